This design comes from an exercise in tuning for small area and few clock cycles per item on the open sky130 flow, not from production work. RTL that was checked went through simulation tests only; none was proved equivalent to the original. Runs are listed by start time; runs that overlapped did not see each other's results, and the first one shown may already differ from the original design. The series may have gaps, and a smaller design here may also do less where the tests do not look. Function not checked in runs 3, 5 to 7, 9, 12 and 13: the RTL went through the layout flow alone. Power figures rest on the tool's default switching activity, not on a simulated workload.

File: flow/design.v
package dot_pkg;
    typedef logic signed [8-1:0] sample_t;
    typedef logic [4*8-1:0] sample_vec_t;
    typedef logic signed [12-1:0] product_t;
    typedef logic [4*12-1:0] product_vec_t;
    typedef logic signed [(12 + 2)-1:0] sum_t;
endpackage
`timescale 1ns/1ps
module lane_mul_stage (
    input  logic         clk,
    input  logic         rst,
    input  dot_pkg::sample_vec_t  a_data,
    input  logic         a_last,
    input  logic         a_valid,
    output logic         a_ready,
    input  dot_pkg::sample_vec_t  b_data,
    input  logic         b_valid,
    output logic         b_ready,
    output dot_pkg::product_vec_t out_data,
    output logic         out_last,
    output logic         out_valid,
    input  logic         out_ready
);
    logic         stage_ready;
    logic         join_fire;
    dot_pkg::product_vec_t prod_next;
    assign stage_ready = ~out_valid | out_ready;
    assign a_ready   = b_valid & stage_ready;
    assign b_ready   = a_valid & stage_ready;
    assign join_fire = a_valid & b_valid & stage_ready;
    for (genvar i = 0; i < 4; i++) begin : g_lane
        dot_pkg::sample_t                           a_s;
        dot_pkg::sample_t                           b_s;
        logic signed [2*8-1:0] raw;
        logic signed [2*8-1:0] scaled;
        dot_pkg::product_t                          prod;
        assign a_s = a_data[i*8 +: 8];
        assign b_s = b_data[i*8 +: 8];
        assign raw = (2*8)'(a_s) * (2*8)'(b_s);
        assign scaled = raw >>> (2 * 7 - 10);
        assign prod   = scaled[12-1:0];
        assign prod_next[i*12 +: 12] = prod;
    end
    always_ff @(posedge clk) begin
        if (rst) begin
            out_valid <= 1'b0;
        end else if (join_fire) begin
            out_valid <= 1'b1;
        end else if (out_ready) begin
            out_valid <= 1'b0;
        end
    end
    always_ff @(posedge clk) begin
        if (join_fire) begin
            out_data <= prod_next;
            out_last <= a_last;
        end
    end
endmodule
`timescale 1ns/1ps
module tree_level #(
    parameter int in_count = 4,
    parameter int in_width = 12
) (
    input  logic                                 clk,
    input  logic                                 rst,
    input  logic [in_count*in_width-1:0]         in_data,
    input  logic                                 in_last,
    input  logic                                 in_valid,
    output logic                                 in_ready,
    output logic [(in_count/2)*(in_width+1)-1:0] out_data,
    output logic                                 out_last,
    output logic                                 out_valid,
    input  logic                                 out_ready
);
    localparam int out_count = in_count / 2;
    localparam int out_width = in_width + 1;
    logic                           in_fire;
    logic [out_count*out_width-1:0] sum_next;
    if (in_count % 2 != 0) begin : g_check
        $error("tree_level needs an even operand count");
    end
    assign in_ready = ~out_valid | out_ready;
    assign in_fire  = in_valid & in_ready;
    for (genvar i = 0; i < out_count; i++) begin : g_pair
        logic [in_width-1:0] op_a;
        logic [in_width-1:0] op_b;
        assign op_a = in_data[(2*i)*in_width +: in_width];
        assign op_b = in_data[(2*i+1)*in_width +: in_width];
        assign sum_next[i*out_width +: out_width] =
            {op_a[in_width-1], op_a} + {op_b[in_width-1], op_b};
    end
    always_ff @(posedge clk) begin
        if (rst) begin
            out_valid <= 1'b0;
        end else if (in_fire) begin
            out_valid <= 1'b1;
        end else if (out_ready) begin
            out_valid <= 1'b0;
        end
    end
    always_ff @(posedge clk) begin
        if (in_fire) begin
            out_data <= sum_next;
            out_last <= in_last;
        end
    end
endmodule
`timescale 1ns/1ps
module add_tree (
    input  logic         clk,
    input  logic         rst,
    input  dot_pkg::product_vec_t in_data,
    input  logic         in_last,
    input  logic         in_valid,
    output logic         in_ready,
    output dot_pkg::sum_t         out_data,
    output logic         out_last,
    output logic         out_valid,
    input  logic         out_ready
);
    localparam int mid_w     = 12 + 1;
    localparam int mid_count = 4 / 2;
    logic [mid_count*mid_w-1:0] mid_data;
    logic                       mid_last;
    logic                       mid_valid;
    logic                       mid_ready;
    dot_pkg::sum_t                       tree_sum;
    tree_level #(
        .in_count(4),
        .in_width(12)
    ) level0_i (
        .clk      (clk),
        .rst      (rst),
        .in_data  (in_data),
        .in_last  (in_last),
        .in_valid (in_valid),
        .in_ready (in_ready),
        .out_data (mid_data),
        .out_last (mid_last),
        .out_valid(mid_valid),
        .out_ready(mid_ready)
    );
    tree_level #(
        .in_count(mid_count),
        .in_width(mid_w)
    ) level1_i (
        .clk      (clk),
        .rst      (rst),
        .in_data  (mid_data),
        .in_last  (mid_last),
        .in_valid (mid_valid),
        .in_ready (mid_ready),
        .out_data (tree_sum),
        .out_last (out_last),
        .out_valid(out_valid),
        .out_ready(out_ready)
    );
    assign out_data = tree_sum;
endmodule
`timescale 1ns/1ps
module skid_slice (
    input  logic   clk,
    input  logic   rst,
    input  dot_pkg::sum_t   in_data,
    input  logic   in_last,
    input  logic   in_valid,
    output logic   in_ready,
    output dot_pkg::sum_t   out_data,
    output logic   out_last,
    output logic   out_valid,
    input  logic   out_ready
);
    dot_pkg::sum_t       data_mem [2];
    logic       last_mem [2];
    logic       wr_ptr;
    logic       rd_ptr;
    logic [1:0] count;
    logic       in_fire;
    logic       out_fire;
    assign in_ready  = count < 2'd2;
    assign out_valid = count != 2'd0;
    assign in_fire   = in_valid & in_ready;
    assign out_fire  = out_valid & out_ready;
    always_ff @(posedge clk) begin
        if (rst) begin
            wr_ptr <= 1'b0;
            rd_ptr <= 1'b0;
            count  <= 2'd0;
        end else begin
            if (in_fire) begin
                wr_ptr <= ~wr_ptr;
            end
            if (out_fire) begin
                rd_ptr <= ~rd_ptr;
            end
            case ({in_fire, out_fire})
                2'b10:   count <= count + 2'd1;
                2'b01:   count <= count - 2'd1;
                default: count <= count;
            endcase
        end
    end
    always_ff @(posedge clk) begin
        if (in_fire) begin
            data_mem[wr_ptr] <= in_data;
            last_mem[wr_ptr] <= in_last;
        end
    end
    assign out_data = data_mem[rd_ptr];
    assign out_last = last_mem[rd_ptr];
endmodule
`timescale 1ns/1ps
module dot_top (
    input  logic        clk,
    input  logic        rst,
    input  dot_pkg::sample_vec_t a_data,
    input  logic        a_last,
    input  logic        a_valid,
    output logic        a_ready,
    input  dot_pkg::sample_vec_t b_data,
    input  logic        b_valid,
    output logic        b_ready,
    output dot_pkg::sum_t        out_data,
    output logic        out_last,
    output logic        out_valid,
    input  logic        out_ready
);
    dot_pkg::product_vec_t mul_data;
    logic         mul_last;
    logic         mul_valid;
    logic         mul_ready;
    dot_pkg::sum_t         sum_data;
    logic         sum_last;
    logic         sum_valid;
    logic         sum_ready;
    lane_mul_stage mul_i (
        .clk      (clk),
        .rst      (rst),
        .a_data   (a_data),
        .a_last   (a_last),
        .a_valid  (a_valid),
        .a_ready  (a_ready),
        .b_data   (b_data),
        .b_valid  (b_valid),
        .b_ready  (b_ready),
        .out_data (mul_data),
        .out_last (mul_last),
        .out_valid(mul_valid),
        .out_ready(mul_ready)
    );
    add_tree tree_i (
        .clk      (clk),
        .rst      (rst),
        .in_data  (mul_data),
        .in_last  (mul_last),
        .in_valid (mul_valid),
        .in_ready (mul_ready),
        .out_data (sum_data),
        .out_last (sum_last),
        .out_valid(sum_valid),
        .out_ready(sum_ready)
    );
    skid_slice slice_i (
        .clk      (clk),
        .rst      (rst),
        .in_data  (sum_data),
        .in_last  (sum_last),
        .in_valid (sum_valid),
        .in_ready (sum_ready),
        .out_data (out_data),
        .out_last (out_last),
        .out_valid(out_valid),
        .out_ready(out_ready)
    );
endmodule
File: flow/run.sh
#!/bin/bash
# synth_recipe.tcl (not shown) runs the flow's synth.tcl, then flattens the netlist and writes it again
# the make line also repeats each setting of config.mk as NAME=value (left out here)
make -C /OpenROAD-flow-scripts/flow DESIGN_CONFIG=/design/flow/config.mk WORK_HOME=/design/flow/orfs CLKGATE_MAP_FILE= SYNTH_SCRIPT=/design/flow/synth_recipe.tcl finish
File: flow/config.mk
export PLATFORM = sky130hd
export DESIGN_NAME = dot_top
export DESIGN_NICKNAME = dot_top
export VERILOG_FILES = /design/flow/design.v
export SDC_FILE = /design/flow/constraint.sdc
export NUM_CORES = 4
export LEC_CHECK = 0
export CAP_MARGIN = 20
export CORE_MARGIN = 2
export CORE_UTILIZATION = 40
export SLEW_MARGIN = 20
File: flow/constraint.sdc
create_clock -name core_clock -period 5.5 [get_ports {clk}]
set_input_delay 1.1000 -clock core_clock [delete_from_list [all_inputs] [get_ports {clk}]]
set_output_delay 1.1000 -clock core_clock [all_outputs]
set_load 0.01 [all_outputs]
==> results of run 1 <==
[cell usage after synthesis, drive strengths merged (4+ instances only)]
cell type | count | area (µm²)
a21boi | 5 | 37.53
a21o | 14 | 105.1
a21oi | 44 | 224.0
and2 | 158 | 991.0
and3 | 10 | 62.56
clkbuf | 4 | 15.01
dfxtp | 8 | 160.2
edfxtp | 121 | 3633
fa | 219 | 4384
ha | 150 | 1877
inv | 334 | 1254
mux2 | 19 | 214.0
nand2 | 75 | 281.5
nand2b | 15 | 93.84
nand3 | 12 | 60.06
nand3b | 4 | 30.03
nor2 | 45 | 168.9
nor2b | 40 | 250.2
nor3 | 13 | 65.06
o21a | 9 | 67.56
o21ai | 39 | 195.2
o21bai | 8 | 60.06
o31a | 5 | 43.79
o41ai | 4 | 76.33
or3 | 4 | 25.02
xnor2 | 74 | 648.1
xor2 | 19 | 166.4
[final cells by class]
| type | count | share of cell area (%) |
|---|---|---|
| tap | 518 | 3.484 |
| clock buffer | 25 | 2.960 |
| sequential | 129 | 20.40 |
| multi-input combinational | 1023 | 56.22 |
| clock inverter | 7 | 0.3162 |
| inverter | 334 | 6.740 |
| timing repair buffer | 216 | 9.888 |
[stage by stage]
step	power [µW]	setup TNS (ns)	hold slack [ns]
2_1_floorplan	5893	0	0.4003
3_3_place_gp	7234	-0.3755	0.4107
3_5_place_dp	7390	-0.8756	0.4093
4_1_cts	8548	0	0.4157
5_1_grt	9331	0	0.4144
6_report	8425	0	0.4133
[per-layer routing]
| metal | vias to the layer above | wire, µm | track usage [%] |
|---|---|---|---|
| li1 | 5183 | - | - |
| met1 | 5008 | 13580 | 20.21 |
| met2 | 104 | 14700 | 26.88 |
| met3 | 26 | 613 | 2.175 |
| met4 | 0 | 363 | 2.963 |
| met5 | - | 0 | 0 |
[report_power, final]
| group | internal [µW] | switching [µW] |
|---|---|---|
| Combinational | 2690 | 2820 |
| Sequential | 1660 | 130 |
| Clock | 703 | 416 |
[cells in the final DEF, fill, tap and decap left out, types with 25 or more instances in the layout]
cell type and instances:
clkdlybuf4s50_1 87, fa_1 219, o21ai_0 25, inv_1 334, nor2_1 43, and2_1 157
a21oi_1 42, buf_4 129, nand2_1 75, xnor2_1 74, edfxtp_1 121, ha_1 150
nor2b_1 39
[final timing paths]
check,cells past startpoint,slack [ns],to
max,17,0.25,mul_i.out_data[23]
min,0,0.41,tree_i.level1_i.out_last
max reg2reg,9,3.10,tree_i.level0_i.out_data[25]
min reg2reg,0,0.41,tree_i.level1_i.out_last
[registers in the layout, indices dropped and copies added (netlist names), 2 cells and up, named ones only]
| register | count |
|---|---|
| mul_i.out_data | 48 |
| tree_i.level0_i.out_data | 26 |
| slice_i.count | 2 |
| tree_i.level1_i.out_data | 14 |
| slice_i.last_mem | 2 |
| slice_i.data_mem | 28 |
[logic make-up (layout without fill, tap and decap cells)]
kind of cell | Yosys count | in the layout | synth area share [%]
AO/OA/AOI/OAI | 152 | 152 | 6.522
flip-flops | 129 | 129 | 24.48
XOR/XNOR | 93 | 93 | 5.255
buffers and inverters | 338 | 582 | 8.185
AND/OR/NAND/NOR | 389 | 389 | 13.72
multiplexers | 20 | 20 | 1.445
adder cells (fa/ha/maj) | 369 | 369 | 40.39
==> flow_metrics.env, run 1 <==
export IMPL_status="finished clean"
export IMPL_worstSetupPathType="primary input to register"
export IMPL_fin_crit_ns=5.248
export IMPL_root_buffer="clkbuf_16"
export IMPL_hp_start="tree_i.level0_i.out_last"
export IMPL_critical_path_endpoint_type="register"
export IMPL_fmax_ghz=0.1906
export IMPL_start_util_pct=40.29
export IMPL_slew_violations=0
export IMPL_die_h_um=200.9
export IMPL_avgSynthCellArea_um2=10.40
export IMPL_synth_seq_area_share_pct=24.48
export IMPL_seqCellArea_mm2=0.003794
export IMPL_grt_pass1_vias=11170
export IMPL_ant_nets=0
export IMPL_max_cap_violations=0
export IMPL_drc=0
export IMPL_cts_tree="done"
export IMPL_core_area_mm2=0.03847
export IMPL_cts_hold_buf=0
export IMPL_synth_edff_count=121
export IMPL_grt_pass1_wl_mm=51.46
export IMPL_nFillCells=3613
export IMPL_io_buffers=87
export IMPL_crit_chain="clkdlybuf4s50_1 -> and2_1 -> fa_1 -> inv_1 -> fa_1 -> inv_1 -> fa_1 -> inv_1 -> fa_1 -> inv_1 -> ha_1 -> a21oi_1 -> nor2b_1 -> o31a_1 -> a41o_1 -> o41ai_2 -> xnor2_1"
export IMPL_clk_pin_slew_ns=0.06
export IMPL_route_vias_total=10320
export IMPL_dpl_worst_slack_ns=-0.1913
export IMPL_fin_worst_skew_ns=0.01026
export IMPL_placed_area_mm2=0.01799
export IMPL_postCtsSetupBuffers=0
export IMPL_placementRows=72
export IMPL_synth_seq_cells=129
export IMPL_dp_hpwl_mm=25.35
export IMPL_htree_levels=4
export IMPL_crit_path_start_kind="primary input"
export IMPL_drt_total_wl_mm=29.26
export IMPL_setup_slack_ns=0.2520
export IMPL_numCtsBuffers=17
export IMPL_clock_sinks=129
export IMPL_synthFlopType="edfxtp_1"
export IMPL_async_reset_ff_share_pct=0
export IMPL_gp_congestion=0.8208
export IMPL_leakagePower_uw=0.008536
export IMPL_worst_slew_pin_slew_ns=0.7789
export IMPL_n_antenna_cell=0
export IMPL_slowest_stage="fa_1"
export IMPL_rsz0062_at_grt="no"
export IMPL_synth_area_mm2=0.01550
export IMPL_vdd_drop_max_uv=296.9
export IMPL_power_density_mw_per_mm2=453.0
export IMPL_reg2reg_from="mul_i.out_data[36]"
export IMPL_clock_latency_ns=0.41
export IMPL_track_usage_pct=15.29
export IMPL_synth_cells=1490
export IMPL_final_area_mm2=0.01860
export IMPL_finalNetCount=2160
export IMPL_layout_cells_non_filler=2252
export IMPL_grt_remaining_overflow=0
export IMPL_setup_viol=0
export IMPL_cp_startpoint="b_data[9]"
export IMPL_routedWlPerCell_um=12.99
export IMPL_cp_arrival_ns=5.41
export IMPL_cpPeakStageDelay_ns=0.53
export IMPL_cp_top_family="adder cells"
export IMPL_critPathMaxFanout=7
export IMPL_cts_repair_resized=0
export IMPL_hold_viol_final=0
export IMPL_synthDistinctLibCells=54
export IMPL_required_ns=5.66
export IMPL_min_path_type="register to register"
export IMPL_drt_pass1_iterations=5
export IMPL_die_w_um=200.9
export IMPL_ys_warnings_count=4
export IMPL_multi_input_area_mm2=0.01046
export IMPL_place_inst=2220
export IMPL_area_growth_pct=20.00
export IMPL_antenna_found_initial=0
export IMPL_cts_buffer_depth=2
export IMPL_dieArea_mm2=0.04034
export IMPL_final_util_pct=48.35
export IMPL_post_route_period_util_pct=95.42
export IMPL_synth_net_count=1929
export IMPL_io_pins=88
export IMPL_grt_start_max_net_pins=50
export IMPL_critPathBufInv=5
export IMPL_drive_gt1_share_pct=10.96
export IMPL_relSlewSlack_pct=48.02
export IMPL_via_per_inst=4.583
export IMPL_first_iter_violations=344
Testbench counts, summed over its fixed seeds: cycles 16,032, items 16,000.
==> run 2, diff against run 1 <==
==> flow/design.v (replaced) <==
package dot_pkg;
    typedef logic signed [8-1:0] sample_t;
    typedef logic [4*8-1:0] sample_vec_t;
    typedef logic signed [12-1:0] product_t;
    typedef logic [4*12-1:0] product_vec_t;
    typedef logic signed [(12 + 2)-1:0] sum_t;
endpackage
`timescale 1ns/1ps
module dot_fa (
    input  logic a,
    input  logic b,
    input  logic ci,
    output logic s,
    output logic co
);
    assign s  = a ^ b ^ ci;
    assign co = (a & b) | (a & ci) | (b & ci);
endmodule
`timescale 1ns/1ps
module dot_top (
    input  logic        clk,
    input  logic        rst,
    input  dot_pkg::sample_vec_t a_data,
    input  logic        a_last,
    input  logic        a_valid,
    output logic        a_ready,
    input  dot_pkg::sample_vec_t b_data,
    input  logic        b_valid,
    output logic        b_ready,
    output dot_pkg::sum_t        out_data,
    output logic        out_last,
    output logic        out_valid,
    input  logic        out_ready
);
    logic stage_ready;
    logic join_fire;
    assign stage_ready = ~out_valid | out_ready;
    assign a_ready   = b_valid & stage_ready;
    assign b_ready   = a_valid & stage_ready;
    assign join_fire = a_valid & b_valid & stage_ready;
    always_ff @(posedge clk) begin
        if (rst) begin
            out_valid <= 1'b0;
        end else if (join_fire) begin
            out_valid <= 1'b1;
        end else if (out_ready) begin
            out_valid <= 1'b0;
        end
    end
    logic n1, n2, n3, n4, n5, n6, n7, n8, n9, k10, s11, c12, k13, s14, c15, s16, c17, k18, n19, n20, n21, p22, n23, n24, n25, n26, p27, n28, n29, n30, n31, n32, p33, n34, n35, n36, n37, n38, n39, p40, n41, n42, n43, n44, n45, n46, n47, p48, n49, n50, n51, n52, n53, n54, n55, p56, n57, n58, n59, n60, n61, n62, n63, p64, p65, p66, p67, p68, p69, p70, p71, n72, n73, n74, n75, n76, n77, n78, n79, n80, n81, k82, s83, c84, k85, s86, c87, s88, c89, k90, n91, n92, n93, p94, n95, n96, n97, n98, p99, n100, n101, n102, n103, n104, p105, n106, n107, n108, n109, n110, n111, p112, n113, n114, n115, n116, n117, n118, n119, p120, n121, n122, n123, n124, n125, n126, n127, p128, n129, n130, n131, n132, n133, n134, n135, p136, p137, p138, p139, p140, p141, p142, p143, n144, n145, n146, n147, n148, n149, n150, n151, n152, n153, k154, s155, c156, k157, s158, c159, s160, c161, k162, n163, n164, n165, p166, n167, n168, n169, n170, p171, n172, n173, n174, n175, n176, p177, n178, n179, n180, n181, n182, n183, p184, n185, n186, n187, n188, n189, n190, n191, p192, n193, n194, n195, n196, n197, n198, n199, p200, n201, n202, n203, n204, n205, n206, n207, p208, p209, p210, p211, p212, p213, p214, p215, n216, n217, n218, n219, n220, n221, n222, n223, n224, n225, k226, s227, c228, k229, s230, c231, s232, c233, k234, n235, n236, n237, p238, n239, n240, n241, n242, p243, n244, n245, n246, n247, n248, p249, n250, n251, n252, n253, n254, n255, p256, n257, n258, n259, n260, n261, n262, n263, p264, n265, n266, n267, n268, n269, n270, n271, p272, n273, n274, n275, n276, n277, n278, n279, p280, p281, p282, p283, p284, p285, p286, p287, n288, s289, c290, s291, c292, s293, c294, s295, c296, s297, c298, s299, c300, s301, c302, s303, c304, s305, c306, s307, c308, s309, c310, s311, c312, s313, c314, s315, c316, s317, c318, s319, c320, s321, c322, s323, c324, s325, c326, s327, c328, s329, c330, s331, c332, s333, c334, s335, c336, s337, c338, s339, c340, s341, c342, s343, c344, s345, c346, s347, c348, s349, c350, s351, c352, s353, c354, s355, c356, s357, c358, s359, c360, s361, c362, s363, c364, s365, c366, s367, c368, s369, c370, s371, c372, s373, c374, s375, c376, s377, c378, s379, c380, s381, c382, s383, c384, s385, c386, s387, c388, s389, c390, s391, c392, s393, c394, s395, c396, s397, c398, s399, c400, s401, c402, s403, c404, s405, c406, s407, c408, s409, c410, s411, c412, s413, c414, s415, c416, s417, c418, s419, c420, s421, c422, s423, c424, s425, c426, s427, c428, s429, c430, s431, c432, s433, c434, s435, c436, s437, c438, s439, c440, s441, c442, s443, c444, s445, c446, s447, c448, s449, c450, s451, c452, s453, c454, s455, c456, s457, c458, s459, c460, s461, c462, s463, c464, s465, c466, s467, c468, s469, c470, s471, c472, s473, c474, s475, c476, s477, c478, s479, c480, s481, c482, s483, c484, s485, c486, s487, c488, s489, c490, s491, c492, s493, c494, s495, c496, s497, c498, s499, c500, s501, c502, s503, c504, s505, c506, s507, c508, s509, c510, s511, c512, s513, c514, s515, c516, s517, c518, s519, c520, s521, c522, s523, c524, s525, c526, s527, c528, s529, c530, s531, c532, s533, c534, s535, c536, s537, c538, s539, c540, s541, c542, s543, c544, s545, c546, s547, c548, s549, c550, s551, c552, s553, c554, s555, c556, s557, c558, s559, c560, s561, c562, s563, c564, s565, c566, s567, c568, s569, c570, s571, c572, s573, c574, s575, c576, s577, c578, s579, c580, s581, c582, s583, c584, s585, c586, s587, c588, s589, c590, s591, c592, s593, c594, s595, c596, s597, c598, s599, c600, s601, c602, s603, c604, s605, c606, s607, c608, s609, c610, s611, c612, s613, c614, s615, c616, s617, c618, s619, c620, s621, c622, s623, c624, s625, c626, s627, c628, s629, c630, s631, c632, s633, c634, s635, c636, s637, c638, s639, c640, s641, c642, s643, c644, s645, c646, s647, c648, s649, c650, s651, c652, s653, c654, s655, c656, s657, c658, s659, c660, s661, c662, s663, c664, s665, c666, s667, c668, s669, c670, s671, c672, s673, c674, s675, c676, s677, c678, s679, c680, s681, c682, s683, c684, s685, c686, s687, c688, s689, c690, s691, c692, s693, c694, s695, c696, s697, c698, s699, c700, s701, c702, s703, c704;
    logic r0_0, r0_1, r1_0, r2_0, r2_1, r2_2, r3_0, r3_1, r4_0, r4_1, r5_0, r5_1, r6_0, r6_1, r6_2, r6_3, r7_0, r7_1, r8_0, r8_1, r8_2, r9_0, r10_0, r10_1, r11_0, r11_1, r12_0, r12_1;
    assign n1 = ~(a_data[0] & b_data[1]);
    assign n2 = ~(a_data[0] & b_data[2]);
    assign n3 = ~(a_data[0] & b_data[3]);
    assign n4 = ~(a_data[1] & b_data[0]);
    assign n5 = ~(a_data[1] & b_data[1]);
    assign n6 = ~(a_data[1] & b_data[2]);
    assign n7 = ~(a_data[2] & b_data[0]);
    assign n8 = ~(a_data[2] & b_data[1]);
    assign n9 = ~(a_data[3] & b_data[0]);
    assign k10 = n4 | n1;
    dot_fa u_fa1 (.a(n2), .b(n5), .ci(n7), .s(s11), .co(c12));
    assign k13 = s11 | k10;
    dot_fa u_fa2 (.a(n6), .b(n8), .ci(n9), .s(s14), .co(c15));
    dot_fa u_fa3 (.a(n3), .b(c12), .ci(k13), .s(s16), .co(c17));
    assign k18 = s14 | s16;
    assign n19 = ~(a_data[0] & b_data[4]);
    assign n20 = ~(a_data[0] & b_data[5]);
    assign n21 = ~(a_data[0] & b_data[6]);
    assign p22 = a_data[0] & b_data[7];
    assign n23 = ~(a_data[1] & b_data[3]);
    assign n24 = ~(a_data[1] & b_data[4]);
    assign n25 = ~(a_data[1] & b_data[5]);
    assign n26 = ~(a_data[1] & b_data[6]);
    assign p27 = a_data[1] & b_data[7];
    assign n28 = ~(a_data[2] & b_data[2]);
    assign n29 = ~(a_data[2] & b_data[3]);
    assign n30 = ~(a_data[2] & b_data[4]);
    assign n31 = ~(a_data[2] & b_data[5]);
    assign n32 = ~(a_data[2] & b_data[6]);
    assign p33 = a_data[2] & b_data[7];
    assign n34 = ~(a_data[3] & b_data[1]);
    assign n35 = ~(a_data[3] & b_data[2]);
    assign n36 = ~(a_data[3] & b_data[3]);
    assign n37 = ~(a_data[3] & b_data[4]);
    assign n38 = ~(a_data[3] & b_data[5]);
    assign n39 = ~(a_data[3] & b_data[6]);
    assign p40 = a_data[3] & b_data[7];
    assign n41 = ~(a_data[4] & b_data[0]);
    assign n42 = ~(a_data[4] & b_data[1]);
    assign n43 = ~(a_data[4] & b_data[2]);
    assign n44 = ~(a_data[4] & b_data[3]);
    assign n45 = ~(a_data[4] & b_data[4]);
    assign n46 = ~(a_data[4] & b_data[5]);
    assign n47 = ~(a_data[4] & b_data[6]);
    assign p48 = a_data[4] & b_data[7];
    assign n49 = ~(a_data[5] & b_data[0]);
    assign n50 = ~(a_data[5] & b_data[1]);
    assign n51 = ~(a_data[5] & b_data[2]);
    assign n52 = ~(a_data[5] & b_data[3]);
    assign n53 = ~(a_data[5] & b_data[4]);
    assign n54 = ~(a_data[5] & b_data[5]);
    assign n55 = ~(a_data[5] & b_data[6]);
    assign p56 = a_data[5] & b_data[7];
    assign n57 = ~(a_data[6] & b_data[0]);
    assign n58 = ~(a_data[6] & b_data[1]);
    assign n59 = ~(a_data[6] & b_data[2]);
    assign n60 = ~(a_data[6] & b_data[3]);
    assign n61 = ~(a_data[6] & b_data[4]);
    assign n62 = ~(a_data[6] & b_data[5]);
    assign n63 = ~(a_data[6] & b_data[6]);
    assign p64 = a_data[6] & b_data[7];
    assign p65 = a_data[7] & b_data[0];
    assign p66 = a_data[7] & b_data[1];
    assign p67 = a_data[7] & b_data[2];
    assign p68 = a_data[7] & b_data[3];
    assign p69 = a_data[7] & b_data[4];
    assign p70 = a_data[7] & b_data[5];
    assign p71 = a_data[7] & b_data[6];
    assign n72 = ~(a_data[7] & b_data[7]);
    assign n73 = ~(a_data[8] & b_data[9]);
    assign n74 = ~(a_data[8] & b_data[10]);
    assign n75 = ~(a_data[8] & b_data[11]);
    assign n76 = ~(a_data[9] & b_data[8]);
    assign n77 = ~(a_data[9] & b_data[9]);
    assign n78 = ~(a_data[9] & b_data[10]);
    assign n79 = ~(a_data[10] & b_data[8]);
    assign n80 = ~(a_data[10] & b_data[9]);
    assign n81 = ~(a_data[11] & b_data[8]);
    assign k82 = n76 | n73;
    dot_fa u_fa4 (.a(n74), .b(n77), .ci(n79), .s(s83), .co(c84));
    assign k85 = s83 | k82;
    dot_fa u_fa5 (.a(n78), .b(n80), .ci(n81), .s(s86), .co(c87));
    dot_fa u_fa6 (.a(n75), .b(c84), .ci(k85), .s(s88), .co(c89));
    assign k90 = s86 | s88;
    assign n91 = ~(a_data[8] & b_data[12]);
    assign n92 = ~(a_data[8] & b_data[13]);
    assign n93 = ~(a_data[8] & b_data[14]);
    assign p94 = a_data[8] & b_data[15];
    assign n95 = ~(a_data[9] & b_data[11]);
    assign n96 = ~(a_data[9] & b_data[12]);
    assign n97 = ~(a_data[9] & b_data[13]);
    assign n98 = ~(a_data[9] & b_data[14]);
    assign p99 = a_data[9] & b_data[15];
    assign n100 = ~(a_data[10] & b_data[10]);
    assign n101 = ~(a_data[10] & b_data[11]);
    assign n102 = ~(a_data[10] & b_data[12]);
    assign n103 = ~(a_data[10] & b_data[13]);
    assign n104 = ~(a_data[10] & b_data[14]);
    assign p105 = a_data[10] & b_data[15];
    assign n106 = ~(a_data[11] & b_data[9]);
    assign n107 = ~(a_data[11] & b_data[10]);
    assign n108 = ~(a_data[11] & b_data[11]);
    assign n109 = ~(a_data[11] & b_data[12]);
    assign n110 = ~(a_data[11] & b_data[13]);
    assign n111 = ~(a_data[11] & b_data[14]);
    assign p112 = a_data[11] & b_data[15];
    assign n113 = ~(a_data[12] & b_data[8]);
    assign n114 = ~(a_data[12] & b_data[9]);
    assign n115 = ~(a_data[12] & b_data[10]);
    assign n116 = ~(a_data[12] & b_data[11]);
    assign n117 = ~(a_data[12] & b_data[12]);
    assign n118 = ~(a_data[12] & b_data[13]);
    assign n119 = ~(a_data[12] & b_data[14]);
    assign p120 = a_data[12] & b_data[15];
    assign n121 = ~(a_data[13] & b_data[8]);
    assign n122 = ~(a_data[13] & b_data[9]);
    assign n123 = ~(a_data[13] & b_data[10]);
    assign n124 = ~(a_data[13] & b_data[11]);
    assign n125 = ~(a_data[13] & b_data[12]);
    assign n126 = ~(a_data[13] & b_data[13]);
    assign n127 = ~(a_data[13] & b_data[14]);
    assign p128 = a_data[13] & b_data[15];
    assign n129 = ~(a_data[14] & b_data[8]);
    assign n130 = ~(a_data[14] & b_data[9]);
    assign n131 = ~(a_data[14] & b_data[10]);
    assign n132 = ~(a_data[14] & b_data[11]);
    assign n133 = ~(a_data[14] & b_data[12]);
    assign n134 = ~(a_data[14] & b_data[13]);
    assign n135 = ~(a_data[14] & b_data[14]);
    assign p136 = a_data[14] & b_data[15];
    assign p137 = a_data[15] & b_data[8];
    assign p138 = a_data[15] & b_data[9];
    assign p139 = a_data[15] & b_data[10];
    assign p140 = a_data[15] & b_data[11];
    assign p141 = a_data[15] & b_data[12];
    assign p142 = a_data[15] & b_data[13];
    assign p143 = a_data[15] & b_data[14];
    assign n144 = ~(a_data[15] & b_data[15]);
    assign n145 = ~(a_data[16] & b_data[17]);
    assign n146 = ~(a_data[16] & b_data[18]);
    assign n147 = ~(a_data[16] & b_data[19]);
    assign n148 = ~(a_data[17] & b_data[16]);
    assign n149 = ~(a_data[17] & b_data[17]);
    assign n150 = ~(a_data[17] & b_data[18]);
    assign n151 = ~(a_data[18] & b_data[16]);
    assign n152 = ~(a_data[18] & b_data[17]);
    assign n153 = ~(a_data[19] & b_data[16]);
    assign k154 = n148 | n145;
    dot_fa u_fa7 (.a(n146), .b(n149), .ci(n151), .s(s155), .co(c156));
    assign k157 = s155 | k154;
    dot_fa u_fa8 (.a(n150), .b(n152), .ci(n153), .s(s158), .co(c159));
    dot_fa u_fa9 (.a(n147), .b(c156), .ci(k157), .s(s160), .co(c161));
    assign k162 = s158 | s160;
    assign n163 = ~(a_data[16] & b_data[20]);
    assign n164 = ~(a_data[16] & b_data[21]);
    assign n165 = ~(a_data[16] & b_data[22]);
    assign p166 = a_data[16] & b_data[23];
    assign n167 = ~(a_data[17] & b_data[19]);
    assign n168 = ~(a_data[17] & b_data[20]);
    assign n169 = ~(a_data[17] & b_data[21]);
    assign n170 = ~(a_data[17] & b_data[22]);
    assign p171 = a_data[17] & b_data[23];
    assign n172 = ~(a_data[18] & b_data[18]);
    assign n173 = ~(a_data[18] & b_data[19]);
    assign n174 = ~(a_data[18] & b_data[20]);
    assign n175 = ~(a_data[18] & b_data[21]);
    assign n176 = ~(a_data[18] & b_data[22]);
    assign p177 = a_data[18] & b_data[23];
    assign n178 = ~(a_data[19] & b_data[17]);
    assign n179 = ~(a_data[19] & b_data[18]);
    assign n180 = ~(a_data[19] & b_data[19]);
    assign n181 = ~(a_data[19] & b_data[20]);
    assign n182 = ~(a_data[19] & b_data[21]);
    assign n183 = ~(a_data[19] & b_data[22]);
    assign p184 = a_data[19] & b_data[23];
    assign n185 = ~(a_data[20] & b_data[16]);
    assign n186 = ~(a_data[20] & b_data[17]);
    assign n187 = ~(a_data[20] & b_data[18]);
    assign n188 = ~(a_data[20] & b_data[19]);
    assign n189 = ~(a_data[20] & b_data[20]);
    assign n190 = ~(a_data[20] & b_data[21]);
    assign n191 = ~(a_data[20] & b_data[22]);
    assign p192 = a_data[20] & b_data[23];
    assign n193 = ~(a_data[21] & b_data[16]);
    assign n194 = ~(a_data[21] & b_data[17]);
    assign n195 = ~(a_data[21] & b_data[18]);
    assign n196 = ~(a_data[21] & b_data[19]);
    assign n197 = ~(a_data[21] & b_data[20]);
    assign n198 = ~(a_data[21] & b_data[21]);
    assign n199 = ~(a_data[21] & b_data[22]);
    assign p200 = a_data[21] & b_data[23];
    assign n201 = ~(a_data[22] & b_data[16]);
    assign n202 = ~(a_data[22] & b_data[17]);
    assign n203 = ~(a_data[22] & b_data[18]);
    assign n204 = ~(a_data[22] & b_data[19]);
    assign n205 = ~(a_data[22] & b_data[20]);
    assign n206 = ~(a_data[22] & b_data[21]);
    assign n207 = ~(a_data[22] & b_data[22]);
    assign p208 = a_data[22] & b_data[23];
    assign p209 = a_data[23] & b_data[16];
    assign p210 = a_data[23] & b_data[17];
    assign p211 = a_data[23] & b_data[18];
    assign p212 = a_data[23] & b_data[19];
    assign p213 = a_data[23] & b_data[20];
    assign p214 = a_data[23] & b_data[21];
    assign p215 = a_data[23] & b_data[22];
    assign n216 = ~(a_data[23] & b_data[23]);
    assign n217 = ~(a_data[24] & b_data[25]);
    assign n218 = ~(a_data[24] & b_data[26]);
    assign n219 = ~(a_data[24] & b_data[27]);
    assign n220 = ~(a_data[25] & b_data[24]);
    assign n221 = ~(a_data[25] & b_data[25]);
    assign n222 = ~(a_data[25] & b_data[26]);
    assign n223 = ~(a_data[26] & b_data[24]);
    assign n224 = ~(a_data[26] & b_data[25]);
    assign n225 = ~(a_data[27] & b_data[24]);
    assign k226 = n220 | n217;
    dot_fa u_fa10 (.a(n218), .b(n221), .ci(n223), .s(s227), .co(c228));
    assign k229 = s227 | k226;
    dot_fa u_fa11 (.a(n222), .b(n224), .ci(n225), .s(s230), .co(c231));
    dot_fa u_fa12 (.a(n219), .b(c228), .ci(k229), .s(s232), .co(c233));
    assign k234 = s230 | s232;
    assign n235 = ~(a_data[24] & b_data[28]);
    assign n236 = ~(a_data[24] & b_data[29]);
    assign n237 = ~(a_data[24] & b_data[30]);
    assign p238 = a_data[24] & b_data[31];
    assign n239 = ~(a_data[25] & b_data[27]);
    assign n240 = ~(a_data[25] & b_data[28]);
    assign n241 = ~(a_data[25] & b_data[29]);
    assign n242 = ~(a_data[25] & b_data[30]);
    assign p243 = a_data[25] & b_data[31];
    assign n244 = ~(a_data[26] & b_data[26]);
    assign n245 = ~(a_data[26] & b_data[27]);
    assign n246 = ~(a_data[26] & b_data[28]);
    assign n247 = ~(a_data[26] & b_data[29]);
    assign n248 = ~(a_data[26] & b_data[30]);
    assign p249 = a_data[26] & b_data[31];
    assign n250 = ~(a_data[27] & b_data[25]);
    assign n251 = ~(a_data[27] & b_data[26]);
    assign n252 = ~(a_data[27] & b_data[27]);
    assign n253 = ~(a_data[27] & b_data[28]);
    assign n254 = ~(a_data[27] & b_data[29]);
    assign n255 = ~(a_data[27] & b_data[30]);
    assign p256 = a_data[27] & b_data[31];
    assign n257 = ~(a_data[28] & b_data[24]);
    assign n258 = ~(a_data[28] & b_data[25]);
    assign n259 = ~(a_data[28] & b_data[26]);
    assign n260 = ~(a_data[28] & b_data[27]);
    assign n261 = ~(a_data[28] & b_data[28]);
    assign n262 = ~(a_data[28] & b_data[29]);
    assign n263 = ~(a_data[28] & b_data[30]);
    assign p264 = a_data[28] & b_data[31];
    assign n265 = ~(a_data[29] & b_data[24]);
    assign n266 = ~(a_data[29] & b_data[25]);
    assign n267 = ~(a_data[29] & b_data[26]);
    assign n268 = ~(a_data[29] & b_data[27]);
    assign n269 = ~(a_data[29] & b_data[28]);
    assign n270 = ~(a_data[29] & b_data[29]);
    assign n271 = ~(a_data[29] & b_data[30]);
    assign p272 = a_data[29] & b_data[31];
    assign n273 = ~(a_data[30] & b_data[24]);
    assign n274 = ~(a_data[30] & b_data[25]);
    assign n275 = ~(a_data[30] & b_data[26]);
    assign n276 = ~(a_data[30] & b_data[27]);
    assign n277 = ~(a_data[30] & b_data[28]);
    assign n278 = ~(a_data[30] & b_data[29]);
    assign n279 = ~(a_data[30] & b_data[30]);
    assign p280 = a_data[30] & b_data[31];
    assign p281 = a_data[31] & b_data[24];
    assign p282 = a_data[31] & b_data[25];
    assign p283 = a_data[31] & b_data[26];
    assign p284 = a_data[31] & b_data[27];
    assign p285 = a_data[31] & b_data[28];
    assign p286 = a_data[31] & b_data[29];
    assign p287 = a_data[31] & b_data[30];
    assign n288 = ~(a_data[31] & b_data[31]);
    dot_fa u_fa13 (.a(n100), .b(n106), .ci(n113), .s(s289), .co(c290));
    dot_fa u_fa14 (.a(n163), .b(n167), .ci(n172), .s(s291), .co(c292));
    dot_fa u_fa15 (.a(n178), .b(n185), .ci(n19), .s(s293), .co(c294));
    dot_fa u_fa16 (.a(n23), .b(n235), .ci(n239), .s(s295), .co(c296));
    dot_fa u_fa17 (.a(n244), .b(n250), .ci(n257), .s(s297), .co(c298));
    dot_fa u_fa18 (.a(n28), .b(n34), .ci(n41), .s(s299), .co(c300));
    dot_fa u_fa19 (.a(n91), .b(n95), .ci(c15), .s(s301), .co(c302));
    dot_fa u_fa20 (.a(c159), .b(c231), .ci(c87), .s(s303), .co(c304));
    dot_fa u_fa21 (.a(s289), .b(s291), .ci(s293), .s(s305), .co(c306));
    dot_fa u_fa22 (.a(s295), .b(s297), .ci(s299), .s(s307), .co(c308));
    dot_fa u_fa23 (.a(s301), .b(s303), .ci(s305), .s(s309), .co(c310));
    dot_fa u_fa24 (.a(s307), .b(c161), .ci(c17), .s(s311), .co(c312));
    dot_fa u_fa25 (.a(c233), .b(c89), .ci(k162), .s(s313), .co(c314));
    dot_fa u_fa26 (.a(k18), .b(k234), .ci(k90), .s(s315), .co(c316));
    dot_fa u_fa27 (.a(s309), .b(s311), .ci(s313), .s(s317), .co(c318));
    dot_fa u_fa28 (.a(n101), .b(n107), .ci(n114), .s(s319), .co(c320));
    dot_fa u_fa29 (.a(n121), .b(n164), .ci(n168), .s(s321), .co(c322));
    dot_fa u_fa30 (.a(n173), .b(n179), .ci(n186), .s(s323), .co(c324));
    dot_fa u_fa31 (.a(n193), .b(n20), .ci(n236), .s(s325), .co(c326));
    dot_fa u_fa32 (.a(n24), .b(n240), .ci(n245), .s(s327), .co(c328));
    dot_fa u_fa33 (.a(n251), .b(n258), .ci(n265), .s(s329), .co(c330));
    dot_fa u_fa34 (.a(n29), .b(n35), .ci(n42), .s(s331), .co(c332));
    dot_fa u_fa35 (.a(n49), .b(n92), .ci(n96), .s(s333), .co(c334));
    dot_fa u_fa36 (.a(c290), .b(c292), .ci(c294), .s(s335), .co(c336));
    dot_fa u_fa37 (.a(c296), .b(c298), .ci(c300), .s(s337), .co(c338));
    dot_fa u_fa38 (.a(s319), .b(s321), .ci(s323), .s(s339), .co(c340));
    dot_fa u_fa39 (.a(s325), .b(s327), .ci(s329), .s(s341), .co(c342));
    dot_fa u_fa40 (.a(s331), .b(s333), .ci(c302), .s(s343), .co(c344));
    dot_fa u_fa41 (.a(c304), .b(c306), .ci(c308), .s(s345), .co(c346));
    dot_fa u_fa42 (.a(s335), .b(s337), .ci(s339), .s(s347), .co(c348));
    dot_fa u_fa43 (.a(s341), .b(s343), .ci(c310), .s(s349), .co(c350));
    dot_fa u_fa44 (.a(s345), .b(c312), .ci(s347), .s(s351), .co(c352));
    dot_fa u_fa45 (.a(c314), .b(c316), .ci(s349), .s(s353), .co(c354));
    dot_fa u_fa46 (.a(s351), .b(c318), .ci(s353), .s(s355), .co(c356));
    dot_fa u_fa47 (.a(n102), .b(n108), .ci(n115), .s(s357), .co(c358));
    dot_fa u_fa48 (.a(n122), .b(n129), .ci(n165), .s(s359), .co(c360));
    dot_fa u_fa49 (.a(n169), .b(n174), .ci(n180), .s(s361), .co(c362));
    dot_fa u_fa50 (.a(n187), .b(n194), .ci(n201), .s(s363), .co(c364));
    dot_fa u_fa51 (.a(n21), .b(n237), .ci(n241), .s(s365), .co(c366));
    dot_fa u_fa52 (.a(n246), .b(n25), .ci(n252), .s(s367), .co(c368));
    dot_fa u_fa53 (.a(n259), .b(n266), .ci(n273), .s(s369), .co(c370));
    dot_fa u_fa54 (.a(n30), .b(n36), .ci(n43), .s(s371), .co(c372));
    dot_fa u_fa55 (.a(n50), .b(n57), .ci(n93), .s(s373), .co(c374));
    dot_fa u_fa56 (.a(n97), .b(c320), .ci(c322), .s(s375), .co(c376));
    dot_fa u_fa57 (.a(c324), .b(c326), .ci(c328), .s(s377), .co(c378));
    dot_fa u_fa58 (.a(c330), .b(c332), .ci(c334), .s(s379), .co(c380));
    dot_fa u_fa59 (.a(s357), .b(s359), .ci(s361), .s(s381), .co(c382));
    dot_fa u_fa60 (.a(s363), .b(s365), .ci(s367), .s(s383), .co(c384));
    dot_fa u_fa61 (.a(s369), .b(s371), .ci(s373), .s(s385), .co(c386));
    dot_fa u_fa62 (.a(c336), .b(c338), .ci(s375), .s(s387), .co(c388));
    dot_fa u_fa63 (.a(c340), .b(c342), .ci(s377), .s(s389), .co(c390));
    dot_fa u_fa64 (.a(s379), .b(s381), .ci(s383), .s(s391), .co(c392));
    dot_fa u_fa65 (.a(s385), .b(c344), .ci(c346), .s(s393), .co(c394));
    dot_fa u_fa66 (.a(s387), .b(c348), .ci(s389), .s(s395), .co(c396));
    dot_fa u_fa67 (.a(s391), .b(c350), .ci(s393), .s(s397), .co(c398));
    dot_fa u_fa68 (.a(c352), .b(s395), .ci(c354), .s(s399), .co(c400));
    dot_fa u_fa69 (.a(n103), .b(n109), .ci(n116), .s(s401), .co(c402));
    dot_fa u_fa70 (.a(n123), .b(n130), .ci(n170), .s(s403), .co(c404));
    dot_fa u_fa71 (.a(n175), .b(n181), .ci(n188), .s(s405), .co(c406));
    dot_fa u_fa72 (.a(n195), .b(n202), .ci(n242), .s(s407), .co(c408));
    dot_fa u_fa73 (.a(n247), .b(n253), .ci(n26), .s(s409), .co(c410));
    dot_fa u_fa74 (.a(n260), .b(n267), .ci(n274), .s(s411), .co(c412));
    dot_fa u_fa75 (.a(n31), .b(n37), .ci(n44), .s(s413), .co(c414));
    dot_fa u_fa76 (.a(n51), .b(n58), .ci(n98), .s(s415), .co(c416));
    dot_fa u_fa77 (.a(p137), .b(p166), .ci(p209), .s(s417), .co(c418));
    dot_fa u_fa78 (.a(p22), .b(p238), .ci(p281), .s(s419), .co(c420));
    dot_fa u_fa79 (.a(p65), .b(p94), .ci(c358), .s(s421), .co(c422));
    dot_fa u_fa80 (.a(c360), .b(c362), .ci(c364), .s(s423), .co(c424));
    dot_fa u_fa81 (.a(c366), .b(c368), .ci(c370), .s(s425), .co(c426));
    dot_fa u_fa82 (.a(c372), .b(c374), .ci(s401), .s(s427), .co(c428));
    dot_fa u_fa83 (.a(s403), .b(s405), .ci(s407), .s(s429), .co(c430));
    dot_fa u_fa84 (.a(s409), .b(s411), .ci(s413), .s(s431), .co(c432));
    dot_fa u_fa85 (.a(s415), .b(s417), .ci(s419), .s(s433), .co(c434));
    dot_fa u_fa86 (.a(c376), .b(c378), .ci(c380), .s(s435), .co(c436));
    dot_fa u_fa87 (.a(s421), .b(c382), .ci(c384), .s(s437), .co(c438));
    dot_fa u_fa88 (.a(c386), .b(s423), .ci(s425), .s(s439), .co(c440));
    dot_fa u_fa89 (.a(s427), .b(s429), .ci(s431), .s(s441), .co(c442));
    dot_fa u_fa90 (.a(s433), .b(c388), .ci(s435), .s(s443), .co(c444));
    dot_fa u_fa91 (.a(c390), .b(c392), .ci(s437), .s(s445), .co(c446));
    dot_fa u_fa92 (.a(s439), .b(s441), .ci(c394), .s(s447), .co(c448));
    dot_fa u_fa93 (.a(s443), .b(c396), .ci(s445), .s(s449), .co(c450));
    dot_fa u_fa94 (.a(c398), .b(s447), .ci(s449), .s(s451), .co(c452));
    dot_fa u_fa95 (.a(n104), .b(n110), .ci(n117), .s(s453), .co(c454));
    dot_fa u_fa96 (.a(n124), .b(n131), .ci(n176), .s(s455), .co(c456));
    dot_fa u_fa97 (.a(n182), .b(n189), .ci(n196), .s(s457), .co(c458));
    dot_fa u_fa98 (.a(n203), .b(n248), .ci(n254), .s(s459), .co(c460));
    dot_fa u_fa99 (.a(n261), .b(n268), .ci(n275), .s(s461), .co(c462));
    dot_fa u_fa100 (.a(n32), .b(n38), .ci(n45), .s(s463), .co(c464));
    dot_fa u_fa101 (.a(n52), .b(n59), .ci(p138), .s(s465), .co(c466));
    dot_fa u_fa102 (.a(p171), .b(p210), .ci(p243), .s(s467), .co(c468));
    dot_fa u_fa103 (.a(p27), .b(p282), .ci(p66), .s(s469), .co(c470));
    dot_fa u_fa104 (.a(p99), .b(c402), .ci(c404), .s(s471), .co(c472));
    dot_fa u_fa105 (.a(c406), .b(c408), .ci(c410), .s(s473), .co(c474));
    dot_fa u_fa106 (.a(c412), .b(c414), .ci(c416), .s(s475), .co(c476));
    dot_fa u_fa107 (.a(c418), .b(c420), .ci(s453), .s(s477), .co(c478));
    dot_fa u_fa108 (.a(s455), .b(s457), .ci(s459), .s(s479), .co(c480));
    dot_fa u_fa109 (.a(s461), .b(s463), .ci(s465), .s(s481), .co(c482));
    dot_fa u_fa110 (.a(s467), .b(s469), .ci(c422), .s(s483), .co(c484));
    dot_fa u_fa111 (.a(c424), .b(c426), .ci(c428), .s(s485), .co(c486));
    dot_fa u_fa112 (.a(s471), .b(c430), .ci(c432), .s(s487), .co(c488));
    dot_fa u_fa113 (.a(c434), .b(s473), .ci(s475), .s(s489), .co(c490));
    dot_fa u_fa114 (.a(s477), .b(s479), .ci(s481), .s(s491), .co(c492));
    dot_fa u_fa115 (.a(c436), .b(s483), .ci(c438), .s(s493), .co(c494));
    dot_fa u_fa116 (.a(c440), .b(s485), .ci(c442), .s(s495), .co(c496));
    dot_fa u_fa117 (.a(s487), .b(s489), .ci(s491), .s(s497), .co(c498));
    dot_fa u_fa118 (.a(c444), .b(s493), .ci(c446), .s(s499), .co(c500));
    dot_fa u_fa119 (.a(s495), .b(s497), .ci(c448), .s(s501), .co(c502));
    dot_fa u_fa120 (.a(c450), .b(s499), .ci(s501), .s(s503), .co(c504));
    dot_fa u_fa121 (.a(n111), .b(n118), .ci(n125), .s(s505), .co(c506));
    dot_fa u_fa122 (.a(n132), .b(n183), .ci(n190), .s(s507), .co(c508));
    dot_fa u_fa123 (.a(n197), .b(n204), .ci(n255), .s(s509), .co(c510));
    dot_fa u_fa124 (.a(n262), .b(n269), .ci(n276), .s(s511), .co(c512));
    dot_fa u_fa125 (.a(n39), .b(n46), .ci(n53), .s(s513), .co(c514));
    dot_fa u_fa126 (.a(n60), .b(p105), .ci(p139), .s(s515), .co(c516));
    dot_fa u_fa127 (.a(p177), .b(p211), .ci(p249), .s(s517), .co(c518));
    dot_fa u_fa128 (.a(p283), .b(p33), .ci(p67), .s(s519), .co(c520));
    dot_fa u_fa129 (.a(c454), .b(c456), .ci(c458), .s(s521), .co(c522));
    dot_fa u_fa130 (.a(c460), .b(c462), .ci(c464), .s(s523), .co(c524));
    dot_fa u_fa131 (.a(c466), .b(c468), .ci(c470), .s(s525), .co(c526));
    dot_fa u_fa132 (.a(s505), .b(s507), .ci(s509), .s(s527), .co(c528));
    dot_fa u_fa133 (.a(s511), .b(s513), .ci(s515), .s(s529), .co(c530));
    dot_fa u_fa134 (.a(s517), .b(s519), .ci(c472), .s(s531), .co(c532));
    dot_fa u_fa135 (.a(c474), .b(c476), .ci(c478), .s(s533), .co(c534));
    dot_fa u_fa136 (.a(c480), .b(c482), .ci(s521), .s(s535), .co(c536));
    dot_fa u_fa137 (.a(s523), .b(s525), .ci(s527), .s(s537), .co(c538));
    dot_fa u_fa138 (.a(s529), .b(c484), .ci(c486), .s(s539), .co(c540));
    dot_fa u_fa139 (.a(s531), .b(c488), .ci(c490), .s(s541), .co(c542));
    dot_fa u_fa140 (.a(s533), .b(c492), .ci(s535), .s(s543), .co(c544));
    dot_fa u_fa141 (.a(s537), .b(c494), .ci(s539), .s(s545), .co(c546));
    dot_fa u_fa142 (.a(c496), .b(s541), .ci(c498), .s(s547), .co(c548));
    dot_fa u_fa143 (.a(s543), .b(c500), .ci(s545), .s(s549), .co(c550));
    dot_fa u_fa144 (.a(s547), .b(c502), .ci(s549), .s(s551), .co(c552));
    dot_fa u_fa145 (.a(n119), .b(n126), .ci(n133), .s(s553), .co(c554));
    dot_fa u_fa146 (.a(n191), .b(n198), .ci(n205), .s(s555), .co(c556));
    dot_fa u_fa147 (.a(n263), .b(n270), .ci(n277), .s(s557), .co(c558));
    dot_fa u_fa148 (.a(n47), .b(n54), .ci(n61), .s(s559), .co(c560));
    dot_fa u_fa149 (.a(p112), .b(p140), .ci(p184), .s(s561), .co(c562));
    dot_fa u_fa150 (.a(p212), .b(p256), .ci(p284), .s(s563), .co(c564));
    dot_fa u_fa151 (.a(p40), .b(p68), .ci(c506), .s(s565), .co(c566));
    dot_fa u_fa152 (.a(c508), .b(c510), .ci(c512), .s(s567), .co(c568));
    dot_fa u_fa153 (.a(c514), .b(c516), .ci(c518), .s(s569), .co(c570));
    dot_fa u_fa154 (.a(c520), .b(s553), .ci(s555), .s(s571), .co(c572));
    dot_fa u_fa155 (.a(s557), .b(s559), .ci(s561), .s(s573), .co(c574));
    dot_fa u_fa156 (.a(s563), .b(c522), .ci(c524), .s(s575), .co(c576));
    dot_fa u_fa157 (.a(c526), .b(s565), .ci(c528), .s(s577), .co(c578));
    dot_fa u_fa158 (.a(c530), .b(s567), .ci(s569), .s(s579), .co(c580));
    dot_fa u_fa159 (.a(s571), .b(s573), .ci(c532), .s(s581), .co(c582));
    dot_fa u_fa160 (.a(c534), .b(s575), .ci(c536), .s(s583), .co(c584));
    dot_fa u_fa161 (.a(c538), .b(s577), .ci(s579), .s(s585), .co(c586));
    dot_fa u_fa162 (.a(c540), .b(s581), .ci(c542), .s(s587), .co(c588));
    dot_fa u_fa163 (.a(c544), .b(s583), .ci(s585), .s(s589), .co(c590));
    dot_fa u_fa164 (.a(c546), .b(s587), .ci(c548), .s(s591), .co(c592));
    dot_fa u_fa165 (.a(n127), .b(n134), .ci(n199), .s(s593), .co(c594));
    dot_fa u_fa166 (.a(n206), .b(n271), .ci(n278), .s(s595), .co(c596));
    dot_fa u_fa167 (.a(n55), .b(n62), .ci(p120), .s(s597), .co(c598));
    dot_fa u_fa168 (.a(p141), .b(p192), .ci(p213), .s(s599), .co(c600));
    dot_fa u_fa169 (.a(p264), .b(p285), .ci(p48), .s(s601), .co(c602));
    dot_fa u_fa170 (.a(p69), .b(c554), .ci(c556), .s(s603), .co(c604));
    dot_fa u_fa171 (.a(c558), .b(c560), .ci(c562), .s(s605), .co(c606));
    dot_fa u_fa172 (.a(c564), .b(s593), .ci(s595), .s(s607), .co(c608));
    dot_fa u_fa173 (.a(s597), .b(s599), .ci(s601), .s(s609), .co(c610));
    dot_fa u_fa174 (.a(c566), .b(c568), .ci(c570), .s(s611), .co(c612));
    dot_fa u_fa175 (.a(c572), .b(s603), .ci(c574), .s(s613), .co(c614));
    dot_fa u_fa176 (.a(s605), .b(s607), .ci(s609), .s(s615), .co(c616));
    dot_fa u_fa177 (.a(c576), .b(c578), .ci(s611), .s(s617), .co(c618));
    dot_fa u_fa178 (.a(c580), .b(s613), .ci(s615), .s(s619), .co(c620));
    dot_fa u_fa179 (.a(c582), .b(c584), .ci(s617), .s(s621), .co(c622));
    dot_fa u_fa180 (.a(c586), .b(s619), .ci(c588), .s(s623), .co(c624));
    dot_fa u_fa181 (.a(s621), .b(c590), .ci(s623), .s(s625), .co(c626));
    dot_fa u_fa182 (.a(n135), .b(n207), .ci(n279), .s(s627), .co(c628));
    dot_fa u_fa183 (.a(n63), .b(p128), .ci(p142), .s(s629), .co(c630));
    dot_fa u_fa184 (.a(p200), .b(p214), .ci(p272), .s(s631), .co(c632));
    dot_fa u_fa185 (.a(p286), .b(p56), .ci(p70), .s(s633), .co(c634));
    dot_fa u_fa186 (.a(c594), .b(c596), .ci(c598), .s(s635), .co(c636));
    dot_fa u_fa187 (.a(c600), .b(c602), .ci(s627), .s(s637), .co(c638));
    dot_fa u_fa188 (.a(s629), .b(s631), .ci(s633), .s(s639), .co(c640));
    dot_fa u_fa189 (.a(c604), .b(c606), .ci(c608), .s(s641), .co(c642));
    dot_fa u_fa190 (.a(c610), .b(s635), .ci(s637), .s(s643), .co(c644));
    dot_fa u_fa191 (.a(s639), .b(c612), .ci(c614), .s(s645), .co(c646));
    dot_fa u_fa192 (.a(s641), .b(c616), .ci(s643), .s(s647), .co(c648));
    dot_fa u_fa193 (.a(c618), .b(s645), .ci(c620), .s(s649), .co(c650));
    dot_fa u_fa194 (.a(s647), .b(c622), .ci(s649), .s(s651), .co(c652));
    dot_fa u_fa195 (.a(p136), .b(p143), .ci(p208), .s(s653), .co(c654));
    dot_fa u_fa196 (.a(p215), .b(p280), .ci(p287), .s(s655), .co(c656));
    dot_fa u_fa197 (.a(p64), .b(p71), .ci(c628), .s(s657), .co(c658));
    dot_fa u_fa198 (.a(c630), .b(c632), .ci(c634), .s(s659), .co(c660));
    dot_fa u_fa199 (.a(s653), .b(s655), .ci(c636), .s(s661), .co(c662));
    dot_fa u_fa200 (.a(c638), .b(s657), .ci(c640), .s(s663), .co(c664));
    dot_fa u_fa201 (.a(s659), .b(c642), .ci(s661), .s(s665), .co(c666));
    dot_fa u_fa202 (.a(c644), .b(s663), .ci(c646), .s(s667), .co(c668));
    dot_fa u_fa203 (.a(s665), .b(c648), .ci(s667), .s(s669), .co(c670));
    dot_fa u_fa204 (.a(c650), .b(s669), .ci(c652), .s(s671), .co(c672));
    dot_fa u_fa205 (.a(n144), .b(n216), .ci(n288), .s(s673), .co(c674));
    dot_fa u_fa206 (.a(n72), .b(c654), .ci(c656), .s(s675), .co(c676));
    dot_fa u_fa207 (.a(s673), .b(c658), .ci(c660), .s(s677), .co(c678));
    dot_fa u_fa208 (.a(s675), .b(c662), .ci(c664), .s(s679), .co(c680));
    dot_fa u_fa209 (.a(s677), .b(c666), .ci(s679), .s(s681), .co(c682));
    dot_fa u_fa210 (.a(c668), .b(s681), .ci(c670), .s(s683), .co(c684));
    dot_fa u_fa211 (.a(c674), .b(c676), .ci(c678), .s(s685), .co(c686));
    dot_fa u_fa212 (.a(c680), .b(s685), .ci(c682), .s(s687), .co(c688));
    always_ff @(posedge clk) begin
        if (join_fire) begin
            out_last <= a_last;
            r0_0 <= s315;
            r0_1 <= s317;
            r1_0 <= s355;
            r2_0 <= s397;
            r2_1 <= c356;
            r2_2 <= s399;
            r3_0 <= c400;
            r3_1 <= s451;
            r4_0 <= c452;
            r4_1 <= s503;
            r5_0 <= c504;
            r5_1 <= s551;
            r6_0 <= s589;
            r6_1 <= c550;
            r6_2 <= s591;
            r6_3 <= c552;
            r7_0 <= c592;
            r7_1 <= s625;
            r8_0 <= c624;
            r8_1 <= s651;
            r8_2 <= c626;
            r9_0 <= s671;
            r10_0 <= s683;
            r10_1 <= c672;
            r11_0 <= s687;
            r11_1 <= c684;
            r12_0 <= c686;
            r12_1 <= c688;
        end
    end
    dot_fa u_fa213 (.a(r2_0), .b(r2_1), .ci(r2_2), .s(s689), .co(c690));
    dot_fa u_fa214 (.a(r3_0), .b(r3_1), .ci(c690), .s(s691), .co(c692));
    dot_fa u_fa215 (.a(r4_0), .b(r4_1), .ci(c692), .s(s693), .co(c694));
    dot_fa u_fa216 (.a(r5_0), .b(r5_1), .ci(c694), .s(s695), .co(c696));
    dot_fa u_fa217 (.a(r6_0), .b(r6_1), .ci(r6_2), .s(s697), .co(c698));
    dot_fa u_fa218 (.a(r6_3), .b(s697), .ci(c696), .s(s699), .co(c700));
    dot_fa u_fa219 (.a(r7_0), .b(r7_1), .ci(c698), .s(s701), .co(c702));
    dot_fa u_fa220 (.a(r8_0), .b(r8_1), .ci(r8_2), .s(s703), .co(c704));
    logic [13:0] row0, row1;
    assign row0 = {1'b0, r12_0, r11_0, r10_0, r9_0, s703, s701, s699, s695, s693, s691, s689, r1_0, r0_0};
    assign row1 = {1'b0, r12_1, r11_1, r10_1, c704, c702, c700, 1'b0, 1'b0, 1'b0, 1'b0, 1'b0, 1'b0, r0_1};
    assign out_data = 14'd8128 - row0 - row1;
endmodule
--- a/flow/config.mk
+++ b/flow/config.mk
@@ -9,3 +9,5 @@
 export CORE_MARGIN = 2
 export CORE_UTILIZATION = 40
 export SLEW_MARGIN = 20
+export SYNTH_HIERARCHICAL = 1
+export SYNTH_MINIMUM_KEEP_SIZE = 0
==> flow_metrics.env, run 2 <==
export IMPL_ff2ff_setup_slack_ns=4.03
export IMPL_seqPwrFrac_pct=10.0
export IMPL_critical_path_endpoint_type="output pin"
export IMPL_critPathMaxFanout=3
export IMPL_antenna_found_initial=0
export IMPL_gp_congestion=1.010
export IMPL_drt_total_wl_mm=18.80
export IMPL_placed_area_mm2=0.008399
export IMPL_avgSynthCellArea_um2=11.49
export IMPL_clock_latency_ns=0.28
export IMPL_io_pins=88
export IMPL_grt_pass1_wl_mm=30.54
export IMPL_synth_seq_area_share_pct=12.32
export IMPL_synth_most_common_cell="fa_1"
export IMPL_dpl_worst_slack_ns=-0.01284
export IMPL_dieArea_mm2=0.01917
export IMPL_die_w_um=138.4
export IMPL_power_density_mw_per_mm2=708.1
export IMPL_track_usage_pct=20.64
export IMPL_vdd_drop_max_uv=646.1
export IMPL_n_antenna_cell=0
export IMPL_relSlewSlack_pct=58.66
export IMPL_yosysTopAreaCell="fa_1"
export IMPL_core_area_mm2=0.01784
export IMPL_drc=0
export IMPL_ys_warnings_count=7
export IMPL_synth_area_top_cells="fa_1 (61%), edfxtp_1 (12%), nand2_1 (10%)"
export IMPL_drt_pass1_iterations=6
export IMPL_cp_arrival_ns=4.22
export IMPL_route_vias_total=5168
export IMPL_hp_start="out_valid"
export IMPL_fin_worst_skew_ns=0.004625
export IMPL_reg2reg_depth=4
export IMPL_finalNetCount=1025
export IMPL_reg2reg_to="r4_1"
export IMPL_dp_hpwl_mm=16.60
export IMPL_drive_gt1_share_pct=4.469
export IMPL_status="finished clean"
export IMPL_first_iter_violations=407
export IMPL_rsz0062_at_grt="no"
export IMPL_synth_cells=629
export IMPL_p_clk_share_pct=5.1
export IMPL_cts_buffer_depth=2
export IMPL_grt_pass1_vias=5700
export IMPL_place_inst=936
export IMPL_setup_slack_ns=0.1762
export IMPL_synth_common_cells="fa_1 (220), nand2_1 (198), and2_1 (59)"
export IMPL_reg2reg_from="out_valid"
export IMPL_via_per_inst=5.469
export IMPL_layout_cells_non_filler=945
export IMPL_hold_depth=2
export IMPL_setup_tns_ns=0
export IMPL_clk_pin_slew_ns=0.05
export IMPL_htree_levels=2
export IMPL_layout_common_cells="fa_1 (220), nand2_1 (198), clkdlybuf4s50_1 (81), and2_1 (58), edfxtp_1 (29)"
export IMPL_min_path_type="register to register"
export IMPL_synthDistinctLibCells=34
export IMPL_required_ns=4.40
export IMPL_power_frac_comb_pct=84.9
export IMPL_hold_viol_final=0
export IMPL_cts_hold_buf=0
export IMPL_fmax_ghz=0.1878
export IMPL_worstSetupPathType="register to output pin"
export IMPL_post_route_period_util_pct=96.80
export IMPL_synth_edff_count=29
export IMPL_nFillCells=1595
export IMPL_clock_sinks=30
export IMPL_slew_violations=0
export IMPL_grt_remaining_overflow=0
export IMPL_hold_path_endpoint="out_valid"
export IMPL_numCtsBuffers=5
export IMPL_synth_top_cell_area_share_pct=60.92
export IMPL_synth_area_mm2=0.007229
export IMPL_cts_tree="done"
export IMPL_die_h_um=138.4
export IMPL_final_area_mm2=0.008603
export IMPL_swShare_pct=44.66
export IMPL_area_growth_pct=19.00
export IMPL_routedWlPerCell_um=19.90
export IMPL_grt_start_max_net_pins=30
export IMPL_synth_seq_cells=30
export IMPL_async_reset_ff_share_pct=0
export IMPL_setup_viol=0
export IMPL_ant_nets=0
export IMPL_crit_path_start_kind="register"
export IMPL_root_buffer="clkbuf_16"
export IMPL_synthFlopType="edfxtp_1"
export IMPL_io_buffers=87
export IMPL_synth_net_count=939
export IMPL_worst_slew_pin_slew_ns=0.6192
export IMPL_start_util_pct=40.52
export IMPL_internal_power_uw=3371
export IMPL_placementRows=49
export IMPL_leakagePower_uw=0.003145
export IMPL_fin_crit_ns=5.324
export IMPL_final_common_cell="fa_1"
export IMPL_max_cap_violations=0
export IMPL_p_sw_uw=2721
[run 2: power groups by stage]
stage / logic (µW) / registers, µW / clock network, µW
detailed placement: 5180 / 616 / 0
finish: 5170 / 609 / 308
CTS: 5160 / 612 / 318
global route: 5850 / 624 / 331
floorplan: 3160 / 605 / 0
global placement: 5040 / 612 / 0
[run 2: layout make-up]
cell class | instances | area, µm² | area share (%)
clock buffers | 5 | 125.1 | 1.454
clock inverters | 3 | 40.04 | 0.4654
inverters | 23 | 86.33 | 1.003
multi-input cells | 556 | 6207 | 72.15
flip-flops and latches | 30 | 890.9 | 10.35
well taps | 229 | 286.5 | 3.330
repair buffers | 99 | 967.2 | 11.24
[run 2: kinds of logic (layout without fill, tap and decap cells)]
kind of cell / after synthesis / count (layout) / share of synthesized area (%)
mux: 4 / 4 / 0.5538
simple gates: 281 / 281 / 17.31
buf+inv: 43 / 130 / 2.336
fa+ha+maj: 240 / 240 / 64.38
compound gates: 23 / 23 / 2.129
xor+xnor: 8 / 8 / 0.9692
flops: 30 / 30 / 12.32
[run 2: how the worst max path moves through the flow]
stage	startpoint	end	cells past startpoint
floorplan	r2_0	out_data[13]	12
global placement	r2_0	out_data[13]	13
detailed placement	b_data[3]	r5_1	9
CTS	r2_0	out_data[8]	13
global route	r2_0	out_data[11]	14
finish	r2_0	out_data[11]	14
[run 2: stage by stage]
step	power (µW)	hold WS (ns)	util, %
final	6092	0.5039	48.22
after global routing	6803	0.5550	48.22
after CTS	6087	0.5110	48.05
after detailed placement	5800	0.5014	47.08
after global placement	5653	0.4861	47.08
after floorplan	3767	0.5137	-
[run 2: repair_timing]
action | in CTS | in global routing
setup buffers | 0 | 1
endpoints found under the setup margin | 6 | 6
pin swaps | 1 | 4
resized for setup | 8 | 9
[run 2: metal layers]
| metal | track usage, % | part of all wire [%] | vias up |
|---|---|---|---|
| met2 | 35.07 | 51 | 319 |
| met3 | 3.949 | 8.2 | 43 |
| li1 | - | - | 2120 |
| met5 | 0 | 0 | - |
| met1 | 27.78 | 38 | 2686 |
| met4 | 4.780 | 2.9 | 0 |
[run 2: Yosys stat by module, one instance, submodules excluded]
module   copies in the design  area, µm²  flops+latches
dot_fa                    220      20.02              0
dot_top                     1       2825             30
[run 2: critical path, cell delays in order (launching register included)]
cell	delay (ns)
edfxtp_1	0.39
fa_1	0.44
fa_1	0.38
fa_1	0.39
fa_1	0.38
fa_1	0.48
inv_1	0.06
ha_4	0.22
a21oi_2	0.17
and2_4	0.17
a31o_1	0.19
buf_4	0.14
mux2i_1	0.18
nand2_1	0.07
dlygate4sd2_1	0.29
Testbench counts for the RTL of run 2, summed over its fixed seeds: cycles 16,008, items 16,000.
==> run 3, diff against run 2 <==
==> flow/design.v (replaced) <==
package dot_pkg;
    typedef logic signed [8-1:0] sample_t;
    typedef logic [4*8-1:0] sample_vec_t;
    typedef logic signed [12-1:0] product_t;
    typedef logic [4*12-1:0] product_vec_t;
    typedef logic signed [(12 + 2)-1:0] sum_t;
endpackage
`timescale 1ns/1ps
module dot_and (
    input  logic a,
    input  logic b,
    output logic y
);
    assign y = a & b;
endmodule
module dot_nand (
    input  logic a,
    input  logic b,
    output logic y
);
    assign y = ~(a & b);
endmodule
module dot_or (
    input  logic a,
    input  logic b,
    output logic y
);
    assign y = a | b;
endmodule
module dot_nor (
    input  logic a,
    input  logic b,
    output logic y
);
    assign y = ~(a | b);
endmodule
module dot_xor (
    input  logic a,
    input  logic b,
    output logic y
);
    assign y = a ^ b;
endmodule
module dot_xnor (
    input  logic a,
    input  logic b,
    output logic y
);
    assign y = ~(a ^ b);
endmodule
module dot_aoi (
    input  logic g,
    input  logic p,
    input  logic c,
    output logic y
);
    assign y = ~(g | (p & c));
endmodule
module dot_oai (
    input  logic gn,
    input  logic pn,
    input  logic cn,
    output logic y
);
    assign y = ~(gn & (pn | cn));
endmodule
`timescale 1ns/1ps
module dot_fa (
    input  logic a,
    input  logic b,
    input  logic ci,
    output logic s,
    output logic co
);
    assign s  = a ^ b ^ ci;
    assign co = (a & b) | (a & ci) | (b & ci);
endmodule
module dot_fa1 (
    input  logic a,
    input  logic b,
    output logic s,
    output logic co
);
    assign s  = ~(a ^ b);
    assign co = a | b;
endmodule
`timescale 1ns/1ps
module dot_top (
    input  logic        clk,
    input  logic        rst,
    input  dot_pkg::sample_vec_t a_data,
    input  logic        a_last,
    input  logic        a_valid,
    output logic        a_ready,
    input  dot_pkg::sample_vec_t b_data,
    input  logic        b_valid,
    output logic        b_ready,
    output dot_pkg::sum_t        out_data,
    output logic        out_last,
    output logic        out_valid,
    input  logic        out_ready
);
    logic stage_ready;
    logic join_fire;
    assign stage_ready = ~out_valid | out_ready;
    assign a_ready   = b_valid & stage_ready;
    assign b_ready   = a_valid & stage_ready;
    assign join_fire = a_valid & b_valid & stage_ready;
    always_ff @(posedge clk) begin
        if (rst) begin
            out_valid <= 1'b0;
        end else if (join_fire) begin
            out_valid <= 1'b1;
        end else if (out_ready) begin
            out_valid <= 1'b0;
        end
    end
    logic n1, n2, n3, n4, n5, n6, n7, n8, n9, k10, s11, c12, k13, s14, c15, s16, c17, k18, n19, n20, n21, p22, n23, n24, n25, n26, p27, n28, n29, n30, n31, n32, p33, n34, n35, n36, n37, n38, n39, p40, n41, n42, n43, n44, n45, n46, n47, p48, n49, n50, n51, n52, n53, n54, n55, p56, n57, n58, n59, n60, n61, n62, n63, p64, p65, p66, p67, p68, p69, p70, p71, n72, n73, n74, n75, n76, n77, n78, n79, n80, n81, k82, s83, c84, k85, s86, c87, s88, c89, k90, n91, n92, n93, p94, n95, n96, n97, n98, p99, n100, n101, n102, n103, n104, p105, n106, n107, n108, n109, n110, n111, p112, n113, n114, n115, n116, n117, n118, n119, p120, n121, n122, n123, n124, n125, n126, n127, p128, n129, n130, n131, n132, n133, n134, n135, p136, p137, p138, p139, p140, p141, p142, p143, n144, n145, n146, n147, n148, n149, n150, n151, n152, n153, k154, s155, c156, k157, s158, c159, s160, c161, k162, n163, n164, n165, p166, n167, n168, n169, n170, p171, n172, n173, n174, n175, n176, p177, n178, n179, n180, n181, n182, n183, p184, n185, n186, n187, n188, n189, n190, n191, p192, n193, n194, n195, n196, n197, n198, n199, p200, n201, n202, n203, n204, n205, n206, n207, p208, p209, p210, p211, p212, p213, p214, p215, n216, n217, n218, n219, n220, n221, n222, n223, n224, n225, k226, s227, c228, k229, s230, c231, s232, c233, k234, n235, n236, n237, p238, n239, n240, n241, n242, p243, n244, n245, n246, n247, n248, p249, n250, n251, n252, n253, n254, n255, p256, n257, n258, n259, n260, n261, n262, n263, p264, n265, n266, n267, n268, n269, n270, n271, p272, n273, n274, n275, n276, n277, n278, n279, p280, p281, p282, p283, p284, p285, p286, p287, n288, s289, c290, s291, c292, s293, c294, s295, c296, s297, c298, s299, c300, s301, c302, s303, c304, s305, c306, s307, c308, s309, c310, s311, c312, s313, c314, s315, c316, s317, c318, s319, c320, s321, c322, s323, c324, s325, c326, s327, c328, s329, c330, s331, c332, s333, c334, s335, c336, s337, c338, s339, c340, s341, c342, s343, c344, s345, c346, s347, c348, s349, c350, s351, c352, s353, c354, s355, c356, s357, c358, s359, c360, s361, c362, s363, c364, s365, c366, s367, c368, s369, c370, s371, c372, s373, c374, s375, c376, s377, c378, s379, c380, s381, c382, s383, c384, s385, c386, s387, c388, s389, c390, s391, c392, s393, c394, s395, c396, s397, c398, s399, c400, s401, c402, s403, c404, s405, c406, s407, c408, s409, c410, s411, c412, s413, c414, s415, c416, s417, c418, s419, c420, s421, c422, s423, c424, s425, c426, s427, c428, s429, c430, s431, c432, s433, c434, s435, c436, s437, c438, s439, c440, s441, c442, s443, c444, s445, c446, s447, c448, s449, c450, s451, c452, s453, c454, s455, c456, s457, c458, s459, c460, s461, c462, s463, c464, s465, c466, s467, c468, s469, c470, s471, c472, s473, c474, s475, c476, s477, c478, s479, c480, s481, c482, s483, c484, s485, c486, s487, c488, s489, c490, s491, c492, s493, c494, s495, c496, s497, c498, s499, c500, s501, c502, s503, c504, s505, c506, s507, c508, s509, c510, s511, c512, s513, c514, s515, c516, s517, c518, s519, c520, s521, c522, s523, c524, s525, c526, s527, c528, s529, c530, s531, c532, s533, c534, s535, c536, s537, c538, s539, c540, s541, c542, s543, c544, s545, c546, s547, c548, s549, c550, s551, c552, s553, c554, s555, c556, s557, c558, s559, c560, s561, c562, s563, c564, s565, c566, s567, c568, s569, c570, s571, c572, s573, c574, s575, c576, s577, c578, s579, c580, s581, c582, s583, c584, s585, c586, s587, c588, s589, c590, s591, c592, s593, c594, s595, c596, s597, c598, s599, c600, s601, c602, s603, c604, s605, c606, s607, c608, s609, c610, s611, c612, s613, c614, s615, c616, s617, c618, s619, c620, s621, c622, s623, c624, s625, c626, s627, c628, s629, c630, s631, c632, s633, c634, s635, c636, s637, c638, s639, c640, s641, c642, s643, c644, s645, c646, s647, c648, s649, c650, s651, c652, s653, c654, s655, c656, s657, c658, s659, c660, s661, c662, s663, c664, s665, c666, s667, c668, s669, c670, s671, c672, s673, c674, s675, c676, s677, c678, s679, c680, s681, c682, s683, c684, s685, c686, s687, c688, s689, c690, s691, c692, s693, c694, s695, c696, s697, c698, s699, c700, s701, c702, s703, c704, o705, q706, o707, q708, o709, q710, o711, q712, o713, q714, o715, q716, o717, q718, g719, p720, q721, o722, g723, p724, q725, o726, g727, p728, q729, o730, g731, p732, q733, o734, g735, p736, q737, o738, g739, p740, q741, o742, o743;
    logic r0_0, r0_1, r1_0, r2_0, r3_0, r3_1, r3_2, r4_0, r4_1, r5_0, r5_1, r6_0, r6_1, r7_0, r7_1, r7_2, r8_0, r8_1, r8_2, r9_0, r10_0, r10_1, r11_0, r11_1, r12_0, r12_1;
    assign n1 = ~(a_data[0] & b_data[1]);
    assign n2 = ~(a_data[0] & b_data[2]);
    assign n3 = ~(a_data[0] & b_data[3]);
    assign n4 = ~(a_data[1] & b_data[0]);
    assign n5 = ~(a_data[1] & b_data[1]);
    assign n6 = ~(a_data[1] & b_data[2]);
    assign n7 = ~(a_data[2] & b_data[0]);
    assign n8 = ~(a_data[2] & b_data[1]);
    assign n9 = ~(a_data[3] & b_data[0]);
    assign k10 = n4 | n1;
    dot_fa u1 (.a(n7), .b(n5), .ci(n2), .s(s11), .co(c12));
    assign k13 = s11 | k10;
    dot_fa u2 (.a(n9), .b(n8), .ci(n6), .s(s14), .co(c15));
    dot_fa u3 (.a(n3), .b(c12), .ci(k13), .s(s16), .co(c17));
    assign k18 = s14 | s16;
    assign n19 = ~(a_data[0] & b_data[4]);
    assign n20 = ~(a_data[0] & b_data[5]);
    assign n21 = ~(a_data[0] & b_data[6]);
    assign p22 = a_data[0] & b_data[7];
    assign n23 = ~(a_data[1] & b_data[3]);
    assign n24 = ~(a_data[1] & b_data[4]);
    assign n25 = ~(a_data[1] & b_data[5]);
    assign n26 = ~(a_data[1] & b_data[6]);
    assign p27 = a_data[1] & b_data[7];
    assign n28 = ~(a_data[2] & b_data[2]);
    assign n29 = ~(a_data[2] & b_data[3]);
    assign n30 = ~(a_data[2] & b_data[4]);
    assign n31 = ~(a_data[2] & b_data[5]);
    assign n32 = ~(a_data[2] & b_data[6]);
    assign p33 = a_data[2] & b_data[7];
    assign n34 = ~(a_data[3] & b_data[1]);
    assign n35 = ~(a_data[3] & b_data[2]);
    assign n36 = ~(a_data[3] & b_data[3]);
    assign n37 = ~(a_data[3] & b_data[4]);
    assign n38 = ~(a_data[3] & b_data[5]);
    assign n39 = ~(a_data[3] & b_data[6]);
    assign p40 = a_data[3] & b_data[7];
    assign n41 = ~(a_data[4] & b_data[0]);
    assign n42 = ~(a_data[4] & b_data[1]);
    assign n43 = ~(a_data[4] & b_data[2]);
    assign n44 = ~(a_data[4] & b_data[3]);
    assign n45 = ~(a_data[4] & b_data[4]);
    assign n46 = ~(a_data[4] & b_data[5]);
    assign n47 = ~(a_data[4] & b_data[6]);
    assign p48 = a_data[4] & b_data[7];
    assign n49 = ~(a_data[5] & b_data[0]);
    assign n50 = ~(a_data[5] & b_data[1]);
    assign n51 = ~(a_data[5] & b_data[2]);
    assign n52 = ~(a_data[5] & b_data[3]);
    assign n53 = ~(a_data[5] & b_data[4]);
    assign n54 = ~(a_data[5] & b_data[5]);
    assign n55 = ~(a_data[5] & b_data[6]);
    assign p56 = a_data[5] & b_data[7];
    assign n57 = ~(a_data[6] & b_data[0]);
    assign n58 = ~(a_data[6] & b_data[1]);
    assign n59 = ~(a_data[6] & b_data[2]);
    assign n60 = ~(a_data[6] & b_data[3]);
    assign n61 = ~(a_data[6] & b_data[4]);
    assign n62 = ~(a_data[6] & b_data[5]);
    assign n63 = ~(a_data[6] & b_data[6]);
    assign p64 = a_data[6] & b_data[7];
    assign p65 = a_data[7] & b_data[0];
    assign p66 = a_data[7] & b_data[1];
    assign p67 = a_data[7] & b_data[2];
    assign p68 = a_data[7] & b_data[3];
    assign p69 = a_data[7] & b_data[4];
    assign p70 = a_data[7] & b_data[5];
    assign p71 = a_data[7] & b_data[6];
    assign n72 = ~(a_data[7] & b_data[7]);
    assign n73 = ~(a_data[8] & b_data[9]);
    assign n74 = ~(a_data[8] & b_data[10]);
    assign n75 = ~(a_data[8] & b_data[11]);
    assign n76 = ~(a_data[9] & b_data[8]);
    assign n77 = ~(a_data[9] & b_data[9]);
    assign n78 = ~(a_data[9] & b_data[10]);
    assign n79 = ~(a_data[10] & b_data[8]);
    assign n80 = ~(a_data[10] & b_data[9]);
    assign n81 = ~(a_data[11] & b_data[8]);
    assign k82 = n76 | n73;
    dot_fa u4 (.a(n79), .b(n77), .ci(n74), .s(s83), .co(c84));
    assign k85 = s83 | k82;
    dot_fa u5 (.a(n81), .b(n80), .ci(n78), .s(s86), .co(c87));
    dot_fa u6 (.a(n75), .b(c84), .ci(k85), .s(s88), .co(c89));
    assign k90 = s86 | s88;
    assign n91 = ~(a_data[8] & b_data[12]);
    assign n92 = ~(a_data[8] & b_data[13]);
    assign n93 = ~(a_data[8] & b_data[14]);
    assign p94 = a_data[8] & b_data[15];
    assign n95 = ~(a_data[9] & b_data[11]);
    assign n96 = ~(a_data[9] & b_data[12]);
    assign n97 = ~(a_data[9] & b_data[13]);
    assign n98 = ~(a_data[9] & b_data[14]);
    assign p99 = a_data[9] & b_data[15];
    assign n100 = ~(a_data[10] & b_data[10]);
    assign n101 = ~(a_data[10] & b_data[11]);
    assign n102 = ~(a_data[10] & b_data[12]);
    assign n103 = ~(a_data[10] & b_data[13]);
    assign n104 = ~(a_data[10] & b_data[14]);
    assign p105 = a_data[10] & b_data[15];
    assign n106 = ~(a_data[11] & b_data[9]);
    assign n107 = ~(a_data[11] & b_data[10]);
    assign n108 = ~(a_data[11] & b_data[11]);
    assign n109 = ~(a_data[11] & b_data[12]);
    assign n110 = ~(a_data[11] & b_data[13]);
    assign n111 = ~(a_data[11] & b_data[14]);
    assign p112 = a_data[11] & b_data[15];
    assign n113 = ~(a_data[12] & b_data[8]);
    assign n114 = ~(a_data[12] & b_data[9]);
    assign n115 = ~(a_data[12] & b_data[10]);
    assign n116 = ~(a_data[12] & b_data[11]);
    assign n117 = ~(a_data[12] & b_data[12]);
    assign n118 = ~(a_data[12] & b_data[13]);
    assign n119 = ~(a_data[12] & b_data[14]);
    assign p120 = a_data[12] & b_data[15];
    assign n121 = ~(a_data[13] & b_data[8]);
    assign n122 = ~(a_data[13] & b_data[9]);
    assign n123 = ~(a_data[13] & b_data[10]);
    assign n124 = ~(a_data[13] & b_data[11]);
    assign n125 = ~(a_data[13] & b_data[12]);
    assign n126 = ~(a_data[13] & b_data[13]);
    assign n127 = ~(a_data[13] & b_data[14]);
    assign p128 = a_data[13] & b_data[15];
    assign n129 = ~(a_data[14] & b_data[8]);
    assign n130 = ~(a_data[14] & b_data[9]);
    assign n131 = ~(a_data[14] & b_data[10]);
    assign n132 = ~(a_data[14] & b_data[11]);
    assign n133 = ~(a_data[14] & b_data[12]);
    assign n134 = ~(a_data[14] & b_data[13]);
    assign n135 = ~(a_data[14] & b_data[14]);
    assign p136 = a_data[14] & b_data[15];
    assign p137 = a_data[15] & b_data[8];
    assign p138 = a_data[15] & b_data[9];
    assign p139 = a_data[15] & b_data[10];
    assign p140 = a_data[15] & b_data[11];
    assign p141 = a_data[15] & b_data[12];
    assign p142 = a_data[15] & b_data[13];
    assign p143 = a_data[15] & b_data[14];
    assign n144 = ~(a_data[15] & b_data[15]);
    assign n145 = ~(a_data[16] & b_data[17]);
    assign n146 = ~(a_data[16] & b_data[18]);
    assign n147 = ~(a_data[16] & b_data[19]);
    assign n148 = ~(a_data[17] & b_data[16]);
    assign n149 = ~(a_data[17] & b_data[17]);
    assign n150 = ~(a_data[17] & b_data[18]);
    assign n151 = ~(a_data[18] & b_data[16]);
    assign n152 = ~(a_data[18] & b_data[17]);
    assign n153 = ~(a_data[19] & b_data[16]);
    assign k154 = n148 | n145;
    dot_fa u7 (.a(n151), .b(n149), .ci(n146), .s(s155), .co(c156));
    assign k157 = s155 | k154;
    dot_fa u8 (.a(n153), .b(n152), .ci(n150), .s(s158), .co(c159));
    dot_fa u9 (.a(n147), .b(c156), .ci(k157), .s(s160), .co(c161));
    assign k162 = s158 | s160;
    assign n163 = ~(a_data[16] & b_data[20]);
    assign n164 = ~(a_data[16] & b_data[21]);
    assign n165 = ~(a_data[16] & b_data[22]);
    assign p166 = a_data[16] & b_data[23];
    assign n167 = ~(a_data[17] & b_data[19]);
    assign n168 = ~(a_data[17] & b_data[20]);
    assign n169 = ~(a_data[17] & b_data[21]);
    assign n170 = ~(a_data[17] & b_data[22]);
    assign p171 = a_data[17] & b_data[23];
    assign n172 = ~(a_data[18] & b_data[18]);
    assign n173 = ~(a_data[18] & b_data[19]);
    assign n174 = ~(a_data[18] & b_data[20]);
    assign n175 = ~(a_data[18] & b_data[21]);
    assign n176 = ~(a_data[18] & b_data[22]);
    assign p177 = a_data[18] & b_data[23];
    assign n178 = ~(a_data[19] & b_data[17]);
    assign n179 = ~(a_data[19] & b_data[18]);
    assign n180 = ~(a_data[19] & b_data[19]);
    assign n181 = ~(a_data[19] & b_data[20]);
    assign n182 = ~(a_data[19] & b_data[21]);
    assign n183 = ~(a_data[19] & b_data[22]);
    assign p184 = a_data[19] & b_data[23];
    assign n185 = ~(a_data[20] & b_data[16]);
    assign n186 = ~(a_data[20] & b_data[17]);
    assign n187 = ~(a_data[20] & b_data[18]);
    assign n188 = ~(a_data[20] & b_data[19]);
    assign n189 = ~(a_data[20] & b_data[20]);
    assign n190 = ~(a_data[20] & b_data[21]);
    assign n191 = ~(a_data[20] & b_data[22]);
    assign p192 = a_data[20] & b_data[23];
    assign n193 = ~(a_data[21] & b_data[16]);
    assign n194 = ~(a_data[21] & b_data[17]);
    assign n195 = ~(a_data[21] & b_data[18]);
    assign n196 = ~(a_data[21] & b_data[19]);
    assign n197 = ~(a_data[21] & b_data[20]);
    assign n198 = ~(a_data[21] & b_data[21]);
    assign n199 = ~(a_data[21] & b_data[22]);
    assign p200 = a_data[21] & b_data[23];
    assign n201 = ~(a_data[22] & b_data[16]);
    assign n202 = ~(a_data[22] & b_data[17]);
    assign n203 = ~(a_data[22] & b_data[18]);
    assign n204 = ~(a_data[22] & b_data[19]);
    assign n205 = ~(a_data[22] & b_data[20]);
    assign n206 = ~(a_data[22] & b_data[21]);
    assign n207 = ~(a_data[22] & b_data[22]);
    assign p208 = a_data[22] & b_data[23];
    assign p209 = a_data[23] & b_data[16];
    assign p210 = a_data[23] & b_data[17];
    assign p211 = a_data[23] & b_data[18];
    assign p212 = a_data[23] & b_data[19];
    assign p213 = a_data[23] & b_data[20];
    assign p214 = a_data[23] & b_data[21];
    assign p215 = a_data[23] & b_data[22];
    assign n216 = ~(a_data[23] & b_data[23]);
    assign n217 = ~(a_data[24] & b_data[25]);
    assign n218 = ~(a_data[24] & b_data[26]);
    assign n219 = ~(a_data[24] & b_data[27]);
    assign n220 = ~(a_data[25] & b_data[24]);
    assign n221 = ~(a_data[25] & b_data[25]);
    assign n222 = ~(a_data[25] & b_data[26]);
    assign n223 = ~(a_data[26] & b_data[24]);
    assign n224 = ~(a_data[26] & b_data[25]);
    assign n225 = ~(a_data[27] & b_data[24]);
    assign k226 = n220 | n217;
    dot_fa u10 (.a(n223), .b(n221), .ci(n218), .s(s227), .co(c228));
    assign k229 = s227 | k226;
    dot_fa u11 (.a(n225), .b(n224), .ci(n222), .s(s230), .co(c231));
    dot_fa u12 (.a(n219), .b(c228), .ci(k229), .s(s232), .co(c233));
    assign k234 = s230 | s232;
    assign n235 = ~(a_data[24] & b_data[28]);
    assign n236 = ~(a_data[24] & b_data[29]);
    assign n237 = ~(a_data[24] & b_data[30]);
    assign p238 = a_data[24] & b_data[31];
    assign n239 = ~(a_data[25] & b_data[27]);
    assign n240 = ~(a_data[25] & b_data[28]);
    assign n241 = ~(a_data[25] & b_data[29]);
    assign n242 = ~(a_data[25] & b_data[30]);
    assign p243 = a_data[25] & b_data[31];
    assign n244 = ~(a_data[26] & b_data[26]);
    assign n245 = ~(a_data[26] & b_data[27]);
    assign n246 = ~(a_data[26] & b_data[28]);
    assign n247 = ~(a_data[26] & b_data[29]);
    assign n248 = ~(a_data[26] & b_data[30]);
    assign p249 = a_data[26] & b_data[31];
    assign n250 = ~(a_data[27] & b_data[25]);
    assign n251 = ~(a_data[27] & b_data[26]);
    assign n252 = ~(a_data[27] & b_data[27]);
    assign n253 = ~(a_data[27] & b_data[28]);
    assign n254 = ~(a_data[27] & b_data[29]);
    assign n255 = ~(a_data[27] & b_data[30]);
    assign p256 = a_data[27] & b_data[31];
    assign n257 = ~(a_data[28] & b_data[24]);
    assign n258 = ~(a_data[28] & b_data[25]);
    assign n259 = ~(a_data[28] & b_data[26]);
    assign n260 = ~(a_data[28] & b_data[27]);
    assign n261 = ~(a_data[28] & b_data[28]);
    assign n262 = ~(a_data[28] & b_data[29]);
    assign n263 = ~(a_data[28] & b_data[30]);
    assign p264 = a_data[28] & b_data[31];
    assign n265 = ~(a_data[29] & b_data[24]);
    assign n266 = ~(a_data[29] & b_data[25]);
    assign n267 = ~(a_data[29] & b_data[26]);
    assign n268 = ~(a_data[29] & b_data[27]);
    assign n269 = ~(a_data[29] & b_data[28]);
    assign n270 = ~(a_data[29] & b_data[29]);
    assign n271 = ~(a_data[29] & b_data[30]);
    assign p272 = a_data[29] & b_data[31];
    assign n273 = ~(a_data[30] & b_data[24]);
    assign n274 = ~(a_data[30] & b_data[25]);
    assign n275 = ~(a_data[30] & b_data[26]);
    assign n276 = ~(a_data[30] & b_data[27]);
    assign n277 = ~(a_data[30] & b_data[28]);
    assign n278 = ~(a_data[30] & b_data[29]);
    assign n279 = ~(a_data[30] & b_data[30]);
    assign p280 = a_data[30] & b_data[31];
    assign p281 = a_data[31] & b_data[24];
    assign p282 = a_data[31] & b_data[25];
    assign p283 = a_data[31] & b_data[26];
    assign p284 = a_data[31] & b_data[27];
    assign p285 = a_data[31] & b_data[28];
    assign p286 = a_data[31] & b_data[29];
    assign p287 = a_data[31] & b_data[30];
    assign n288 = ~(a_data[31] & b_data[31]);
    dot_fa u13 (.a(n19), .b(n23), .ci(n28), .s(s289), .co(c290));
    dot_fa u14 (.a(n34), .b(n41), .ci(n91), .s(s291), .co(c292));
    dot_fa u15 (.a(n95), .b(n100), .ci(n106), .s(s293), .co(c294));
    dot_fa u16 (.a(n113), .b(n163), .ci(n167), .s(s295), .co(c296));
    dot_fa u17 (.a(n172), .b(n178), .ci(n185), .s(s297), .co(c298));
    dot_fa u18 (.a(n235), .b(n239), .ci(n244), .s(s299), .co(c300));
    dot_fa u19 (.a(n250), .b(n257), .ci(c15), .s(s301), .co(c302));
    dot_fa u20 (.a(c87), .b(c159), .ci(c231), .s(s303), .co(c304));
    dot_fa u21 (.a(s289), .b(s291), .ci(s293), .s(s305), .co(c306));
    dot_fa u22 (.a(s295), .b(s297), .ci(s299), .s(s307), .co(c308));
    dot_fa u23 (.a(s301), .b(s303), .ci(s305), .s(s309), .co(c310));
    dot_fa u24 (.a(s307), .b(c17), .ci(c89), .s(s311), .co(c312));
    dot_fa u25 (.a(c161), .b(c233), .ci(k18), .s(s313), .co(c314));
    dot_fa u26 (.a(k90), .b(k162), .ci(k234), .s(s315), .co(c316));
    dot_fa u27 (.a(s309), .b(s311), .ci(s313), .s(s317), .co(c318));
    dot_fa u28 (.a(n20), .b(n24), .ci(n29), .s(s319), .co(c320));
    dot_fa u29 (.a(n35), .b(n42), .ci(n49), .s(s321), .co(c322));
    dot_fa u30 (.a(n92), .b(n96), .ci(n101), .s(s323), .co(c324));
    dot_fa u31 (.a(n107), .b(n114), .ci(n121), .s(s325), .co(c326));
    dot_fa u32 (.a(n164), .b(n168), .ci(n173), .s(s327), .co(c328));
    dot_fa u33 (.a(n179), .b(n186), .ci(n193), .s(s329), .co(c330));
    dot_fa u34 (.a(n236), .b(n240), .ci(n245), .s(s331), .co(c332));
    dot_fa u35 (.a(n251), .b(n258), .ci(n265), .s(s333), .co(c334));
    dot_fa u36 (.a(c290), .b(c292), .ci(c294), .s(s335), .co(c336));
    dot_fa u37 (.a(c296), .b(c298), .ci(c300), .s(s337), .co(c338));
    dot_fa u38 (.a(s319), .b(s321), .ci(s323), .s(s339), .co(c340));
    dot_fa u39 (.a(s325), .b(s327), .ci(s329), .s(s341), .co(c342));
    dot_fa u40 (.a(s331), .b(s333), .ci(c302), .s(s343), .co(c344));
    dot_fa u41 (.a(c304), .b(c306), .ci(c308), .s(s345), .co(c346));
    dot_fa u42 (.a(s335), .b(s337), .ci(s339), .s(s347), .co(c348));
    dot_fa u43 (.a(s341), .b(s343), .ci(c310), .s(s349), .co(c350));
    dot_fa u44 (.a(s345), .b(c312), .ci(s347), .s(s351), .co(c352));
    dot_fa u45 (.a(c314), .b(c316), .ci(s349), .s(s353), .co(c354));
    dot_fa u46 (.a(s351), .b(c318), .ci(s353), .s(s355), .co(c356));
    dot_fa u47 (.a(n21), .b(n25), .ci(n30), .s(s357), .co(c358));
    dot_fa u48 (.a(n36), .b(n43), .ci(n50), .s(s359), .co(c360));
    dot_fa u49 (.a(n57), .b(n93), .ci(n97), .s(s361), .co(c362));
    dot_fa u50 (.a(n102), .b(n108), .ci(n115), .s(s363), .co(c364));
    dot_fa u51 (.a(n122), .b(n129), .ci(n165), .s(s365), .co(c366));
    dot_fa u52 (.a(n169), .b(n174), .ci(n180), .s(s367), .co(c368));
    dot_fa u53 (.a(n187), .b(n194), .ci(n201), .s(s369), .co(c370));
    dot_fa u54 (.a(n237), .b(n241), .ci(n246), .s(s371), .co(c372));
    dot_fa u55 (.a(n252), .b(n259), .ci(n266), .s(s373), .co(c374));
    dot_fa u56 (.a(n273), .b(c320), .ci(c322), .s(s375), .co(c376));
    dot_fa u57 (.a(c324), .b(c326), .ci(c328), .s(s377), .co(c378));
    dot_fa u58 (.a(c330), .b(c332), .ci(c334), .s(s379), .co(c380));
    dot_fa u59 (.a(s357), .b(s359), .ci(s361), .s(s381), .co(c382));
    dot_fa u60 (.a(s363), .b(s365), .ci(s367), .s(s383), .co(c384));
    dot_fa u61 (.a(s369), .b(s371), .ci(s373), .s(s385), .co(c386));
    dot_fa u62 (.a(c336), .b(c338), .ci(s375), .s(s387), .co(c388));
    dot_fa u63 (.a(c340), .b(c342), .ci(s377), .s(s389), .co(c390));
    dot_fa u64 (.a(s379), .b(s381), .ci(s383), .s(s391), .co(c392));
    dot_fa u65 (.a(s385), .b(c344), .ci(c346), .s(s393), .co(c394));
    dot_fa u66 (.a(s387), .b(c348), .ci(s389), .s(s395), .co(c396));
    dot_fa u67 (.a(s391), .b(c350), .ci(s393), .s(s397), .co(c398));
    dot_fa u68 (.a(c352), .b(s395), .ci(c354), .s(s399), .co(c400));
    dot_fa u69 (.a(s397), .b(c356), .ci(s399), .s(s401), .co(c402));
    dot_fa u70 (.a(p22), .b(n26), .ci(n31), .s(s403), .co(c404));
    dot_fa u71 (.a(n37), .b(n44), .ci(n51), .s(s405), .co(c406));
    dot_fa u72 (.a(n58), .b(p65), .ci(p94), .s(s407), .co(c408));
    dot_fa u73 (.a(n98), .b(n103), .ci(n109), .s(s409), .co(c410));
    dot_fa u74 (.a(n116), .b(n123), .ci(n130), .s(s411), .co(c412));
    dot_fa u75 (.a(p137), .b(p166), .ci(n170), .s(s413), .co(c414));
    dot_fa u76 (.a(n175), .b(n181), .ci(n188), .s(s415), .co(c416));
    dot_fa u77 (.a(n195), .b(n202), .ci(p209), .s(s417), .co(c418));
    dot_fa u78 (.a(p238), .b(n242), .ci(n247), .s(s419), .co(c420));
    dot_fa u79 (.a(n253), .b(n260), .ci(n267), .s(s421), .co(c422));
    dot_fa u80 (.a(n274), .b(p281), .ci(c358), .s(s423), .co(c424));
    dot_fa u81 (.a(c360), .b(c362), .ci(c364), .s(s425), .co(c426));
    dot_fa u82 (.a(c366), .b(c368), .ci(c370), .s(s427), .co(c428));
    dot_fa u83 (.a(c372), .b(c374), .ci(s403), .s(s429), .co(c430));
    dot_fa u84 (.a(s405), .b(s407), .ci(s409), .s(s431), .co(c432));
    dot_fa u85 (.a(s411), .b(s413), .ci(s415), .s(s433), .co(c434));
    dot_fa u86 (.a(s417), .b(s419), .ci(s421), .s(s435), .co(c436));
    dot_fa u87 (.a(c376), .b(c378), .ci(c380), .s(s437), .co(c438));
    dot_fa u88 (.a(s423), .b(c382), .ci(c384), .s(s439), .co(c440));
    dot_fa u89 (.a(c386), .b(s425), .ci(s427), .s(s441), .co(c442));
    dot_fa u90 (.a(s429), .b(s431), .ci(s433), .s(s443), .co(c444));
    dot_fa u91 (.a(s435), .b(c388), .ci(s437), .s(s445), .co(c446));
    dot_fa u92 (.a(c390), .b(c392), .ci(s439), .s(s447), .co(c448));
    dot_fa u93 (.a(s441), .b(s443), .ci(c394), .s(s449), .co(c450));
    dot_fa u94 (.a(s445), .b(c396), .ci(s447), .s(s451), .co(c452));
    dot_fa u95 (.a(c398), .b(s449), .ci(s451), .s(s453), .co(c454));
    dot_fa u96 (.a(p27), .b(n32), .ci(n38), .s(s455), .co(c456));
    dot_fa u97 (.a(n45), .b(n52), .ci(n59), .s(s457), .co(c458));
    dot_fa u98 (.a(p66), .b(p99), .ci(n104), .s(s459), .co(c460));
    dot_fa u99 (.a(n110), .b(n117), .ci(n124), .s(s461), .co(c462));
    dot_fa u100 (.a(n131), .b(p138), .ci(p171), .s(s463), .co(c464));
    dot_fa u101 (.a(n176), .b(n182), .ci(n189), .s(s465), .co(c466));
    dot_fa u102 (.a(n196), .b(n203), .ci(p210), .s(s467), .co(c468));
    dot_fa u103 (.a(p243), .b(n248), .ci(n254), .s(s469), .co(c470));
    dot_fa u104 (.a(n261), .b(n268), .ci(n275), .s(s471), .co(c472));
    dot_fa u105 (.a(p282), .b(c404), .ci(c406), .s(s473), .co(c474));
    dot_fa u106 (.a(c408), .b(c410), .ci(c412), .s(s475), .co(c476));
    dot_fa u107 (.a(c414), .b(c416), .ci(c418), .s(s477), .co(c478));
    dot_fa u108 (.a(c420), .b(c422), .ci(s455), .s(s479), .co(c480));
    dot_fa u109 (.a(s457), .b(s459), .ci(s461), .s(s481), .co(c482));
    dot_fa u110 (.a(s463), .b(s465), .ci(s467), .s(s483), .co(c484));
    dot_fa u111 (.a(s469), .b(s471), .ci(c424), .s(s485), .co(c486));
    dot_fa u112 (.a(c426), .b(c428), .ci(c430), .s(s487), .co(c488));
    dot_fa u113 (.a(s473), .b(c432), .ci(c434), .s(s489), .co(c490));
    dot_fa u114 (.a(c436), .b(s475), .ci(s477), .s(s491), .co(c492));
    dot_fa u115 (.a(s479), .b(s481), .ci(s483), .s(s493), .co(c494));
    dot_fa u116 (.a(c438), .b(s485), .ci(c440), .s(s495), .co(c496));
    dot_fa u117 (.a(c442), .b(s487), .ci(c444), .s(s497), .co(c498));
    dot_fa u118 (.a(s489), .b(s491), .ci(s493), .s(s499), .co(c500));
    dot_fa u119 (.a(c446), .b(s495), .ci(c448), .s(s501), .co(c502));
    dot_fa u120 (.a(s497), .b(s499), .ci(c450), .s(s503), .co(c504));
    dot_fa u121 (.a(c452), .b(s501), .ci(s503), .s(s505), .co(c506));
    dot_fa u122 (.a(p33), .b(n39), .ci(n46), .s(s507), .co(c508));
    dot_fa u123 (.a(n53), .b(n60), .ci(p67), .s(s509), .co(c510));
    dot_fa u124 (.a(p105), .b(n111), .ci(n118), .s(s511), .co(c512));
    dot_fa u125 (.a(n125), .b(n132), .ci(p139), .s(s513), .co(c514));
    dot_fa u126 (.a(p177), .b(n183), .ci(n190), .s(s515), .co(c516));
    dot_fa u127 (.a(n197), .b(n204), .ci(p211), .s(s517), .co(c518));
    dot_fa u128 (.a(p249), .b(n255), .ci(n262), .s(s519), .co(c520));
    dot_fa u129 (.a(n269), .b(n276), .ci(p283), .s(s521), .co(c522));
    dot_fa u130 (.a(c456), .b(c458), .ci(c460), .s(s523), .co(c524));
    dot_fa u131 (.a(c462), .b(c464), .ci(c466), .s(s525), .co(c526));
    dot_fa u132 (.a(c468), .b(c470), .ci(c472), .s(s527), .co(c528));
    dot_fa u133 (.a(s507), .b(s509), .ci(s511), .s(s529), .co(c530));
    dot_fa u134 (.a(s513), .b(s515), .ci(s517), .s(s531), .co(c532));
    dot_fa u135 (.a(s519), .b(s521), .ci(c474), .s(s533), .co(c534));
    dot_fa u136 (.a(c476), .b(c478), .ci(c480), .s(s535), .co(c536));
    dot_fa u137 (.a(c482), .b(c484), .ci(s523), .s(s537), .co(c538));
    dot_fa u138 (.a(s525), .b(s527), .ci(s529), .s(s539), .co(c540));
    dot_fa u139 (.a(s531), .b(c486), .ci(c488), .s(s541), .co(c542));
    dot_fa u140 (.a(s533), .b(c490), .ci(c492), .s(s543), .co(c544));
    dot_fa u141 (.a(s535), .b(c494), .ci(s537), .s(s545), .co(c546));
    dot_fa u142 (.a(s539), .b(c496), .ci(s541), .s(s547), .co(c548));
    dot_fa u143 (.a(c498), .b(s543), .ci(c500), .s(s549), .co(c550));
    dot_fa u144 (.a(s545), .b(c502), .ci(s547), .s(s551), .co(c552));
    dot_fa u145 (.a(s549), .b(c504), .ci(s551), .s(s553), .co(c554));
    dot_fa u146 (.a(p40), .b(n47), .ci(n54), .s(s555), .co(c556));
    dot_fa u147 (.a(n61), .b(p68), .ci(p112), .s(s557), .co(c558));
    dot_fa u148 (.a(n119), .b(n126), .ci(n133), .s(s559), .co(c560));
    dot_fa u149 (.a(p140), .b(p184), .ci(n191), .s(s561), .co(c562));
    dot_fa u150 (.a(n198), .b(n205), .ci(p212), .s(s563), .co(c564));
    dot_fa u151 (.a(p256), .b(n263), .ci(n270), .s(s565), .co(c566));
    dot_fa u152 (.a(n277), .b(p284), .ci(c508), .s(s567), .co(c568));
    dot_fa u153 (.a(c510), .b(c512), .ci(c514), .s(s569), .co(c570));
    dot_fa u154 (.a(c516), .b(c518), .ci(c520), .s(s571), .co(c572));
    dot_fa u155 (.a(c522), .b(s555), .ci(s557), .s(s573), .co(c574));
    dot_fa u156 (.a(s559), .b(s561), .ci(s563), .s(s575), .co(c576));
    dot_fa u157 (.a(s565), .b(c524), .ci(c526), .s(s577), .co(c578));
    dot_fa u158 (.a(c528), .b(s567), .ci(c530), .s(s579), .co(c580));
    dot_fa u159 (.a(c532), .b(s569), .ci(s571), .s(s581), .co(c582));
    dot_fa u160 (.a(s573), .b(s575), .ci(c534), .s(s583), .co(c584));
    dot_fa u161 (.a(c536), .b(s577), .ci(c538), .s(s585), .co(c586));
    dot_fa u162 (.a(c540), .b(s579), .ci(s581), .s(s587), .co(c588));
    dot_fa u163 (.a(c542), .b(s583), .ci(c544), .s(s589), .co(c590));
    dot_fa u164 (.a(c546), .b(s585), .ci(s587), .s(s591), .co(c592));
    dot_fa u165 (.a(c548), .b(s589), .ci(c550), .s(s593), .co(c594));
    dot_fa u166 (.a(s591), .b(c552), .ci(s593), .s(s595), .co(c596));
    dot_fa u167 (.a(p48), .b(n55), .ci(n62), .s(s597), .co(c598));
    dot_fa u168 (.a(p69), .b(p120), .ci(n127), .s(s599), .co(c600));
    dot_fa u169 (.a(n134), .b(p141), .ci(p192), .s(s601), .co(c602));
    dot_fa u170 (.a(n199), .b(n206), .ci(p213), .s(s603), .co(c604));
    dot_fa u171 (.a(p264), .b(n271), .ci(n278), .s(s605), .co(c606));
    dot_fa u172 (.a(p285), .b(c556), .ci(c558), .s(s607), .co(c608));
    dot_fa u173 (.a(c560), .b(c562), .ci(c564), .s(s609), .co(c610));
    dot_fa u174 (.a(c566), .b(s597), .ci(s599), .s(s611), .co(c612));
    dot_fa u175 (.a(s601), .b(s603), .ci(s605), .s(s613), .co(c614));
    dot_fa u176 (.a(c568), .b(c570), .ci(c572), .s(s615), .co(c616));
    dot_fa u177 (.a(c574), .b(s607), .ci(c576), .s(s617), .co(c618));
    dot_fa u178 (.a(s609), .b(s611), .ci(s613), .s(s619), .co(c620));
    dot_fa u179 (.a(c578), .b(c580), .ci(s615), .s(s621), .co(c622));
    dot_fa u180 (.a(c582), .b(s617), .ci(s619), .s(s623), .co(c624));
    dot_fa u181 (.a(c584), .b(c586), .ci(s621), .s(s625), .co(c626));
    dot_fa u182 (.a(c588), .b(s623), .ci(c590), .s(s627), .co(c628));
    dot_fa u183 (.a(s625), .b(c592), .ci(s627), .s(s629), .co(c630));
    dot_fa u184 (.a(p56), .b(n63), .ci(p70), .s(s631), .co(c632));
    dot_fa u185 (.a(p128), .b(n135), .ci(p142), .s(s633), .co(c634));
    dot_fa u186 (.a(p200), .b(n207), .ci(p214), .s(s635), .co(c636));
    dot_fa u187 (.a(p272), .b(n279), .ci(p286), .s(s637), .co(c638));
    dot_fa u188 (.a(c598), .b(c600), .ci(c602), .s(s639), .co(c640));
    dot_fa u189 (.a(c604), .b(c606), .ci(s631), .s(s641), .co(c642));
    dot_fa u190 (.a(s633), .b(s635), .ci(s637), .s(s643), .co(c644));
    dot_fa u191 (.a(c608), .b(c610), .ci(c612), .s(s645), .co(c646));
    dot_fa u192 (.a(c614), .b(s639), .ci(s641), .s(s647), .co(c648));
    dot_fa u193 (.a(s643), .b(c616), .ci(c618), .s(s649), .co(c650));
    dot_fa u194 (.a(s645), .b(c620), .ci(s647), .s(s651), .co(c652));
    dot_fa u195 (.a(c622), .b(s649), .ci(c624), .s(s653), .co(c654));
    dot_fa u196 (.a(s651), .b(c626), .ci(s653), .s(s655), .co(c656));
    dot_fa u197 (.a(p64), .b(p71), .ci(p136), .s(s657), .co(c658));
    dot_fa u198 (.a(p143), .b(p208), .ci(p215), .s(s659), .co(c660));
    dot_fa u199 (.a(p280), .b(p287), .ci(c632), .s(s661), .co(c662));
    dot_fa u200 (.a(c634), .b(c636), .ci(c638), .s(s663), .co(c664));
    dot_fa u201 (.a(s657), .b(s659), .ci(c640), .s(s665), .co(c666));
    dot_fa u202 (.a(c642), .b(s661), .ci(c644), .s(s667), .co(c668));
    dot_fa u203 (.a(s663), .b(c646), .ci(s665), .s(s669), .co(c670));
    dot_fa u204 (.a(c648), .b(s667), .ci(c650), .s(s671), .co(c672));
    dot_fa u205 (.a(s669), .b(c652), .ci(s671), .s(s673), .co(c674));
    dot_fa u206 (.a(c654), .b(s673), .ci(c656), .s(s675), .co(c676));
    dot_fa u207 (.a(n72), .b(n144), .ci(n216), .s(s677), .co(c678));
    dot_fa u208 (.a(n288), .b(c658), .ci(c660), .s(s679), .co(c680));
    dot_fa u209 (.a(s677), .b(c662), .ci(c664), .s(s681), .co(c682));
    dot_fa u210 (.a(s679), .b(c666), .ci(c668), .s(s683), .co(c684));
    dot_fa u211 (.a(s681), .b(c670), .ci(s683), .s(s685), .co(c686));
    dot_fa u212 (.a(c672), .b(s685), .ci(c674), .s(s687), .co(c688));
    dot_fa u213 (.a(c678), .b(c680), .ci(c682), .s(s689), .co(c690));
    dot_fa u214 (.a(c684), .b(s689), .ci(c686), .s(s691), .co(c692));
    always_ff @(posedge clk) begin
        if (join_fire) begin
            out_last <= a_last;
            r0_0 <= s315;
            r0_1 <= s317;
            r1_0 <= s355;
            r2_0 <= s401;
            r3_0 <= c400;
            r3_1 <= s453;
            r3_2 <= c402;
            r4_0 <= c454;
            r4_1 <= s505;
            r5_0 <= c506;
            r5_1 <= s553;
            r6_0 <= c554;
            r6_1 <= s595;
            r7_0 <= c594;
            r7_1 <= s629;
            r7_2 <= c596;
            r8_0 <= c628;
            r8_1 <= s655;
            r8_2 <= c630;
            r9_0 <= s675;
            r10_0 <= c676;
            r10_1 <= s687;
            r11_0 <= c688;
            r11_1 <= s691;
            r12_0 <= c690;
            r12_1 <= c692;
        end
    end
    dot_fa u215 (.a(r3_0), .b(r3_1), .ci(r3_2), .s(s693), .co(c694));
    dot_fa u216 (.a(r4_0), .b(r4_1), .ci(c694), .s(s695), .co(c696));
    dot_fa u217 (.a(r5_0), .b(r5_1), .ci(c696), .s(s697), .co(c698));
    dot_fa u218 (.a(r6_0), .b(r6_1), .ci(c698), .s(s699), .co(c700));
    dot_fa u219 (.a(r7_0), .b(r7_1), .ci(r7_2), .s(s701), .co(c702));
    dot_fa u220 (.a(r8_0), .b(r8_1), .ci(r8_2), .s(s703), .co(c704));
    assign o705 = ~r0_0 ^ ~r0_1;
    assign q706 = ~r0_0 & ~r0_1;
    assign o707 = ~r1_0 ^ q706;
    assign q708 = ~r1_0 & q706;
    assign o709 = ~r2_0 ^ q708;
    assign q710 = ~r2_0 & q708;
    assign o711 = ~s693 ^ q710;
    assign q712 = ~s693 & q710;
    assign o713 = ~s695 ^ q712;
    assign q714 = ~s695 & q712;
    assign o715 = ~s697 ^ q714;
    assign q716 = ~s697 & q714;
    assign o717 = ~(~s699 ^ q716);
    assign q718 = ~s699 | q716;
    dot_nor u221 (.a(c700), .b(s701), .y(g719));
    dot_xor u222 (.a(c700), .b(s701), .y(p720));
    dot_aoi u223 (.g(g719), .p(p720), .c(q718), .y(q721));
    assign o722 = p720 ^ q718;
    dot_or u224 (.a(c702), .b(s703), .y(g723));
    dot_xnor u225 (.a(c702), .b(s703), .y(p724));
    dot_oai u226 (.gn(g723), .pn(p724), .cn(q721), .y(q725));
    assign o726 = p724 ^ q721;
    dot_nor u227 (.a(r9_0), .b(c704), .y(g727));
    dot_xor u228 (.a(r9_0), .b(c704), .y(p728));
    dot_aoi u229 (.g(g727), .p(p728), .c(q725), .y(q729));
    assign o730 = p728 ^ q725;
    dot_or u230 (.a(r10_0), .b(r10_1), .y(g731));
    dot_xnor u231 (.a(r10_0), .b(r10_1), .y(p732));
    dot_oai u232 (.gn(g731), .pn(p732), .cn(q729), .y(q733));
    assign o734 = p732 ^ q729;
    dot_nor u233 (.a(r11_0), .b(r11_1), .y(g735));
    dot_xor u234 (.a(r11_0), .b(r11_1), .y(p736));
    dot_aoi u235 (.g(g735), .p(p736), .c(q733), .y(q737));
    assign o738 = p736 ^ q733;
    dot_or u236 (.a(r12_0), .b(r12_1), .y(g739));
    dot_xnor u237 (.a(r12_0), .b(r12_1), .y(p740));
    dot_oai u238 (.gn(g739), .pn(p740), .cn(q737), .y(q741));
    assign o742 = p740 ^ q737;
    assign o743 = ~q741;
    assign out_data = {o743, o742, o738, o734, o730, o726, o722, o717, o715, o713, o711, o709, o707, o705};
endmodule
==> flow/flow/run.sh (new file) <==
#!/bin/bash
# The standard layout (standard.sh, all of it), with the port
# buffers made from the smallest buffer cell. Every tool's output is in
# standard.log here and in ORFS's own logs under orfs/logs.
set -e
export BUFFER_PORTS_ARGS="-buffer_cell sky130_fd_sc_hd__buf_1"
bash standard.sh > standard.log 2>&1
==> flow/standard.sh (new file) <==
#!/bin/bash
# synth_recipe.tcl (not shown) runs the flow's synth.tcl, then flattens the netlist and writes it again
# the make line also repeats each setting of config.mk as NAME=value (left out here)
make -C /OpenROAD-flow-scripts/flow DESIGN_CONFIG=/design/flow/config.mk WORK_HOME=/design/flow/orfs CLKGATE_MAP_FILE= SYNTH_SCRIPT=/design/flow/synth_recipe.tcl "${@:-finish}"
removed: flow/run.sh
==> flow_metrics.env, run 3 <==
export IMPL_first_iter_violations=271
export IMPL_p_clk_share_pct=5.9
export IMPL_ys_warnings_count=7
export IMPL_antenna_found_initial=0
export IMPL_cts_repair_resized=0
export IMPL_drt_total_wl_mm=16.87
export IMPL_critPathBufInv=1
export IMPL_fin_crit_ns=4.999
export IMPL_nFillCells=1632
export IMPL_synth_area_top_cells="fa_1 (64%), edfxtp_1 (12%), nand2_1 (10%)"
export IMPL_drive_gt1_share_pct=4.000
export IMPL_critical_path_endpoint_type="register"
export IMPL_crit_chain="buf_1 -> nand2_1 -> fa_1 -> or3_1 -> fa_1 -> or2_2 -> fa_1 -> fa_1 -> fa_1 -> fa_1"
export IMPL_routedWlPerCell_um=19.39
export IMPL_power_density_mw_per_mm2=498.9
export IMPL_swShare_pct=45.54
export IMPL_timing_critical_path_mode_cell="fa_1"
export IMPL_grt_pass1_wl_mm=27.43
export IMPL_critPathMaxFanout=8
export IMPL_die_h_um=135.2
export IMPL_worstSetupPathType="primary input to register"
export IMPL_synth_cells=586
export IMPL_leakagePower_uw=0.002599
export IMPL_htree_levels=1
export IMPL_io_pins=88
export IMPL_final_common_cell="fa_1"
export IMPL_relSlewSlack_pct=66.24
export IMPL_setup_viol=0
export IMPL_area_growth_pct=8.407
export IMPL_slowest_stage="fa_1"
export IMPL_cts_buffer_depth=2
export IMPL_core_area_mm2=0.01670
export IMPL_synth_top_cell_area_share_pct=63.92
export IMPL_synth_seq_cells=28
export IMPL_min_path_type="register to register"
export IMPL_grt_remaining_overflow=0
export IMPL_synth_edff_count=27
export IMPL_start_util_pct=41.26
export IMPL_internal_power_uw=2029
export IMPL_cts_hold_buf=0
export IMPL_cp_arrival_ns=5.02
export IMPL_yosysTopAreaCell="fa_1"
export IMPL_ant_nets=0
export IMPL_avgSynthCellArea_um2=11.76
export IMPL_postCtsSetupBuffers=0
export IMPL_finalNetCount=948
export IMPL_vdd_drop_max_uv=404.2
export IMPL_status="finished clean"
export IMPL_placementRows=47
export IMPL_clock_latency_ns=0.27
export IMPL_synth_net_count=883
export IMPL_crit_path_start_kind="primary input"
export IMPL_dp_hpwl_mm=15.33
export IMPL_cp_top_family="adder cells"
export IMPL_dieArea_mm2=0.01829
export IMPL_synth_most_common_cell="fa_1"
export IMPL_slew_violations=0
export IMPL_route_vias_total=4497
export IMPL_n_antenna_cell=0
export IMPL_hold_viol_final=0
export IMPL_synth_common_cells="fa_1 (220), nand2_1 (189), and2_1 (54)"
export IMPL_synth_seq_area_share_pct=12.06
export IMPL_drt_pass1_iterations=5
export IMPL_required_ns=5.52
export IMPL_multi_input_area_mm2=0.005838
export IMPL_post_route_period_util_pct=90.89
export IMPL_die_w_um=135.2
export IMPL_power_total_uw=3726
export IMPL_p_sw_uw=1697
export IMPL_cpPeakStageDelay_ns=0.52
export IMPL_async_reset_ff_share_pct=0
export IMPL_synth_area_mm2=0.006890
export IMPL_clock_sinks=28
export IMPL_layout_common_cells="fa_1 (220), nand2_1 (189), buf_1 (87), and2_1 (54), edfxtp_1 (27)"
export IMPL_fmax_ghz=0.2000
export IMPL_gp_congestion=0.9334
export IMPL_drc=0
export IMPL_rsz0062_at_grt="no"
export IMPL_root_buffer="clkbuf_16"
export IMPL_numCtsBuffers=3
export IMPL_synthDistinctLibCells=22
export IMPL_via_per_inst=5.169
export IMPL_power_frac_comb_pct=77.5
export IMPL_io_buffers=87
export IMPL_clk_pin_slew_ns=0.07
export IMPL_grt_start_max_net_pins=28
export IMPL_fin_worst_skew_ns=0.009119
export IMPL_layout_cells_non_filler=870
export IMPL_worst_slew_pin_slew_ns=0.5064
export IMPL_setup_tns_ns=0
export IMPL_synthFlopType="edfxtp_1"
export IMPL_max_cap_violations=0
export IMPL_seqCellArea_um2=830.8
export IMPL_place_inst=866
export IMPL_grt_pass1_vias=5174
export IMPL_cts_tree="done"
export IMPL_track_usage_pct=19.94
export IMPL_seqPwrFrac_pct=16.7
[run 3: path summary, 6_finish.rpt]
| check | startpoint | endpoint | slack [ns] | depth (start not counted) |
|---|---|---|---|---|
| setup / recovery | b_data[26] | r2_0 | 0.50 | 10 |
| hold / removal | out_valid | out_valid | 0.55 | 2 |
| setup reg to reg | out_valid | r8_1 | 4.20 | 3 |
| hold reg to reg | out_valid | out_valid | 0.55 | 2 |
[run 3: logic make-up (layout without fill, tap and decap cells)]
| kind of cell | Yosys count | count (layout) | share of synthesized area (%) |
|---|---|---|---|
| xor gates and xnor gates | 12 | 12 | 1.525 |
| buffers and inverters | 45 | 109 | 3.214 |
| DFF | 28 | 28 | 12.06 |
| and+or+nand+nor | 267 | 267 | 17.34 |
| AOI/OAI and AO/OA | 7 | 7 | 0.6718 |
| adders and majority gates | 227 | 227 | 65.19 |
[run 3: cell type report]
class                      instances  share of cell area [%]
clock inverter                     1                  0.4020
tap                              220                   3.685
sequential                        28                   11.12
clock buffer                       3                   1.005
inverter                          11                  0.5528
multi-input combinational        513                   78.16
timing repair buffer              94                   5.075
[run 3: worst reg2reg max path, cell delays in order (launching register included)]
cell	delay [ns]
dfxtp_1	0.32
nand2b_1	0.12
and3_1	0.17
buf_4	0.34
[run 3: stage by stage]
step	worst slack, ns	hold slack (ns)	util (%)	area, µm²
global route	0.3524	0.5852	44.73	7470
global placement	0.3203	0.5079	44.10	7365
floorplan	0.5693	0.5293	-	6890
finish	0.5008	0.5496	44.73	7470
detailed placement	0.2188	0.5402	44.10	7365
CTS	0.5123	0.5508	44.73	7470
[run 3: per-module statistics from Yosys (local to each module, per instance)]
module    cells inside  cell area [µm²]  flops+latches
dot_top            348             2362             28
dot_aoi              1            8.758              0
dot_nor              1            3.754              0
dot_oai              1            5.005              0
dot_xnor             1            8.758              0
dot_xor              1            8.758              0
dot_or               1            6.256              0
dot_fa               1            20.02              0
[run 3: layer usage]
metal  vias to the layer above  wire (µm)  track usage [%]
li1                       1888          -                -
met5                         -          0                0
met2                       182       8750            34.69
met1                      2411       6764            27.67
met4                         0        276            2.778
met3                        16       1078            2.656
[run 3: power by group through the flow]
stage / sequential (µW) / clock [µW] / combinational, µW
after floorplan: 617 / 0 / 2370
after global placement: 624 / 0 / 2910
after detailed placement: 630 / 0 / 3000
after CTS: 624 / 224 / 3020
after global routing: 634 / 232 / 3310
final: 621 / 218 / 2890
==> run 4, diff against run 3 <==
--- a/flow/design.v
+++ b/flow/design.v
@@ -84,6 +84,15 @@
     assign s  = ~(a ^ b);
     assign co = a | b;
 endmodule
+module dot_fa1n (
+    input  logic a,
+    input  logic b,
+    output logic s,
+    output logic co
+);
+    assign s  = ~(a ^ b);
+    assign co = ~(a & b);
+endmodule
 `timescale 1ns/1ps
 module dot_top (
     input  logic        clk,
==> flow_metrics.env, run 4 <==
export IMPL_status="finished clean"
export IMPL_cts_hold_buf=0
export IMPL_cts_repair_resized=0
export IMPL_die_h_um=135.2
export IMPL_clk_pin_slew_ns=0.07
export IMPL_track_usage_pct=19.94
export IMPL_final_util_pct=44.73
export IMPL_drive_gt1_share_pct=4.000
export IMPL_routedWlPerCell_um=19.39
export IMPL_crit_path_start_kind="primary input"
export IMPL_placementRows=47
export IMPL_n_antenna_cell=0
export IMPL_slew_violations=0
export IMPL_avgSynthCellArea_um2=11.76
export IMPL_start_util_pct=41.26
export IMPL_grt_remaining_overflow=0
export IMPL_required_ns=5.52
export IMPL_numCtsBuffers=3
export IMPL_hold_viol_final=0
export IMPL_layout_common_cells="fa_1 (220), nand2_1 (189), buf_1 (87), and2_1 (54), edfxtp_1 (27)"
export IMPL_critical_path_endpoint_type="register"
export IMPL_fmax_ghz=0.2000
export IMPL_fin_crit_ns=4.999
export IMPL_worstSetupPathType="primary input to register"
export IMPL_dpl_worst_slack_ns=0.2188
export IMPL_ant_nets=0
export IMPL_synth_most_common_cell="fa_1"
export IMPL_drt_pass1_iterations=5
export IMPL_worst_slew_pin_slew_ns=0.5064
export IMPL_rsz0062_at_grt="no"
export IMPL_nFillCells=1632
export IMPL_synth_area_mm2=0.006890
export IMPL_dp_hpwl_mm=15.33
export IMPL_synth_area_top_cells="fa_1 (64%), edfxtp_1 (12%), nand2_1 (10%)"
export IMPL_synthDistinctLibCells=22
export IMPL_async_reset_ff_share_pct=0
export IMPL_min_path_type="register to register"
export IMPL_io_buffers=87
export IMPL_cts_buffer_depth=2
export IMPL_ys_warnings_count=7
export IMPL_critPathMaxFanout=8
export IMPL_synthFlopType="edfxtp_1"
export IMPL_cts_tree="done"
export IMPL_synth_top_cell_area_share_pct=63.92
export IMPL_relSlewSlack_pct=66.24
export IMPL_core_area_mm2=0.01670
export IMPL_drc=0
export IMPL_final_common_cell="fa_1"
export IMPL_grt_start_max_net_pins=28
export IMPL_first_iter_violations=271
export IMPL_power_density_mw_per_mm2=498.9
export IMPL_synth_common_cells="fa_1 (220), nand2_1 (189), and2_1 (54)"
export IMPL_synth_seq_area_share_pct=12.06
export IMPL_synth_edff_count=27
export IMPL_cpPeakStageDelay_ns=0.52
export IMPL_synth_seq_cells=28
export IMPL_drt_total_wl_mm=16.87
export IMPL_cp_arrival_ns=5.02
export IMPL_clock_sinks=28
export IMPL_route_vias_total=4497
export IMPL_cp_top_family="adder cells"
export IMPL_grt_pass1_wl_mm=27.43
export IMPL_max_cap_violations=0
export IMPL_via_per_inst=5.169
export IMPL_clock_latency_ns=0.27
export IMPL_setup_viol=0
export IMPL_leakagePower_uw=0.002599
export IMPL_area_growth_pct=8.407
export IMPL_fin_worst_skew_ns=0.009119
export IMPL_root_buffer="clkbuf_16"
export IMPL_setup_slack_ns=0.5008
export IMPL_crit_chain="buf_1 -> nand2_1 -> fa_1 -> or3_1 -> fa_1 -> or2_2 -> fa_1 -> fa_1 -> fa_1 -> fa_1"
export IMPL_power_total_uw=3726
export IMPL_post_route_period_util_pct=90.89
export IMPL_grt_pass1_vias=5174
export IMPL_critPathBufInv=1
export IMPL_die_w_um=135.2
export IMPL_antenna_found_initial=0
export IMPL_setup_tns_ns=0
export IMPL_synth_net_count=883
export IMPL_yosysTopAreaCell="fa_1"
export IMPL_io_pins=88
export IMPL_dieArea_mm2=0.01829
export IMPL_vdd_drop_max_uv=404.2
export IMPL_finalNetCount=948
export IMPL_slowest_stage="fa_1"
export IMPL_gp_congestion=0.9334
export IMPL_synth_cells=586
export IMPL_htree_levels=1
export IMPL_postCtsSetupBuffers=0
export IMPL_timing_critical_path_mode_cell="fa_1"
## run 4: cell counts in the layout (fill, tap and decap cells not counted)
No cell type changed its count.
## run 4: per-module statistics from Yosys (local to each module, per instance)
module | cell area [µm²] | cells inside | flops+latches | copies in the design
dot_or | 6.256 | 1 | 0 | 3
dot_oai | 5.005 | 1 | 0 | 3
dot_fa | 20.02 | 1 | 0 | 220
dot_top | 2362 | 348 | 28 | 1
dot_xnor | 8.758 | 1 | 0 | 3
dot_aoi | 8.758 | 1 | 0 | 3
dot_nor | 3.754 | 1 | 0 | 3
dot_xor | 8.758 | 1 | 0 | 3
## run 4: worst paths after layout
path / slack [ns] / end / depth (start not counted) / start
max: 0.50 / r2_0 / 10 / b_data[26]
min: 0.55 / out_valid / 2 / out_valid
max reg2reg: 4.20 / r8_1 / 3 / out_valid
min reg2reg: 0.55 / out_valid / 2 / out_valid
## run 4: stage by stage
step | hold WS, ns | cell area [µm²] | instances
after floorplan | 0.5293 | 6890 | 586
after global placement | 0.5079 | 7365 | 866
after detailed placement | 0.5402 | 7365 | 866
after CTS | 0.5508 | 7470 | 870
after global routing | 0.5852 | 7470 | 870
final | 0.5496 | 7470 | 870
## run 4: tightest hold or removal path: cells and delay by family, from the launching register on
kind             cells  cell delay (ns)
flip-flops           1             0.32
AND/OR/NAND/NOR      1             0.12
AO/OA/AOI/OAI        1             0.07
## run 4: layer usage
layer  GRT usage, %  routed length, µm
met1          27.67               6764
met2          34.69               8750
met3          2.656               1078
met4          2.778                276
met5              0                  0
## run 4: layout make-up
cell class                 count  area [µm²]  area share (%)
multi-input combinational    513        5838           78.16
sequential                    28       830.8           11.12
timing repair buffer          94       379.1           5.075
tap                          220       275.3           3.685
clock buffer                   3       75.07           1.005
inverter                      11       41.29          0.5528
clock inverter                 1       30.03          0.4020
## run 4: power breakdown
group	total, µW	internal [µW]	switching, µW	leakage [µW]
clock	218	145	73.3	0.0000511
combinational	2890	1310	1580	0.00229
sequential	621	575	46.1	0.000259
## run 4: cell families (layout without fill, tap and decap cells)
family / count (synthesis) / after routing / synth area share, %
fa+ha+maj: 227 / 227 / 65.19
flops: 28 / 28 / 12.06
simple gates: 267 / 267 / 17.34
buf+inv: 45 / 109 / 3.214
compound gates: 7 / 7 / 0.6718
xor+xnor: 12 / 12 / 1.525
Testbench counts for the RTL of run 4, summed over its fixed seeds: cycles 16,008, items 16,000.
==> run 5, diff against run 4 <==
--- a/flow/design.v
+++ b/flow/design.v
@@ -64,6 +64,38 @@
 );
     assign y = ~(gn & (pn | cn));
 endmodule
+module dot_a22oi (
+    input  logic a,
+    input  logic b,
+    input  logic c,
+    input  logic d,
+    output logic y
+);
+    assign y = ~((a & b) | (c & d));
+endmodule
+module dot_o21a (
+    input  logic a,
+    input  logic b,
+    input  logic c,
+    output logic y
+);
+    assign y = (a | b) & c;
+endmodule
+module dot_andn (
+    input  logic a,
+    input  logic b,
+    output logic y
+);
+    assign y = ~a & b;
+endmodule
+module dot_negsel (
+    input  logic h,
+    input  logic m,
+    input  logic lo,
+    output logic y
+);
+    assign y = h & ~(m & lo);
+endmodule
 `timescale 1ns/1ps
 module dot_fa (
     input  logic a,
@@ -93,6 +125,15 @@
     assign s  = ~(a ^ b);
     assign co = ~(a & b);
 endmodule
+module dot_ha (
+    input  logic a,
+    input  logic b,
+    output logic s,
+    output logic co
+);
+    assign s  = a ^ b;
+    assign co = a & b;
+endmodule
 `timescale 1ns/1ps
 module dot_top (
     input  logic        clk,
@@ -124,8 +165,8 @@
             out_valid <= 1'b0;
         end
     end
-    logic n1, n2, n3, n4, n5, n6, n7, n8, n9, k10, s11, c12, k13, s14, c15, s16, c17, k18, n19, n20, n21, p22, n23, n24, n25, n26, p27, n28, n29, n30, n31, n32, p33, n34, n35, n36, n37, n38, n39, p40, n41, n42, n43, n44, n45, n46, n47, p48, n49, n50, n51, n52, n53, n54, n55, p56, n57, n58, n59, n60, n61, n62, n63, p64, p65, p66, p67, p68, p69, p70, p71, n72, n73, n74, n75, n76, n77, n78, n79, n80, n81, k82, s83, c84, k85, s86, c87, s88, c89, k90, n91, n92, n93, p94, n95, n96, n97, n98, p99, n100, n101, n102, n103, n104, p105, n106, n107, n108, n109, n110, n111, p112, n113, n114, n115, n116, n117, n118, n119, p120, n121, n122, n123, n124, n125, n126, n127, p128, n129, n130, n131, n132, n133, n134, n135, p136, p137, p138, p139, p140, p141, p142, p143, n144, n145, n146, n147, n148, n149, n150, n151, n152, n153, k154, s155, c156, k157, s158, c159, s160, c161, k162, n163, n164, n165, p166, n167, n168, n169, n170, p171, n172, n173, n174, n175, n176, p177, n178, n179, n180, n181, n182, n183, p184, n185, n186, n187, n188, n189, n190, n191, p192, n193, n194, n195, n196, n197, n198, n199, p200, n201, n202, n203, n204, n205, n206, n207, p208, p209, p210, p211, p212, p213, p214, p215, n216, n217, n218, n219, n220, n221, n222, n223, n224, n225, k226, s227, c228, k229, s230, c231, s232, c233, k234, n235, n236, n237, p238, n239, n240, n241, n242, p243, n244, n245, n246, n247, n248, p249, n250, n251, n252, n253, n254, n255, p256, n257, n258, n259, n260, n261, n262, n263, p264, n265, n266, n267, n268, n269, n270, n271, p272, n273, n274, n275, n276, n277, n278, n279, p280, p281, p282, p283, p284, p285, p286, p287, n288, s289, c290, s291, c292, s293, c294, s295, c296, s297, c298, s299, c300, s301, c302, s303, c304, s305, c306, s307, c308, s309, c310, s311, c312, s313, c314, s315, c316, s317, c318, s319, c320, s321, c322, s323, c324, s325, c326, s327, c328, s329, c330, s331, c332, s333, c334, s335, c336, s337, c338, s339, c340, s341, c342, s343, c344, s345, c346, s347, c348, s349, c350, s351, c352, s353, c354, s355, c356, s357, c358, s359, c360, s361, c362, s363, c364, s365, c366, s367, c368, s369, c370, s371, c372, s373, c374, s375, c376, s377, c378, s379, c380, s381, c382, s383, c384, s385, c386, s387, c388, s389, c390, s391, c392, s393, c394, s395, c396, s397, c398, s399, c400, s401, c402, s403, c404, s405, c406, s407, c408, s409, c410, s411, c412, s413, c414, s415, c416, s417, c418, s419, c420, s421, c422, s423, c424, s425, c426, s427, c428, s429, c430, s431, c432, s433, c434, s435, c436, s437, c438, s439, c440, s441, c442, s443, c444, s445, c446, s447, c448, s449, c450, s451, c452, s453, c454, s455, c456, s457, c458, s459, c460, s461, c462, s463, c464, s465, c466, s467, c468, s469, c470, s471, c472, s473, c474, s475, c476, s477, c478, s479, c480, s481, c482, s483, c484, s485, c486, s487, c488, s489, c490, s491, c492, s493, c494, s495, c496, s497, c498, s499, c500, s501, c502, s503, c504, s505, c506, s507, c508, s509, c510, s511, c512, s513, c514, s515, c516, s517, c518, s519, c520, s521, c522, s523, c524, s525, c526, s527, c528, s529, c530, s531, c532, s533, c534, s535, c536, s537, c538, s539, c540, s541, c542, s543, c544, s545, c546, s547, c548, s549, c550, s551, c552, s553, c554, s555, c556, s557, c558, s559, c560, s561, c562, s563, c564, s565, c566, s567, c568, s569, c570, s571, c572, s573, c574, s575, c576, s577, c578, s579, c580, s581, c582, s583, c584, s585, c586, s587, c588, s589, c590, s591, c592, s593, c594, s595, c596, s597, c598, s599, c600, s601, c602, s603, c604, s605, c606, s607, c608, s609, c610, s611, c612, s613, c614, s615, c616, s617, c618, s619, c620, s621, c622, s623, c624, s625, c626, s627, c628, s629, c630, s631, c632, s633, c634, s635, c636, s637, c638, s639, c640, s641, c642, s643, c644, s645, c646, s647, c648, s649, c650, s651, c652, s653, c654, s655, c656, s657, c658, s659, c660, s661, c662, s663, c664, s665, c666, s667, c668, s669, c670, s671, c672, s673, c674, s675, c676, s677, c678, s679, c680, s681, c682, s683, c684, s685, c686, s687, c688, s689, c690, s691, c692, s693, c694, s695, c696, s697, c698, s699, c700, s701, c702, s703, c704, o705, q706, o707, q708, o709, q710, o711, q712, o713, q714, o715, q716, o717, q718, g719, p720, q721, o722, g723, p724, q725, o726, g727, p728, q729, o730, g731, p732, q733, o734, g735, p736, q737, o738, g739, p740, q741, o742, o743;
-    logic r0_0, r0_1, r1_0, r2_0, r3_0, r3_1, r3_2, r4_0, r4_1, r5_0, r5_1, r6_0, r6_1, r7_0, r7_1, r7_2, r8_0, r8_1, r8_2, r9_0, r10_0, r10_1, r11_0, r11_1, r12_0, r12_1;
+    logic n1, n2, n3, n4, n5, n6, n7, n8, n9, k10, s11, c12, k13, s14, c15, s16, c17, k18, n19, n20, n21, p22, n23, n24, n25, n26, p27, n28, n29, n30, n31, n32, p33, n34, n35, n36, n37, n38, n39, p40, n41, n42, n43, n44, n45, n46, n47, p48, n49, n50, n51, n52, n53, n54, n55, p56, n57, n58, n59, n60, n61, n62, n63, p64, p65, p66, p67, p68, p69, p70, p71, n72, n73, n74, n75, n76, n77, n78, n79, n80, n81, k82, s83, c84, k85, s86, c87, s88, c89, k90, n91, n92, n93, p94, n95, n96, n97, n98, p99, n100, n101, n102, n103, n104, p105, n106, n107, n108, n109, n110, n111, p112, n113, n114, n115, n116, n117, n118, n119, p120, n121, n122, n123, n124, n125, n126, n127, p128, n129, n130, n131, n132, n133, n134, n135, p136, p137, p138, p139, p140, p141, p142, p143, n144, n145, n146, n147, n148, n149, n150, n151, n152, n153, k154, s155, c156, k157, s158, c159, s160, c161, k162, n163, n164, n165, p166, n167, n168, n169, n170, p171, n172, n173, n174, n175, n176, p177, n178, n179, n180, n181, n182, n183, p184, n185, n186, n187, n188, n189, n190, n191, p192, n193, n194, n195, n196, n197, n198, n199, p200, n201, n202, n203, n204, n205, n206, n207, p208, p209, p210, p211, p212, p213, p214, p215, n216, n217, n218, n219, n220, n221, n222, n223, n224, n225, k226, s227, c228, k229, s230, c231, s232, c233, k234, n235, n236, n237, p238, n239, n240, n241, n242, p243, n244, n245, n246, n247, n248, p249, n250, n251, n252, n253, n254, n255, p256, n257, n258, n259, n260, n261, n262, n263, p264, n265, n266, n267, n268, n269, n270, n271, p272, n273, n274, n275, n276, n277, n278, n279, p280, p281, p282, p283, p284, p285, p286, p287, n288, s289, c290, s291, c292, s293, c294, s295, c296, s297, c298, s299, c300, s301, c302, s303, c304, s305, c306, s307, c308, s309, c310, s311, c312, s313, c314, s315, c316, s317, c318, s319, c320, s321, c322, s323, c324, s325, c326, s327, c328, s329, c330, s331, c332, s333, c334, s335, c336, s337, c338, s339, c340, s341, c342, s343, c344, s345, c346, s347, c348, s349, c350, s351, c352, s353, c354, s355, c356, s357, c358, s359, c360, s361, c362, s363, c364, s365, c366, s367, c368, s369, c370, s371, c372, s373, c374, s375, c376, s377, c378, s379, c380, s381, c382, s383, c384, s385, c386, s387, c388, s389, c390, s391, c392, s393, c394, s395, c396, s397, c398, s399, c400, s401, c402, s403, c404, s405, c406, s407, c408, s409, c410, s411, c412, s413, c414, s415, c416, s417, c418, s419, c420, s421, c422, s423, c424, s425, c426, s427, c428, s429, c430, s431, c432, s433, c434, s435, c436, s437, c438, s439, c440, s441, c442, s443, c444, s445, c446, s447, c448, s449, c450, s451, c452, s453, c454, s455, c456, s457, c458, s459, c460, s461, c462, s463, c464, s465, c466, s467, c468, s469, c470, s471, c472, s473, c474, s475, c476, s477, c478, s479, c480, s481, c482, s483, c484, s485, c486, s487, c488, s489, c490, s491, c492, s493, c494, s495, c496, s497, c498, s499, c500, s501, c502, s503, c504, s505, c506, s507, c508, s509, c510, s511, c512, s513, c514, s515, c516, s517, c518, s519, c520, s521, c522, s523, c524, s525, c526, s527, c528, s529, c530, s531, c532, s533, c534, s535, c536, s537, c538, s539, c540, s541, c542, s543, c544, s545, c546, s547, c548, s549, c550, s551, c552, s553, c554, s555, c556, s557, c558, s559, c560, s561, c562, s563, c564, s565, c566, s567, c568, s569, c570, s571, c572, s573, c574, s575, c576, s577, c578, s579, c580, s581, c582, s583, c584, s585, c586, s587, c588, s589, c590, s591, c592, s593, c594, s595, c596, s597, c598, s599, c600, s601, c602, s603, c604, s605, c606, s607, c608, s609, c610, s611, c612, s613, c614, s615, c616, s617, c618, s619, c620, s621, c622, s623, c624, s625, c626, s627, c628, s629, c630, s631, c632, s633, c634, s635, c636, s637, c638, s639, c640, s641, c642, s643, c644, s645, c646, s647, c648, s649, c650, s651, c652, s653, c654, s655, c656, s657, c658, s659, c660, s661, c662, s663, c664, s665, c666, s667, c668, s669, c670, s671, c672, s673, c674, s675, c676, s677, c678, s679, c680, s681, c682, s683, c684, s685, c686, s687, c688, s689, c690, s691, c692, s693, c694, s695, c696, s697, c698, s699, c700, s701, c702, s703, c704, o705, q706, o707, q708, o709, q710, o711, q712, g713, p714, q715, o716, g717, p718, q719, o720, g721, p722, q723, o724, g725, p726, q727, o728, g729, p730, q731, o732, g733, p734, q735, o736, g737, p738, q739, o740, g741, p742, q743, o744, g745, p746, q747, o748, o749;
+    logic r0_0, r0_1, r1_0, r2_0, r3_0, r4_0, r4_1, r4_2, r5_0, r5_1, r6_0, r6_1, r7_0, r8_0, r8_1, r9_0, r9_1, r10_0, r10_1, r11_0, r11_1, r12_0, r12_1;
     assign n1 = ~(a_data[0] & b_data[1]);
     assign n2 = ~(a_data[0] & b_data[2]);
     assign n3 = ~(a_data[0] & b_data[3]);
@@ -485,125 +526,128 @@
     dot_fa u93 (.a(s441), .b(s443), .ci(c394), .s(s449), .co(c450));
     dot_fa u94 (.a(s445), .b(c396), .ci(s447), .s(s451), .co(c452));
     dot_fa u95 (.a(c398), .b(s449), .ci(s451), .s(s453), .co(c454));
-    dot_fa u96 (.a(p27), .b(n32), .ci(n38), .s(s455), .co(c456));
-    dot_fa u97 (.a(n45), .b(n52), .ci(n59), .s(s457), .co(c458));
-    dot_fa u98 (.a(p66), .b(p99), .ci(n104), .s(s459), .co(c460));
-    dot_fa u99 (.a(n110), .b(n117), .ci(n124), .s(s461), .co(c462));
-    dot_fa u100 (.a(n131), .b(p138), .ci(p171), .s(s463), .co(c464));
-    dot_fa u101 (.a(n176), .b(n182), .ci(n189), .s(s465), .co(c466));
-    dot_fa u102 (.a(n196), .b(n203), .ci(p210), .s(s467), .co(c468));
-    dot_fa u103 (.a(p243), .b(n248), .ci(n254), .s(s469), .co(c470));
-    dot_fa u104 (.a(n261), .b(n268), .ci(n275), .s(s471), .co(c472));
-    dot_fa u105 (.a(p282), .b(c404), .ci(c406), .s(s473), .co(c474));
-    dot_fa u106 (.a(c408), .b(c410), .ci(c412), .s(s475), .co(c476));
-    dot_fa u107 (.a(c414), .b(c416), .ci(c418), .s(s477), .co(c478));
-    dot_fa u108 (.a(c420), .b(c422), .ci(s455), .s(s479), .co(c480));
-    dot_fa u109 (.a(s457), .b(s459), .ci(s461), .s(s481), .co(c482));
-    dot_fa u110 (.a(s463), .b(s465), .ci(s467), .s(s483), .co(c484));
-    dot_fa u111 (.a(s469), .b(s471), .ci(c424), .s(s485), .co(c486));
-    dot_fa u112 (.a(c426), .b(c428), .ci(c430), .s(s487), .co(c488));
-    dot_fa u113 (.a(s473), .b(c432), .ci(c434), .s(s489), .co(c490));
-    dot_fa u114 (.a(c436), .b(s475), .ci(s477), .s(s491), .co(c492));
-    dot_fa u115 (.a(s479), .b(s481), .ci(s483), .s(s493), .co(c494));
-    dot_fa u116 (.a(c438), .b(s485), .ci(c440), .s(s495), .co(c496));
-    dot_fa u117 (.a(c442), .b(s487), .ci(c444), .s(s497), .co(c498));
-    dot_fa u118 (.a(s489), .b(s491), .ci(s493), .s(s499), .co(c500));
-    dot_fa u119 (.a(c446), .b(s495), .ci(c448), .s(s501), .co(c502));
-    dot_fa u120 (.a(s497), .b(s499), .ci(c450), .s(s503), .co(c504));
-    dot_fa u121 (.a(c452), .b(s501), .ci(s503), .s(s505), .co(c506));
-    dot_fa u122 (.a(p33), .b(n39), .ci(n46), .s(s507), .co(c508));
-    dot_fa u123 (.a(n53), .b(n60), .ci(p67), .s(s509), .co(c510));
-    dot_fa u124 (.a(p105), .b(n111), .ci(n118), .s(s511), .co(c512));
-    dot_fa u125 (.a(n125), .b(n132), .ci(p139), .s(s513), .co(c514));
-    dot_fa u126 (.a(p177), .b(n183), .ci(n190), .s(s515), .co(c516));
-    dot_fa u127 (.a(n197), .b(n204), .ci(p211), .s(s517), .co(c518));
-    dot_fa u128 (.a(p249), .b(n255), .ci(n262), .s(s519), .co(c520));
-    dot_fa u129 (.a(n269), .b(n276), .ci(p283), .s(s521), .co(c522));
-    dot_fa u130 (.a(c456), .b(c458), .ci(c460), .s(s523), .co(c524));
-    dot_fa u131 (.a(c462), .b(c464), .ci(c466), .s(s525), .co(c526));
-    dot_fa u132 (.a(c468), .b(c470), .ci(c472), .s(s527), .co(c528));
-    dot_fa u133 (.a(s507), .b(s509), .ci(s511), .s(s529), .co(c530));
-    dot_fa u134 (.a(s513), .b(s515), .ci(s517), .s(s531), .co(c532));
-    dot_fa u135 (.a(s519), .b(s521), .ci(c474), .s(s533), .co(c534));
-    dot_fa u136 (.a(c476), .b(c478), .ci(c480), .s(s535), .co(c536));
-    dot_fa u137 (.a(c482), .b(c484), .ci(s523), .s(s537), .co(c538));
-    dot_fa u138 (.a(s525), .b(s527), .ci(s529), .s(s539), .co(c540));
-    dot_fa u139 (.a(s531), .b(c486), .ci(c488), .s(s541), .co(c542));
-    dot_fa u140 (.a(s533), .b(c490), .ci(c492), .s(s543), .co(c544));
-    dot_fa u141 (.a(s535), .b(c494), .ci(s537), .s(s545), .co(c546));
-    dot_fa u142 (.a(s539), .b(c496), .ci(s541), .s(s547), .co(c548));
-    dot_fa u143 (.a(c498), .b(s543), .ci(c500), .s(s549), .co(c550));
-    dot_fa u144 (.a(s545), .b(c502), .ci(s547), .s(s551), .co(c552));
-    dot_fa u145 (.a(s549), .b(c504), .ci(s551), .s(s553), .co(c554));
-    dot_fa u146 (.a(p40), .b(n47), .ci(n54), .s(s555), .co(c556));
-    dot_fa u147 (.a(n61), .b(p68), .ci(p112), .s(s557), .co(c558));
-    dot_fa u148 (.a(n119), .b(n126), .ci(n133), .s(s559), .co(c560));
-    dot_fa u149 (.a(p140), .b(p184), .ci(n191), .s(s561), .co(c562));
-    dot_fa u150 (.a(n198), .b(n205), .ci(p212), .s(s563), .co(c564));
-    dot_fa u151 (.a(p256), .b(n263), .ci(n270), .s(s565), .co(c566));
-    dot_fa u152 (.a(n277), .b(p284), .ci(c508), .s(s567), .co(c568));
-    dot_fa u153 (.a(c510), .b(c512), .ci(c514), .s(s569), .co(c570));
-    dot_fa u154 (.a(c516), .b(c518), .ci(c520), .s(s571), .co(c572));
-    dot_fa u155 (.a(c522), .b(s555), .ci(s557), .s(s573), .co(c574));
-    dot_fa u156 (.a(s559), .b(s561), .ci(s563), .s(s575), .co(c576));
-    dot_fa u157 (.a(s565), .b(c524), .ci(c526), .s(s577), .co(c578));
-    dot_fa u158 (.a(c528), .b(s567), .ci(c530), .s(s579), .co(c580));
-    dot_fa u159 (.a(c532), .b(s569), .ci(s571), .s(s581), .co(c582));
-    dot_fa u160 (.a(s573), .b(s575), .ci(c534), .s(s583), .co(c584));
-    dot_fa u161 (.a(c536), .b(s577), .ci(c538), .s(s585), .co(c586));
-    dot_fa u162 (.a(c540), .b(s579), .ci(s581), .s(s587), .co(c588));
-    dot_fa u163 (.a(c542), .b(s583), .ci(c544), .s(s589), .co(c590));
-    dot_fa u164 (.a(c546), .b(s585), .ci(s587), .s(s591), .co(c592));
-    dot_fa u165 (.a(c548), .b(s589), .ci(c550), .s(s593), .co(c594));
-    dot_fa u166 (.a(s591), .b(c552), .ci(s593), .s(s595), .co(c596));
-    dot_fa u167 (.a(p48), .b(n55), .ci(n62), .s(s597), .co(c598));
-    dot_fa u168 (.a(p69), .b(p120), .ci(n127), .s(s599), .co(c600));
-    dot_fa u169 (.a(n134), .b(p141), .ci(p192), .s(s601), .co(c602));
-    dot_fa u170 (.a(n199), .b(n206), .ci(p213), .s(s603), .co(c604));
-    dot_fa u171 (.a(p264), .b(n271), .ci(n278), .s(s605), .co(c606));
-    dot_fa u172 (.a(p285), .b(c556), .ci(c558), .s(s607), .co(c608));
-    dot_fa u173 (.a(c560), .b(c562), .ci(c564), .s(s609), .co(c610));
-    dot_fa u174 (.a(c566), .b(s597), .ci(s599), .s(s611), .co(c612));
-    dot_fa u175 (.a(s601), .b(s603), .ci(s605), .s(s613), .co(c614));
-    dot_fa u176 (.a(c568), .b(c570), .ci(c572), .s(s615), .co(c616));
-    dot_fa u177 (.a(c574), .b(s607), .ci(c576), .s(s617), .co(c618));
-    dot_fa u178 (.a(s609), .b(s611), .ci(s613), .s(s619), .co(c620));
-    dot_fa u179 (.a(c578), .b(c580), .ci(s615), .s(s621), .co(c622));
-    dot_fa u180 (.a(c582), .b(s617), .ci(s619), .s(s623), .co(c624));
-    dot_fa u181 (.a(c584), .b(c586), .ci(s621), .s(s625), .co(c626));
-    dot_fa u182 (.a(c588), .b(s623), .ci(c590), .s(s627), .co(c628));
-    dot_fa u183 (.a(s625), .b(c592), .ci(s627), .s(s629), .co(c630));
-    dot_fa u184 (.a(p56), .b(n63), .ci(p70), .s(s631), .co(c632));
-    dot_fa u185 (.a(p128), .b(n135), .ci(p142), .s(s633), .co(c634));
-    dot_fa u186 (.a(p200), .b(n207), .ci(p214), .s(s635), .co(c636));
-    dot_fa u187 (.a(p272), .b(n279), .ci(p286), .s(s637), .co(c638));
-    dot_fa u188 (.a(c598), .b(c600), .ci(c602), .s(s639), .co(c640));
-    dot_fa u189 (.a(c604), .b(c606), .ci(s631), .s(s641), .co(c642));
-    dot_fa u190 (.a(s633), .b(s635), .ci(s637), .s(s643), .co(c644));
-    dot_fa u191 (.a(c608), .b(c610), .ci(c612), .s(s645), .co(c646));
-    dot_fa u192 (.a(c614), .b(s639), .ci(s641), .s(s647), .co(c648));
-    dot_fa u193 (.a(s643), .b(c616), .ci(c618), .s(s649), .co(c650));
-    dot_fa u194 (.a(s645), .b(c620), .ci(s647), .s(s651), .co(c652));
-    dot_fa u195 (.a(c622), .b(s649), .ci(c624), .s(s653), .co(c654));
-    dot_fa u196 (.a(s651), .b(c626), .ci(s653), .s(s655), .co(c656));
-    dot_fa u197 (.a(p64), .b(p71), .ci(p136), .s(s657), .co(c658));
-    dot_fa u198 (.a(p143), .b(p208), .ci(p215), .s(s659), .co(c660));
-    dot_fa u199 (.a(p280), .b(p287), .ci(c632), .s(s661), .co(c662));
-    dot_fa u200 (.a(c634), .b(c636), .ci(c638), .s(s663), .co(c664));
-    dot_fa u201 (.a(s657), .b(s659), .ci(c640), .s(s665), .co(c666));
-    dot_fa u202 (.a(c642), .b(s661), .ci(c644), .s(s667), .co(c668));
-    dot_fa u203 (.a(s663), .b(c646), .ci(s665), .s(s669), .co(c670));
-    dot_fa u204 (.a(c648), .b(s667), .ci(c650), .s(s671), .co(c672));
-    dot_fa u205 (.a(s669), .b(c652), .ci(s671), .s(s673), .co(c674));
-    dot_fa u206 (.a(c654), .b(s673), .ci(c656), .s(s675), .co(c676));
-    dot_fa u207 (.a(n72), .b(n144), .ci(n216), .s(s677), .co(c678));
-    dot_fa u208 (.a(n288), .b(c658), .ci(c660), .s(s679), .co(c680));
-    dot_fa u209 (.a(s677), .b(c662), .ci(c664), .s(s681), .co(c682));
-    dot_fa u210 (.a(s679), .b(c666), .ci(c668), .s(s683), .co(c684));
-    dot_fa u211 (.a(s681), .b(c670), .ci(s683), .s(s685), .co(c686));
-    dot_fa u212 (.a(c672), .b(s685), .ci(c674), .s(s687), .co(c688));
-    dot_fa u213 (.a(c678), .b(c680), .ci(c682), .s(s689), .co(c690));
-    dot_fa u214 (.a(c684), .b(s689), .ci(c686), .s(s691), .co(c692));
+    dot_fa u96 (.a(c400), .b(s453), .ci(c402), .s(s455), .co(c456));
+    dot_fa u97 (.a(p27), .b(n32), .ci(n38), .s(s457), .co(c458));
+    dot_fa u98 (.a(n45), .b(n52), .ci(n59), .s(s459), .co(c460));
+    dot_fa u99 (.a(p66), .b(p99), .ci(n104), .s(s461), .co(c462));
+    dot_fa u100 (.a(n110), .b(n117), .ci(n124), .s(s463), .co(c464));
+    dot_fa u101 (.a(n131), .b(p138), .ci(p171), .s(s465), .co(c466));
+    dot_fa u102 (.a(n176), .b(n182), .ci(n189), .s(s467), .co(c468));
+    dot_fa u103 (.a(n196), .b(n203), .ci(p210), .s(s469), .co(c470));
+    dot_fa u104 (.a(p243), .b(n248), .ci(n254), .s(s471), .co(c472));
+    dot_fa u105 (.a(n261), .b(n268), .ci(n275), .s(s473), .co(c474));
+    dot_fa u106 (.a(p282), .b(c404), .ci(c406), .s(s475), .co(c476));
+    dot_fa u107 (.a(c408), .b(c410), .ci(c412), .s(s477), .co(c478));
+    dot_fa u108 (.a(c414), .b(c416), .ci(c418), .s(s479), .co(c480));
+    dot_fa u109 (.a(c420), .b(c422), .ci(s457), .s(s481), .co(c482));
+    dot_fa u110 (.a(s459), .b(s461), .ci(s463), .s(s483), .co(c484));
+    dot_fa u111 (.a(s465), .b(s467), .ci(s469), .s(s485), .co(c486));
+    dot_fa u112 (.a(s471), .b(s473), .ci(c424), .s(s487), .co(c488));
+    dot_fa u113 (.a(c426), .b(c428), .ci(c430), .s(s489), .co(c490));
+    dot_fa u114 (.a(s475), .b(c432), .ci(c434), .s(s491), .co(c492));
+    dot_fa u115 (.a(c436), .b(s477), .ci(s479), .s(s493), .co(c494));
+    dot_fa u116 (.a(s481), .b(s483), .ci(s485), .s(s495), .co(c496));
+    dot_fa u117 (.a(c438), .b(s487), .ci(c440), .s(s497), .co(c498));
+    dot_fa u118 (.a(c442), .b(s489), .ci(c444), .s(s499), .co(c500));
+    dot_fa u119 (.a(s491), .b(s493), .ci(s495), .s(s501), .co(c502));
+    dot_fa u120 (.a(c446), .b(s497), .ci(c448), .s(s503), .co(c504));
+    dot_fa u121 (.a(s499), .b(s501), .ci(c450), .s(s505), .co(c506));
+    dot_fa u122 (.a(c452), .b(s503), .ci(s505), .s(s507), .co(c508));
+    dot_fa u123 (.a(p33), .b(n39), .ci(n46), .s(s509), .co(c510));
+    dot_fa u124 (.a(n53), .b(n60), .ci(p67), .s(s511), .co(c512));
+    dot_fa u125 (.a(p105), .b(n111), .ci(n118), .s(s513), .co(c514));
+    dot_fa u126 (.a(n125), .b(n132), .ci(p139), .s(s515), .co(c516));
+    dot_fa u127 (.a(p177), .b(n183), .ci(n190), .s(s517), .co(c518));
+    dot_fa u128 (.a(n197), .b(n204), .ci(p211), .s(s519), .co(c520));
+    dot_fa u129 (.a(p249), .b(n255), .ci(n262), .s(s521), .co(c522));
+    dot_fa u130 (.a(n269), .b(n276), .ci(p283), .s(s523), .co(c524));
+    dot_fa u131 (.a(c458), .b(c460), .ci(c462), .s(s525), .co(c526));
+    dot_fa u132 (.a(c464), .b(c466), .ci(c468), .s(s527), .co(c528));
+    dot_fa u133 (.a(c470), .b(c472), .ci(c474), .s(s529), .co(c530));
+    dot_fa u134 (.a(s509), .b(s511), .ci(s513), .s(s531), .co(c532));
+    dot_fa u135 (.a(s515), .b(s517), .ci(s519), .s(s533), .co(c534));
+    dot_fa u136 (.a(s521), .b(s523), .ci(c476), .s(s535), .co(c536));
+    dot_fa u137 (.a(c478), .b(c480), .ci(c482), .s(s537), .co(c538));
+    dot_fa u138 (.a(c484), .b(c486), .ci(s525), .s(s539), .co(c540));
+    dot_fa u139 (.a(s527), .b(s529), .ci(s531), .s(s541), .co(c542));
+    dot_fa u140 (.a(s533), .b(c488), .ci(c490), .s(s543), .co(c544));
+    dot_fa u141 (.a(s535), .b(c492), .ci(c494), .s(s545), .co(c546));
+    dot_fa u142 (.a(s537), .b(c496), .ci(s539), .s(s547), .co(c548));
+    dot_fa u143 (.a(s541), .b(c498), .ci(s543), .s(s549), .co(c550));
+    dot_fa u144 (.a(c500), .b(s545), .ci(c502), .s(s551), .co(c552));
+    dot_fa u145 (.a(s547), .b(c504), .ci(s549), .s(s553), .co(c554));
+    dot_fa u146 (.a(s551), .b(c506), .ci(s553), .s(s555), .co(c556));
+    dot_fa u147 (.a(p40), .b(n47), .ci(n54), .s(s557), .co(c558));
+    dot_fa u148 (.a(n61), .b(p68), .ci(p112), .s(s559), .co(c560));
+    dot_fa u149 (.a(n119), .b(n126), .ci(n133), .s(s561), .co(c562));
+    dot_fa u150 (.a(p140), .b(p184), .ci(n191), .s(s563), .co(c564));
+    dot_fa u151 (.a(n198), .b(n205), .ci(p212), .s(s565), .co(c566));
+    dot_fa u152 (.a(p256), .b(n263), .ci(n270), .s(s567), .co(c568));
+    dot_fa u153 (.a(n277), .b(p284), .ci(c510), .s(s569), .co(c570));
+    dot_fa u154 (.a(c512), .b(c514), .ci(c516), .s(s571), .co(c572));
+    dot_fa u155 (.a(c518), .b(c520), .ci(c522), .s(s573), .co(c574));
+    dot_fa u156 (.a(c524), .b(s557), .ci(s559), .s(s575), .co(c576));
+    dot_fa u157 (.a(s561), .b(s563), .ci(s565), .s(s577), .co(c578));
+    dot_fa u158 (.a(s567), .b(c526), .ci(c528), .s(s579), .co(c580));
+    dot_fa u159 (.a(c530), .b(s569), .ci(c532), .s(s581), .co(c582));
+    dot_fa u160 (.a(c534), .b(s571), .ci(s573), .s(s583), .co(c584));
+    dot_fa u161 (.a(s575), .b(s577), .ci(c536), .s(s585), .co(c586));
+    dot_fa u162 (.a(c538), .b(s579), .ci(c540), .s(s587), .co(c588));
+    dot_fa u163 (.a(c542), .b(s581), .ci(s583), .s(s589), .co(c590));
+    dot_fa u164 (.a(c544), .b(s585), .ci(c546), .s(s591), .co(c592));
+    dot_fa u165 (.a(c548), .b(s587), .ci(s589), .s(s593), .co(c594));
+    dot_fa u166 (.a(c550), .b(s591), .ci(c552), .s(s595), .co(c596));
+    dot_fa u167 (.a(s593), .b(c554), .ci(s595), .s(s597), .co(c598));
+    dot_fa u168 (.a(p48), .b(n55), .ci(n62), .s(s599), .co(c600));
+    dot_fa u169 (.a(p69), .b(p120), .ci(n127), .s(s601), .co(c602));
+    dot_fa u170 (.a(n134), .b(p141), .ci(p192), .s(s603), .co(c604));
+    dot_fa u171 (.a(n199), .b(n206), .ci(p213), .s(s605), .co(c606));
+    dot_fa u172 (.a(p264), .b(n271), .ci(n278), .s(s607), .co(c608));
+    dot_fa u173 (.a(p285), .b(c558), .ci(c560), .s(s609), .co(c610));
+    dot_fa u174 (.a(c562), .b(c564), .ci(c566), .s(s611), .co(c612));
+    dot_fa u175 (.a(c568), .b(s599), .ci(s601), .s(s613), .co(c614));
+    dot_fa u176 (.a(s603), .b(s605), .ci(s607), .s(s615), .co(c616));
+    dot_fa u177 (.a(c570), .b(c572), .ci(c574), .s(s617), .co(c618));
+    dot_fa u178 (.a(c576), .b(s609), .ci(c578), .s(s619), .co(c620));
+    dot_fa u179 (.a(s611), .b(s613), .ci(s615), .s(s621), .co(c622));
+    dot_fa u180 (.a(c580), .b(c582), .ci(s617), .s(s623), .co(c624));
+    dot_fa u181 (.a(c584), .b(s619), .ci(s621), .s(s625), .co(c626));
+    dot_fa u182 (.a(c586), .b(c588), .ci(s623), .s(s627), .co(c628));
+    dot_fa u183 (.a(c590), .b(s625), .ci(c592), .s(s629), .co(c630));
+    dot_fa u184 (.a(s627), .b(c594), .ci(s629), .s(s631), .co(c632));
+    dot_fa u185 (.a(c596), .b(s631), .ci(c598), .s(s633), .co(c634));
+    dot_fa u186 (.a(p56), .b(n63), .ci(p70), .s(s635), .co(c636));
+    dot_fa u187 (.a(p128), .b(n135), .ci(p142), .s(s637), .co(c638));
+    dot_fa u188 (.a(p200), .b(n207), .ci(p214), .s(s639), .co(c640));
+    dot_fa u189 (.a(p272), .b(n279), .ci(p286), .s(s641), .co(c642));
+    dot_fa u190 (.a(c600), .b(c602), .ci(c604), .s(s643), .co(c644));
+    dot_fa u191 (.a(c606), .b(c608), .ci(s635), .s(s645), .co(c646));
+    dot_fa u192 (.a(s637), .b(s639), .ci(s641), .s(s647), .co(c648));
+    dot_fa u193 (.a(c610), .b(c612), .ci(c614), .s(s649), .co(c650));
+    dot_fa u194 (.a(c616), .b(s643), .ci(s645), .s(s651), .co(c652));
+    dot_fa u195 (.a(s647), .b(c618), .ci(c620), .s(s653), .co(c654));
+    dot_fa u196 (.a(s649), .b(c622), .ci(s651), .s(s655), .co(c656));
+    dot_fa u197 (.a(c624), .b(s653), .ci(c626), .s(s657), .co(c658));
+    dot_fa u198 (.a(s655), .b(c628), .ci(s657), .s(s659), .co(c660));
+    dot_fa u199 (.a(c630), .b(s659), .ci(c632), .s(s661), .co(c662));
+    dot_fa u200 (.a(p64), .b(p71), .ci(p136), .s(s663), .co(c664));
+    dot_fa u201 (.a(p143), .b(p208), .ci(p215), .s(s665), .co(c666));
+    dot_fa u202 (.a(p280), .b(p287), .ci(c636), .s(s667), .co(c668));
+    dot_fa u203 (.a(c638), .b(c640), .ci(c642), .s(s669), .co(c670));
+    dot_fa u204 (.a(s663), .b(s665), .ci(c644), .s(s671), .co(c672));
+    dot_fa u205 (.a(c646), .b(s667), .ci(c648), .s(s673), .co(c674));
+    dot_fa u206 (.a(s669), .b(c650), .ci(s671), .s(s675), .co(c676));
+    dot_fa u207 (.a(c652), .b(s673), .ci(c654), .s(s677), .co(c678));
+    dot_fa u208 (.a(s675), .b(c656), .ci(s677), .s(s679), .co(c680));
+    dot_fa u209 (.a(c658), .b(s679), .ci(c660), .s(s681), .co(c682));
+    dot_fa u210 (.a(n72), .b(n144), .ci(n216), .s(s683), .co(c684));
+    dot_fa u211 (.a(n288), .b(c664), .ci(c666), .s(s685), .co(c686));
+    dot_fa u212 (.a(s683), .b(c668), .ci(c670), .s(s687), .co(c688));
+    dot_fa u213 (.a(s685), .b(c672), .ci(c674), .s(s689), .co(c690));
+    dot_fa u214 (.a(s687), .b(c676), .ci(s689), .s(s691), .co(c692));
+    dot_fa u215 (.a(c678), .b(s691), .ci(c680), .s(s693), .co(c694));
+    dot_fa u216 (.a(c684), .b(c686), .ci(c688), .s(s695), .co(c696));
+    dot_fa u217 (.a(c690), .b(s695), .ci(c692), .s(s697), .co(c698));
     always_ff @(posedge clk) begin
         if (join_fire) begin
             out_last <= a_last;
@@ -611,74 +655,74 @@
             r0_1 <= s317;
             r1_0 <= s355;
             r2_0 <= s401;
-            r3_0 <= c400;
-            r3_1 <= s453;
-            r3_2 <= c402;
+            r3_0 <= s455;
             r4_0 <= c454;
-            r4_1 <= s505;
-            r5_0 <= c506;
-            r5_1 <= s553;
-            r6_0 <= c554;
-            r6_1 <= s595;
-            r7_0 <= c594;
-            r7_1 <= s629;
-            r7_2 <= c596;
-            r8_0 <= c628;
-            r8_1 <= s655;
-            r8_2 <= c630;
-            r9_0 <= s675;
-            r10_0 <= c676;
-            r10_1 <= s687;
-            r11_0 <= c688;
-            r11_1 <= s691;
-            r12_0 <= c690;
-            r12_1 <= c692;
+            r4_1 <= s507;
+            r4_2 <= c456;
+            r5_0 <= c508;
+            r5_1 <= s555;
+            r6_0 <= c556;
+            r6_1 <= s597;
+            r7_0 <= s633;
+            r8_0 <= c634;
+            r8_1 <= s661;
+            r9_0 <= c662;
+            r9_1 <= s681;
+            r10_0 <= c682;
+            r10_1 <= s693;
+            r11_0 <= c694;
+            r11_1 <= s697;
+            r12_0 <= c696;
+            r12_1 <= c698;
         end
     end
-    dot_fa u215 (.a(r3_0), .b(r3_1), .ci(r3_2), .s(s693), .co(c694));
-    dot_fa u216 (.a(r4_0), .b(r4_1), .ci(c694), .s(s695), .co(c696));
-    dot_fa u217 (.a(r5_0), .b(r5_1), .ci(c696), .s(s697), .co(c698));
-    dot_fa u218 (.a(r6_0), .b(r6_1), .ci(c698), .s(s699), .co(c700));
-    dot_fa u219 (.a(r7_0), .b(r7_1), .ci(r7_2), .s(s701), .co(c702));
-    dot_fa u220 (.a(r8_0), .b(r8_1), .ci(r8_2), .s(s703), .co(c704));
+    dot_ha u218 (.a(~r4_0), .b(~r4_1), .s(s699), .co(c700));
+    dot_ha u219 (.a(~r5_0), .b(~r5_1), .s(s701), .co(c702));
+    dot_fa1n u220 (.a(r6_0), .b(r6_1), .s(s703), .co(c704));
     assign o705 = ~r0_0 ^ ~r0_1;
     assign q706 = ~r0_0 & ~r0_1;
     assign o707 = ~r1_0 ^ q706;
     assign q708 = ~r1_0 & q706;
     assign o709 = ~r2_0 ^ q708;
     assign q710 = ~r2_0 & q708;
-    assign o711 = ~s693 ^ q710;
-    assign q712 = ~s693 & q710;
-    assign o713 = ~s695 ^ q712;
-    assign q714 = ~s695 & q712;
-    assign o715 = ~s697 ^ q714;
-    assign q716 = ~s697 & q714;
-    assign o717 = ~(~s699 ^ q716);
-    assign q718 = ~s699 | q716;
-    dot_nor u221 (.a(c700), .b(s701), .y(g719));
-    dot_xor u222 (.a(c700), .b(s701), .y(p720));
-    dot_aoi u223 (.g(g719), .p(p720), .c(q718), .y(q721));
-    assign o722 = p720 ^ q718;
-    dot_or u224 (.a(c702), .b(s703), .y(g723));
-    dot_xnor u225 (.a(c702), .b(s703), .y(p724));
-    dot_oai u226 (.gn(g723), .pn(p724), .cn(q721), .y(q725));
-    assign o726 = p724 ^ q721;
-    dot_nor u227 (.a(r9_0), .b(c704), .y(g727));
-    dot_xor u228 (.a(r9_0), .b(c704), .y(p728));
-    dot_aoi u229 (.g(g727), .p(p728), .c(q725), .y(q729));
-    assign o730 = p728 ^ q725;
-    dot_or u230 (.a(r10_0), .b(r10_1), .y(g731));
-    dot_xnor u231 (.a(r10_0), .b(r10_1), .y(p732));
-    dot_oai u232 (.gn(g731), .pn(p732), .cn(q729), .y(q733));
-    assign o734 = p732 ^ q729;
-    dot_nor u233 (.a(r11_0), .b(r11_1), .y(g735));
-    dot_xor u234 (.a(r11_0), .b(r11_1), .y(p736));
-    dot_aoi u235 (.g(g735), .p(p736), .c(q733), .y(q737));
-    assign o738 = p736 ^ q733;
-    dot_or u236 (.a(r12_0), .b(r12_1), .y(g739));
-    dot_xnor u237 (.a(r12_0), .b(r12_1), .y(p740));
-    dot_oai u238 (.gn(g739), .pn(p740), .cn(q737), .y(q741));
-    assign o742 = p740 ^ q737;
-    assign o743 = ~q741;
-    assign out_data = {o743, o742, o738, o734, o730, o726, o722, o717, o715, o713, o711, o709, o707, o705};
+    assign o711 = ~r3_0 ^ q710;
+    assign q712 = ~r3_0 & q710;
+    dot_and u221 (.a(~r4_2), .b(s699), .y(g713));
+    dot_xor u222 (.a(~r4_2), .b(s699), .y(p714));
+    dot_aoi u223 (.g(g713), .p(p714), .c(q712), .y(q715));
+    assign o716 = p714 ^ q712;
+    dot_nand u224 (.a(c700), .b(s701), .y(g717));
+    dot_xnor u225 (.a(c700), .b(s701), .y(p718));
+    dot_oai u226 (.gn(g717), .pn(p718), .cn(q715), .y(q719));
+    assign o720 = p718 ^ q715;
+    dot_and u227 (.a(c702), .b(s703), .y(g721));
+    dot_xor u228 (.a(c702), .b(s703), .y(p722));
+    dot_aoi u229 (.g(g721), .p(p722), .c(q719), .y(q723));
+    assign o724 = p722 ^ q719;
+    dot_nand u230 (.a(~r7_0), .b(c704), .y(g725));
+    dot_xnor u231 (.a(~r7_0), .b(c704), .y(p726));
+    dot_oai u232 (.gn(g725), .pn(p726), .cn(q723), .y(q727));
+    assign o728 = p726 ^ q723;
+    dot_nor u233 (.a(r8_0), .b(r8_1), .y(g729));
+    dot_xor u234 (.a(r8_0), .b(r8_1), .y(p730));
+    dot_aoi u235 (.g(g729), .p(p730), .c(q727), .y(q731));
+    assign o732 = p730 ^ q727;
+    dot_or u236 (.a(r9_0), .b(r9_1), .y(g733));
+    dot_xnor u237 (.a(r9_0), .b(r9_1), .y(p734));
+    dot_oai u238 (.gn(g733), .pn(p734), .cn(q731), .y(q735));
+    assign o736 = p734 ^ q731;
+    dot_nor u239 (.a(r10_0), .b(r10_1), .y(g737));
+    dot_xor u240 (.a(r10_0), .b(r10_1), .y(p738));
+    dot_aoi u241 (.g(g737), .p(p738), .c(q735), .y(q739));
+    assign o740 = p738 ^ q735;
+    dot_or u242 (.a(r11_0), .b(r11_1), .y(g741));
+    dot_xnor u243 (.a(r11_0), .b(r11_1), .y(p742));
+    dot_oai u244 (.gn(g741), .pn(p742), .cn(q739), .y(q743));
+    assign o744 = p742 ^ q739;
+    dot_nor u245 (.a(r12_0), .b(r12_1), .y(g745));
+    dot_xor u246 (.a(r12_0), .b(r12_1), .y(p746));
+    dot_aoi u247 (.g(g745), .p(p746), .c(q743), .y(q747));
+    assign o748 = p746 ^ q743;
+    assign o749 = ~~q747;
+    assign out_data = {o749, o748, o744, o740, o736, o732, o728, o724, o720, o716, o711, o709, o707, o705};
 endmodule
==> flow/flow/run.sh (replaced) <==
#!/bin/bash
# The standard layout (standard.sh, all of it), with two changes:
# the port buffers are the smallest buffer cell, and before floorplanning
# every combinational cell is set to its smallest drive strength
# (flow/downsize.tcl); the flow's repair steps size cells up where timing
# needs it. Every tool's output is in standard.log here and in ORFS's own
# logs under orfs/logs.
set -e
export BUFFER_PORTS_ARGS="-buffer_cell sky130_fd_sc_hd__buf_1"
export PRE_FLOORPLAN_TCL="$PWD/flow/downsize.tcl"
bash standard.sh > standard.log 2>&1
==> flow/flow/downsize.tcl (new file) <==
# Run before floorplanning (PRE_FLOORPLAN_TCL): put every combinational cell
# in the smallest drive strength of its footprint. Floorplanning's timing
# repair and the later repair steps size up again where timing needs it.
set db [ord::get_db]
set block [ord::get_db_block]
set dont_use [split $::env(DONT_USE_CELLS)]
set swapped 0
foreach inst [$block getInsts] {
  set m [$inst getMaster]
  if { [$m isSequential] } { continue }
  set name [$m getName]
  if { ![regexp {^(sky130_fd_sc_hd__[a-z0-9]+)_([0-9]+)$} $name -> base drive] } { continue }
  set best $m
  foreach d {0 1 2} {
    set cand [$db findMaster ${base}_$d]
    if { $cand eq "NULL" } { continue }
    if { [lsearch -exact $dont_use ${base}_$d] >= 0 } { continue }
    if { [$cand getWidth] < [$best getWidth] } { set best $cand }
  }
  if { $best ne $m } {
    $inst swapMaster $best
    incr swapped
  }
}
puts "downsize.tcl: swapped $swapped cells to a smaller drive strength"
==> flow_metrics.env, run 5 <==
export IMPL_status="finished clean"
export IMPL_slew_violations=0
export IMPL_max_cap_violations=0
export IMPL_htree_levels=1
export IMPL_drt_pass1_iterations=5
export IMPL_cts_buffer_depth=2
export IMPL_power_frac_comb_pct=79.3
export IMPL_p_sw_uw=1705
export IMPL_fin_crit_ns=5.319
export IMPL_start_util_pct=40.85
export IMPL_setup_tns_ns=0
export IMPL_dieArea_mm2=0.01793
export IMPL_root_buffer="clkbuf_16"
export IMPL_io_buffers=87
export IMPL_first_iter_violations=346
export IMPL_place_inst=931
export IMPL_worstSetupPathType="primary input to register"
export IMPL_placed_area_mm2=0.007717
export IMPL_min_path_type="register to register"
export IMPL_drive_gt1_share_pct=10.21
export IMPL_path_depth=11
export IMPL_via_per_inst=5.091
export IMPL_cts_tree="done"
export IMPL_postCtsSetupBuffers=0
export IMPL_layout_cells_non_filler=935
export IMPL_setup_viol=0
export IMPL_dpl_worst_slack_ns=-0.08212
export IMPL_final_common_cell="fa_1"
export IMPL_grt_remaining_overflow=0
export IMPL_crit_path_start_kind="primary input"
export IMPL_seqPwrFrac_pct=16.3
export IMPL_swShare_pct=45.34
export IMPL_placementRows=47
export IMPL_die_w_um=133.9
export IMPL_relSlewSlack_pct=61.76
export IMPL_numCtsBuffers=3
export IMPL_rsz0062_at_grt="no"
export IMPL_finalNetCount=1010
export IMPL_critPathBufInv=1
export IMPL_reg2reg_depth=2
export IMPL_cts_hold_buf=0
export IMPL_cpPeakStageDelay_ns=0.50
export IMPL_grt_pass1_wl_mm=28.43
export IMPL_cp_arrival_ns=5.33
export IMPL_drc=0
export IMPL_nFillCells=1536
export IMPL_synth_cells=594
export IMPL_grt_start_max_net_pins=25
export IMPL_drt_total_wl_mm=17.93
export IMPL_core_area_mm2=0.01652
export IMPL_ys_warnings_count=7
export IMPL_clk_pin_slew_ns=0.07
export IMPL_grt_pass1_vias=5471
export IMPL_fmax_ghz=0.1880
export IMPL_routedWlPerCell_um=19.17
export IMPL_clock_sinks=25
export IMPL_synth_net_count=888
export IMPL_worst_slew_pin_slew_ns=0.5736
export IMPL_slowest_stage="fa_1"
export IMPL_required_ns=5.51
export IMPL_cts_repair_resized=0
export IMPL_final_area_mm2=0.007801
export IMPL_p_clk_share_pct=4.4
export IMPL_setup_slack_ns=0.1812
export IMPL_io_pins=88
export IMPL_power_density_mw_per_mm2=482.1
export IMPL_route_vias_total=4760
export IMPL_n_antenna_cell=0
export IMPL_power_total_uw=3761
export IMPL_timing_critical_path_mode_cell="fa_1"
export IMPL_hold_depth=2
export IMPL_cp_top_family="adder cells"
export IMPL_hold_viol_final=0
export IMPL_gp_congestion=0.9958
export IMPL_crit_chain="buf_1 -> nand2_1 -> fa_1 -> or3_1 -> fa_1 -> or2_2 -> fa_1 -> fa_1 -> fa_1 -> fa_1 -> fa_1"
export IMPL_dp_hpwl_mm=16.46
export IMPL_leakagePower_uw=0.002856
export IMPL_antenna_found_initial=0
export IMPL_die_h_um=133.9
export IMPL_post_route_period_util_pct=96.71
export IMPL_critical_path_endpoint_type="register"
export IMPL_ant_nets=0
export IMPL_clock_latency_ns=0.26
export IMPL_track_usage_pct=21.29
export IMPL_internal_power_uw=2056
export IMPL_critPathMaxFanout=6
export IMPL_vdd_drop_max_uv=416.2
export IMPL_layout_common_cells="fa_1 (217), nand2_1 (195), buf_1 (87), buf_4 (63), and2_1 (56)"
export IMPL_fin_worst_skew_ns=0.003432
run 5: per-layer routing:
| layer | wire length (µm) | part of all wire [%] | vias to the layer above | global-route usage [%] |
|---|---|---|---|---|
| met3 | 1475 | 8.2 | 48 | 3.666 |
| met4 | 872 | 4.9 | 0 | 8.156 |
| met1 | 6853 | 38 | 2422 | 27.50 |
| met2 | 8723 | 49 | 263 | 36.13 |
| li1 | - | - | 2027 | - |
| met5 | 0 | 0 | - | 0 |
run 5: power groups by stage:
stage                     sequential (µW)  clock (µW)  combinational (µW)
after floorplan                       610           0                2270
after global placement                614           0                3050
after detailed placement              619           0                3120
after CTS                             615         172                3130
after global routing                  623         181                3510
final                                 613         166                2980
run 5: per-stage QoR:
stage | hold WS, ns | utilization (%)
2_1_floorplan | 0.5293 | -
3_3_place_gp | 0.5032 | 46.70
3_5_place_dp | 0.5376 | 46.70
4_1_cts | 0.5476 | 47.20
5_1_grt | 0.5850 | 47.21
6_report | 0.5382 | 47.21
run 5: worst paths after layout:
check | from | to | slack, ns
min | out_valid | out_valid | 0.54
min reg2reg | out_valid | out_valid | 0.54
max | b_data[26] | r3_0 | 0.18
max reg2reg | out_valid | r8_1 | 4.12
run 5: worst reg2reg max path, delay by kind of cell, from the launching register on:
family | cells | cell delay, ns
flip-flops | 1 | 0.31
AND/OR/NAND/NOR | 2 | 0.69
run 5: area by class of cell:
cell class / instances / area (µm²) / area share, %
multi-input cells: 522 / 5834 / 74.79
flip-flops and latches: 25 / 740.7 / 9.495
repair buffers: 151 / 819.5 / 10.51
inverters: 13 / 48.80 / 0.6255
well taps: 220 / 275.3 / 3.528
clock inverters: 1 / 7.507 / 0.09623
clock buffers: 3 / 75.07 / 0.9623
==> run 6, diff against run 5 <==
--- a/flow/design.v
+++ b/flow/design.v
@@ -6,133 +6,122 @@
     typedef logic signed [(12 + 2)-1:0] sum_t;
 endpackage
 `timescale 1ns/1ps
-module dot_and (
+module dot_fa (
     input  logic a,
     input  logic b,
-    output logic y
+    input  logic ci,
+    output logic s,
+    output logic co
 );
-    assign y = a & b;
+    assign s  = a ^ b ^ ci;
+    assign co = (a & b) | (a & ci) | (b & ci);
 endmodule
-module dot_nand (
-    input  logic a,
-    input  logic b,
+module dot_aoi (
+    input  logic g,
+    input  logic p,
+    input  logic c,
     output logic y
 );
-    assign y = ~(a & b);
+    assign y = ~(g | (p & c));
 endmodule
-module dot_or (
-    input  logic a,
-    input  logic b,
+module dot_oai (
+    input  logic gn,
+    input  logic pn,
+    input  logic cn,
     output logic y
 );
-    assign y = a | b;
+    assign y = ~(gn & (pn | cn));
 endmodule
-module dot_nor (
+module dot_fc1_nn (
     input  logic a,
     input  logic b,
     output logic y
 );
-    assign y = ~(a | b);
+    assign y = ~a | ~b;
 endmodule
-module dot_xor (
+module dot_fs1_nn (
     input  logic a,
     input  logic b,
     output logic y
 );
-    assign y = a ^ b;
+    assign y = ~(~a ^ ~b);
 endmodule
-module dot_xnor (
+module dot_g_np (
     input  logic a,
     input  logic b,
     output logic y
 );
-    assign y = ~(a ^ b);
+    assign y = ~a & b;
 endmodule
-module dot_aoi (
-    input  logic g,
-    input  logic p,
-    input  logic c,
+module dot_g_pp (
+    input  logic a,
+    input  logic b,
     output logic y
 );
-    assign y = ~(g | (p & c));
+    assign y = a & b;
 endmodule
-module dot_oai (
-    input  logic gn,
-    input  logic pn,
-    input  logic cn,
+module dot_gn_nn (
+    input  logic a,
+    input  logic b,
     output logic y
 );
-    assign y = ~(gn & (pn | cn));
+    assign y = ~(~a & ~b);
 endmodule
-module dot_a22oi (
+module dot_gn_np (
     input  logic a,
     input  logic b,
-    input  logic c,
-    input  logic d,
     output logic y
 );
-    assign y = ~((a & b) | (c & d));
+    assign y = ~(~a & b);
 endmodule
-module dot_o21a (
+module dot_gn_pp (
     input  logic a,
     input  logic b,
-    input  logic c,
     output logic y
 );
-    assign y = (a | b) & c;
+    assign y = ~(a & b);
 endmodule
-module dot_andn (
+module dot_hc_nn (
     input  logic a,
     input  logic b,
     output logic y
 );
-    assign y = ~a & b;
+    assign y = ~a & ~b;
 endmodule
-module dot_negsel (
-    input  logic h,
-    input  logic m,
-    input  logic lo,
+module dot_hs_nn (
+    input  logic a,
+    input  logic b,
     output logic y
 );
-    assign y = h & ~(m & lo);
+    assign y = ~a ^ ~b;
 endmodule
-`timescale 1ns/1ps
-module dot_fa (
+module dot_p_np (
     input  logic a,
     input  logic b,
-    input  logic ci,
-    output logic s,
-    output logic co
+    output logic y
 );
-    assign s  = a ^ b ^ ci;
-    assign co = (a & b) | (a & ci) | (b & ci);
+    assign y = ~a ^ b;
 endmodule
-module dot_fa1 (
+module dot_p_pp (
     input  logic a,
     input  logic b,
-    output logic s,
-    output logic co
+    output logic y
 );
-    assign s  = ~(a ^ b);
-    assign co = a | b;
+    assign y = a ^ b;
 endmodule
-module dot_fa1n (
+module dot_pn_np (
     input  logic a,
     input  logic b,
-    output logic s,
-    output logic co
+    output logic y
 );
-    assign s  = ~(a ^ b);
-    assign co = ~(a & b);
+    assign y = ~(~a ^ b);
 endmodule
-module dot_ha (
+module dot_pn_pp (
     input  logic a,
     input  logic b,
-    output logic s,
-    output logic co
+    output logic y
 );
-    assign s  = a ^ b;
-    assign co = a & b;
+    assign y = ~(a ^ b);
 endmodule
 `timescale 1ns/1ps
 module dot_top (
@@ -165,7 +154,7 @@
             out_valid <= 1'b0;
         end
     end
-    logic n1, n2, n3, n4, n5, n6, n7, n8, n9, k10, s11, c12, k13, s14, c15, s16, c17, k18, n19, n20, n21, p22, n23, n24, n25, n26, p27, n28, n29, n30, n31, n32, p33, n34, n35, n36, n37, n38, n39, p40, n41, n42, n43, n44, n45, n46, n47, p48, n49, n50, n51, n52, n53, n54, n55, p56, n57, n58, n59, n60, n61, n62, n63, p64, p65, p66, p67, p68, p69, p70, p71, n72, n73, n74, n75, n76, n77, n78, n79, n80, n81, k82, s83, c84, k85, s86, c87, s88, c89, k90, n91, n92, n93, p94, n95, n96, n97, n98, p99, n100, n101, n102, n103, n104, p105, n106, n107, n108, n109, n110, n111, p112, n113, n114, n115, n116, n117, n118, n119, p120, n121, n122, n123, n124, n125, n126, n127, p128, n129, n130, n131, n132, n133, n134, n135, p136, p137, p138, p139, p140, p141, p142, p143, n144, n145, n146, n147, n148, n149, n150, n151, n152, n153, k154, s155, c156, k157, s158, c159, s160, c161, k162, n163, n164, n165, p166, n167, n168, n169, n170, p171, n172, n173, n174, n175, n176, p177, n178, n179, n180, n181, n182, n183, p184, n185, n186, n187, n188, n189, n190, n191, p192, n193, n194, n195, n196, n197, n198, n199, p200, n201, n202, n203, n204, n205, n206, n207, p208, p209, p210, p211, p212, p213, p214, p215, n216, n217, n218, n219, n220, n221, n222, n223, n224, n225, k226, s227, c228, k229, s230, c231, s232, c233, k234, n235, n236, n237, p238, n239, n240, n241, n242, p243, n244, n245, n246, n247, n248, p249, n250, n251, n252, n253, n254, n255, p256, n257, n258, n259, n260, n261, n262, n263, p264, n265, n266, n267, n268, n269, n270, n271, p272, n273, n274, n275, n276, n277, n278, n279, p280, p281, p282, p283, p284, p285, p286, p287, n288, s289, c290, s291, c292, s293, c294, s295, c296, s297, c298, s299, c300, s301, c302, s303, c304, s305, c306, s307, c308, s309, c310, s311, c312, s313, c314, s315, c316, s317, c318, s319, c320, s321, c322, s323, c324, s325, c326, s327, c328, s329, c330, s331, c332, s333, c334, s335, c336, s337, c338, s339, c340, s341, c342, s343, c344, s345, c346, s347, c348, s349, c350, s351, c352, s353, c354, s355, c356, s357, c358, s359, c360, s361, c362, s363, c364, s365, c366, s367, c368, s369, c370, s371, c372, s373, c374, s375, c376, s377, c378, s379, c380, s381, c382, s383, c384, s385, c386, s387, c388, s389, c390, s391, c392, s393, c394, s395, c396, s397, c398, s399, c400, s401, c402, s403, c404, s405, c406, s407, c408, s409, c410, s411, c412, s413, c414, s415, c416, s417, c418, s419, c420, s421, c422, s423, c424, s425, c426, s427, c428, s429, c430, s431, c432, s433, c434, s435, c436, s437, c438, s439, c440, s441, c442, s443, c444, s445, c446, s447, c448, s449, c450, s451, c452, s453, c454, s455, c456, s457, c458, s459, c460, s461, c462, s463, c464, s465, c466, s467, c468, s469, c470, s471, c472, s473, c474, s475, c476, s477, c478, s479, c480, s481, c482, s483, c484, s485, c486, s487, c488, s489, c490, s491, c492, s493, c494, s495, c496, s497, c498, s499, c500, s501, c502, s503, c504, s505, c506, s507, c508, s509, c510, s511, c512, s513, c514, s515, c516, s517, c518, s519, c520, s521, c522, s523, c524, s525, c526, s527, c528, s529, c530, s531, c532, s533, c534, s535, c536, s537, c538, s539, c540, s541, c542, s543, c544, s545, c546, s547, c548, s549, c550, s551, c552, s553, c554, s555, c556, s557, c558, s559, c560, s561, c562, s563, c564, s565, c566, s567, c568, s569, c570, s571, c572, s573, c574, s575, c576, s577, c578, s579, c580, s581, c582, s583, c584, s585, c586, s587, c588, s589, c590, s591, c592, s593, c594, s595, c596, s597, c598, s599, c600, s601, c602, s603, c604, s605, c606, s607, c608, s609, c610, s611, c612, s613, c614, s615, c616, s617, c618, s619, c620, s621, c622, s623, c624, s625, c626, s627, c628, s629, c630, s631, c632, s633, c634, s635, c636, s637, c638, s639, c640, s641, c642, s643, c644, s645, c646, s647, c648, s649, c650, s651, c652, s653, c654, s655, c656, s657, c658, s659, c660, s661, c662, s663, c664, s665, c666, s667, c668, s669, c670, s671, c672, s673, c674, s675, c676, s677, c678, s679, c680, s681, c682, s683, c684, s685, c686, s687, c688, s689, c690, s691, c692, s693, c694, s695, c696, s697, c698, s699, c700, s701, c702, s703, c704, o705, q706, o707, q708, o709, q710, o711, q712, g713, p714, q715, o716, g717, p718, q719, o720, g721, p722, q723, o724, g725, p726, q727, o728, g729, p730, q731, o732, g733, p734, q735, o736, g737, p738, q739, o740, g741, p742, q743, o744, g745, p746, q747, o748, o749;
+    logic n1, n2, n3, n4, n5, n6, n7, n8, n9, k10, s11, c12, k13, s14, c15, s16, c17, k18, n19, n20, n21, p22, n23, n24, n25, n26, p27, n28, n29, n30, n31, n32, p33, n34, n35, n36, n37, n38, n39, p40, n41, n42, n43, n44, n45, n46, n47, p48, n49, n50, n51, n52, n53, n54, n55, p56, n57, n58, n59, n60, n61, n62, n63, p64, p65, p66, p67, p68, p69, p70, p71, n72, n73, n74, n75, n76, n77, n78, n79, n80, n81, k82, s83, c84, k85, s86, c87, s88, c89, k90, n91, n92, n93, p94, n95, n96, n97, n98, p99, n100, n101, n102, n103, n104, p105, n106, n107, n108, n109, n110, n111, p112, n113, n114, n115, n116, n117, n118, n119, p120, n121, n122, n123, n124, n125, n126, n127, p128, n129, n130, n131, n132, n133, n134, n135, p136, p137, p138, p139, p140, p141, p142, p143, n144, n145, n146, n147, n148, n149, n150, n151, n152, n153, k154, s155, c156, k157, s158, c159, s160, c161, k162, n163, n164, n165, p166, n167, n168, n169, n170, p171, n172, n173, n174, n175, n176, p177, n178, n179, n180, n181, n182, n183, p184, n185, n186, n187, n188, n189, n190, n191, p192, n193, n194, n195, n196, n197, n198, n199, p200, n201, n202, n203, n204, n205, n206, n207, p208, p209, p210, p211, p212, p213, p214, p215, n216, n217, n218, n219, n220, n221, n222, n223, n224, n225, k226, s227, c228, k229, s230, c231, s232, c233, k234, n235, n236, n237, p238, n239, n240, n241, n242, p243, n244, n245, n246, n247, n248, p249, n250, n251, n252, n253, n254, n255, p256, n257, n258, n259, n260, n261, n262, n263, p264, n265, n266, n267, n268, n269, n270, n271, p272, n273, n274, n275, n276, n277, n278, n279, p280, p281, p282, p283, p284, p285, p286, p287, n288, s289, c290, s291, c292, s293, c294, s295, c296, s297, c298, s299, c300, s301, c302, s303, c304, s305, c306, s307, c308, s309, c310, s311, c312, s313, c314, s315, c316, s317, c318, s319, c320, s321, c322, s323, c324, s325, c326, s327, c328, s329, c330, s331, c332, s333, c334, s335, c336, s337, c338, s339, c340, s341, c342, s343, c344, s345, c346, s347, c348, s349, c350, s351, c352, s353, c354, s355, c356, s357, c358, s359, c360, s361, c362, s363, c364, s365, c366, s367, c368, s369, c370, s371, c372, s373, c374, s375, c376, s377, c378, s379, c380, s381, c382, s383, c384, s385, c386, s387, c388, s389, c390, s391, c392, s393, c394, s395, c396, s397, c398, s399, c400, s401, c402, s403, c404, s405, c406, s407, c408, s409, c410, s411, c412, s413, c414, s415, c416, s417, c418, s419, c420, s421, c422, s423, c424, s425, c426, s427, c428, s429, c430, s431, c432, s433, c434, s435, c436, s437, c438, s439, c440, s441, c442, s443, c444, s445, c446, s447, c448, s449, c450, s451, c452, s453, c454, s455, c456, s457, c458, s459, c460, s461, c462, s463, c464, s465, c466, s467, c468, s469, c470, s471, c472, s473, c474, s475, c476, s477, c478, s479, c480, s481, c482, s483, c484, s485, c486, s487, c488, s489, c490, s491, c492, s493, c494, s495, c496, s497, c498, s499, c500, s501, c502, s503, c504, s505, c506, s507, c508, s509, c510, s511, c512, s513, c514, s515, c516, s517, c518, s519, c520, s521, c522, s523, c524, s525, c526, s527, c528, s529, c530, s531, c532, s533, c534, s535, c536, s537, c538, s539, c540, s541, c542, s543, c544, s545, c546, s547, c548, s549, c550, s551, c552, s553, c554, s555, c556, s557, c558, s559, c560, s561, c562, s563, c564, s565, c566, s567, c568, s569, c570, s571, c572, s573, c574, s575, c576, s577, c578, s579, c580, s581, c582, s583, c584, s585, c586, s587, c588, s589, c590, s591, c592, s593, c594, s595, c596, s597, c598, s599, c600, s601, c602, s603, c604, s605, c606, s607, c608, s609, c610, s611, c612, s613, c614, s615, c616, s617, c618, s619, c620, s621, c622, s623, c624, s625, c626, s627, c628, s629, c630, s631, c632, s633, c634, s635, c636, s637, c638, s639, c640, s641, c642, s643, c644, s645, c646, s647, c648, s649, c650, s651, c652, s653, c654, s655, c656, s657, c658, s659, c660, s661, c662, s663, c664, s665, c666, s667, c668, s669, c670, s671, c672, s673, c674, s675, c676, s677, c678, s679, c680, s681, c682, s683, c684, s685, c686, s687, c688, s689, c690, s691, c692, s693, c694, s695, c696, s697, c698, s699, c700, s701, c702, s703, c704, o705, q706, o707, q708, o709, q710, o711, q712, p713, o714, g715, q716, p717, o718, g719, q720, p721, o722, g723, q724, p725, o726, g727, q728, p729, o730, g731, q732, p733, o734, g735, q736, p737, o738, g739, q740, p741, o742, g743, q744, p745, o746, g747, q748, o749;
     logic r0_0, r0_1, r1_0, r2_0, r3_0, r4_0, r4_1, r4_2, r5_0, r5_1, r6_0, r6_1, r7_0, r8_0, r8_1, r9_0, r9_1, r10_0, r10_1, r11_0, r11_1, r12_0, r12_1;
     assign n1 = ~(a_data[0] & b_data[1]);
     assign n2 = ~(a_data[0] & b_data[2]);
@@ -676,53 +665,56 @@
             r12_1 <= c698;
         end
     end
-    dot_ha u218 (.a(~r4_0), .b(~r4_1), .s(s699), .co(c700));
-    dot_ha u219 (.a(~r5_0), .b(~r5_1), .s(s701), .co(c702));
-    dot_fa1n u220 (.a(r6_0), .b(r6_1), .s(s703), .co(c704));
+    dot_hs_nn u218 (.a(r4_0), .b(r4_1), .y(s699));
+    dot_hc_nn u219 (.a(r4_0), .b(r4_1), .y(c700));
+    dot_hs_nn u220 (.a(r5_0), .b(r5_1), .y(s701));
+    dot_hc_nn u221 (.a(r5_0), .b(r5_1), .y(c702));
+    dot_fs1_nn u222 (.a(r6_0), .b(r6_1), .y(s703));
+    dot_fc1_nn u223 (.a(r6_0), .b(r6_1), .y(c704));
     assign o705 = ~r0_0 ^ ~r0_1;
-    assign q706 = ~r0_0 & ~r0_1;
+    dot_hc_nn u224 (.a(r0_0), .b(r0_1), .y(q706));
     assign o707 = ~r1_0 ^ q706;
     assign q708 = ~r1_0 & q706;
     assign o709 = ~r2_0 ^ q708;
     assign q710 = ~r2_0 & q708;
     assign o711 = ~r3_0 ^ q710;
     assign q712 = ~r3_0 & q710;
-    dot_and u221 (.a(~r4_2), .b(s699), .y(g713));
-    dot_xor u222 (.a(~r4_2), .b(s699), .y(p714));
-    dot_aoi u223 (.g(g713), .p(p714), .c(q712), .y(q715));
-    assign o716 = p714 ^ q712;
-    dot_nand u224 (.a(c700), .b(s701), .y(g717));
-    dot_xnor u225 (.a(c700), .b(s701), .y(p718));
-    dot_oai u226 (.gn(g717), .pn(p718), .cn(q715), .y(q719));
-    assign o720 = p718 ^ q715;
-    dot_and u227 (.a(c702), .b(s703), .y(g721));
-    dot_xor u228 (.a(c702), .b(s703), .y(p722));
-    dot_aoi u229 (.g(g721), .p(p722), .c(q719), .y(q723));
-    assign o724 = p722 ^ q719;
-    dot_nand u230 (.a(~r7_0), .b(c704), .y(g725));
-    dot_xnor u231 (.a(~r7_0), .b(c704), .y(p726));
-    dot_oai u232 (.gn(g725), .pn(p726), .cn(q723), .y(q727));
-    assign o728 = p726 ^ q723;
-    dot_nor u233 (.a(r8_0), .b(r8_1), .y(g729));
-    dot_xor u234 (.a(r8_0), .b(r8_1), .y(p730));
-    dot_aoi u235 (.g(g729), .p(p730), .c(q727), .y(q731));
-    assign o732 = p730 ^ q727;
-    dot_or u236 (.a(r9_0), .b(r9_1), .y(g733));
-    dot_xnor u237 (.a(r9_0), .b(r9_1), .y(p734));
-    dot_oai u238 (.gn(g733), .pn(p734), .cn(q731), .y(q735));
-    assign o736 = p734 ^ q731;
-    dot_nor u239 (.a(r10_0), .b(r10_1), .y(g737));
-    dot_xor u240 (.a(r10_0), .b(r10_1), .y(p738));
-    dot_aoi u241 (.g(g737), .p(p738), .c(q735), .y(q739));
-    assign o740 = p738 ^ q735;
-    dot_or u242 (.a(r11_0), .b(r11_1), .y(g741));
-    dot_xnor u243 (.a(r11_0), .b(r11_1), .y(p742));
-    dot_oai u244 (.gn(g741), .pn(p742), .cn(q739), .y(q743));
-    assign o744 = p742 ^ q739;
-    dot_nor u245 (.a(r12_0), .b(r12_1), .y(g745));
-    dot_xor u246 (.a(r12_0), .b(r12_1), .y(p746));
-    dot_aoi u247 (.g(g745), .p(p746), .c(q743), .y(q747));
-    assign o748 = p746 ^ q743;
-    assign o749 = ~~q747;
-    assign out_data = {o749, o748, o744, o740, o736, o732, o728, o724, o720, o716, o711, o709, o707, o705};
+    dot_p_np u225 (.a(r4_2), .b(s699), .y(p713));
+    assign o714 = p713 ^ q712;
+    dot_g_np u226 (.a(r4_2), .b(s699), .y(g715));
+    dot_aoi u227 (.g(g715), .p(p713), .c(q712), .y(q716));
+    dot_pn_pp u228 (.a(c700), .b(s701), .y(p717));
+    assign o718 = p717 ^ q716;
+    dot_gn_pp u229 (.a(c700), .b(s701), .y(g719));
+    dot_oai u230 (.gn(g719), .pn(p717), .cn(q716), .y(q720));
+    dot_p_pp u231 (.a(c702), .b(s703), .y(p721));
+    assign o722 = p721 ^ q720;
+    dot_g_pp u232 (.a(c702), .b(s703), .y(g723));
+    dot_aoi u233 (.g(g723), .p(p721), .c(q720), .y(q724));
+    dot_pn_np u234 (.a(r7_0), .b(c704), .y(p725));
+    assign o726 = p725 ^ q724;
+    dot_gn_np u235 (.a(r7_0), .b(c704), .y(g727));
+    dot_oai u236 (.gn(g727), .pn(p725), .cn(q724), .y(q728));
+    dot_hs_nn u237 (.a(r8_0), .b(r8_1), .y(p729));
+    assign o730 = p729 ^ q728;
+    dot_hc_nn u238 (.a(r8_0), .b(r8_1), .y(g731));
+    dot_aoi u239 (.g(g731), .p(p729), .c(q728), .y(q732));
+    dot_fs1_nn u240 (.a(r9_0), .b(r9_1), .y(p733));
+    assign o734 = p733 ^ q732;
+    dot_gn_nn u241 (.a(r9_0), .b(r9_1), .y(g735));
+    dot_oai u242 (.gn(g735), .pn(p733), .cn(q732), .y(q736));
+    dot_hs_nn u243 (.a(r10_0), .b(r10_1), .y(p737));
+    assign o738 = p737 ^ q736;
+    dot_hc_nn u244 (.a(r10_0), .b(r10_1), .y(g739));
+    dot_aoi u245 (.g(g739), .p(p737), .c(q736), .y(q740));
+    dot_fs1_nn u246 (.a(r11_0), .b(r11_1), .y(p741));
+    assign o742 = p741 ^ q740;
+    dot_gn_nn u247 (.a(r11_0), .b(r11_1), .y(g743));
+    dot_oai u248 (.gn(g743), .pn(p741), .cn(q740), .y(q744));
+    dot_hs_nn u249 (.a(r12_0), .b(r12_1), .y(p745));
+    assign o746 = p745 ^ q744;
+    dot_hc_nn u250 (.a(r12_0), .b(r12_1), .y(g747));
+    dot_aoi u251 (.g(g747), .p(p745), .c(q744), .y(q748));
+    assign o749 = ~~q748;
+    assign out_data = {o749, o746, o742, o738, o734, o730, o726, o722, o718, o714, o711, o709, o707, o705};
 endmodule
==> flow_metrics.env, run 6 <==
export IMPL_slowest_stage="fa_1"
export IMPL_clk_pin_slew_ns=0.07
export IMPL_drive_gt1_share_pct=10.04
export IMPL_first_iter_violations=338
export IMPL_clock_sinks=25
export IMPL_gp_congestion=0.9551
export IMPL_layout_cells_non_filler=927
export IMPL_layout_common_cells="fa_1 (217), nand2_1 (195), buf_1 (87), buf_4 (62), and2_1 (55)"
export IMPL_p_clk_share_pct=4.3
export IMPL_min_path_type="register to register"
export IMPL_cts_buffer_depth=2
export IMPL_cp_arrival_ns=5.28
export IMPL_grt_remaining_overflow=0
export IMPL_n_antenna_cell=0
export IMPL_cts_hold_buf=0
export IMPL_timing_critical_path_mode_cell="fa_1"
export IMPL_antenna_found_initial=0
export IMPL_grt_pass1_vias=5569
export IMPL_drt_total_wl_mm=18.22
export IMPL_internal_power_uw=2082
export IMPL_power_density_mw_per_mm2=493.9
export IMPL_ys_warnings_count=7
export IMPL_worst_slew_pin_slew_ns=0.5707
export IMPL_dp_hpwl_mm=16.63
export IMPL_critPathMaxFanout=8
export IMPL_synth_cells=588
export IMPL_grt_pass1_wl_mm=29.81
export IMPL_cts_tree="done"
export IMPL_core_area_mm2=0.01652
export IMPL_critical_path_endpoint_type="register"
export IMPL_numCtsBuffers=3
export IMPL_ant_nets=0
export IMPL_finalNetCount=998
export IMPL_rsz0062_at_grt="no"
export IMPL_power_total_uw=3822
export IMPL_routedWlPerCell_um=19.65
export IMPL_postCtsSetupBuffers=0
export IMPL_crit_path_start_kind="primary input"
export IMPL_vdd_drop_max_uv=363.3
export IMPL_fin_crit_ns=5.270
export IMPL_cts_repair_resized=0
export IMPL_hold_slack_ns=0.5502
export IMPL_relSlewSlack_pct=61.95
export IMPL_grt_start_max_net_pins=25
export IMPL_met3WireLength_mm=1.339
export IMPL_final_common_cell="fa_1"
export IMPL_leakagePower_uw=0.002780
export IMPL_nFillCells=1546
export IMPL_dieArea_mm2=0.01784
export IMPL_required_ns=5.51
export IMPL_synth_net_count=878
export IMPL_status="finished clean"
export IMPL_die_h_um=133.6
export IMPL_fmax_ghz=0.1897
export IMPL_wl_met1_mm=7.122
export IMPL_setup_viol=0
export IMPL_hold_viol_final=0
export IMPL_seqPwrFrac_pct=16.4
export IMPL_power_frac_comb_pct=79.2
export IMPL_fin_worst_skew_ns=0.007886
export IMPL_htree_levels=1
export IMPL_p_sw_uw=1740
export IMPL_swShare_pct=45.53
export IMPL_start_util_pct=40.64
export IMPL_track_usage_pct=22.37
export IMPL_via_per_inst=5.119
export IMPL_drc=0
export IMPL_die_w_um=133.6
export IMPL_placementRows=47
export IMPL_crit_chain="buf_1 -> nand2_1 -> fa_1 -> fa_1 -> fa_1 -> fa_1 -> fa_1 -> fa_1 -> fa_1 -> fa_1"
export IMPL_worstSetupPathType="primary input to register"
export IMPL_cpPeakStageDelay_ns=0.51
export IMPL_io_pins=88
export IMPL_post_route_period_util_pct=95.82
export IMPL_io_buffers=87
export IMPL_route_met2_wl_mm=8.984
export IMPL_root_buffer="clkbuf_16"
export IMPL_max_cap_violations=0
export IMPL_route_vias_total=4745
export IMPL_clock_latency_ns=0.26
export IMPL_slew_violations=0
export IMPL_maxUsedRoutingLayer="met4"
export IMPL_drt_pass1_iterations=5
export IMPL_place_inst=923
==> run 6: metrics by stage <==
step | utilization [%] | setup TNS (ns) | setup WS (ns) | cell area [µm²]
6_report | 46.83 | 0 | 0.2296 | 7739
5_1_grt | 46.83 | 0 | 0.1049 | 7739
4_1_cts | 46.82 | 0 | 0.2341 | 7737
3_5_place_dp | 46.32 | -0.09523 | -0.05519 | 7655
3_3_place_gp | 46.32 | -0.04581 | -0.03535 | 7655
2_1_floorplan | - | 0 | 0.1858 | 6715
==> run 6: worst paths after layout <==
kind / startpoint / endpoint / slack, ns / cells after the start
worst min-delay path: out_valid / out_valid / 0.55 / 2
worst min register to register: out_valid / out_valid / 0.55 / 2
worst max register to register: out_valid / r11_0 / 4.11 / 2
worst max-delay path: b_data[3] / r7_0 / 0.23 / 10
==> run 6: final cells by class <==
class	instances	area (µm²)	area share [%]
Multi-Input combinational cell	526	5837	75.42
Timing Repair Buffer	149	792.0	10.23
Sequential cell	25	740.7	9.572
Tap cell	220	275.3	3.557
Clock buffer	3	75.07	0.9701
Inverter	3	11.26	0.1455
Clock inverter	1	7.507	0.09701
==> run 6: layer usage <==
metal | global-route usage (%) | vias up
met1 | 30.17 | 2445
li1 | - | 2013
met3 | 2.778 | 40
met4 | 7.447 | 0
met5 | 0 | -
met2 | 37.89 | 247
==> run 6: power by group through the flow <==
stage / Combinational [µW] / Sequential [µW] / Clock (µW)
floorplan: 2260 / 623 / 0
global placement: 3020 / 628 / 0
detailed placement: 3150 / 632 / 0
CTS: 3160 / 628 / 173
global route: 3550 / 641 / 179
finish: 3030 / 627 / 166
==> run 6: worst max-delay path, delay by kind of cell <==
kind	cells	cell delay, ns
buffers and inverters	1	0.33
and+or+nand+nor	1	0.14
adders and majority gates	8	3.71
--- run 7: outline of the changes from run 6 ---
flow/design.v: 720 -> 755 lines; modules unchanged: 10
  dot_andn_pp: new, 7 lines
  dot_bsel_pppn: new, 9 lines
  dot_bsel_pppp: new, 9 lines
  dot_bsign_ppp: new, 8 lines
  dot_fc1_np: new, 7 lines
  dot_fs1_np: new, 7 lines
  dot_hc_pp: new, 7 lines
  dot_hs_np: new, 7 lines
  dot_nneg_ppp: new, 8 lines
  dot_xor_pn: new, 7 lines
  dot_xor_pp: new, 7 lines
  dot_top: edited, 594 -> 588 lines, shown in part
  removed: dot_g_np, dot_g_pp, dot_gn_nn, dot_p_np, dot_p_pp, dot_pn_np
==> module dot_andn_pp as of run 7 <==
module dot_andn_pp (
    input  logic a,
    input  logic b,
    output logic y
);
    assign y = ~a & b;
endmodule
==> module dot_bsel_pppn as of run 7 <==
module dot_bsel_pppn (
    input  logic a,
    input  logic b,
    input  logic c,
    input  logic d,
    output logic y
);
    assign y = ~((a & b) | (c & ~d));
endmodule
==> module dot_bsel_pppp as of run 7 <==
module dot_bsel_pppp (
    input  logic a,
    input  logic b,
    input  logic c,
    input  logic d,
    output logic y
);
    assign y = ~((a & b) | (c & d));
endmodule
==> module dot_bsign_ppp as of run 7 <==
module dot_bsign_ppp (
    input  logic a,
    input  logic b,
    input  logic c,
    output logic y
);
    assign y = (a | b) & c;
endmodule
==> module dot_fc1_np as of run 7 <==
module dot_fc1_np (
    input  logic a,
    input  logic b,
    output logic y
);
    assign y = ~a | b;
endmodule
==> module dot_fs1_np as of run 7 <==
module dot_fs1_np (
    input  logic a,
    input  logic b,
    output logic y
);
    assign y = ~(~a ^ b);
endmodule
==> module dot_hc_pp as of run 7 <==
module dot_hc_pp (
    input  logic a,
    input  logic b,
    output logic y
);
    assign y = a & b;
endmodule
==> module dot_hs_np as of run 7 <==
module dot_hs_np (
    input  logic a,
    input  logic b,
    output logic y
);
    assign y = ~a ^ b;
endmodule
==> module dot_nneg_ppp as of run 7 <==
module dot_nneg_ppp (
    input  logic a,
    input  logic b,
    input  logic c,
    output logic y
);
    assign y = ~a | (b & c);
endmodule
==> module dot_xor_pn as of run 7 <==
module dot_xor_pn (
    input  logic a,
    input  logic b,
    output logic y
);
    assign y = a ^ ~b;
endmodule
==> module dot_xor_pp as of run 7 <==
module dot_xor_pp (
    input  logic a,
    input  logic b,
    output logic y
);
    assign y = a ^ b;
endmodule
==> module dot_top as of run 7, first 30 of 588 lines <==
module dot_top (
    input  logic        clk,
    input  logic        rst,
    input  dot_pkg::sample_vec_t a_data,
    input  logic        a_last,
    input  logic        a_valid,
    output logic        a_ready,
    input  dot_pkg::sample_vec_t b_data,
    input  logic        b_valid,
    output logic        b_ready,
    output dot_pkg::sum_t        out_data,
    output logic        out_last,
    output logic        out_valid,
    input  logic        out_ready
);
    logic stage_ready;
    logic join_fire;
    assign stage_ready = ~out_valid | out_ready;
    assign a_ready   = b_valid & stage_ready;
    assign b_ready   = a_valid & stage_ready;
    assign join_fire = a_valid & b_valid & stage_ready;
    always_ff @(posedge clk) begin
        if (rst) begin
            out_valid <= 1'b0;
        end else if (join_fire) begin
            out_valid <= 1'b1;
        end else if (out_ready) begin
            out_valid <= 1'b0;
        end
    end
==> flow_metrics.env, run 7 <==
export IMPL_hold_depth=2
export IMPL_cts_buffer_depth=2
export IMPL_placed_area_mm2=0.007351
export IMPL_relSlewSlack_pct=61.10
export IMPL_drive_gt1_share_pct=7.539
export IMPL_crit_path_start_kind="primary input"
export IMPL_fin_crit_ns=5.195
export IMPL_track_usage_pct=20.81
export IMPL_drt_pass1_iterations=5
export IMPL_clk_pin_slew_ns=0.06
export IMPL_die_h_um=130.9
export IMPL_ant_nets=0
export IMPL_io_pins=88
export IMPL_power_density_mw_per_mm2=563.2
export IMPL_final_util_pct=46.95
export IMPL_layout_common_cells="a22oi_1 (128), fa_1 (121), xnor2_1 (105), buf_1 (87), xor2_1 (76)"
export IMPL_met3WireLength_um=712
export IMPL_cts_repair_resized=0
export IMPL_worst_slew_pin_slew_ns=0.5822
export IMPL_route_met2_wl_mm=8.363
export IMPL_finalNetCount=898
export IMPL_route_vias_total=4944
export IMPL_hold_viol_final=0
export IMPL_vdd_drop_max_uv=317.3
export IMPL_setup_tns_ns=0
export IMPL_fmax_ghz=0.1925
export IMPL_cts_tree="done"
export IMPL_htree_levels=1
export IMPL_synth_cells=577
export IMPL_clock_latency_ns=0.25
export IMPL_place_inst=915
export IMPL_worstSetupPathType="primary input to register"
export IMPL_final_common_cell="a22oi_1"
export IMPL_grt_pass1_vias=5166
export IMPL_dieArea_mm2=0.01713
export IMPL_root_buffer="clkbuf_16"
export IMPL_fin_worst_skew_ns=0.006039
export IMPL_cts_hold_buf=0
export IMPL_layout_cells_non_filler=919
export IMPL_required_ns=5.49
export IMPL_critPathMaxFanout=10
export IMPL_hold_path_endpoint="out_valid"
export IMPL_antenna_found_initial=0
export IMPL_slew_violations=0
export IMPL_reg2reg_from="out_valid"
export IMPL_die_w_um=130.9
export IMPL_start_util_pct=40.68
export IMPL_routedWlPerCell_um=18.22
export IMPL_reg2reg_to="r5_1"
export IMPL_clock_sinks=25
export IMPL_wl_met1_mm=7.132
export IMPL_gp_congestion=0.9096
export IMPL_first_iter_violations=222
export IMPL_via_per_inst=5.380
export IMPL_placementRows=46
export IMPL_n_antenna_cell=0
export IMPL_grt_remaining_overflow=0
export IMPL_ff2ff_setup_slack_ns=4.16
export IMPL_reg2reg_depth=2
export IMPL_ys_warnings_count=7
export IMPL_cp_arrival_ns=5.19
export IMPL_post_route_period_util_pct=94.45
export IMPL_status="finished clean"
export IMPL_setup_viol=0
export IMPL_final_area_mm2=0.007431
export IMPL_core_area_mm2=0.01583
export IMPL_critical_path_endpoint_type="register"
export IMPL_min_path_type="register to register"
export IMPL_grt_pass1_wl_mm=26.99
export IMPL_io_buffers=87
export IMPL_synth_net_count=771
export IMPL_hp_start="out_valid"
export IMPL_max_cap_violations=0
export IMPL_postCtsSetupBuffers=0
export IMPL_dp_hpwl_mm=15.07
export IMPL_numCtsBuffers=3
export IMPL_drt_total_wl_mm=16.74
export IMPL_leakagePower_uw=0.002570
export IMPL_drc=0
export IMPL_maxUsedRoutingLayer="met4"
export IMPL_rsz0062_at_grt="no"
export IMPL_grt_start_max_net_pins=25
[run 7: cell types whose count changed in the layout (fill, tap and decap cells not counted), sizes merged, moves of 5 or more]
| cell | before | now |
|---|---|---|
| a22oi | 0 | 128 |
| a21bo | 0 | 12 |
| o21a | 0 | 16 |
| nand2 | 195 | 6 |
| and2 | 59 | 6 |
| nor2b | 1 | 19 |
| inv | 3 | 18 |
| fa | 217 | 121 |
| buf | 149 | 136 |
| xor2 | 17 | 76 |
| nand2b | 2 | 7 |
| xnor2 | 5 | 105 |
| or2 | 6 | 0 |
[run 7: layout make-up]
class,instances,area (µm²)
Timing Repair Buffer,136,694.4
Multi-Input combinational cell,520,5579
Clock buffer,4,78.83
Inverter,18,67.56
Tap cell,216,270.3
Sequential cell,25,740.7
Fill cell,1487,8397
[run 7: how the worst max path moves through the flow]
stage	from	endpoint	slack, ns	cells past startpoint
3_3_place_gp	b_data[29]	r10_0	0.14	11
5_1_grt	b_data[29]	r10_0	0.10	11
6_report	b_data[29]	r10_0	0.31	11
3_5_place_dp	b_data[29]	r10_0	0.03	11
2_1_floorplan	b_data[1]	r10_0	0.28	10
4_1_cts	b_data[29]	r10_0	0.31	11
[run 7: layer usage]
layer	vias to the layer above	track usage (%)
met4	0	6.195
met2	135	36.73
met3	28	1.995
met1	2479	27.29
li1	2302	-
met5	-	0
[run 7: metrics by stage]
step                setup WS, ns  hold slack, ns  power (µW)
finish                    0.3053          0.5345        4185
global route              0.1045          0.5895        4803
CTS                       0.3149          0.5372        4260
detailed placement       0.03447          0.5283        4108
global placement          0.1390          0.5030        4010
floorplan                 0.2839          0.5293        3148
[run 7: worst max-delay path, cell delays in order]
cell and delay [ns]:
buf_1 0.17, a21bo_1 0.41, xnor2_1 0.30, a22oi_1 0.17, fa_1 0.44, fa_1 0.46, fa_1 0.42, fa_1 0.46
fa_1 0.39, fa_1 0.39, fa_1 0.46
[run 7: power by group]
| group | switching (µW) | internal, µW |
|---|---|---|
| clock network | 55.9 | 98.8 |
| registers | 50.7 | 573 |
| logic | 1850 | 1550 |
==> run 8, diff against run 7 <==
--- a/flow/design.v
+++ b/flow/design.v
@@ -93,13 +93,6 @@
 );
     assign y = ~(~a ^ b);
 endmodule
-module dot_gn_np (
-    input  logic a,
-    input  logic b,
-    output logic y
-);
-    assign y = ~(~a & b);
-endmodule
 module dot_gn_pp (
     input  logic a,
     input  logic b,
@@ -195,8 +188,8 @@
             out_valid <= 1'b0;
         end
     end
-    logic e1, e2, e3, e4, e5, e6, e7, e8, e9, e10, e11, e12, e13, m14, m15, m16, m17, m18, m19, m20, m21, x22, x23, x24, x25, x26, x27, x28, x29, x30, m31, m32, m33, m34, m35, m36, m37, m38, x39, x40, x41, x42, x43, x44, x45, x46, x47, m48, m49, m50, m51, m52, m53, m54, m55, x56, x57, x58, x59, x60, x61, x62, x63, x64, m65, m66, m67, m68, m69, m70, m71, m72, x73, x74, x75, x76, x77, x78, x79, x80, x81, k82, k83, s84, c85, k86, s87, c88, k89, e90, e91, e92, e93, e94, e95, e96, e97, e98, e99, e100, e101, e102, m103, m104, m105, m106, m107, m108, m109, m110, x111, x112, x113, x114, x115, x116, x117, x118, x119, m120, m121, m122, m123, m124, m125, m126, m127, x128, x129, x130, x131, x132, x133, x134, x135, x136, m137, m138, m139, m140, m141, m142, m143, m144, x145, x146, x147, x148, x149, x150, x151, x152, x153, m154, m155, m156, m157, m158, m159, m160, m161, x162, x163, x164, x165, x166, x167, x168, x169, x170, k171, k172, s173, c174, k175, s176, c177, k178, e179, e180, e181, e182, e183, e184, e185, e186, e187, e188, e189, e190, e191, m192, m193, m194, m195, m196, m197, m198, m199, x200, x201, x202, x203, x204, x205, x206, x207, x208, m209, m210, m211, m212, m213, m214, m215, m216, x217, x218, x219, x220, x221, x222, x223, x224, x225, m226, m227, m228, m229, m230, m231, m232, m233, x234, x235, x236, x237, x238, x239, x240, x241, x242, m243, m244, m245, m246, m247, m248, m249, m250, x251, x252, x253, x254, x255, x256, x257, x258, x259, k260, k261, s262, c263, k264, s265, c266, k267, e268, e269, e270, e271, e272, e273, e274, e275, e276, e277, e278, e279, e280, m281, m282, m283, m284, m285, m286, m287, m288, x289, x290, x291, x292, x293, x294, x295, x296, x297, m298, m299, m300, m301, m302, m303, m304, m305, x306, x307, x308, x309, x310, x311, x312, x313, x314, m315, m316, m317, m318, m319, m320, m321, m322, x323, x324, x325, x326, x327, x328, x329, x330, x331, m332, m333, m334, m335, m336, m337, m338, m339, x340, x341, x342, x343, x344, x345, x346, x347, x348, k349, k350, s351, c352, k353, s354, c355, k356, s357, c358, s359, c360, s361, c362, s363, c364, s365, c366, s367, c368, s369, c370, s371, c372, s373, c374, s375, c376, s377, c378, s379, c380, s381, c382, s383, c384, s385, c386, s387, c388, s389, c390, s391, c392, s393, c394, s395, c396, s397, c398, s399, c400, s401, c402, s403, c404, s405, c406, s407, c408, s409, c410, s411, c412, s413, c414, s415, c416, s417, c418, s419, c420, s421, c422, s423, c424, s425, c426, s427, c428, s429, c430, s431, c432, s433, c434, s435, c436, s437, c438, s439, c440, s441, c442, s443, c444, s445, c446, s447, c448, s449, c450, s451, c452, s453, c454, s455, c456, s457, c458, s459, c460, s461, c462, s463, c464, s465, c466, s467, c468, s469, c470, s471, c472, s473, c474, s475, c476, s477, c478, s479, c480, s481, c482, s483, c484, s485, c486, s487, c488, s489, c490, s491, c492, s493, c494, s495, c496, s497, c498, s499, c500, s501, c502, s503, c504, s505, c506, s507, c508, s509, c510, s511, c512, s513, c514, s515, c516, s517, c518, s519, c520, s521, c522, s523, c524, s525, c526, s527, c528, s529, c530, s531, c532, s533, c534, s535, c536, s537, c538, s539, c540, s541, c542, s543, c544, s545, c546, s547, c548, s549, c550, s551, c552, s553, c554, s555, c556, s557, c558, s559, c560, s561, c562, s563, c564, s565, c566, s567, c568, s569, c570, s571, c572, s573, c574, s575, c576, s577, c578, s579, c580, s581, c582, s583, c584, s585, c586, s587, c588, s589, c590, s591, c592, s593, c594, s595, c596, s597, c598, s599, c600, s601, c602, o603, q604, o605, q606, o607, q608, p609, o610, g611, q612, p613, o614, g615, q616, p617, o618, g619, q620, p621, o622, g623, q624, p625, o626, g627, q628, p629, o630, g631, q632, p633, o634, g635, q636, p637, o638, g639, q640, o641, q642, p643, o644, g645, q646, o647;
-    logic r0_0, r0_1, r1_0, r2_0, r3_0, r3_1, r3_2, r4_0, r4_1, r5_0, r5_1, r6_0, r6_1, r7_0, r7_1, r7_2, r8_0, r8_1, r9_0, r10_0, r11_0, r11_1, r12_0;
+    logic e1, e2, e3, e4, e5, e6, e7, e8, e9, e10, e11, e12, e13, m14, m15, m16, m17, m18, m19, m20, m21, x22, x23, x24, x25, x26, x27, x28, x29, x30, m31, m32, m33, m34, m35, m36, m37, m38, x39, x40, x41, x42, x43, x44, x45, x46, x47, m48, m49, m50, m51, m52, m53, m54, m55, x56, x57, x58, x59, x60, x61, x62, x63, x64, m65, m66, m67, m68, m69, m70, m71, m72, x73, x74, x75, x76, x77, x78, x79, x80, x81, k82, k83, s84, c85, k86, s87, c88, k89, e90, e91, e92, e93, e94, e95, e96, e97, e98, e99, e100, e101, e102, m103, m104, m105, m106, m107, m108, m109, m110, x111, x112, x113, x114, x115, x116, x117, x118, x119, m120, m121, m122, m123, m124, m125, m126, m127, x128, x129, x130, x131, x132, x133, x134, x135, x136, m137, m138, m139, m140, m141, m142, m143, m144, x145, x146, x147, x148, x149, x150, x151, x152, x153, m154, m155, m156, m157, m158, m159, m160, m161, x162, x163, x164, x165, x166, x167, x168, x169, x170, k171, k172, s173, c174, k175, s176, c177, k178, e179, e180, e181, e182, e183, e184, e185, e186, e187, e188, e189, e190, e191, m192, m193, m194, m195, m196, m197, m198, m199, x200, x201, x202, x203, x204, x205, x206, x207, x208, m209, m210, m211, m212, m213, m214, m215, m216, x217, x218, x219, x220, x221, x222, x223, x224, x225, m226, m227, m228, m229, m230, m231, m232, m233, x234, x235, x236, x237, x238, x239, x240, x241, x242, m243, m244, m245, m246, m247, m248, m249, m250, x251, x252, x253, x254, x255, x256, x257, x258, x259, k260, k261, s262, c263, k264, s265, c266, k267, e268, e269, e270, e271, e272, e273, e274, e275, e276, e277, e278, e279, e280, m281, m282, m283, m284, m285, m286, m287, m288, x289, x290, x291, x292, x293, x294, x295, x296, x297, m298, m299, m300, m301, m302, m303, m304, m305, x306, x307, x308, x309, x310, x311, x312, x313, x314, m315, m316, m317, m318, m319, m320, m321, m322, x323, x324, x325, x326, x327, x328, x329, x330, x331, m332, m333, m334, m335, m336, m337, m338, m339, x340, x341, x342, x343, x344, x345, x346, x347, x348, k349, k350, s351, c352, k353, s354, c355, k356, s357, c358, s359, c360, s361, c362, s363, c364, s365, c366, s367, c368, s369, c370, s371, c372, s373, c374, s375, c376, s377, c378, s379, c380, s381, c382, s383, c384, s385, c386, s387, c388, s389, c390, s391, c392, s393, c394, s395, c396, s397, c398, s399, c400, s401, c402, s403, c404, s405, c406, s407, c408, s409, c410, s411, c412, s413, c414, s415, c416, s417, c418, s419, c420, s421, c422, s423, c424, s425, c426, s427, c428, s429, c430, s431, c432, s433, c434, s435, c436, s437, c438, s439, c440, s441, c442, s443, c444, s445, c446, s447, c448, s449, c450, s451, c452, s453, c454, s455, c456, s457, c458, s459, c460, s461, c462, s463, c464, s465, c466, s467, c468, s469, c470, s471, c472, s473, c474, s475, c476, s477, c478, s479, c480, s481, c482, s483, c484, s485, c486, s487, c488, s489, c490, s491, c492, s493, c494, s495, c496, s497, c498, s499, c500, s501, c502, s503, c504, s505, c506, s507, c508, s509, c510, s511, c512, s513, c514, s515, c516, s517, c518, s519, c520, s521, c522, s523, c524, s525, c526, s527, c528, s529, c530, s531, c532, s533, c534, s535, c536, s537, c538, s539, c540, s541, c542, s543, c544, s545, c546, s547, c548, s549, c550, s551, c552, s553, c554, s555, c556, s557, c558, s559, c560, s561, c562, s563, c564, s565, c566, s567, c568, s569, c570, s571, c572, s573, c574, s575, c576, s577, c578, s579, c580, s581, c582, s583, c584, s585, c586, s587, c588, s589, c590, s591, c592, s593, c594, s595, c596, s597, c598, s599, c600, s601, c602, s603, c604, o605, q606, o607, q608, p609, o610, g611, q612, p613, o614, g615, q616, p617, o618, g619, q620, p621, o622, g623, q624, p625, o626, g627, q628, p629, o630, g631, q632, p633, o634, g635, q636, p637, o638, g639, q640, p641, o642, g643, q644, p645, o646, g647, q648, p649, o650, g651, q652, o653;
+    logic r0_0, r0_1, r1_0, r2_0, r2_1, r2_2, r3_0, r3_1, r4_0, r4_1, r5_0, r5_1, r6_0, r6_1, r7_0, r7_1, r7_2, r8_0, r8_1, r9_0, r10_0, r10_1, r10_2, r11_0, r12_0;
     dot_andn_pp u1 (.a(b_data[0]), .b(b_data[1]), .y(e1));
     dot_xor_pp u2 (.a(b_data[2]), .b(b_data[1]), .y(e2));
     dot_xor_pp u3 (.a(b_data[3]), .b(b_data[2]), .y(e3));
@@ -581,175 +574,185 @@
     dot_fa u366 (.a(c392), .b(s415), .ci(s417), .s(s423), .co(c424));
     dot_fa u367 (.a(s419), .b(c394), .ci(s421), .s(s425), .co(c426));
     dot_fa u368 (.a(s423), .b(c396), .ci(s425), .s(s427), .co(c428));
-    dot_fa u369 (.a(c398), .b(s427), .ci(c400), .s(s429), .co(c430));
-    dot_fa u370 (.a(x29), .b(x44), .ci(x59), .s(s431), .co(c432));
-    dot_fa u371 (.a(x74), .b(x118), .ci(x133), .s(s433), .co(c434));
-    dot_fa u372 (.a(x148), .b(x163), .ci(x207), .s(s435), .co(c436));
-    dot_fa u373 (.a(x222), .b(x237), .ci(x252), .s(s437), .co(c438));
-    dot_fa u374 (.a(x296), .b(x311), .ci(x326), .s(s439), .co(c440));
-    dot_fa u375 (.a(x341), .b(c402), .ci(c404), .s(s441), .co(c442));
-    dot_fa u376 (.a(c406), .b(c408), .ci(c410), .s(s443), .co(c444));
-    dot_fa u377 (.a(c412), .b(c414), .ci(s431), .s(s445), .co(c446));
-    dot_fa u378 (.a(s433), .b(s435), .ci(s437), .s(s447), .co(c448));
-    dot_fa u379 (.a(s439), .b(c416), .ci(s441), .s(s449), .co(c450));
-    dot_fa u380 (.a(c418), .b(c420), .ci(s443), .s(s451), .co(c452));
-    dot_fa u381 (.a(s445), .b(s447), .ci(c422), .s(s453), .co(c454));
-    dot_fa u382 (.a(s449), .b(c424), .ci(s451), .s(s455), .co(c456));
-    dot_fa u383 (.a(c426), .b(s453), .ci(s455), .s(s457), .co(c458));
-    dot_fa u384 (.a(x30), .b(x45), .ci(x60), .s(s459), .co(c460));
-    dot_fa u385 (.a(x75), .b(x119), .ci(x134), .s(s461), .co(c462));
-    dot_fa u386 (.a(x149), .b(x164), .ci(x208), .s(s463), .co(c464));
-    dot_fa u387 (.a(x223), .b(x238), .ci(x253), .s(s465), .co(c466));
-    dot_fa u388 (.a(x297), .b(x312), .ci(x327), .s(s467), .co(c468));
-    dot_fa u389 (.a(x342), .b(c432), .ci(c434), .s(s469), .co(c470));
-    dot_fa u390 (.a(c436), .b(c438), .ci(c440), .s(s471), .co(c472));
-    dot_fa u391 (.a(s459), .b(s461), .ci(s463), .s(s473), .co(c474));
-    dot_fa u392 (.a(s465), .b(s467), .ci(c442), .s(s475), .co(c476));
-    dot_fa u393 (.a(c444), .b(c446), .ci(s469), .s(s477), .co(c478));
-    dot_fa u394 (.a(c448), .b(s471), .ci(s473), .s(s479), .co(c480));
-    dot_fa u395 (.a(c450), .b(s475), .ci(c452), .s(s481), .co(c482));
-    dot_fa u396 (.a(s477), .b(s479), .ci(c454), .s(s483), .co(c484));
-    dot_fa u397 (.a(c456), .b(s481), .ci(s483), .s(s485), .co(c486));
-    dot_fa u398 (.a(x46), .b(x61), .ci(x76), .s(s487), .co(c488));
-    dot_fa u399 (.a(x135), .b(x150), .ci(x165), .s(s489), .co(c490));
-    dot_fa u400 (.a(x224), .b(x239), .ci(x254), .s(s491), .co(c492));
-    dot_fa u401 (.a(x313), .b(x328), .ci(x343), .s(s493), .co(c494));
-    dot_fa u402 (.a(c460), .b(c462), .ci(c464), .s(s495), .co(c496));
-    dot_fa u403 (.a(c466), .b(c468), .ci(s487), .s(s497), .co(c498));
-    dot_fa u404 (.a(s489), .b(s491), .ci(s493), .s(s499), .co(c500));
-    dot_fa u405 (.a(c470), .b(c472), .ci(c474), .s(s501), .co(c502));
-    dot_fa u406 (.a(s495), .b(s497), .ci(s499), .s(s503), .co(c504));
-    dot_fa u407 (.a(c476), .b(c478), .ci(c480), .s(s505), .co(c506));
-    dot_fa u408 (.a(s501), .b(s503), .ci(c482), .s(s507), .co(c508));
-    dot_fa u409 (.a(s505), .b(c484), .ci(s507), .s(s509), .co(c510));
-    dot_fa u410 (.a(x47), .b(x62), .ci(x77), .s(s511), .co(c512));
-    dot_fa u411 (.a(x136), .b(x151), .ci(x166), .s(s513), .co(c514));
-    dot_fa u412 (.a(x225), .b(x240), .ci(x255), .s(s515), .co(c516));
-    dot_fa u413 (.a(x314), .b(x329), .ci(x344), .s(s517), .co(c518));
-    dot_fa u414 (.a(c488), .b(c490), .ci(c492), .s(s519), .co(c520));
-    dot_fa u415 (.a(c494), .b(s511), .ci(s513), .s(s521), .co(c522));
-    dot_fa u416 (.a(s515), .b(s517), .ci(c496), .s(s523), .co(c524));
-    dot_fa u417 (.a(c498), .b(c500), .ci(s519), .s(s525), .co(c526));
-    dot_fa u418 (.a(s521), .b(c502), .ci(s523), .s(s527), .co(c528));
-    dot_fa u419 (.a(c504), .b(s525), .ci(c506), .s(s529), .co(c530));
-    dot_fa u420 (.a(s527), .b(c508), .ci(s529), .s(s531), .co(c532));
-    dot_fa u421 (.a(x63), .b(x78), .ci(x152), .s(s533), .co(c534));
-    dot_fa u422 (.a(x167), .b(x241), .ci(x256), .s(s535), .co(c536));
-    dot_fa u423 (.a(x330), .b(x345), .ci(c512), .s(s537), .co(c538));
-    dot_fa u424 (.a(c514), .b(c516), .ci(c518), .s(s539), .co(c540));
-    dot_fa u425 (.a(s533), .b(s535), .ci(c520), .s(s541), .co(c542));
-    dot_fa u426 (.a(s537), .b(c522), .ci(s539), .s(s543), .co(c544));
-    dot_fa u427 (.a(c524), .b(s541), .ci(c526), .s(s545), .co(c546));
-    dot_fa u428 (.a(s543), .b(c528), .ci(s545), .s(s547), .co(c548));
-    dot_fa u429 (.a(x64), .b(x79), .ci(x153), .s(s549), .co(c550));
-    dot_fa u430 (.a(x168), .b(x242), .ci(x257), .s(s551), .co(c552));
-    dot_fa u431 (.a(x331), .b(x346), .ci(c534), .s(s553), .co(c554));
-    dot_fa u432 (.a(c536), .b(s549), .ci(s551), .s(s555), .co(c556));
-    dot_fa u433 (.a(c538), .b(c540), .ci(s553), .s(s557), .co(c558));
-    dot_fa u434 (.a(s555), .b(c542), .ci(c544), .s(s559), .co(c560));
-    dot_fa u435 (.a(s557), .b(c546), .ci(s559), .s(s561), .co(c562));
-    dot_fa u436 (.a(x80), .b(x169), .ci(x258), .s(s563), .co(c564));
-    dot_fa u437 (.a(x347), .b(c550), .ci(c552), .s(s565), .co(c566));
-    dot_fa u438 (.a(s563), .b(c554), .ci(c556), .s(s567), .co(c568));
-    dot_fa u439 (.a(s565), .b(c558), .ci(s567), .s(s569), .co(c570));
-    dot_fa u440 (.a(c560), .b(s569), .ci(c562), .s(s571), .co(c572));
-    dot_fa u441 (.a(x81), .b(x170), .ci(x259), .s(s573), .co(c574));
-    dot_fa u442 (.a(x348), .b(c564), .ci(s573), .s(s575), .co(c576));
-    dot_fa u443 (.a(c566), .b(s575), .ci(c568), .s(s577), .co(c578));
-    dot_fa u444 (.a(s577), .b(c570), .ci(c572), .s(s579), .co(c580));
-    dot_fa u445 (.a(c574), .b(c576), .ci(c578), .s(s581), .co(c582));
+    dot_fa u369 (.a(x29), .b(x44), .ci(x59), .s(s429), .co(c430));
+    dot_fa u370 (.a(x74), .b(x118), .ci(x133), .s(s431), .co(c432));
+    dot_fa u371 (.a(x148), .b(x163), .ci(x207), .s(s433), .co(c434));
+    dot_fa u372 (.a(x222), .b(x237), .ci(x252), .s(s435), .co(c436));
+    dot_fa u373 (.a(x296), .b(x311), .ci(x326), .s(s437), .co(c438));
+    dot_fa u374 (.a(x341), .b(c402), .ci(c404), .s(s439), .co(c440));
+    dot_fa u375 (.a(c406), .b(c408), .ci(c410), .s(s441), .co(c442));
+    dot_fa u376 (.a(c412), .b(s429), .ci(s431), .s(s443), .co(c444));
+    dot_fa u377 (.a(s433), .b(s435), .ci(s437), .s(s445), .co(c446));
+    dot_fa u378 (.a(c414), .b(s439), .ci(c416), .s(s447), .co(c448));
+    dot_fa u379 (.a(c418), .b(c420), .ci(s441), .s(s449), .co(c450));
+    dot_fa u380 (.a(s443), .b(s445), .ci(c422), .s(s451), .co(c452));
+    dot_fa u381 (.a(s447), .b(c424), .ci(s449), .s(s453), .co(c454));
+    dot_fa u382 (.a(s451), .b(c426), .ci(s453), .s(s455), .co(c456));
+    dot_fa u383 (.a(x30), .b(x45), .ci(x60), .s(s457), .co(c458));
+    dot_fa u384 (.a(x75), .b(x119), .ci(x134), .s(s459), .co(c460));
+    dot_fa u385 (.a(x149), .b(x164), .ci(x208), .s(s461), .co(c462));
+    dot_fa u386 (.a(x223), .b(x238), .ci(x253), .s(s463), .co(c464));
+    dot_fa u387 (.a(x297), .b(x312), .ci(x327), .s(s465), .co(c466));
+    dot_fa u388 (.a(x342), .b(c430), .ci(c432), .s(s467), .co(c468));
+    dot_fa u389 (.a(c434), .b(c436), .ci(c438), .s(s469), .co(c470));
+    dot_fa u390 (.a(s457), .b(s459), .ci(s461), .s(s471), .co(c472));
+    dot_fa u391 (.a(s463), .b(s465), .ci(c440), .s(s473), .co(c474));
+    dot_fa u392 (.a(c442), .b(c444), .ci(s467), .s(s475), .co(c476));
+    dot_fa u393 (.a(c446), .b(s469), .ci(s471), .s(s477), .co(c478));
+    dot_fa u394 (.a(s473), .b(c448), .ci(c450), .s(s479), .co(c480));
+    dot_fa u395 (.a(s475), .b(s477), .ci(c452), .s(s481), .co(c482));
+    dot_fa u396 (.a(s479), .b(c454), .ci(s481), .s(s483), .co(c484));
+    dot_fa u397 (.a(x46), .b(x61), .ci(x76), .s(s485), .co(c486));
+    dot_fa u398 (.a(x135), .b(x150), .ci(x165), .s(s487), .co(c488));
+    dot_fa u399 (.a(x224), .b(x239), .ci(x254), .s(s489), .co(c490));
+    dot_fa u400 (.a(x313), .b(x328), .ci(x343), .s(s491), .co(c492));
+    dot_fa u401 (.a(c458), .b(c460), .ci(c462), .s(s493), .co(c494));
+    dot_fa u402 (.a(c464), .b(c466), .ci(s485), .s(s495), .co(c496));
+    dot_fa u403 (.a(s487), .b(s489), .ci(s491), .s(s497), .co(c498));
+    dot_fa u404 (.a(c468), .b(c470), .ci(c472), .s(s499), .co(c500));
+    dot_fa u405 (.a(s493), .b(s495), .ci(s497), .s(s501), .co(c502));
+    dot_fa u406 (.a(c474), .b(c476), .ci(s499), .s(s503), .co(c504));
+    dot_fa u407 (.a(c478), .b(s501), .ci(c480), .s(s505), .co(c506));
+    dot_fa u408 (.a(s503), .b(c482), .ci(s505), .s(s507), .co(c508));
+    dot_fa u409 (.a(x47), .b(x62), .ci(x77), .s(s509), .co(c510));
+    dot_fa u410 (.a(x136), .b(x151), .ci(x166), .s(s511), .co(c512));
+    dot_fa u411 (.a(x225), .b(x240), .ci(x255), .s(s513), .co(c514));
+    dot_fa u412 (.a(x314), .b(x329), .ci(x344), .s(s515), .co(c516));
+    dot_fa u413 (.a(c486), .b(c488), .ci(c490), .s(s517), .co(c518));
+    dot_fa u414 (.a(c492), .b(s509), .ci(s511), .s(s519), .co(c520));
+    dot_fa u415 (.a(s513), .b(s515), .ci(c494), .s(s521), .co(c522));
+    dot_fa u416 (.a(c496), .b(c498), .ci(s517), .s(s523), .co(c524));
+    dot_fa u417 (.a(s519), .b(c500), .ci(s521), .s(s525), .co(c526));
+    dot_fa u418 (.a(c502), .b(s523), .ci(c504), .s(s527), .co(c528));
+    dot_fa u419 (.a(s525), .b(c506), .ci(s527), .s(s529), .co(c530));
+    dot_fa u420 (.a(x63), .b(x78), .ci(x152), .s(s531), .co(c532));
+    dot_fa u421 (.a(x167), .b(x241), .ci(x256), .s(s533), .co(c534));
+    dot_fa u422 (.a(x330), .b(x345), .ci(c510), .s(s535), .co(c536));
+    dot_fa u423 (.a(c512), .b(c514), .ci(c516), .s(s537), .co(c538));
+    dot_fa u424 (.a(s531), .b(s533), .ci(s535), .s(s539), .co(c540));
+    dot_fa u425 (.a(c518), .b(c520), .ci(s537), .s(s541), .co(c542));
+    dot_fa u426 (.a(c522), .b(s539), .ci(c524), .s(s543), .co(c544));
+    dot_fa u427 (.a(s541), .b(c526), .ci(s543), .s(s545), .co(c546));
+    dot_fa u428 (.a(x64), .b(x79), .ci(x153), .s(s547), .co(c548));
+    dot_fa u429 (.a(x168), .b(x242), .ci(x257), .s(s549), .co(c550));
+    dot_fa u430 (.a(x331), .b(x346), .ci(c532), .s(s551), .co(c552));
+    dot_fa u431 (.a(c534), .b(s547), .ci(s549), .s(s553), .co(c554));
+    dot_fa u432 (.a(c536), .b(s551), .ci(c538), .s(s555), .co(c556));
+    dot_fa u433 (.a(s553), .b(c540), .ci(s555), .s(s557), .co(c558));
+    dot_fa u434 (.a(c542), .b(c544), .ci(s557), .s(s559), .co(c560));
+    dot_fa u435 (.a(x80), .b(x169), .ci(x258), .s(s561), .co(c562));
+    dot_fa u436 (.a(x347), .b(c548), .ci(c550), .s(s563), .co(c564));
+    dot_fa u437 (.a(s561), .b(c552), .ci(c554), .s(s565), .co(c566));
+    dot_fa u438 (.a(s563), .b(c556), .ci(s565), .s(s567), .co(c568));
+    dot_fa u439 (.a(c558), .b(s567), .ci(c560), .s(s569), .co(c570));
+    dot_fa u440 (.a(x81), .b(x170), .ci(x259), .s(s571), .co(c572));
+    dot_fa u441 (.a(x348), .b(c562), .ci(s571), .s(s573), .co(c574));
+    dot_fa u442 (.a(c564), .b(s573), .ci(c566), .s(s575), .co(c576));
+    dot_fa u443 (.a(c572), .b(c574), .ci(c576), .s(s577), .co(c578));
     always_ff @(posedge clk) begin
         if (join_fire) begin
             out_last <= a_last;
             r0_0 <= s375;
             r0_1 <= s377;
             r1_0 <= s399;
-            r2_0 <= s429;
+            r2_0 <= c398;
+            r2_1 <= s427;
+            r2_2 <= c400;
             r3_0 <= c428;
-            r3_1 <= s457;
-            r3_2 <= c430;
-            r4_0 <= c458;
-            r4_1 <= s485;
-            r5_0 <= c486;
-            r5_1 <= s509;
-            r6_0 <= c510;
-            r6_1 <= s531;
-            r7_0 <= c530;
-            r7_1 <= s547;
-            r7_2 <= c532;
-            r8_0 <= c548;
-            r8_1 <= s561;
-            r9_0 <= s571;
-            r10_0 <= s579;
-            r11_0 <= c580;
-            r11_1 <= s581;
-            r12_0 <= c582;
+            r3_1 <= s455;
+            r4_0 <= c456;
+            r4_1 <= s483;
+            r5_0 <= c484;
+            r5_1 <= s507;
+            r6_0 <= c508;
+            r6_1 <= s529;
+            r7_0 <= c528;
+            r7_1 <= s545;
+            r7_2 <= c530;
+            r8_0 <= c546;
+            r8_1 <= s559;
+            r9_0 <= s569;
+            r10_0 <= c568;
+            r10_1 <= s575;
+            r10_2 <= c570;
+            r11_0 <= s577;
+            r12_0 <= c578;
         end
     end
-    dot_hs_nn u446 (.a(r3_0), .b(r3_1), .y(s583));
-    dot_hc_nn u447 (.a(r3_0), .b(r3_1), .y(c584));
-    dot_hs_nn u448 (.a(r4_0), .b(r4_1), .y(s585));
-    dot_hc_nn u449 (.a(r4_0), .b(r4_1), .y(c586));
-    dot_hs_nn u450 (.a(r5_0), .b(r5_1), .y(s587));
-    dot_hc_nn u451 (.a(r5_0), .b(r5_1), .y(c588));
-    dot_fs1_nn u452 (.a(r6_0), .b(r6_1), .y(s589));
-    dot_fc1_nn u453 (.a(r6_0), .b(r6_1), .y(c590));
-    dot_fs1_nn u454 (.a(r7_0), .b(r7_1), .y(s591));
-    dot_fc1_nn u455 (.a(r7_0), .b(r7_1), .y(c592));
-    dot_hs_nn u456 (.a(r8_0), .b(r8_1), .y(s593));
-    dot_hc_nn u457 (.a(r8_0), .b(r8_1), .y(c594));
-    dot_hs_nn u458 (.a(r11_0), .b(r11_1), .y(s595));
-    dot_hc_nn u459 (.a(r11_0), .b(r11_1), .y(c596));
-    dot_hs_np u460 (.a(r7_2), .b(c590), .y(s597));
-    dot_andn_pp u461 (.a(r7_2), .b(c590), .y(c598));
-    dot_xor_pp u462 (.a(c592), .b(s593), .y(s599));
-    dot_hc_pp u463 (.a(c592), .b(s593), .y(c600));
-    dot_fs1_np u464 (.a(r9_0), .b(c594), .y(s601));
-    dot_fc1_np u465 (.a(r9_0), .b(c594), .y(c602));
-    assign o603 = ~r0_0 ^ ~r0_1;
-    dot_hc_nn u466 (.a(r0_0), .b(r0_1), .y(q604));
-    assign o605 = ~r1_0 ^ q604;
-    assign q606 = ~r1_0 & q604;
-    assign o607 = ~r2_0 ^ q606;
-    assign q608 = ~r2_0 & q606;
-    dot_hs_np u467 (.a(r3_2), .b(s583), .y(p609));
+    dot_hs_nn u444 (.a(r2_0), .b(r2_1), .y(s579));
+    dot_hc_nn u445 (.a(r2_0), .b(r2_1), .y(c580));
+    dot_hs_nn u446 (.a(r3_0), .b(r3_1), .y(s581));
+    dot_hc_nn u447 (.a(r3_0), .b(r3_1), .y(c582));
+    dot_hs_nn u448 (.a(r4_0), .b(r4_1), .y(s583));
+    dot_hc_nn u449 (.a(r4_0), .b(r4_1), .y(c584));
+    dot_hs_nn u450 (.a(r5_0), .b(r5_1), .y(s585));
+    dot_hc_nn u451 (.a(r5_0), .b(r5_1), .y(c586));
+    dot_fs1_nn u452 (.a(r6_0), .b(r6_1), .y(s587));
+    dot_fc1_nn u453 (.a(r6_0), .b(r6_1), .y(c588));
+    dot_fs1_nn u454 (.a(r7_0), .b(r7_1), .y(s589));
+    dot_fc1_nn u455 (.a(r7_0), .b(r7_1), .y(c590));
+    dot_hs_nn u456 (.a(r8_0), .b(r8_1), .y(s591));
+    dot_hc_nn u457 (.a(r8_0), .b(r8_1), .y(c592));
+    dot_hs_nn u458 (.a(r10_0), .b(r10_1), .y(s593));
+    dot_hc_nn u459 (.a(r10_0), .b(r10_1), .y(c594));
+    dot_hs_np u460 (.a(r7_2), .b(c588), .y(s595));
+    dot_andn_pp u461 (.a(r7_2), .b(c588), .y(c596));
+    dot_xor_pp u462 (.a(c590), .b(s591), .y(s597));
+    dot_hc_pp u463 (.a(c590), .b(s591), .y(c598));
+    dot_fs1_np u464 (.a(r9_0), .b(c592), .y(s599));
+    dot_fc1_np u465 (.a(r9_0), .b(c592), .y(c600));
+    dot_hs_np u466 (.a(r10_2), .b(s593), .y(s601));
+    dot_andn_pp u467 (.a(r10_2), .b(s593), .y(c602));
+    dot_fs1_np u468 (.a(r11_0), .b(c594), .y(s603));
+    dot_fc1_np u469 (.a(r11_0), .b(c594), .y(c604));
+    assign o605 = ~r0_0 ^ ~r0_1;
+    dot_hc_nn u470 (.a(r0_0), .b(r0_1), .y(q606));
+    assign o607 = ~r1_0 ^ q606;
+    assign q608 = ~r1_0 & q606;
+    dot_hs_np u471 (.a(r2_2), .b(s579), .y(p609));
     assign o610 = p609 ^ q608;
-    dot_andn_pp u468 (.a(r3_2), .b(s583), .y(g611));
-    dot_aoi u469 (.g(g611), .p(p609), .c(q608), .y(q612));
-    dot_pn_pp u470 (.a(c584), .b(s585), .y(p613));
+    dot_andn_pp u472 (.a(r2_2), .b(s579), .y(g611));
+    dot_aoi u473 (.g(g611), .p(p609), .c(q608), .y(q612));
+    dot_pn_pp u474 (.a(c580), .b(s581), .y(p613));
     assign o614 = p613 ^ q612;
-    dot_gn_pp u471 (.a(c584), .b(s585), .y(g615));
-    dot_oai u472 (.gn(g615), .pn(p613), .cn(q612), .y(q616));
-    dot_xor_pp u473 (.a(c586), .b(s587), .y(p617));
+    dot_gn_pp u475 (.a(c580), .b(s581), .y(g615));
+    dot_oai u476 (.gn(g615), .pn(p613), .cn(q612), .y(q616));
+    dot_xor_pp u477 (.a(c582), .b(s583), .y(p617));
     assign o618 = p617 ^ q616;
-    dot_hc_pp u474 (.a(c586), .b(s587), .y(g619));
-    dot_aoi u475 (.g(g619), .p(p617), .c(q616), .y(q620));
-    dot_pn_pp u476 (.a(c588), .b(s589), .y(p621));
+    dot_hc_pp u478 (.a(c582), .b(s583), .y(g619));
+    dot_aoi u479 (.g(g619), .p(p617), .c(q616), .y(q620));
+    dot_pn_pp u480 (.a(c584), .b(s585), .y(p621));
     assign o622 = p621 ^ q620;
-    dot_gn_pp u477 (.a(c588), .b(s589), .y(g623));
-    dot_oai u478 (.gn(g623), .pn(p621), .cn(q620), .y(q624));
-    dot_xor_pp u479 (.a(s591), .b(s597), .y(p625));
+    dot_gn_pp u481 (.a(c584), .b(s585), .y(g623));
+    dot_oai u482 (.gn(g623), .pn(p621), .cn(q620), .y(q624));
+    dot_xor_pp u483 (.a(c586), .b(s587), .y(p625));
     assign o626 = p625 ^ q624;
-    dot_hc_pp u480 (.a(s591), .b(s597), .y(g627));
-    dot_aoi u481 (.g(g627), .p(p625), .c(q624), .y(q628));
-    dot_pn_pp u482 (.a(c598), .b(s599), .y(p629));
+    dot_hc_pp u484 (.a(c586), .b(s587), .y(g627));
+    dot_aoi u485 (.g(g627), .p(p625), .c(q624), .y(q628));
+    dot_pn_pp u486 (.a(s589), .b(s595), .y(p629));
     assign o630 = p629 ^ q628;
-    dot_gn_pp u483 (.a(c598), .b(s599), .y(g631));
-    dot_oai u484 (.gn(g631), .pn(p629), .cn(q628), .y(q632));
-    dot_xor_pp u485 (.a(c600), .b(s601), .y(p633));
+    dot_gn_pp u487 (.a(s589), .b(s595), .y(g631));
+    dot_oai u488 (.gn(g631), .pn(p629), .cn(q628), .y(q632));
+    dot_xor_pp u489 (.a(c596), .b(s597), .y(p633));
     assign o634 = p633 ^ q632;
-    dot_hc_pp u486 (.a(c600), .b(s601), .y(g635));
-    dot_aoi u487 (.g(g635), .p(p633), .c(q632), .y(q636));
-    dot_fs1_np u488 (.a(r10_0), .b(c602), .y(p637));
+    dot_hc_pp u490 (.a(c596), .b(s597), .y(g635));
+    dot_aoi u491 (.g(g635), .p(p633), .c(q632), .y(q636));
+    dot_pn_pp u492 (.a(c598), .b(s599), .y(p637));
     assign o638 = p637 ^ q636;
-    dot_gn_np u489 (.a(r10_0), .b(c602), .y(g639));
-    dot_oai u490 (.gn(g639), .pn(p637), .cn(q636), .y(q640));
-    assign o641 = ~(s595 ^ q640);
-    assign q642 = s595 | q640;
-    dot_hs_np u491 (.a(r12_0), .b(c596), .y(p643));
-    assign o644 = p643 ^ q642;
-    dot_andn_pp u492 (.a(r12_0), .b(c596), .y(g645));
-    dot_aoi u493 (.g(g645), .p(p643), .c(q642), .y(q646));
-    assign o647 = ~~q646;
-    assign out_data = {o647, o644, o641, o638, o634, o630, o626, o622, o618, o614, o610, o607, o605, o603};
+    dot_gn_pp u493 (.a(c598), .b(s599), .y(g639));
+    dot_oai u494 (.gn(g639), .pn(p637), .cn(q636), .y(q640));
+    dot_xor_pp u495 (.a(c600), .b(s601), .y(p641));
+    assign o642 = p641 ^ q640;
+    dot_hc_pp u496 (.a(c600), .b(s601), .y(g643));
+    dot_aoi u497 (.g(g643), .p(p641), .c(q640), .y(q644));
+    dot_pn_pp u498 (.a(c602), .b(s603), .y(p645));
+    assign o646 = p645 ^ q644;
+    dot_gn_pp u499 (.a(c602), .b(s603), .y(g647));
+    dot_oai u500 (.gn(g647), .pn(p645), .cn(q644), .y(q648));
+    dot_hs_np u501 (.a(r12_0), .b(c604), .y(p649));
+    assign o650 = p649 ^ q648;
+    dot_andn_pp u502 (.a(r12_0), .b(c604), .y(g651));
+    dot_aoi u503 (.g(g651), .p(p649), .c(q648), .y(q652));
+    assign o653 = ~~q652;
+    assign out_data = {o653, o650, o646, o642, o638, o634, o630, o626, o622, o618, o614, o610, o607, o605};
 endmodule
==> flow_metrics.env, run 8 <==
export IMPL_cts_buffer_depth=2
export IMPL_drive_gt1_share_pct=4.790
export IMPL_required_ns=5.48
export IMPL_rsz0062_at_grt="no"
export IMPL_antenna_found_initial=0
export IMPL_numCtsBuffers=3
export IMPL_grt_remaining_overflow=0
export IMPL_dp_hpwl_mm=15.20
export IMPL_setup_tns_ns=0
export IMPL_critical_path_endpoint_type="register"
export IMPL_cts_hold_buf=0
export IMPL_n_antenna_cell=0
export IMPL_grt_pass1_wl_mm=27.02
export IMPL_cts_tree="done"
export IMPL_slowest_stage="fa_1"
export IMPL_clock_sinks=27
export IMPL_start_util_pct=40.98
export IMPL_ys_warnings_count=7
export IMPL_layout_common_cells="a22oi_1 (128), fa_1 (119), xnor2_1 (107), buf_1 (87), xor2_1 (81)"
export IMPL_setup_viol=0
export IMPL_first_iter_violations=319
export IMPL_leakagePower_uw=0.002479
export IMPL_final_common_cell="a22oi_1"
export IMPL_cpPeakStageDelay_ns=0.53
export IMPL_ff2ff_setup_slack_ns=4.14
export IMPL_htree_levels=1
export IMPL_io_pins=88
export IMPL_critPathBufInv=1
export IMPL_critPathMaxFanout=10
export IMPL_dieArea_mm2=0.01731
export IMPL_route_vias_total=4861
export IMPL_crit_path_start_kind="primary input"
export IMPL_finalNetCount=880
export IMPL_synth_cells=584
export IMPL_postCtsSetupBuffers=0
export IMPL_drt_pass1_iterations=5
export IMPL_drc=0
export IMPL_grt_pass1_vias=5071
export IMPL_max_cap_violations=0
export IMPL_clock_latency_ns=0.26
export IMPL_worst_slew_pin_slew_ns=0.6378
export IMPL_fmax_ghz=0.1995
export IMPL_drt_total_wl_mm=16.85
export IMPL_vdd_drop_max_uv=309.6
export IMPL_place_inst=901
export IMPL_track_usage_pct=19.85
export IMPL_fin_crit_ns=5.013
export IMPL_slew_violations=0
export IMPL_routedWlPerCell_um=18.62
export IMPL_io_buffers=87
export IMPL_ant_nets=0
export IMPL_post_route_period_util_pct=91.14
export IMPL_core_area_mm2=0.01589
export IMPL_crit_chain="buf_1 -> a21bo_1 -> xnor2_1 -> a22oi_1 -> fa_1 -> fa_1 -> fa_1 -> fa_1 -> fa_1 -> fa_1"
export IMPL_power_density_mw_per_mm2=577.1
export IMPL_gp_congestion=0.9223
export IMPL_relSlewSlack_pct=57.39
export IMPL_grt_start_max_net_pins=27
export IMPL_via_per_inst=5.371
export IMPL_min_path_type="register to register"
export IMPL_cp_arrival_ns=5.00
export IMPL_status="finished clean"
export IMPL_cp_top_family="adder cells"
export IMPL_timing_critical_path_mode_cell="fa_1"
export IMPL_fin_worst_skew_ns=0.001692
export IMPL_clk_pin_slew_ns=0.06
export IMPL_cts_repair_resized=0
export IMPL_die_w_um=131.6
export IMPL_worstSetupPathType="primary input to register"
export IMPL_die_h_um=131.6
export IMPL_layout_cells_non_filler=905
export IMPL_synth_net_count=774
export IMPL_placementRows=46
export IMPL_root_buffer="clkbuf_16"
export IMPL_hold_viol_final=0
-- run 8: cell types whose count changed in the layout (fill, tap and decap cells not counted), moves of 2 or more --
cell	delta
buf_4	-21
fa_1	-2
inv_1	-5
nand2_1	+2
ha_1	-2
xnor2_1	+2
edfxtp_1	+2
xor2_1	+5
-- run 8: metrics by stage --
stage          utilization, %  setup WS (ns)  total power (µW)  hold slack, ns  cell area, µm²
2_1_floorplan               -         0.6055              3149          0.5293            6510
3_3_place_gp            45.73         0.2327              4017          0.5024            7264
3_5_place_dp            45.73         0.1872              4143          0.5299            7264
4_1_cts                 46.24         0.4658              4300          0.5380            7345
5_1_grt                 46.24         0.2561              4766          0.5628            7346
6_report                46.24         0.4873              4239          0.5313            7346
-- run 8: area by class of cell --
type,instances,area (µm²)
Multi-Input combinational cell,530,5609
Tap cell,216,270.3
Fill cell,1536,8539
Clock buffer,3,75.07
Clock inverter,1,5.005
Sequential cell,27,800.8
Timing Repair Buffer,115,536.8
Inverter,13,48.80
-- run 8: worst paths after layout --
check / start / to / depth (start not counted)
max: b_data[5] / r9_0 / 10
max reg2reg: out_valid / r3_0 / 2
min reg2reg: out_valid / out_valid / 2
min: out_valid / out_valid / 2
-- run 8: worst min-delay path: stages (launching register included) --
cell	delay (ns)
dfxtp_1	0.31
nand2b_1	0.11
a21oi_1	0.07
-- run 8: power by group --
group / switching (µW) / total (µW) / internal [µW]
Sequential: 54.1 / 631 / 577
Clock: 60.7 / 158 / 97.8
Combinational: 1910 / 3450 / 1540
-- run 8: routing by layer --
metal | wire, µm | GRT usage (%) | up-vias | part of all wire (%)
li1 | - | - | 2280 | -
met1 | 7368 | 26.82 | 2430 | 44
met2 | 8363 | 34.32 | 135 | 50
met3 | 716 | 1.929 | 16 | 4.2
met4 | 403 | 4.952 | 0 | 2.4
met5 | 0 | 0 | - | 0
Testbench counts for the RTL of run 8, summed over its fixed seeds: cycles 16,008, items 16,000.
==> run 9, diff against run 8 <==
--- a/flow/design.v
+++ b/flow/design.v
@@ -93,6 +93,13 @@
 );
     assign y = ~(~a ^ b);
 endmodule
+module dot_gn_np (
+    input  logic a,
+    input  logic b,
+    output logic y
+);
+    assign y = ~(~a & b);
+endmodule
 module dot_gn_pp (
     input  logic a,
     input  logic b,
@@ -188,8 +195,8 @@
             out_valid <= 1'b0;
         end
     end
-    logic e1, e2, e3, e4, e5, e6, e7, e8, e9, e10, e11, e12, e13, m14, m15, m16, m17, m18, m19, m20, m21, x22, x23, x24, x25, x26, x27, x28, x29, x30, m31, m32, m33, m34, m35, m36, m37, m38, x39, x40, x41, x42, x43, x44, x45, x46, x47, m48, m49, m50, m51, m52, m53, m54, m55, x56, x57, x58, x59, x60, x61, x62, x63, x64, m65, m66, m67, m68, m69, m70, m71, m72, x73, x74, x75, x76, x77, x78, x79, x80, x81, k82, k83, s84, c85, k86, s87, c88, k89, e90, e91, e92, e93, e94, e95, e96, e97, e98, e99, e100, e101, e102, m103, m104, m105, m106, m107, m108, m109, m110, x111, x112, x113, x114, x115, x116, x117, x118, x119, m120, m121, m122, m123, m124, m125, m126, m127, x128, x129, x130, x131, x132, x133, x134, x135, x136, m137, m138, m139, m140, m141, m142, m143, m144, x145, x146, x147, x148, x149, x150, x151, x152, x153, m154, m155, m156, m157, m158, m159, m160, m161, x162, x163, x164, x165, x166, x167, x168, x169, x170, k171, k172, s173, c174, k175, s176, c177, k178, e179, e180, e181, e182, e183, e184, e185, e186, e187, e188, e189, e190, e191, m192, m193, m194, m195, m196, m197, m198, m199, x200, x201, x202, x203, x204, x205, x206, x207, x208, m209, m210, m211, m212, m213, m214, m215, m216, x217, x218, x219, x220, x221, x222, x223, x224, x225, m226, m227, m228, m229, m230, m231, m232, m233, x234, x235, x236, x237, x238, x239, x240, x241, x242, m243, m244, m245, m246, m247, m248, m249, m250, x251, x252, x253, x254, x255, x256, x257, x258, x259, k260, k261, s262, c263, k264, s265, c266, k267, e268, e269, e270, e271, e272, e273, e274, e275, e276, e277, e278, e279, e280, m281, m282, m283, m284, m285, m286, m287, m288, x289, x290, x291, x292, x293, x294, x295, x296, x297, m298, m299, m300, m301, m302, m303, m304, m305, x306, x307, x308, x309, x310, x311, x312, x313, x314, m315, m316, m317, m318, m319, m320, m321, m322, x323, x324, x325, x326, x327, x328, x329, x330, x331, m332, m333, m334, m335, m336, m337, m338, m339, x340, x341, x342, x343, x344, x345, x346, x347, x348, k349, k350, s351, c352, k353, s354, c355, k356, s357, c358, s359, c360, s361, c362, s363, c364, s365, c366, s367, c368, s369, c370, s371, c372, s373, c374, s375, c376, s377, c378, s379, c380, s381, c382, s383, c384, s385, c386, s387, c388, s389, c390, s391, c392, s393, c394, s395, c396, s397, c398, s399, c400, s401, c402, s403, c404, s405, c406, s407, c408, s409, c410, s411, c412, s413, c414, s415, c416, s417, c418, s419, c420, s421, c422, s423, c424, s425, c426, s427, c428, s429, c430, s431, c432, s433, c434, s435, c436, s437, c438, s439, c440, s441, c442, s443, c444, s445, c446, s447, c448, s449, c450, s451, c452, s453, c454, s455, c456, s457, c458, s459, c460, s461, c462, s463, c464, s465, c466, s467, c468, s469, c470, s471, c472, s473, c474, s475, c476, s477, c478, s479, c480, s481, c482, s483, c484, s485, c486, s487, c488, s489, c490, s491, c492, s493, c494, s495, c496, s497, c498, s499, c500, s501, c502, s503, c504, s505, c506, s507, c508, s509, c510, s511, c512, s513, c514, s515, c516, s517, c518, s519, c520, s521, c522, s523, c524, s525, c526, s527, c528, s529, c530, s531, c532, s533, c534, s535, c536, s537, c538, s539, c540, s541, c542, s543, c544, s545, c546, s547, c548, s549, c550, s551, c552, s553, c554, s555, c556, s557, c558, s559, c560, s561, c562, s563, c564, s565, c566, s567, c568, s569, c570, s571, c572, s573, c574, s575, c576, s577, c578, s579, c580, s581, c582, s583, c584, s585, c586, s587, c588, s589, c590, s591, c592, s593, c594, s595, c596, s597, c598, s599, c600, s601, c602, s603, c604, o605, q606, o607, q608, p609, o610, g611, q612, p613, o614, g615, q616, p617, o618, g619, q620, p621, o622, g623, q624, p625, o626, g627, q628, p629, o630, g631, q632, p633, o634, g635, q636, p637, o638, g639, q640, p641, o642, g643, q644, p645, o646, g647, q648, p649, o650, g651, q652, o653;
-    logic r0_0, r0_1, r1_0, r2_0, r2_1, r2_2, r3_0, r3_1, r4_0, r4_1, r5_0, r5_1, r6_0, r6_1, r7_0, r7_1, r7_2, r8_0, r8_1, r9_0, r10_0, r10_1, r10_2, r11_0, r12_0;
+    logic e1, e2, e3, e4, e5, e6, e7, e8, e9, e10, e11, e12, e13, m14, m15, m16, m17, m18, m19, m20, m21, x22, x23, x24, x25, x26, x27, x28, x29, x30, m31, m32, m33, m34, m35, m36, m37, m38, x39, x40, x41, x42, x43, x44, x45, x46, x47, m48, m49, m50, m51, m52, m53, m54, m55, x56, x57, x58, x59, x60, x61, x62, x63, x64, m65, m66, m67, m68, m69, m70, m71, m72, x73, x74, x75, x76, x77, x78, x79, x80, x81, k82, k83, s84, c85, k86, s87, c88, k89, e90, e91, e92, e93, e94, e95, e96, e97, e98, e99, e100, e101, e102, m103, m104, m105, m106, m107, m108, m109, m110, x111, x112, x113, x114, x115, x116, x117, x118, x119, m120, m121, m122, m123, m124, m125, m126, m127, x128, x129, x130, x131, x132, x133, x134, x135, x136, m137, m138, m139, m140, m141, m142, m143, m144, x145, x146, x147, x148, x149, x150, x151, x152, x153, m154, m155, m156, m157, m158, m159, m160, m161, x162, x163, x164, x165, x166, x167, x168, x169, x170, k171, k172, s173, c174, k175, s176, c177, k178, e179, e180, e181, e182, e183, e184, e185, e186, e187, e188, e189, e190, e191, m192, m193, m194, m195, m196, m197, m198, m199, x200, x201, x202, x203, x204, x205, x206, x207, x208, m209, m210, m211, m212, m213, m214, m215, m216, x217, x218, x219, x220, x221, x222, x223, x224, x225, m226, m227, m228, m229, m230, m231, m232, m233, x234, x235, x236, x237, x238, x239, x240, x241, x242, m243, m244, m245, m246, m247, m248, m249, m250, x251, x252, x253, x254, x255, x256, x257, x258, x259, k260, k261, s262, c263, k264, s265, c266, k267, e268, e269, e270, e271, e272, e273, e274, e275, e276, e277, e278, e279, e280, m281, m282, m283, m284, m285, m286, m287, m288, x289, x290, x291, x292, x293, x294, x295, x296, x297, m298, m299, m300, m301, m302, m303, m304, m305, x306, x307, x308, x309, x310, x311, x312, x313, x314, m315, m316, m317, m318, m319, m320, m321, m322, x323, x324, x325, x326, x327, x328, x329, x330, x331, m332, m333, m334, m335, m336, m337, m338, m339, x340, x341, x342, x343, x344, x345, x346, x347, x348, k349, k350, s351, c352, k353, s354, c355, k356, s357, c358, s359, c360, s361, c362, s363, c364, s365, c366, s367, c368, s369, c370, s371, c372, s373, c374, s375, c376, s377, c378, s379, c380, s381, c382, s383, c384, s385, c386, s387, c388, s389, c390, s391, c392, s393, c394, s395, c396, s397, c398, s399, c400, s401, c402, s403, c404, s405, c406, s407, c408, s409, c410, s411, c412, s413, c414, s415, c416, s417, c418, s419, c420, s421, c422, s423, c424, s425, c426, s427, c428, s429, c430, s431, c432, s433, c434, s435, c436, s437, c438, s439, c440, s441, c442, s443, c444, s445, c446, s447, c448, s449, c450, s451, c452, s453, c454, s455, c456, s457, c458, s459, c460, s461, c462, s463, c464, s465, c466, s467, c468, s469, c470, s471, c472, s473, c474, s475, c476, s477, c478, s479, c480, s481, c482, s483, c484, s485, c486, s487, c488, s489, c490, s491, c492, s493, c494, s495, c496, s497, c498, s499, c500, s501, c502, s503, c504, s505, c506, s507, c508, s509, c510, s511, c512, s513, c514, s515, c516, s517, c518, s519, c520, s521, c522, s523, c524, s525, c526, s527, c528, s529, c530, s531, c532, s533, c534, s535, c536, s537, c538, s539, c540, s541, c542, s543, c544, s545, c546, s547, c548, s549, c550, s551, c552, s553, c554, s555, c556, s557, c558, s559, c560, s561, c562, s563, c564, s565, c566, s567, c568, s569, c570, s571, c572, s573, c574, s575, c576, s577, c578, s579, c580, s581, c582, s583, c584, s585, c586, s587, c588, s589, c590, s591, c592, s593, c594, s595, c596, s597, c598, s599, c600, s601, c602, s603, c604, o605, q606, o607, q608, o609, q610, p611, o612, g613, q614, p615, o616, g617, q618, p619, o620, g621, q622, p623, o624, g625, q626, p627, o628, g629, q630, p631, o632, g633, q634, p635, o636, g637, q638, p639, o640, g641, q642, p643, o644, g645, q646, p647, o648, g649, q650, o651;
+    logic r0_0, r0_1, r1_0, r2_0, r3_0, r3_1, r3_2, r4_0, r4_1, r5_0, r5_1, r6_0, r6_1, r7_0, r7_1, r7_2, r8_0, r8_1, r9_0, r10_0, r10_1, r10_2, r11_0, r12_0;
     dot_andn_pp u1 (.a(b_data[0]), .b(b_data[1]), .y(e1));
     dot_xor_pp u2 (.a(b_data[2]), .b(b_data[1]), .y(e2));
     dot_xor_pp u3 (.a(b_data[3]), .b(b_data[2]), .y(e3));
@@ -574,185 +581,181 @@
     dot_fa u366 (.a(c392), .b(s415), .ci(s417), .s(s423), .co(c424));
     dot_fa u367 (.a(s419), .b(c394), .ci(s421), .s(s425), .co(c426));
     dot_fa u368 (.a(s423), .b(c396), .ci(s425), .s(s427), .co(c428));
-    dot_fa u369 (.a(x29), .b(x44), .ci(x59), .s(s429), .co(c430));
-    dot_fa u370 (.a(x74), .b(x118), .ci(x133), .s(s431), .co(c432));
-    dot_fa u371 (.a(x148), .b(x163), .ci(x207), .s(s433), .co(c434));
-    dot_fa u372 (.a(x222), .b(x237), .ci(x252), .s(s435), .co(c436));
-    dot_fa u373 (.a(x296), .b(x311), .ci(x326), .s(s437), .co(c438));
-    dot_fa u374 (.a(x341), .b(c402), .ci(c404), .s(s439), .co(c440));
-    dot_fa u375 (.a(c406), .b(c408), .ci(c410), .s(s441), .co(c442));
-    dot_fa u376 (.a(c412), .b(s429), .ci(s431), .s(s443), .co(c444));
-    dot_fa u377 (.a(s433), .b(s435), .ci(s437), .s(s445), .co(c446));
-    dot_fa u378 (.a(c414), .b(s439), .ci(c416), .s(s447), .co(c448));
-    dot_fa u379 (.a(c418), .b(c420), .ci(s441), .s(s449), .co(c450));
-    dot_fa u380 (.a(s443), .b(s445), .ci(c422), .s(s451), .co(c452));
-    dot_fa u381 (.a(s447), .b(c424), .ci(s449), .s(s453), .co(c454));
-    dot_fa u382 (.a(s451), .b(c426), .ci(s453), .s(s455), .co(c456));
-    dot_fa u383 (.a(x30), .b(x45), .ci(x60), .s(s457), .co(c458));
-    dot_fa u384 (.a(x75), .b(x119), .ci(x134), .s(s459), .co(c460));
-    dot_fa u385 (.a(x149), .b(x164), .ci(x208), .s(s461), .co(c462));
-    dot_fa u386 (.a(x223), .b(x238), .ci(x253), .s(s463), .co(c464));
-    dot_fa u387 (.a(x297), .b(x312), .ci(x327), .s(s465), .co(c466));
-    dot_fa u388 (.a(x342), .b(c430), .ci(c432), .s(s467), .co(c468));
-    dot_fa u389 (.a(c434), .b(c436), .ci(c438), .s(s469), .co(c470));
-    dot_fa u390 (.a(s457), .b(s459), .ci(s461), .s(s471), .co(c472));
-    dot_fa u391 (.a(s463), .b(s465), .ci(c440), .s(s473), .co(c474));
-    dot_fa u392 (.a(c442), .b(c444), .ci(s467), .s(s475), .co(c476));
-    dot_fa u393 (.a(c446), .b(s469), .ci(s471), .s(s477), .co(c478));
-    dot_fa u394 (.a(s473), .b(c448), .ci(c450), .s(s479), .co(c480));
-    dot_fa u395 (.a(s475), .b(s477), .ci(c452), .s(s481), .co(c482));
-    dot_fa u396 (.a(s479), .b(c454), .ci(s481), .s(s483), .co(c484));
-    dot_fa u397 (.a(x46), .b(x61), .ci(x76), .s(s485), .co(c486));
-    dot_fa u398 (.a(x135), .b(x150), .ci(x165), .s(s487), .co(c488));
-    dot_fa u399 (.a(x224), .b(x239), .ci(x254), .s(s489), .co(c490));
-    dot_fa u400 (.a(x313), .b(x328), .ci(x343), .s(s491), .co(c492));
-    dot_fa u401 (.a(c458), .b(c460), .ci(c462), .s(s493), .co(c494));
-    dot_fa u402 (.a(c464), .b(c466), .ci(s485), .s(s495), .co(c496));
-    dot_fa u403 (.a(s487), .b(s489), .ci(s491), .s(s497), .co(c498));
-    dot_fa u404 (.a(c468), .b(c470), .ci(c472), .s(s499), .co(c500));
-    dot_fa u405 (.a(s493), .b(s495), .ci(s497), .s(s501), .co(c502));
-    dot_fa u406 (.a(c474), .b(c476), .ci(s499), .s(s503), .co(c504));
-    dot_fa u407 (.a(c478), .b(s501), .ci(c480), .s(s505), .co(c506));
-    dot_fa u408 (.a(s503), .b(c482), .ci(s505), .s(s507), .co(c508));
-    dot_fa u409 (.a(x47), .b(x62), .ci(x77), .s(s509), .co(c510));
-    dot_fa u410 (.a(x136), .b(x151), .ci(x166), .s(s511), .co(c512));
-    dot_fa u411 (.a(x225), .b(x240), .ci(x255), .s(s513), .co(c514));
-    dot_fa u412 (.a(x314), .b(x329), .ci(x344), .s(s515), .co(c516));
-    dot_fa u413 (.a(c486), .b(c488), .ci(c490), .s(s517), .co(c518));
-    dot_fa u414 (.a(c492), .b(s509), .ci(s511), .s(s519), .co(c520));
-    dot_fa u415 (.a(s513), .b(s515), .ci(c494), .s(s521), .co(c522));
-    dot_fa u416 (.a(c496), .b(c498), .ci(s517), .s(s523), .co(c524));
-    dot_fa u417 (.a(s519), .b(c500), .ci(s521), .s(s525), .co(c526));
-    dot_fa u418 (.a(c502), .b(s523), .ci(c504), .s(s527), .co(c528));
-    dot_fa u419 (.a(s525), .b(c506), .ci(s527), .s(s529), .co(c530));
-    dot_fa u420 (.a(x63), .b(x78), .ci(x152), .s(s531), .co(c532));
-    dot_fa u421 (.a(x167), .b(x241), .ci(x256), .s(s533), .co(c534));
-    dot_fa u422 (.a(x330), .b(x345), .ci(c510), .s(s535), .co(c536));
-    dot_fa u423 (.a(c512), .b(c514), .ci(c516), .s(s537), .co(c538));
-    dot_fa u424 (.a(s531), .b(s533), .ci(s535), .s(s539), .co(c540));
-    dot_fa u425 (.a(c518), .b(c520), .ci(s537), .s(s541), .co(c542));
-    dot_fa u426 (.a(c522), .b(s539), .ci(c524), .s(s543), .co(c544));
-    dot_fa u427 (.a(s541), .b(c526), .ci(s543), .s(s545), .co(c546));
-    dot_fa u428 (.a(x64), .b(x79), .ci(x153), .s(s547), .co(c548));
-    dot_fa u429 (.a(x168), .b(x242), .ci(x257), .s(s549), .co(c550));
-    dot_fa u430 (.a(x331), .b(x346), .ci(c532), .s(s551), .co(c552));
-    dot_fa u431 (.a(c534), .b(s547), .ci(s549), .s(s553), .co(c554));
-    dot_fa u432 (.a(c536), .b(s551), .ci(c538), .s(s555), .co(c556));
-    dot_fa u433 (.a(s553), .b(c540), .ci(s555), .s(s557), .co(c558));
-    dot_fa u434 (.a(c542), .b(c544), .ci(s557), .s(s559), .co(c560));
-    dot_fa u435 (.a(x80), .b(x169), .ci(x258), .s(s561), .co(c562));
-    dot_fa u436 (.a(x347), .b(c548), .ci(c550), .s(s563), .co(c564));
-    dot_fa u437 (.a(s561), .b(c552), .ci(c554), .s(s565), .co(c566));
-    dot_fa u438 (.a(s563), .b(c556), .ci(s565), .s(s567), .co(c568));
-    dot_fa u439 (.a(c558), .b(s567), .ci(c560), .s(s569), .co(c570));
-    dot_fa u440 (.a(x81), .b(x170), .ci(x259), .s(s571), .co(c572));
-    dot_fa u441 (.a(x348), .b(c562), .ci(s571), .s(s573), .co(c574));
-    dot_fa u442 (.a(c564), .b(s573), .ci(c566), .s(s575), .co(c576));
-    dot_fa u443 (.a(c572), .b(c574), .ci(c576), .s(s577), .co(c578));
+    dot_fa u369 (.a(c398), .b(s427), .ci(c400), .s(s429), .co(c430));
+    dot_fa u370 (.a(x29), .b(x44), .ci(x59), .s(s431), .co(c432));
+    dot_fa u371 (.a(x74), .b(x118), .ci(x133), .s(s433), .co(c434));
+    dot_fa u372 (.a(x148), .b(x163), .ci(x207), .s(s435), .co(c436));
+    dot_fa u373 (.a(x222), .b(x237), .ci(x252), .s(s437), .co(c438));
+    dot_fa u374 (.a(x296), .b(x311), .ci(x326), .s(s439), .co(c440));
+    dot_fa u375 (.a(x341), .b(c402), .ci(c404), .s(s441), .co(c442));
+    dot_fa u376 (.a(c406), .b(c408), .ci(c410), .s(s443), .co(c444));
+    dot_fa u377 (.a(c412), .b(s431), .ci(s433), .s(s445), .co(c446));
+    dot_fa u378 (.a(s435), .b(s437), .ci(s439), .s(s447), .co(c448));
+    dot_fa u379 (.a(c414), .b(s441), .ci(c416), .s(s449), .co(c450));
+    dot_fa u380 (.a(c418), .b(c420), .ci(s443), .s(s451), .co(c452));
+    dot_fa u381 (.a(s445), .b(s447), .ci(c422), .s(s453), .co(c454));
+    dot_fa u382 (.a(s449), .b(c424), .ci(s451), .s(s455), .co(c456));
+    dot_fa u383 (.a(s453), .b(c426), .ci(s455), .s(s457), .co(c458));
+    dot_fa u384 (.a(x30), .b(x45), .ci(x60), .s(s459), .co(c460));
+    dot_fa u385 (.a(x75), .b(x119), .ci(x134), .s(s461), .co(c462));
+    dot_fa u386 (.a(x149), .b(x164), .ci(x208), .s(s463), .co(c464));
+    dot_fa u387 (.a(x223), .b(x238), .ci(x253), .s(s465), .co(c466));
+    dot_fa u388 (.a(x297), .b(x312), .ci(x327), .s(s467), .co(c468));
+    dot_fa u389 (.a(x342), .b(c432), .ci(c434), .s(s469), .co(c470));
+    dot_fa u390 (.a(c436), .b(c438), .ci(c440), .s(s471), .co(c472));
+    dot_fa u391 (.a(s459), .b(s461), .ci(s463), .s(s473), .co(c474));
+    dot_fa u392 (.a(s465), .b(s467), .ci(c442), .s(s475), .co(c476));
+    dot_fa u393 (.a(c444), .b(c446), .ci(s469), .s(s477), .co(c478));
+    dot_fa u394 (.a(c448), .b(s471), .ci(s473), .s(s479), .co(c480));
+    dot_fa u395 (.a(s475), .b(c450), .ci(c452), .s(s481), .co(c482));
+    dot_fa u396 (.a(s477), .b(s479), .ci(c454), .s(s483), .co(c484));
+    dot_fa u397 (.a(s481), .b(c456), .ci(s483), .s(s485), .co(c486));
+    dot_fa u398 (.a(x46), .b(x61), .ci(x76), .s(s487), .co(c488));
+    dot_fa u399 (.a(x135), .b(x150), .ci(x165), .s(s489), .co(c490));
+    dot_fa u400 (.a(x224), .b(x239), .ci(x254), .s(s491), .co(c492));
+    dot_fa u401 (.a(x313), .b(x328), .ci(x343), .s(s493), .co(c494));
+    dot_fa u402 (.a(c460), .b(c462), .ci(c464), .s(s495), .co(c496));
+    dot_fa u403 (.a(c466), .b(c468), .ci(s487), .s(s497), .co(c498));
+    dot_fa u404 (.a(s489), .b(s491), .ci(s493), .s(s499), .co(c500));
+    dot_fa u405 (.a(c470), .b(c472), .ci(c474), .s(s501), .co(c502));
+    dot_fa u406 (.a(s495), .b(s497), .ci(s499), .s(s503), .co(c504));
+    dot_fa u407 (.a(c476), .b(c478), .ci(s501), .s(s505), .co(c506));
+    dot_fa u408 (.a(c480), .b(s503), .ci(c482), .s(s507), .co(c508));
+    dot_fa u409 (.a(s505), .b(c484), .ci(s507), .s(s509), .co(c510));
+    dot_fa u410 (.a(x47), .b(x62), .ci(x77), .s(s511), .co(c512));
+    dot_fa u411 (.a(x136), .b(x151), .ci(x166), .s(s513), .co(c514));
+    dot_fa u412 (.a(x225), .b(x240), .ci(x255), .s(s515), .co(c516));
+    dot_fa u413 (.a(x314), .b(x329), .ci(x344), .s(s517), .co(c518));
+    dot_fa u414 (.a(c488), .b(c490), .ci(c492), .s(s519), .co(c520));
+    dot_fa u415 (.a(c494), .b(s511), .ci(s513), .s(s521), .co(c522));
+    dot_fa u416 (.a(s515), .b(s517), .ci(c496), .s(s523), .co(c524));
+    dot_fa u417 (.a(c498), .b(c500), .ci(s519), .s(s525), .co(c526));
+    dot_fa u418 (.a(s521), .b(c502), .ci(s523), .s(s527), .co(c528));
+    dot_fa u419 (.a(c504), .b(s525), .ci(c506), .s(s529), .co(c530));
+    dot_fa u420 (.a(s527), .b(c508), .ci(s529), .s(s531), .co(c532));
+    dot_fa u421 (.a(x63), .b(x78), .ci(x152), .s(s533), .co(c534));
+    dot_fa u422 (.a(x167), .b(x241), .ci(x256), .s(s535), .co(c536));
+    dot_fa u423 (.a(x330), .b(x345), .ci(c512), .s(s537), .co(c538));
+    dot_fa u424 (.a(c514), .b(c516), .ci(c518), .s(s539), .co(c540));
+    dot_fa u425 (.a(s533), .b(s535), .ci(s537), .s(s541), .co(c542));
+    dot_fa u426 (.a(c520), .b(c522), .ci(s539), .s(s543), .co(c544));
+    dot_fa u427 (.a(c524), .b(s541), .ci(c526), .s(s545), .co(c546));
+    dot_fa u428 (.a(s543), .b(c528), .ci(s545), .s(s547), .co(c548));
+    dot_fa u429 (.a(x64), .b(x79), .ci(x153), .s(s549), .co(c550));
+    dot_fa u430 (.a(x168), .b(x242), .ci(x257), .s(s551), .co(c552));
+    dot_fa u431 (.a(x331), .b(x346), .ci(c534), .s(s553), .co(c554));
+    dot_fa u432 (.a(c536), .b(s549), .ci(s551), .s(s555), .co(c556));
+    dot_fa u433 (.a(c538), .b(s553), .ci(c540), .s(s557), .co(c558));
+    dot_fa u434 (.a(s555), .b(c542), .ci(s557), .s(s559), .co(c560));
+    dot_fa u435 (.a(c544), .b(c546), .ci(s559), .s(s561), .co(c562));
+    dot_fa u436 (.a(x80), .b(x169), .ci(x258), .s(s563), .co(c564));
+    dot_fa u437 (.a(x347), .b(c550), .ci(c552), .s(s565), .co(c566));
+    dot_fa u438 (.a(s563), .b(c554), .ci(c556), .s(s567), .co(c568));
+    dot_fa u439 (.a(s565), .b(c558), .ci(s567), .s(s569), .co(c570));
+    dot_fa u440 (.a(c560), .b(s569), .ci(c562), .s(s571), .co(c572));
+    dot_fa u441 (.a(x81), .b(x170), .ci(x259), .s(s573), .co(c574));
+    dot_fa u442 (.a(x348), .b(c564), .ci(s573), .s(s575), .co(c576));
+    dot_fa u443 (.a(c566), .b(s575), .ci(c568), .s(s577), .co(c578));
+    dot_fa u444 (.a(c574), .b(c576), .ci(c578), .s(s579), .co(c580));
     always_ff @(posedge clk) begin
         if (join_fire) begin
             out_last <= a_last;
             r0_0 <= s375;
             r0_1 <= s377;
             r1_0 <= s399;
-            r2_0 <= c398;
-            r2_1 <= s427;
-            r2_2 <= c400;
+            r2_0 <= s429;
             r3_0 <= c428;
-            r3_1 <= s455;
-            r4_0 <= c456;
-            r4_1 <= s483;
-            r5_0 <= c484;
-            r5_1 <= s507;
-            r6_0 <= c508;
-            r6_1 <= s529;
-            r7_0 <= c528;
-            r7_1 <= s545;
-            r7_2 <= c530;
-            r8_0 <= c546;
-            r8_1 <= s559;
-            r9_0 <= s569;
-            r10_0 <= c568;
-            r10_1 <= s575;
-            r10_2 <= c570;
-            r11_0 <= s577;
-            r12_0 <= c578;
+            r3_1 <= s457;
+            r3_2 <= c430;
+            r4_0 <= c458;
+            r4_1 <= s485;
+            r5_0 <= c486;
+            r5_1 <= s509;
+            r6_0 <= c510;
+            r6_1 <= s531;
+            r7_0 <= c530;
+            r7_1 <= s547;
+            r7_2 <= c532;
+            r8_0 <= c548;
+            r8_1 <= s561;
+            r9_0 <= s571;
+            r10_0 <= c570;
+            r10_1 <= s577;
+            r10_2 <= c572;
+            r11_0 <= s579;
+            r12_0 <= c580;
         end
     end
-    dot_hs_nn u444 (.a(r2_0), .b(r2_1), .y(s579));
-    dot_hc_nn u445 (.a(r2_0), .b(r2_1), .y(c580));
-    dot_hs_nn u446 (.a(r3_0), .b(r3_1), .y(s581));
-    dot_hc_nn u447 (.a(r3_0), .b(r3_1), .y(c582));
-    dot_hs_nn u448 (.a(r4_0), .b(r4_1), .y(s583));
-    dot_hc_nn u449 (.a(r4_0), .b(r4_1), .y(c584));
-    dot_hs_nn u450 (.a(r5_0), .b(r5_1), .y(s585));
-    dot_hc_nn u451 (.a(r5_0), .b(r5_1), .y(c586));
-    dot_fs1_nn u452 (.a(r6_0), .b(r6_1), .y(s587));
-    dot_fc1_nn u453 (.a(r6_0), .b(r6_1), .y(c588));
-    dot_fs1_nn u454 (.a(r7_0), .b(r7_1), .y(s589));
-    dot_fc1_nn u455 (.a(r7_0), .b(r7_1), .y(c590));
-    dot_hs_nn u456 (.a(r8_0), .b(r8_1), .y(s591));
-    dot_hc_nn u457 (.a(r8_0), .b(r8_1), .y(c592));
-    dot_hs_nn u458 (.a(r10_0), .b(r10_1), .y(s593));
-    dot_hc_nn u459 (.a(r10_0), .b(r10_1), .y(c594));
-    dot_hs_np u460 (.a(r7_2), .b(c588), .y(s595));
-    dot_andn_pp u461 (.a(r7_2), .b(c588), .y(c596));
-    dot_xor_pp u462 (.a(c590), .b(s591), .y(s597));
-    dot_hc_pp u463 (.a(c590), .b(s591), .y(c598));
-    dot_fs1_np u464 (.a(r9_0), .b(c592), .y(s599));
-    dot_fc1_np u465 (.a(r9_0), .b(c592), .y(c600));
-    dot_hs_np u466 (.a(r10_2), .b(s593), .y(s601));
-    dot_andn_pp u467 (.a(r10_2), .b(s593), .y(c602));
-    dot_fs1_np u468 (.a(r11_0), .b(c594), .y(s603));
-    dot_fc1_np u469 (.a(r11_0), .b(c594), .y(c604));
+    dot_hs_nn u445 (.a(r3_0), .b(r3_1), .y(s581));
+    dot_hc_nn u446 (.a(r3_0), .b(r3_1), .y(c582));
+    dot_hs_nn u447 (.a(r4_0), .b(r4_1), .y(s583));
+    dot_hc_nn u448 (.a(r4_0), .b(r4_1), .y(c584));
+    dot_hs_nn u449 (.a(r5_0), .b(r5_1), .y(s585));
+    dot_hc_nn u450 (.a(r5_0), .b(r5_1), .y(c586));
+    dot_fs1_nn u451 (.a(r6_0), .b(r6_1), .y(s587));
+    dot_fc1_nn u452 (.a(r6_0), .b(r6_1), .y(c588));
+    dot_fs1_nn u453 (.a(r7_0), .b(r7_1), .y(s589));
+    dot_fc1_nn u454 (.a(r7_0), .b(r7_1), .y(c590));
+    dot_hs_nn u455 (.a(r8_0), .b(r8_1), .y(s591));
+    dot_hc_nn u456 (.a(r8_0), .b(r8_1), .y(c592));
+    dot_hs_nn u457 (.a(r10_0), .b(r10_1), .y(s593));
+    dot_hc_nn u458 (.a(r10_0), .b(r10_1), .y(c594));
+    dot_hs_np u459 (.a(r7_2), .b(c588), .y(s595));
+    dot_andn_pp u460 (.a(r7_2), .b(c588), .y(c596));
+    dot_xor_pp u461 (.a(c590), .b(s591), .y(s597));
+    dot_hc_pp u462 (.a(c590), .b(s591), .y(c598));
+    dot_fs1_np u463 (.a(r9_0), .b(c592), .y(s599));
+    dot_fc1_np u464 (.a(r9_0), .b(c592), .y(c600));
+    dot_hs_np u465 (.a(r10_2), .b(s593), .y(s601));
+    dot_andn_pp u466 (.a(r10_2), .b(s593), .y(c602));
+    dot_fs1_np u467 (.a(r11_0), .b(c594), .y(s603));
+    dot_fc1_np u468 (.a(r11_0), .b(c594), .y(c604));
     assign o605 = ~r0_0 ^ ~r0_1;
-    dot_hc_nn u470 (.a(r0_0), .b(r0_1), .y(q606));
+    dot_hc_nn u469 (.a(r0_0), .b(r0_1), .y(q606));
     assign o607 = ~r1_0 ^ q606;
     assign q608 = ~r1_0 & q606;
-    dot_hs_np u471 (.a(r2_2), .b(s579), .y(p609));
-    assign o610 = p609 ^ q608;
-    dot_andn_pp u472 (.a(r2_2), .b(s579), .y(g611));
-    dot_aoi u473 (.g(g611), .p(p609), .c(q608), .y(q612));
-    dot_pn_pp u474 (.a(c580), .b(s581), .y(p613));
-    assign o614 = p613 ^ q612;
-    dot_gn_pp u475 (.a(c580), .b(s581), .y(g615));
-    dot_oai u476 (.gn(g615), .pn(p613), .cn(q612), .y(q616));
-    dot_xor_pp u477 (.a(c582), .b(s583), .y(p617));
-    assign o618 = p617 ^ q616;
-    dot_hc_pp u478 (.a(c582), .b(s583), .y(g619));
-    dot_aoi u479 (.g(g619), .p(p617), .c(q616), .y(q620));
-    dot_pn_pp u480 (.a(c584), .b(s585), .y(p621));
-    assign o622 = p621 ^ q620;
-    dot_gn_pp u481 (.a(c584), .b(s585), .y(g623));
-    dot_oai u482 (.gn(g623), .pn(p621), .cn(q620), .y(q624));
-    dot_xor_pp u483 (.a(c586), .b(s587), .y(p625));
-    assign o626 = p625 ^ q624;
-    dot_hc_pp u484 (.a(c586), .b(s587), .y(g627));
-    dot_aoi u485 (.g(g627), .p(p625), .c(q624), .y(q628));
-    dot_pn_pp u486 (.a(s589), .b(s595), .y(p629));
-    assign o630 = p629 ^ q628;
-    dot_gn_pp u487 (.a(s589), .b(s595), .y(g631));
-    dot_oai u488 (.gn(g631), .pn(p629), .cn(q628), .y(q632));
-    dot_xor_pp u489 (.a(c596), .b(s597), .y(p633));
-    assign o634 = p633 ^ q632;
-    dot_hc_pp u490 (.a(c596), .b(s597), .y(g635));
-    dot_aoi u491 (.g(g635), .p(p633), .c(q632), .y(q636));
-    dot_pn_pp u492 (.a(c598), .b(s599), .y(p637));
-    assign o638 = p637 ^ q636;
-    dot_gn_pp u493 (.a(c598), .b(s599), .y(g639));
-    dot_oai u494 (.gn(g639), .pn(p637), .cn(q636), .y(q640));
-    dot_xor_pp u495 (.a(c600), .b(s601), .y(p641));
-    assign o642 = p641 ^ q640;
-    dot_hc_pp u496 (.a(c600), .b(s601), .y(g643));
-    dot_aoi u497 (.g(g643), .p(p641), .c(q640), .y(q644));
-    dot_pn_pp u498 (.a(c602), .b(s603), .y(p645));
-    assign o646 = p645 ^ q644;
-    dot_gn_pp u499 (.a(c602), .b(s603), .y(g647));
-    dot_oai u500 (.gn(g647), .pn(p645), .cn(q644), .y(q648));
-    dot_hs_np u501 (.a(r12_0), .b(c604), .y(p649));
-    assign o650 = p649 ^ q648;
-    dot_andn_pp u502 (.a(r12_0), .b(c604), .y(g651));
-    dot_aoi u503 (.g(g651), .p(p649), .c(q648), .y(q652));
-    assign o653 = ~~q652;
-    assign out_data = {o653, o650, o646, o642, o638, o634, o630, o626, o622, o618, o614, o610, o607, o605};
+    assign o609 = ~r2_0 ^ q608;
+    assign q610 = ~r2_0 & q608;
+    dot_hs_np u470 (.a(r3_2), .b(s581), .y(p611));
+    assign o612 = p611 ^ q610;
+    dot_andn_pp u471 (.a(r3_2), .b(s581), .y(g613));
+    dot_aoi u472 (.g(g613), .p(p611), .c(q610), .y(q614));
+    dot_pn_pp u473 (.a(c582), .b(s583), .y(p615));
+    assign o616 = p615 ^ q614;
+    dot_gn_pp u474 (.a(c582), .b(s583), .y(g617));
+    dot_oai u475 (.gn(g617), .pn(p615), .cn(q614), .y(q618));
+    dot_xor_pp u476 (.a(c584), .b(s585), .y(p619));
+    assign o620 = p619 ^ q618;
+    dot_hc_pp u477 (.a(c584), .b(s585), .y(g621));
+    dot_aoi u478 (.g(g621), .p(p619), .c(q618), .y(q622));
+    dot_pn_pp u479 (.a(c586), .b(s587), .y(p623));
+    assign o624 = p623 ^ q622;
+    dot_gn_pp u480 (.a(c586), .b(s587), .y(g625));
+    dot_oai u481 (.gn(g625), .pn(p623), .cn(q622), .y(q626));
+    dot_xor_pp u482 (.a(s589), .b(s595), .y(p627));
+    assign o628 = p627 ^ q626;
+    dot_hc_pp u483 (.a(s589), .b(s595), .y(g629));
+    dot_aoi u484 (.g(g629), .p(p627), .c(q626), .y(q630));
+    dot_pn_pp u485 (.a(c596), .b(s597), .y(p631));
+    assign o632 = p631 ^ q630;
+    dot_gn_pp u486 (.a(c596), .b(s597), .y(g633));
+    dot_oai u487 (.gn(g633), .pn(p631), .cn(q630), .y(q634));
+    dot_xor_pp u488 (.a(c598), .b(s599), .y(p635));
+    assign o636 = p635 ^ q634;
+    dot_hc_pp u489 (.a(c598), .b(s599), .y(g637));
+    dot_aoi u490 (.g(g637), .p(p635), .c(q634), .y(q638));
+    dot_pn_pp u491 (.a(c600), .b(s601), .y(p639));
+    assign o640 = p639 ^ q638;
+    dot_gn_pp u492 (.a(c600), .b(s601), .y(g641));
+    dot_oai u493 (.gn(g641), .pn(p639), .cn(q638), .y(q642));
+    dot_xor_pp u494 (.a(c602), .b(s603), .y(p643));
+    assign o644 = p643 ^ q642;
+    dot_hc_pp u495 (.a(c602), .b(s603), .y(g645));
+    dot_aoi u496 (.g(g645), .p(p643), .c(q642), .y(q646));
+    dot_fs1_np u497 (.a(r12_0), .b(c604), .y(p647));
+    assign o648 = p647 ^ q646;
+    dot_gn_np u498 (.a(r12_0), .b(c604), .y(g649));
+    dot_oai u499 (.gn(g649), .pn(p647), .cn(q646), .y(q650));
+    assign o651 = ~q650;
+    assign out_data = {o651, o648, o644, o640, o636, o632, o628, o624, o620, o616, o612, o609, o607, o605};
 endmodule
==> flow_metrics.env, run 9 <==
export IMPL_post_route_period_util_pct=92.97
export IMPL_setup_tns_ns=0
export IMPL_vdd_drop_max_uv=293.8
export IMPL_grt_pass1_wl_mm=27.56
export IMPL_routedWlPerCell_um=18.61
export IMPL_critPathMaxFanout=11
export IMPL_met1_usage_pct=26.83
export IMPL_cp_arrival_ns=5.10
export IMPL_met3_usage_pct=1.813
export IMPL_n_antenna_cell=0
export IMPL_antenna_found_initial=0
export IMPL_min_path_type="register to register"
export IMPL_io_pins=88
export IMPL_drt_total_wl_mm=17.05
export IMPL_cts_tree="done"
export IMPL_io_buffers=87
export IMPL_htree_levels=1
export IMPL_placementRows=46
export IMPL_route_vias_total=4847
export IMPL_drive_gt1_share_pct=6.429
export IMPL_fin_worst_skew_ns=0.001493
export IMPL_clock_latency_ns=0.25
export IMPL_top_usage_layer="met2"
export IMPL_crit_path_start_kind="primary input"
export IMPL_synth_net_count=773
export IMPL_synth_cells=581
export IMPL_grt_start_max_net_pins=26
export IMPL_critical_path_endpoint_type="register"
export IMPL_numCtsBuffers=3
export IMPL_setup_viol=0
export IMPL_track_usage_pct=20.34
export IMPL_hold_viol_final=0
export IMPL_grt_use_met2_pct=36.08
export IMPL_clock_sinks=26
export IMPL_die_h_um=131.3
export IMPL_cts_hold_buf=0
export IMPL_status="finished clean"
export IMPL_drc=0
export IMPL_relSlewSlack_pct=30.54
export IMPL_rsz0062_at_grt="no"
export IMPL_grt_pass1_vias=5173
export IMPL_leakagePower_uw=0.002547
export IMPL_first_iter_violations=282
export IMPL_cts_repair_resized=0
export IMPL_max_cap_violations=0
export IMPL_worst_slew_pin_slew_ns=1.042
export IMPL_gp_congestion=0.9056
export IMPL_worstSetupPathType="primary input to register"
export IMPL_drt_pass1_iterations=5
export IMPL_die_w_um=131.3
export IMPL_power_density_mw_per_mm2=585.0
export IMPL_final_common_cell="a22oi_1"
export IMPL_ys_warnings_count=7
export IMPL_ant_nets=0
export IMPL_dp_hpwl_mm=15.18
export IMPL_fin_crit_ns=5.113
export IMPL_core_area_mm2=0.01589
export IMPL_final_util_pct=46.71
export IMPL_layout_common_cells="a22oi_1 (128), fa_1 (120), xnor2_1 (105), buf_1 (87), xor2_1 (80)"
export IMPL_start_util_pct=40.80
export IMPL_required_ns=5.49
export IMPL_cts_buffer_depth=2
export IMPL_grt_remaining_overflow=0
export IMPL_slew_violations=0
export IMPL_dieArea_mm2=0.01724
export IMPL_root_buffer="clkbuf_16"
export IMPL_finalNetCount=893
export IMPL_fmax_ghz=0.1956
export IMPL_postCtsSetupBuffers=0
export IMPL_via_per_inst=5.291
export IMPL_clk_pin_slew_ns=0.06
-- run 9: final timing paths --
path	start	slack, ns	depth (start not counted)	endpoint
min	out_valid	0.54	2	out_valid
max	b_data[1]	0.39	11	r2_0
min reg2reg	out_valid	0.54	2	out_valid
max reg2reg	out_valid	3.83	2	r3_0
-- run 9: worst max-delay path, stage by stage --
cell     delay (ns)
buf_1          0.15
buf_4          0.22
xor2_1         0.20
a22oi_1        0.15
fa_1           0.44
fa_1           0.45
or4_1          0.60
fa_1           0.47
fa_1           0.47
fa_1           0.39
fa_1           0.45
-- run 9: metal layers --
layer | vias up | wire, µm
met5 | - | 0
li1 | 2297 | -
met4 | 0 | 422
met3 | 18 | 706
met1 | 2390 | 7296
met2 | 142 | 8623
-- run 9: final cells by class --
| type | instances | area, µm² |
|---|---|---|
| fillers | 1549 | 8466 |
| multi-input cells | 526 | 5602 |
| flip-flops and latches | 26 | 770.7 |
| repair buffers | 129 | 641.9 |
| well taps | 216 | 270.3 |
| clock buffers | 4 | 78.83 |
| inverters | 15 | 56.30 |
-- run 9: report_power, final --
group | switching (µW) | total, µW | leakage, µW | internal (µW)
sequential | 50.8 | 628 | 0.000241 | 577
combinational | 1950 | 3560 | 0.00227 | 1610
clock | 54.9 | 154 | 0.0000382 | 98.7
total | 2060 | 4340 | 0.00255 | 2280
-- run 9: through the flow --
stage | worst slack [ns] | power, µW | cell area [µm²] | cells | hold slack [ns]
final | 0.3865 | 4341 | 7420 | 916 | 0.5354
after CTS | 0.3934 | 4370 | 7420 | 916 | 0.5426
after global placement | 0.2475 | 4073 | 7341 | 912 | 0.5015
after floorplan | 0.3715 | 3183 | 6481 | 581 | 0.5293
after global routing | 0.2630 | 4867 | 7420 | 916 | 0.5758
after detailed placement | 0.1329 | 4197 | 7341 | 912 | 0.5335
==> run 10, diff against run 9 <==
==> flow/design.v: back to that of run 8 <==
--- a/flow/config.mk
+++ b/flow/config.mk
@@ -8,6 +8,7 @@
 export CAP_MARGIN = 20
 export CORE_MARGIN = 2
 export CORE_UTILIZATION = 40
+export GPL_TIMING_DRIVEN = 0
 export SLEW_MARGIN = 20
 export SYNTH_HIERARCHICAL = 1
 export SYNTH_MINIMUM_KEEP_SIZE = 0
==> flow_metrics.env, run 10 <==
export IMPL_status="finished clean"
export IMPL_start_util_pct=40.98
export IMPL_critical_path_endpoint_type="register"
export IMPL_nFillCells=1592
export IMPL_multi_input_area_mm2=0.005669
export IMPL_die_h_um=131.6
export IMPL_placementRows=46
export IMPL_n_antenna_cell=0
export IMPL_dpl_worst_slack_ns=-0.3950
export IMPL_final_common_cell="a22oi_1"
export IMPL_ff2ff_setup_slack_ns=3.82
export IMPL_cp_startpoint="b_data[25]"
export IMPL_dp_hpwl_mm=14.39
export IMPL_fmax_ghz=0.1885
export IMPL_placed_area_mm2=0.007107
export IMPL_power_total_uw=4341
export IMPL_hold_slack_ns=0.5373
export IMPL_clock_latency_ns=0.26
export IMPL_layout_common_cells="a22oi_1 (128), fa_1 (119), xnor2_1 (107), buf_1 (98), xor2_1 (75)"
export IMPL_worstSetupPathType="primary input to register"
export IMPL_grt_remaining_overflow=0
export IMPL_crit_path_start_kind="primary input"
export IMPL_first_iter_violations=304
export IMPL_power_density_mw_per_mm2=598.7
export IMPL_clock_sinks=27
export IMPL_drt_total_wl_mm=16.25
export IMPL_leakagePower_uw=0.002376
export IMPL_setup_slack_ns=0.1940
export IMPL_grt_pass1_wl_mm=25.61
export IMPL_cts_buffer_depth=2
export IMPL_finalNetCount=866
export IMPL_relSlewSlack_pct=30.36
export IMPL_min_path_type="register to register"
export IMPL_cp_arrival_ns=5.29
export IMPL_synth_net_count=774
export IMPL_seqCellArea_um2=800.8
export IMPL_hold_viol_final=0
export IMPL_fin_worst_skew_ns=0.001614
export IMPL_grt_start_max_net_pins=27
export IMPL_critPathMaxFanout=13
export IMPL_required_ns=5.48
export IMPL_numCtsBuffers=3
export IMPL_htree_levels=1
export IMPL_post_route_period_util_pct=96.47
export IMPL_core_area_mm2=0.01589
export IMPL_route_vias_total=4747
export IMPL_root_buffer="clkbuf_16"
export IMPL_synth_cells=584
export IMPL_clk_pin_slew_ns=0.06
export IMPL_slew_violations=0
export IMPL_dieArea_mm2=0.01731
export IMPL_gp_congestion=0.8772
export IMPL_reg2reg_to="r0_0"
export IMPL_crit_path_end="r9_0"
export IMPL_setup_viol=0
export IMPL_ys_warnings_count=7
export IMPL_drive_gt1_share_pct=2.074
export IMPL_via_per_inst=5.328
export IMPL_io_buffers=87
export IMPL_antenna_found_initial=0
export IMPL_reg2reg_depth=2
export IMPL_track_usage_pct=18.95
export IMPL_max_cap_violations=0
export IMPL_ant_nets=0
export IMPL_fin_crit_ns=5.306
export IMPL_final_area_mm2=0.007251
export IMPL_die_w_um=131.6
export IMPL_drc=0
export IMPL_rsz0062_at_grt="no"
export IMPL_grt_pass1_vias=4843
export IMPL_io_pins=88
export IMPL_cts_tree="done"
export IMPL_worst_slew_pin_slew_ns=1.045
export IMPL_reg2reg_from="out_valid"
export IMPL_vdd_drop_max_uv=259.2
export IMPL_drt_pass1_iterations=5
export IMPL_routedWlPerCell_um=18.24
==> run 10: worst max-delay path, cell delays in order <==
cell,delay [ns]
buf_1,0.56
xor2_2,0.45
nor2b_2,0.18
o21a_1,0.25
fa_1,0.49
fa_1,0.41
fa_1,0.52
fa_1,0.43
fa_1,0.39
fa_1,0.50
==> run 10: how the worst min path moves through the flow <==
stage | slack [ns] | end | from | depth (start not counted)
3_5_place_dp | 0.53 | out_valid | out_valid | 2
3_3_place_gp | 0.50 | out_valid | out_valid | 2
4_1_cts | 0.54 | out_valid | out_valid | 2
5_1_grt | 0.57 | out_valid | out_valid | 2
2_1_floorplan | 0.53 | out_valid | out_valid | 2
6_report | 0.54 | out_valid | out_valid | 2
==> run 10: metrics by stage <==
step           instances  util, %  TNS (ns)
3_5_place_dp         887    44.74    -3.362
3_3_place_gp         887    44.74    -2.348
2_1_floorplan        584        -         0
6_report             891    45.64         0
5_1_grt              891    45.64         0
4_1_cts              891    45.43         0
==> run 10: area by class of cell <==
cell class / instances / area share (%)
Multi-Input combinational cell: 530 / 78.19
Sequential cell: 27 / 11.04
Timing Repair Buffer: 87 / 4.556
Tap cell: 216 / 3.727
Clock buffer: 4 / 1.087
Buffer: 14 / 0.7248
Inverter: 13 / 0.6730
==> run 10: power by group <==
| group | total (µW) | internal [µW] | switching [µW] | leakage, µW |
|---|---|---|---|---|
| Combinational | 3560 | 1620 | 1940 | 0.00209 |
| Clock | 157 | 98.9 | 58.2 | 0.0000382 |
| Sequential | 628 | 577 | 51.6 | 0.000250 |
==> run 10: repair_timing <==
item,CTS,global route
resized for setup,5,8
setup buffers,0,0
hold buffers,0,0
setup endpoints to repair,9,10
==> run 10: metal layers <==
metal | wire (µm) | vias up | GRT usage [%] | part of all wire, %
li1 | - | 2254 | - | -
met1 | 6977 | 2346 | 24.94 | 43
met2 | 8383 | 134 | 34.35 | 52
met3 | 638 | 13 | 1.389 | 3.9
met4 | 248 | 0 | 3.744 | 1.5
met5 | 0 | - | 0 | 0
Testbench counts for the RTL of run 10, summed over its fixed seeds: cycles 16,008, items 16,000.
==> run 11, diff against run 10 <==
--- a/flow/flow/run.sh
+++ b/flow/flow/run.sh
@@ -8,4 +8,5 @@
 set -e
 export BUFFER_PORTS_ARGS="-buffer_cell sky130_fd_sc_hd__buf_1"
 export PRE_FLOORPLAN_TCL="$PWD/flow/downsize.tcl"
+export GLOBAL_PLACEMENT_ARGS="-keep_resize_below_overflow 0"
 bash standard.sh > standard.log 2>&1
--- a/flow/config.mk
+++ b/flow/config.mk
@@ -8,7 +8,6 @@
 export CAP_MARGIN = 20
 export CORE_MARGIN = 2
 export CORE_UTILIZATION = 40
-export GPL_TIMING_DRIVEN = 0
 export SLEW_MARGIN = 20
 export SYNTH_HIERARCHICAL = 1
 export SYNTH_MINIMUM_KEEP_SIZE = 0
==> flow_metrics.env, run 11 <==
export IMPL_dp_hpwl_mm=14.87
export IMPL_power_density_mw_per_mm2=592.3
export IMPL_vdd_drop_max_uv=256.0
export IMPL_io_buffers=87
export IMPL_required_ns=5.49
export IMPL_clk_pin_slew_ns=0.06
export IMPL_gp_congestion=0.9256
export IMPL_seqCellArea_um2=800.8
export IMPL_hp_start="out_valid"
export IMPL_critical_path_endpoint_type="register"
export IMPL_synth_cells=584
export IMPL_routedWlPerCell_um=19.08
export IMPL_grt_remaining_overflow=0
export IMPL_fin_crit_ns=5.282
export IMPL_crit_path_start_kind="primary input"
export IMPL_die_w_um=131.6
export IMPL_worstSetupPathType="primary input to register"
export IMPL_fin_worst_skew_ns=0.002815
export IMPL_start_util_pct=40.98
export IMPL_grt_pass1_vias=5081
export IMPL_placementRows=46
export IMPL_rsz0062_at_grt="no"
export IMPL_maxUsedRoutingLayer="met4"
export IMPL_nFillCells=1547
export IMPL_relSlewSlack_pct=49.74
export IMPL_final_common_cell="a22oi_1"
export IMPL_status="finished clean"
export IMPL_ant_nets=0
export IMPL_reg2reg_from="out_valid"
export IMPL_multi_input_area_mm2=0.005659
export IMPL_cp_startpoint="b_data[11]"
export IMPL_io_pins=88
export IMPL_leakagePower_uw=0.002357
export IMPL_cpPeakStageDelay_ns=0.63
export IMPL_drc=0
export IMPL_crit_chain="buf_1 -> xor2_1 -> nor2b_1 -> a22oi_1 -> fa_1 -> fa_1 -> fa_1 -> fa_1 -> fa_1 -> fa_1"
export IMPL_n_antenna_cell=0
export IMPL_post_route_period_util_pct=96.03
export IMPL_drt_pass1_iterations=5
export IMPL_track_usage_pct=19.64
export IMPL_via_per_inst=5.423
export IMPL_layout_common_cells="a22oi_1 (128), fa_1 (119), xnor2_1 (107), buf_1 (84), xor2_1 (75)"
export IMPL_slowest_stage="xor2_1"
export IMPL_clock_latency_ns=0.25
export IMPL_core_area_mm2=0.01589
export IMPL_timing_critical_path_mode_cell="fa_1"
export IMPL_final_area_mm2=0.007188
export IMPL_slew_violations=0
export IMPL_min_path_type="register to register"
export IMPL_cp_arrival_ns=5.27
export IMPL_ys_warnings_count=7
export IMPL_numCtsBuffers=3
export IMPL_postCtsSetupBuffers=0
export IMPL_met3WireLength_um=646
export IMPL_root_buffer="clkbuf_16"
export IMPL_placed_area_mm2=0.007054
export IMPL_first_iter_violations=310
export IMPL_htree_levels=1
export IMPL_cts_hold_buf=0
export IMPL_synth_net_count=774
export IMPL_dieArea_mm2=0.01731
export IMPL_route_vias_total=4756
export IMPL_worst_slew_pin_slew_ns=0.7513
export IMPL_clock_sinks=27
export IMPL_die_h_um=131.6
export IMPL_cts_tree="done"
export IMPL_grt_pass1_wl_mm=26.82
export IMPL_hold_viol_final=0
export IMPL_finalNetCount=852
export IMPL_route_met2_wl_mm=8.425
export IMPL_setup_viol=0
export IMPL_drt_total_wl_mm=16.73
export IMPL_cts_buffer_depth=2
export IMPL_setup_tns_ns=0
export IMPL_grt_start_max_net_pins=27
export IMPL_wl_met1_mm=7.184
export IMPL_antenna_found_initial=0
export IMPL_critPathMaxFanout=10
export IMPL_drive_gt1_share_pct=2.269
export IMPL_max_cap_violations=0
export IMPL_fmax_ghz=0.1893
## run 11: cell types whose count changed in the layout (fill, tap and decap cells not counted)
cell      previous run  this run
buf_2                1         2
and3_1               1         0
and3_2               0         1
xor2_2               5         6
clkbuf_2             2         1
buf_1               98        84
xor2_4               1         0
## run 11: where the power goes
| part | total, µW | leakage [µW] | switching [µW] | internal, µW |
|---|---|---|---|---|
| Sequential | 629 | 0.000250 | 52.2 | 576 |
| Combinational | 3470 | 0.00207 | 1930 | 1540 |
| Clock | 157 | 0.0000382 | 58.1 | 98.9 |
| Total | 4260 | 0.00236 | 2040 | 2220 |
## run 11: worst paths after layout
| check | end | slack (ns) | depth (start not counted) |
|---|---|---|---|
| worst min-delay path | out_valid | 0.54 | 2 |
| worst min register to register | out_valid | 0.54 | 2 |
| worst max-delay path | r5_1 | 0.22 | 10 |
| worst max register to register | r1_0 | 4.15 | 2 |
## run 11: per-stage QoR
step                      worst slack, ns  hold WS [ns]  cells  total power, µW  util, %
after floorplan                    0.6055        0.5293    584             3149        -
after global placement            -0.3590        0.5021    873             3944    44.41
after detailed placement          -0.4610        0.5246    873             4137    44.41
after CTS                         0.03111        0.5333    877             4317    45.11
after global routing              0.01416        0.5736    877             4775    45.25
final                              0.2182        0.5367    877             4258    45.25
## run 11: critical path, delay by kind of cell
| family | cells | cell delay [ns] |
|---|---|---|
| XOR/XNOR | 1 | 0.63 |
| AO/OA/AOI/OAI | 1 | 0.30 |
| adder cells (fa/ha/maj) | 6 | 2.74 |
| AND/OR/NAND/NOR | 1 | 0.33 |
| buffers and inverters | 1 | 0.17 |
## run 11: layer usage
layer / vias up / GRT usage, %
met5: - / 0
met3: 23 / 1.273
li1: 2223 / -
met4: 0 / 5.374
met1: 2373 / 26.15
met2: 137 / 34.70
## run 11: final cells by class
type / count / share of cell area [%]
flip-flops and latches: 27 / 11.14
clock buffers: 4 / 1.097
multi-input cells: 530 / 78.73
well taps: 216 / 3.760
repair buffers: 87 / 4.595
inverters: 13 / 0.6789
## run 11: what timing repair did
| item | in CTS | in global routing |
|---|---|---|
| pin swaps | 0 | 0 |
| endpoints found under the setup margin | 9 | 10 |
| gates resized for setup | 6 | 5 |
==> run 12: too many edits to list; what changed since run 11 <==
flow/design.v: 758 -> 726 lines; modules unchanged: 9
  dot_g_np: new, 7 lines
  dot_g_pn: new, 7 lines
  dot_g_pp: new, 7 lines
  dot_gn_nn: new, 7 lines
  dot_p_np: new, 7 lines
  dot_p_pn: new, 7 lines
  dot_p_pp: new, 7 lines
  dot_top: edited, 598 -> 600 lines, shown in part
  removed: dot_andn_pp, dot_bsel_pppn, dot_bsel_pppp, dot_bsign_ppp, dot_fc1_np, dot_fs1_np, dot_hc_pp, dot_hs_np, dot_nneg_ppp, dot_xor_pn, dot_xor_pp
==> module dot_g_np as of run 12 <==
module dot_g_np (
    input  logic a,
    input  logic b,
    output logic y
);
    assign y = ~a & b;
endmodule
==> module dot_g_pn as of run 12 <==
module dot_g_pn (
    input  logic a,
    input  logic b,
    output logic y
);
    assign y = a & ~b;
endmodule
==> module dot_g_pp as of run 12 <==
module dot_g_pp (
    input  logic a,
    input  logic b,
    output logic y
);
    assign y = a & b;
endmodule
==> module dot_gn_nn as of run 12 <==
module dot_gn_nn (
    input  logic a,
    input  logic b,
    output logic y
);
    assign y = ~(~a & ~b);
endmodule
==> module dot_p_np as of run 12 <==
module dot_p_np (
    input  logic a,
    input  logic b,
    output logic y
);
    assign y = ~a ^ b;
endmodule
==> module dot_p_pn as of run 12 <==
module dot_p_pn (
    input  logic a,
    input  logic b,
    output logic y
);
    assign y = a ^ ~b;
endmodule
==> module dot_p_pp as of run 12 <==
module dot_p_pp (
    input  logic a,
    input  logic b,
    output logic y
);
    assign y = a ^ b;
endmodule
==> module dot_top as of run 12, first 30 of 600 lines <==
module dot_top (
    input  logic        clk,
    input  logic        rst,
    input  dot_pkg::sample_vec_t a_data,
    input  logic        a_last,
    input  logic        a_valid,
    output logic        a_ready,
    input  dot_pkg::sample_vec_t b_data,
    input  logic        b_valid,
    output logic        b_ready,
    output dot_pkg::sum_t        out_data,
    output logic        out_last,
    output logic        out_valid,
    input  logic        out_ready
);
    logic stage_ready;
    logic join_fire;
    assign stage_ready = ~out_valid | out_ready;
    assign a_ready   = b_valid & stage_ready;
    assign b_ready   = a_valid & stage_ready;
    assign join_fire = a_valid & b_valid & stage_ready;
    always_ff @(posedge clk) begin
        if (rst) begin
            out_valid <= 1'b0;
        end else if (join_fire) begin
            out_valid <= 1'b1;
        end else if (out_ready) begin
            out_valid <= 1'b0;
        end
    end
==> flow_metrics.env, run 12 <==
export IMPL_nFillCells=1565
export IMPL_required_ns=5.51
export IMPL_die_w_um=134.5
export IMPL_antenna_found_initial=0
export IMPL_route_vias_total=4607
export IMPL_die_h_um=134.5
export IMPL_dieArea_mm2=0.01810
export IMPL_ant_nets=0
export IMPL_power_total_uw=3779
export IMPL_max_cap_violations=0
export IMPL_setup_tns_ns=0
export IMPL_worstSetupPathType="primary input to register"
export IMPL_setup_viol=0
export IMPL_grt_remaining_overflow=0
export IMPL_critPathMaxFanout=8
export IMPL_grt_pass1_wl_mm=28.19
export IMPL_clock_sinks=28
export IMPL_slew_violations=0
export IMPL_htree_levels=1
export IMPL_worst_slew_pin_slew_ns=0.6360
export IMPL_io_buffers=87
export IMPL_min_path_type="register to register"
export IMPL_crit_chain="buf_1 -> nand2_1 -> fa_1 -> or3_1 -> fa_1 -> or2_2 -> fa_1 -> fa_1 -> fa_1 -> fa_1"
export IMPL_gp_congestion=0.9578
export IMPL_ys_warnings_count=7
export IMPL_drc=0
export IMPL_io_pins=88
export IMPL_cts_hold_buf=0
export IMPL_via_per_inst=5.283
export IMPL_cts_tree="done"
export IMPL_vdd_drop_max_uv=359.4
export IMPL_critical_path_endpoint_type="register"
export IMPL_crit_path_start_kind="primary input"
export IMPL_synth_cells=595
export IMPL_numCtsBuffers=3
export IMPL_synth_net_count=883
export IMPL_n_antenna_cell=0
export IMPL_dp_hpwl_mm=15.51
export IMPL_cts_buffer_depth=2
export IMPL_route_met2_wl_mm=8.754
export IMPL_postCtsSetupBuffers=0
export IMPL_relSlewSlack_pct=57.60
export IMPL_placementRows=47
export IMPL_drive_gt1_share_pct=1.380
export IMPL_met3WireLength_mm=1.177
export IMPL_first_iter_violations=266
export IMPL_cp_arrival_ns=4.98
export IMPL_final_area_mm2=0.007395
export IMPL_fin_crit_ns=4.969
export IMPL_clock_latency_ns=0.26
export IMPL_fin_worst_skew_ns=0.006230
export IMPL_leakagePower_uw=0.002521
export IMPL_power_density_mw_per_mm2=511.1
export IMPL_clk_pin_slew_ns=0.07
export IMPL_post_route_period_util_pct=90.35
export IMPL_final_common_cell="fa_1"
export IMPL_slowest_stage="fa_1"
export IMPL_place_inst=868
export IMPL_start_util_pct=40.94
export IMPL_hold_viol_final=0
export IMPL_maxUsedRoutingLayer="met4"
export IMPL_drt_pass1_iterations=5
export IMPL_drt_total_wl_mm=17.08
export IMPL_routedWlPerCell_um=19.59
export IMPL_rsz0062_at_grt="no"
export IMPL_status="finished clean"
export IMPL_cts_repair_resized=0
export IMPL_layout_cells_non_filler=872
export IMPL_placed_area_mm2=0.007289
export IMPL_layout_common_cells="fa_1 (216), nand2_1 (196), buf_1 (87), and2_1 (55), edfxtp_1 (27)"
export IMPL_wl_met1_mm=6.646
export IMPL_track_usage_pct=20.76
export IMPL_root_buffer="clkbuf_16"
export IMPL_grt_pass1_vias=5338
export IMPL_core_area_mm2=0.01664
export IMPL_fmax_ghz=0.2012
export IMPL_timing_critical_path_mode_cell="fa_1"
export IMPL_finalNetCount=941
export IMPL_grt_start_max_net_pins=28
export IMPL_cpPeakStageDelay_ns=0.50
run 12: changes by cell type in the layout (fill, tap and decap cells not counted), sizes merged, moves of 18 or more:
cell	delta
nand2	+188
a22oi	-128
xnor2	-99
fa	+97
xor2	-64
and2	+52
nor2b	-18
run 12: worst max-delay path, delay by kind of cell:
kind / cells / cell delay (ns)
buffers and inverters: 1 / 0.39
adders and majority gates: 6 / 2.60
and+or+nand+nor: 3 / 0.88
run 12: layout make-up:
| type | count | area, µm² | area share (%) |
|---|---|---|---|
| tap | 220 | 275.3 | 3.723 |
| timing repair buffer | 87 | 326.6 | 4.416 |
| sequential | 28 | 830.8 | 11.24 |
| inverter | 3 | 11.26 | 0.1523 |
| clock inverter | 1 | 30.03 | 0.4061 |
| clock buffer | 3 | 75.07 | 1.015 |
| multi-input combinational | 530 | 5846 | 79.05 |
run 12: path summary, 6_finish.rpt:
check	from	to	slack, ns	cells past startpoint
setup / recovery	a_data[26]	r2_0	0.53	10
hold / removal	out_valid	out_valid	0.54	2
setup reg to reg	out_valid	r11_0	4.07	2
hold reg to reg	out_valid	out_valid	0.54	2
run 12: metrics by stage:
stage                     utilization [%]  worst slack, ns  hold slack [ns]
final                               44.43           0.5308           0.5424
after floorplan                         -           0.6316           0.5293
after global placement              43.79           0.3150           0.5033
after detailed placement            43.80           0.2412           0.5298
after CTS                           44.43           0.5322           0.5413
after global routing                44.43           0.4199           0.5794
run 12: metal layers:
metal | GRT usage (%) | vias up
met5 | 0 | -
met1 | 27.23 | 2448
met4 | 4.971 | 0
met2 | 36.34 | 216
met3 | 3.529 | 32
li1 | - | 1911
run 12: power breakdown:
group          switching, µW  total (µW)  internal [µW]
clock                   70.2         215            145
sequential              50.1         632            582
combinational           1610        2930           1320
total                   1730        3780           2050
==> run 13, diff against run 12 <==
==> flow/design.v: back to that of run 9 <==
==> flow_metrics.env, run 13 <==
export IMPL_status="finished clean"
export IMPL_gp_congestion=0.9069
export IMPL_grt_remaining_overflow=0
export IMPL_grt_start_max_net_pins=26
export IMPL_internal_power_uw=2268
export IMPL_post_route_period_util_pct=96.70
export IMPL_required_ns=5.50
export IMPL_drt_pass1_iterations=5
export IMPL_io_pins=88
export IMPL_p_clk_share_pct=3.9
export IMPL_drt_total_wl_mm=16.36
export IMPL_clock_sinks=26
export IMPL_hp_start="out_valid"
export IMPL_clk_pin_slew_ns=0.06
export IMPL_nFillCells=1563
export IMPL_cp_arrival_ns=5.32
export IMPL_hold_viol_final=0
export IMPL_fmax_ghz=0.1880
export IMPL_power_density_mw_per_mm2=600.8
export IMPL_critPathMaxFanout=13
export IMPL_min_path_type="register to register"
export IMPL_vdd_drop_max_uv=276.6
export IMPL_ant_nets=0
export IMPL_cpPeakStageDelay_ns=0.57
export IMPL_dp_hpwl_mm=14.58
export IMPL_synth_net_count=773
export IMPL_die_w_um=131.3
export IMPL_antenna_found_initial=0
export IMPL_htree_levels=1
export IMPL_fin_worst_skew_ns=0.002034
export IMPL_leakagePower_uw=0.002377
export IMPL_dieArea_mm2=0.01724
export IMPL_crit_chain="buf_2 -> nor2b_1 -> a22oi_1 -> fa_1 -> fa_1 -> or4_1 -> fa_1 -> fa_1 -> fa_1 -> fa_1"
export IMPL_die_h_um=131.3
export IMPL_grt_pass1_vias=4866
export IMPL_drive_gt1_share_pct=3.495
export IMPL_start_util_pct=40.80
export IMPL_via_per_inst=5.406
export IMPL_final_area_mm2=0.007209
export IMPL_postCtsSetupBuffers=0
export IMPL_cts_tree="done"
export IMPL_p_sw_uw=2063
export IMPL_core_area_mm2=0.01589
export IMPL_placementRows=46
export IMPL_routedWlPerCell_um=18.72
export IMPL_final_common_cell="a22oi_1"
export IMPL_cp_top_family="adder cells"
export IMPL_io_buffers=87
export IMPL_n_antenna_cell=0
export IMPL_critical_path_endpoint_type="register"
export IMPL_crit_path_start_kind="primary input"
export IMPL_cts_buffer_depth=2
export IMPL_worst_slew_pin_slew_ns=1.015
export IMPL_first_iter_violations=292
export IMPL_layout_common_cells="a22oi_1 (128), fa_1 (120), xnor2_1 (105), buf_1 (83), xor2_1 (70)"
export IMPL_numCtsBuffers=3
export IMPL_worstSetupPathType="primary input to register"
export IMPL_seqPwrFrac_pct=14.5
export IMPL_critPathBufInv=1
export IMPL_setup_viol=0
export IMPL_clock_latency_ns=0.25
export IMPL_timing_critical_path_mode_cell="fa_1"
export IMPL_slew_violations=0
export IMPL_setup_tns_ns=0
export IMPL_power_frac_comb_pct=81.6
export IMPL_root_buffer="clkbuf_16"
export IMPL_cts_hold_buf=0
export IMPL_max_cap_violations=0
export IMPL_cp_startpoint="b_data[9]"
export IMPL_track_usage_pct=19.20
export IMPL_slowest_stage="or4_1"
export IMPL_placed_area_mm2=0.007025
export IMPL_drc=0
export IMPL_finalNetCount=851
export IMPL_synth_cells=581
export IMPL_route_vias_total=4725
export IMPL_ys_warnings_count=7
export IMPL_swShare_pct=47.64
export IMPL_relSlewSlack_pct=32.34
export IMPL_fin_crit_ns=5.318
export IMPL_reg2reg_from="out_valid"
export IMPL_grt_pass1_wl_mm=26.06
[run 13: final timing paths]
| path | to | depth (start not counted) | slack, ns |
|---|---|---|---|
| worst max register to register | r4_1 | 2 | 3.85 |
| worst max-delay path | r2_0 | 10 | 0.18 |
| worst min register to register | out_valid | 2 | 0.54 |
| worst min-delay path | out_valid | 2 | 0.54 |
[run 13: power by group through the flow]
stage	clock (µW)	sequential, µW	combinational, µW
2_1_floorplan	0	622	2560
3_3_place_gp	0	631	3420
3_5_place_dp	0	633	3580
4_1_cts	174	630	3600
5_1_grt	180	643	4080
6_report	169	628	3530
[run 13: layout make-up]
| type | instances | area [µm²] | area share [%] |
|---|---|---|---|
| tap | 216 | 270.3 | 3.749 |
| timing repair buffer | 87 | 331.6 | 4.599 |
| sequential | 26 | 770.7 | 10.69 |
| clock buffer | 4 | 88.84 | 1.232 |
| inverter | 15 | 56.30 | 0.7810 |
| multi-input combinational | 526 | 5692 | 78.95 |
[run 13: metal layers]
layer,routed length (µm),share of wire [%],global-route usage (%),vias up
met5,0,0,0,-
li1,-,-,-,2211
met2,8449,52,35.12,156
met4,191,1.2,3.200,0
met1,7098,43,25.50,2345
met3,625,3.8,1.196,13
[run 13: timing repair]
action | in CTS | in global routing
resized for setup | 6 | 14
endpoints found under the hold margin | 0 | 0
pin swaps | 0 | 0
endpoints found under the setup margin | 9 | 7
cloned | 0 | 0
[run 13: worst register-to-register path: stages, from the launching register on]
cell and delay, ns:
dfxtp_1 0.31, nand2b_1 0.11, and3_1 0.84
[run 13: stage by stage]
step / hold slack (ns) / instances / util [%] / worst slack (ns) / power (µW)
after CTS: 0.5371 / 874 / 44.89 / 0.07062 / 4405
final: 0.5372 / 874 / 45.38 / 0.1815 / 4332
after detailed placement: 0.5267 / 870 / 44.23 / -0.7061 / 4209
after floorplan: 0.5293 / 581 / - / 0.3715 / 3183
after global placement: 0.5026 / 870 / 44.23 / -0.5650 / 4052
after global routing: 0.5885 / 874 / 45.38 / -0.0006710 / 4900
==> run 14, diff against run 13 <==
==> flow/design.v: back to that of run 8 <==
--- a/flow/flow/run.sh
+++ b/flow/flow/run.sh
@@ -9,4 +9,5 @@
 export BUFFER_PORTS_ARGS="-buffer_cell sky130_fd_sc_hd__buf_1"
 export PRE_FLOORPLAN_TCL="$PWD/flow/downsize.tcl"
 export GLOBAL_PLACEMENT_ARGS="-keep_resize_below_overflow 0"
+export CTS_ARGS="-sink_clustering_enable -repair_clock_nets -root_buf sky130_fd_sc_hd__clkbuf_8 -buf_list sky130_fd_sc_hd__clkbuf_8 -dont_use_dummy_load"
 bash standard.sh > standard.log 2>&1
==> flow_metrics.env, run 14 <==
export IMPL_required_ns=5.50
export IMPL_via_per_inst=5.428
export IMPL_critPathBufInv=1
export IMPL_hold_viol_final=0
export IMPL_hold_path_endpoint="out_valid"
export IMPL_vdd_drop_max_uv=254.4
export IMPL_relSlewSlack_pct=49.52
export IMPL_critical_path_endpoint_type="register"
export IMPL_nFillCells=1548
export IMPL_routedWlPerCell_um=19.06
export IMPL_internal_power_uw=2158
export IMPL_synth_cells=584
export IMPL_multi_input_area_mm2=0.005662
export IMPL_cp_top_family="adder cells"
export IMPL_hold_depth=2
export IMPL_status="finished clean"
export IMPL_clock_latency_ns=0.26
export IMPL_swShare_pct=48.38
export IMPL_p_clk_share_pct=2.4
export IMPL_critPathMaxFanout=10
export IMPL_layout_common_cells="a22oi_1 (128), fa_1 (119), xnor2_1 (107), buf_1 (84), xor2_1 (75)"
export IMPL_dieArea_mm2=0.01731
export IMPL_drt_pass1_iterations=5
export IMPL_cpPeakStageDelay_ns=0.63
export IMPL_htree_levels=1
export IMPL_crit_chain="buf_1 -> xor2_1 -> nor2b_1 -> a22oi_1 -> fa_1 -> fa_1 -> fa_1 -> fa_1 -> fa_1 -> fa_1"
export IMPL_clk_pin_slew_ns=0.08
export IMPL_placed_area_mm2=0.007054
export IMPL_path_depth=10
export IMPL_fin_worst_skew_ns=0.005359
export IMPL_final_util_pct=45.03
export IMPL_first_iter_violations=353
export IMPL_seqPwrFrac_pct=15.0
export IMPL_slew_violations=0
export IMPL_dp_hpwl_mm=14.87
export IMPL_cts_hold_buf=0
export IMPL_grt_start_max_net_pins=27
export IMPL_fmax_ghz=0.1887
export IMPL_die_h_um=131.6
export IMPL_die_w_um=131.6
export IMPL_ant_nets=0
export IMPL_grt_pass1_wl_mm=26.59
export IMPL_placementRows=46
export IMPL_power_density_mw_per_mm2=584.5
export IMPL_setup_viol=0
export IMPL_rsz0062_at_grt="no"
export IMPL_drc=0
export IMPL_cp_arrival_ns=5.30
export IMPL_final_common_cell="a22oi_1"
export IMPL_fin_crit_ns=5.299
export IMPL_route_vias_total=4755
export IMPL_gp_congestion=0.9256
export IMPL_cts_buffer_depth=2
export IMPL_setup_tns_ns=0
export IMPL_crit_path_start_kind="primary input"
export IMPL_core_area_mm2=0.01589
export IMPL_max_cap_violations=0
export IMPL_root_buffer="clkbuf_8"
export IMPL_start_util_pct=40.98
export IMPL_seqCellArea_um2=800.8
export IMPL_post_route_period_util_pct=96.35
export IMPL_timing_critical_path_mode_cell="fa_1"
export IMPL_ff2ff_setup_slack_ns=4.15
export IMPL_leakagePower_uw=0.002342
export IMPL_p_sw_uw=2023
export IMPL_hp_start="out_valid"
export IMPL_worst_slew_pin_slew_ns=0.7572
export IMPL_grt_pass1_vias=5051
export IMPL_n_antenna_cell=0
export IMPL_synth_net_count=774
export IMPL_slowest_stage="xor2_1"
export IMPL_numCtsBuffers=3
export IMPL_ys_warnings_count=7
export IMPL_io_buffers=87
export IMPL_drive_gt1_share_pct=2.424
export IMPL_io_pins=88
export IMPL_reg2reg_from="out_valid"
export IMPL_finalNetCount=852
export IMPL_clock_sinks=27
export IMPL_worstSetupPathType="primary input to register"
export IMPL_track_usage_pct=19.57
export IMPL_drt_total_wl_mm=16.70
export IMPL_reg2reg_to="r1_0"
export IMPL_cts_tree="done"
export IMPL_grt_remaining_overflow=0
export IMPL_min_path_type="register to register"
export IMPL_reg2reg_depth=2
export IMPL_power_frac_comb_pct=82.6
export IMPL_antenna_found_initial=0
export IMPL_final_area_mm2=0.007153
run 14: per-stage QoR:
step,worst slack [ns],total power (µW),cells,hold WS (ns)
after global routing,0.02887,4699,876,0.5775
after CTS,0.06394,4239,876,0.5367
after global placement,-0.3590,3944,873,0.5021
after detailed placement,-0.4610,4137,873,0.5246
after floorplan,0.6055,3149,584,0.5293
final,0.2007,4181,876,0.5395
run 14: worst register-to-register path, stage by stage (launching register included):
cell	delay, ns
dfxtp_1	0.31
nand2b_1	0.11
and3_2	0.56
run 14: final cells by class:
type | count | share of cell area (%)
Timing Repair Buffer | 87 | 4.618
Multi-Input combinational cell | 530 | 79.15
Tap cell | 216 | 3.778
Sequential cell | 27 | 11.19
Clock buffer | 3 | 0.5772
Inverter | 13 | 0.6822
run 14: repair_timing:
action / in CTS / in global routing
setup buffers: 0 / 0
hold endpoints to repair: 0 / 0
endpoints found under the setup margin: 9 / 9
resized for setup: 6 / 6
run 14: worst max-delay path by stage:
stage                from  endpoint  slack, ns
2_1_floorplan   b_data[1]      r6_1       0.61
3_3_place_gp    b_data[1]      r9_0      -0.36
3_5_place_dp    b_data[9]      r5_1      -0.46
4_1_cts        b_data[17]      r6_1       0.06
5_1_grt        b_data[11]      r5_1       0.03
6_report       b_data[11]      r5_1       0.20
run 14: per-layer routing:
layer | track usage [%] | wire [µm] | vias up
li1 | - | - | 2225
met1 | 25.76 | 7146 | 2370
met2 | 34.44 | 8439 | 140
met3 | 1.659 | 653 | 20
met4 | 5.737 | 459 | 0
met5 | 0 | 0 | -
run 14: power by group through the flow:
stage                     Combinational [µW]  Clock, µW  Sequential (µW)
after floorplan                         2520          0              625
after global placement                  3310          0              633
after detailed placement                3500          0              635
after CTS                               3500        104              630
after global routing                    3950        112              640
final                                   3450       98.9              627
Testbench counts for the RTL of run 14, summed over its fixed seeds: cycles 16,008, items 16,000.
==> run 15, diff against run 14 <==
--- a/flow/flow/run.sh
+++ b/flow/flow/run.sh
@@ -9,5 +9,5 @@
 export BUFFER_PORTS_ARGS="-buffer_cell sky130_fd_sc_hd__buf_1"
 export PRE_FLOORPLAN_TCL="$PWD/flow/downsize.tcl"
 export GLOBAL_PLACEMENT_ARGS="-keep_resize_below_overflow 0"
-export CTS_ARGS="-sink_clustering_enable -repair_clock_nets -root_buf sky130_fd_sc_hd__clkbuf_8 -buf_list sky130_fd_sc_hd__clkbuf_8 -dont_use_dummy_load"
+export CTS_ARGS="-sink_clustering_enable -repair_clock_nets -root_buf sky130_fd_sc_hd__clkbuf_8 -buf_list sky130_fd_sc_hd__clkbuf_8 -dont_use_dummy_load -sink_clustering_size 40 -sink_clustering_max_diameter 300"
 bash standard.sh > standard.log 2>&1
==> flow_metrics.env, run 15 <==
export IMPL_drt_pass1_iterations=5
export IMPL_slowest_stage="xor2_1"
export IMPL_fin_crit_ns=5.299
export IMPL_min_path_type="register to register"
export IMPL_critPathMaxFanout=10
export IMPL_finalNetCount=852
export IMPL_worstSetupPathType="primary input to register"
export IMPL_max_cap_violations=0
export IMPL_fmax_ghz=0.1887
export IMPL_via_per_inst=5.428
export IMPL_ys_warnings_count=7
export IMPL_numCtsBuffers=3
export IMPL_p_sw_uw=2023
export IMPL_die_h_um=131.6
export IMPL_start_util_pct=40.98
export IMPL_crit_path_start_kind="primary input"
export IMPL_grt_remaining_overflow=0
export IMPL_required_ns=5.50
export IMPL_track_usage_pct=19.57
export IMPL_power_density_mw_per_mm2=584.5
export IMPL_layout_common_cells="a22oi_1 (128), fa_1 (119), xnor2_1 (107), buf_1 (84), xor2_1 (75)"
export IMPL_post_route_period_util_pct=96.35
export IMPL_met1_usage_pct=25.76
export IMPL_postCtsSetupBuffers=0
export IMPL_swShare_pct=48.38
export IMPL_power_total_uw=4181
export IMPL_placementRows=46
export IMPL_seqPwrFrac_pct=15.0
export IMPL_dp_hpwl_mm=14.87
export IMPL_drc=0
export IMPL_status="finished clean"
export IMPL_final_util_pct=45.03
export IMPL_cts_tree="done"
export IMPL_rsz0062_at_grt="no"
export IMPL_layout_cells_non_filler=876
export IMPL_slew_violations=0
export IMPL_grt_pass1_vias=5051
export IMPL_place_inst=873
export IMPL_worst_slew_pin_slew_ns=0.7572
export IMPL_antenna_found_initial=0
export IMPL_critical_path_endpoint_type="register"
export IMPL_n_antenna_cell=0
export IMPL_nFillCells=1548
export IMPL_synth_net_count=774
export IMPL_met3_usage_pct=1.659
export IMPL_vdd_drop_max_uv=254.4
export IMPL_gp_congestion=0.9256
export IMPL_timing_critical_path_mode_cell="fa_1"
export IMPL_cpPeakStageDelay_ns=0.63
export IMPL_routedWlPerCell_um=19.06
export IMPL_leakagePower_uw=0.002342
export IMPL_clock_latency_ns=0.26
export IMPL_hold_viol_final=0
export IMPL_relSlewSlack_pct=49.52
export IMPL_cp_arrival_ns=5.30
export IMPL_clk_pin_slew_ns=0.08
export IMPL_htree_levels=1
export IMPL_drive_gt1_share_pct=2.424
export IMPL_final_common_cell="a22oi_1"
export IMPL_synth_cells=584
export IMPL_io_buffers=87
export IMPL_ant_nets=0
export IMPL_setup_viol=0
export IMPL_die_w_um=131.6
export IMPL_drt_total_wl_mm=16.70
export IMPL_cts_hold_buf=0
export IMPL_route_vias_total=4755
export IMPL_clock_sinks=27
export IMPL_cts_buffer_depth=2
export IMPL_first_iter_violations=353
export IMPL_grt_use_met2_pct=34.44
export IMPL_dieArea_mm2=0.01731
export IMPL_core_area_mm2=0.01589
export IMPL_fin_worst_skew_ns=0.005359
export IMPL_power_frac_comb_pct=82.6
export IMPL_crit_chain="buf_1 -> xor2_1 -> nor2b_1 -> a22oi_1 -> fa_1 -> fa_1 -> fa_1 -> fa_1 -> fa_1 -> fa_1"
export IMPL_io_pins=88
export IMPL_grt_start_max_net_pins=27
export IMPL_grt_pass1_wl_mm=26.59
export IMPL_p_clk_share_pct=2.4
export IMPL_top_usage_layer="met2"
export IMPL_internal_power_uw=2158
export IMPL_root_buffer="clkbuf_8"
## run 15: stage by stage
| step | hold WS [ns] | setup WS, ns | TNS [ns] | area (µm²) |
|---|---|---|---|---|
| 6_report | 0.5395 | 0.2007 | 0 | 7153 |
| 5_1_grt | 0.5775 | 0.02887 | 0 | 7153 |
| 4_1_cts | 0.5367 | 0.06394 | 0 | 7129 |
| 3_5_place_dp | 0.5246 | -0.4610 | -4.099 | 7054 |
| 3_3_place_gp | 0.5021 | -0.3590 | -2.575 | 7054 |
| 2_1_floorplan | 0.5293 | 0.6055 | 0 | 6510 |
## run 15: final timing paths
check                           slack, ns        from  cells after the start        end
worst max-delay path                 0.20  b_data[11]                     10       r5_1
worst min register to register       0.54   out_valid                      2  out_valid
worst max register to register       4.15   out_valid                      2       r1_0
worst min-delay path                 0.54   out_valid                      2  out_valid
## run 15: metal layers
layer	vias up	wire (µm)
li1	2225	-
met1	2370	7146
met2	140	8439
met3	20	653
met4	0	459
met5	-	0
## run 15: area by class of cell
cell class,count,area [µm²],share of cell area [%]
sequential,27,800.8,11.19
clock buffer,3,41.29,0.5772
tap,216,270.3,3.778
multi-input combinational,530,5662,79.15
inverter,13,48.80,0.6822
timing repair buffer,87,330.3,4.618
## run 15: power groups by stage
stage / combinational, µW / clock, µW / sequential (µW)
floorplan: 2520 / 0 / 625
global placement: 3310 / 0 / 633
detailed placement: 3500 / 0 / 635
CTS: 3500 / 104 / 630
global route: 3950 / 112 / 640
finish: 3450 / 98.9 / 627
## run 15: what timing repair did
item,in CTS,in global routing
gates resized for setup,6,6
setup endpoints to repair,9,9
hold endpoints to repair,0,0
## run 15: critical path, delay by kind of cell
family                     cells  cell delay (ns)
AOI/OAI and AO/OA              1             0.31
buffers and inverters          1             0.17
adders and majority gates      6             2.75
xor gates and xnor gates       1             0.63
and+or+nand+nor                1             0.33
==> run 16, diff against run 15 <==
--- a/flow/flow/run.sh
+++ b/flow/flow/run.sh
@@ -9,5 +9,6 @@
 export BUFFER_PORTS_ARGS="-buffer_cell sky130_fd_sc_hd__buf_1"
 export PRE_FLOORPLAN_TCL="$PWD/flow/downsize.tcl"
 export GLOBAL_PLACEMENT_ARGS="-keep_resize_below_overflow 0"
-export CTS_ARGS="-sink_clustering_enable -repair_clock_nets -root_buf sky130_fd_sc_hd__clkbuf_8 -buf_list sky130_fd_sc_hd__clkbuf_8 -dont_use_dummy_load -sink_clustering_size 40 -sink_clustering_max_diameter 300"
+export CTS_ARGS="-sink_clustering_enable -repair_clock_nets -root_buf sky130_fd_sc_hd__clkbuf_8 -buf_list sky130_fd_sc_hd__clkbuf_8 -dont_use_dummy_load"
+export RECOVER_POWER=100
 bash standard.sh > standard.log 2>&1
==> flow_metrics.env, run 16 <==
export IMPL_die_h_um=131.6
export IMPL_multi_input_area_mm2=0.005660
export IMPL_rsz0062_at_grt="no"
export IMPL_post_route_period_util_pct=96.29
export IMPL_setup_viol=0
export IMPL_worst_slew_pin_slew_ns=1.044
export IMPL_drc=0
export IMPL_cts_hold_buf=0
export IMPL_dp_hpwl_mm=14.87
export IMPL_crit_path_start_kind="primary input"
export IMPL_slowest_stage="xor2_1"
export IMPL_via_per_inst=5.424
export IMPL_finalNetCount=852
export IMPL_io_pins=88
export IMPL_layout_cells_non_filler=876
export IMPL_seqCellArea_um2=800.8
export IMPL_final_area_mm2=0.007152
export IMPL_drt_total_wl_mm=16.70
export IMPL_io_buffers=87
export IMPL_drt_pass1_iterations=5
export IMPL_layout_common_cells="a22oi_1 (128), fa_1 (119), xnor2_1 (107), buf_1 (83), xor2_1 (75)"
export IMPL_place_inst=873
export IMPL_fmax_ghz=0.1888
export IMPL_clock_latency_ns=0.26
export IMPL_ys_warnings_count=7
export IMPL_cts_buffer_depth=2
export IMPL_core_area_mm2=0.01589
export IMPL_worstSetupPathType="primary input to register"
export IMPL_relSlewSlack_pct=30.41
export IMPL_final_util_pct=45.02
export IMPL_critPathMaxFanout=10
export IMPL_htree_levels=1
export IMPL_critical_path_endpoint_type="register"
export IMPL_clk_pin_slew_ns=0.08
export IMPL_power_density_mw_per_mm2=582.6
export IMPL_synth_net_count=774
export IMPL_start_util_pct=40.98
export IMPL_cts_tree="done"
export IMPL_ant_nets=0
export IMPL_cp_arrival_ns=5.29
export IMPL_cpPeakStageDelay_ns=0.63
export IMPL_synth_cells=584
export IMPL_status="finished clean"
export IMPL_required_ns=5.50
export IMPL_numCtsBuffers=3
export IMPL_slew_violations=0
export IMPL_grt_pass1_vias=5051
export IMPL_max_cap_violations=0
export IMPL_cp_top_family="adder cells"
export IMPL_vdd_drop_max_uv=251.9
export IMPL_n_antenna_cell=0
export IMPL_dieArea_mm2=0.01731
export IMPL_final_common_cell="a22oi_1"
export IMPL_track_usage_pct=19.57
export IMPL_antenna_found_initial=0
export IMPL_root_buffer="clkbuf_8"
export IMPL_grt_remaining_overflow=0
export IMPL_dpl_worst_slack_ns=-0.4610
export IMPL_cts_repair_resized=6
export IMPL_drive_gt1_share_pct=2.273
export IMPL_grt_pass1_wl_mm=26.59
export IMPL_die_w_um=131.6
export IMPL_setup_slack_ns=0.2040
export IMPL_clock_sinks=27
export IMPL_leakagePower_uw=0.002342
export IMPL_nFillCells=1549
export IMPL_route_vias_total=4751
export IMPL_grt_start_max_net_pins=27
export IMPL_postCtsSetupBuffers=0
export IMPL_fin_worst_skew_ns=0.005359
export IMPL_gp_congestion=0.9256
export IMPL_fin_crit_ns=5.296
export IMPL_first_iter_violations=353
export IMPL_critPathBufInv=1
export IMPL_hold_viol_final=0
export IMPL_timing_critical_path_mode_cell="fa_1"
export IMPL_placed_area_mm2=0.007054
export IMPL_crit_chain="buf_1 -> xor2_1 -> nor2b_1 -> a22oi_1 -> fa_1 -> fa_1 -> fa_1 -> fa_1 -> fa_1 -> fa_1"
export IMPL_routedWlPerCell_um=19.07
export IMPL_placementRows=46
export IMPL_min_path_type="register to register"
## run 16: final cells by class
type                       count  share of cell area [%]
multi-input combinational    530                   79.15
sequential                    27                   11.20
timing repair buffer          87                   4.619
tap                          216                   3.779
inverter                      13                  0.6823
clock buffer                   3                  0.5773
## run 16: routing by layer
layer,track usage [%],up-vias,routed length (µm)
li1,-,2225,-
met1,25.76,2365,7142
met2,34.44,141,8432
met3,1.659,20,671
met4,5.737,0,456
met5,0,-,0
## run 16: where the power goes
group / switching [µW] / internal [µW] / leakage (µW)
logic: 1910 / 1530 / 0.00207
clock network: 50.1 / 48.8 / 0.0000216
registers: 51.3 / 576 / 0.000250
## run 16: stage by stage
step                      TNS, ns  total power, µW  hold slack (ns)
after floorplan                 0             3149           0.5293
after global placement     -2.575             3944           0.5021
after detailed placement   -4.099             4137           0.5246
after CTS                       0             4239           0.5367
after global routing            0             4687           0.5776
final                           0             4167           0.5395
## run 16: final timing paths
check / end / depth (start not counted) / slack (ns) / startpoint
setup reg to reg: r1_0 / 2 / 3.82 / out_valid
hold reg to reg: out_valid / 2 / 0.54 / out_valid
hold / removal: out_valid / 2 / 0.54 / out_valid
setup / recovery: r5_1 / 10 / 0.20 / b_data[11]
## run 16: worst register-to-register path, delay by kind of cell, from the launching register on
kind | cells | cell delay (ns)
AND/OR/NAND/NOR | 2 | 0.98
flip-flops | 1 | 0.31
==> run 17, diff against run 16 <==
--- a/flow/flow/run.sh
+++ b/flow/flow/run.sh
@@ -10,5 +10,4 @@
 export PRE_FLOORPLAN_TCL="$PWD/flow/downsize.tcl"
 export GLOBAL_PLACEMENT_ARGS="-keep_resize_below_overflow 0"
 export CTS_ARGS="-sink_clustering_enable -repair_clock_nets -root_buf sky130_fd_sc_hd__clkbuf_8 -buf_list sky130_fd_sc_hd__clkbuf_8 -dont_use_dummy_load"
-export RECOVER_POWER=100
 bash standard.sh > standard.log 2>&1
--- a/flow/config.mk
+++ b/flow/config.mk
@@ -7,7 +7,7 @@
 export LEC_CHECK = 0
 export CAP_MARGIN = 20
 export CORE_MARGIN = 2
-export CORE_UTILIZATION = 40
+export CORE_UTILIZATION = 60
 export SLEW_MARGIN = 20
 export SYNTH_HIERARCHICAL = 1
 export SYNTH_MINIMUM_KEEP_SIZE = 0
==> flow_metrics.env, run 17 <==
export IMPL_min_path_type="register to register"
export IMPL_drt_pass1_iterations=6
export IMPL_antenna_found_initial=0
export IMPL_post_route_period_util_pct=95.82
export IMPL_maxUsedRoutingLayer="met4"
export IMPL_internal_power_uw=2150
export IMPL_route_met2_wl_mm=7.988
export IMPL_cts_tree="done"
export IMPL_p_sw_uw=2018
export IMPL_status="finished clean"
export IMPL_dieArea_mm2=0.01170
export IMPL_placementRows=38
export IMPL_required_ns=5.51
export IMPL_seqPwrFrac_pct=15.1
export IMPL_max_cap_violations=0
export IMPL_die_w_um=108.2
export IMPL_n_antenna_cell=0
export IMPL_ys_warnings_count=7
export IMPL_clk_pin_slew_ns=0.08
export IMPL_setup_slack_ns=0.2297
export IMPL_slew_violations=0
export IMPL_synth_net_count=774
export IMPL_fmax_ghz=0.1897
export IMPL_worst_slew_pin_slew_ns=0.7646
export IMPL_routedWlPerCell_um=19.84
export IMPL_io_pins=88
export IMPL_core_area_mm2=0.01070
export IMPL_cts_buffer_depth=2
export IMPL_clock_latency_ns=0.26
export IMPL_worstSetupPathType="primary input to register"
export IMPL_power_frac_comb_pct=82.4
export IMPL_via_per_inst=5.950
export IMPL_fin_crit_ns=5.270
export IMPL_gp_congestion=0.8972
export IMPL_drc=0
export IMPL_swShare_pct=48.42
export IMPL_crit_path_start_kind="primary input"
export IMPL_finalNetCount=852
export IMPL_dp_hpwl_mm=13.88
export IMPL_grt_start_max_net_pins=27
export IMPL_critPathMaxFanout=13
export IMPL_power_density_mw_per_mm2=591.6
export IMPL_track_usage_pct=28.32
export IMPL_setup_viol=0
export IMPL_cts_hold_buf=0
export IMPL_drive_gt1_share_pct=1.970
export IMPL_grt_pass1_wl_mm=24.69
export IMPL_first_iter_violations=314
export IMPL_layout_common_cells="a22oi_1 (128), fa_1 (119), xnor2_1 (107), buf_1 (84), xor2_1 (76)"
export IMPL_fin_worst_skew_ns=0.001736
export IMPL_numCtsBuffers=3
export IMPL_leakagePower_uw=0.002338
export IMPL_htree_levels=1
export IMPL_p_clk_share_pct=2.5
export IMPL_clock_sinks=27
export IMPL_grt_pass1_vias=4766
export IMPL_setup_tns_ns=0
export IMPL_synth_cells=584
export IMPL_route_vias_total=4760
export IMPL_cp_arrival_ns=5.28
export IMPL_root_buffer="clkbuf_8"
export IMPL_die_h_um=108.2
export IMPL_met3WireLength_um=664
export IMPL_start_util_pct=60.85
export IMPL_grt_remaining_overflow=0
export IMPL_dpl_worst_slack_ns=-0.4212
export IMPL_wl_met1_mm=6.926
export IMPL_relSlewSlack_pct=49.03
export IMPL_final_common_cell="a22oi_1"
export IMPL_rsz0062_at_grt="no"
export IMPL_ant_nets=0
export IMPL_vdd_drop_max_uv=544.2
export IMPL_critical_path_endpoint_type="register"
export IMPL_hold_viol_final=0
export IMPL_io_buffers=87
export IMPL_drt_total_wl_mm=15.88
==> run 17: worst paths after layout <==
kind              start  slack (ns)  depth (start not counted)         to
max          b_data[25]        0.23                         10       r9_0
min           out_valid        0.54                          2  out_valid
max reg2reg   out_valid        4.13                          2       r6_0
min reg2reg   out_valid        0.54                          2  out_valid
==> run 17: power by group through the flow <==
stage          clock [µW]  combinational [µW]  sequential, µW
5_1_grt               112                3910             640
3_3_place_gp            0                3310             632
3_5_place_dp            0                3440             636
2_1_floorplan           0                2520             625
4_1_cts               104                3450             631
6_report              103                3440             630
==> run 17: worst max-delay path, cell delays in order <==
cell	delay [ns]
buf_1	0.56
xor2_2	0.47
nor2b_2	0.20
o21a_1	0.25
fa_1	0.49
fa_1	0.40
fa_1	0.51
fa_1	0.43
fa_1	0.44
fa_1	0.43
==> run 17: area by class of cell <==
type	count	area, µm²
multi-input cells	530	5649
fillers	877	3652
flip-flops and latches	27	800.8
repair buffers	87	330.3
well taps	140	175.2
inverters	13	48.80
clock buffers	3	41.29
==> run 17: through the flow <==
step | instances | instance area, µm² | power [µW] | hold slack [ns] | utilization, %
global route | 800 | 7046 | 4661 | 0.5860 | 65.86
finish | 800 | 7046 | 4168 | 0.5388 | 65.86
global placement | 797 | 6959 | 3939 | 0.4960 | 65.05
CTS | 800 | 7030 | 4179 | 0.5369 | 65.72
floorplan | 584 | 6510 | 3149 | 0.5293 | -
detailed placement | 797 | 6959 | 4079 | 0.5255 | 65.05
==> run 17: what timing repair did <==
action                                 CTS  global route
pin swaps                                0             0
gates resized for setup                  4             5
gates cloned                             0             0
endpoints found under the hold margin    0             0
setup endpoints to repair                8            10
setup buffers                            0             0
==> run 17: layer usage <==
metal | up-vias | GRT usage, %
li1 | 2227 | -
met1 | 2370 | 39.12
met2 | 147 | 50.00
met3 | 16 | 1.748
met4 | 0 | 5.678
met5 | - | 0
==> run 18, diff against run 17 <==
--- a/flow/design.v
+++ b/flow/design.v
@@ -72,13 +72,6 @@
 );
     assign y = ~a | ~b;
 endmodule
-module dot_fc1_np (
-    input  logic a,
-    input  logic b,
-    output logic y
-);
-    assign y = ~a | b;
-endmodule
 module dot_fs1_nn (
     input  logic a,
     input  logic b,
@@ -86,19 +79,12 @@
 );
     assign y = ~(~a ^ ~b);
 endmodule
-module dot_fs1_np (
-    input  logic a,
-    input  logic b,
-    output logic y
-);
-    assign y = ~(~a ^ b);
-endmodule
-module dot_gn_pp (
+module dot_g_pn (
     input  logic a,
     input  logic b,
     output logic y
 );
-    assign y = ~(a & b);
+    assign y = a & ~b;
 endmodule
 module dot_hc_nn (
     input  logic a,
@@ -107,27 +93,6 @@
 );
     assign y = ~a & ~b;
 endmodule
-module dot_hc_pp (
-    input  logic a,
-    input  logic b,
-    output logic y
-);
-    assign y = a & b;
-endmodule
-module dot_hs_nn (
-    input  logic a,
-    input  logic b,
-    output logic y
-);
-    assign y = ~a ^ ~b;
-endmodule
-module dot_hs_np (
-    input  logic a,
-    input  logic b,
-    output logic y
-);
-    assign y = ~a ^ b;
-endmodule
 module dot_nneg_ppp (
     input  logic a,
     input  logic b,
@@ -136,12 +101,12 @@
 );
     assign y = ~a | (b & c);
 endmodule
-module dot_pn_pp (
+module dot_p_np (
     input  logic a,
     input  logic b,
     output logic y
 );
-    assign y = ~(a ^ b);
+    assign y = ~a ^ b;
 endmodule
 module dot_xor_pn (
     input  logic a,
@@ -188,7 +153,7 @@
             out_valid <= 1'b0;
         end
     end
-    logic e1, e2, e3, e4, e5, e6, e7, e8, e9, e10, e11, e12, e13, m14, m15, m16, m17, m18, m19, m20, m21, x22, x23, x24, x25, x26, x27, x28, x29, x30, m31, m32, m33, m34, m35, m36, m37, m38, x39, x40, x41, x42, x43, x44, x45, x46, x47, m48, m49, m50, m51, m52, m53, m54, m55, x56, x57, x58, x59, x60, x61, x62, x63, x64, m65, m66, m67, m68, m69, m70, m71, m72, x73, x74, x75, x76, x77, x78, x79, x80, x81, k82, k83, s84, c85, k86, s87, c88, k89, e90, e91, e92, e93, e94, e95, e96, e97, e98, e99, e100, e101, e102, m103, m104, m105, m106, m107, m108, m109, m110, x111, x112, x113, x114, x115, x116, x117, x118, x119, m120, m121, m122, m123, m124, m125, m126, m127, x128, x129, x130, x131, x132, x133, x134, x135, x136, m137, m138, m139, m140, m141, m142, m143, m144, x145, x146, x147, x148, x149, x150, x151, x152, x153, m154, m155, m156, m157, m158, m159, m160, m161, x162, x163, x164, x165, x166, x167, x168, x169, x170, k171, k172, s173, c174, k175, s176, c177, k178, e179, e180, e181, e182, e183, e184, e185, e186, e187, e188, e189, e190, e191, m192, m193, m194, m195, m196, m197, m198, m199, x200, x201, x202, x203, x204, x205, x206, x207, x208, m209, m210, m211, m212, m213, m214, m215, m216, x217, x218, x219, x220, x221, x222, x223, x224, x225, m226, m227, m228, m229, m230, m231, m232, m233, x234, x235, x236, x237, x238, x239, x240, x241, x242, m243, m244, m245, m246, m247, m248, m249, m250, x251, x252, x253, x254, x255, x256, x257, x258, x259, k260, k261, s262, c263, k264, s265, c266, k267, e268, e269, e270, e271, e272, e273, e274, e275, e276, e277, e278, e279, e280, m281, m282, m283, m284, m285, m286, m287, m288, x289, x290, x291, x292, x293, x294, x295, x296, x297, m298, m299, m300, m301, m302, m303, m304, m305, x306, x307, x308, x309, x310, x311, x312, x313, x314, m315, m316, m317, m318, m319, m320, m321, m322, x323, x324, x325, x326, x327, x328, x329, x330, x331, m332, m333, m334, m335, m336, m337, m338, m339, x340, x341, x342, x343, x344, x345, x346, x347, x348, k349, k350, s351, c352, k353, s354, c355, k356, s357, c358, s359, c360, s361, c362, s363, c364, s365, c366, s367, c368, s369, c370, s371, c372, s373, c374, s375, c376, s377, c378, s379, c380, s381, c382, s383, c384, s385, c386, s387, c388, s389, c390, s391, c392, s393, c394, s395, c396, s397, c398, s399, c400, s401, c402, s403, c404, s405, c406, s407, c408, s409, c410, s411, c412, s413, c414, s415, c416, s417, c418, s419, c420, s421, c422, s423, c424, s425, c426, s427, c428, s429, c430, s431, c432, s433, c434, s435, c436, s437, c438, s439, c440, s441, c442, s443, c444, s445, c446, s447, c448, s449, c450, s451, c452, s453, c454, s455, c456, s457, c458, s459, c460, s461, c462, s463, c464, s465, c466, s467, c468, s469, c470, s471, c472, s473, c474, s475, c476, s477, c478, s479, c480, s481, c482, s483, c484, s485, c486, s487, c488, s489, c490, s491, c492, s493, c494, s495, c496, s497, c498, s499, c500, s501, c502, s503, c504, s505, c506, s507, c508, s509, c510, s511, c512, s513, c514, s515, c516, s517, c518, s519, c520, s521, c522, s523, c524, s525, c526, s527, c528, s529, c530, s531, c532, s533, c534, s535, c536, s537, c538, s539, c540, s541, c542, s543, c544, s545, c546, s547, c548, s549, c550, s551, c552, s553, c554, s555, c556, s557, c558, s559, c560, s561, c562, s563, c564, s565, c566, s567, c568, s569, c570, s571, c572, s573, c574, s575, c576, s577, c578, s579, c580, s581, c582, s583, c584, s585, c586, s587, c588, s589, c590, s591, c592, s593, c594, s595, c596, s597, c598, s599, c600, s601, c602, s603, c604, o605, q606, o607, q608, p609, o610, g611, q612, p613, o614, g615, q616, p617, o618, g619, q620, p621, o622, g623, q624, p625, o626, g627, q628, p629, o630, g631, q632, p633, o634, g635, q636, p637, o638, g639, q640, p641, o642, g643, q644, p645, o646, g647, q648, p649, o650, g651, q652, o653;
+    logic e1, e2, e3, e4, e5, e6, e7, e8, e9, e10, e11, e12, e13, m14, m15, m16, m17, m18, m19, m20, m21, x22, x23, x24, x25, x26, x27, x28, x29, x30, m31, m32, m33, m34, m35, m36, m37, m38, x39, x40, x41, x42, x43, x44, x45, x46, x47, m48, m49, m50, m51, m52, m53, m54, m55, x56, x57, x58, x59, x60, x61, x62, x63, x64, m65, m66, m67, m68, m69, m70, m71, m72, x73, x74, x75, x76, x77, x78, x79, x80, x81, k82, k83, s84, c85, k86, s87, c88, k89, e90, e91, e92, e93, e94, e95, e96, e97, e98, e99, e100, e101, e102, m103, m104, m105, m106, m107, m108, m109, m110, x111, x112, x113, x114, x115, x116, x117, x118, x119, m120, m121, m122, m123, m124, m125, m126, m127, x128, x129, x130, x131, x132, x133, x134, x135, x136, m137, m138, m139, m140, m141, m142, m143, m144, x145, x146, x147, x148, x149, x150, x151, x152, x153, m154, m155, m156, m157, m158, m159, m160, m161, x162, x163, x164, x165, x166, x167, x168, x169, x170, k171, k172, s173, c174, k175, s176, c177, k178, e179, e180, e181, e182, e183, e184, e185, e186, e187, e188, e189, e190, e191, m192, m193, m194, m195, m196, m197, m198, m199, x200, x201, x202, x203, x204, x205, x206, x207, x208, m209, m210, m211, m212, m213, m214, m215, m216, x217, x218, x219, x220, x221, x222, x223, x224, x225, m226, m227, m228, m229, m230, m231, m232, m233, x234, x235, x236, x237, x238, x239, x240, x241, x242, m243, m244, m245, m246, m247, m248, m249, m250, x251, x252, x253, x254, x255, x256, x257, x258, x259, k260, k261, s262, c263, k264, s265, c266, k267, e268, e269, e270, e271, e272, e273, e274, e275, e276, e277, e278, e279, e280, m281, m282, m283, m284, m285, m286, m287, m288, x289, x290, x291, x292, x293, x294, x295, x296, x297, m298, m299, m300, m301, m302, m303, m304, m305, x306, x307, x308, x309, x310, x311, x312, x313, x314, m315, m316, m317, m318, m319, m320, m321, m322, x323, x324, x325, x326, x327, x328, x329, x330, x331, m332, m333, m334, m335, m336, m337, m338, m339, x340, x341, x342, x343, x344, x345, x346, x347, x348, k349, k350, s351, c352, k353, s354, c355, k356, s357, c358, s359, c360, s361, c362, s363, c364, s365, c366, s367, c368, s369, c370, s371, c372, s373, c374, s375, c376, s377, c378, s379, c380, s381, c382, s383, c384, s385, c386, s387, c388, s389, c390, s391, c392, s393, c394, s395, c396, s397, c398, s399, c400, s401, c402, s403, c404, s405, c406, s407, c408, s409, c410, s411, c412, s413, c414, s415, c416, s417, c418, s419, c420, s421, c422, s423, c424, s425, c426, s427, c428, s429, c430, s431, c432, s433, c434, s435, c436, s437, c438, s439, c440, s441, c442, s443, c444, s445, c446, s447, c448, s449, c450, s451, c452, s453, c454, s455, c456, s457, c458, s459, c460, s461, c462, s463, c464, s465, c466, s467, c468, s469, c470, s471, c472, s473, c474, s475, c476, s477, c478, s479, c480, s481, c482, s483, c484, s485, c486, s487, c488, s489, c490, s491, c492, s493, c494, s495, c496, s497, c498, s499, c500, s501, c502, s503, c504, s505, c506, s507, c508, s509, c510, s511, c512, s513, c514, s515, c516, s517, c518, s519, c520, s521, c522, s523, c524, s525, c526, s527, c528, s529, c530, s531, c532, s533, c534, s535, c536, s537, c538, s539, c540, s541, c542, s543, c544, s545, c546, s547, c548, s549, c550, s551, c552, s553, c554, s555, c556, s557, c558, s559, c560, s561, c562, s563, c564, s565, c566, s567, c568, s569, c570, s571, c572, s573, c574, s575, c576, s577, c578, s579, c580, s581, c582, s583, c584, s585, c586, s587, c588, s589, c590, s591, c592, s593, c594, s595, c596, s597, c598, s599, c600, o601, q602, o603, q604, o605, q606, o607, q608, o609, q610, o611, q612, p613, o614, g615, q616, o617, q618, p619, o620, g621, q622, o623, q624, p625, o626, g627, q628, o629, q630, p631, o632, g633, q634, o635;
     logic r0_0, r0_1, r1_0, r2_0, r2_1, r2_2, r3_0, r3_1, r4_0, r4_1, r5_0, r5_1, r6_0, r6_1, r7_0, r7_1, r7_2, r8_0, r8_1, r9_0, r10_0, r10_1, r10_2, r11_0, r12_0;
     dot_andn_pp u1 (.a(b_data[0]), .b(b_data[1]), .y(e1));
     dot_xor_pp u2 (.a(b_data[2]), .b(b_data[1]), .y(e2));
@@ -679,80 +644,55 @@
             r12_0 <= c578;
         end
     end
-    dot_hs_nn u444 (.a(r2_0), .b(r2_1), .y(s579));
-    dot_hc_nn u445 (.a(r2_0), .b(r2_1), .y(c580));
-    dot_hs_nn u446 (.a(r3_0), .b(r3_1), .y(s581));
-    dot_hc_nn u447 (.a(r3_0), .b(r3_1), .y(c582));
-    dot_hs_nn u448 (.a(r4_0), .b(r4_1), .y(s583));
-    dot_hc_nn u449 (.a(r4_0), .b(r4_1), .y(c584));
-    dot_hs_nn u450 (.a(r5_0), .b(r5_1), .y(s585));
-    dot_hc_nn u451 (.a(r5_0), .b(r5_1), .y(c586));
-    dot_fs1_nn u452 (.a(r6_0), .b(r6_1), .y(s587));
-    dot_fc1_nn u453 (.a(r6_0), .b(r6_1), .y(c588));
-    dot_fs1_nn u454 (.a(r7_0), .b(r7_1), .y(s589));
-    dot_fc1_nn u455 (.a(r7_0), .b(r7_1), .y(c590));
-    dot_hs_nn u456 (.a(r8_0), .b(r8_1), .y(s591));
-    dot_hc_nn u457 (.a(r8_0), .b(r8_1), .y(c592));
-    dot_hs_nn u458 (.a(r10_0), .b(r10_1), .y(s593));
-    dot_hc_nn u459 (.a(r10_0), .b(r10_1), .y(c594));
-    dot_hs_np u460 (.a(r7_2), .b(c588), .y(s595));
-    dot_andn_pp u461 (.a(r7_2), .b(c588), .y(c596));
-    dot_xor_pp u462 (.a(c590), .b(s591), .y(s597));
-    dot_hc_pp u463 (.a(c590), .b(s591), .y(c598));
-    dot_fs1_np u464 (.a(r9_0), .b(c592), .y(s599));
-    dot_fc1_np u465 (.a(r9_0), .b(c592), .y(c600));
-    dot_hs_np u466 (.a(r10_2), .b(s593), .y(s601));
-    dot_andn_pp u467 (.a(r10_2), .b(s593), .y(c602));
-    dot_fs1_np u468 (.a(r11_0), .b(c594), .y(s603));
-    dot_fc1_np u469 (.a(r11_0), .b(c594), .y(c604));
-    assign o605 = ~r0_0 ^ ~r0_1;
-    dot_hc_nn u470 (.a(r0_0), .b(r0_1), .y(q606));
-    assign o607 = ~r1_0 ^ q606;
-    assign q608 = ~r1_0 & q606;
-    dot_hs_np u471 (.a(r2_2), .b(s579), .y(p609));
-    assign o610 = p609 ^ q608;
-    dot_andn_pp u472 (.a(r2_2), .b(s579), .y(g611));
-    dot_aoi u473 (.g(g611), .p(p609), .c(q608), .y(q612));
-    dot_pn_pp u474 (.a(c580), .b(s581), .y(p613));
+    dot_fa u444 (.a(r2_0), .b(r2_1), .ci(r2_2), .s(s579), .co(c580));
+    dot_fa u445 (.a(r3_0), .b(r3_1), .ci(c580), .s(s581), .co(c582));
+    dot_fa u446 (.a(r4_0), .b(r4_1), .ci(c582), .s(s583), .co(c584));
+    dot_fa u447 (.a(r5_0), .b(r5_1), .ci(c584), .s(s585), .co(c586));
+    dot_fs1_nn u448 (.a(r6_0), .b(r6_1), .y(s587));
+    dot_fc1_nn u449 (.a(r6_0), .b(r6_1), .y(c588));
+    dot_fs1_nn u450 (.a(r7_0), .b(r7_1), .y(s589));
+    dot_fc1_nn u451 (.a(r7_0), .b(r7_1), .y(c590));
+    dot_fa u452 (.a(~r7_2), .b(c588), .ci(s589), .s(s591), .co(c592));
+    dot_fa u453 (.a(r8_0), .b(r8_1), .ci(~c590), .s(s593), .co(c594));
+    dot_fs1_nn u454 (.a(r9_0), .b(c594), .y(s595));
+    dot_fc1_nn u455 (.a(r9_0), .b(c594), .y(c596));
+    dot_fa u456 (.a(r10_0), .b(r10_1), .ci(r10_2), .s(s597), .co(c598));
+    dot_fs1_nn u457 (.a(r11_0), .b(c598), .y(s599));
+    dot_fc1_nn u458 (.a(r11_0), .b(c598), .y(c600));
+    assign o601 = ~r0_0 ^ ~r0_1;
+    dot_hc_nn u459 (.a(r0_0), .b(r0_1), .y(q602));
+    assign o603 = ~r1_0 ^ q602;
+    assign q604 = ~r1_0 & q602;
+    assign o605 = ~s579 ^ q604;
+    assign q606 = ~s579 & q604;
+    assign o607 = ~s581 ^ q606;
+    assign q608 = ~s581 & q606;
+    assign o609 = ~s583 ^ q608;
+    assign q610 = ~s583 & q608;
+    assign o611 = ~s585 ^ q610;
+    assign q612 = ~s585 & q610;
+    dot_p_np u460 (.a(c586), .b(s587), .y(p613));
     assign o614 = p613 ^ q612;
-    dot_gn_pp u475 (.a(c580), .b(s581), .y(g615));
-    dot_oai u476 (.gn(g615), .pn(p613), .cn(q612), .y(q616));
-    dot_xor_pp u477 (.a(c582), .b(s583), .y(p617));
-    assign o618 = p617 ^ q616;
-    dot_hc_pp u478 (.a(c582), .b(s583), .y(g619));
-    dot_aoi u479 (.g(g619), .p(p617), .c(q616), .y(q620));
-    dot_pn_pp u480 (.a(c584), .b(s585), .y(p621));
-    assign o622 = p621 ^ q620;
-    dot_gn_pp u481 (.a(c584), .b(s585), .y(g623));
-    dot_oai u482 (.gn(g623), .pn(p621), .cn(q620), .y(q624));
-    dot_xor_pp u483 (.a(c586), .b(s587), .y(p625));
+    dot_andn_pp u461 (.a(c586), .b(s587), .y(g615));
+    dot_aoi u462 (.g(g615), .p(p613), .c(q612), .y(q616));
+    assign o617 = s591 ^ ~q616;
+    assign q618 = s591 & ~q616;
+    dot_xor_pn u463 (.a(c592), .b(s593), .y(p619));
+    assign o620 = p619 ^ q618;
+    dot_g_pn u464 (.a(c592), .b(s593), .y(g621));
+    dot_aoi u465 (.g(g621), .p(p619), .c(q618), .y(q622));
+    assign o623 = s595 ^ ~q622;
+    assign q624 = s595 & ~q622;
+    dot_xor_pn u466 (.a(c596), .b(s597), .y(p625));
     assign o626 = p625 ^ q624;
-    dot_hc_pp u484 (.a(c586), .b(s587), .y(g627));
-    dot_aoi u485 (.g(g627), .p(p625), .c(q624), .y(q628));
-    dot_pn_pp u486 (.a(s589), .b(s595), .y(p629));
-    assign o630 = p629 ^ q628;
-    dot_gn_pp u487 (.a(s589), .b(s595), .y(g631));
-    dot_oai u488 (.gn(g631), .pn(p629), .cn(q628), .y(q632));
-    dot_xor_pp u489 (.a(c596), .b(s597), .y(p633));
-    assign o634 = p633 ^ q632;
-    dot_hc_pp u490 (.a(c596), .b(s597), .y(g635));
-    dot_aoi u491 (.g(g635), .p(p633), .c(q632), .y(q636));
-    dot_pn_pp u492 (.a(c598), .b(s599), .y(p637));
-    assign o638 = p637 ^ q636;
-    dot_gn_pp u493 (.a(c598), .b(s599), .y(g639));
-    dot_oai u494 (.gn(g639), .pn(p637), .cn(q636), .y(q640));
-    dot_xor_pp u495 (.a(c600), .b(s601), .y(p641));
-    assign o642 = p641 ^ q640;
-    dot_hc_pp u496 (.a(c600), .b(s601), .y(g643));
-    dot_aoi u497 (.g(g643), .p(p641), .c(q640), .y(q644));
-    dot_pn_pp u498 (.a(c602), .b(s603), .y(p645));
-    assign o646 = p645 ^ q644;
-    dot_gn_pp u499 (.a(c602), .b(s603), .y(g647));
-    dot_oai u500 (.gn(g647), .pn(p645), .cn(q644), .y(q648));
-    dot_hs_np u501 (.a(r12_0), .b(c604), .y(p649));
-    assign o650 = p649 ^ q648;
-    dot_andn_pp u502 (.a(r12_0), .b(c604), .y(g651));
-    dot_aoi u503 (.g(g651), .p(p649), .c(q648), .y(q652));
-    assign o653 = ~~q652;
-    assign out_data = {o653, o650, o646, o642, o638, o634, o630, o626, o622, o618, o614, o610, o607, o605};
+    dot_g_pn u467 (.a(c596), .b(s597), .y(g627));
+    dot_aoi u468 (.g(g627), .p(p625), .c(q624), .y(q628));
+    assign o629 = s599 ^ ~q628;
+    assign q630 = s599 & ~q628;
+    dot_p_np u469 (.a(r12_0), .b(c600), .y(p631));
+    assign o632 = p631 ^ q630;
+    dot_andn_pp u470 (.a(r12_0), .b(c600), .y(g633));
+    dot_aoi u471 (.g(g633), .p(p631), .c(q630), .y(q634));
+    assign o635 = ~~q634;
+    assign out_data = {o635, o632, o629, o626, o623, o620, o617, o614, o611, o609, o607, o605, o603, o601};
 endmodule
==> flow_metrics.env, run 18 <==
export IMPL_slew_violations=0
export IMPL_routedWlPerCell_um=20.50
export IMPL_clock_latency_ns=0.29
export IMPL_ys_warnings_count=7
export IMPL_drc=0
export IMPL_grt_remaining_overflow=0
export IMPL_cp_arrival_ns=5.31
export IMPL_leakagePower_uw=0.002377
export IMPL_die_w_um=107.7
export IMPL_internal_power_uw=2041
export IMPL_hold_depth=2
export IMPL_hp_start="out_valid"
export IMPL_critical_path_endpoint_type="register"
export IMPL_synth_cells=561
export IMPL_required_ns=5.51
export IMPL_fmax_ghz=0.1887
export IMPL_seqPwrFrac_pct=16.1
export IMPL_critPathMaxFanout=13
export IMPL_layout_common_cells="a22oi_1 (128), fa_1 (124), xnor2_1 (104), buf_1 (82), xor2_1 (56)"
export IMPL_antenna_found_initial=0
export IMPL_numCtsBuffers=3
export IMPL_crit_path_start_kind="primary input"
export IMPL_first_iter_violations=350
export IMPL_ant_nets=0
export IMPL_final_util_pct=67.64
export IMPL_p_sw_uw=1837
export IMPL_final_common_cell="a22oi_1"
export IMPL_drt_total_wl_mm=15.85
export IMPL_drt_pass1_iterations=5
export IMPL_setup_viol=0
export IMPL_cts_hold_buf=0
export IMPL_power_density_mw_per_mm2=553.0
export IMPL_dieArea_mm2=0.01161
export IMPL_fin_worst_skew_ns=0.02630
export IMPL_reg2reg_from="out_valid"
export IMPL_p_clk_share_pct=3.0
export IMPL_clock_sinks=27
export IMPL_start_util_pct=62.27
export IMPL_hold_path_endpoint="out_valid"
export IMPL_grt_pass1_vias=4864
export IMPL_drive_gt1_share_pct=3.611
export IMPL_status="finished clean"
export IMPL_gp_congestion=0.8805
export IMPL_placementRows=37
export IMPL_nFillCells=838
export IMPL_ff2ff_setup_slack_ns=4.04
export IMPL_grt_start_max_net_pins=27
export IMPL_dp_hpwl_mm=13.95
export IMPL_htree_levels=1
export IMPL_hold_viol_final=0
export IMPL_route_vias_total=4739
export IMPL_track_usage_pct=29.30
export IMPL_reg2reg_to="r11_0"
export IMPL_post_route_period_util_pct=96.35
export IMPL_clk_pin_slew_ns=0.11
export IMPL_worstSetupPathType="primary input to register"
export IMPL_synth_net_count=765
export IMPL_fin_crit_ns=5.299
export IMPL_max_cap_violations=0
export IMPL_worst_slew_pin_slew_ns=0.7662
export IMPL_reg2reg_depth=2
export IMPL_core_area_mm2=0.01037
export IMPL_cts_buffer_depth=2
export IMPL_die_h_um=107.7
export IMPL_relSlewSlack_pct=48.92
export IMPL_n_antenna_cell=0
export IMPL_vdd_drop_max_uv=580.3
export IMPL_setup_tns_ns=0
export IMPL_root_buffer="clkbuf_8"
export IMPL_power_frac_comb_pct=80.9
export IMPL_setup_slack_ns=0.2006
export IMPL_grt_pass1_wl_mm=25.54
export IMPL_dpl_worst_slack_ns=-0.5249
export IMPL_cts_tree="done"
export IMPL_min_path_type="register to register"
export IMPL_io_pins=88
export IMPL_via_per_inst=6.131
export IMPL_io_buffers=87
export IMPL_finalNetCount=843
export IMPL_swShare_pct=47.37
## run 18: cell types whose count changed in the layout (fill, tap and decap cells not counted), sizes merged
cell,delta
a21oi,-2
and2,-5
buf,-1
clkbuf,+1
fa,+7
ha,+7
inv,+9
nand2,-3
nand2b,-2
nor2,-6
o21ai,-5
xnor2,-3
xor2,-20
## run 18: layer usage
layer  track usage, %  vias to the layer above  part of all wire, %
met5                0                        -                    0
met4            6.960                        0                  2.4
met3            3.148                       25                  5.7
met2            49.28                      166                   49
met1            41.14                     2405                   43
li1                 -                     2143                    -
## run 18: timing repair
action	in CTS	in global routing
resized for setup	8	11
setup buffers	0	0
pin swaps	0	1
gates cloned	0	0
endpoints found under the setup margin	10	8
## run 18: worst max-delay path by stage
stage                     from            to  slack (ns)
finish              b_data[25]          r9_0        0.20
global route        b_data[17]          r9_0    -0.00004
floorplan            b_data[1]          r6_1        0.61
CTS                       r2_0  out_data[12]        0.05
global placement     b_data[9]          r5_1       -0.47
detailed placement   b_data[9]          r5_1       -0.52
## run 18: power by group through the flow
stage / Sequential [µW] / Clock [µW] / Combinational, µW
after floorplan: 620 / 0 / 2330
after global placement: 626 / 0 / 2960
after detailed placement: 630 / 0 / 3130
after CTS: 625 / 116 / 3150
after global routing: 639 / 122 / 3610
final: 624 / 115 / 3140
## run 18: final cells by class
cell class / count / area, µm² / share of cell area (%)
Tap cell: 136 / 170.2 / 2.426
Clock buffer: 3 / 41.29 / 0.5887
Multi-Input combinational cell: 498 / 5587 / 79.65
Inverter: 22 / 82.58 / 1.177
Sequential cell: 27 / 800.8 / 11.42
Timing Repair Buffer: 87 / 332.8 / 4.745
## run 18: worst max-delay path, stage by stage
cell,delay [ns]
buf_1,0.56
a21bo_1,0.50
xnor2_1,0.16
a22oi_1,0.35
fa_1,0.51
fa_1,0.42
fa_1,0.45
fa_1,0.41
fa_1,0.41
fa_1,0.43
## run 18: per-stage QoR
stage               instances  power [µW]  instance area, µm²  hold slack (ns)
finish                    773        3879                7014           0.5439
global route              773        4370                7014           0.5736
CTS                       773        3888                6979           0.5416
detailed placement        770        3759                6903           0.5230
global placement          770        3590                6902           0.4955
floorplan                 561        2947                6457           0.5293
Testbench counts for the RTL of run 18, summed over its fixed seeds: cycles 16,008, items 16,000.
==> run 19, diff against run 18 <==
--- a/flow/design.v
+++ b/flow/design.v
@@ -65,26 +65,19 @@
 );
     assign y = (a | b) & c;
 endmodule
-module dot_fc1_nn (
+module dot_fc1n_nn (
     input  logic a,
     input  logic b,
     output logic y
 );
-    assign y = ~a | ~b;
+    assign y = ~(~a | ~b);
 endmodule
-module dot_fs1_nn (
+module dot_fs1n_nn (
     input  logic a,
     input  logic b,
     output logic y
 );
-    assign y = ~(~a ^ ~b);
-endmodule
-module dot_g_pn (
-    input  logic a,
-    input  logic b,
-    output logic y
-);
-    assign y = a & ~b;
+    assign y = ~a ^ ~b;
 endmodule
 module dot_hc_nn (
     input  logic a,
@@ -101,12 +94,26 @@
 );
     assign y = ~a | (b & c);
 endmodule
-module dot_p_np (
+module dot_pn_nn (
     input  logic a,
     input  logic b,
     output logic y
 );
-    assign y = ~a ^ b;
+    assign y = ~(~a ^ ~b);
+endmodule
+module dot_xc_nn (
+    input  logic a,
+    input  logic b,
+    output logic y
+);
+    assign y = ~(~a & ~b);
+endmodule
+module dot_xc_np (
+    input  logic a,
+    input  logic b,
+    output logic y
+);
+    assign y = ~(~a & b);
 endmodule
 module dot_xor_pn (
     input  logic a,
@@ -122,6 +129,13 @@
 );
     assign y = a ^ b;
 endmodule
+module dot_xs_np (
+    input  logic a,
+    input  logic b,
+    output logic y
+);
+    assign y = ~a ^ b;
+endmodule
 `timescale 1ns/1ps
 module dot_top (
     input  logic        clk,
@@ -648,51 +662,51 @@
     dot_fa u445 (.a(r3_0), .b(r3_1), .ci(c580), .s(s581), .co(c582));
     dot_fa u446 (.a(r4_0), .b(r4_1), .ci(c582), .s(s583), .co(c584));
     dot_fa u447 (.a(r5_0), .b(r5_1), .ci(c584), .s(s585), .co(c586));
-    dot_fs1_nn u448 (.a(r6_0), .b(r6_1), .y(s587));
-    dot_fc1_nn u449 (.a(r6_0), .b(r6_1), .y(c588));
-    dot_fs1_nn u450 (.a(r7_0), .b(r7_1), .y(s589));
-    dot_fc1_nn u451 (.a(r7_0), .b(r7_1), .y(c590));
-    dot_fa u452 (.a(~r7_2), .b(c588), .ci(s589), .s(s591), .co(c592));
-    dot_fa u453 (.a(r8_0), .b(r8_1), .ci(~c590), .s(s593), .co(c594));
-    dot_fs1_nn u454 (.a(r9_0), .b(c594), .y(s595));
-    dot_fc1_nn u455 (.a(r9_0), .b(c594), .y(c596));
+    dot_fs1n_nn u448 (.a(r6_0), .b(r6_1), .y(s587));
+    dot_fc1n_nn u449 (.a(r6_0), .b(r6_1), .y(c588));
+    dot_fs1n_nn u450 (.a(r7_0), .b(r7_1), .y(s589));
+    dot_fc1n_nn u451 (.a(r7_0), .b(r7_1), .y(c590));
+    dot_fa u452 (.a(r7_2), .b(c588), .ci(s589), .s(s591), .co(c592));
+    dot_fa u453 (.a(r8_0), .b(r8_1), .ci(c590), .s(s593), .co(c594));
+    dot_fs1n_nn u454 (.a(r9_0), .b(c594), .y(s595));
+    dot_fc1n_nn u455 (.a(r9_0), .b(c594), .y(c596));
     dot_fa u456 (.a(r10_0), .b(r10_1), .ci(r10_2), .s(s597), .co(c598));
-    dot_fs1_nn u457 (.a(r11_0), .b(c598), .y(s599));
-    dot_fc1_nn u458 (.a(r11_0), .b(c598), .y(c600));
+    dot_fs1n_nn u457 (.a(r11_0), .b(c598), .y(s599));
+    dot_fc1n_nn u458 (.a(r11_0), .b(c598), .y(c600));
     assign o601 = ~r0_0 ^ ~r0_1;
     dot_hc_nn u459 (.a(r0_0), .b(r0_1), .y(q602));
-    assign o603 = ~r1_0 ^ q602;
-    assign q604 = ~r1_0 & q602;
-    assign o605 = ~s579 ^ q604;
-    assign q606 = ~s579 & q604;
-    assign o607 = ~s581 ^ q606;
-    assign q608 = ~s581 & q606;
-    assign o609 = ~s583 ^ q608;
-    assign q610 = ~s583 & q608;
-    assign o611 = ~s585 ^ q610;
-    assign q612 = ~s585 & q610;
-    dot_p_np u460 (.a(c586), .b(s587), .y(p613));
+    dot_xs_np u460 (.a(r1_0), .b(q602), .y(o603));
+    dot_xc_np u461 (.a(r1_0), .b(q602), .y(q604));
+    dot_fs1n_nn u462 (.a(s579), .b(q604), .y(o605));
+    dot_xc_nn u463 (.a(s579), .b(q604), .y(q606));
+    dot_fs1n_nn u464 (.a(s581), .b(q606), .y(o607));
+    dot_xc_nn u465 (.a(s581), .b(q606), .y(q608));
+    dot_fs1n_nn u466 (.a(s583), .b(q608), .y(o609));
+    dot_xc_nn u467 (.a(s583), .b(q608), .y(q610));
+    dot_fs1n_nn u468 (.a(s585), .b(q610), .y(o611));
+    dot_xc_nn u469 (.a(s585), .b(q610), .y(q612));
+    dot_pn_nn u470 (.a(c586), .b(s587), .y(p613));
     assign o614 = p613 ^ q612;
-    dot_andn_pp u461 (.a(c586), .b(s587), .y(g615));
-    dot_aoi u462 (.g(g615), .p(p613), .c(q612), .y(q616));
-    assign o617 = s591 ^ ~q616;
-    assign q618 = s591 & ~q616;
-    dot_xor_pn u463 (.a(c592), .b(s593), .y(p619));
+    dot_xc_nn u471 (.a(c586), .b(s587), .y(g615));
+    dot_oai u472 (.gn(g615), .pn(p613), .cn(q612), .y(q616));
+    dot_xs_np u473 (.a(s591), .b(q616), .y(o617));
+    dot_xc_np u474 (.a(s591), .b(q616), .y(q618));
+    dot_pn_nn u475 (.a(c592), .b(s593), .y(p619));
     assign o620 = p619 ^ q618;
-    dot_g_pn u464 (.a(c592), .b(s593), .y(g621));
-    dot_aoi u465 (.g(g621), .p(p619), .c(q618), .y(q622));
-    assign o623 = s595 ^ ~q622;
-    assign q624 = s595 & ~q622;
-    dot_xor_pn u466 (.a(c596), .b(s597), .y(p625));
+    dot_xc_nn u476 (.a(c592), .b(s593), .y(g621));
+    dot_oai u477 (.gn(g621), .pn(p619), .cn(q618), .y(q622));
+    dot_xs_np u478 (.a(s595), .b(q622), .y(o623));
+    dot_xc_np u479 (.a(s595), .b(q622), .y(q624));
+    dot_pn_nn u480 (.a(c596), .b(s597), .y(p625));
     assign o626 = p625 ^ q624;
-    dot_g_pn u467 (.a(c596), .b(s597), .y(g627));
-    dot_aoi u468 (.g(g627), .p(p625), .c(q624), .y(q628));
-    assign o629 = s599 ^ ~q628;
-    assign q630 = s599 & ~q628;
-    dot_p_np u469 (.a(r12_0), .b(c600), .y(p631));
+    dot_xc_nn u481 (.a(c596), .b(s597), .y(g627));
+    dot_oai u482 (.gn(g627), .pn(p625), .cn(q624), .y(q628));
+    dot_xs_np u483 (.a(s599), .b(q628), .y(o629));
+    dot_xc_np u484 (.a(s599), .b(q628), .y(q630));
+    dot_pn_nn u485 (.a(r12_0), .b(c600), .y(p631));
     assign o632 = p631 ^ q630;
-    dot_andn_pp u470 (.a(r12_0), .b(c600), .y(g633));
-    dot_aoi u471 (.g(g633), .p(p631), .c(q630), .y(q634));
-    assign o635 = ~~q634;
+    dot_xc_nn u486 (.a(r12_0), .b(c600), .y(g633));
+    dot_oai u487 (.gn(g633), .pn(p631), .cn(q630), .y(q634));
+    assign o635 = ~q634;
     assign out_data = {o635, o632, o629, o626, o623, o620, o617, o614, o611, o609, o607, o605, o603, o601};
 endmodule
==> flow_metrics.env, run 19 <==
export IMPL_cts_tree="done"
export IMPL_grt_pass1_wl_mm=23.58
export IMPL_synth_cells=560
export IMPL_cts_hold_buf=0
export IMPL_fin_worst_skew_ns=0.01067
export IMPL_p_sw_uw=1871
export IMPL_finalNetCount=834
export IMPL_rsz0062_at_grt="no"
export IMPL_power_frac_comb_pct=81.9
export IMPL_layout_cells_non_filler=772
export IMPL_antenna_found_initial=0
export IMPL_internal_power_uw=2117
export IMPL_place_inst=769
export IMPL_first_iter_violations=261
export IMPL_cts_buffer_depth=2
export IMPL_power_density_mw_per_mm2=571.1
export IMPL_required_ns=5.51
export IMPL_clk_pin_slew_ns=0.08
export IMPL_post_route_period_util_pct=95.74
export IMPL_io_buffers=87
export IMPL_nFillCells=831
export IMPL_synth_net_count=756
export IMPL_grt_pass1_vias=4572
export IMPL_power_total_uw=3988
export IMPL_drive_gt1_share_pct=2.044
export IMPL_routedWlPerCell_um=19.63
export IMPL_root_buffer="clkbuf_8"
export IMPL_n_antenna_cell=0
export IMPL_route_vias_total=4614
export IMPL_io_pins=88
export IMPL_ant_nets=0
export IMPL_hold_viol_final=0
export IMPL_clock_latency_ns=0.26
export IMPL_via_per_inst=5.977
export IMPL_layout_common_cells="a22oi_1 (128), fa_1 (126), xnor2_1 (104), buf_1 (83), xor2_1 (64)"
export IMPL_final_common_cell="a22oi_1"
export IMPL_numCtsBuffers=3
export IMPL_grt_start_max_net_pins=27
export IMPL_htree_levels=1
export IMPL_gp_congestion=0.9035
export IMPL_worst_slew_pin_slew_ns=0.7366
export IMPL_clock_sinks=27
export IMPL_relSlewSlack_pct=50.79
export IMPL_status="finished clean"
export IMPL_critical_path_endpoint_type="register"
export IMPL_vdd_drop_max_uv=507.4
export IMPL_die_h_um=107.7
export IMPL_grt_remaining_overflow=0
export IMPL_crit_path_start_kind="primary input"
export IMPL_postCtsSetupBuffers=0
export IMPL_dp_hpwl_mm=13.48
export IMPL_start_util_pct=62.23
export IMPL_fmax_ghz=0.1899
export IMPL_setup_viol=0
export IMPL_fin_crit_ns=5.266
export IMPL_critPathMaxFanout=10
export IMPL_drt_total_wl_mm=15.15
export IMPL_track_usage_pct=27.32
export IMPL_seqPwrFrac_pct=15.6
export IMPL_cp_arrival_ns=5.28
export IMPL_core_area_mm2=0.01037
export IMPL_dieArea_mm2=0.01160
export IMPL_drc=0
export IMPL_min_path_type="register to register"
export IMPL_slew_violations=0
export IMPL_ys_warnings_count=7
export IMPL_drt_pass1_iterations=8
export IMPL_max_cap_violations=0
export IMPL_swShare_pct=46.91
export IMPL_cts_repair_resized=5
export IMPL_placementRows=37
export IMPL_die_w_um=107.7
export IMPL_p_clk_share_pct=2.5
export IMPL_leakagePower_uw=0.002274
export IMPL_worstSetupPathType="primary input to register"
## run 19: through the flow
stage | setup slack, ns | TNS, ns | instance area [µm²] | utilization (%) | hold WS [ns]
final | 0.2342 | 0 | 6983 | 67.34 | 0.5374
after global placement | -0.2858 | -1.824 | 6898 | 66.52 | 0.4983
after detailed placement | -0.3759 | -3.105 | 6898 | 66.52 | 0.5307
after global routing | 0.07346 | 0 | 6983 | 67.34 | 0.5810
after floorplan | 0.6055 | 0 | 6454 | - | 0.5293
after CTS | 0.06384 | 0 | 6970 | 67.22 | 0.5426
## run 19: final timing paths
path / from / endpoint / slack [ns] / cells past startpoint
setup / recovery: b_data[13] / r5_1 / 0.23 / 10
hold / removal: out_valid / out_valid / 0.54 / 2
setup reg to reg: out_valid / r5_0 / 4.15 / 2
hold reg to reg: out_valid / out_valid / 0.54 / 2
## run 19: metal layers
layer	share of wire (%)	wire, µm	global-route usage (%)	vias to the layer above
li1	-	-	-	2145
met1	43	6500	36.77	2298
met2	49	7438	46.50	147
met3	5.3	810	3.814	24
met4	2.7	402	7.784	0
met5	0	0	0	-
## run 19: power by group through the flow
stage / combinational [µW] / clock (µW) / sequential [µW]
detailed placement: 3270 / 0 / 629
global route: 3710 / 108 / 635
floorplan: 2380 / 0 / 620
finish: 3270 / 98.2 / 622
CTS: 3270 / 103 / 624
global placement: 3190 / 0 / 627
## run 19: worst max-delay path: stages
cell	delay [ns]
buf_1	0.19
xor2_1	0.57
nor2b_1	0.29
a22oi_1	0.36
fa_1	0.54
fa_1	0.46
fa_1	0.42
fa_1	0.42
fa_1	0.52
fa_1	0.41
## run 19: area by class of cell
type	count	area, µm²	area share [%]
Sequential cell	27	800.8	11.47
Clock buffer	3	41.29	0.5913
Timing Repair Buffer	87	331.6	4.748
Tap cell	136	170.2	2.437
Multi-Input combinational cell	506	5590	80.06
Inverter	13	48.80	0.6988
Testbench counts for the RTL of run 19, summed over its fixed seeds: cycles 16,008, items 16,000.
==> run 20, diff against run 19 <==
--- a/flow/config.mk
+++ b/flow/config.mk
@@ -7,7 +7,7 @@
 export LEC_CHECK = 0
 export CAP_MARGIN = 20
 export CORE_MARGIN = 2
-export CORE_UTILIZATION = 60
+export CORE_UTILIZATION = 75
 export SLEW_MARGIN = 20
 export SYNTH_HIERARCHICAL = 1
 export SYNTH_MINIMUM_KEEP_SIZE = 0
==> flow_metrics.env, run 20 <==
export IMPL_worst_slew_pin_slew_ns=0.7462
export IMPL_layout_common_cells="a22oi_1 (128), fa_1 (126), xnor2_1 (104), buf_1 (83), xor2_1 (64)"
export IMPL_cts_hold_buf=0
export IMPL_drive_gt1_share_pct=2.044
export IMPL_clk_pin_slew_ns=0.08
export IMPL_dieArea_mm2=0.009363
export IMPL_final_area_mm2=0.006944
export IMPL_start_util_pct=77.76
export IMPL_ys_warnings_count=7
export IMPL_layout_cells_non_filler=741
export IMPL_cts_tree="done"
export IMPL_slew_violations=0
export IMPL_critical_path_endpoint_type="register"
export IMPL_final_common_cell="a22oi_1"
export IMPL_fmax_ghz=0.1880
export IMPL_io_buffers=87
export IMPL_fin_crit_ns=5.318
export IMPL_root_buffer="clkbuf_8"
export IMPL_cts_buffer_depth=2
export IMPL_max_cap_violations=0
export IMPL_clock_latency_ns=0.27
export IMPL_placed_area_mm2=0.006859
export IMPL_grt_remaining_overflow=0
export IMPL_first_iter_violations=407
export IMPL_drc=0
export IMPL_min_path_type="register to register"
export IMPL_via_per_inst=6.729
export IMPL_nFillCells=482
export IMPL_antenna_found_initial=0
export IMPL_drt_pass1_iterations=11
export IMPL_hold_slack_ns=0.5476
export IMPL_route_vias_total=4986
export IMPL_vdd_drop_max_uv=381.2
export IMPL_status="finished clean"
export IMPL_grt_pass1_vias=5240
export IMPL_relSlewSlack_pct=50.15
export IMPL_setup_viol=0
export IMPL_ant_nets=0
export IMPL_cp_arrival_ns=5.33
export IMPL_dp_hpwl_mm=13.88
export IMPL_fin_worst_skew_ns=0.006029
export IMPL_die_h_um=96.76
export IMPL_placementRows=33
export IMPL_routedWlPerCell_um=21.74
export IMPL_grt_pass1_wl_mm=25.91
export IMPL_clock_sinks=27
export IMPL_post_route_period_util_pct=96.69
export IMPL_n_antenna_cell=0
export IMPL_setup_tns_ns=0
export IMPL_worstSetupPathType="primary input to register"
export IMPL_seqCellArea_um2=800.8
export IMPL_numCtsBuffers=3
export IMPL_track_usage_pct=35.84
export IMPL_gp_congestion=0.9840
export IMPL_multi_input_area_mm2=0.005590
export IMPL_leakagePower_uw=0.002274
export IMPL_place_inst=738
export IMPL_synth_cells=560
export IMPL_synth_net_count=756
export IMPL_power_density_mw_per_mm2=591.9
export IMPL_htree_levels=1
export IMPL_required_ns=5.51
export IMPL_grt_start_max_net_pins=27
export IMPL_die_w_um=96.76
export IMPL_rsz0062_at_grt="no"
export IMPL_crit_path_start_kind="primary input"
export IMPL_drt_total_wl_mm=16.11
export IMPL_finalNetCount=834
export IMPL_final_util_pct=83.67
export IMPL_hold_viol_final=0
export IMPL_io_pins=88
export IMPL_critPathMaxFanout=13
export IMPL_core_area_mm2=0.008299
[run 20: worst max-delay path: stages]
cell	delay [ns]
buf_2	0.30
xor2_1	0.62
nor2b_1	0.31
a22oi_1	0.30
fa_1	0.51
fa_1	0.43
fa_1	0.43
fa_1	0.39
fa_1	0.52
fa_1	0.43
[run 20: metal layers]
layer / up-vias / GRT usage, % / wire length (µm)
met3: 68 / 5.564 / 1272
li1: 2143 / - / -
met5: - / 0 / 0
met2: 299 / 61.06 / 8073
met4: 0 / 17.88 / 957
met1: 2476 / 44.83 / 5804
[run 20: report_power, final]
group | switching [µW] | leakage, µW | total (µW) | internal, µW
sequential | 49.7 | 0.000250 | 625 | 575
combinational | 1840 | 0.00200 | 3380 | 1540
clock | 57.8 | 0.0000216 | 107 | 49.1
total | 1950 | 0.00227 | 4110 | 2160
[run 20: worst paths after layout]
check | start | end | slack, ns | cells past startpoint
worst min register to register | out_valid | out_valid | 0.55 | 2
worst max register to register | out_valid | r5_1 | 4.13 | 2
worst min-delay path | out_valid | out_valid | 0.55 | 2
worst max-delay path | b_data[17] | r5_1 | 0.18 | 10
[run 20: area by class of cell]
cell class / instances / share of cell area [%]
multi-input cells: 506 / 80.50
flip-flops and latches: 27 / 11.53
repair buffers: 87 / 4.775
well taps: 105 / 1.892
inverters: 13 / 0.7027
clock buffers: 3 / 0.5946
[run 20: repair_timing]
item                                   4_1_cts  5_1_grt
endpoints found under the hold margin        0        0
cloned                                       0        0
setup endpoints to repair                    5       10
resized for setup                            4        5
setup buffers                                0        0
[run 20: stage by stage]
step	power (µW)	setup WS, ns
floorplan	3003	0.6055
global placement	3754	-0.2357
detailed placement	3955	-0.3824
CTS	4065	0.01671
global route	4480	0.04068
finish	4110	0.1822
==> run 21, diff against run 20 <==
--- a/flow/flow/run.sh
+++ b/flow/flow/run.sh
@@ -9,5 +9,5 @@
 export BUFFER_PORTS_ARGS="-buffer_cell sky130_fd_sc_hd__buf_1"
 export PRE_FLOORPLAN_TCL="$PWD/flow/downsize.tcl"
 export GLOBAL_PLACEMENT_ARGS="-keep_resize_below_overflow 0"
-export CTS_ARGS="-sink_clustering_enable -repair_clock_nets -root_buf sky130_fd_sc_hd__clkbuf_8 -buf_list sky130_fd_sc_hd__clkbuf_8 -dont_use_dummy_load"
+export CTS_ARGS="-sink_clustering_enable -repair_clock_nets -root_buf sky130_fd_sc_hd__clkbuf_8 -buf_list sky130_fd_sc_hd__clkbuf_4 -dont_use_dummy_load"
 bash standard.sh > standard.log 2>&1
--- a/flow/config.mk
+++ b/flow/config.mk
@@ -7,7 +7,7 @@
 export LEC_CHECK = 0
 export CAP_MARGIN = 20
 export CORE_MARGIN = 2
-export CORE_UTILIZATION = 75
+export CORE_UTILIZATION = 60
 export SLEW_MARGIN = 20
 export SYNTH_HIERARCHICAL = 1
 export SYNTH_MINIMUM_KEEP_SIZE = 0
==> flow_metrics.env, run 21 <==
export IMPL_cpPeakStageDelay_ns=0.57
export IMPL_clock_latency_ns=0.26
export IMPL_grt_pass1_wl_mm=23.58
export IMPL_place_inst=769
export IMPL_drc=0
export IMPL_cts_tree="done"
export IMPL_layout_cells_non_filler=772
export IMPL_final_util_pct=67.34
export IMPL_finalNetCount=834
export IMPL_crit_path_start_kind="primary input"
export IMPL_ant_nets=0
export IMPL_nFillCells=831
export IMPL_fmax_ghz=0.1899
export IMPL_multi_input_area_mm2=0.005590
export IMPL_dieArea_mm2=0.01160
export IMPL_internal_power_uw=2117
export IMPL_dp_hpwl_mm=13.48
export IMPL_placementRows=37
export IMPL_rsz0062_at_grt="no"
export IMPL_start_util_pct=62.23
export IMPL_p_sw_uw=1871
export IMPL_worst_slew_pin_slew_ns=0.7366
export IMPL_hold_slack_ns=0.5374
export IMPL_power_density_mw_per_mm2=571.1
export IMPL_seqCellArea_um2=800.8
export IMPL_root_buffer="clkbuf_8"
export IMPL_drive_gt1_share_pct=2.044
export IMPL_final_common_cell="a22oi_1"
export IMPL_post_route_period_util_pct=95.74
export IMPL_route_vias_total=4614
export IMPL_status="finished clean"
export IMPL_numCtsBuffers=3
export IMPL_gp_congestion=0.9035
export IMPL_grt_remaining_overflow=0
export IMPL_htree_levels=1
export IMPL_power_frac_comb_pct=81.9
export IMPL_fin_worst_skew_ns=0.01067
export IMPL_track_usage_pct=27.32
export IMPL_clk_pin_slew_ns=0.08
export IMPL_leakagePower_uw=0.002274
export IMPL_relSlewSlack_pct=50.79
export IMPL_required_ns=5.51
export IMPL_fin_crit_ns=5.266
export IMPL_crit_chain="buf_1 -> xor2_1 -> nor2b_1 -> a22oi_1 -> fa_1 -> fa_1 -> fa_1 -> fa_1 -> fa_1 -> fa_1"
export IMPL_clock_sinks=27
export IMPL_cp_arrival_ns=5.28
export IMPL_drt_total_wl_mm=15.15
export IMPL_slowest_stage="xor2_1"
export IMPL_drt_pass1_iterations=8
export IMPL_synth_net_count=756
export IMPL_routedWlPerCell_um=19.63
export IMPL_postCtsSetupBuffers=0
export IMPL_hold_viol_final=0
export IMPL_min_path_type="register to register"
export IMPL_cts_buffer_depth=2
export IMPL_slew_violations=0
export IMPL_ys_warnings_count=7
export IMPL_n_antenna_cell=0
export IMPL_synth_cells=560
export IMPL_grt_start_max_net_pins=27
export IMPL_critPathMaxFanout=10
export IMPL_swShare_pct=46.91
export IMPL_antenna_found_initial=0
export IMPL_critPathBufInv=1
export IMPL_cp_top_family="adder cells"
export IMPL_io_pins=88
export IMPL_die_w_um=107.7
export IMPL_via_per_inst=5.977
export IMPL_cts_hold_buf=0
export IMPL_worstSetupPathType="primary input to register"
export IMPL_seqPwrFrac_pct=15.6
export IMPL_p_clk_share_pct=2.5
export IMPL_first_iter_violations=261
export IMPL_io_buffers=87
export IMPL_layout_common_cells="a22oi_1 (128), fa_1 (126), xnor2_1 (104), buf_1 (83), xor2_1 (64)"
export IMPL_core_area_mm2=0.01037
export IMPL_critical_path_endpoint_type="register"
export IMPL_timing_critical_path_mode_cell="fa_1"
export IMPL_max_cap_violations=0
export IMPL_vdd_drop_max_uv=507.4
export IMPL_die_h_um=107.7
export IMPL_grt_pass1_vias=4572
export IMPL_setup_viol=0
-- run 21: cell counts in the layout (fill, tap and decap cells not counted) --
Identical to the previous run, type by type.
-- run 21: layout make-up --
| type | instances | share of cell area, % |
|---|---|---|
| clock buffer | 3 | 0.5913 |
| inverter | 13 | 0.6988 |
| multi-input combinational | 506 | 80.06 |
| sequential | 27 | 11.47 |
| tap | 136 | 2.437 |
| timing repair buffer | 87 | 4.748 |
-- run 21: tightest hold or removal path: cells and delay by family, from the launching register on --
kind | cells | cell delay (ns)
AOI/OAI and AO/OA | 1 | 0.07
and+or+nand+nor | 1 | 0.11
DFF | 1 | 0.31
-- run 21: repair_timing --
action,4_1_cts,5_1_grt
setup endpoints to repair,7,10
cloned,0,0
resized for setup,5,4
-- run 21: routing by layer --
metal / track usage (%) / part of all wire, % / up-vias / routed length, µm
met2: 46.50 / 49 / 147 / 7438
met4: 7.784 / 2.7 / 0 / 402
met3: 3.814 / 5.3 / 24 / 810
met5: 0 / 0 / - / 0
li1: - / - / 2145 / -
met1: 36.77 / 43 / 2298 / 6500
-- run 21: power groups by stage --
| stage | clock, µW | sequential (µW) | combinational [µW] |
|---|---|---|---|
| 5_1_grt | 108 | 635 | 3710 |
| 3_5_place_dp | 0 | 629 | 3270 |
| 6_report | 98.2 | 622 | 3270 |
| 4_1_cts | 103 | 624 | 3270 |
| 3_3_place_gp | 0 | 627 | 3190 |
| 2_1_floorplan | 0 | 620 | 2380 |
-- run 21: final timing paths --
path	start	endpoint	slack (ns)	cells past startpoint
worst max register to register	out_valid	r5_0	4.15	2
worst max-delay path	b_data[13]	r5_1	0.23	10
worst min register to register	out_valid	out_valid	0.54	2
worst min-delay path	out_valid	out_valid	0.54	2
-- run 21: stage by stage --
| step | worst slack [ns] | cell area (µm²) | total power (µW) | TNS, ns |
|---|---|---|---|---|
| 4_1_cts | 0.06384 | 6970 | 3999 | 0 |
| 5_1_grt | 0.07346 | 6983 | 4458 | 0 |
| 3_5_place_dp | -0.3759 | 6898 | 3903 | -3.105 |
| 6_report | 0.2342 | 6983 | 3988 | 0 |
| 3_3_place_gp | -0.2858 | 6898 | 3813 | -1.824 |
| 2_1_floorplan | 0.6055 | 6454 | 3003 | 0 |

-- static timing again, ports no longer ideal --
How much do the figures lean on ideal ports? The routed layouts below were timed once more, with nothing changed but the port constraints. Step 1: set_driving_cell puts a clkbuf_16 on clk and a buf_2 on each other input, an assumption about the parent block. Step 2, shift: input delay + t, output delay - t, t = (earliest + latest rising clock arrival at the registers) / 2. This alone moves slack from input paths to output paths. a / b / c = no drivers / after step 1 / after step 2; a / b = the first two.
run | t, ns | setup WS [ns] | hold WS [ns] | clock arrival spread, ns | pins driven straight from the clock port
run 1 | 0.450 | 0.252 / 0.270 / -0.180 | 0.413 / 0.413 / 0.413 | 0.010 / 0.010 | 1
run 2 | 0.308 | 0.176 / 0.146 / -0.088 | 0.504 / 0.504 / 0.504 | 0.006 / 0.006 | 1
run 3 | 0.298 | 0.501 / 0.500 / 0.202 | 0.550 / 0.550 / 0.550 | 0.010 / 0.010 | 1
run 4 | 0.298 | 0.501 / 0.500 / 0.202 | 0.550 / 0.550 / 0.550 | 0.010 / 0.010 | 1
run 5 | 0.293 | 0.181 / 0.150 / -0.144 | 0.538 / 0.538 / 0.538 | 0.003 / 0.003 | 1
run 6 | 0.293 | 0.230 / 0.236 / -0.057 | 0.550 / 0.550 / 0.550 | 0.008 / 0.008 | 1
run 7 | 0.284 | 0.305 / 0.316 / 0.031 | 0.534 / 0.534 / 0.534 | 0.008 / 0.007 | 1
run 8 | 0.287 | 0.487 / 0.492 / 0.205 | 0.531 / 0.531 / 0.531 | 0.002 / 0.001 | 1
run 9 | 0.282 | 0.387 / 0.393 / 0.111 | 0.535 / 0.535 / 0.535 | 0.001 / 0.002 | 1
run 10 | 0.286 | 0.194 / 0.198 / -0.088 | 0.537 / 0.537 / 0.537 | 0.002 / 0.002 | 1
run 11 | 0.286 | 0.218 / 0.227 / -0.060 | 0.537 / 0.537 / 0.537 | 0.003 / 0.003 | 1
run 12 | 0.294 | 0.531 / 0.536 / 0.242 | 0.542 / 0.542 / 0.542 | 0.006 / 0.006 | 1
run 13 | 0.287 | 0.182 / 0.194 / -0.093 | 0.537 / 0.537 / 0.537 | 0.002 / 0.002 | 1
run 14 | 0.283 | 0.201 / 0.203 / -0.080 | 0.540 / 0.540 / 0.540 | 0.006 / 0.006 | 1
run 15 | 0.283 | 0.201 / 0.203 / -0.080 | 0.540 / 0.540 / 0.540 | 0.006 / 0.006 | 1
run 16 | 0.283 | 0.204 / 0.207 / -0.076 | 0.540 / 0.540 / 0.540 | 0.006 / 0.006 | 1
run 17 | 0.288 | 0.230 / 0.228 / -0.061 | 0.539 / 0.539 / 0.539 | 0.003 / 0.003 | 1
run 18 | 0.306 | 0.201 / 0.194 / -0.103 | 0.544 / 0.544 / 0.544 | 0.027 / 0.027 | 1
run 19 | 0.282 | 0.234 / 0.241 / -0.041 | 0.537 / 0.537 / 0.537 | 0.012 / 0.011 | 1
run 20 | 0.298 | 0.182 / 0.191 / -0.107 | 0.548 / 0.548 / 0.548 | 0.006 / 0.007 | 1
run 21 | 0.282 | 0.234 / 0.241 / -0.041 | 0.537 / 0.537 / 0.537 | 0.012 / 0.011 | 1
With both steps, setup timing fails in 15 of these runs, where it was met with ideal ports. For run 1, which loses most, drivers alone change the setup slack by +0.018 ns; drivers and shift together by -0.432 ns.
